What follows belongs to an exercise in optimizing a design on an open flow for small area; a production flow would make more cautious choices. RTL that was checked went through simulation tests only; none was proved equivalent to the original. Runs are listed by start time; runs that overlapped did not see each other's results, and the first one shown may already differ from the original design. The series may have gaps, and a smaller design here may also do less where the tests do not look. Only the layout flow was run in runs 2 to 5, 14, 21 and 23; the RTL was not checked for function there. Power is estimated from default activity; no workload was simulated.

`design.v`:
```
package jac_pkg;
    localparam int ADC_BITS_DEF = 10;
endpackage
module joystick_axes_to_cursor_motion_unit #(
    parameter int ADC_BITS = 10
) (
    input  logic        clk,
    input  logic        rst_n,
    input  logic        s_axis_tvalid,
    output logic        s_axis_tready,
    input  logic [47:0] s_axis_tdata,
    output logic        m_axis_tvalid,
    input  logic        m_axis_tready,
    output logic [39:0] m_axis_tdata,
    input  logic        cfg_we,
    input  logic [2:0]  cfg_addr,
    input  logic [9:0]  cfg_data
);
    localparam logic [4:0] PH_IDLE  = 5'd0;
    localparam logic [4:0] PH_START = 5'd1;
    localparam logic [4:0] PH_N1    = 5'd2;    
    localparam logic [4:0] PH_N2    = 5'd3;    
    localparam logic [4:0] PH_S1    = 5'd4;    
    localparam logic [4:0] PH_S2    = 5'd5;    
    localparam logic [4:0] PH_D1    = 5'd6;    
    localparam logic [4:0] PH_D2    = 5'd7;    
    localparam logic [4:0] PH_M100  = 5'd8;    
    localparam logic [4:0] PH_DIVS  = 5'd9;    
    localparam logic [4:0] PH_LDPCT = 5'd10;   
    localparam logic [4:0] PH_DIVD  = 5'd11;   
    localparam logic [4:0] PH_CLRH  = 5'd12;
    localparam logic [4:0] PH_MULP  = 5'd13;   
    localparam logic [4:0] PH_MULMS = 5'd14;   
    localparam logic [4:0] PH_DIV100= 5'd15;   
    localparam logic [4:0] PH_SFIX  = 5'd16;   
    localparam logic [4:0] PH_EMIT  = 5'd17;   
    localparam logic [4:0] PH_FLAG  = 5'd18;
    localparam logic [4:0] PH_ACC   = 5'd19;
    logic [4:0]  ph, ph_n;
    logic [4:0]  cnt, cnt_n;
    logic [1:0]  axis;
    logic [21:0] z;
    logic [9:0]  m;
    logic        neg, zero, seen, vnz;
    logic [6:0]  acnt, cval;
    logic [9:0]  org [4];
    logic [9:0]  amin, amax;
    logic [7:0]  mspd, sdiv;
    logic [37:0] outr;
    logic        oval;
    logic [9:0]  r_i, o_i;
    logic [7:0]  d_eff;
    logic [11:0] f, y;
    logic        sub;
    logic [12:0] sum;
    logic        ge;
    logic [11:0] g;
    logic [6:0]  pctfix, sfix;
    logic        mb, ebit;
    logic [7:0]  v, vabs;
    logic        v_gt, v_lt, v_nz;
    logic [6:0]  cnew;
    logic        report;
    logic        last;
    assign r_i    = s_axis_tdata[axis*10 +: 10];
    assign o_i    = org[axis];
    assign d_eff  = (sdiv == 8'd0) ? 8'd1 : sdiv;
    assign f      = z[21:10];
    assign report = outr[37];
    assign last   = (cnt == 5'd0);
    always_comb
    begin
        y   = 12'd0;
        sub = 1'b1;
        case (ph)
            PH_N2:     y = {1'b0, o_i, 1'b0};
            PH_S2:     y = {1'b0, neg ? amin : o_i, 1'b0};
            PH_D2:     y = {1'b0, neg ? r_i : o_i, 1'b0};
            PH_M100:   begin y = {8'd100, 4'd0}; sub = 1'b0; end
            PH_DIVS:   y = {1'b0, m, 1'b0};
            PH_DIVD:   y = {3'd0, d_eff, 1'b0};
            PH_MULP:   begin y = {1'b0, m, 1'b0}; sub = 1'b0; end
            PH_MULMS:  begin y = {mspd, 4'd0}; sub = 1'b0; end
            PH_DIV100: y = {8'd100, 4'd0};
            PH_EMIT:   begin y = {3'd0, d_eff, 1'b0}; sub = 1'b0; end
            default:   ;
        endcase
        sum = {1'b0, f} + {1'b0, sub ? ~y : y} + {12'd0, sub};
        ge  = sum[12];
        g   = ge ? sum[11:0] : f;
    end
    always_comb
    begin
        pctfix = zero ? 7'd0 : ((z[7] || z[6:0] >= 7'd100) ? 7'd100 : z[6:0]);
        sfix   = !report ? 7'd0 : ((z[14:7] != 8'd0) ? 7'd127 : z[6:0]);
        ebit   = z[0] ^ (neg & seen);
        mb     = (ph == PH_EMIT) ? ebit : z[0];
        v      = z[10:3];
        v_gt   = !v[7] && (v[6:0] > 7'd5);
        v_lt   = v[7] && (v[6:0] < 7'd123);
        v_nz   = v != 8'd0;
        vabs   = v[7] ? (8'd0 - v) : v;
        cnew   = (vabs >= 8'd99) ? 7'd99 : vabs[6:0];
    end
    always_comb
    begin
        ph_n  = ph;
        cnt_n = cnt - 5'd1;
        case (ph)
            PH_IDLE:   if (s_axis_tvalid && !oval) ph_n = PH_START;
            PH_START:  ph_n = (acnt == 7'd100) ? PH_N1 : PH_SFIX;
            PH_N1:     ph_n = PH_N2;
            PH_N2:     ph_n = PH_S1;
            PH_S1:     ph_n = PH_S2;
            PH_S2:     ph_n = PH_D1;
            PH_D1:     ph_n = PH_D2;
            PH_D2:     begin ph_n = PH_M100; cnt_n = 5'd20; end
            PH_M100:   if (last) begin ph_n = PH_DIVS; cnt_n = 5'd7; end
            PH_DIVS:   if (last) ph_n = PH_LDPCT;
            PH_LDPCT:  begin ph_n = PH_DIVD; cnt_n = 5'd7; end
            PH_DIVD:   if (last) ph_n = PH_CLRH;
            PH_CLRH:   begin ph_n = PH_MULP; cnt_n = 5'd10; end
            PH_MULP:   if (last) begin ph_n = PH_MULMS; cnt_n = 5'd13; end
            PH_MULMS:  if (last) begin ph_n = PH_DIV100; cnt_n = 5'd14; end
            PH_DIV100: if (last) ph_n = PH_SFIX;
            PH_SFIX:   begin ph_n = PH_EMIT; cnt_n = 5'd7; end
            PH_EMIT:   if (last) ph_n = PH_FLAG;
            PH_FLAG:   ph_n = (axis == 2'd3) ? PH_ACC : (report ? PH_N1 : PH_SFIX);
            PH_ACC:    ph_n = PH_IDLE;
            default:   ph_n = PH_IDLE;
        endcase
    end
    assign s_axis_tready = (ph == PH_ACC);
    always_ff @(posedge clk or negedge rst_n)
    begin
        if (!rst_n)
        begin
            ph   <= PH_IDLE;
            oval <= 1'b0;
            acnt <= 7'd0;
            cval <= 7'd0;
            for (int i = 0; i < 4; i++)
                org[i] <= 10'd512;
            amin <= 10'd0;
            amax <= 10'd1023;
            mspd <= 8'd2;
            sdiv <= 8'd20;
        end
        else
        begin
            ph <= ph_n;
            if (ph == PH_ACC)
            begin
                oval <= 1'b1;
                acnt <= report ? cval : acnt + 7'd1;
            end
            else if (m_axis_tready)
                oval <= 1'b0;
            if (ph == PH_FLAG && v_nz && (axis == 2'd0 || (axis == 2'd1 && !vnz)))
                cval <= cnew;
            if (cfg_we)
            begin
                case (cfg_addr)
                    3'd0: org[0] <= cfg_data;
                    3'd1: org[1] <= cfg_data;
                    3'd2: org[2] <= cfg_data;
                    3'd3: org[3] <= cfg_data;
                    3'd4: amin   <= cfg_data;
                    3'd5: amax   <= cfg_data;
                    3'd6: mspd   <= cfg_data[7:0];
                    3'd7: sdiv   <= cfg_data[7:0];
                    default: ;
                endcase
            end
        end
    end
    always_ff @(posedge clk)
    begin
        cnt <= cnt_n;
        case (ph)
            PH_START:
            begin
                outr[37] <= acnt == 7'd100;
                outr[36] <= !s_axis_tdata[40];
                axis     <= 2'd0;
                vnz      <= 1'b0;
            end
            PH_N1:     z <= {1'b0, r_i, 11'd0};
            PH_N2:     neg <= !ge;
            PH_S1:     z <= {1'b0, neg ? o_i : amax, 11'd0};
            PH_S2:
            begin
                m    <= sum[10:1];
                zero <= !ge || (sum[10:1] == 10'd0);
            end
            PH_D1:     z <= {1'b0, neg ? o_i : r_i, 11'd0};
            PH_D2:     z[21:10] <= sum[11:0];
            PH_M100, PH_MULP, PH_MULMS, PH_EMIT:
                z <= mb ? {sum, z[9:1]} : {1'b0, f, z[9:1]};
            PH_DIVS, PH_DIVD, PH_DIV100:
                z <= {g[10:0], z[9:0], ge};
            PH_LDPCT:
            begin
                z <= {11'd0, pctfix, 4'd0};
                m <= {3'd0, pctfix};
            end
            PH_CLRH:   z[21:10] <= 12'd0;
            PH_SFIX:
            begin
                z    <= {15'd0, sfix};
                seen <= 1'b0;
            end
            PH_FLAG:
            begin
                axis <= axis + 2'd1;
                if (axis == 2'd0)
                begin
                    outr[32] <= v_gt;
                    outr[33] <= v_lt;
                    if (v_nz)
                        vnz <= 1'b1;
                end
                if (axis == 2'd1)
                begin
                    outr[34] <= v_gt;
                    outr[35] <= v_lt;
                end
            end
            default: ;
        endcase
        if (ph == PH_EMIT)
        begin
            outr[31:0] <= {ebit, outr[31:1]};
            seen       <= seen | z[0];
        end
    end
    assign m_axis_tvalid = oval;
    assign m_axis_tdata  = {2'b00, outr};
endmodule
```
`run.sh`:
```
#!/bin/bash
# synth_recipe.tcl (not shown) runs the flow's synth.tcl, then flattens the netlist and writes it again
# the make line also repeats each setting of config.mk as NAME=value (left out here)
make -C /OpenROAD-flow-scripts/flow DESIGN_CONFIG=/design/flow/config.mk WORK_HOME=/design/flow/orfs CLKGATE_MAP_FILE= SYNTH_SCRIPT=/design/flow/synth_recipe.tcl finish
```
`config.mk`:
```
export PLATFORM = sky130hd
export DESIGN_NAME = joystick_axes_to_cursor_motion_unit
export DESIGN_NICKNAME = joystick_axes_to_cursor_motion_unit
export VERILOG_FILES = /design/flow/design.v
export SDC_FILE = /design/flow/constraint.sdc
export NUM_CORES = 4
export LEC_CHECK = 0
export CAP_MARGIN = 20
export CORE_MARGIN = 2
export CORE_UTILIZATION = 40
export SLEW_MARGIN = 20
```
`constraint.sdc`:
```
create_clock -name core_clock -period 8.0 [get_ports {clk}]
set_input_delay 1.6000 -clock core_clock [delete_from_list [all_inputs] [get_ports {clk}]]
set_output_delay 1.6000 -clock core_clock [all_outputs]
set_load 0.01 [all_outputs]
```
==> notes.md, run 1 <==
Clocking:
- CTS saw 177 sinks.
- The H-tree depth is 4.
- The number of setup buffers added after CTS is 0.
- The CTS tree is done.
- The clock root buffer is sky130_fd_sc_hd__clkbuf_16.
- The number of buffers added by the clock tree synthesis step is 17.
- The number of gates resized after CTS is 0.
- The clock-pin slew on the worst setup and hold paths is 0.07 ns.
- The count of hold-fix buffers inserted at cts is 0.
- The deepest clock path buffer count is 2.
- The clock latency on the worst-skew pair is 0.45 ns.

Floorplan:
- The initial utilization of the core area, before any placement, comes to 40.5%.
- The full die area is 26600 um^2.
- From left edge to right edge, the die measures 163 um.
- The die is 163 um tall.
- The core area is 25000 um^2.
- The initialized floorplan defines 58 standard-cell rows.
- The top-level I/O count is 108.

GRT:
- The met3 usage in global routing is 4.75%.
- The total grt overflow is 0.
- The initial antenna violation count came to 0.
- met2 is the most crowded layer.
- The met1 track utilization from global routing is 30.1%.
- The aggregate global-route resource usage is 21.5%.
- The global routing met2 resource utilization is 33.9%.
- The first-pass GRT wire length is 44000 um.
- The number of global-route vias before repair is 7593.
- Entering global routing, the biggest net connects 53 pins.

Logic synthesis:
- Sequential cells were found to cover 47.4% of the synthesized design area.
- In the synthesized netlist the async set-or-reset flop fraction comes to 54.2%.
- After synthesis the cells add up to 10100 um^2.
- The most frequently used flop master after synthesis is sky130_fd_sc_hd__dfrtp_1.
- The synthesized design contains 76 enable-type register cells.
- Synthesis inferred 177 register bits.
- The yosys synthesis warning count is 2.
- Yosys mapped the design onto 83 distinct sky130hd cell types.
- The gate count after technology mapping is 957.
- Each instance of the synthesized netlist takes up on average 10.6 um^2.

Drt:
- After detailed routing, the average wire length per cell comes to 20.6 um.
- The first-pass detailed-route iteration total is 7.
- The number of vias in the routed layout is 8174.
- In this run the remaining antenna-violating nets after routing total 0.
- In the routed layout, each cell is associated on average with a via count of 5.94.
- For this run, design rule violations remaining after detail routing come to 0.
- The iteration-0 DRC count of the detailed router is 819.
- The wire length after detailed routing is 28400 um.

Min path:
- The path with the worst hold slack has its endpoint at outr[7].
- The classification of the worst-slack hold path is reg2reg.
- In this run the most critical hold path is launched from outr[8].
- The worst hold path was traced through 0 stages.

STA:
- The final clock skew is 0.0174 ns.
- The final period utilization is 72.7%.
- Subtracting the final worst setup slack from the clock period gives 5.82 ns.
- The accumulated negative setup slack is 0 ns.
- The headroom to the max-slew limit is 26.0%.
- The final hold violation count is 0.
- Setup repair after global routing left no endpoint under its margin.
- The final-report max-slew violation count came to 0.
- The maximum clock rate is 172 MHz.
- The total of endpoints with negative setup slack in the final report is 0.
- For the pin with the worst max-slew slack, the measured transition is 1.10 ns.

Final layout:
- The signed area change from the synthesized netlist to the final layout is 18.7%.
- The top cell types in the final layout, fill and taps aside, are 97 x sky130_fd_sc_hd__clkdlybuf4s50_1, 87 x sky130_fd_sc_hd__nand2_1, 79 x sky130_fd_sc_hd__dfrtp_1, 77 x sky130_fd_sc_hd__mux2_2, 76 x sky130_fd_sc_hd__edfxtp_1.
- The number of fill cells is 2330.
- In the final design database the tool counted 1125 nets.
- The leading cell type in the layout, fill and taps excluded is sky130_fd_sc_hd__clkdlybuf4s50_1.
- The diode insertion count for antenna repair is 0.
- The fraction of layout instances using a drive strength above 1 is 16.4%.

Outcome:
- The run finished with no timing, DRC or antenna violations.

Worst setup path:
- The sort of element at the start of the critical path is a flip-flop.
- The number of cell instances on the worst register-to-register path is 14.
- In this run the worst setup path begins at ph[4].
- The element type at the critical path end is a flip-flop.
- The launching point of the worst reg2reg path is ph[4].
- Data on the critical path is required at its endpoint by 8.19 ns.
- The cell family contributing the most delay on the critical path is compound AO/OA/AOI/OAI gates.
- The standard cell with the maximum stage delay on the critical path is sky130_fd_sc_hd__dfrtp_1.
- Together, buffers and inverters on the worst path number 1.
- The critical path start-end classification is reg2reg.
- In this design, the stage delay of the slowest critical-path cell is 0.84 ns.
- Walking the worst path, the cells encountered are nor3b_1 -> a21oi_1 -> nor3_1 -> o21ai_0 -> o2111ai_1 -> xnor2_1 -> fa_1 -> a211oi_1 -> o21ai_0 -> o21ai_1 -> nand2_1 -> inv_1 -> nor3_1 -> o32a_1.
- The endpoint identified for the worst register-to-register timing path is z[11].
- The arrival time of the worst setup path is 6.01 ns.
- The setup slack of the worst register-to-register path is 2.18 ns.
- In this run the worst path has a maximum fanout of 25.

Placement:
- At the end of routability-driven placement, the weighted congestion stood at 0.948.
- The number of buffer cells added on primary ports is 98.
- The half-perimeter wire length after detailed placement is 20600 um.

Power and ir drop:
- The highest ir drop seen on vdd is 0.178 mV.
- Power comes to 5.32 mW.
- The analysis attributes to cell leakage a power of 4.47 nW.
- For this design the ratio of total power to cell area is 442 nW/um^2.

Flow run:
- The total of max-cap violations is 0.
==> cell families after synthesis <==
family / count (synthesis) / synth area share [%]
other: 1 / 0.0370
AO/OA/AOI/OAI: 286 / 19.3
AND/OR/NAND/NOR: 258 / 12.9
multiplexers: 92 / 11.3
flip-flops: 177 / 47.4
XOR/XNOR: 25 / 2.16
buffers and inverters: 92 / 3.67
adder cells (fa/ha/maj): 26 / 3.29
==> worst max-delay path by stage <==
stage	end	slack [ns]	cells after the start
finish	z[11]	2.18	14
CTS	z[11]	2.24	15
global route	z[11]	1.89	16
detailed placement	z[11]	1.94	14
global placement	z[11]	1.97	14
floorplan	z[11]	2.16	17
==> report_power, final <==
part           internal (mW)  total [mW]  leakage (nW)  switching [mW]
clock                  0.426       0.854         0.298           0.428
sequential              1.34        1.64          1.89           0.299
combinational           1.09        2.83          2.28            1.74
==> final cells by class <==
cell class	count	area [um^2]	area share, %
clock buffer	17	425	3.54
clock inverter	15	183	1.52
inverter	34	128	1.06
multi-input combinational	689	4970	41.4
sequential	177	4810	40.0
tap	330	413	3.43
timing repair buffer	114	1100	9.13
==> metal layers <==
layer | vias up | routed length [um]
met4 | 0 | 376
met5 | - | 0
met1 | 4000 | 12800
met3 | 30 | 2140
li1 | 3814 | -
met2 | 330 | 13000
==> flip-flops by register name, summed over array words and instances (netlist names) <==
| name | flops |
|---|---|
| oval | 1 |
| mspd | 8 |
| ph | 5 |
| axis | 2 |
| amin | 10 |
| amax | 10 |
| zero | 1 |
| org | 40 |
| cnt | 5 |
| neg | 1 |
| acnt | 7 |
| outr | 38 |
| vnz | 1 |
| z | 22 |
| seen | 1 |
| sdiv | 8 |
| cval | 7 |
| m | 10 |
==> worst reg2reg max path, delay by kind of cell (launching register included) <==
family	cells	cell delay, ns
compound gates	7	2.19
flops	1	0.84
xor+xnor	1	0.15
fa+ha+maj	1	0.46
simple gates	4	1.70
buf+inv	1	0.26
==> synthesized netlist by cell type, types with 8 or more instances <==
master | instances | area share [%]
sky130_fd_sc_hd__mux2_2 | 77 | 8.6
sky130_fd_sc_hd__nand2_1 | 87 | 3.2
sky130_fd_sc_hd__o211ai_1 | 18 | 1.3
sky130_fd_sc_hd__o21ai_0 | 69 | 3.4
sky130_fd_sc_hd__nor2_1 | 43 | 1.6
sky130_fd_sc_hd__nor2b_1 | 8 | 0.49
sky130_fd_sc_hd__a22oi_1 | 19 | 1.4
sky130_fd_sc_hd__a222oi_1 | 16 | 1.6
sky130_fd_sc_hd__ha_1 | 25 | 3.1
sky130_fd_sc_hd__a21oi_1 | 60 | 3.0
sky130_fd_sc_hd__nor3b_1 | 8 | 0.59
sky130_fd_sc_hd__dfrtp_1 | 79 | 20
sky130_fd_sc_hd__nand2b_1 | 11 | 0.68
sky130_fd_sc_hd__nor4_1 | 8 | 0.49
sky130_fd_sc_hd__dfstp_2 | 17 | 4.4
sky130_fd_sc_hd__a22o_1 | 13 | 1.1
sky130_fd_sc_hd__nand3_1 | 23 | 1.1
sky130_fd_sc_hd__nor3_1 | 24 | 1.2
sky130_fd_sc_hd__inv_1 | 32 | 1.2
sky130_fd_sc_hd__mux4_2 | 10 | 2.2
sky130_fd_sc_hd__xnor2_1 | 19 | 1.6
sky130_fd_sc_hd__edfxtp_1 | 76 | 23
sky130_fd_sc_hd__a211o_1 | 8 | 0.69
sky130_fd_sc_hd__and3_1 | 8 | 0.49
sky130_fd_sc_hd__clkbuf_1 | 42 | 1.6
==> metrics by stage <==
step | area, um^2 | instances | hold WS (ns) | utilization, % | worst slack [ns]
floorplan | 10100 | 958 | 0.443 | - | 2.16
global placement | 11400 | 1344 | 0.431 | 45.6 | 1.97
detailed placement | 11400 | 1344 | 0.434 | 45.6 | 1.94
CTS | 12000 | 1376 | 0.457 | 48.0 | 2.24
global route | 12000 | 1376 | 0.462 | 48.0 | 1.89
finish | 12000 | 1376 | 0.454 | 48.0 | 2.18
==> run 2, diff against run 1 <==
--- a/design.v
+++ b/design.v
@@ -52,5 +52,5 @@
     logic [7:0]  d_eff;
     logic [11:0] f, y;
-    logic        sub;
+    logic        sub, rev;
     logic [12:0] sum;
     logic        ge;
@@ -73,8 +73,9 @@
         y   = 12'd0;
         sub = 1'b1;
+        rev = 1'b0;
         case (ph)
             PH_N2:     y = {1'b0, o_i, 1'b0};
-            PH_S2:     y = {1'b0, neg ? amin : o_i, 1'b0};
-            PH_D2:     y = {1'b0, neg ? r_i : o_i, 1'b0};
+            PH_S2:     begin y = {1'b0, o_i, 1'b0}; sub = !neg; rev = neg; end
+            PH_D2:     begin y = {1'b0, o_i, 1'b0}; sub = !neg; rev = neg; end
             PH_M100:   begin y = {8'd100, 4'd0}; sub = 1'b0; end
             PH_DIVS:   y = {1'b0, m, 1'b0};
@@ -86,5 +87,5 @@
             default:   ;
         endcase
-        sum = {1'b0, f} + {1'b0, sub ? ~y : y} + {12'd0, sub};
+        sum = {1'b0, rev ? ~f : f} + {1'b0, sub ? ~y : y} + {12'd0, sub | rev};
         ge  = sum[12];
         g   = ge ? sum[11:0] : f;
@@ -188,5 +189,5 @@
             PH_N1:     z <= {1'b0, r_i, 11'd0};
             PH_N2:     neg <= !ge;
-            PH_S1:     z <= {1'b0, neg ? o_i : amax, 11'd0};
+            PH_S1:     z <= {1'b0, neg ? amin : amax, 11'd0};
             PH_S2:
             begin
@@ -194,5 +195,5 @@
                 zero <= !ge || (sum[10:1] == 10'd0);
             end
-            PH_D1:     z <= {1'b0, neg ? o_i : r_i, 11'd0};
+            PH_D1:     z <= {1'b0, r_i, 11'd0};
             PH_D2:     z[21:10] <= sum[11:0];
             PH_M100, PH_MULP, PH_MULMS, PH_EMIT:
==> flow/run.sh (new file) <==
#!/bin/bash
set -euo pipefail
bash standard.sh \
  "BUFFER_PORTS_ARGS=-buffer_cell sky130_fd_sc_hd__buf_1" \
  "CTS_ARGS=-sink_clustering_enable -repair_clock_nets -dont_use_dummy_load" \
  finish > run_standard.log 2>&1
==> standard.sh (new file) <==
#!/bin/bash
# synth_recipe.tcl (not shown) runs the flow's synth.tcl, then flattens the netlist and writes it again
# the make line also repeats each setting of config.mk as NAME=value (left out here)
make -C /OpenROAD-flow-scripts/flow DESIGN_CONFIG=/design/flow/config.mk WORK_HOME=/design/flow/orfs CLKGATE_MAP_FILE= SYNTH_SCRIPT=/design/flow/synth_recipe.tcl "${@:-finish}"
removed: run.sh
==> run 2 against run 1 <==
Still clean. Final area is 8.8% lower. Via count is 7.3% lower. Clock skew is 0.012 ns higher. Global-route usage is 1.6 points lower. Synthesized area is 2.5% lower. Critical path type unchanged. Largest power group unchanged.
==> notes.md, run 2 <==
Clocking:
- The H-tree depth is 4 (unchanged).
- CTS placed an instance of sky130_fd_sc_hd__clkbuf_16 at the clock tree root.
- The number of setup buffers added after CTS is 0 (unchanged).
- The number of buffers added by the clock tree synthesis step is 17 (unchanged).
- The number of gates resized after CTS is 0 (unchanged).
- The number of clock sinks is 177 (unchanged).
- TritonCTS built the clock tree.
- The clock latency on the worst-skew pair is 0.43 ns (-0.02 ns).
- The deepest clock path buffer count is 2 (unchanged).
- The clock-pin slew on the worst setup and hold paths is 0.06 ns (about the same).
- The count of hold-fix buffers inserted at cts is 0 (unchanged).

GRT:
- The first-pass GRT wire length came to 40300 um (-8.3%).
- The aggregate global-route resource usage is 19.9% (-1.6 points).
- The pin count of the biggest net entering global routing is 77 (+45%).
- The total grt overflow is 0 (unchanged).
- The number of global-route vias before repair is 7105 (-6.4%).
- The initial antenna violation count is 0 (unchanged).

Flow run:
- The total of max-cap violations is 0 (unchanged).

Drt:
- The wire length after detailed routing is 26100 um (-8.0%).
- The vias per cell came to 5.77 (-2.8%).
- The iteration-0 DRC count of the detailed router is 767 (-6.3%).
- The first-pass detailed-route iteration total came to 7 (unchanged).
- The average routed wire per standard cell is 19.9 um (-3.5%).
- The number of vias in the routed layout was 7576 (-7.3%).
- The remaining design rule violation count is 0 (unchanged).
- The remaining antenna violation count is 0 (unchanged).

STA:
- Setup repair after global routing left no endpoint under its margin.
- The time the final worst path needs with I/O delays and setup came to 5.57 ns (-0.249 ns).
- The final period utilization is 69.6% (-3.1 points).
- The worst hold-check slack is 0.439 ns (-0.0147 ns).
- The final clock skew is 0.0294 ns (+0.0120 ns).
- The final setup slack of the worst path is 2.43 ns (+0.249 ns).
- The final hold violation count is 0 (unchanged).
- The total of endpoints with negative setup slack in the final report is 0 (unchanged).
- The accumulated negative setup slack came to 0 ns (unchanged).
- The maximum clock rate came to 180 MHz (+4.5%).
- The final-report max-slew violation count is 0 (unchanged).
- The headroom to the max-slew limit is 28.4% (+2.4 points).
- The transition time of the tightest slew-check pin is 1.06 ns (-0.0395 ns).

Logic synthesis:
- The gate count after technology mapping is 915 (-4.4%).
- The portion of the post-synthesis area used by sequential elements was 48.7% (+1.2 points).
- In the post-synthesis netlist, the biggest area contributors are sky130_fd_sc_hd__edfxtp_1 23%, sky130_fd_sc_hd__dfrtp_1 20%, sky130_fd_sc_hd__mux2_2 9.5%.
- The number of synthesized flops with an enable pin is 76 (unchanged).
- The most frequently used flop master after synthesis is sky130_fd_sc_hd__dfrtp_1.
- The share of flip-flops with an asynchronous set or reset after synthesis is 54.2% (unchanged).
- The area share of the largest cell type after synthesis came to 23.1% (+0.59 points).
- The post-synthesis average cell area is 10.8 um^2 (+1.9%).
- The commonest cells after synthesis are 83 x sky130_fd_sc_hd__mux2_2, 79 x sky130_fd_sc_hd__dfrtp_1, 76 x sky130_fd_sc_hd__edfxtp_1.
- The dominant cell by count in the synthesized netlist is sky130_fd_sc_hd__mux2_2.
- The synthesized flop and latch total came to 177 (unchanged).
- The synthesized cell area is 9870 um^2 (-2.5%).
- The yosys synthesis warning count is 2 (unchanged).
- The biggest area consumer among synthesized cells is sky130_fd_sc_hd__edfxtp_1.
- The count of different cell masters after synthesis is 73 (-12%).

Worst setup path:
- The arrival time of the worst setup path came to 5.73 ns (-0.28 ns).
- The worst setup path is launched from a flip-flop.
- The standard cell with the maximum stage delay on the critical path is sky130_fd_sc_hd__dfrtp_1.
- The critical path goes through nand2b_1 -> nor2_1 -> and3_1 -> nor2_1 -> inv_2 -> fa_1 -> fa_1 -> nand2b_1 -> a21oi_1 -> o31a_1 -> o41a_1 -> inv_1 -> and3_1 -> a31oi_1 -> a22oi_1.
- The largest driver fanout on the critical path is 24 (-4.0%).
- The element type at the critical path end is a flip-flop.
- The worst path required time is 8.16 ns (-0.03 ns).
- The critical path start-end classification is reg2reg.
- The largest stage delay on the critical path is 0.79 ns (-0.05 ns).

Final layout:
- The diode insertion count for antenna repair is 0 (unchanged).
- The top cell types in the final layout, fill and taps aside, are 97 x sky130_fd_sc_hd__buf_1, 83 x sky130_fd_sc_hd__mux2_2, 79 x sky130_fd_sc_hd__dfrtp_1, 76 x sky130_fd_sc_hd__edfxtp_1, 70 x sky130_fd_sc_hd__nor2_1.
- The final-stage net count is 1078 (-4.2%).
- The leading cell type in the layout, fill and taps excluded is sky130_fd_sc_hd__buf_1.
- The signed area change from the synthesized netlist to the final layout is 11.2%.
- The number of fill cells is 2332 (+0.086%).
- The fraction of layout instances using a drive strength above 1 is 16.1% (-0.35 points).
- The multi-input combinational cell area is 4730 um^2 (-4.9%).
- Counting flops per register, the top entry is org.
- In the final layout, the registers with the most flip-flops are org: 40 flops, outr: 38 flops, z: 22 flops.
- The flip-flop count of the largest register after layout is 40 (unchanged).
- The flip-flop and latch area is 4810 um^2 (unchanged).

Floorplan:
- The die boundary width is 161 um (-1.2%).
- The top-level I/O count came to 108 (unchanged).
- The starting density of the core came to 40.7% (+0.25 points).
- The core area is 24200 um^2 (-3.1%).
- The full die area is 26000 um^2 (-2.5%).
- The die outline height is 161 um (-1.2%).
- The total number of placement rows came to 57 (-1.7%).

Power and ir drop:
- The static leakage came to 4.14 nW (-7.4%).
- The total power is 4.92 mW (-7.5%).
- The highest ir drop seen on vdd came to 0.173 mV (-2.9%).
- The cell area power density is 448 nW/um^2 (+1.3%).

Placement:
- The placer congestion estimate was 0.876 (-7.6%).
- The half-perimeter wire length after detailed placement is 18800 um (-8.7%).
- The number of buffer cells added on primary ports is 98 (unchanged).
- The worst setup timing slack at the placement stage is 2.40 ns (+0.462 ns).

Outcome:
- The flow ran to the end and the layout has no timing, DRC or antenna violations.

Min path:
- The classification of the worst-slack hold path is reg2reg.
[run 2: critical path, delay by kind of cell, from the launching register on]
family	cells	cell delay, ns
AO/OA/AOI/OAI	5	1.27
AND/OR/NAND/NOR	6	1.83
flip-flops	1	0.79
buffers and inverters	2	0.51
adder cells (fa/ha/maj)	2	0.92
[run 2: metal layers]
layer | vias to the layer above | part of all wire, % | GRT usage (%)
met5 | - | 0 | 0
met3 | 21 | 5.2 | 3.31
met4 | 0 | 1.5 | 4.83
met2 | 241 | 46 | 31.4
met1 | 3750 | 47 | 28.9
li1 | 3564 | - | -
[run 2: worst paths after layout]
kind / from / end / slack, ns / depth (start not counted)
worst max-delay path: ph[3] / z[19] / 2.43 / 15
max in group asynchronous: rst_n / sdiv[7] / 5.64 / 2
worst max register to register: ph[3] / z[19] / 2.43 / 15
worst min register to register: outr[31] / outr[30] / 0.44 / 0
min in group asynchronous: rst_n / cval[2] / 1.11 / 1
worst min-delay path: outr[31] / outr[30] / 0.44 / 0
[run 2: final cells by class]
type	instances	area share, %
well taps	324	3.69
repair buffers	114	4.48
clock buffers	17	3.88
multi-input cells	650	43.1
inverters	30	1.03
flip-flops and latches	177	43.8
[run 2: through the flow]
stage / cells / area, um^2 / utilization, %
3_5_place_dp: 1295 / 10500 / 43.5
3_3_place_gp: 1295 / 10500 / 43.5
4_1_cts: 1312 / 11000 / 45.3
6_report: 1312 / 11000 / 45.3
2_1_floorplan: 916 / 9880 / -
5_1_grt: 1312 / 11000 / 45.3
[run 2: cell families after synthesis]
logic type / share of synthesized area, %
compound gates: 16.2
simple gates: 11.8
flops: 48.7
mux: 13.3
buf+inv: 3.55
xor+xnor: 3.55
fa+ha+maj: 2.94
other cells: 0.0380
[run 2: power breakdown]
part           switching [mW]  internal, mW  total [mW]
combinational            1.57          1.02        2.59
clock                   0.307         0.370       0.677
sequential              0.280          1.37        1.65
total                    2.16          2.76        4.92
==> run 3, diff against run 2 <==
--- a/design.v
+++ b/design.v
@@ -39,13 +39,13 @@
     logic [4:0]  ph, ph_n;
     logic [4:0]  cnt, cnt_n;
-    logic [1:0]  axis;
+    logic [1:0]  axis, lane;
     logic [21:0] z;
     logic [9:0]  m;
-    logic        neg, zero, seen, vnz;
+    logic        neg, zero, seen;
     logic [6:0]  acnt, cval;
     logic [9:0]  org [4];
     logic [9:0]  amin, amax;
     logic [7:0]  mspd, sdiv;
-    logic [37:0] outr;
+    logic [29:0] outr;    
     logic        oval;
     logic [9:0]  r_i, o_i;
@@ -62,11 +62,13 @@
     logic [6:0]  cnew;
     logic        report;
-    logic        last;
-    assign r_i    = s_axis_tdata[axis*10 +: 10];
-    assign o_i    = org[axis];
+    logic        last, last3;
+    assign lane   = {axis[1], axis[1] ? axis[0] : !axis[0]};
+    assign r_i    = s_axis_tdata[lane*10 +: 10];
+    assign o_i    = org[lane];
     assign d_eff  = (sdiv == 8'd0) ? 8'd1 : sdiv;
     assign f      = z[21:10];
-    assign report = outr[37];
+    assign report = outr[29];
     assign last   = (cnt == 5'd0);
+    assign last3  = (ph == PH_EMIT) && (axis == 2'd3);
     always_comb
     begin
@@ -158,5 +160,5 @@
             else if (m_axis_tready)
                 oval <= 1'b0;
-            if (ph == PH_FLAG && v_nz && (axis == 2'd0 || (axis == 2'd1 && !vnz)))
+            if (ph == PH_FLAG && v_nz && !axis[1])
                 cval <= cnew;
             if (cfg_we)
@@ -182,8 +184,7 @@
             PH_START:
             begin
-                outr[37] <= acnt == 7'd100;
-                outr[36] <= !s_axis_tdata[40];
+                outr[29] <= acnt == 7'd100;
+                outr[28] <= !s_axis_tdata[40];
                 axis     <= 2'd0;
-                vnz      <= 1'b0;
             end
             PH_N1:     z <= {1'b0, r_i, 11'd0};
@@ -198,5 +199,5 @@
             PH_D2:     z[21:10] <= sum[11:0];
             PH_M100, PH_MULP, PH_MULMS, PH_EMIT:
-                z <= mb ? {sum, z[9:1]} : {1'b0, f, z[9:1]};
+                z <= (mb && !last3) ? {sum, z[9:1]} : {last3 & ebit, f, z[9:1]};
             PH_DIVS, PH_DIVD, PH_DIV100:
                 z <= {g[10:0], z[9:0], ge};
@@ -217,13 +218,11 @@
                 if (axis == 2'd0)
                 begin
-                    outr[32] <= v_gt;
-                    outr[33] <= v_lt;
-                    if (v_nz)
-                        vnz <= 1'b1;
+                    outr[26] <= v_gt;
+                    outr[27] <= v_lt;
                 end
                 if (axis == 2'd1)
                 begin
-                    outr[34] <= v_gt;
-                    outr[35] <= v_lt;
+                    outr[24] <= v_gt;
+                    outr[25] <= v_lt;
                 end
             end
@@ -232,9 +231,10 @@
         if (ph == PH_EMIT)
         begin
-            outr[31:0] <= {ebit, outr[31:1]};
+            if (axis != 2'd3)
+                outr[23:0] <= {ebit, outr[23:1]};
             seen       <= seen | z[0];
         end
     end
     assign m_axis_tvalid = oval;
-    assign m_axis_tdata  = {2'b00, outr};
+    assign m_axis_tdata  = {2'b00, outr[29:28], outr[27:24], z[21:14], outr[23:16], outr[7:0], outr[15:8]};
 endmodule
==> flow/run.sh (replaced) <==
#!/bin/bash
set -euo pipefail
bash standard.sh \
  "BUFFER_PORTS_ARGS=-buffer_cell sky130_fd_sc_hd__buf_1" \
  "CTS_ARGS=-sink_clustering_enable -repair_clock_nets -dont_use_dummy_load -buf_list sky130_fd_sc_hd__clkbuf_4 sky130_fd_sc_hd__clkbuf_8" \
  finish > run_standard.log 2>&1
==> run 3 against run 2 <==
The run now fails in clock tree synthesis. Synthesized cell count decreased by 3.8%. Synthesized area fell by 2.6%.
==> notes.md, run 3 <==
Outcome:
- The flow did not finish.
- The last flow stage reached is clock tree synthesis.
- The first error in the log reads "[ERROR STA-0564] clock_tree_synthesis positional arguments not supported".

Logic synthesis:
- The area share of the largest cell type after synthesis is 20.9% (-2.2 points).
- By area the synthesized netlist is led by sky130_fd_sc_hd__edfxtp_1 21%, sky130_fd_sc_hd__dfrtp_1 21%, sky130_fd_sc_hd__mux2_2 9.0%.
- The number of synthesized flops with an enable pin is 67 (-12%).
- In the post-synthesis netlist, the cell with the most instances is sky130_fd_sc_hd__dfrtp_1.
- The synthesized cell area is 9620 um^2 (-2.6%).
- The count of different cell masters after synthesis is 81 (+11%).
- The commonest cells after synthesis are 79 x sky130_fd_sc_hd__dfrtp_1, 77 x sky130_fd_sc_hd__mux2_2, 67 x sky130_fd_sc_hd__edfxtp_1.
- The synthesized flop and latch total is 168 (-5.1%).
- The post-synthesis average cell area is 10.9 um^2 (+1.3%).
- The portion of the post-synthesis area used by sequential elements was 47.2% (-1.5 points).
- The share of flip-flops with an asynchronous set or reset after synthesis is 57.1% (+2.9 points).
- Among all flip-flop cells after synthesis, the most frequent one is sky130_fd_sc_hd__dfrtp_1.
- The yosys synthesis warning count is 2 (unchanged).
- The gate count after technology mapping is 880 (-3.8%).
- The largest total area in the synthesized netlist belongs to sky130_fd_sc_hd__edfxtp_1.

Floorplan:
- The die boundary width is 159 um (-1.3%).
- The total number of placement rows is 56 (-1.8%).
- The die outline height is 159 um (-1.3%).
- The top-level I/O count is 108 (unchanged).
- The starting density of the core is 40.8% (+0.13 points).

Placement:
- The half-perimeter wire length after detailed placement came to 18200 um (-3.4%).
- The number of buffer cells added on primary ports is 98 (unchanged).
- The placer congestion estimate was 0.862 (-1.6%).
run 3: stage by stage:
step	area (um^2)	setup WS [ns]	hold slack [ns]	instances
2_1_floorplan	9620	3.89	0.473	881
3_3_place_gp	10200	2.45	0.433	1249
3_5_place_dp	10200	2.41	0.434	1249
run 3: logic make-up after synthesis:
| logic type | after synthesis | synth area share, % |
|---|---|---|
| xor+xnor | 40 | 3.64 |
| simple gates | 232 | 12.3 |
| other cells | 1 | 0.0390 |
| flops | 168 | 47.2 |
| compound gates | 217 | 15.7 |
| fa+ha+maj | 24 | 3.28 |
| mux | 110 | 13.8 |
| buf+inv | 88 | 4.20 |
run 3: how the worst max path moves through the flow:
stage	to	start	slack (ns)	cells past startpoint
floorplan	z[21]	axis[1]	3.89	18
global placement	z[17]	ph[4]	2.45	13
detailed placement	z[17]	ph[2]	2.41	15
run 3: power groups by stage:
stage | logic (mW) | registers, mW | clock network (mW)
after floorplan | 2.34 | 1.48 | 0
after global placement | 2.87 | 1.59 | 0
after detailed placement | 2.88 | 1.59 | 0
==> run 4, diff against run 3 <==
==> flow/run.sh (replaced) <==
#!/bin/bash
set -euo pipefail
bash standard.sh \
  "BUFFER_PORTS_ARGS=-buffer_cell sky130_fd_sc_hd__buf_1" \
  "CTS_ARGS=-sink_clustering_enable -repair_clock_nets -dont_use_dummy_load -buf_list sky130_fd_sc_hd__clkbuf_8 -sink_clustering_size 30" \
  finish > run_standard.log 2>&1
==> run 4 against run 3 <==
Now clean on timing, DRC and antenna. Synthesized cell count is the same. Synthesized area did not move.
==> notes.md, run 4 <==
Logic synthesis:
- The area share of the largest cell type after synthesis came to 20.9% (unchanged).
- By count the netlist is led by 79 x sky130_fd_sc_hd__dfrtp_1, 77 x sky130_fd_sc_hd__mux2_2, 67 x sky130_fd_sc_hd__edfxtp_1.
- The synthesized flop and latch total is 168 (unchanged).
- By area the synthesized netlist is led by sky130_fd_sc_hd__edfxtp_1 21%, sky130_fd_sc_hd__dfrtp_1 21%, sky130_fd_sc_hd__mux2_2 9.0%.
- The most frequently used flop master after synthesis is sky130_fd_sc_hd__dfrtp_1.
- The synthesized cell area came to 9620 um^2 (unchanged).
- The dominant cell by count in the synthesized netlist is sky130_fd_sc_hd__dfrtp_1.
- The gate count after technology mapping was 880 (unchanged).
- The count of different cell masters after synthesis is 81 (unchanged).
- The share of flip-flops with an asynchronous set or reset after synthesis is 57.1% (unchanged).
- The portion of the post-synthesis area used by sequential elements came to 47.2% (unchanged).
- Summed over all instances, the cell type with the most area after synthesis is sky130_fd_sc_hd__edfxtp_1.
- The number of synthesized flops with an enable pin is 67 (unchanged).
- The yosys synthesis warning count was 2 (unchanged).
- The post-synthesis average cell area came to 10.9 um^2 (unchanged).

Clocking:
- The number of hold buffers added after CTS was 0.
- The number of setup buffers added after CTS is 0.
- Clock-pin slew was measured on the worst setup and hold paths at 0.09 ns.
- The later pin in the worst-skew pair is clocked with a latency of 0.47 ns.
- TritonCTS built the clock tree.
- The H-tree depth is 4.
- The number of clock sinks is 168.
- The number of gates resized after CTS is 0.
- The deepest clock path buffer count is 2.
- The number of buffers added by the clock tree synthesis step is 17.
- The clock root buffer is sky130_fd_sc_hd__clkbuf_8.

Final layout:
- The register name with the most flops is org.
- 0 antenna diodes ended up in the layout.
- The library cells used most frequently in the layout, excluding fill and tap cells, are 97 x sky130_fd_sc_hd__buf_1, 79 x sky130_fd_sc_hd__dfrtp_1, 77 x sky130_fd_sc_hd__mux2_2, 67 x sky130_fd_sc_hd__edfxtp_1.
- The largest registers in the layout are org: 40 flops, outr: 30 flops, z: 22 flops.
- Leaving out fill and tap cells, the most frequent cell in the layout is sky130_fd_sc_hd__buf_1.
- The signed area change from the synthesized netlist to the final layout is 8.20%.
- The flip-flop count of the largest register after layout is 40.
- The final-stage net count is 1039.
- In the final layout, the share of cells above drive strength 1 is 16.3%.
- Counting the fill cells in the layout gives 2258.

STA:
- The final hold violation count is 0.
- The time the final worst path needs with I/O delays and setup is 5.70 ns.
- Setup repair after global routing left no endpoint under its margin.
- Derived from the worst setup path, the maximum achievable clock frequency is 175 MHz.
- The final-report max-slew violation count is 0.
- The headroom to the max-slew limit is 35.3%.
- The final period utilization is 71.3%.
- The final clock skew is 0.0321 ns.
- For the pin with the worst max-slew slack, the measured transition is 0.968 ns.
- The total of endpoints with negative setup slack in the final report is 0.
- Adding up every negative setup slack in the final design gives 0 ns.

Floorplan:
- The top-level I/O count is 108 (unchanged).
- The full die area is 25300 um^2.
- The die boundary width is 159 um (unchanged).
- The core area is 23500 um^2.
- The starting density of the core is 40.8% (unchanged).
- The die outline height is 159 um (unchanged).
- The total number of placement rows was 56 (unchanged).

Worst setup path:
- The worst path required time is 8.19 ns.
- The worst setup path is launched from a flip-flop.
- The setup slack of the worst register-to-register path is 2.30 ns.
- The critical path start-end classification is reg2reg.
- At the worst endpoint, the arrival time is 5.89 ns.
- The element type at the critical path end is a flip-flop.
- The critical path goes through or3b_1 -> nand2_1 -> a211oi_2 -> buf_4 -> and2_1 -> inv_2 -> fa_1 -> fa_1 -> nand2b_1 -> a21oi_2 -> o21bai_1 -> o21ai_2 -> mux2_2 -> a22oi_1 -> a22oi_1.
- The standard cell with the maximum stage delay on the critical path is sky130_fd_sc_hd__dfrtp_1.
- The family with the most delay on the worst path is compound AO/OA/AOI/OAI gates.
- Along the worst path, the maximum fanout reaches 26.
- The number of buffers and inverters on the critical path is 2.
- The largest stage delay on the critical path is 0.89 ns.

Power and ir drop:
- The internal power is 2.60 mW.
- The power spent charging and discharging nets is 2.39 mW.
- After layout, the design draws a total of 4.99 mW.
- The switching portion of total power is 47.9%.
- The static leakage is 3.88 nW.
- The worst-case IR drop observed on VDD is 0.254 mV.
- The part of the power in registers is 31.7%.
- The cell area power density is 480 nW/um^2.
- The part of the total power dissipated in the clock network is 9.3%.
- The combinational share of power is 59.1%.

Placement:
- The placer congestion estimate is 0.862 (unchanged).
- The half-perimeter wire length after detailed placement is 18200 um (unchanged).
- The number of buffer cells added on primary ports is 98 (unchanged).

Drt:
- The final layout contains routed wiring with a total length of 25000 um.
- In the routed layout, each cell is associated on average with a via count of 5.73.
- The average routed wire per standard cell is 19.8 um.
- Across all layers, the routed design uses 7260 vias.
- In this run, the number of DRC markers left after iteration 0 of detailed routing was 811.
- The remaining antenna violation count is 0.
- The pre-antenna-repair detailed-routing pass consisted of 6 iterations.
- After detailed routing, the number of remaining DRC violations is 0.

GRT:
- Summed over all layers, the global routing overflow is 0.
- The number of global-route vias before repair is 7000.
- The first-pass GRT wire length is 40000 um.
- The initial antenna violation count came to 0.
- The pin count of the biggest net entering global routing is 77.
- Global routing used 20.1% of the available tracks.

Min path:
- The classification of the worst-slack hold path is reg2reg.

Flow run:
- The total of max-cap violations is 0.

Outcome:
- The flow ran to the end and the layout has no timing, DRC or antenna violations.
## run 4: cell counts after synthesis
Identical to the previous run, type by type.
## run 4: layer usage
layer  vias to the layer above  share of wire (%)  GRT usage, %
met3                        33                5.4          3.23
li1                       3406                  -             -
met2                       261                 46          30.9
met5                         -                  0             0
met4                         0                2.1          6.61
met1                      3560                 47          29.0
## run 4: path summary, 6_finish.rpt
path / start / end / depth (start not counted)
max: ph[2] / z[17] / 15
min: outr[16] / outr[15] / 0
max reg2reg: ph[2] / z[17] / 15
min reg2reg: outr[16] / outr[15] / 0
max in group asynchronous: rst_n / org[1][8] / 2
min in group asynchronous: rst_n / acnt[1] / 1
## run 4: cell type report
type | instances | area, um^2 | area share (%)
clock buffer | 17 | 234 | 2.25
inverter | 31 | 116 | 1.12
multi-input combinational | 625 | 4690 | 45.1
sequential | 168 | 4540 | 43.6
tap | 319 | 399 | 3.84
timing repair buffer | 106 | 432 | 4.15
## run 4: cell families (layout without fill, tap and decap cells)
group	after synthesis	in the layout	synth area share [%]
other	1	2	0.0390
flip-flops	168	168	47.2
XOR/XNOR	40	40	3.64
adder cells (fa/ha/maj)	24	24	3.28
multiplexers	110	110	13.8
AO/OA/AOI/OAI	217	217	15.7
buffers and inverters	88	154	4.20
AND/OR/NAND/NOR	232	232	12.3
## run 4: worst register-to-register path, delay by kind of cell (launching register included)
family                   cells  cell delay [ns]
buffers and inverters        2             0.45
AO/OA/AOI/OAI                6             1.53
adder cells (fa/ha/maj)      2             0.94
multiplexers                 1             0.42
AND/OR/NAND/NOR              4             1.20
flip-flops                   1             0.89
## run 4: metrics by stage
| step | area (um^2) | cells | util (%) | worst slack (ns) | hold WS [ns] |
|---|---|---|---|---|---|
| 2_1_floorplan | 9620 | 881 | - | 3.89 | 0.473 |
| 3_3_place_gp | 10200 | 1249 | 43.2 | 2.45 | 0.433 |
| 3_5_place_dp | 10200 | 1249 | 43.2 | 2.41 | 0.434 |
| 4_1_cts | 10400 | 1266 | 44.2 | 2.39 | 0.458 |
| 5_1_grt | 10400 | 1266 | 44.2 | 1.99 | 0.465 |
| 6_report | 10400 | 1266 | 44.2 | 2.30 | 0.458 |
## run 4: power by group through the flow
stage | clock network (mW) | logic, mW | registers (mW)
6_report | 0.463 | 2.95 | 1.58
5_1_grt | 0.516 | 3.22 | 1.62
4_1_cts | 0.478 | 2.91 | 1.58
3_5_place_dp | 0 | 2.88 | 1.59
3_3_place_gp | 0 | 2.87 | 1.59
2_1_floorplan | 0 | 2.34 | 1.48
==> run 5, diff against run 4 <==
==> flow/run.sh (replaced) <==
#!/bin/bash
set -euo pipefail
bash standard.sh \
  "BUFFER_PORTS_ARGS=-buffer_cell sky130_fd_sc_hd__buf_1" \
  "CTS_ARGS=-sink_clustering_enable -repair_clock_nets -dont_use_dummy_load -buf_list {sky130_fd_sc_hd__clkbuf_4 sky130_fd_sc_hd__clkbuf_8}" \
  finish > run_standard.log 2>&1
==> run 5 against run 4 <==
First-iteration DRC count is the same. Critical path type unchanged. Clock skew stayed put. Hold slack stayed put. Die area did not move. Largest power group unchanged. Power unchanged. Still clean. Critical endpoint unchanged. Sequential power hardly changed.
==> notes.md, run 5 <==
Outcome:
- The run finished with no timing, DRC or antenna violations.

Final layout:
- The flip-flop count of the largest register after layout is 40 (unchanged).
- org holds more flip-flops than any other register.
- The largest registers in the layout are org: 40 flops, outr: 30 flops, z: 22 flops.
- The diode insertion count for antenna repair is 0 (unchanged).
- The final-stage net count is 1039 (unchanged).
- The library cells used most frequently in the layout, excluding fill and tap cells, are 97 x sky130_fd_sc_hd__buf_1, 79 x sky130_fd_sc_hd__dfrtp_1, 77 x sky130_fd_sc_hd__mux2_2, 67 x sky130_fd_sc_hd__edfxtp_1.
- The library cell used most frequently in the layout, excluding fill and tap cells, is sky130_fd_sc_hd__buf_1.
- The signed area change from the synthesized netlist to the final layout is 8.20% (unchanged).
- The number of non-filler instances in the completed layout is 1266 (unchanged).
- The fraction of layout instances using a drive strength above 1 is 16.3% (unchanged).

Clocking:
- The H-tree depth is 4 (unchanged).
- The number of buffers added by the clock tree synthesis step is 17 (unchanged).
- TritonCTS built the clock tree.
- The deepest clock path buffer count is 2 (unchanged).
- The number of clock sinks is 168 (unchanged).
- The clock root buffer is sky130_fd_sc_hd__clkbuf_8.
- The clock-pin slew on the worst setup and hold paths was 0.09 ns (about the same).
- The number of gates resized after CTS is 0 (unchanged).
- The clock latency on the worst-skew pair was 0.47 ns (about the same).
- The number of setup buffers added after CTS is 0 (unchanged).
- The count of hold-fix buffers inserted at cts is 0 (unchanged).

Worst setup path:
- The largest driver fanout on the critical path was 26 (unchanged).
- The element type at the critical path end is a flip-flop.
- The launching point of the worst reg2reg path is ph[2].
- The worst path required time is 8.19 ns (about the same).
- The worst setup path startpoint is ph[2].
- The end of the worst register-to-register path is z[17].
- The number of cell instances on the worst register-to-register path was 15 (unchanged).
- The setup slack of the worst register-to-register path is 2.30 ns (about the same).
- Following the worst setup path forward leads to its endpoint at z[17].
- The buffers plus inverters on the worst setup path is 2 (unchanged).
- The critical path start-end classification is reg2reg.
- STA classifies the critical path startpoint as a flip-flop.
- The arrival time of the worst setup path came to 5.89 ns (about the same).
- Traced cell by cell, the critical path runs through or3b_1 -> nand2_1 -> a211oi_2 -> buf_4 -> and2_1 -> inv_2 -> fa_1 -> fa_1 -> nand2b_1 -> a21oi_2 -> o21bai_1 -> o21ai_2 -> mux2_2 -> a22oi_1 -> a22oi_1.
- The count of cell instances traversed by the critical path is 15 (unchanged).
- The kind of cell with the highest combined delay along the critical path is compound AO/OA/AOI/OAI gates.
- On the critical path, the stage with the largest delay is an instance of sky130_fd_sc_hd__dfrtp_1.
- The largest stage delay on the critical path is 0.89 ns (about the same).

Drt:
- The iteration-0 DRC count of the detailed router is 811 (unchanged).
- The wire length after detailed routing is 25000 um (unchanged).
- The number of vias in the routed layout is 7260 (unchanged).
- The remaining design rule violation count came to 0 (unchanged).
- The vias per cell came to 5.73 (unchanged).
- The first-pass detailed-route iteration total was 6 (unchanged).
- The average routed wire per standard cell is 19.8 um (unchanged).
- The remaining antenna violation count was 0 (unchanged).

STA:
- The time the final worst path needs with I/O delays and setup was 5.70 ns (unchanged).
- The transition time of the tightest slew-check pin is 0.968 ns (unchanged).
- The accumulated negative setup slack is 0 ns (unchanged).
- The maximum clock rate is 175 MHz (unchanged).
- Setup repair after global routing left no endpoint under its margin.
- The final hold violation count is 0 (unchanged).
- The total of endpoints with negative setup slack in the final report is 0 (unchanged).
- The headroom to the max-slew limit came to 35.3% (unchanged).
- The final-report max-slew violation count is 0 (unchanged).
- The final clock skew is 0.0321 ns (unchanged).
- The worst hold-check slack is 0.458 ns (unchanged).
- The final period utilization is 71.3% (unchanged).

Logic synthesis:
- The portion of the post-synthesis area used by sequential elements is 47.2% (unchanged).
- The synthesized cell area is 9620 um^2 (unchanged).
- The area share of the largest cell type after synthesis came to 20.9% (unchanged).
- By instance count, the leading cell after synthesis is sky130_fd_sc_hd__dfrtp_1.
- The commonest cells after synthesis are 79 x sky130_fd_sc_hd__dfrtp_1, 77 x sky130_fd_sc_hd__mux2_2, 67 x sky130_fd_sc_hd__edfxtp_1.
- The yosys synthesis warning count was 2 (unchanged).
- The fraction of synthesized area in multiplexers came to 13.8% (unchanged).
- The synthesized flop and latch total came to 168 (unchanged).
- The simple-gate share of the synthesized area is 12.3% (unchanged).
- The post-synthesis average cell area is 10.9 um^2 (unchanged).
- Sorting the synthesized cells by area gives the leading types as sky130_fd_sc_hd__edfxtp_1 21%, sky130_fd_sc_hd__dfrtp_1 21%, sky130_fd_sc_hd__mux2_2 9.0%.
- The dominant combinational cell family by area after synthesis is compound AO/OA/AOI/OAI gates.
- The arithmetic-cell share of the synthesized area counting full adders, half adders and majority gates is 3.28% (unchanged).
- The gate count after technology mapping is 880 (unchanged).
- The xor and xnor fraction of the mapped netlist area is 3.64% (unchanged).
- The count of different cell masters after synthesis is 81 (unchanged).
- The most frequently used flop master after synthesis is sky130_fd_sc_hd__dfrtp_1.
- The share of flip-flops with an asynchronous set or reset after synthesis is 57.1% (unchanged).
- The number of synthesized flops with an enable pin is 67 (unchanged).
- The biggest area consumer among synthesized cells is sky130_fd_sc_hd__edfxtp_1.
- The complex-gate fraction of the synthesized area is 15.7% (unchanged).

GRT:
- The initial antenna violation count is 0 (unchanged).
- The first-pass GRT wire length came to 40000 um (unchanged).
- The pin count of the biggest net entering global routing is 77 (unchanged).
- The number of global-route vias before repair is 7000 (unchanged).
- The total grt overflow is 0 (unchanged).
- The aggregate global-route resource usage is 20.1% (unchanged).

Placement:
- The number of placed cells counting well taps is 1249 (unchanged).
- The placer congestion estimate is 0.862 (unchanged).
- The number of buffer cells added on primary ports is 98 (unchanged).
- The half-perimeter wire length after detailed placement is 18200 um (unchanged).

Floorplan:
- The total number of placement rows is 56 (unchanged).
- The die boundary width is 159 um (unchanged).
- The die outline height was 159 um (unchanged).
- The full die area is 25300 um^2 (unchanged).
- The top-level I/O count is 108 (unchanged).
- The core area is 23500 um^2 (unchanged).
- The starting density of the core is 40.8% (unchanged).

Power and ir drop:
- The static leakage came to 3.88 nW (unchanged).
- The highest ir drop seen on vdd is 0.254 mV (unchanged).
- The cell area power density was 480 nW/um^2 (unchanged).

Flow run:
- The total of max-cap violations came to 0 (unchanged).

Min path:
- The path class of the tightest hold or removal check is reg2reg.
-- run 5: cell counts after synthesis --
No cell type changed its count.
-- run 5: worst register-to-register path: stages (launching register included) --
cell	delay (ns)
sky130_fd_sc_hd__dfrtp_1	0.89
sky130_fd_sc_hd__or3b_1	0.48
sky130_fd_sc_hd__nand2_1	0.12
sky130_fd_sc_hd__a211oi_2	0.20
sky130_fd_sc_hd__buf_4	0.26
sky130_fd_sc_hd__and2_1	0.40
sky130_fd_sc_hd__inv_2	0.19
sky130_fd_sc_hd__fa_1	0.49
sky130_fd_sc_hd__fa_1	0.45
sky130_fd_sc_hd__nand2b_1	0.20
sky130_fd_sc_hd__a21oi_2	0.24
sky130_fd_sc_hd__o21bai_1	0.17
sky130_fd_sc_hd__o21ai_2	0.61
sky130_fd_sc_hd__mux2_2	0.42
sky130_fd_sc_hd__a22oi_1	0.20
sky130_fd_sc_hd__a22oi_1	0.11
-- run 5: final cells by class --
type / instances / area (um^2)
Tap cell: 319 / 399
Inverter: 31 / 116
Multi-Input combinational cell: 625 / 4690
Clock buffer: 17 / 234
Sequential cell: 168 / 4540
Fill cell: 2258 / 13100
Timing Repair Buffer: 106 / 432
-- run 5: logic make-up (layout without fill, tap and decap cells) --
group,count (synthesis),count (layout)
buffers and inverters,88,154
adder cells (fa/ha/maj),24,24
AO/OA/AOI/OAI,217,217
flip-flops,168,168
other,1,2
multiplexers,110,110
XOR/XNOR,40,40
AND/OR/NAND/NOR,232,232
-- run 5: routing by layer --
metal / share of wire [%] / track usage (%) / vias to the layer above
met2: 46 / 30.9 / 261
met1: 47 / 29.0 / 3560
li1: - / - / 3406
met4: 2.1 / 6.61 / 0
met3: 5.4 / 3.23 / 33
met5: 0 / 0 / -
-- run 5: worst min-delay path by stage --
| stage | cells past startpoint | slack, ns | startpoint | to |
|---|---|---|---|---|
| CTS | 0 | 0.46 | outr[16] | outr[15] |
| detailed placement | 0 | 0.43 | outr[16] | outr[15] |
| floorplan | 2 | 0.47 | cval[3] | acnt[3] |
| finish | 0 | 0.46 | outr[16] | outr[15] |
| global placement | 0 | 0.43 | outr[23] | outr[22] |
| global route | 0 | 0.46 | outr[16] | outr[15] |
-- run 5: power by group --
group	total (mW)	leakage (nW)	internal, mW	switching, mW
Clock	0.463	0.122	0.188	0.275
Sequential	1.58	1.79	1.30	0.277
Combinational	2.95	1.97	1.11	1.84
-- run 5: stage by stage --
stage	instance area, um^2	setup WS, ns	total power [mW]	utilization [%]
finish	10400	2.30	4.99	44.2
global placement	10200	2.45	4.46	43.2
CTS	10400	2.39	4.96	44.2
detailed placement	10200	2.41	4.47	43.2
floorplan	9620	3.89	3.81	-
global route	10400	1.99	5.35	44.2
==> run 6, diff against run 5 <==
--- a/design.v
+++ b/design.v
@@ -25,16 +25,16 @@
     localparam logic [4:0] PH_D1    = 5'd6;    
     localparam logic [4:0] PH_D2    = 5'd7;    
-    localparam logic [4:0] PH_M100  = 5'd8;    
-    localparam logic [4:0] PH_DIVS  = 5'd9;    
-    localparam logic [4:0] PH_LDPCT = 5'd10;   
-    localparam logic [4:0] PH_DIVD  = 5'd11;   
-    localparam logic [4:0] PH_CLRH  = 5'd12;
-    localparam logic [4:0] PH_MULP  = 5'd13;   
-    localparam logic [4:0] PH_MULMS = 5'd14;   
-    localparam logic [4:0] PH_DIV100= 5'd15;   
-    localparam logic [4:0] PH_SFIX  = 5'd16;   
-    localparam logic [4:0] PH_EMIT  = 5'd17;   
-    localparam logic [4:0] PH_FLAG  = 5'd18;
-    localparam logic [4:0] PH_ACC   = 5'd19;
+    localparam logic [4:0] PH_M100  = 5'd16;    
+    localparam logic [4:0] PH_DIVS  = 5'd25;    
+    localparam logic [4:0] PH_LDPCT = 5'd8;   
+    localparam logic [4:0] PH_DIVD  = 5'd26;   
+    localparam logic [4:0] PH_CLRH  = 5'd9;
+    localparam logic [4:0] PH_MULP  = 5'd17;   
+    localparam logic [4:0] PH_MULMS = 5'd19;   
+    localparam logic [4:0] PH_DIV100= 5'd24;   
+    localparam logic [4:0] PH_SFIX  = 5'd10;   
+    localparam logic [4:0] PH_EMIT  = 5'd18;   
+    localparam logic [4:0] PH_FLAG  = 5'd11;
+    localparam logic [4:0] PH_ACC   = 5'd12;
     logic [4:0]  ph, ph_n;
     logic [4:0]  cnt, cnt_n;
@@ -73,20 +73,21 @@
     always_comb
     begin
-        y   = 12'd0;
-        sub = 1'b1;
-        rev = 1'b0;
-        case (ph)
-            PH_N2:     y = {1'b0, o_i, 1'b0};
-            PH_S2:     begin y = {1'b0, o_i, 1'b0}; sub = !neg; rev = neg; end
-            PH_D2:     begin y = {1'b0, o_i, 1'b0}; sub = !neg; rev = neg; end
-            PH_M100:   begin y = {8'd100, 4'd0}; sub = 1'b0; end
-            PH_DIVS:   y = {1'b0, m, 1'b0};
-            PH_DIVD:   y = {3'd0, d_eff, 1'b0};
-            PH_MULP:   begin y = {1'b0, m, 1'b0}; sub = 1'b0; end
-            PH_MULMS:  begin y = {mspd, 4'd0}; sub = 1'b0; end
-            PH_DIV100: y = {8'd100, 4'd0};
-            PH_EMIT:   begin y = {3'd0, d_eff, 1'b0}; sub = 1'b0; end
-            default:   ;
-        endcase
+        if (ph[4])
+        begin
+            case (ph[1:0])
+                2'd0:    y = {8'd100, 4'd0};
+                2'd1:    y = {1'b0, m, 1'b0};
+                2'd2:    y = {3'd0, d_eff, 1'b0};
+                default: y = {mspd, 4'd0};
+            endcase
+            sub = ph[3];
+            rev = 1'b0;
+        end
+        else
+        begin
+            y   = {1'b0, o_i, 1'b0};
+            rev = neg && (ph == PH_S2 || ph == PH_D2);
+            sub = !rev;
+        end
         sum = {1'b0, rev ? ~f : f} + {1'b0, sub ? ~y : y} + {12'd0, sub | rev};
         ge  = sum[12];
@@ -181,4 +182,11 @@
     begin
         cnt <= cnt_n;
+        if (ph[4])
+        begin
+            if (ph[3])
+                z <= {g[10:0], z[9:0], ge};
+            else
+                z <= (mb && !last3) ? {sum, z[9:1]} : {last3 & ebit, f, z[9:1]};
+        end
         case (ph)
             PH_START:
@@ -198,8 +206,4 @@
             PH_D1:     z <= {1'b0, r_i, 11'd0};
             PH_D2:     z[21:10] <= sum[11:0];
-            PH_M100, PH_MULP, PH_MULMS, PH_EMIT:
-                z <= (mb && !last3) ? {sum, z[9:1]} : {last3 & ebit, f, z[9:1]};
-            PH_DIVS, PH_DIVD, PH_DIV100:
-                z <= {g[10:0], z[9:0], ge};
             PH_LDPCT:
             begin
==> flow/run.sh (replaced) <==
#!/bin/bash
set -euo pipefail
bash standard.sh \
  "BUFFER_PORTS_ARGS=-buffer_cell sky130_fd_sc_hd__buf_1" \
  "CTS_ARGS=-sink_clustering_enable -repair_clock_nets -dont_use_dummy_load -buf_list sky130_fd_sc_hd__clkbuf_8" \
  "RECOVER_POWER=100" \
  finish > run_standard.log 2>&1
==> run 6 against run 5 <==
The layout now fails its checks (max-capacitance violations, max-slew violations). First-iteration DRC count decreased by 35%. Register-to-register slack got worse by 0.47 ns. Sequential cell count unchanged. Non-clock buffer count increased by 4. Highest routed layer unchanged. Critical endpoint is now z[20]. Critical path type unchanged. Via count decreased by 0.91%. Largest cell class unchanged. Worst setup slack got worse by 0.47 ns. Routed wire length increased by 0.48%. Synthesized cell count increased by 0.11%. Power decreased by 3.4%.
==> notes.md, run 6 <==
Floorplan:
- The total number of placement rows was 56 (unchanged).
- The full die area is 25200 um^2 (-0.23%).
- The die outline height came to 159 um (-0.12%).
- The top-level I/O count came to 108 (unchanged).
- The starting density of the core is 40.8% (-0.096 points).
- The core area came to 23500 um^2 (unchanged).
- The die boundary width came to 159 um (-0.12%).

Final layout:
- The flip-flop count of the largest register after layout came to 40 (unchanged).
- The number of fill cells is 2338 (+3.5%).
- The utilization after layout came to 43.8% (-0.42 points).
- The diode insertion count for antenna repair is 0 (unchanged).
- The design area was 10300 um^2 (-0.95%).
- The final-stage net count was 1043 (+0.38%).
- The register with the most flip-flops in the final layout is org.
- The fraction of layout instances using a drive strength above 1 is 15.0% (-1.2 points).
- The library cells used most frequently in the layout, excluding fill and tap cells, are 94 x sky130_fd_sc_hd__buf_1, 80 x sky130_fd_sc_hd__mux2_2, 79 x sky130_fd_sc_hd__dfrtp_1, 75 x sky130_fd_sc_hd__nand2_1, 67 x sky130_fd_sc_hd__edfxtp_1.
- Leaving out fill and tap cells, the most frequent cell in the layout is sky130_fd_sc_hd__buf_1.
- Relative to the synthesized area, the layout overhead comes to 7.42%.
- In the final layout, the registers with the most flip-flops are org: 40 flops, outr: 30 flops, z: 22 flops.

Logic synthesis:
- Among all flip-flop cells after synthesis, the most frequent one is sky130_fd_sc_hd__dfrtp_1.
- The share of flip-flops with an asynchronous set or reset after synthesis is 57.1% (unchanged).
- The synthesized flop and latch total is 168 (unchanged).
- The biggest area consumer among synthesized cells is sky130_fd_sc_hd__edfxtp_1.
- The count of different cell masters after synthesis is 81 (unchanged).
- Sorting the synthesized cells by how often they occur yields 80 x sky130_fd_sc_hd__mux2_2, 79 x sky130_fd_sc_hd__dfrtp_1, 75 x sky130_fd_sc_hd__nand2_1.
- The synthesized cell area was 9590 um^2 (-0.23%).
- The yosys synthesis warning count was 2 (unchanged).
- The post-synthesis average cell area was 10.9 um^2 (-0.35%).
- The dominant cell by count in the synthesized netlist is sky130_fd_sc_hd__mux2_2.
- The area share of the largest cell type after synthesis is 21.0% (+0.049 points).
- By area the synthesized netlist is led by sky130_fd_sc_hd__edfxtp_1 21%, sky130_fd_sc_hd__dfrtp_1 21%, sky130_fd_sc_hd__mux2_2 9.4%.
- The gate count after technology mapping is 881 (+0.11%).
- The portion of the post-synthesis area used by sequential elements is 47.3% (+0.11 points).
- The number of synthesized flops with an enable pin came to 67 (unchanged).

STA:
- The final setup slack of the worst path was 1.83 ns (-0.469 ns).
- The headroom to the max-slew limit was -154% (-190 points).
- The final period utilization came to 77.1% (+5.9 points).
- The transition time of the tightest slew-check pin is 3.81 ns (+2.84 ns).
- The accumulated negative setup slack is 0 ns (unchanged).
- The time the final worst path needs with I/O delays and setup came to 6.17 ns (+0.469 ns).
- The final hold violation count is 0 (unchanged).
- The total of endpoints with negative setup slack in the final report is 0 (unchanged).
- The maximum clock rate is 162 MHz (-7.6%).
- The final clock skew is 0.0398 ns (+0.00777 ns).
- Setup repair after global routing left no endpoint under its margin.
- The final-report max-slew violation count was 141 (+141).

Placement:
- The placed cell area came to 10200 um^2 (-0.12%).
- The placer congestion estimate is 0.877 (+1.7%).
- The number of buffer cells added on primary ports came to 98 (unchanged).
- The half-perimeter wire length after detailed placement was 18300 um (+0.79%).
- The worst setup timing slack at the placement stage was 2.59 ns (+0.178 ns).

Worst setup path:
- The largest driver fanout on the critical path is 31 (+19%).
- The setup slack of the worst register-to-register path is 1.83 ns (-0.47 ns).
- The buffers plus inverters on the worst setup path is 4 (+2).
- The endpoint identified for the worst register-to-register timing path is z[20].
- The family with the most delay on the worst path is buffers and inverters.
- STA classifies the critical path endpoint as a flip-flop.
- For this design, the slowest cell found on the critical path is sky130_fd_sc_hd__clkbuf_1.
- The worst path required time was 8.20 ns (about the same).
- The launching point of the worst reg2reg path is ph[3].
- The largest stage delay on the critical path is 1.22 ns (+0.33 ns).
- The critical path start-end classification is reg2reg.
- The sort of element at the start of the critical path is a flip-flop.
- Traced cell by cell, the critical path runs through clkbuf_1 -> inv_1 -> nand2_1 -> o21ai_0 -> clkbuf_1 -> fa_1 -> fa_1 -> nor2b_1 -> o211ai_1 -> a211oi_2 -> o22ai_2 -> inv_1 -> mux2_2 -> o221a_1.
- The arrival time of the worst setup path is 6.37 ns (+0.48 ns).
- The number of cell instances on the worst register-to-register path is 14 (-1).

Power and ir drop:
- The highest ir drop seen on vdd is 0.238 mV (-6.3%).
- The total power is 4.82 mW (-3.4%).
- The cell area power density is 468 nW/um^2 (-2.4%).
- The static leakage is 3.96 nW (+2.1%).

Outcome:
- The layout checks failed on max-capacitance violations, max-slew violations.
- The flow ran to the end, but the layout failed its checks.

Clocking:
- The clock root buffer is sky130_fd_sc_hd__clkbuf_8.
- The number of buffers added by the clock tree synthesis step is 17 (unchanged).
- The deepest clock path buffer count was 2 (unchanged).
- The count of hold-fix buffers inserted at cts is 0 (unchanged).
- The clock-pin slew on the worst setup and hold paths came to 0.09 ns (about the same).
- The CTS tree is done.
- The number of gates resized after CTS is 0 (unchanged).
- The number of setup buffers added after CTS is 0 (unchanged).
- The number of clock sinks was 168 (unchanged).
- The clock latency on the worst-skew pair is 0.46 ns (about the same).
- The H-tree depth is 4 (unchanged).

Min path:
- The path with the worst hold slack has its endpoint at outr[22].
- The beginning of the worst hold path is outr[23].
- The cell count of the worst hold path is 0 (unchanged).
- The min-delay analysis places its worst path in the category reg2reg.

GRT:
- The pin count of the biggest net entering global routing is 73 (-5.2%).
- The initial antenna violation count is 0 (unchanged).
- The number of global-route vias before repair is 6877 (-1.8%).
- The first-pass GRT wire length is 39300 um (-1.8%).
- The aggregate global-route resource usage is 19.9% (-0.17 points).
- The total grt overflow is 0 (unchanged).

Drt:
- The first-pass detailed-route iteration total is 5 (-1).
- The vias per cell was 5.66 (-1.2%).
- The average routed wire per standard cell was 19.8 um (+0.17%).
- The remaining design rule violation count was 0 (unchanged).
- The wire length after detailed routing is 25200 um (+0.48%).
- The iteration-0 DRC count of the detailed router is 530 (-35%).
- The remaining antenna violation count is 0 (unchanged).
- The number of vias in the routed layout is 7194 (-0.91%).

Flow run:
- The total of max-cap violations was 4 (+4).
-- run 6: layout make-up --
cell class                 count  area (um^2)  area share, %
inverter                      27          101          0.983
sequential                   168         4540           44.0
multi-input combinational    629         4600           44.7
timing repair buffer         110          432           4.19
clock buffer                  17          234           2.27
tap                          319          399           3.87
-- run 6: where the power goes --
part / total, mW / internal, mW / switching [mW]
clock: 0.459 / 0.188 / 0.271
sequential: 1.50 / 1.28 / 0.219
combinational: 2.87 / 1.10 / 1.77
-- run 6: worst max path at each step --
stage	depth (start not counted)	startpoint	endpoint
2_1_floorplan	15	ph[3]	z[20]
3_3_place_gp	14	ph[3]	z[20]
3_5_place_dp	14	ph[3]	z[20]
4_1_cts	14	ph[3]	z[20]
5_1_grt	2	rst_n	org[0][0]
6_report	14	ph[3]	z[20]
-- run 6: metrics by stage --
step           std cells  hold slack (ns)
2_1_floorplan        882            0.472
3_3_place_gp        1252            0.432
3_5_place_dp        1253            0.433
4_1_cts             1270            0.449
5_1_grt             1270            0.471
6_report            1270            0.444
-- run 6: cell families after synthesis --
kind of cell	count (synthesis)	share of synthesized area (%)
DFF	168	47.3
adders and majority gates	24	3.29
buffers and inverters	85	4.32
xor gates and xnor gates	41	3.74
muxes	119	14.8
and+or+nand+nor	225	11.3
AOI/OAI and AO/OA	218	15.3
other	1	0.0391
-- run 6: metal layers --
layer | up-vias | wire length [um] | GRT usage, %
met3 | 13 | 1530 | 3.16
li1 | 3374 | - | -
met4 | 0 | 222 | 3.60
met2 | 262 | 11900 | 32.2
met1 | 3545 | 11500 | 28.6
met5 | - | 0 | 0
==> run 7, diff against run 6 <==
==> flow/run.sh (replaced) <==
#!/bin/bash
set -euo pipefail
bash standard.sh \
  "BUFFER_PORTS_ARGS=-buffer_cell sky130_fd_sc_hd__buf_1" \
  "CTS_ARGS=-sink_clustering_enable -repair_clock_nets -dont_use_dummy_load -buf_list sky130_fd_sc_hd__clkbuf_8" \
  finish > run_standard.log 2>&1
==> run 7 against run 6 <==
The run now finishes clean. Clock skew is essentially flat. Largest power group unchanged. Synthesized area is the same. Global-route usage is the same. Sequential power is essentially flat. Sequential share of layout area shrank 0.36 points. Final cell count is the same. Die area is the same. Synthesized cell count is the same. Combinational power grew 2%. Sequential cell count is the same. Highest routed layer unchanged. Utilization grew 0.36 points. Routed wire length grew 0.23%.
==> notes.md, run 7 <==
Clocking:
- The number of gates resized after CTS is 0 (unchanged).
- The number of buffers added by the clock tree synthesis step is 17 (unchanged).
- The deepest clock path buffer count is 2 (unchanged).
- The clock latency on the worst-skew pair is 0.46 ns (about the same).
- The number of clock sinks is 168 (unchanged).
- The H-tree depth is 4 (unchanged).
- The tree is rooted in a sky130_fd_sc_hd__clkbuf_8.
- The clock-pin slew on the worst setup and hold paths is 0.09 ns (about the same).
- The number of setup buffers added after CTS was 0 (unchanged).
- The count of hold-fix buffers inserted at cts is 0 (unchanged).
- The CTS tree is done.

Power and ir drop:
- The cell area power density is 470 nW/um^2 (+0.33%).
- The static leakage is 4.01 nW (+1.1%).
- The part of the total power dissipated in the clock network is 9.4% (about the same).
- The switching portion of total power is 46.8% (about the same).
- The highest ir drop seen on vdd was 0.246 mV (+3.6%).
- The part of the power in registers is 30.7% (-0.3 points).
- The combinational share of power is 59.9% (+0.4 points).
- The power spent charging and discharging nets was 2.29 mW (+1.2%).
- The internal power is 2.59 mW (+1.1%).

STA:
- The final clock skew is 0.0401 ns (+0.000282 ns).
- The time the final worst path needs with I/O delays and setup came to 5.30 ns (-0.873 ns).
- The final-report max-slew violation count came to 0 (-100%).
- The final setup slack of the worst path was 2.70 ns (+0.873 ns).
- The final hold violation count was 0 (unchanged).
- The transition time of the tightest slew-check pin was 0.908 ns (-2.90 ns).
- The accumulated negative setup slack is 0 ns (unchanged).
- The final period utilization is 66.2% (-11 points).
- Setup repair after global routing left no endpoint under its margin.
- The total of endpoints with negative setup slack in the final report was 0 (unchanged).
- The maximum clock rate is 189 MHz (+16%).
- The headroom to the max-slew limit is 39.5% (+190 points).

Final layout:
- The final-stage net count is 1043 (unchanged).
- The utilization after layout is 44.1% (+0.36 points).
- In the final layout, the registers with the most flip-flops are org: 40 flops, outr: 30 flops, z: 22 flops.
- The design area is 10400 um^2 (+0.81%).
- Leaving out fill and tap cells, the most frequent cell in the layout is sky130_fd_sc_hd__buf_1.
- The multi-input combinational cell area is 4660 um^2 (+1.2%).
- The number of non-filler instances in the completed layout is 1270 (unchanged).
- The flip-flop and latch area is 4540 um^2 (unchanged).
- The register name with the most flops is org.
- The fraction of layout instances using a drive strength above 1 is 16.8% (+1.8 points).
- The number of fill cells came to 2326 (-0.51%).
- The flip-flop count of the largest register after layout was 40 (unchanged).
- The top cell types in the final layout, fill and taps aside, are 97 x sky130_fd_sc_hd__buf_1, 80 x sky130_fd_sc_hd__mux2_2, 79 x sky130_fd_sc_hd__dfrtp_1, 75 x sky130_fd_sc_hd__nand2_1, 67 x sky130_fd_sc_hd__edfxtp_1.
- The diode insertion count for antenna repair is 0 (unchanged).
- The signed area change from the synthesized netlist to the final layout is 8.29%.

GRT:
- The global routing met2 resource utilization came to 32.2% (unchanged).
- The number of global-route vias before repair is 6877 (unchanged).
- After global routing, the most crowded layer is met2.
- The total grt overflow is 0 (unchanged).
- The aggregate global-route resource usage is 19.9% (unchanged).
- The pin count of the biggest net entering global routing came to 73 (unchanged).
- The initial antenna violation count is 0 (unchanged).
- The met3 usage in global routing was 3.16% (unchanged).
- The met1 track utilization from global routing is 28.6% (unchanged).
- The first-pass GRT wire length is 39300 um (unchanged).

Worst setup path:
- The sort of element at the start of the critical path is a flip-flop.
- The largest stage delay on the critical path is 0.92 ns (-0.30 ns).
- The worst path required time is 8.20 ns (about the same).
- The setup slack of the worst register-to-register path came to 2.70 ns (+0.87 ns).
- STA classifies the critical path endpoint as a flip-flop.
- Counting stages on the worst path, the most repeated cell is sky130_fd_sc_hd__a21oi_1.
- The arrival time of the worst setup path came to 5.50 ns (-0.87 ns).
- The largest driver fanout on the critical path was 21 (-32%).
- The largest individual stage delay along the critical path comes from the cell sky130_fd_sc_hd__edfxtp_1.
- The critical path start-end classification is reg2reg.
- Walking the worst path, the cells encountered are inv_1 -> ha_1 -> a222oi_1 -> nand2_1 -> a21oi_1 -> a21oi_1 -> xnor2_1 -> ha_1 -> a21o_2 -> a21oi_1 -> a211oi_2 -> o22ai_2 -> inv_1 -> mux2_2 -> o221a_1.

Logic synthesis:
- The biggest area consumer among synthesized cells is sky130_fd_sc_hd__edfxtp_1.
- The post-synthesis average cell area is 10.9 um^2 (unchanged).
- The number of synthesized flops with an enable pin is 67 (unchanged).
- In the synthesized netlist, the cells that appear most often are 80 x sky130_fd_sc_hd__mux2_2, 79 x sky130_fd_sc_hd__dfrtp_1, 75 x sky130_fd_sc_hd__nand2_1.
- By area the synthesized netlist is led by sky130_fd_sc_hd__edfxtp_1 21%, sky130_fd_sc_hd__dfrtp_1 21%, sky130_fd_sc_hd__mux2_2 9.4%.
- The most frequently used flop master after synthesis is sky130_fd_sc_hd__dfrtp_1.
- The area share of the largest cell type after synthesis is 21.0% (unchanged).
- The gate count after technology mapping is 881 (unchanged).
- The share of flip-flops with an asynchronous set or reset after synthesis came to 57.1% (unchanged).
- The synthesized cell area came to 9590 um^2 (unchanged).
- The count of different cell masters after synthesis is 81 (unchanged).
- The yosys synthesis warning count came to 2 (unchanged).
- The portion of the post-synthesis area used by sequential elements came to 47.3% (unchanged).
- The synthesized flop and latch total is 168 (unchanged).
- The dominant cell by count in the synthesized netlist is sky130_fd_sc_hd__mux2_2.

Drt:
- The first-pass detailed-route iteration total is 5 (unchanged).
- The wire length after detailed routing is 25200 um (+0.23%).
- The average routed wire per standard cell came to 19.9 um (+0.23%).
- The iteration-0 DRC count of the detailed router is 568 (+7.2%).
- The remaining design rule violation count was 0 (unchanged).
- The number of vias in the routed layout is 7192 (-0.028%).
- The remaining antenna violation count is 0 (unchanged).
- The vias per cell is 5.66 (about the same).

Placement:
- The worst setup timing slack at the placement stage was 2.59 ns (unchanged).
- The half-perimeter wire length after detailed placement is 18300 um (unchanged).
- The placed cell area is 10200 um^2 (unchanged).
- The placer congestion estimate is 0.877 (unchanged).
- The number of placed cells counting well taps is 1253 (unchanged).
- The number of buffer cells added on primary ports came to 98 (unchanged).

Floorplan:
- The core area is 23500 um^2 (unchanged).
- The die boundary width is 159 um (unchanged).
- The starting density of the core is 40.8% (unchanged).
- The total number of placement rows is 56 (unchanged).
- The top-level I/O count is 108 (unchanged).
- The die outline height is 159 um (unchanged).
- The full die area came to 25200 um^2 (unchanged).

Min path:
- The classification of the worst-slack hold path is reg2reg.

Outcome:
- The run finished with no timing, DRC or antenna violations.

Flow run:
- The total of max-cap violations is 0 (-4).
-- run 7: path summary, 6_finish.rpt --
path	startpoint	endpoint	depth (start not counted)
max reg2reg	axis[1]	z[20]	15
min in group asynchronous	rst_n	acnt[2]	1
max	axis[1]	z[20]	15
max in group asynchronous	rst_n	org[0][0]	2
min reg2reg	outr[23]	outr[22]	0
min	outr[23]	outr[22]	0
-- run 7: worst max-delay path, delay by kind of cell (launching register included) --
kind	cells	cell delay (ns)
mux	1	0.33
simple gates	1	0.10
flops	1	0.92
compound gates	8	2.28
xor+xnor	1	0.17
fa+ha+maj	2	0.79
buf+inv	2	0.44
-- run 7: metal layers --
metal | share of wire (%) | vias to the layer above
met3 | 5.7 | 16
met5 | 0 | -
met1 | 46 | 3553
li1 | - | 3383
met2 | 47 | 240
met4 | 0.93 | 0
-- run 7: logic make-up after synthesis --
logic type / count (synthesis) / share of synthesized area (%)
buffers and inverters: 85 / 4.32
flip-flops: 168 / 47.3
AND/OR/NAND/NOR: 225 / 11.3
adder cells (fa/ha/maj): 24 / 3.29
AO/OA/AOI/OAI: 218 / 15.3
XOR/XNOR: 41 / 3.74
multiplexers: 119 / 14.8
other: 1 / 0.0391
-- run 7: power groups by stage --
stage | clock, mW | combinational [mW] | sequential, mW
floorplan | 0 | 2.29 | 1.41
global placement | 0 | 2.87 | 1.51
detailed placement | 0 | 2.89 | 1.51
CTS | 0.477 | 2.89 | 1.49
global route | 0.510 | 3.20 | 1.53
finish | 0.459 | 2.92 | 1.50
-- run 7: metrics by stage --
stage	total power [mW]	hold slack, ns
final	4.88	0.446
after global routing	5.24	0.471
after CTS	4.87	0.449
after detailed placement	4.40	0.433
after global placement	4.37	0.432
after floorplan	3.70	0.472
-- run 7: final cells by class --
cell class              count  share of cell area (%)
repair buffers            110                    4.44
multi-input cells         629                    44.8
inverters                  27                   0.975
well taps                 319                    3.84
flip-flops and latches    168                    43.7
clock buffers              17                    2.25
==> run 8, diff against run 7 <==
--- a/config.mk
+++ b/config.mk
@@ -8,4 +8,4 @@
 export CAP_MARGIN = 20
 export CORE_MARGIN = 2
-export CORE_UTILIZATION = 40
+export CORE_UTILIZATION = 65
 export SLEW_MARGIN = 20
==> run 8 against run 7 <==
Critical endpoint unchanged. Utilization rose by 26 points. Sequential power barely moved. Largest cell class unchanged. Critical path depth did not move. Still clean.
==> notes.md, run 8 <==
Final layout:
- The multi-input combinational cell area is 4670 um^2 (+0.19%).
- The fraction of layout instances using a drive strength above 1 is 16.7% (-0.14 points).
- The flip-flop and latch area is 4540 um^2 (unchanged).
- The number of non-filler instances in the completed layout came to 1131 (-11%).
- The largest registers in the layout are org: 40 flops, outr: 30 flops, z: 22 flops.
- The utilization after layout is 70.4% (+26 points).
- The final-stage net count is 1039 (-0.38%).
- Leaving out fill and tap cells, the most frequent cells in the layout are 97 x sky130_fd_sc_hd__buf_1, 80 x sky130_fd_sc_hd__mux2_2, 79 x sky130_fd_sc_hd__dfrtp_1, 75 x sky130_fd_sc_hd__nand2_1, 67 x sky130_fd_sc_hd__edfxtp_1.
- The flip-flop count of the largest register after layout is 40 (unchanged).
- The register name with the most flops is org.
- Leaving out fill and tap cells, the most frequent cell in the layout is sky130_fd_sc_hd__buf_1.
- The number of fill cells came to 1080 (-54%).
- Relative to the synthesized area, the layout overhead comes to 6.31%.
- The diode insertion count for antenna repair is 0 (unchanged).

Logic synthesis:
- The most frequently used flop master after synthesis is sky130_fd_sc_hd__dfrtp_1.
- By area the synthesized netlist is led by sky130_fd_sc_hd__edfxtp_1 21%, sky130_fd_sc_hd__dfrtp_1 21%, sky130_fd_sc_hd__mux2_2 9.4%.
- The share of flip-flops with an asynchronous set or reset after synthesis is 57.1% (unchanged).
- The synthesized cell area came to 9590 um^2 (unchanged).
- The count of different cell masters after synthesis is 81 (unchanged).
- The synthesized flop and latch total was 168 (unchanged).
- Yosys instantiated no cell more often than sky130_fd_sc_hd__mux2_2.
- After synthesis, the most frequently instantiated cells are 80 x sky130_fd_sc_hd__mux2_2, 79 x sky130_fd_sc_hd__dfrtp_1, 75 x sky130_fd_sc_hd__nand2_1.
- The number of synthesized flops with an enable pin came to 67 (unchanged).
- The gate count after technology mapping is 881 (unchanged).
- The post-synthesis average cell area is 10.9 um^2 (unchanged).
- The area share of the largest cell type after synthesis came to 21.0% (unchanged).
- The yosys synthesis warning count is 2 (unchanged).
- The portion of the post-synthesis area used by sequential elements was 47.3% (unchanged).
- Summed over all instances, the cell type with the most area after synthesis is sky130_fd_sc_hd__edfxtp_1.

GRT:
- The number of global-route vias before repair came to 7104 (+3.3%).
- The aggregate global-route resource usage was 31.6% (+12 points).
- The initial antenna violation count is 0 (unchanged).
- The pin count of the biggest net entering global routing is 82 (+12%).
- The total grt overflow is 0 (unchanged).
- The first-pass GRT wire length was 38800 um (-1.4%).

Floorplan:
- The die boundary width is 125 um (-21%).
- The total number of placement rows came to 44 (-21%).
- The starting density of the core is 66.3% (+26 points).
- The full die area is 15700 um^2 (-38%).
- The top-level I/O count is 108 (unchanged).
- The core area came to 14500 um^2 (-38%).
- The die outline height is 125 um (-21%).

Worst setup path:
- The launching point of the worst reg2reg path is axis[1].
- The critical path start-end classification is reg2reg.
- The number of cell instances on the worst register-to-register path came to 15 (unchanged).
- The setup slack of the worst register-to-register path is 2.62 ns (-0.08 ns).
- The endpoint identified for the worst register-to-register timing path is z[20].
- The largest driver fanout on the critical path is 21 (unchanged).
- The arrival time of the worst setup path was 5.59 ns (+0.09 ns).
- STA classifies the critical path startpoint as a flip-flop.
- The worst path required time was 8.21 ns (about the same).
- The worst setup path is captured at a flip-flop.

Drt:
- The wire length after detailed routing is 24500 um (-2.9%).
- The remaining antenna violation count is 0 (unchanged).
- The vias per cell is 6.60 (+17%).
- The number of vias in the routed layout was 7470 (+3.9%).
- The first-pass detailed-route iteration total is 6 (+1).
- The average routed wire per standard cell came to 21.7 um (+9.0%).
- The iteration-0 DRC count of the detailed router is 818 (+44%).
- The remaining design rule violation count was 0 (unchanged).

Clocking:
- The deepest clock path buffer count was 2 (unchanged).
- The count of hold-fix buffers inserted at cts was 0 (unchanged).
- The CTS tree is done.
- The clock latency on the worst-skew pair is 0.46 ns (about the same).
- The H-tree depth was 4 (unchanged).
- The number of setup buffers added after CTS is 0 (unchanged).
- The clock-pin slew on the worst setup and hold paths is 0.07 ns (-0.02 ns).
- The number of clock sinks came to 168 (unchanged).
- Clock tree synthesis selected as its root buffer the cell sky130_fd_sc_hd__clkbuf_8.
- The number of gates resized after CTS was 0 (unchanged).
- The number of buffers added by the clock tree synthesis step is 17 (unchanged).

Flow run:
- The total of max-cap violations came to 0 (unchanged).

STA:
- The final-report max-slew violation count is 0 (unchanged).
- The worst hold-check slack is 0.451 ns (+0.00503 ns).
- The headroom to the max-slew limit is 33.6% (-5.9 points).
- The total of endpoints with negative setup slack in the final report was 0 (unchanged).
- The final clock skew is 0.0256 ns (-0.0145 ns).
- The final period utilization is 67.2% (+1.0 points).
- The time the final worst path needs with I/O delays and setup is 5.38 ns (+0.0809 ns).
- The accumulated negative setup slack is 0 ns (unchanged).
- The transition time of the tightest slew-check pin is 0.988 ns (+0.0806 ns).
- Setup repair after global routing left no endpoint under its margin.
- The maximum clock rate is 186 MHz (-1.5%).
- The final hold violation count is 0 (unchanged).

Placement:
- The placer congestion estimate is 0.987 (+13%).
- The number of placed cells counting well taps is 1114 (-11%).
- The half-perimeter wire length after detailed placement is 17900 um (-2.3%).
- The number of buffer cells added on primary ports is 98 (unchanged).

Power and ir drop:
- The cell area power density is 489 nW/um^2 (+4.2%).
- The highest ir drop seen on vdd is 0.246 mV (-0.20%).
- The static leakage was 3.99 nW (-0.58%).

Min path:
- The classification of the worst-slack hold path is reg2reg.
- The worst min-delay path endpoint is outr[14].
- The cell count of the worst hold path is 0 (unchanged).
- The startpoint identified for the worst hold timing path is outr[15].

Outcome:
- The run finished with no timing, DRC or antenna violations.
## run 8: cell families after synthesis
family | count (synthesis) | share of synthesized area, %
AOI/OAI and AO/OA | 218 | 15.3
muxes | 119 | 14.8
buffers and inverters | 85 | 4.32
xor gates and xnor gates | 41 | 3.74
other | 1 | 0.0391
DFF | 168 | 47.3
and+or+nand+nor | 225 | 11.3
adders and majority gates | 24 | 3.29
## run 8: layer usage
metal / routed length (um) / track usage, % / part of all wire [%]
met1: 10200 / 43.7 / 42
met2: 11800 / 51.1 / 48
met3: 1890 / 6.38 / 7.7
met4: 533 / 9.41 / 2.2
met5: 0 / 0 / 0
## run 8: how the worst max path moves through the flow
stage,endpoint,cells past startpoint,slack (ns),start
global route,z[20],15,2.48,axis[1]
detailed placement,z[20],15,2.69,axis[1]
global placement,z[20],14,2.66,ph[4]
finish,z[20],15,2.62,axis[1]
CTS,z[20],15,2.68,axis[1]
floorplan,z[20],15,3.98,ph[3]
## run 8: critical path, cell delays in order (launching register included)
cell and delay (ns):
sky130_fd_sc_hd__edfxtp_1 0.89, sky130_fd_sc_hd__inv_1 0.20, sky130_fd_sc_hd__ha_1 0.43, sky130_fd_sc_hd__a222oi_1 0.47, sky130_fd_sc_hd__a211oi_1 0.19, sky130_fd_sc_hd__a21oi_1 0.25
sky130_fd_sc_hd__xor2_1 0.27, sky130_fd_sc_hd__inv_1 0.10, sky130_fd_sc_hd__fa_1 0.44, sky130_fd_sc_hd__nor2b_1 0.23, sky130_fd_sc_hd__o211ai_1 0.17, sky130_fd_sc_hd__a211oi_2 0.30
sky130_fd_sc_hd__o22ai_2 0.34, sky130_fd_sc_hd__inv_1 0.24, sky130_fd_sc_hd__mux2_2 0.35, sky130_fd_sc_hd__o221a_1 0.24
## run 8: layout make-up
type | instances | area share [%]
Tap cell | 184 | 2.26
Timing Repair Buffer | 106 | 4.23
Clock buffer | 17 | 2.29
Inverter | 27 | 0.994
Multi-Input combinational cell | 629 | 45.8
Sequential cell | 168 | 44.5
## run 8: stage by stage
stage                     instance area, um^2  worst slack, ns  power, mW
final                                   10200             2.62       4.99
after detailed placement                 9950             2.69       4.45
after floorplan                          9600             3.98       3.70
after global placement                   9950             2.66       4.37
after CTS                               10200             2.68       4.92
after global routing                    10200             2.48       5.30
## run 8: power breakdown
part	total, mW	internal (mW)	switching (mW)
registers	1.51	1.28	0.234
clock network	0.456	0.188	0.268
logic	3.02	1.13	1.90
total	4.99	2.59	2.40
==> run 9, diff against run 8 <==
--- a/design.v
+++ b/design.v
@@ -40,5 +40,5 @@
     logic [4:0]  cnt, cnt_n;
     logic [1:0]  axis, lane;
-    logic [21:0] z;
+    logic [22:0] z;
     logic [9:0]  m;
     logic        neg, zero, seen;
@@ -51,9 +51,15 @@
     logic [9:0]  r_i, o_i;
     logic [7:0]  d_eff;
-    logic [11:0] f, y;
+    logic [12:0] f;
+    logic [11:0] y;
     logic        sub, rev;
     logic [12:0] sum;
+    logic [13:0] cy;
+    logic [8:0]  vc;
+    logic [5:0]  cb;
+    logic [7:0]  ac;
+    logic [6:0]  acnt_inc;
+    logic [12:0] xa, yb;
     logic        ge;
-    logic [11:0] g;
     logic [6:0]  pctfix, sfix;
     logic        mb, ebit;
@@ -67,7 +73,16 @@
     assign o_i    = org[lane];
     assign d_eff  = (sdiv == 8'd0) ? 8'd1 : sdiv;
-    assign f      = z[21:10];
+    assign f      = z[22:10];
     assign report = outr[29];
     assign last   = (cnt == 5'd0);
+    always_comb
+    begin
+        ac[0] = 1'b1;
+        for (int i = 0; i < 7; i++)
+        begin
+            acnt_inc[i] = acnt[i] ^ ac[i];
+            ac[i+1]     = acnt[i] & ac[i];
+        end
+    end
     assign last3  = (ph == PH_EMIT) && (axis == 2'd3);
     always_comb
@@ -81,5 +96,5 @@
                 default: y = {mspd, 4'd0};
             endcase
-            sub = ph[3];
+            sub = ph[3] && !f[12];
             rev = 1'b0;
         end
@@ -90,7 +105,13 @@
             sub = !rev;
         end
-        sum = {1'b0, rev ? ~f : f} + {1'b0, sub ? ~y : y} + {12'd0, sub | rev};
-        ge  = sum[12];
-        g   = ge ? sum[11:0] : f;
+        xa     = rev ? ~f : f;
+        yb     = sub ? ~{1'b0, y} : {1'b0, y};
+        cy[0]  = sub | rev;
+        for (int i = 0; i < 13; i++)
+        begin
+            sum[i]  = xa[i] ^ yb[i] ^ cy[i];
+            cy[i+1] = (xa[i] & yb[i]) | (cy[i] & (xa[i] ^ yb[i]));
+        end
+        ge  = !sum[12];
     end
     always_comb
@@ -104,5 +125,10 @@
         v_lt   = v[7] && (v[6:0] < 7'd123);
         v_nz   = v != 8'd0;
-        vabs   = v[7] ? (8'd0 - v) : v;
+        vc[0]  = v[7];
+        for (int i = 0; i < 8; i++)
+        begin
+            vabs[i]  = (v[i] ^ v[7]) ^ vc[i];
+            vc[i+1]  = (v[i] ^ v[7]) & vc[i];
+        end
         cnew   = (vabs >= 8'd99) ? 7'd99 : vabs[6:0];
     end
@@ -110,5 +136,10 @@
     begin
         ph_n  = ph;
-        cnt_n = cnt - 5'd1;
+        cb[0] = 1'b1;
+        for (int i = 0; i < 5; i++)
+        begin
+            cnt_n[i] = cnt[i] ^ cb[i];
+            cb[i+1]  = !cnt[i] & cb[i];
+        end
         case (ph)
             PH_IDLE:   if (s_axis_tvalid && !oval) ph_n = PH_START;
@@ -157,5 +188,5 @@
             begin
                 oval <= 1'b1;
-                acnt <= report ? cval : acnt + 7'd1;
+                acnt <= report ? cval : acnt_inc;
             end
             else if (m_axis_tready)
@@ -185,7 +216,7 @@
         begin
             if (ph[3])
-                z <= {g[10:0], z[9:0], ge};
+                z <= {sum[11:0], z[9:0], ge};
             else
-                z <= (mb && !last3) ? {sum, z[9:1]} : {last3 & ebit, f, z[9:1]};
+                z <= (mb && !last3) ? {1'b0, sum, z[9:1]} : {1'b0, last3 & ebit, f[11:0], z[9:1]};
         end
         case (ph)
@@ -196,7 +227,7 @@
                 axis     <= 2'd0;
             end
-            PH_N1:     z <= {1'b0, r_i, 11'd0};
+            PH_N1:     z <= {2'b0, r_i, 11'd0};
             PH_N2:     neg <= !ge;
-            PH_S1:     z <= {1'b0, neg ? amin : amax, 11'd0};
+            PH_S1:     z <= {2'b0, neg ? amin : amax, 11'd0};
             PH_S2:
             begin
@@ -204,20 +235,20 @@
                 zero <= !ge || (sum[10:1] == 10'd0);
             end
-            PH_D1:     z <= {1'b0, r_i, 11'd0};
-            PH_D2:     z[21:10] <= sum[11:0];
+            PH_D1:     z <= {2'b0, r_i, 11'd0};
+            PH_D2:     z[22:10] <= sum;
             PH_LDPCT:
             begin
-                z <= {11'd0, pctfix, 4'd0};
+                z <= {12'd0, pctfix, 4'd0};
                 m <= {3'd0, pctfix};
             end
-            PH_CLRH:   z[21:10] <= 12'd0;
+            PH_CLRH:   z[22:10] <= 13'd0;
             PH_SFIX:
             begin
-                z    <= {15'd0, sfix};
+                z    <= {16'd0, sfix};
                 seen <= 1'b0;
             end
             PH_FLAG:
             begin
-                axis <= axis + 2'd1;
+                axis <= {axis[1] ^ axis[0], !axis[0]};
                 if (axis == 2'd0)
                 begin
==> run 9 against run 8 <==
Clock power is essentially flat. First-iteration DRC count shrank 21%. Clock skew grew 0.0026 ns. Largest cell class is now registers.
==> notes.md, run 9 <==
Final layout:
- The top cell types in the final layout, fill and taps aside, are 97 x sky130_fd_sc_hd__buf_1, 79 x sky130_fd_sc_hd__dfrtp_1, 68 x sky130_fd_sc_hd__mux2_2, 68 x sky130_fd_sc_hd__edfxtp_1, 55 x sky130_fd_sc_hd__nand2_1.
- The diode insertion count for antenna repair is 0 (unchanged).
- The library cell used most frequently in the layout, excluding fill and tap cells, is sky130_fd_sc_hd__buf_1.
- Counting flops per register, the top entry is org.
- The utilization after layout is 71.5% (+1.1 points).
- The area growth from synthesis to layout is 6.83%.
- The largest registers in the layout are org: 40 flops, outr: 30 flops, z: 23 flops.
- The flip-flop count of the largest register after layout came to 40 (unchanged).
- The final-stage net count is 999 (-3.8%).
- The fraction of layout instances using a drive strength above 1 is 15.6% (-1.0 points).

Logic synthesis:
- The commonest cells after synthesis are 79 x sky130_fd_sc_hd__dfrtp_1, 68 x sky130_fd_sc_hd__edfxtp_1, 68 x sky130_fd_sc_hd__mux2_2.
- The share of flip-flops with an asynchronous set or reset after synthesis is 56.8% (-0.34 points).
- The synthesized cell area is 9370 um^2 (-2.4%).
- The most common cell in the synthesized netlist is sky130_fd_sc_hd__dfrtp_1.
- The area share of the largest cell type after synthesis is 21.8% (+0.83 points).
- The number of synthesized flops with an enable pin is 68 (+1.5%).
- The synthesized flop and latch total is 169 (+0.60%).
- The gate count after technology mapping was 826 (-6.2%).
- The yosys synthesis warning count is 2 (unchanged).
- The portion of the post-synthesis area used by sequential elements is 48.7% (+1.5 points).
- The count of different cell masters after synthesis is 68 (-16%).
- The post-synthesis average cell area is 11.3 um^2 (+4.1%).
- The synthesized design spends more area on one cell type than any other, namely sky130_fd_sc_hd__edfxtp_1.
- The most used flip-flop cell after synthesis is sky130_fd_sc_hd__dfrtp_1.
- By area the synthesized netlist is led by sky130_fd_sc_hd__edfxtp_1 22%, sky130_fd_sc_hd__dfrtp_1 21%, sky130_fd_sc_hd__mux2_2 8.2%.

STA:
- The total of endpoints with negative setup slack in the final report was 0 (unchanged).
- The transition time of the tightest slew-check pin is 1.08 ns (+0.0935 ns).
- The final-report max-slew violation count came to 0 (unchanged).
- The maximum clock rate came to 140 MHz (-24%).
- Setup repair after global routing left no endpoint under its margin.
- The headroom to the max-slew limit was 27.4% (-6.2 points).
- The final clock skew was 0.0283 ns (+0.00265 ns).
- The final hold violation count is 0 (unchanged).
- The time the final worst path needs with I/O delays and setup was 7.12 ns (+1.74 ns).
- The final period utilization is 89.0% (+22 points).
- The accumulated negative setup slack came to 0 ns (unchanged).

Worst setup path:
- The element type at the critical path end is a flip-flop.
- The worst path required time is 8.18 ns (-0.03 ns).
- The worst setup path is launched from a flip-flop.
- The family with the most delay on the worst path is adder cells.
- The buffers plus inverters on the worst setup path was 3 (unchanged).
- By startpoint and endpoint, the worst setup path is classified as reg2reg.
- The largest driver fanout on the critical path was 15 (-29%).
- The arrival time of the worst setup path is 7.30 ns (+1.71 ns).
- The critical path's most frequent cell is sky130_fd_sc_hd__fa_1.
- The signal on the critical path passes through inv_1 -> ha_1 -> a222oi_1 -> mux2i_1 -> o21ai_0 -> xnor2_1 -> fa_1 -> fa_1 -> fa_1 -> fa_1 -> fa_1 -> fa_1 -> fa_1 -> inv_1 -> fa_1 -> fa_1 -> fa_1 -> fa_1 -> xor2_1 -> inv_1 -> a311oi_1 -> a21oi_1.
- Among all stages on the critical path, the largest delay is contributed by sky130_fd_sc_hd__edfxtp_1.
- The largest stage delay on the critical path is 0.83 ns (-0.06 ns).

Clocking:
- TritonCTS built the clock tree.
- The number of buffers added by the clock tree synthesis step came to 17 (unchanged).
- CTS placed an instance of sky130_fd_sc_hd__clkbuf_8 at the clock tree root.
- The clock-pin slew on the worst setup and hold paths is 0.08 ns (about the same).
- The number of clock sinks is 169 (+0.60%).
- The deepest clock path buffer count is 2 (unchanged).
- The count of hold-fix buffers inserted at cts is 0 (unchanged).
- The clock latency on the worst-skew pair was 0.46 ns (about the same).
- The number of setup buffers added after CTS was 0 (unchanged).
- The number of gates resized after CTS was 0 (unchanged).
- The H-tree depth came to 4 (unchanged).

Drt:
- The number of vias in the routed layout was 6918 (-7.4%).
- The wire length after detailed routing came to 22700 um (-7.4%).
- The first-pass detailed-route iteration total was 5 (-1).
- The vias per cell was 6.44 (-2.6%).
- The average routed wire per standard cell is 21.1 um (-2.6%).
- The iteration-0 DRC count of the detailed router came to 648 (-21%).
- The remaining antenna violation count is 0 (unchanged).
- The remaining design rule violation count was 0 (unchanged).

GRT:
- The number of global-route vias before repair was 6627 (-6.7%).
- The first-pass GRT wire length is 35100 um (-9.5%).
- The total grt overflow is 0 (unchanged).
- The pin count of the biggest net entering global routing is 79 (-3.7%).
- The initial antenna violation count is 0 (unchanged).
- The aggregate global-route resource usage is 30.2% (-1.3 points).

Min path:
- The classification of the worst-slack hold path is reg2reg.

Floorplan:
- The top-level I/O count is 108 (unchanged).
- The total number of placement rows was 43 (-2.3%).
- The die boundary width was 124 um (-1.2%).
- The die outline height was 124 um (-1.2%).
- The starting density of the core is 67.0% (+0.70 points).
- The core area is 14000 um^2 (-3.4%).
- The full die area is 15400 um^2 (-2.3%).

Power and ir drop:
- The cell area power density is 465 nW/um^2 (-5.0%).
- The highest ir drop seen on vdd is 0.237 mV (-3.7%).
- The total power is 4.65 mW (-6.8%).
- The static leakage is 3.93 nW (-1.3%).

Placement:
- The number of buffer cells added on primary ports is 98 (unchanged).
- The placer congestion estimate is 0.944 (-4.4%).
- The half-perimeter wire length after detailed placement was 16200 um (-9.7%).

Outcome:
- The flow ran to the end and the layout has no timing, DRC or antenna violations.

Flow run:
- The total of max-cap violations is 0 (unchanged).
run 9: cell count changes in the layout (fill, tap and decap cells not counted), sizes merged, moves of 8 or more:
cell	change
nand2	-20
a21oi	-17
a221oi	+15
nor2	-15
a211oi	-14
inv	+14
mux2	-13
mux2i	+13
xor2	-11
fa	+10
a222oi	-9
buf	+8
run 9: path summary, 6_finish.rpt:
kind / from / to / slack [ns] / depth (start not counted)
worst max-delay path: axis[1] / z[21] / 0.88 / 22
worst min-delay path: outr[12] / outr[11] / 0.45 / 0
worst max register to register: axis[1] / z[21] / 0.88 / 22
worst min register to register: outr[12] / outr[11] / 0.45 / 0
max in group asynchronous: rst_n / mspd[3] / 5.68 / 2
min in group asynchronous: rst_n / acnt[6] / 1.05 / 1
run 9: kinds of logic (layout without fill, tap and decap cells):
| logic type | count (synthesis) | count (layout) | synth area share [%] |
|---|---|---|---|
| compound gates | 179 | 179 | 12.6 |
| mux | 119 | 119 | 15.0 |
| flops | 169 | 169 | 48.7 |
| fa+ha+maj | 36 | 36 | 5.77 |
| buf+inv | 104 | 172 | 5.09 |
| other cells | 1 | 2 | 0.0400 |
| simple gates | 185 | 185 | 9.74 |
| xor+xnor | 33 | 33 | 3.09 |
run 9: layout make-up:
type / count / area [um^2]
inverters: 41 / 154
clock buffers: 17 / 234
flip-flops and latches: 169 / 4570
multi-input cells: 554 / 4340
repair buffers: 114 / 492
well taps: 180 / 225
fillers: 1028 / 3980
run 9: metal layers:
layer  GRT usage (%)  vias to the layer above  part of all wire, %
met5               0                        -                    0
met3            4.99                       45                  6.8
met4            10.6                        0                  2.6
met1            41.3                     3408                   41
met2            49.2                      324                   49
li1                -                     3141                    -
run 9: power by group:
part,leakage [nW],total (mW),internal (mW),switching (mW)
Clock,0.122,0.456,0.188,0.268
Combinational,1.98,2.65,1.06,1.59
Sequential,1.83,1.54,1.33,0.211
Total,3.93,4.65,2.58,2.07
run 9: per-stage QoR:
step / cells / worst slack, ns / hold WS [ns] / instance area, um^2
finish: 1075 / 0.880 / 0.453 / 10000
detailed placement: 1058 / 1.11 / 0.435 / 9770
global placement: 1058 / 1.20 / 0.430 / 9770
global route: 1075 / 0.538 / 0.473 / 10000
CTS: 1075 / 0.972 / 0.454 / 10000
floorplan: 827 / 1.66 / 0.469 / 9370
==> run 10, diff against run 9 <==
--- a/design.v
+++ b/design.v
@@ -29,5 +29,4 @@
     localparam logic [4:0] PH_LDPCT = 5'd8;   
     localparam logic [4:0] PH_DIVD  = 5'd26;   
-    localparam logic [4:0] PH_CLRH  = 5'd9;
     localparam logic [4:0] PH_MULP  = 5'd17;   
     localparam logic [4:0] PH_MULMS = 5'd19;   
@@ -40,5 +39,6 @@
     logic [4:0]  cnt, cnt_n;
     logic [1:0]  axis, lane;
-    logic [22:0] z;
+    logic [22:0] z, znext;
+    logic        zhold;
     logic [9:0]  m;
     logic        neg, zero, seen;
@@ -135,4 +135,27 @@
     always_comb
     begin
+        if (ph[4] && ph[3])
+        begin
+            if (ph == PH_DIVD && last)
+                znext = {12'd0, z[9:0], ge};
+            else
+                znext = {sum[11:0], z[9:0], ge};
+        end
+        else
+        begin
+            case (ph)
+                PH_N1, PH_D1: znext = {2'b0, r_i, 11'd0};
+                PH_S1:        znext = {2'b0, neg ? amin : amax, 11'd0};
+                PH_D2:        znext = {sum, 10'd0};
+                PH_LDPCT:     znext = {12'd0, pctfix, 4'd0};
+                PH_SFIX:      znext = {16'd0, sfix};
+                default:      znext = (mb && !last3) ? {1'b0, sum, z[9:1]}
+                                                     : {1'b0, last3 & ebit, f[11:0], z[9:1]};
+            endcase
+        end
+    end
+    assign zhold = (ph == PH_IDLE) || (ph == PH_START) || (ph == PH_FLAG) || (ph == PH_ACC);
+    always_comb
+    begin
         ph_n  = ph;
         cb[0] = 1'b1;
@@ -154,6 +177,5 @@
             PH_DIVS:   if (last) ph_n = PH_LDPCT;
             PH_LDPCT:  begin ph_n = PH_DIVD; cnt_n = 5'd7; end
-            PH_DIVD:   if (last) ph_n = PH_CLRH;
-            PH_CLRH:   begin ph_n = PH_MULP; cnt_n = 5'd10; end
+            PH_DIVD:   if (last) begin ph_n = PH_MULP; cnt_n = 5'd10; end
             PH_MULP:   if (last) begin ph_n = PH_MULMS; cnt_n = 5'd13; end
             PH_MULMS:  if (last) begin ph_n = PH_DIV100; cnt_n = 5'd14; end
@@ -213,11 +235,9 @@
     begin
         cnt <= cnt_n;
-        if (ph[4])
-        begin
-            if (ph[3])
-                z <= {sum[11:0], z[9:0], ge};
-            else
-                z <= (mb && !last3) ? {1'b0, sum, z[9:1]} : {1'b0, last3 & ebit, f[11:0], z[9:1]};
-        end
+        z[22]    <= znext[22];
+        z[13:0]  <= znext[13:0];
+        if (!zhold)
+            z[21:14] <= znext[21:14];
+        seen <= (ph != PH_SFIX) && (seen || z[0]);
         case (ph)
             PH_START:
@@ -227,7 +247,5 @@
                 axis     <= 2'd0;
             end
-            PH_N1:     z <= {2'b0, r_i, 11'd0};
             PH_N2:     neg <= !ge;
-            PH_S1:     z <= {2'b0, neg ? amin : amax, 11'd0};
             PH_S2:
             begin
@@ -235,17 +253,5 @@
                 zero <= !ge || (sum[10:1] == 10'd0);
             end
-            PH_D1:     z <= {2'b0, r_i, 11'd0};
-            PH_D2:     z[22:10] <= sum;
-            PH_LDPCT:
-            begin
-                z <= {12'd0, pctfix, 4'd0};
-                m <= {3'd0, pctfix};
-            end
-            PH_CLRH:   z[22:10] <= 13'd0;
-            PH_SFIX:
-            begin
-                z    <= {16'd0, sfix};
-                seen <= 1'b0;
-            end
+            PH_LDPCT:  m <= {3'd0, pctfix};
             PH_FLAG:
             begin
@@ -268,5 +274,4 @@
             if (axis != 2'd3)
                 outr[23:0] <= {ebit, outr[23:1]};
-            seen       <= seen | z[0];
         end
     end
==> run 10 against run 9 <==
Still clean. Synthesized cell count down 0.61%. Final area down 0.64%. Synthesized area down 0.56%. Clock-buffer cell count unchanged.
==> notes.md, run 10 <==
Outcome:
- The run finished with no timing, DRC or antenna violations.

Placement:
- The placer congestion estimate was 0.959 (+1.6%).
- The placed cell area came to 9700 um^2 (-0.72%).
- The number of buffer cells added on primary ports is 98 (unchanged).
- The half-perimeter wire length after detailed placement came to 16900 um (+4.5%).
- The worst setup timing slack at the placement stage was 0.991 ns (-0.118 ns).

Floorplan:
- The die boundary width is 124 um (-0.27%).
- The die outline height is 124 um (-0.27%).
- The top-level I/O count is 108 (unchanged).
- The total number of placement rows is 43 (unchanged).
- The core area is 13900 um^2 (-0.38%).
- The full die area is 15300 um^2 (-0.54%).
- The starting density of the core came to 66.8% (-0.12 points).

GRT:
- The initial antenna violation count came to 0 (unchanged).
- The pin count of the biggest net entering global routing is 81 (+2.5%).
- The aggregate global-route resource usage came to 31.5% (+1.2 points).
- The first-pass GRT wire length is 36100 um (+2.8%).
- The number of global-route vias before repair was 6722 (+1.4%).
- The total grt overflow is 0 (unchanged).

Logic synthesis:
- The gate count after technology mapping is 821 (-0.61%).
- The most common cell in the synthesized netlist is sky130_fd_sc_hd__dfrtp_1.
- After synthesis, the most frequently instantiated cells are 79 x sky130_fd_sc_hd__dfrtp_1, 74 x sky130_fd_sc_hd__mux2_2, 59 x sky130_fd_sc_hd__edfxtp_1.
- In the synthesized netlist the dominant register cell turns out to be sky130_fd_sc_hd__dfrtp_1.
- The count of different cell masters after synthesis is 80 (+18%).
- The synthesized flop and latch total is 169 (unchanged).
- The synthesized cell area was 9310 um^2 (-0.56%).
- The area share of the largest cell type after synthesis is 21.2% (-0.58 points).
- The post-synthesis average cell area is 11.3 um^2 (about the same).
- The portion of the post-synthesis area used by sequential elements is 48.1% (-0.69 points).
- The number of synthesized flops with an enable pin is 59 (-13%).
- Yosys attributes the largest share of cell area to sky130_fd_sc_hd__dfrtp_1 21%, sky130_fd_sc_hd__edfxtp_1 19%, sky130_fd_sc_hd__mux2_2 8.9%.
- The largest total area in the synthesized netlist belongs to sky130_fd_sc_hd__dfrtp_1.
- The yosys synthesis warning count is 2 (unchanged).
- The share of flip-flops with an asynchronous set or reset after synthesis came to 56.8% (unchanged).

Clocking:
- The count of hold-fix buffers inserted at cts is 0 (unchanged).
- The clock root buffer is sky130_fd_sc_hd__clkbuf_8.
- The number of setup buffers added after CTS is 0 (unchanged).
- The number of buffers added by the clock tree synthesis step is 17 (unchanged).
- TritonCTS built the clock tree.
- The clock-pin slew on the worst setup and hold paths is 0.10 ns (+0.02 ns).
- The clock latency on the worst-skew pair is 0.46 ns (about the same).
- The number of clock sinks came to 169 (unchanged).
- The deepest clock path buffer count is 2 (unchanged).
- The number of gates resized after CTS is 0 (unchanged).
- The H-tree depth is 4 (unchanged).

STA:
- The headroom to the max-slew limit is 31.4% (+4.0 points).
- The maximum clock rate is 140 MHz (-0.21%).
- The final-report max-slew violation count is 0 (unchanged).
- The final clock skew came to 0.0311 ns (+0.00280 ns).
- The final period utilization is 89.2% (+0.19 points).
- The total of endpoints with negative setup slack in the final report was 0 (unchanged).
- Setup repair after global routing left no endpoint under its margin.
- The transition time of the tightest slew-check pin was 1.03 ns (-0.0561 ns).
- The final hold violation count is 0 (unchanged).
- The time the final worst path needs with I/O delays and setup was 7.14 ns (+0.0150 ns).
- The accumulated negative setup slack is 0 ns (unchanged).
- The final setup slack of the worst path is 0.865 ns (-0.0150 ns).

Power and ir drop:
- The cell area power density is 265 nW/um^2 (-43%).
- The highest ir drop seen on vdd came to 0.158 mV (-34%).
- The static leakage is 4.00 nW (+1.8%).

Drt:
- Routed signal wires occupy layers up through met4.
- The sum of routed wire segments on met1 is 9490 um (+1.4%).
- The vias per cell is 6.54 (+1.7%).
- The remaining design rule violation count is 0 (unchanged).
- The wire length on met2 came to 11400 um (+1.6%).
- The iteration-0 DRC count of the detailed router is 664 (+2.5%).
- The first-pass detailed-route iteration total is 5 (unchanged).
- The number of vias in the routed layout is 6974 (+0.81%).
- The wire length after detailed routing is 23100 um (+1.8%).
- The wire length on met3 came to 1480 um (-4.0%).
- The average routed wire per standard cell is 21.6 um (+2.6%).
- The remaining antenna violation count is 0 (unchanged).

Final layout:
- The register name with the most flops is org.
- The flip-flop count of the largest register after layout was 40 (unchanged).
- Leaving out fill and tap cells, the most frequent cells in the layout are 97 x sky130_fd_sc_hd__buf_1, 79 x sky130_fd_sc_hd__dfrtp_1, 74 x sky130_fd_sc_hd__mux2_2, 59 x sky130_fd_sc_hd__edfxtp_1, 56 x sky130_fd_sc_hd__a21oi_1.
- The diode insertion count for antenna repair is 0 (unchanged).
- The signed area change from the synthesized netlist to the final layout is 6.74% (about the same).
- The leading cell type in the layout, fill and taps excluded is sky130_fd_sc_hd__buf_1.
- In the final layout, the registers with the most flip-flops are org: 40 flops, outr: 30 flops, z: 23 flops.
- The design area is 9940 um^2 (-0.64%).
- The fraction of layout instances using a drive strength above 1 is 17.0% (+1.4 points).
- The final-stage net count is 990 (-0.90%).
- The number of fill cells is 1007 (-2.0%).

Worst setup path:
- The largest driver fanout on the critical path is 15 (unchanged).
- The worst setup path is captured at a flip-flop.
- The critical path start-end classification is reg2reg.
- The arrival time of the worst setup path is 7.35 ns (+0.05 ns).
- STA classifies the critical path startpoint as a flip-flop.
- The worst path required time is 8.21 ns (+0.03 ns).

Flow run:
- The total of max-cap violations is 0 (unchanged).

Min path:
- The classification of the worst-slack hold path is reg2reg.
-- run 10: cell count changes in the layout (fill, tap and decap cells not counted), sizes merged, moves of 8 or more --
cell and change:
a21oi +16, dfxtp +9, o21ai -23, edfxtp -9, nor2b -8, mux2i -23, nor2 +9, o2111ai +8
-- run 10: cell families after synthesis --
kind of cell,Yosys count,share of synthesized area [%]
other,1,0.0403
and+or+nand+nor,189,10.4
adders and majority gates,37,5.91
AOI/OAI and AO/OA,185,14.0
DFF,169,48.1
muxes,103,13.4
xor gates and xnor gates,33,3.10
buffers and inverters,104,5.10
-- run 10: critical path, cell delays in order (launching register included) --
cell	delay, ns
sky130_fd_sc_hd__edfxtp_1	0.82
sky130_fd_sc_hd__inv_1	0.21
sky130_fd_sc_hd__ha_1	0.40
sky130_fd_sc_hd__a222oi_1	0.36
sky130_fd_sc_hd__nand2_1	0.08
sky130_fd_sc_hd__o21ai_0	0.08
sky130_fd_sc_hd__o21ai_0	0.13
sky130_fd_sc_hd__xnor2_1	0.17
sky130_fd_sc_hd__fa_1	0.41
sky130_fd_sc_hd__fa_1	0.39
sky130_fd_sc_hd__fa_1	0.40
sky130_fd_sc_hd__fa_1	0.39
sky130_fd_sc_hd__fa_1	0.39
sky130_fd_sc_hd__fa_1	0.39
sky130_fd_sc_hd__fa_1	0.37
sky130_fd_sc_hd__inv_1	0.08
sky130_fd_sc_hd__fa_1	0.16
sky130_fd_sc_hd__inv_1	0.05
sky130_fd_sc_hd__fa_1	0.36
sky130_fd_sc_hd__inv_1	0.09
sky130_fd_sc_hd__fa_1	0.20
sky130_fd_sc_hd__fa_1	0.25
sky130_fd_sc_hd__xor2_1	0.34
sky130_fd_sc_hd__o21ai_0	0.14
sky130_fd_sc_hd__a31o_1	0.23
-- run 10: worst paths after layout --
check                         from      end  slack [ns]  cells after the start
min reg2reg                outr[9]  outr[8]        0.46                      0
min                        outr[9]  outr[8]        0.46                      0
min in group asynchronous    rst_n  acnt[0]        1.03                      1
max in group asynchronous    rst_n  mspd[7]        5.71                      2
max                        axis[1]    z[21]        0.86                     24
max reg2reg                axis[1]    z[21]        0.86                     24
-- run 10: cell type report --
class	count	area [um^2]	share of cell area (%)
clock buffer	17	234	2.35
inverter	38	143	1.43
multi-input combinational	549	4380	44.1
sequential	169	4480	45.0
tap	180	225	2.27
timing repair buffer	113	484	4.87
-- run 10: where the power goes --
part / internal (mW) / total [mW] / switching, mW / leakage, nW
combinational: 0.408 / 0.976 / 0.568 / 2.02
clock: 0.188 / 0.452 / 0.265 / 0.122
sequential: 1.09 / 1.21 / 0.122 / 1.86
-- run 10: layer usage --
layer	vias up	global-route usage (%)
met5	-	0
met4	0	13.6
met3	66	5.04
met2	340	51.2
met1	3443	42.1
li1	3125	-
-- run 10: per-stage QoR --
step	hold slack [ns]	util [%]	total power, mW	instances
2_1_floorplan	0.437	-	1.87	822
3_3_place_gp	0.432	69.6	2.16	1049
6_report	0.460	71.3	2.64	1066
5_1_grt	0.460	71.3	2.77	1066
4_1_cts	0.458	71.3	2.62	1066
3_5_place_dp	0.435	69.6	2.17	1049
==> run 11, diff against run 10 <==
--- a/design.v
+++ b/design.v
@@ -72,5 +72,5 @@
     assign r_i    = s_axis_tdata[lane*10 +: 10];
     assign o_i    = org[lane];
-    assign d_eff  = (sdiv == 8'd0) ? 8'd1 : sdiv;
+    assign d_eff  = sdiv;
     assign f      = z[22:10];
     assign report = outr[29];
@@ -226,5 +226,5 @@
                     3'd5: amax   <= cfg_data;
                     3'd6: mspd   <= cfg_data[7:0];
-                    3'd7: sdiv   <= cfg_data[7:0];
+                    3'd7: sdiv   <= {cfg_data[7:1], cfg_data[0] | (cfg_data[7:1] == 7'd0)};
                     default: ;
                 endcase
==> run 11 against run 10 <==
Utilization shrank 0.17 points. Critical endpoint unchanged. Worst setup slack gained 0.037 ns. Still clean. Routed wire length shrank 6.0%. Highest routed layer unchanged. Non-clock buffer count shrank 1. Hold slack lost 0.0063 ns. Largest cell class unchanged. Combinational power grew to 2.5 times the previous value. Clock skew shrank 0.0063 ns. Clock power is essentially flat. First-iteration DRC count grew 21%. Critical path depth is the same. Via count shrank 4.7%.
==> notes.md, run 11 <==
Outcome:
- The run finished with no timing, DRC or antenna violations.

Logic synthesis:
- The post-synthesis average cell area is 11.3 um^2 (about the same).
- The portion of the post-synthesis area used by sequential elements was 48.7% (+0.60 points).
- The synthesized flop and latch total is 169 (unchanged).
- Sorting the synthesized cells by area gives the leading types as sky130_fd_sc_hd__dfrtp_1 21%, sky130_fd_sc_hd__edfxtp_1 19%, sky130_fd_sc_hd__mux2_2 9.5%.
- The synthesized cell area was 9200 um^2 (-1.2%).
- The share of flip-flops with an asynchronous set or reset after synthesis is 56.8% (unchanged).
- The gate count after technology mapping is 811 (-1.2%).
- The number of synthesized flops with an enable pin was 59 (unchanged).
- The count of different cell masters after synthesis is 65 (-19%).
- The yosys synthesis warning count was 2 (unchanged).
- For this run, the leading register cell type out of synthesis is sky130_fd_sc_hd__dfrtp_1.
- The area share of the largest cell type after synthesis came to 21.5% (+0.27 points).
- The largest total area in the synthesized netlist belongs to sky130_fd_sc_hd__dfrtp_1.
- In the synthesized netlist, the cells that appear most often are 79 x sky130_fd_sc_hd__dfrtp_1, 78 x sky130_fd_sc_hd__mux2_2, 61 x sky130_fd_sc_hd__nand2_1.
- Among all cell types in the netlist, the one instantiated most often is sky130_fd_sc_hd__dfrtp_1.

Power and ir drop:
- The switching portion of total power came to 43.2% (+7.0 points).
- The static leakage was 3.86 nW (-3.6%).
- The cell area power density is 448 nW/um^2 (+69%).
- The combinational share of power was 55.2% (+18 points).
- The highest ir drop seen on vdd was 0.295 mV (+87%).
- The internal power came to 2.51 mW (+49%).
- The power spent charging and discharging nets was 1.90 mW (+99%).
- The part of the total power dissipated in the clock network is 10.2% (-6.9 points).
- The part of the power in registers was 34.5% (-11 points).
- The total power is 4.41 mW (+67%).

GRT:
- The initial antenna violation count came to 0 (unchanged).
- The aggregate global-route resource usage was 29.6% (-1.9 points).
- The pin count of the biggest net entering global routing is 83 (+2.5%).
- The total grt overflow came to 0 (unchanged).
- The number of global-route vias before repair is 6518 (-3.0%).
- The first-pass GRT wire length is 33700 um (-6.5%).

Worst setup path:
- The worst path required time came to 8.19 ns (-0.02 ns).
- The launching point of the worst reg2reg path is axis[1].
- The number of cell instances on the worst register-to-register path came to 24 (unchanged).
- The sort of element at the start of the critical path is a flip-flop.
- The end of the worst register-to-register path is z[21].
- The arrival time of the worst setup path is 7.29 ns (-0.06 ns).
- The element type at the critical path end is a flip-flop.
- The largest driver fanout on the critical path came to 15 (unchanged).
- In this run the worst setup path begins at axis[1].
- The critical path start-end classification is reg2reg.
- The critical path endpoint is z[21].
- The setup slack of the worst register-to-register path is 0.90 ns (+0.04 ns).

Final layout:
- The signed area change from the synthesized netlist to the final layout is 6.99%.
- The fraction of layout instances using a drive strength above 1 came to 16.7% (-0.34 points).
- The diode insertion count for antenna repair is 0 (unchanged).
- The final-stage net count came to 978 (-1.2%).
- The number of non-filler instances in the completed layout is 1054 (-1.1%).
- The flip-flop count of the largest register after layout is 40 (unchanged).
- The number of fill cells is 1017 (+0.99%).
- The register name with the most flops is org.
- Leaving out fill and tap cells, the most frequent cells in the layout are 97 x sky130_fd_sc_hd__buf_1, 79 x sky130_fd_sc_hd__dfrtp_1, 78 x sky130_fd_sc_hd__mux2_2, 61 x sky130_fd_sc_hd__nand2_1, 59 x sky130_fd_sc_hd__edfxtp_1.
- The design area is 9840 um^2 (-1.0%).
- The leading cell type in the layout, fill and taps excluded is sky130_fd_sc_hd__buf_1.
- The largest registers in the layout are org: 40 flops, outr: 30 flops, z: 23 flops.

STA:
- The total of endpoints with negative setup slack in the final report is 0 (unchanged).
- The maximum clock rate is 141 MHz (+0.52%).
- The accumulated negative setup slack is 0 ns (unchanged).
- The headroom to the max-slew limit is 33.1% (+1.8 points).
- The final clock skew is 0.0248 ns (-0.00625 ns).
- The time the final worst path needs with I/O delays and setup is 7.10 ns (-0.0365 ns).
- The transition time of the tightest slew-check pin is 0.998 ns (-0.0284 ns).
- The final hold violation count is 0 (unchanged).
- Setup repair after global routing left no endpoint under its margin.
- The final-report max-slew violation count is 0 (unchanged).
- The final period utilization is 88.7% (-0.46 points).

Clocking:
- The number of buffers added by the clock tree synthesis step is 17 (unchanged).
- The CTS tree is done.
- The H-tree depth was 4 (unchanged).
- The deepest clock path buffer count is 2 (unchanged).
- The clock root buffer is sky130_fd_sc_hd__clkbuf_8.
- The count of hold-fix buffers inserted at cts is 0 (unchanged).
- The clock latency on the worst-skew pair is 0.45 ns (about the same).
- The clock-pin slew on the worst setup and hold paths was 0.09 ns (about the same).
- The number of gates resized after CTS is 0 (unchanged).
- The number of setup buffers added after CTS is 0 (unchanged).
- The number of clock sinks came to 169 (unchanged).

Placement:
- The placed cell area is 9600 um^2 (-0.95%).
- The number of placed cells counting well taps is 1037 (-1.1%).
- The number of buffer cells added on primary ports is 98 (unchanged).
- The half-perimeter wire length after detailed placement is 15800 um (-6.8%).
- The placer congestion estimate came to 0.940 (-2.0%).

Drt:
- The remaining design rule violation count is 0 (unchanged).
- The vias per cell was 6.31 (-3.6%).
- The remaining antenna violation count came to 0 (unchanged).
- The iteration-0 DRC count of the detailed router is 805 (+21%).
- The number of vias in the routed layout came to 6648 (-4.7%).
- The wire length after detailed routing is 21700 um (-6.0%).
- The average routed wire per standard cell is 20.6 um (-4.9%).
- The first-pass detailed-route iteration total is 7 (+2).

Min path:
- The min-delay analysis places its worst path in the category reg2reg.

Floorplan:
- The full die area is 15100 um^2 (-1.2%).
- The total number of placement rows came to 43 (unchanged).
- The top-level I/O count is 108 (unchanged).
- The starting density of the core is 66.5% (-0.31 points).
- The core area is 13800 um^2 (-0.77%).
- The die outline height came to 123 um (-0.60%).
- The die boundary width is 123 um (-0.60%).

Flow run:
- The total of max-cap violations was 0 (unchanged).
-- run 11: cell types whose count changed after synthesis, sizes merged, moves of 8 or more --
| cell | previous run | this run |
|---|---|---|
| clkbuf | 30 | 48 |
| xor2 | 21 | 13 |
| o21ai | 26 | 50 |
| a21oi | 56 | 31 |
| a222oi | 3 | 18 |
| a221oi | 18 | 6 |
| o2111ai | 8 | 0 |
| nor2 | 57 | 41 |
| buf | 36 | 19 |
| mux2i | 18 | 32 |
| xnor2 | 12 | 20 |
| nand3 | 23 | 12 |
-- run 11: per-layer routing --
layer	global-route usage (%)	wire length (um)	up-vias
li1	-	-	3054
met1	39.3	8830	3286
met2	50.1	11000	271
met3	5.03	1470	37
met4	9.05	351	0
met5	0	0	-
-- run 11: through the flow --
stage / worst slack (ns) / hold WS [ns] / util, %
global route: 0.519 / 0.466 / 71.2
finish: 0.901 / 0.454 / 71.2
CTS: 0.956 / 0.452 / 71.2
floorplan: 1.55 / 0.448 / -
detailed placement: 0.957 / 0.431 / 69.5
global placement: 1.10 / 0.432 / 69.5
-- run 11: worst min-delay path by stage --
stage,start,to,slack [ns],cells after the start
finish,outr[12],outr[11],0.45,0
global route,outr[2],outr[1],0.47,0
CTS,outr[13],outr[12],0.45,0
detailed placement,outr[17],outr[16],0.43,0
global placement,outr[10],outr[9],0.43,0
floorplan,seen,seen,0.45,1
-- run 11: layout make-up --
type,count,area (um^2),share of cell area [%]
flip-flops and latches,169,4480,45.5
clock buffers,17,234,2.38
multi-input cells,536,4280,43.5
inverters,40,150,1.53
repair buffers,112,480,4.88
well taps,180,225,2.29
-- run 11: logic make-up after synthesis --
logic type      count (synthesis)  share of synthesized area (%)
other cells                     1                         0.0408
simple gates                  179                           9.51
flops                         169                           48.7
mux                           120                           15.5
xor+xnor                       33                           3.14
compound gates                166                           12.2
fa+ha+maj                      36                           5.88
buf+inv                       107                           5.07
-- run 11: worst max-delay path, stage by stage, from the launching register on --
cell and delay (ns):
sky130_fd_sc_hd__edfxtp_1 0.84, sky130_fd_sc_hd__inv_1 0.22, sky130_fd_sc_hd__ha_1 0.40, sky130_fd_sc_hd__a222oi_1 0.39, sky130_fd_sc_hd__mux2i_1 0.12, sky130_fd_sc_hd__o21ai_0 0.21
sky130_fd_sc_hd__xnor2_1 0.12, sky130_fd_sc_hd__fa_1 0.43, sky130_fd_sc_hd__fa_1 0.40, sky130_fd_sc_hd__fa_1 0.40, sky130_fd_sc_hd__fa_1 0.40, sky130_fd_sc_hd__fa_1 0.40
sky130_fd_sc_hd__fa_1 0.40, sky130_fd_sc_hd__fa_1 0.37, sky130_fd_sc_hd__inv_1 0.07, sky130_fd_sc_hd__fa_1 0.16, sky130_fd_sc_hd__inv_1 0.06, sky130_fd_sc_hd__fa_1 0.38
sky130_fd_sc_hd__inv_1 0.09, sky130_fd_sc_hd__fa_1 0.21, sky130_fd_sc_hd__fa_1 0.25, sky130_fd_sc_hd__xnor2_1 0.20, sky130_fd_sc_hd__inv_1 0.09, sky130_fd_sc_hd__a21oi_1 0.13
sky130_fd_sc_hd__o31ai_1 0.09
-- run 11: power groups by stage --
stage / Sequential (mW) / Combinational (mW) / Clock, mW
floorplan: 1.42 / 1.88 / 0
global placement: 1.51 / 2.31 / 0
detailed placement: 1.53 / 2.40 / 0
CTS: 1.52 / 2.40 / 0.459
global route: 1.55 / 2.67 / 0.492
finish: 1.52 / 2.44 / 0.452
==> run 12, diff against run 11 <==
==> flow/run.sh (replaced) <==
#!/bin/bash
set -euo pipefail
bash standard.sh \
  "BUFFER_PORTS_ARGS=-buffer_cell sky130_fd_sc_hd__buf_1" \
  "CTS_ARGS=-sink_clustering_enable -repair_clock_nets -dont_use_dummy_load -buf_list sky130_fd_sc_hd__clkbuf_8 -sink_clustering_size 30 -sink_clustering_max_diameter 100" \
  finish > run_standard.log 2>&1
==> run 12 against run 11 <==
Critical endpoint unchanged. Register-to-register slack about the same. First-iteration DRC count unchanged. Power unchanged. Die area unchanged. Critical path depth unchanged. Sequential power about the same. Still clean on timing, DRC and antenna. Routed wire length unchanged. Critical path type unchanged. Fmax unchanged. Clock power about the same. Sequential share of layout area unchanged. Combinational power about the same.
==> notes.md, run 12 <==
GRT:
- The first-pass GRT wire length is 33700 um (unchanged).
- The pin count of the biggest net entering global routing came to 83 (unchanged).
- The initial antenna violation count was 0 (unchanged).
- The total grt overflow is 0 (unchanged).
- The aggregate global-route resource usage is 29.6% (unchanged).
- The number of global-route vias before repair is 6518 (unchanged).

Power and ir drop:
- The combinational share of power is 55.2% (about the same).
- The static leakage is 3.86 nW (unchanged).
- The part of the power in registers is 34.5% (about the same).
- The cell area power density is 448 nW/um^2 (unchanged).
- The highest ir drop seen on vdd was 0.295 mV (unchanged).
- The power spent charging and discharging nets is 1.90 mW (unchanged).
- The switching portion of total power was 43.2% (unchanged).
- The part of the total power dissipated in the clock network is 10.2% (about the same).
- The internal power is 2.51 mW (unchanged).

Placement:
- The half-perimeter wire length after detailed placement is 15800 um (unchanged).
- The placer congestion estimate is 0.940 (unchanged).
- The number of buffer cells added on primary ports is 98 (unchanged).

Clocking:
- The H-tree depth was 4 (unchanged).
- The CTS tree is done.
- The clock latency on the worst-skew pair is 0.45 ns (about the same).
- The number of clock sinks is 169 (unchanged).
- The deepest clock path buffer count is 2 (unchanged).
- The clock root buffer is sky130_fd_sc_hd__clkbuf_8.
- The clock-pin slew on the worst setup and hold paths came to 0.09 ns (about the same).
- The number of gates resized after CTS was 0 (unchanged).
- The number of buffers added by the clock tree synthesis step came to 17 (unchanged).
- The count of hold-fix buffers inserted at cts is 0 (unchanged).
- The number of setup buffers added after CTS is 0 (unchanged).

Logic synthesis:
- The count of different cell masters after synthesis was 65 (unchanged).
- The gate count after technology mapping was 811 (unchanged).
- The synthesized flop and latch total is 169 (unchanged).
- The number of synthesized flops with an enable pin came to 59 (unchanged).
- The area share of the largest cell type after synthesis came to 21.5% (unchanged).
- The portion of the post-synthesis area used by sequential elements is 48.7% (unchanged).
- By count the netlist is led by 79 x sky130_fd_sc_hd__dfrtp_1, 78 x sky130_fd_sc_hd__mux2_2, 61 x sky130_fd_sc_hd__nand2_1.
- The share of flip-flops with an asynchronous set or reset after synthesis is 56.8% (unchanged).
- The dominant cell by count in the synthesized netlist is sky130_fd_sc_hd__dfrtp_1.
- The yosys synthesis warning count is 2 (unchanged).
- The post-synthesis average cell area is 11.3 um^2 (unchanged).
- The synthesized design spends more area on one cell type than any other, namely sky130_fd_sc_hd__dfrtp_1.
- The synthesized cell area is 9200 um^2 (unchanged).
- Among all flip-flop cells after synthesis, the most frequent one is sky130_fd_sc_hd__dfrtp_1.
- Sorting the synthesized cells by area gives the leading types as sky130_fd_sc_hd__dfrtp_1 21%, sky130_fd_sc_hd__edfxtp_1 19%, sky130_fd_sc_hd__mux2_2 9.5%.

Worst setup path:
- The arrival time of the worst setup path is 7.29 ns (about the same).
- The critical path's most frequent cell is sky130_fd_sc_hd__fa_1.
- The largest driver fanout on the critical path is 15 (unchanged).
- The largest stage delay on the critical path is 0.84 ns (about the same).
- The sort of element at the start of the critical path is a flip-flop.
- The worst setup path is captured at a flip-flop.
- The critical path starts at axis[1].
- The startpoint identified for the worst register-to-register timing path is axis[1].
- Traced cell by cell, the critical path runs through inv_1 -> ha_1 -> a222oi_1 -> mux2i_1 -> o21ai_0 -> xnor2_1 -> fa_1 -> fa_1 -> fa_1 -> fa_1 -> fa_1 -> fa_1 -> fa_1 -> inv_1 -> fa_1 -> inv_1 -> fa_1 -> inv_1 -> fa_1 -> fa_1 -> xnor2_1 -> inv_1 -> a21oi_1 -> o31ai_1.
- The critical path start-end classification is reg2reg.
- The worst path required time is 8.19 ns (about the same).
- The slowest stage of the critical path belongs to the cell sky130_fd_sc_hd__edfxtp_1.

Final layout:
- The fraction of layout instances using a drive strength above 1 is 16.7% (unchanged).
- The signed area change from the synthesized netlist to the final layout was 6.99% (unchanged).
- The largest registers in the layout are org: 40 flops, outr: 30 flops, z: 23 flops.
- The final-stage net count is 978 (unchanged).
- The flip-flop count of the largest register after layout is 40 (unchanged).
- The library cells used most frequently in the layout, excluding fill and tap cells, are 97 x sky130_fd_sc_hd__buf_1, 79 x sky130_fd_sc_hd__dfrtp_1, 78 x sky130_fd_sc_hd__mux2_2, 61 x sky130_fd_sc_hd__nand2_1, 59 x sky130_fd_sc_hd__edfxtp_1.
- The diode insertion count for antenna repair came to 0 (unchanged).
- The flip-flop and latch area is 4480 um^2 (unchanged).
- The register with the most flip-flops in the final layout is org.
- The number of fill cells is 1017 (unchanged).
- The multi-input combinational cell area is 4280 um^2 (unchanged).
- The utilization after layout came to 71.2% (unchanged).
- The leading cell type in the layout, fill and taps excluded is sky130_fd_sc_hd__buf_1.

STA:
- The final hold violation count is 0 (unchanged).
- The transition time of the tightest slew-check pin was 0.998 ns (unchanged).
- The accumulated negative setup slack is 0 ns (unchanged).
- The total of endpoints with negative setup slack in the final report is 0 (unchanged).
- The final period utilization is 88.7% (unchanged).
- The time the final worst path needs with I/O delays and setup came to 7.10 ns (unchanged).
- The headroom to the max-slew limit is 33.1% (unchanged).
- Setup repair after global routing left no endpoint under its margin.
- The final-report max-slew violation count is 0 (unchanged).
- The maximum clock rate is 141 MHz (unchanged).
- The final clock skew is 0.0248 ns (unchanged).

Floorplan:
- The full die area is 15100 um^2 (unchanged).
- The die boundary width is 123 um (unchanged).
- The top-level I/O count is 108 (unchanged).
- The die outline height is 123 um (unchanged).
- The total number of placement rows was 43 (unchanged).
- The starting density of the core is 66.5% (unchanged).
- The core area is 13800 um^2 (unchanged).

Drt:
- The vias per cell is 6.31 (unchanged).
- The iteration-0 DRC count of the detailed router is 805 (unchanged).
- The remaining design rule violation count is 0 (unchanged).
- The number of vias in the routed layout is 6648 (unchanged).
- The remaining antenna violation count is 0 (unchanged).
- The first-pass detailed-route iteration total is 7 (unchanged).
- The average routed wire per standard cell came to 20.6 um (unchanged).
- The wire length after detailed routing was 21700 um (unchanged).

Min path:
- The min-delay analysis places its worst path in the category reg2reg.
- The beginning of the worst hold path is outr[12].

Outcome:
- The run finished with no timing, DRC or antenna violations.

Flow run:
- The total of max-cap violations is 0 (unchanged).
-- run 12: cell counts in the layout (fill, tap and decap cells not counted) --
Identical to the previous run, type by type.
-- run 12: cell families (layout without fill, tap and decap cells) --
family / after synthesis / count (layout) / synth area share (%)
AOI/OAI and AO/OA: 166 / 166 / 12.2
xor gates and xnor gates: 33 / 33 / 3.14
adders and majority gates: 36 / 36 / 5.88
buffers and inverters: 107 / 169 / 5.07
DFF: 169 / 169 / 48.7
muxes: 120 / 120 / 15.5
other: 1 / 2 / 0.0408
and+or+nand+nor: 179 / 179 / 9.51
-- run 12: final timing paths --
kind,cells after the start,slack [ns],to
setup / recovery,24,0.90,z[21]
hold / removal,0,0.45,outr[11]
setup reg to reg,24,0.90,z[21]
hold reg to reg,0,0.45,outr[11]
max in group asynchronous,2,6.01,amin[7]
min in group asynchronous,1,1.02,acnt[5]
-- run 12: power groups by stage --
stage	Clock (mW)	Combinational [mW]	Sequential, mW
final	0.452	2.44	1.52
after global routing	0.492	2.67	1.55
after CTS	0.459	2.40	1.52
after detailed placement	0	2.40	1.53
after global placement	0	2.31	1.51
after floorplan	0	1.88	1.42
-- run 12: worst max-delay path: cells and delay by family, from the launching register on --
kind | cells | cell delay [ns]
adder cells (fa/ha/maj) | 12 | 4.20
flip-flops | 1 | 0.84
AO/OA/AOI/OAI | 4 | 0.82
buffers and inverters | 5 | 0.53
XOR/XNOR | 2 | 0.32
multiplexers | 1 | 0.12
-- run 12: layer usage --
metal,global-route usage (%),vias up,wire length [um]
met3,5.03,37,1470
met5,0,-,0
met1,39.3,3286,8830
met2,50.1,271,11000
met4,9.05,0,351
li1,-,3054,-
-- run 12: cell type report --
| class | instances | area share [%] |
|---|---|---|
| flip-flops and latches | 169 | 45.5 |
| inverters | 40 | 1.53 |
| repair buffers | 112 | 4.88 |
| well taps | 180 | 2.29 |
| multi-input cells | 536 | 43.5 |
| clock buffers | 17 | 2.38 |
-- run 12: stage by stage --
step	hold WS, ns	cells	instance area, um^2	total power, mW	setup WS (ns)
after global placement	0.432	1037	9600	3.83	1.10
after floorplan	0.448	812	9200	3.30	1.55
after global routing	0.466	1054	9840	4.71	0.519
after detailed placement	0.431	1037	9600	3.93	0.957
final	0.454	1054	9840	4.41	0.901
after CTS	0.452	1054	9840	4.37	0.956
==> run 13, diff against run 12 <==
==> flow/run.sh (replaced) <==
#!/bin/bash
set -euo pipefail
bash standard.sh \
  "BUFFER_PORTS_ARGS=-buffer_cell sky130_fd_sc_hd__buf_1" \
  "CTS_ARGS=-sink_clustering_enable -repair_clock_nets -dont_use_dummy_load -buf_list sky130_fd_sc_hd__clkbuf_8 -sink_clustering_size 50 -sink_clustering_max_diameter 200" \
  finish > run_standard.log 2>&1
==> run 13 against run 12 <==
Critical endpoint unchanged. Die area did not move. Still clean. Worst setup slack is the same. Clock skew is the same. Routed wire length is the same. Clock power about the same. Sequential power hardly changed. Highest routed layer unchanged. Final area unchanged. Via count is the same. Combinational power about the same. Synthesized cell count unchanged. Critical path depth did not move. Largest power group unchanged. Non-clock buffer count did not move.
==> notes.md, run 13 <==
Power and ir drop:
- The part of the power in registers came to 34.5% (about the same).
- The static leakage is 3.86 nW (unchanged).
- The highest ir drop seen on vdd is 0.295 mV (unchanged).
- The cell area power density is 448 nW/um^2 (unchanged).
- The part of the total power dissipated in the clock network is 10.2% (about the same).
- The combinational share of power is 55.2% (about the same).
- The switching portion of total power is 43.2% (unchanged).
- The power spent charging and discharging nets is 1.90 mW (unchanged).
- The internal power came to 2.51 mW (unchanged).

Clocking:
- TritonCTS built the clock tree.
- The clock latency on the worst-skew pair came to 0.45 ns (about the same).
- The deepest clock path buffer count is 2 (unchanged).
- The clock-pin slew on the worst setup and hold paths is 0.09 ns (about the same).
- The number of clock sinks is 169 (unchanged).
- The number of buffers added by the clock tree synthesis step is 17 (unchanged).
- The number of gates resized after CTS is 0 (unchanged).
- The number of setup buffers added after CTS is 0 (unchanged).
- The count of hold-fix buffers inserted at cts is 0 (unchanged).
- The tree is rooted in a sky130_fd_sc_hd__clkbuf_8.
- The H-tree depth is 4 (unchanged).

Worst setup path:
- The count of cell instances traversed by the critical path is 24 (unchanged).
- The critical path goes through inv_1 -> ha_1 -> a222oi_1 -> mux2i_1 -> o21ai_0 -> xnor2_1 -> fa_1 -> fa_1 -> fa_1 -> fa_1 -> fa_1 -> fa_1 -> fa_1 -> inv_1 -> fa_1 -> inv_1 -> fa_1 -> inv_1 -> fa_1 -> fa_1 -> xnor2_1 -> inv_1 -> a21oi_1 -> o31ai_1.
- The critical path start-end classification is reg2reg.
- The largest stage delay on the critical path is 0.84 ns (about the same).
- The arrival time of the worst setup path is 7.29 ns (about the same).
- The worst path required time came to 8.19 ns (about the same).
- In this run the worst setup path begins at axis[1].
- The setup slack of the worst register-to-register path is 0.90 ns (about the same).
- In this run the critical register-to-register path is captured at z[21].
- The buffers plus inverters on the worst setup path came to 5 (unchanged).
- In this run the critical register-to-register path is launched from axis[1].
- In this run the worst setup path terminates at z[21].
- The element type at the critical path end is a flip-flop.
- The worst setup path is launched from a flip-flop.
- The largest driver fanout on the critical path came to 15 (unchanged).
- The number of cell instances on the worst register-to-register path was 24 (unchanged).
- The critical path's most frequent cell is sky130_fd_sc_hd__fa_1.
- The family with the most delay on the worst path is adder cells.
- Among all stages on the critical path, the largest delay is contributed by sky130_fd_sc_hd__edfxtp_1.

Floorplan:
- The die outline height is 123 um (unchanged).
- The top-level I/O count was 108 (unchanged).
- The core area was 13800 um^2 (unchanged).
- The starting density of the core is 66.5% (unchanged).
- The die boundary width is 123 um (unchanged).
- The full die area was 15100 um^2 (unchanged).
- The total number of placement rows came to 43 (unchanged).

Final layout:
- The design area is 9840 um^2 (unchanged).
- The signed area change from the synthesized netlist to the final layout is 6.99% (unchanged).
- The fraction of layout instances using a drive strength above 1 was 16.7% (unchanged).
- The register with the most flip-flops in the final layout is org.
- The final-stage net count came to 978 (unchanged).
- In the final layout, the registers with the most flip-flops are org: 40 flops, outr: 30 flops, z: 23 flops.
- The library cell used most frequently in the layout, excluding fill and tap cells, is sky130_fd_sc_hd__buf_1.
- The flip-flop count of the largest register after layout is 40 (unchanged).
- In the layout the commonest cells are 97 x sky130_fd_sc_hd__buf_1, 79 x sky130_fd_sc_hd__dfrtp_1, 78 x sky130_fd_sc_hd__mux2_2, 61 x sky130_fd_sc_hd__nand2_1, 59 x sky130_fd_sc_hd__edfxtp_1.
- The diode insertion count for antenna repair is 0 (unchanged).
- The utilization after layout was 71.2% (unchanged).

STA:
- The maximum clock rate is 141 MHz (unchanged).
- The final period utilization is 88.7% (unchanged).
- The total of endpoints with negative setup slack in the final report is 0 (unchanged).
- The final-report max-slew violation count came to 0 (unchanged).
- The worst hold-check slack is 0.454 ns (unchanged).
- The transition time of the tightest slew-check pin is 0.998 ns (unchanged).
- The final clock skew was 0.0248 ns (unchanged).
- The time the final worst path needs with I/O delays and setup came to 7.10 ns (unchanged).
- The final hold violation count was 0 (unchanged).
- Setup repair after global routing left no endpoint under its margin.
- The final setup slack of the worst path is 0.901 ns (unchanged).
- The headroom to the max-slew limit is 33.1% (unchanged).
- The accumulated negative setup slack is 0 ns (unchanged).

Drt:
- The vias per cell is 6.31 (unchanged).
- The iteration-0 DRC count of the detailed router is 805 (unchanged).
- The number of vias in the routed layout is 6648 (unchanged).
- The first-pass detailed-route iteration total is 7 (unchanged).
- The wire length after detailed routing is 21700 um (unchanged).
- The remaining antenna violation count came to 0 (unchanged).
- The remaining design rule violation count is 0 (unchanged).
- The average routed wire per standard cell was 20.6 um (unchanged).

Logic synthesis:
- The yosys synthesis warning count is 2 (unchanged).
- The synthesized cell area is 9200 um^2 (unchanged).
- The biggest area consumer among synthesized cells is sky130_fd_sc_hd__dfrtp_1.
- The area share of the largest cell type after synthesis is 21.5% (unchanged).
- The synthesized flop and latch total is 169 (unchanged).
- The portion of the post-synthesis area used by sequential elements came to 48.7% (unchanged).
- The count of different cell masters after synthesis was 65 (unchanged).
- Counting instances in the post-synthesis netlist gives the leading cell types as 79 x sky130_fd_sc_hd__dfrtp_1, 78 x sky130_fd_sc_hd__mux2_2, 61 x sky130_fd_sc_hd__nand2_1.
- The gate count after technology mapping is 811 (unchanged).
- The share of flip-flops with an asynchronous set or reset after synthesis is 56.8% (unchanged).
- The post-synthesis average cell area was 11.3 um^2 (unchanged).
- Sorting the synthesized cells by area gives the leading types as sky130_fd_sc_hd__dfrtp_1 21%, sky130_fd_sc_hd__edfxtp_1 19%, sky130_fd_sc_hd__mux2_2 9.5%.
- The dominant cell by count in the synthesized netlist is sky130_fd_sc_hd__dfrtp_1.
- The number of synthesized flops with an enable pin is 59 (unchanged).
- The most frequently used flop master after synthesis is sky130_fd_sc_hd__dfrtp_1.

GRT:
- The initial antenna violation count was 0 (unchanged).
- The number of global-route vias before repair is 6518 (unchanged).
- The total grt overflow is 0 (unchanged).
- The pin count of the biggest net entering global routing is 83 (unchanged).
- The aggregate global-route resource usage is 29.6% (unchanged).
- The first-pass GRT wire length is 33700 um (unchanged).

Placement:
- The placer congestion estimate is 0.940 (unchanged).
- The number of buffer cells added on primary ports came to 98 (unchanged).
- The placed cell area came to 9600 um^2 (unchanged).
- The worst setup timing slack at the placement stage came to 0.957 ns (unchanged).
- The half-perimeter wire length after detailed placement came to 15800 um (unchanged).

Outcome:
- The run finished with no timing, DRC or antenna violations.

Min path:
- The classification of the worst-slack hold path is reg2reg.

Flow run:
- The total of max-cap violations is 0 (unchanged).
## run 13: cells by family after synthesis
family	count (synthesis)	share of synthesized area, %
adders and majority gates	36	5.88
AOI/OAI and AO/OA	166	12.2
xor gates and xnor gates	33	3.14
buffers and inverters	107	5.07
DFF	169	48.7
other	1	0.0408
and+or+nand+nor	179	9.51
muxes	120	15.5
## run 13: metrics by stage
| step | power [mW] | instances |
|---|---|---|
| floorplan | 3.30 | 812 |
| CTS | 4.37 | 1054 |
| finish | 4.41 | 1054 |
| detailed placement | 3.93 | 1037 |
| global placement | 3.83 | 1037 |
| global route | 4.71 | 1054 |
## run 13: layer usage
layer | vias up | GRT usage (%) | wire (um)
met5 | - | 0 | 0
met4 | 0 | 9.05 | 351
li1 | 3054 | - | -
met2 | 271 | 50.1 | 11000
met3 | 37 | 5.03 | 1470
met1 | 3286 | 39.3 | 8830
## run 13: how the worst min path moves through the flow
stage / endpoint / cells past startpoint / from / slack [ns]
2_1_floorplan: seen / 1 / seen / 0.45
3_3_place_gp: outr[9] / 0 / outr[10] / 0.43
3_5_place_dp: outr[16] / 0 / outr[17] / 0.43
4_1_cts: outr[12] / 0 / outr[13] / 0.45
5_1_grt: outr[1] / 0 / outr[2] / 0.47
6_report: outr[11] / 0 / outr[12] / 0.45
## run 13: power by group through the flow
stage / clock (mW) / sequential (mW) / combinational, mW
6_report: 0.452 / 1.52 / 2.44
5_1_grt: 0.492 / 1.55 / 2.67
4_1_cts: 0.459 / 1.52 / 2.40
3_5_place_dp: 0 / 1.53 / 2.40
3_3_place_gp: 0 / 1.51 / 2.31
2_1_floorplan: 0 / 1.42 / 1.88
## run 13: final cells by class
class                   instances  area [um^2]
multi-input cells             536         4280
repair buffers                112          480
well taps                     180          225
fillers                      1017         3990
clock buffers                  17          234
inverters                      40          150
flip-flops and latches        169         4480
==> run 14, diff against run 13 <==
--- a/design.v
+++ b/design.v
@@ -36,4 +36,5 @@
     localparam logic [4:0] PH_FLAG  = 5'd11;
     localparam logic [4:0] PH_ACC   = 5'd12;
+    localparam logic [4:0] PH_VALID = 5'd14;   
     logic [4:0]  ph, ph_n;
     logic [4:0]  cnt, cnt_n;
@@ -48,5 +49,4 @@
     logic [7:0]  mspd, sdiv;
     logic [29:0] outr;    
-    logic        oval;
     logic [9:0]  r_i, o_i;
     logic [7:0]  d_eff;
@@ -155,5 +155,5 @@
         end
     end
-    assign zhold = (ph == PH_IDLE) || (ph == PH_START) || (ph == PH_FLAG) || (ph == PH_ACC);
+    assign zhold = (ph == PH_IDLE) || (ph == PH_START) || (ph == PH_FLAG) || (ph == PH_ACC) || (ph == PH_VALID);
     always_comb
     begin
@@ -166,5 +166,5 @@
         end
         case (ph)
-            PH_IDLE:   if (s_axis_tvalid && !oval) ph_n = PH_START;
+            PH_IDLE:   if (s_axis_tvalid) ph_n = PH_START;
             PH_START:  ph_n = (acnt == 7'd100) ? PH_N1 : PH_SFIX;
             PH_N1:     ph_n = PH_N2;
@@ -184,5 +184,6 @@
             PH_EMIT:   if (last) ph_n = PH_FLAG;
             PH_FLAG:   ph_n = (axis == 2'd3) ? PH_ACC : (report ? PH_N1 : PH_SFIX);
-            PH_ACC:    ph_n = PH_IDLE;
+            PH_ACC:    ph_n = PH_VALID;
+            PH_VALID:  if (m_axis_tready) ph_n = PH_IDLE;
             default:   ph_n = PH_IDLE;
         endcase
@@ -194,5 +195,4 @@
         begin
             ph   <= PH_IDLE;
-            oval <= 1'b0;
             acnt <= 7'd0;
             cval <= 7'd0;
@@ -208,10 +208,5 @@
             ph <= ph_n;
             if (ph == PH_ACC)
-            begin
-                oval <= 1'b1;
                 acnt <= report ? cval : acnt_inc;
-            end
-            else if (m_axis_tready)
-                oval <= 1'b0;
             if (ph == PH_FLAG && v_nz && !axis[1])
                 cval <= cnew;
@@ -244,5 +239,4 @@
             begin
                 outr[29] <= acnt == 7'd100;
-                outr[28] <= !s_axis_tdata[40];
                 axis     <= 2'd0;
             end
@@ -254,4 +248,5 @@
             end
             PH_LDPCT:  m <= {3'd0, pctfix};
+            PH_ACC:    m[9] <= !s_axis_tdata[40];
             PH_FLAG:
             begin
@@ -276,5 +271,5 @@
         end
     end
-    assign m_axis_tvalid = oval;
-    assign m_axis_tdata  = {2'b00, outr[29:28], outr[27:24], z[21:14], outr[23:16], outr[7:0], outr[15:8]};
+    assign m_axis_tvalid = (ph == PH_VALID);
+    assign m_axis_tdata  = {2'b00, outr[29], m[9], outr[27:24], z[21:14], outr[23:16], outr[7:0], outr[15:8]};
 endmodule
==> flow/run.sh (replaced) <==
#!/bin/bash
set -euo pipefail
bash standard.sh \
  "BUFFER_PORTS_ARGS=-buffer_cell sky130_fd_sc_hd__buf_1" \
  "CTS_ARGS=-sink_clustering_enable -repair_clock_nets -dont_use_dummy_load -buf_list sky130_fd_sc_hd__clkbuf_8" \
  finish > run_standard.log 2>&1
==> run 14 against run 13 <==
Synthesized area increased by 1.0%. Die area is 1.0% higher. Clock-buffer cell count is the same. Still clean. Utilization decreased by 0.074 points. Power rose by 3.0%. Clock skew grew 0.00054 ns. Fmax rose by 4.4%. Sequential cell count decreased by 2. Final area up 0.67%. Non-clock buffer count grew 2. Highest routed layer unchanged. Combinational power increased by 7%.
==> notes.md, run 14 <==
Final layout:
- The utilization after layout is 71.1% (-0.074 points).
- The design area came to 9910 um^2 (+0.67%).
- The flip-flop count of the largest register after layout came to 40 (unchanged).
- The final-stage net count came to 987 (+0.92%).
- In the layout the commonest cells are 97 x sky130_fd_sc_hd__buf_1, 78 x sky130_fd_sc_hd__dfrtp_1, 70 x sky130_fd_sc_hd__mux2_2, 58 x sky130_fd_sc_hd__edfxtp_1, 49 x sky130_fd_sc_hd__a21oi_1.
- In the final layout, the registers with the most flip-flops are org: 40 flops, outr: 29 flops, z: 23 flops.
- The diode insertion count for antenna repair was 0 (unchanged).
- The fraction of layout instances using a drive strength above 1 is 17.3% (+0.62 points).
- The register name with the most flops is org.
- Leaving out fill and tap cells, the most frequent cell in the layout is sky130_fd_sc_hd__buf_1.
- The signed area change from the synthesized netlist to the final layout is 6.61%.

Min path:
- The beginning of the worst hold path is outr[15].
- The worst hold path belongs to the class reg2reg.
- The cell count of the worst hold path came to 0 (unchanged).
- The worst min-delay path endpoint is outr[14].

Worst setup path:
- The largest driver fanout on the critical path is 14 (-1).
- The worst setup path is captured at a flip-flop.
- The end of the worst register-to-register path is z[21].
- The arrival time of the worst setup path is 6.99 ns (-0.30 ns).
- The worst path required time came to 8.19 ns (about the same).
- The setup slack of the worst register-to-register path is 1.20 ns (+0.30 ns).
- The critical path start-end classification is reg2reg.
- STA classifies the critical path startpoint as a flip-flop.
- In this run the critical register-to-register path is launched from ph[3].
- The number of cell instances on the worst register-to-register path came to 24 (unchanged).

Logic synthesis:
- The most frequently used flop master after synthesis is sky130_fd_sc_hd__dfrtp_1.
- The gate count after technology mapping is 817 (+0.74%).
- The area share of the largest cell type after synthesis is 21.0% (-0.49 points).
- After synthesis, the most frequently instantiated cells are 78 x sky130_fd_sc_hd__dfrtp_1, 70 x sky130_fd_sc_hd__mux2_2, 58 x sky130_fd_sc_hd__edfxtp_1.
- By area the synthesized netlist is led by sky130_fd_sc_hd__dfrtp_1 21%, sky130_fd_sc_hd__edfxtp_1 19%, sky130_fd_sc_hd__mux2_2 8.5%.
- The number of synthesized flops with an enable pin is 58 (-1.7%).
- The yosys synthesis warning count is 2 (unchanged).
- Summed over all instances, the cell type with the most area after synthesis is sky130_fd_sc_hd__dfrtp_1.
- The portion of the post-synthesis area used by sequential elements is 47.6% (-1.1 points).
- The post-synthesis average cell area is 11.4 um^2 (+0.29%).
- The synthesized cell area is 9290 um^2 (+1.0%).
- The count of different cell masters after synthesis is 74 (+14%).
- The synthesized flop and latch total is 167 (-1.2%).
- Among all cell types in the netlist, the one instantiated most often is sky130_fd_sc_hd__dfrtp_1.
- The share of flip-flops with an asynchronous set or reset after synthesis is 56.9% (+0.081 points).

Drt:
- The remaining antenna violation count is 0 (unchanged).
- The remaining design rule violation count is 0 (unchanged).
- The first-pass detailed-route iteration total is 5 (-2).
- The average routed wire per standard cell is 20.9 um (+1.5%).
- The number of vias in the routed layout came to 6814 (+2.5%).
- The iteration-0 DRC count of the detailed router is 677 (-16%).
- The wire length after detailed routing was 22200 um (+2.4%).
- The vias per cell is 6.41 (+1.6%).

Power and ir drop:
- The static leakage is 3.86 nW (about the same).
- The total power is 4.54 mW (+3.0%).
- The highest ir drop seen on vdd was 0.275 mV (-6.8%).
- The cell area power density is 458 nW/um^2 (+2.3%).

Floorplan:
- The full die area is 15300 um^2 (+1.0%).
- The top-level I/O count was 108 (unchanged).
- The die boundary width is 124 um (+0.50%).
- The core area is 13900 um^2 (+0.78%).
- The starting density of the core was 66.7% (+0.17 points).
- The total number of placement rows is 43 (unchanged).
- The die outline height is 124 um (+0.50%).

STA:
- The headroom to the max-slew limit came to 25.0% (-8.1 points).
- Setup repair after global routing left no endpoint under its margin.
- The time the final worst path needs with I/O delays and setup was 6.80 ns (-0.296 ns).
- The transition time of the tightest slew-check pin came to 1.12 ns (+0.118 ns).
- The maximum clock rate is 147 MHz (+4.4%).
- The final period utilization is 85.0% (-3.7 points).
- The accumulated negative setup slack was 0 ns (unchanged).
- The total of endpoints with negative setup slack in the final report came to 0 (unchanged).
- The final setup slack of the worst path is 1.20 ns (+0.296 ns).
- The final-report max-slew violation count is 0 (unchanged).
- The final hold violation count came to 0 (unchanged).
- The final clock skew is 0.0254 ns (+0.000543 ns).

Placement:
- The half-perimeter wire length after detailed placement is 16500 um (+4.4%).
- The worst setup timing slack at the placement stage came to 1.32 ns (+0.364 ns).
- The number of buffer cells added on primary ports is 98 (unchanged).
- The placer congestion estimate was 0.957 (+1.9%).
- The placed cell area came to 9670 um^2 (+0.66%).

GRT:
- The met1 track utilization from global routing is 40.5% (+1.3 points).
- The global routing met2 resource utilization is 49.9% (-0.28 points).
- The pin count of the biggest net entering global routing was 81 (-2.4%).
- The met3 usage in global routing is 5.49% (+0.47 points).
- The number of global-route vias before repair came to 6503 (-0.23%).
- The aggregate global-route resource usage is 30.1% (+0.49 points).
- The total grt overflow is 0 (unchanged).
- The first-pass GRT wire length is 34600 um (+2.6%).
- The initial antenna violation count came to 0 (unchanged).
- The peak-usage layer in the global routing report is met2.

Clocking:
- The CTS tree is done.
- The clock-pin slew on the worst setup and hold paths is 0.09 ns (about the same).
- The count of hold-fix buffers inserted at cts was 0 (unchanged).
- The deepest clock path buffer count is 2 (unchanged).
- The H-tree depth is 4 (unchanged).
- The clock root buffer is sky130_fd_sc_hd__clkbuf_8.
- The number of clock sinks is 167 (-1.2%).
- The clock latency on the worst-skew pair is 0.45 ns (about the same).
- The number of gates resized after CTS was 0 (unchanged).
- The number of buffers added by the clock tree synthesis step came to 17 (unchanged).
- The number of setup buffers added after CTS came to 0 (unchanged).

Outcome:
- The flow ran to the end and the layout has no timing, DRC or antenna violations.

Flow run:
- The total of max-cap violations is 0 (unchanged).
## run 14: cell count changes in the layout (fill, tap and decap cells not counted), moves of 5 or more
cell	change
sky130_fd_sc_hd__a21oi_1	+18
sky130_fd_sc_hd__a221oi_1	+20
sky130_fd_sc_hd__a222oi_1	-18
sky130_fd_sc_hd__a22o_1	+5
sky130_fd_sc_hd__mux2_2	-8
sky130_fd_sc_hd__nand2_1	-14
sky130_fd_sc_hd__o211ai_1	-8
sky130_fd_sc_hd__o21ai_0	-12
sky130_fd_sc_hd__o2bb2ai_1	+6
## run 14: where the power goes
group          switching, mW  total [mW]  internal (mW)
Combinational           1.54        2.60           1.06
Sequential             0.217        1.50           1.28
Clock                  0.257       0.445          0.188
## run 14: how the worst max path moves through the flow
stage | slack [ns] | from | cells past startpoint | end
after floorplan | 1.66 | ph[3] | 24 | z[21]
after global placement | 1.35 | ph[3] | 24 | z[21]
final | 1.20 | ph[3] | 24 | z[21]
after global routing | 0.86 | ph[3] | 24 | z[21]
after CTS | 1.25 | ph[3] | 24 | z[21]
after detailed placement | 1.32 | ph[3] | 24 | z[21]
## run 14: routing by layer
layer,vias to the layer above,wire (um),part of all wire (%)
met5,-,0,0
met4,0,520,2.3
met3,44,1290,5.8
met2,255,11200,50
met1,3408,9200,41
li1,3107,-,-
## run 14: worst max-delay path, cell delays in order, from the launching register on
cell,delay (ns)
sky130_fd_sc_hd__dfrtp_1,0.37
sky130_fd_sc_hd__and2b_1,0.36
sky130_fd_sc_hd__nand4_1,0.13
sky130_fd_sc_hd__buf_4,0.23
sky130_fd_sc_hd__a21oi_1,0.19
sky130_fd_sc_hd__buf_4,0.23
sky130_fd_sc_hd__inv_1,0.12
sky130_fd_sc_hd__fa_1,0.45
sky130_fd_sc_hd__fa_1,0.40
sky130_fd_sc_hd__fa_1,0.39
sky130_fd_sc_hd__fa_1,0.38
sky130_fd_sc_hd__fa_1,0.40
sky130_fd_sc_hd__fa_1,0.40
sky130_fd_sc_hd__fa_1,0.40
sky130_fd_sc_hd__fa_1,0.36
sky130_fd_sc_hd__inv_1,0.08
sky130_fd_sc_hd__fa_1,0.16
sky130_fd_sc_hd__inv_1,0.05
sky130_fd_sc_hd__fa_1,0.35
sky130_fd_sc_hd__inv_1,0.08
sky130_fd_sc_hd__fa_1,0.20
sky130_fd_sc_hd__fa_1,0.24
sky130_fd_sc_hd__xor2_1,0.29
sky130_fd_sc_hd__nand2_1,0.09
sky130_fd_sc_hd__a31o_2,0.20
## run 14: layout make-up
cell class                 instances  area (um^2)
fill                            1035         4030
sequential                       167         4420
timing repair buffer             114          495
multi-input combinational        545         4380
tap                              180          225
inverter                          40          150
clock buffer                      17          234
## run 14: stage by stage
stage / hold slack (ns) / instances
finish: 0.443 / 1063
global route: 0.441 / 1063
CTS: 0.437 / 1063
detailed placement: 0.437 / 1046
global placement: 0.431 / 1046
floorplan: 0.433 / 818
## run 14: cells by family after synthesis
| group | synth area share [%] |
|---|---|
| simple gates | 9.68 |
| compound gates | 14.2 |
| xor+xnor | 3.11 |
| fa+ha+maj | 5.82 |
| other cells | 0.0403 |
| buf+inv | 5.44 |
| mux | 14.1 |
| flops | 47.6 |
==> run 15, diff against run 14 <==
==> design.v: back to that of run 11 <==
--- a/config.mk
+++ b/config.mk
@@ -6,4 +6,5 @@
 export NUM_CORES = 4
 export LEC_CHECK = 0
+export ABC_AREA = 1
 export CAP_MARGIN = 20
 export CORE_MARGIN = 2
==> run 15 against run 14 <==
Routed wire length up 6.4%. Still clean. Non-clock buffer count is 11 lower. Critical endpoint unchanged. Sequential power decreased by 4%.
==> notes.md, run 15 <==
Logic synthesis:
- The portion of the post-synthesis area used by sequential elements is 47.3% (-0.24 points).
- The most frequently used flop master after synthesis is sky130_fd_sc_hd__dfrtp_1.
- The post-synthesis average cell area is 8.37 um^2 (-26%).
- The synthesized cell area is 9460 um^2 (+1.8%).
- In the post-synthesis netlist, the cell with the most instances is sky130_fd_sc_hd__nand2_1.
- The biggest area consumer among synthesized cells is sky130_fd_sc_hd__dfrtp_1.
- The area share of the largest cell type after synthesis was 20.9% (-0.097 points).
- The synthesized flop and latch total is 169 (+1.2%).
- The commonest cells after synthesis are 310 x sky130_fd_sc_hd__nand2_1, 126 x sky130_fd_sc_hd__o21ai_0, 100 x sky130_fd_sc_hd__inv_1.
- The share of flip-flops with an asynchronous set or reset after synthesis came to 56.8% (-0.081 points).
- The number of synthesized flops with an enable pin is 59 (+1.7%).
- The gate count after technology mapping was 1130 (+38%).
- After synthesis, the cell types taking the most area are sky130_fd_sc_hd__dfrtp_1 21%, sky130_fd_sc_hd__edfxtp_1 19%, sky130_fd_sc_hd__nand2_1 12%.
- The yosys synthesis warning count is 2 (unchanged).
- The count of different cell masters after synthesis is 44 (-41%).

Final layout:
- The library cell used most frequently in the layout, excluding fill and tap cells, is sky130_fd_sc_hd__nand2_1.
- The register name with the most flops is org.
- The largest registers in the layout are org: 40 flops, outr: 30 flops, z: 23 flops.
- The diode insertion count for antenna repair is 0 (unchanged).
- The design area is 10000 um^2 (+1.4%).
- The number of non-filler instances in the completed layout came to 1380 (+30%).
- From synthesis to final layout, the design area changed by 6.23%.
- The final-stage net count came to 1300 (+32%).
- The top cell types in the final layout, fill and taps aside, are 310 x sky130_fd_sc_hd__nand2_1, 126 x sky130_fd_sc_hd__o21ai_0, 100 x sky130_fd_sc_hd__inv_1, 97 x sky130_fd_sc_hd__buf_1, 79 x sky130_fd_sc_hd__dfrtp_1.
- The fraction of layout instances using a drive strength above 1 is 7.44% (-9.9 points).
- The flip-flop count of the largest register after layout came to 40 (unchanged).

Floorplan:
- The die boundary width was 125 um (+0.84%).
- The core area is 14400 um^2 (+3.1%).
- The total number of placement rows was 44 (+2.3%).
- The starting density of the core came to 65.8% (-0.88 points).
- The full die area came to 15500 um^2 (+1.7%).
- The top-level I/O count is 108 (unchanged).
- The die outline height is 125 um (+0.84%).

STA:
- The transition time of the tightest slew-check pin is 0.893 ns (-0.223 ns).
- The worst hold-check slack is 0.435 ns (-0.00733 ns).
- The maximum clock rate is 143 MHz (-2.9%).
- Setup repair after global routing left no endpoint under its margin.
- The headroom to the max-slew limit came to 40.5% (+15 points).
- The final-report max-slew violation count is 0 (unchanged).
- The accumulated negative setup slack is 0 ns (unchanged).
- The total of endpoints with negative setup slack in the final report was 0 (unchanged).
- The final hold violation count is 0 (unchanged).
- The final clock skew was 0.0381 ns (+0.0128 ns).
- The final period utilization is 87.6% (+2.5 points).
- The time the final worst path needs with I/O delays and setup is 7.01 ns (+0.204 ns).

Drt:
- The first-pass detailed-route iteration total is 6 (+1).
- The remaining antenna violation count is 0 (unchanged).
- The number of vias in the routed layout was 7904 (+16%).
- The average routed wire per standard cell was 17.1 um (-18%).
- The wire length after detailed routing is 23600 um (+6.4%).
- The iteration-0 DRC count of the detailed router is 744 (+9.9%).
- The vias per cell is 5.73 (-11%).
- The remaining design rule violation count came to 0 (unchanged).

Placement:
- The placed cell area is 9810 um^2 (+1.4%).
- The placer congestion estimate was 0.953 (-0.45%).
- The half-perimeter wire length after detailed placement is 17000 um (+3.3%).
- The number of placed cells counting well taps is 1363 (+30%).
- The number of buffer cells added on primary ports is 98 (unchanged).

GRT:
- The aggregate global-route resource usage is 31.6% (+1.4 points).
- The pin count of the biggest net entering global routing is 71 (-12%).
- The total grt overflow is 0 (unchanged).
- The number of global-route vias before repair was 7444 (+14%).
- The first-pass GRT wire length is 38500 um (+11%).
- The initial antenna violation count came to 0 (unchanged).

Clocking:
- The H-tree depth was 4 (unchanged).
- The number of gates resized after CTS came to 0 (unchanged).
- The number of clock sinks is 169 (+1.2%).
- The number of setup buffers added after CTS was 0 (unchanged).
- The CTS tree is done.
- The count of hold-fix buffers inserted at cts is 0 (unchanged).
- The clock latency on the worst-skew pair is 0.48 ns (+0.03 ns).
- The deepest clock path buffer count is 2 (unchanged).
- The clock-pin slew on the worst setup and hold paths came to 0.10 ns (about the same).
- The number of buffers added by the clock tree synthesis step is 17 (unchanged).
- The tree is rooted in a sky130_fd_sc_hd__clkbuf_8.

Worst setup path:
- The largest driver fanout on the critical path came to 18 (+4).
- The worst setup path is launched from a flip-flop.
- The largest stage delay on the critical path came to 0.77 ns (+0.32 ns).
- For this design, the slowest cell found on the critical path is sky130_fd_sc_hd__edfxtp_1.
- The setup slack of the worst register-to-register path is 0.99 ns (-0.20 ns).
- STA classifies the critical path endpoint as a flip-flop.
- The critical path start-end classification is reg2reg.
- The startpoint identified for the worst register-to-register timing path is axis[1].
- The number of cell instances on the worst register-to-register path is 26 (+8.3%).
- The end of the worst register-to-register path is z[21].
- The arrival time of the worst setup path is 7.23 ns (+0.24 ns).
- The worst path required time came to 8.22 ns (+0.03 ns).
- The critical path's most frequent cell is sky130_fd_sc_hd__fa_1.

Power and ir drop:
- The static leakage is 4.56 nW (+18%).
- The cell area power density is 417 nW/um^2 (-9.0%).
- The total power is 4.19 mW (-7.7%).
- The highest ir drop seen on vdd is 0.199 mV (-28%).

Min path:
- In this run the worst hold path is classified as reg2reg.
- The cell count of the worst hold path is 0 (unchanged).
- The beginning of the worst hold path is outr[18].
- The path with the worst hold slack has its endpoint at outr[17].

Outcome:
- The flow ran to the end and the layout has no timing, DRC or antenna violations.

Flow run:
- The total of max-cap violations is 0 (unchanged).
==> run 15: where the power goes <==
part	leakage, nW	switching [mW]	internal (mW)
Clock	0.122	0.270	0.188
Combinational	2.58	1.54	0.759
Sequential	1.87	0.198	1.24
==> run 15: final cells by class <==
cell class	instances	area, um^2
Sequential cell	169	4480
Fill cell	1258	4320
Multi-Input combinational cell	788	4250
Inverter	119	452
Timing Repair Buffer	103	409
Clock buffer	17	234
Tap cell	184	230
==> run 15: worst max-delay path, delay by kind of cell, from the launching register on <==
kind / cells / cell delay [ns]
xor gates and xnor gates: 2 / 0.52
and+or+nand+nor: 3 / 0.42
DFF: 1 / 0.77
buffers and inverters: 6 / 0.71
adders and majority gates: 12 / 4.03
AOI/OAI and AO/OA: 3 / 0.34
==> run 15: how the worst max path moves through the flow <==
stage                 start    end  slack, ns  cells past startpoint
finish              axis[1]  z[21]       0.99                     26
global route        axis[1]  z[21]       0.63                     26
CTS                 axis[1]  z[21]       1.07                     26
detailed placement  axis[1]  z[21]       1.09                     26
global placement    axis[1]  z[21]       1.22                     26
floorplan           axis[1]  z[21]       1.89                     25
==> run 15: kinds of logic after synthesis <==
| kind of cell | count (synthesis) | share of synthesized area [%] |
|---|---|---|
| AO/OA/AOI/OAI | 205 | 11.6 |
| XOR/XNOR | 32 | 2.96 |
| adder cells (fa/ha/maj) | 36 | 5.72 |
| buffers and inverters | 174 | 7.90 |
| flip-flops | 169 | 47.3 |
| multiplexers | 6 | 0.635 |
| other | 1 | 0.0397 |
| AND/OR/NAND/NOR | 507 | 23.9 |
==> run 15: layer usage <==
metal,GRT usage (%),wire [um],vias up
met1,43.1,10100,3691
met5,0,0,-
met2,49.5,11000,316
li1,-,-,3843
met4,13.3,777,0
met3,6.62,1690,54
==> run 15: through the flow <==
| step | util [%] | worst slack, ns |
|---|---|---|
| after global routing | 69.9 | 0.633 |
| final | 69.9 | 0.993 |
| after global placement | 68.3 | 1.22 |
| after floorplan | - | 1.89 |
| after CTS | 69.9 | 1.07 |
| after detailed placement | 68.3 | 1.09 |
==> run 16, diff against run 15 <==
--- a/config.mk
+++ b/config.mk
@@ -6,7 +6,8 @@
 export NUM_CORES = 4
 export LEC_CHECK = 0
-export ABC_AREA = 1
 export CAP_MARGIN = 20
 export CORE_MARGIN = 2
 export CORE_UTILIZATION = 65
+export GPL_ROUTABILITY_DRIVEN = 0
+export GPL_TIMING_DRIVEN = 0
 export SLEW_MARGIN = 20
==> run 16 against run 15 <==
Synthesized cell count decreased by 28%. Sequential share of layout area decreased by 0.23 points. Worst setup slack got worse by 0.40 ns. Via count decreased by 11%. Sequential cell count unchanged. Final cell count decreased by 20%. Critical endpoint is now zero.
==> notes.md, run 16 <==
Clocking:
- The deepest clock path buffer count came to 2 (unchanged).
- The CTS tree is done.
- The count of hold-fix buffers inserted at cts is 0 (unchanged).
- The number of setup buffers added after CTS is 0 (unchanged).
- The number of gates resized after CTS is 0 (unchanged).
- The H-tree depth was 4 (unchanged).
- The clock root buffer is sky130_fd_sc_hd__clkbuf_8.
- The clock latency on the worst-skew pair is 0.47 ns (about the same).
- The clock-pin slew on the worst setup and hold paths was 0.09 ns (about the same).
- The number of clock sinks came to 169 (unchanged).
- The number of buffers added by the clock tree synthesis step is 17 (unchanged).

Power and ir drop:
- The total power is 4.53 mW (+8.1%).
- The highest ir drop seen on vdd is 0.257 mV (+29%).
- The static leakage is 3.96 nW (-13%).
- The cell area power density came to 449 nW/um^2 (+7.5%).

Final layout:
- The fraction of layout instances using a drive strength above 1 is 16.5% (+9.0 points).
- The final-stage net count was 1034 (-20%).
- The top cell types in the final layout, fill and taps aside, are 98 x sky130_fd_sc_hd__buf_1, 79 x sky130_fd_sc_hd__dfrtp_1, 78 x sky130_fd_sc_hd__mux2_2, 61 x sky130_fd_sc_hd__nand2_1, 59 x sky130_fd_sc_hd__edfxtp_1.
- The register name with the most flops is org.
- Leaving out fill and tap cells, the most frequent cell in the layout is sky130_fd_sc_hd__buf_1.
- The flip-flop count of the largest register after layout was 40 (unchanged).
- The signed area change from the synthesized netlist to the final layout is 9.77%.
- The design area was 10100 um^2 (+0.51%).
- The largest registers in the layout are org: 40 flops, outr: 30 flops, z: 23 flops.
- The number of fill cells is 1014 (-19%).
- The diode insertion count for antenna repair is 0 (unchanged).

Logic synthesis:
- The portion of the post-synthesis area used by sequential elements was 48.7% (+1.3 points).
- The most common cell in the synthesized netlist is sky130_fd_sc_hd__dfrtp_1.
- The simple-gate share of the synthesized area is 9.51% (-14 points).
- By area the synthesized netlist is led by sky130_fd_sc_hd__dfrtp_1 21%, sky130_fd_sc_hd__edfxtp_1 19%, sky130_fd_sc_hd__mux2_2 9.5%.
- The number of synthesized flops with an enable pin is 59 (unchanged).
- The complex-gate fraction of the synthesized area is 12.2% (+0.66 points).
- The biggest area consumer among synthesized cells is sky130_fd_sc_hd__dfrtp_1.
- The most frequently used flop master after synthesis is sky130_fd_sc_hd__dfrtp_1.
- The gate count after technology mapping is 811 (-28%).
- The area share of the largest cell type after synthesis is 21.5% (+0.59 points).
- The fraction of synthesized area in multiplexers is 15.5% (+15 points).
- The yosys synthesis warning count is 2 (unchanged).
- By area, the combinational part of the netlist is dominated by multiplexers.
- The xor and xnor fraction of the mapped netlist area is 3.14% (+0.18 points).
- The count of different cell masters after synthesis is 65 (+48%).
- The synthesized flop and latch total is 169 (unchanged).
- The arithmetic-cell share of the synthesized area counting full adders, half adders and majority gates is 5.88% (+0.16 points).
- Sorting the synthesized cells by how often they occur yields 79 x sky130_fd_sc_hd__dfrtp_1, 78 x sky130_fd_sc_hd__mux2_2, 61 x sky130_fd_sc_hd__nand2_1.
- The post-synthesis average cell area is 11.3 um^2 (+36%).
- The synthesized cell area was 9200 um^2 (-2.7%).
- The share of flip-flops with an asynchronous set or reset after synthesis is 56.8% (unchanged).

Drt:
- The remaining antenna violation count was 0 (unchanged).
- The vias per cell came to 6.35 (+11%).
- The remaining design rule violation count is 0 (unchanged).
- The first-pass detailed-route iteration total is 6 (unchanged).
- The number of vias in the routed layout is 7046 (-11%).
- The wire length after detailed routing is 22400 um (-5.2%).
- The iteration-0 DRC count of the detailed router is 767 (+3.1%).
- The average routed wire per standard cell was 20.2 um (+18%).

GRT:
- The met3 usage in global routing is 7.38% (+0.76 points).
- The number of global-route vias before repair is 6890 (-7.4%).
- The first-pass GRT wire length was 35700 um (-7.1%).
- The initial antenna violation count is 0 (unchanged).
- The total grt overflow was 0 (unchanged).
- The aggregate global-route resource usage is 31.2% (-0.35 points).
- The layer flagged by global routing as most heavily used is met2.
- The pin count of the biggest net entering global routing was 37 (-48%).
- The met1 track utilization from global routing is 41.0% (-2.1 points).
- The global routing met2 resource utilization came to 49.5% (about the same).

Worst setup path:
- The worst path required time is 8.22 ns (about the same).
- The arrival time of the worst setup path is 7.62 ns (+0.39 ns).
- By startpoint and endpoint, the worst setup path is classified as reg2reg.
- The element type at the critical path end is a flip-flop.
- The largest driver fanout on the critical path was 10 (-8).
- STA classifies the critical path startpoint as a flip-flop.

STA:
- The time the final worst path needs with I/O delays and setup was 7.40 ns (+0.397 ns).
- The transition time of the tightest slew-check pin is 0.955 ns (+0.0619 ns).
- The total of endpoints with negative setup slack in the final report is 0 (unchanged).
- The final period utilization was 92.5% (+5.0 points).
- The final-report max-slew violation count is 0 (unchanged).
- The maximum clock rate was 135 MHz (-5.4%).
- The final setup slack of the worst path is 0.597 ns (-0.397 ns).
- The final hold violation count came to 0 (unchanged).
- The final clock skew is 0.0300 ns (-0.00815 ns).
- Setup repair after global routing left no endpoint under its margin.
- The accumulated negative setup slack is 0 ns (unchanged).
- The headroom to the max-slew limit is 36.3% (-4.1 points).

Placement:
- The placed cell area is 9860 um^2 (+0.56%).
- The number of buffer cells added on primary ports was 95 (-3.1%).
- The worst setup timing slack at the placement stage is 0.401 ns (-0.686 ns).
- The half-perimeter wire length after detailed placement was 16600 um (-2.4%).

Min path:
- The classification of the worst-slack hold path is reg2reg.

Floorplan:
- The starting density of the core came to 66.5% (+0.71 points).
- The top-level I/O count is 108 (unchanged).
- The total number of placement rows came to 43 (-2.3%).
- The full die area came to 15100 um^2 (-2.6%).
- The core area came to 13800 um^2 (-3.8%).
- The die outline height was 123 um (-1.3%).
- The die boundary width is 123 um (-1.3%).

Outcome:
- The flow ran to the end and the layout has no timing, DRC or antenna violations.

Flow run:
- The total of max-cap violations is 0 (unchanged).
run 16: cell families after synthesis:
| logic type | Yosys count |
|---|---|
| simple gates | 179 |
| buf+inv | 107 |
| fa+ha+maj | 36 |
| flops | 169 |
| xor+xnor | 33 |
| compound gates | 166 |
| mux | 120 |
| other cells | 1 |
run 16: path summary, 6_finish.rpt:
kind                         start        end  slack (ns)  cells after the start
setup / recovery           axis[1]       zero        0.60                     24
hold / removal             outr[2]    outr[1]        0.45                      0
setup reg to reg           axis[1]       zero        0.60                     24
hold reg to reg            outr[2]    outr[1]        0.45                      0
max in group asynchronous    rst_n    amax[6]        6.10                      2
min in group asynchronous    rst_n  org[0][7]        1.19                      1
run 16: final cells by class:
| type | instances | area (um^2) | area share (%) |
|---|---|---|---|
| sequential | 169 | 4480 | 44.3 |
| multi-input combinational | 536 | 4270 | 42.3 |
| tap | 180 | 225 | 2.23 |
| inverter | 40 | 150 | 1.49 |
| timing repair buffer | 101 | 423 | 4.19 |
| buffer | 67 | 318 | 3.15 |
| clock buffer | 17 | 234 | 2.32 |
run 16: where the power goes:
part / internal (mW) / switching [mW]
clock: 0.187 / 0.262
sequential: 1.29 / 0.160
combinational: 1.09 / 1.54
run 16: critical path, stage by stage, from the launching register on:
cell and delay [ns]:
sky130_fd_sc_hd__edfxtp_1 0.50, sky130_fd_sc_hd__clkbuf_2 0.37, sky130_fd_sc_hd__inv_1 0.16, sky130_fd_sc_hd__ha_1 0.21, sky130_fd_sc_hd__clkbuf_1 0.25, sky130_fd_sc_hd__a222oi_1 0.43, sky130_fd_sc_hd__mux2i_1 0.18, sky130_fd_sc_hd__o21ai_0 0.28
sky130_fd_sc_hd__xnor2_1 0.13, sky130_fd_sc_hd__fa_1 0.41, sky130_fd_sc_hd__fa_1 0.39, sky130_fd_sc_hd__fa_1 0.39, sky130_fd_sc_hd__fa_1 0.41, sky130_fd_sc_hd__fa_1 0.40, sky130_fd_sc_hd__fa_1 0.41, sky130_fd_sc_hd__fa_1 0.38
sky130_fd_sc_hd__inv_1 0.08, sky130_fd_sc_hd__fa_1 0.16, sky130_fd_sc_hd__inv_1 0.05, sky130_fd_sc_hd__fa_1 0.35, sky130_fd_sc_hd__inv_1 0.08, sky130_fd_sc_hd__fa_1 0.20, sky130_fd_sc_hd__inv_1 0.08, sky130_fd_sc_hd__or4_1 0.51
sky130_fd_sc_hd__o41ai_1 0.35
run 16: per-layer routing:
metal	vias up	part of all wire, %
met5	-	0
met1	3489	40
li1	3169	-
met3	55	7.5
met2	333	49
met4	0	3.6
run 16: per-stage QoR:
stage               std cells  util [%]  hold WS, ns
finish                   1110      73.0        0.451
detailed placement       1093      71.3        0.432
global route             1110      73.0        0.458
global placement         1087      70.8        0.432
floorplan                 812         -        0.448
CTS                      1110      73.0        0.456
==> run 17, diff against run 16 <==
--- a/config.mk
+++ b/config.mk
@@ -6,8 +6,6 @@
 export NUM_CORES = 4
 export LEC_CHECK = 0
-export CAP_MARGIN = 20
+export CAP_MARGIN = 0
 export CORE_MARGIN = 2
 export CORE_UTILIZATION = 65
-export GPL_ROUTABILITY_DRIVEN = 0
-export GPL_TIMING_DRIVEN = 0
-export SLEW_MARGIN = 20
+export SLEW_MARGIN = 0
==> run 17 against run 16 <==
Non-clock buffer count decreased by 56. Clock skew decreased by 0.0058 ns. Hold slack improved by 0.0040 ns. Via count decreased by 5.7%. Largest power group unchanged. Global-route usage decreased by 1.6 points. Largest cell class unchanged. Routed wire length decreased by 2.7%. Die area unchanged.
==> notes.md, run 17 <==
Floorplan:
- The total number of placement rows is 43 (unchanged).
- The top-level I/O count is 108 (unchanged).
- The core area was 13800 um^2 (unchanged).
- The die boundary width is 123 um (unchanged).
- The starting density of the core is 66.5% (unchanged).
- The full die area was 15100 um^2 (unchanged).
- The die outline height is 123 um (unchanged).

GRT:
- The initial antenna violation count came to 0 (unchanged).
- The number of global-route vias before repair was 6518 (-5.4%).
- The pin count of the biggest net entering global routing came to 83 (+120%).
- The total grt overflow came to 0 (unchanged).
- The first-pass GRT wire length is 33700 um (-5.7%).
- The aggregate global-route resource usage is 29.6% (-1.6 points).

Logic synthesis:
- The fraction of synthesized area in multiplexers came to 15.5% (unchanged).
- In the post-synthesis netlist, the cell with the most instances is sky130_fd_sc_hd__dfrtp_1.
- For this run, the leading register cell type out of synthesis is sky130_fd_sc_hd__dfrtp_1.
- By area, the combinational part of the netlist is dominated by multiplexers.
- The xor and xnor fraction of the mapped netlist area is 3.14% (unchanged).
- Of all cell types, the one taking the most synthesized area is sky130_fd_sc_hd__dfrtp_1.
- The share of flip-flops with an asynchronous set or reset after synthesis is 56.8% (unchanged).
- The gate count after technology mapping came to 811 (unchanged).
- The count of different cell masters after synthesis is 65 (unchanged).
- The area share of the largest cell type after synthesis is 21.5% (unchanged).
- The post-synthesis average cell area is 11.3 um^2 (unchanged).
- The portion of the post-synthesis area used by sequential elements came to 48.7% (unchanged).
- The arithmetic-cell share of the synthesized area counting full adders, half adders and majority gates is 5.88% (unchanged).
- The synthesized cell area came to 9200 um^2 (unchanged).
- The synthesized flop and latch total is 169 (unchanged).
- After synthesis, the most frequently instantiated cells are 79 x sky130_fd_sc_hd__dfrtp_1, 78 x sky130_fd_sc_hd__mux2_2, 61 x sky130_fd_sc_hd__nand2_1.
- The complex-gate fraction of the synthesized area is 12.2% (unchanged).
- In the post-synthesis netlist, the biggest area contributors are sky130_fd_sc_hd__dfrtp_1 21%, sky130_fd_sc_hd__edfxtp_1 19%, sky130_fd_sc_hd__mux2_2 9.5%.
- The number of synthesized flops with an enable pin is 59 (unchanged).
- The simple-gate share of the synthesized area is 9.51% (unchanged).
- The yosys synthesis warning count is 2 (unchanged).

Final layout:
- The final-stage net count is 978 (-5.4%).
- The number of non-filler instances in the completed layout was 1054 (-5.0%).
- The number of fill cells is 1018 (+0.39%).
- The flip-flop and latch area was 4480 um^2 (unchanged).
- The flip-flop count of the largest register after layout is 40 (unchanged).
- The diode insertion count for antenna repair was 0 (unchanged).
- The area growth from synthesis to layout is 6.95%.
- The leading cell type in the layout, fill and taps excluded is sky130_fd_sc_hd__buf_1.
- In the layout the commonest cells are 97 x sky130_fd_sc_hd__buf_1, 79 x sky130_fd_sc_hd__dfrtp_1, 78 x sky130_fd_sc_hd__mux2_2, 61 x sky130_fd_sc_hd__nand2_1, 59 x sky130_fd_sc_hd__edfxtp_1.
- The multi-input combinational cell area came to 4280 um^2 (+0.12%).
- In the final layout, the registers with the most flip-flops are org: 40 flops, outr: 30 flops, z: 23 flops.
- More flip-flops sit in one register than any other, and that register is org.
- The fraction of layout instances using a drive strength above 1 is 16.7% (+0.25 points).

Drt:
- The first-pass detailed-route iteration total is 7 (+1).
- The wire length after detailed routing came to 21800 um (-2.7%).
- The remaining antenna violation count is 0 (unchanged).
- The vias per cell came to 6.31 (-0.67%).
- The average routed wire per standard cell is 20.7 um (+2.5%).
- The number of vias in the routed layout came to 6646 (-5.7%).
- The iteration-0 DRC count of the detailed router is 737 (-3.9%).
- The remaining design rule violation count is 0 (unchanged).

Worst setup path:
- The worst setup path is launched from a flip-flop.
- By startpoint and endpoint, the worst setup path is classified as reg2reg.
- The critical path endpoint is z[21].
- The largest driver fanout on the critical path was 15 (+5).
- The end of the worst register-to-register path is z[21].
- The arrival time of the worst setup path came to 7.30 ns (-0.32 ns).
- The worst path required time is 8.18 ns (-0.04 ns).
- The number of cell instances on the worst register-to-register path is 24 (unchanged).
- The startpoint identified for the worst register-to-register timing path is axis[1].
- The standard cell with the maximum stage delay on the critical path is sky130_fd_sc_hd__edfxtp_1.
- The setup slack of the worst register-to-register path is 0.88 ns (+0.29 ns).
- The largest stage delay on the critical path is 0.84 ns (+0.33 ns).
- The element type at the critical path end is a flip-flop.
- The critical path goes through inv_1 -> ha_1 -> a222oi_1 -> mux2i_1 -> o21ai_0 -> xnor2_1 -> fa_1 -> fa_1 -> fa_1 -> fa_1 -> fa_1 -> fa_1 -> fa_1 -> inv_1 -> fa_1 -> inv_1 -> fa_1 -> inv_1 -> fa_1 -> fa_1 -> xnor2_1 -> inv_1 -> a21oi_1 -> o31ai_1.
- The cell that appears most often on the critical path is sky130_fd_sc_hd__fa_1.
- Tracing the worst setup path back leads to its startpoint at axis[1].

Clocking:
- The number of gates resized after CTS is 0 (unchanged).
- The root buffer cell chosen for the clock tree is sky130_fd_sc_hd__clkbuf_8.
- The clock latency on the worst-skew pair was 0.45 ns (-0.02 ns).
- The count of hold-fix buffers inserted at cts is 0 (unchanged).
- The number of buffers added by the clock tree synthesis step is 17 (unchanged).
- The CTS tree is done.
- The H-tree depth is 4 (unchanged).
- The number of setup buffers added after CTS is 0 (unchanged).
- The clock-pin slew on the worst setup and hold paths is 0.09 ns (about the same).
- The deepest clock path buffer count came to 2 (unchanged).
- The number of clock sinks is 169 (unchanged).

STA:
- The final-report max-slew violation count was 0 (unchanged).
- The transition time of the tightest slew-check pin came to 1.03 ns (+0.0790 ns).
- The final clock skew is 0.0242 ns (-0.00580 ns).
- The total of endpoints with negative setup slack in the final report came to 0 (unchanged).
- The accumulated negative setup slack came to 0 ns (unchanged).
- Setup repair after global routing left no endpoint under its margin.
- The final hold violation count is 0 (unchanged).
- The maximum clock rate is 140 MHz (+4.0%).
- The headroom to the max-slew limit is 31.1% (-5.3 points).
- The worst hold-check slack is 0.455 ns (+0.00401 ns).
- The time the final worst path needs with I/O delays and setup came to 7.12 ns (-0.286 ns).
- The final period utilization is 89.0% (-3.6 points).

Power and ir drop:
- The cell area power density is 449 nW/um^2 (+0.17%).
- The highest ir drop seen on vdd was 0.289 mV (+12%).
- The static leakage is 3.86 nW (-2.6%).

Flow run:
- The total of max-cap violations is 0 (unchanged).

Placement:
- The number of placed cells counting well taps is 1037 (-5.1%).
- The congestion estimate from routability-driven global placement came to 0.940.
- The number of buffer cells added on primary ports was 98 (+3.2%).
- The half-perimeter wire length after detailed placement is 15800 um (-5.0%).

Outcome:
- The run finished with no timing, DRC or antenna violations.

Min path:
- The classification of the worst-slack hold path is reg2reg.
run 17: cell counts after synthesis:
No cell type changed its count.
run 17: kinds of logic after synthesis:
| logic type | Yosys count |
|---|---|
| buf+inv | 107 |
| flops | 169 |
| compound gates | 166 |
| other cells | 1 |
| xor+xnor | 33 |
| mux | 120 |
| simple gates | 179 |
| fa+ha+maj | 36 |
run 17: layout make-up:
type,instances,area share (%)
well taps,180,2.29
repair buffers,112,4.85
flip-flops and latches,169,45.5
multi-input cells,536,43.5
clock buffers,17,2.38
inverters,40,1.53
run 17: worst min path at each step:
stage,from,to,depth (start not counted)
6_report,outr[12],outr[11],0
5_1_grt,outr[2],outr[1],0
4_1_cts,outr[13],outr[12],0
3_5_place_dp,outr[17],outr[16],0
3_3_place_gp,outr[10],outr[9],0
2_1_floorplan,seen,seen,1
run 17: metal layers:
metal  GRT usage [%]  wire (um)  up-vias  share of wire, %
met5               0          0        -                 0
met4            9.05        309        0               1.4
met2            50.1      11000      285                51
met1            39.3       8970     3278                41
li1                -          -     3056                 -
met3            5.03       1470       27               6.8
run 17: stage by stage:
stage	power [mW]	utilization (%)	setup WS [ns]	instance area (um^2)
4_1_cts	4.37	71.2	0.956	9840
5_1_grt	4.71	71.2	0.519	9840
6_report	4.42	71.2	0.882	9840
3_3_place_gp	3.83	69.5	1.10	9600
3_5_place_dp	3.93	69.5	0.957	9600
2_1_floorplan	3.30	-	1.55	9200
run 17: worst max-delay path, delay by kind of cell (launching register included):
family          cells  cell delay, ns
compound gates      4            0.83
xor+xnor            2            0.31
fa+ha+maj          12            4.19
buf+inv             5            0.54
flops               1            0.84
mux                 1            0.13
run 17: where the power goes:
part / switching [mW] / leakage [nW] / total (mW) / internal [mW]
logic: 1.42 / 1.91 / 2.45 / 1.03
registers: 0.231 / 1.83 / 1.52 / 1.29
clock network: 0.264 / 0.122 / 0.452 / 0.188
total: 1.91 / 3.86 / 4.42 / 2.51
==> run 18, diff against run 17 <==
--- a/design.v
+++ b/design.v
@@ -36,4 +36,9 @@
     localparam logic [4:0] PH_FLAG  = 5'd11;
     localparam logic [4:0] PH_ACC   = 5'd12;
+    localparam logic [4:0] LF20 = 5'd7;    
+    localparam logic [4:0] LF7 = 5'd29;    
+    localparam logic [4:0] LF10 = 5'd27;    
+    localparam logic [4:0] LF13 = 5'd3;    
+    localparam logic [4:0] LF14 = 5'd17;    
     logic [4:0]  ph, ph_n;
     logic [4:0]  cnt, cnt_n;
@@ -57,5 +62,4 @@
     logic [13:0] cy;
     logic [8:0]  vc;
-    logic [5:0]  cb;
     logic [7:0]  ac;
     logic [6:0]  acnt_inc;
@@ -75,5 +79,5 @@
     assign f      = z[22:10];
     assign report = outr[29];
-    assign last   = (cnt == 5'd0);
+    assign last   = (cnt == 5'd1);
     always_comb
     begin
@@ -159,10 +163,5 @@
     begin
         ph_n  = ph;
-        cb[0] = 1'b1;
-        for (int i = 0; i < 5; i++)
-        begin
-            cnt_n[i] = cnt[i] ^ cb[i];
-            cb[i+1]  = !cnt[i] & cb[i];
-        end
+        cnt_n = {cnt[3:0], cnt[4] ^ cnt[2]};
         case (ph)
             PH_IDLE:   if (s_axis_tvalid && !oval) ph_n = PH_START;
@@ -173,13 +172,13 @@
             PH_S2:     ph_n = PH_D1;
             PH_D1:     ph_n = PH_D2;
-            PH_D2:     begin ph_n = PH_M100; cnt_n = 5'd20; end
-            PH_M100:   if (last) begin ph_n = PH_DIVS; cnt_n = 5'd7; end
+            PH_D2:     begin ph_n = PH_M100; cnt_n = LF20; end
+            PH_M100:   if (last) begin ph_n = PH_DIVS; cnt_n = LF7; end
             PH_DIVS:   if (last) ph_n = PH_LDPCT;
-            PH_LDPCT:  begin ph_n = PH_DIVD; cnt_n = 5'd7; end
-            PH_DIVD:   if (last) begin ph_n = PH_MULP; cnt_n = 5'd10; end
-            PH_MULP:   if (last) begin ph_n = PH_MULMS; cnt_n = 5'd13; end
-            PH_MULMS:  if (last) begin ph_n = PH_DIV100; cnt_n = 5'd14; end
+            PH_LDPCT:  begin ph_n = PH_DIVD; cnt_n = LF7; end
+            PH_DIVD:   if (last) begin ph_n = PH_MULP; cnt_n = LF10; end
+            PH_MULP:   if (last) begin ph_n = PH_MULMS; cnt_n = LF13; end
+            PH_MULMS:  if (last) begin ph_n = PH_DIV100; cnt_n = LF14; end
             PH_DIV100: if (last) ph_n = PH_SFIX;
-            PH_SFIX:   begin ph_n = PH_EMIT; cnt_n = 5'd7; end
+            PH_SFIX:   begin ph_n = PH_EMIT; cnt_n = LF7; end
             PH_EMIT:   if (last) ph_n = PH_FLAG;
             PH_FLAG:   ph_n = (axis == 2'd3) ? PH_ACC : (report ? PH_N1 : PH_SFIX);
==> flow/run.sh (replaced) <==
#!/bin/bash
set -euo pipefail
bash standard.sh \
  "BUFFER_PORTS_ARGS=-buffer_cell sky130_fd_sc_hd__buf_1" \
  "CTS_ARGS=-sink_clustering_enable -sink_clustering_levels 1 -sink_clustering_size 40 -sink_clustering_max_diameter 150 -repair_clock_nets -dont_use_dummy_load -buf_list sky130_fd_sc_hd__clkbuf_16" \
  finish > run_standard.log 2>&1
--- a/config.mk
+++ b/config.mk
@@ -6,6 +6,6 @@
 export NUM_CORES = 4
 export LEC_CHECK = 0
-export CAP_MARGIN = 0
+export CAP_MARGIN = 20
 export CORE_MARGIN = 2
 export CORE_UTILIZATION = 65
-export SLEW_MARGIN = 0
+export SLEW_MARGIN = 20
==> run 18 against run 17 <==
Largest power group unchanged. Clock-buffer cell count unchanged. Global-route usage up 0.85 points. Final area is 1.9% higher. Still clean. Combinational power grew 9.0%. Highest routed layer unchanged. Synthesized cell count down 0.62%. Power is 9.3% higher.
==> notes.md, run 18 <==
Outcome:
- The flow ran to the end and the layout has no timing, DRC or antenna violations.

Clocking:
- The deepest clock path buffer count is 2 (unchanged).
- The clock latency on the worst-skew pair was 0.43 ns (-0.02 ns).
- The number of buffers added by the clock tree synthesis step is 17 (unchanged).
- The H-tree depth is 4 (unchanged).
- The number of clock sinks came to 169 (unchanged).
- The number of setup buffers added after CTS was 0 (unchanged).
- The count of hold-fix buffers inserted at cts is 0 (unchanged).
- The clock-pin slew on the worst setup and hold paths is 0.05 ns (-0.04 ns).
- The CTS tree is done.
- The number of gates resized after CTS was 0 (unchanged).
- The clock root buffer is sky130_fd_sc_hd__clkbuf_16.

Final layout:
- Relative to the synthesized area, the layout overhead comes to 9.25%.
- The register with the most flip-flops in the final layout is org.
- The flip-flop count of the largest register after layout is 40 (unchanged).
- In the final layout, the registers with the most flip-flops are org: 40 flops, outr: 30 flops, z: 23 flops.
- The utilization after layout is 72.5% (+1.3 points).
- The number of non-filler instances in the completed layout was 1055 (+0.095%).
- In the layout the commonest cells are 97 x sky130_fd_sc_hd__buf_1, 79 x sky130_fd_sc_hd__dfrtp_1, 69 x sky130_fd_sc_hd__mux2_2, 59 x sky130_fd_sc_hd__edfxtp_1, 58 x sky130_fd_sc_hd__nand2_1.
- The final-stage net count is 976 (-0.20%).
- The fraction of layout instances using a drive strength above 1 was 16.7% (-0.019 points).
- The diode insertion count for antenna repair came to 0 (unchanged).
- The library cell used most frequently in the layout, excluding fill and tap cells, is sky130_fd_sc_hd__buf_1.
- The design area came to 10000 um^2 (+1.9%).

Drt:
- The remaining antenna violation count is 0 (unchanged).
- The number of vias in the routed layout is 6737 (+1.4%).
- The first-pass detailed-route iteration total is 5 (-2).
- The remaining design rule violation count is 0 (unchanged).
- The average routed wire per standard cell is 20.8 um (+0.47%).
- The wire length after detailed routing is 21900 um (+0.56%).
- The vias per cell is 6.39 (+1.3%).
- The iteration-0 DRC count of the detailed router came to 923 (+25%).

Worst setup path:
- The critical path start-end classification is reg2reg.
- The signal on the critical path passes through buf_4 -> nor2b_1 -> and3_1 -> o22a_1 -> buf_4 -> inv_1 -> fa_1 -> fa_1 -> fa_1 -> fa_1 -> fa_1 -> fa_1 -> fa_1 -> fa_1 -> inv_1 -> fa_1 -> inv_1 -> fa_1 -> inv_1 -> fa_1 -> fa_1 -> xnor2_1 -> o21ai_0 -> a31o_2.
- The arrival time of the worst setup path was 7.42 ns (+0.12 ns).
- The most critical setup path has its startpoint at ph[2].
- The largest stage delay on the critical path was 0.45 ns (-0.39 ns).
- STA classifies the critical path endpoint as a flip-flop.
- The number of cell instances on the worst register-to-register path was 24 (unchanged).
- The largest driver fanout on the critical path is 25 (+10).
- The worst register-to-register path begins at ph[2].
- The setup slack of the worst register-to-register path came to 0.76 ns (-0.12 ns).
- The critical path's most frequent cell is sky130_fd_sc_hd__fa_1.
- On the critical path, the stage with the largest delay is an instance of sky130_fd_sc_hd__fa_1.
- STA classifies the critical path startpoint as a flip-flop.
- The end of the worst register-to-register path is z[21].
- The critical path endpoint is z[21].
- The worst path required time is 8.18 ns (about the same).

Power and ir drop:
- The highest ir drop seen on vdd was 0.322 mV (+12%).
- The total power is 4.83 mW (+9.3%).
- The cell area power density is 482 nW/um^2 (+7.3%).
- The static leakage is 3.98 nW (+3.1%).

STA:
- The worst hold-check slack is 0.452 ns (-0.00302 ns).
- The transition time of the tightest slew-check pin is 0.902 ns (-0.132 ns).
- The time the final worst path needs with I/O delays and setup was 7.24 ns (+0.122 ns).
- The maximum clock rate was 138 MHz (-1.7%).
- The final hold violation count was 0 (unchanged).
- The final clock skew is 0.0187 ns (-0.00549 ns).
- The accumulated negative setup slack is 0 ns (unchanged).
- The final setup slack of the worst path was 0.760 ns (-0.122 ns).
- Setup repair after global routing left no endpoint under its margin.
- The final period utilization is 90.5% (+1.5 points).
- The total of endpoints with negative setup slack in the final report is 0 (unchanged).
- The final-report max-slew violation count is 0 (unchanged).
- The headroom to the max-slew limit was 39.8% (+8.8 points).

Logic synthesis:
- The synthesized cell area was 9180 um^2 (-0.26%).
- The synthesized design spends more area on one cell type than any other, namely sky130_fd_sc_hd__dfrtp_1.
- The portion of the post-synthesis area used by sequential elements is 48.8% (+0.13 points).
- The gate count after technology mapping is 806 (-0.62%).
- The count of different cell masters after synthesis is 71 (+9.2%).
- The most frequently used flop master after synthesis is sky130_fd_sc_hd__dfrtp_1.
- The post-synthesis average cell area is 11.4 um^2 (+0.36%).
- The commonest cells after synthesis are 79 x sky130_fd_sc_hd__dfrtp_1, 69 x sky130_fd_sc_hd__mux2_2, 59 x sky130_fd_sc_hd__edfxtp_1.
- The yosys synthesis warning count is 2 (unchanged).
- In the post-synthesis netlist, the cell with the most instances is sky130_fd_sc_hd__dfrtp_1.
- The share of flip-flops with an asynchronous set or reset after synthesis is 56.8% (unchanged).
- Sorting the synthesized cells by area gives the leading types as sky130_fd_sc_hd__dfrtp_1 22%, sky130_fd_sc_hd__edfxtp_1 19%, sky130_fd_sc_hd__mux2_2 8.5%.
- The number of synthesized flops with an enable pin is 59 (unchanged).
- The area share of the largest cell type after synthesis is 21.5% (+0.056 points).
- The synthesized flop and latch total is 169 (unchanged).

Placement:
- The half-perimeter wire length after detailed placement is 16100 um (+2.2%).
- The placed cell area is 9590 um^2 (-0.12%).
- The number of buffer cells added on primary ports came to 98 (unchanged).
- The number of placed cells counting well taps is 1038 (+0.096%).
- The placer congestion estimate is 1.02 (+8.0%).
- The worst setup timing slack at the placement stage is 0.970 ns (+0.0137 ns).

GRT:
- The total grt overflow came to 0 (unchanged).
- The number of global-route vias before repair came to 6603 (+1.3%).
- The aggregate global-route resource usage is 30.5% (+0.85 points).
- The first-pass GRT wire length is 34300 um (+1.7%).
- The initial antenna violation count was 0 (unchanged).
- The pin count of the biggest net entering global routing is 67 (-19%).

Floorplan:
- The core area is 13800 um^2 (unchanged).
- The top-level I/O count is 108 (unchanged).
- The total number of placement rows is 43 (unchanged).
- The die boundary width was 123 um (-0.12%).
- The die outline height came to 123 um (-0.12%).
- The full die area was 15100 um^2 (-0.24%).
- The starting density of the core is 66.4% (-0.17 points).

Min path:
- The classification of the worst-slack hold path is reg2reg.

Flow run:
- The total of max-cap violations was 0 (unchanged).
## run 18: critical path, delay by kind of cell (launching register included)
| family | cells | cell delay [ns] |
|---|---|---|
| buffers and inverters | 6 | 0.80 |
| AND/OR/NAND/NOR | 2 | 0.84 |
| flip-flops | 1 | 0.33 |
| adder cells (fa/ha/maj) | 12 | 4.15 |
| XOR/XNOR | 1 | 0.23 |
| AO/OA/AOI/OAI | 3 | 0.62 |
## run 18: per-layer routing
layer | GRT usage [%] | vias up | part of all wire (%)
li1 | - | 3055 | -
met1 | 41.0 | 3294 | 41
met2 | 48.7 | 345 | 48
met3 | 6.69 | 43 | 8.2
met4 | 11.4 | 0 | 2.7
met5 | 0 | - | 0
## run 18: area by class of cell
| cell class | instances | area (um^2) |
|---|---|---|
| Inverter | 33 | 124 |
| Clock buffer | 17 | 425 |
| Fill cell | 998 | 3800 |
| Tap cell | 180 | 225 |
| Timing Repair Buffer | 112 | 477 |
| Multi-Input combinational cell | 544 | 4300 |
| Sequential cell | 169 | 4480 |
## run 18: how the worst min path moves through the flow
| stage | from | slack (ns) | to | cells after the start |
|---|---|---|---|---|
| floorplan | cnt[1] | 0.42 | cnt[2] | 1 |
| global placement | outr[23] | 0.43 | outr[22] | 0 |
| detailed placement | outr[23] | 0.44 | outr[22] | 0 |
| CTS | outr[20] | 0.45 | outr[19] | 0 |
| global route | outr[20] | 0.46 | outr[19] | 0 |
| finish | outr[23] | 0.45 | outr[22] | 0 |
## run 18: cells by family (layout without fill, tap and decap cells)
| logic type | Yosys count | after routing | synth area share, % |
|---|---|---|---|
| compound gates | 164 | 164 | 12.4 |
| xor+xnor | 32 | 32 | 3.05 |
| fa+ha+maj | 33 | 33 | 5.48 |
| buf+inv | 94 | 162 | 4.57 |
| flops | 169 | 169 | 48.8 |
| mux | 117 | 117 | 15.1 |
| other cells | 1 | 2 | 0.0409 |
| simple gates | 196 | 196 | 10.6 |
## run 18: power breakdown
part / internal [mW] / switching [mW] / leakage, nW
clock network: 0.368 / 0.285 / 0.209
logic: 1.09 / 1.58 / 1.95
registers: 1.30 / 0.208 / 1.82
total: 2.76 / 2.07 / 3.98
==> run 19, diff against run 18 <==
==> flow/run.sh (replaced) <==
#!/bin/bash
set -euo pipefail
bash standard.sh \
  "BUFFER_PORTS_ARGS=-buffer_cell sky130_fd_sc_hd__buf_1" \
  "CTS_ARGS=-repair_clock_nets -dont_use_dummy_load -buf_list sky130_fd_sc_hd__clkbuf_8" \
  finish > run_standard.log 2>&1
==> run 19 against run 18 <==
Still clean. Via count fell by 0.77%. Combinational power barely moved. Sequential power barely moved. Worst setup slack improved by 0.010 ns. Synthesized cell count did not move. Utilization fell by 1.4 points. Clock power fell by 32%. Power fell by 4.7%. Die area did not move. Hold slack got worse by 0.00087 ns. Largest power group unchanged.
==> notes.md, run 19 <==
STA:
- The maximum clock rate is 138 MHz (+0.14%).
- The total of endpoints with negative setup slack in the final report is 0 (unchanged).
- The final period utilization is 90.4% (-0.13 points).
- The final-report max-slew violation count is 0 (unchanged).
- The final hold violation count is 0 (unchanged).
- The transition time of the tightest slew-check pin is 0.916 ns (+0.0136 ns).
- The time the final worst path needs with I/O delays and setup is 7.23 ns (-0.0101 ns).
- The headroom to the max-slew limit was 38.9% (-0.91 points).
- Setup repair after global routing left no endpoint under its margin.
- The accumulated negative setup slack is 0 ns (unchanged).
- The final clock skew is 0.0236 ns (+0.00494 ns).

Clocking:
- The clock-pin slew on the worst setup and hold paths is 0.07 ns (+0.02 ns).
- The H-tree depth was 4 (unchanged).
- The number of clock sinks was 169 (unchanged).
- The number of setup buffers added after CTS is 0 (unchanged).
- The number of gates resized after CTS was 0 (unchanged).
- The CTS tree is done.
- The number of buffers added by the clock tree synthesis step is 17 (unchanged).
- The clock latency on the worst-skew pair is 0.46 ns (+0.03 ns).
- The count of hold-fix buffers inserted at cts is 0 (unchanged).
- The tree is rooted in a sky130_fd_sc_hd__clkbuf_8.
- The deepest clock path buffer count is 2 (unchanged).

Worst setup path:
- STA classifies the critical path endpoint as a flip-flop.
- The largest driver fanout on the critical path is 25 (unchanged).
- Traced cell by cell, the critical path runs through buf_4 -> nor2b_1 -> and3_1 -> o22a_1 -> buf_4 -> inv_1 -> fa_1 -> fa_1 -> fa_1 -> fa_1 -> fa_1 -> fa_1 -> fa_1 -> fa_1 -> inv_1 -> fa_1 -> inv_1 -> fa_1 -> inv_1 -> fa_1 -> fa_1 -> xnor2_1 -> o21ai_0 -> a31o_2.
- The largest individual stage delay along the critical path comes from the cell sky130_fd_sc_hd__fa_1.
- The family with the most delay on the worst path is adder cells.
- The arrival time of the worst setup path is 7.43 ns (about the same).
- The worst setup path is of the reg2reg kind.
- The setup slack of the worst register-to-register path is 0.77 ns (about the same).
- The sort of element at the start of the critical path is a flip-flop.
- The worst path required time was 8.20 ns (+0.02 ns).
- The critical path's most frequent cell is sky130_fd_sc_hd__fa_1.
- The buffers plus inverters on the worst setup path is 6 (unchanged).
- The largest stage delay on the critical path is 0.45 ns (about the same).

Final layout:
- The diode insertion count for antenna repair came to 0 (unchanged).
- The number of non-filler instances in the completed layout was 1055 (unchanged).
- The library cells used most frequently in the layout, excluding fill and tap cells, are 97 x sky130_fd_sc_hd__buf_1, 79 x sky130_fd_sc_hd__dfrtp_1, 69 x sky130_fd_sc_hd__mux2_2, 59 x sky130_fd_sc_hd__edfxtp_1, 58 x sky130_fd_sc_hd__nand2_1.
- Leaving out fill and tap cells, the most frequent cell in the layout is sky130_fd_sc_hd__buf_1.
- The register name with the most flops is org.
- Compared with the post-synthesis result, the final layout area differs by 7.16%.
- The final-stage net count came to 976 (unchanged).
- The fraction of layout instances using a drive strength above 1 was 16.7% (unchanged).
- The flip-flop count of the largest register after layout is 40 (unchanged).
- The largest registers in the layout are org: 40 flops, outr: 30 flops, z: 23 flops.
- The utilization after layout is 71.1% (-1.4 points).

Logic synthesis:
- The biggest area consumer among synthesized cells is sky130_fd_sc_hd__dfrtp_1.
- The synthesized cell area came to 9180 um^2 (unchanged).
- The most frequently used flop master after synthesis is sky130_fd_sc_hd__dfrtp_1.
- The portion of the post-synthesis area used by sequential elements was 48.8% (unchanged).
- By area the synthesized netlist is led by sky130_fd_sc_hd__dfrtp_1 22%, sky130_fd_sc_hd__edfxtp_1 19%, sky130_fd_sc_hd__mux2_2 8.5%.
- The synthesized flop and latch total is 169 (unchanged).
- The count of different cell masters after synthesis came to 71 (unchanged).
- The yosys synthesis warning count is 2 (unchanged).
- The dominant cell by count in the synthesized netlist is sky130_fd_sc_hd__dfrtp_1.
- The share of flip-flops with an asynchronous set or reset after synthesis is 56.8% (unchanged).
- The area share of the largest cell type after synthesis was 21.5% (unchanged).
- The commonest cells after synthesis are 79 x sky130_fd_sc_hd__dfrtp_1, 69 x sky130_fd_sc_hd__mux2_2, 59 x sky130_fd_sc_hd__edfxtp_1.
- The post-synthesis average cell area is 11.4 um^2 (unchanged).
- The number of synthesized flops with an enable pin is 59 (unchanged).
- The gate count after technology mapping came to 806 (unchanged).

Placement:
- The half-perimeter wire length after detailed placement is 16100 um (unchanged).
- The number of placed cells counting well taps is 1038 (unchanged).
- The number of buffer cells added on primary ports was 98 (unchanged).
- The placer congestion estimate came to 1.02 (unchanged).

Floorplan:
- The die boundary width was 123 um (unchanged).
- The starting density of the core came to 66.4% (unchanged).
- The full die area is 15100 um^2 (unchanged).
- The total number of placement rows was 43 (unchanged).
- The core area came to 13800 um^2 (unchanged).
- The die outline height was 123 um (unchanged).
- The top-level I/O count is 108 (unchanged).

GRT:
- The aggregate global-route resource usage came to 30.1% (-0.35 points).
- The total grt overflow is 0 (unchanged).
- The number of global-route vias before repair is 6521 (-1.2%).
- The initial antenna violation count is 0 (unchanged).
- The first-pass GRT wire length is 33800 um (-1.3%).
- The pin count of the biggest net entering global routing is 67 (unchanged).

Min path:
- The classification of the worst-slack hold path is reg2reg.

Drt:
- The number of vias in the routed layout is 6685 (-0.77%).
- The first-pass detailed-route iteration total is 6 (+1).
- The wire length after detailed routing was 21600 um (-1.5%).
- The remaining antenna violation count came to 0 (unchanged).
- The iteration-0 DRC count of the detailed router is 895 (-3.0%).
- The vias per cell is 6.34 (-0.77%).
- The remaining design rule violation count is 0 (unchanged).
- The average routed wire per standard cell came to 20.4 um (-1.5%).

Power and ir drop:
- The combinational share of power is 57.6% (+2.3 points).
- The cell area power density is 468 nW/um^2 (-2.9%).
- The highest ir drop seen on vdd is 0.292 mV (-9.5%).
- The internal power is 2.58 mW (-6.7%).
- The static leakage was 3.89 nW (-2.2%).
- The switching portion of total power is 44.0% (+1.2 points).
- The part of the power in registers came to 32.7% (+1.5 points).
- The part of the total power dissipated in the clock network is 9.7% (-3.8 points).
- The power spent charging and discharging nets is 2.03 mW (-2.1%).
- The total power came to 4.60 mW (-4.7%).

Outcome:
- The flow ran to the end and the layout has no timing, DRC or antenna violations.

Flow run:
- The total of max-cap violations came to 0 (unchanged).
run 19: cell counts after synthesis:
No cell type changed its count.
run 19: path summary, 6_finish.rpt:
check                           startpoint        to  cells after the start
worst min-delay path              outr[20]  outr[19]                      0
min in group asynchronous            rst_n   acnt[1]                      1
max in group asynchronous            rst_n   sdiv[1]                      2
worst max-delay path                 ph[2]     z[21]                     24
worst min register to register    outr[20]  outr[19]                      0
worst max register to register       ph[2]     z[21]                     24
run 19: cell families after synthesis:
| kind of cell | synth area share [%] |
|---|---|
| AND/OR/NAND/NOR | 10.6 |
| adder cells (fa/ha/maj) | 5.48 |
| multiplexers | 15.1 |
| XOR/XNOR | 3.05 |
| other | 0.0409 |
| flip-flops | 48.8 |
| buffers and inverters | 4.57 |
| AO/OA/AOI/OAI | 12.4 |
run 19: area by class of cell:
type,instances,area [um^2]
clock buffers,17,234
multi-input cells,544,4300
fillers,1031,4000
well taps,180,225
repair buffers,112,477
inverters,33,124
flip-flops and latches,169,4480
run 19: per-stage QoR:
| step | cell area [um^2] | setup slack [ns] | hold slack (ns) |
|---|---|---|---|
| finish | 9830 | 0.770 | 0.451 |
| global route | 9830 | 0.450 | 0.455 |
| CTS | 9830 | 0.898 | 0.451 |
| detailed placement | 9590 | 0.970 | 0.441 |
| global placement | 9590 | 1.03 | 0.430 |
| floorplan | 9180 | 1.58 | 0.417 |
run 19: routing by layer:
| layer | global-route usage, % | wire [um] |
|---|---|---|
| met3 | 7.06 | 1850 |
| met2 | 48.1 | 10300 |
| met4 | 11.1 | 533 |
| met1 | 40.3 | 8850 |
| met5 | 0 | 0 |
run 19: worst reg2reg max path: stages (launching register included):
cell                      delay, ns
sky130_fd_sc_hd__dfrtp_1       0.33
sky130_fd_sc_hd__buf_4         0.26
sky130_fd_sc_hd__nor2b_1       0.39
sky130_fd_sc_hd__and3_1        0.43
sky130_fd_sc_hd__o22a_1        0.19
sky130_fd_sc_hd__buf_4         0.20
sky130_fd_sc_hd__inv_1         0.13
sky130_fd_sc_hd__fa_1          0.45
sky130_fd_sc_hd__fa_1          0.39
sky130_fd_sc_hd__fa_1          0.39
sky130_fd_sc_hd__fa_1          0.39
sky130_fd_sc_hd__fa_1          0.40
sky130_fd_sc_hd__fa_1          0.39
sky130_fd_sc_hd__fa_1          0.39
sky130_fd_sc_hd__fa_1          0.37
sky130_fd_sc_hd__inv_1         0.08
sky130_fd_sc_hd__fa_1          0.15
sky130_fd_sc_hd__inv_1         0.05
sky130_fd_sc_hd__fa_1          0.35
sky130_fd_sc_hd__inv_1         0.08
sky130_fd_sc_hd__fa_1          0.22
sky130_fd_sc_hd__fa_1          0.24
sky130_fd_sc_hd__xnor2_1       0.24
sky130_fd_sc_hd__o21ai_0       0.19
sky130_fd_sc_hd__a31o_2        0.28
run 19: power groups by stage:
stage               Clock (mW)  Combinational [mW]  Sequential, mW
global placement             0                2.53            1.50
CTS                      0.453                2.61            1.50
floorplan                    0                1.97            1.43
finish                   0.447                2.65            1.50
detailed placement           0                2.59            1.52
global route             0.483                2.90            1.53
==> run 20, diff against run 19 <==
==> flow/run.sh (replaced) <==
#!/bin/bash
set -euo pipefail
bash standard.sh \
  "BUFFER_PORTS_ARGS=-buffer_cell sky130_fd_sc_hd__buf_1" \
  "CTS_ARGS=-sink_clustering_enable -repair_clock_nets -dont_use_dummy_load -buf_list sky130_fd_sc_hd__clkbuf_8" \
  finish > run_standard.log 2>&1
==> run 20 against run 19 <==
Non-clock buffer count did not move. Hold slack did not move. Routed wire length did not move. Combinational power barely moved. Synthesized cell count did not move. Clock skew did not move. Highest routed layer unchanged. Critical path type unchanged.
==> notes.md, run 20 <==
Placement:
- The number of placed cells counting well taps was 1038 (unchanged).
- The worst setup timing slack at the placement stage is 0.970 ns (unchanged).
- The placed cell area is 9590 um^2 (unchanged).
- The half-perimeter wire length after detailed placement is 16100 um (unchanged).
- The placer congestion estimate is 1.02 (unchanged).
- The number of buffer cells added on primary ports was 98 (unchanged).

Worst setup path:
- The element type at the critical path end is a flip-flop.
- The launching point of the worst reg2reg path is ph[2].
- The number of cell instances on the worst register-to-register path is 24 (unchanged).
- The worst setup path is launched from a flip-flop.
- The end of the worst register-to-register path is z[21].
- The arrival time of the worst setup path was 7.43 ns (about the same).
- The largest driver fanout on the critical path came to 25 (unchanged).
- The worst path required time came to 8.20 ns (about the same).
- The critical path start-end classification is reg2reg.
- The worst setup path startpoint is ph[2].
- The setup slack of the worst register-to-register path came to 0.77 ns (about the same).

GRT:
- The pin count of the biggest net entering global routing was 67 (unchanged).
- The initial antenna violation count is 0 (unchanged).
- The first-pass GRT wire length is 33800 um (unchanged).
- The total grt overflow is 0 (unchanged).
- The aggregate global-route resource usage was 30.1% (unchanged).
- The number of global-route vias before repair is 6521 (unchanged).

Logic synthesis:
- The most frequently used flop master after synthesis is sky130_fd_sc_hd__dfrtp_1.
- The portion of the post-synthesis area used by sequential elements is 48.8% (unchanged).
- Yosys attributes the largest share of cell area to sky130_fd_sc_hd__dfrtp_1 22%, sky130_fd_sc_hd__edfxtp_1 19%, sky130_fd_sc_hd__mux2_2 8.5%.
- The synthesized flop and latch total was 169 (unchanged).
- The biggest area consumer among synthesized cells is sky130_fd_sc_hd__dfrtp_1.
- The synthesized cell area is 9180 um^2 (unchanged).
- In the post-synthesis netlist, the cell with the most instances is sky130_fd_sc_hd__dfrtp_1.
- The area share of the largest cell type after synthesis is 21.5% (unchanged).
- The share of flip-flops with an asynchronous set or reset after synthesis is 56.8% (unchanged).
- The post-synthesis average cell area came to 11.4 um^2 (unchanged).
- The count of different cell masters after synthesis is 71 (unchanged).
- The number of synthesized flops with an enable pin is 59 (unchanged).
- The yosys synthesis warning count is 2 (unchanged).
- The commonest cells after synthesis are 79 x sky130_fd_sc_hd__dfrtp_1, 69 x sky130_fd_sc_hd__mux2_2, 59 x sky130_fd_sc_hd__edfxtp_1.
- The gate count after technology mapping was 806 (unchanged).

STA:
- Setup repair after global routing left no endpoint under its margin.
- The transition time of the tightest slew-check pin is 0.916 ns (unchanged).
- The final clock skew is 0.0236 ns (unchanged).
- The worst hold-check slack is 0.451 ns (unchanged).
- The total of endpoints with negative setup slack in the final report is 0 (unchanged).
- The final hold violation count came to 0 (unchanged).
- The final-report max-slew violation count is 0 (unchanged).
- The maximum clock rate is 138 MHz (unchanged).
- The accumulated negative setup slack is 0 ns (unchanged).
- The time the final worst path needs with I/O delays and setup is 7.23 ns (unchanged).
- The headroom to the max-slew limit is 38.9% (unchanged).
- The final period utilization is 90.4% (unchanged).
- The final setup slack of the worst path came to 0.770 ns (unchanged).

Min path:
- For hold timing, the worst endpoint is outr[19].
- The cell count of the worst hold path was 0 (unchanged).
- The tightest min-delay check is of the reg2reg type.
- The beginning of the worst hold path is outr[20].

Drt:
- The highest layer touched by signal routing is met4.
- The vias per cell is 6.34 (unchanged).
- The sum of routed wire segments on met1 is 8850 um (unchanged).
- The wire length on met2 came to 10300 um (unchanged).
- The remaining design rule violation count came to 0 (unchanged).
- The remaining antenna violation count was 0 (unchanged).
- The iteration-0 DRC count of the detailed router is 895 (unchanged).
- The wire length after detailed routing is 21600 um (unchanged).
- The average routed wire per standard cell is 20.4 um (unchanged).
- The wire length on met3 is 1850 um (unchanged).
- The first-pass detailed-route iteration total came to 6 (unchanged).
- The number of vias in the routed layout came to 6685 (unchanged).

Floorplan:
- The die outline height came to 123 um (unchanged).
- The core area is 13800 um^2 (unchanged).
- The full die area is 15100 um^2 (unchanged).
- The starting density of the core was 66.4% (unchanged).
- The top-level I/O count came to 108 (unchanged).
- The die boundary width came to 123 um (unchanged).
- The total number of placement rows came to 43 (unchanged).

Clocking:
- The CTS tree is done.
- The number of gates resized after CTS is 0 (unchanged).
- The deepest clock path buffer count is 2 (unchanged).
- The count of hold-fix buffers inserted at cts is 0 (unchanged).
- The clock root buffer is sky130_fd_sc_hd__clkbuf_8.
- The number of clock sinks is 169 (unchanged).
- The clock-pin slew on the worst setup and hold paths was 0.07 ns (about the same).
- The number of buffers added by the clock tree synthesis step is 17 (unchanged).
- The H-tree depth is 4 (unchanged).
- The number of setup buffers added after CTS is 0 (unchanged).
- The clock latency on the worst-skew pair is 0.46 ns (about the same).

Final layout:
- Leaving out fill and tap cells, the most frequent cell in the layout is sky130_fd_sc_hd__buf_1.
- The flip-flop count of the largest register after layout was 40 (unchanged).
- In the final layout, the registers with the most flip-flops are org: 40 flops, outr: 30 flops, z: 23 flops.
- The design area came to 9830 um^2 (unchanged).
- The number of fill cells was 1031 (unchanged).
- The flip-flop and latch area is 4480 um^2 (unchanged).
- The diode insertion count for antenna repair is 0 (unchanged).
- The signed area change from the synthesized netlist to the final layout came to 7.16% (unchanged).
- The multi-input combinational cell area is 4300 um^2 (unchanged).
- The fraction of layout instances using a drive strength above 1 is 16.7% (unchanged).
- The number of non-filler instances in the completed layout is 1055 (unchanged).
- The register name with the most flops is org.
- The final-stage net count is 976 (unchanged).
- In the layout the commonest cells are 97 x sky130_fd_sc_hd__buf_1, 79 x sky130_fd_sc_hd__dfrtp_1, 69 x sky130_fd_sc_hd__mux2_2, 59 x sky130_fd_sc_hd__edfxtp_1, 58 x sky130_fd_sc_hd__nand2_1.

Power and ir drop:
- The static leakage is 3.89 nW (unchanged).
- The highest ir drop seen on vdd is 0.292 mV (unchanged).
- The cell area power density is 468 nW/um^2 (unchanged).

Outcome:
- The flow ran to the end and the layout has no timing, DRC or antenna violations.

Flow run:
- The total of max-cap violations is 0 (unchanged).
## run 20: cell counts after synthesis
Identical to the previous run, type by type.
## run 20: how the worst max path moves through the flow
stage | to | slack (ns)
CTS | z[21] | 0.90
global placement | z[21] | 1.03
finish | z[21] | 0.77
detailed placement | z[21] | 0.97
global route | z[21] | 0.45
floorplan | z[21] | 1.58
## run 20: cell families after synthesis
kind of cell             share of synthesized area [%]
XOR/XNOR                                          3.05
AO/OA/AOI/OAI                                     12.4
adder cells (fa/ha/maj)                           5.48
AND/OR/NAND/NOR                                   10.6
other                                           0.0409
multiplexers                                      15.1
flip-flops                                        48.8
buffers and inverters                             4.57
## run 20: final cells by class
class                      instances  area share, %
clock buffer                      17           2.38
inverter                          33           1.26
multi-input combinational        544           43.7
sequential                       169           45.5
tap                              180           2.29
timing repair buffer             112           4.85
## run 20: worst max-delay path, cell delays in order, from the launching register on
cell                      delay [ns]
sky130_fd_sc_hd__dfrtp_1        0.33
sky130_fd_sc_hd__buf_4          0.26
sky130_fd_sc_hd__nor2b_1        0.39
sky130_fd_sc_hd__and3_1         0.43
sky130_fd_sc_hd__o22a_1         0.19
sky130_fd_sc_hd__buf_4          0.20
sky130_fd_sc_hd__inv_1          0.13
sky130_fd_sc_hd__fa_1           0.45
sky130_fd_sc_hd__fa_1           0.39
sky130_fd_sc_hd__fa_1           0.39
sky130_fd_sc_hd__fa_1           0.39
sky130_fd_sc_hd__fa_1           0.40
sky130_fd_sc_hd__fa_1           0.39
sky130_fd_sc_hd__fa_1           0.39
sky130_fd_sc_hd__fa_1           0.37
sky130_fd_sc_hd__inv_1          0.08
sky130_fd_sc_hd__fa_1           0.15
sky130_fd_sc_hd__inv_1          0.05
sky130_fd_sc_hd__fa_1           0.35
sky130_fd_sc_hd__inv_1          0.08
sky130_fd_sc_hd__fa_1           0.21
sky130_fd_sc_hd__fa_1           0.24
sky130_fd_sc_hd__xnor2_1        0.24
sky130_fd_sc_hd__o21ai_0        0.19
sky130_fd_sc_hd__a31o_2         0.28
## run 20: metal layers
layer	GRT usage (%)	vias to the layer above
li1	-	3062
met1	40.3	3242
met2	48.1	340
met3	7.06	41
met4	11.1	0
met5	0	-
## run 20: report_power, final
part / switching [mW] / internal [mW] / total (mW) / leakage (nW)
clock: 0.260 / 0.187 / 0.447 / 0.122
combinational: 1.56 / 1.09 / 2.65 / 1.95
sequential: 0.205 / 1.30 / 1.50 / 1.82
total: 2.03 / 2.58 / 4.60 / 3.89
## run 20: per-stage QoR
stage	utilization (%)	total power [mW]
floorplan	-	3.40
global placement	69.3	4.03
detailed placement	69.4	4.11
CTS	71.1	4.56
global route	71.1	4.92
finish	71.1	4.60
==> run 21, diff against run 20 <==
--- a/design.v
+++ b/design.v
@@ -61,5 +61,4 @@
     logic [12:0] sum;
     logic [13:0] cy;
-    logic [8:0]  vc;
     logic [7:0]  ac;
     logic [6:0]  acnt_inc;
@@ -68,5 +67,7 @@
     logic [6:0]  pctfix, sfix;
     logic        mb, ebit;
-    logic [7:0]  v, vabs;
+    logic [7:0]  v;
+    logic [6:0]  vones, ain;
+    logic        vclamp, cnew_neg, cneg;
     logic        v_gt, v_lt, v_nz;
     logic [6:0]  cnew;
@@ -82,9 +83,10 @@
     always_comb
     begin
-        ac[0] = 1'b1;
+        ain   = report ? cval : acnt;
+        ac[0] = report ? cneg : 1'b1;
         for (int i = 0; i < 7; i++)
         begin
-            acnt_inc[i] = acnt[i] ^ ac[i];
-            ac[i+1]     = acnt[i] & ac[i];
+            acnt_inc[i] = ain[i] ^ ac[i];
+            ac[i+1]     = ain[i] & ac[i];
         end
     end
@@ -129,11 +131,8 @@
         v_lt   = v[7] && (v[6:0] < 7'd123);
         v_nz   = v != 8'd0;
-        vc[0]  = v[7];
-        for (int i = 0; i < 8; i++)
-        begin
-            vabs[i]  = (v[i] ^ v[7]) ^ vc[i];
-            vc[i+1]  = (v[i] ^ v[7]) & vc[i];
-        end
-        cnew   = (vabs >= 8'd99) ? 7'd99 : vabs[6:0];
+        vones  = v[6:0] ^ {7{v[7]}};
+        vclamp = v[7] ? (vones >= 7'd98) : (vones >= 7'd99);
+        cnew   = vclamp ? 7'd99 : vones;
+        cnew_neg = v[7] && !vclamp;
     end
     always_comb
@@ -196,4 +195,5 @@
             acnt <= 7'd0;
             cval <= 7'd0;
+            cneg <= 1'b0;
             for (int i = 0; i < 4; i++)
                 org[i] <= 10'd512;
@@ -209,10 +209,13 @@
             begin
                 oval <= 1'b1;
-                acnt <= report ? cval : acnt_inc;
+                acnt <= acnt_inc;
             end
             else if (m_axis_tready)
                 oval <= 1'b0;
             if (ph == PH_FLAG && v_nz && !axis[1])
+            begin
                 cval <= cnew;
+                cneg <= cnew_neg;
+            end
             if (cfg_we)
             begin
==> run 21 against run 20 <==
Still clean on timing, DRC and antenna. Worst setup slack better by 0.058 ns. Sequential power is 4% higher. Power hardly changed. Routed wire length is 8.6% higher. Final cell count is 1.1% lower. First-iteration DRC count is 47% lower. Critical path depth is 1 lower. Fmax is 0.81% higher. Non-clock buffer count stayed put. Register-to-register slack better by 0.06 ns. Hold slack better by 0.0099 ns. Final area is 0.33% higher.
==> notes.md, run 21 <==
Logic synthesis:
- The synthesized flop and latch total is 170 (+0.59%).
- The gate count after technology mapping is 797 (-1.1%).
- Ranked by total cell area, the synthesized netlist is headed by sky130_fd_sc_hd__dfrtp_1 22%, sky130_fd_sc_hd__edfxtp_1 19%, sky130_fd_sc_hd__mux2_2 12%.
- The area share of the largest cell type after synthesis is 21.6% (+0.075 points).
- The yosys synthesis warning count is 2 (unchanged).
- The portion of the post-synthesis area used by sequential elements is 48.6% (-0.17 points).
- Sorting the synthesized cells by how often they occur yields 97 x sky130_fd_sc_hd__mux2_2, 80 x sky130_fd_sc_hd__dfrtp_1, 71 x sky130_fd_sc_hd__nand2_1.
- The number of synthesized flops with an enable pin was 59 (unchanged).
- The most frequently used flop master after synthesis is sky130_fd_sc_hd__dfrtp_1.
- The share of flip-flops with an asynchronous set or reset after synthesis is 57.1% (+0.25 points).
- The post-synthesis average cell area is 11.6 um^2 (+2.1%).
- The dominant cell by count in the synthesized netlist is sky130_fd_sc_hd__mux2_2.
- The synthesized cell area was 9260 um^2 (+0.91%).
- The count of different cell masters after synthesis came to 81 (+14%).
- The biggest area consumer among synthesized cells is sky130_fd_sc_hd__dfrtp_1.

GRT:
- The aggregate global-route resource usage was 32.0% (+1.9 points).
- The total grt overflow is 0 (unchanged).
- The pin count of the biggest net entering global routing is 81 (+21%).
- The number of global-route vias before repair is 6741 (+3.4%).
- The initial antenna violation count is 0 (unchanged).
- The first-pass GRT wire length is 36200 um (+7.1%).

Power and ir drop:
- The static leakage was 3.89 nW (about the same).
- The cell area power density is 467 nW/um^2 (-0.36%).
- The total power is 4.60 mW (about the same).
- The highest ir drop seen on vdd is 0.296 mV (+1.6%).

Final layout:
- The diode insertion count for antenna repair is 0 (unchanged).
- The final-stage net count is 957 (-1.9%).
- The flip-flop count of the largest register after layout was 40 (unchanged).
- Leaving out fill and tap cells, the most frequent cells in the layout are 97 x sky130_fd_sc_hd__mux2_2, 97 x sky130_fd_sc_hd__buf_1, 80 x sky130_fd_sc_hd__dfrtp_1, 71 x sky130_fd_sc_hd__nand2_1, 59 x sky130_fd_sc_hd__edfxtp_1.
- The fraction of layout instances using a drive strength above 1 came to 20.0% (+3.4 points).
- The number of fill cells is 1034 (+0.29%).
- The number of non-filler instances in the completed layout was 1043 (-1.1%).
- The register with the most flip-flops in the final layout is org.
- The design area is 9860 um^2 (+0.33%).
- The utilization after layout is 71.1% (about the same).
- In the final layout, the registers with the most flip-flops are org: 40 flops, outr: 30 flops, z: 23 flops.
- Compared with the post-synthesis result, the final layout area differs by 6.54%.

Drt:
- The remaining design rule violation count is 0 (unchanged).
- The remaining antenna violation count came to 0 (unchanged).
- The number of vias in the routed layout is 6777 (+1.4%).
- The first-pass detailed-route iteration total is 6 (unchanged).
- The average routed wire per standard cell is 22.5 um (+9.9%).
- The iteration-0 DRC count of the detailed router came to 477 (-47%).
- The wire length after detailed routing is 23400 um (+8.6%).
- The vias per cell is 6.50 (+2.5%).

Floorplan:
- The full die area came to 15200 um^2 (+0.88%).
- The core area came to 13900 um^2 (+0.39%).
- The top-level I/O count is 108 (unchanged).
- The die boundary width was 123 um (+0.44%).
- The starting density of the core is 66.7% (+0.35 points).
- The total number of placement rows was 43 (unchanged).
- The die outline height is 123 um (+0.44%).

Flow run:
- The total of max-cap violations came to 0 (unchanged).

Placement:
- The half-perimeter wire length after detailed placement is 17100 um (+6.2%).
- The placed cell area is 9620 um^2 (+0.31%).
- The placer congestion estimate is 0.994 (-2.1%).
- The worst setup timing slack at the placement stage is 0.952 ns (-0.0183 ns).
- The number of buffer cells added on primary ports came to 98 (unchanged).
- The number of placed cells counting well taps was 1025 (-1.3%).

Worst setup path:
- The largest driver fanout on the critical path is 16 (-36%).
- By startpoint and endpoint, the worst setup path is classified as reg2reg.
- The arrival time of the worst setup path is 7.37 ns (-0.06 ns).
- STA classifies the critical path endpoint as a flip-flop.
- The worst setup path is launched from a flip-flop.
- The worst path required time came to 8.20 ns (about the same).

Min path:
- The classification of the worst-slack hold path is reg2reg.

STA:
- The time the final worst path needs with I/O delays and setup is 7.17 ns (-0.0582 ns).
- The final-report max-slew violation count is 0 (unchanged).
- The transition time of the tightest slew-check pin came to 1.00 ns (+0.0890 ns).
- The final hold violation count is 0 (unchanged).
- The final period utilization is 89.6% (-0.73 points).
- The accumulated negative setup slack is 0 ns (unchanged).
- The final setup slack of the worst path is 0.829 ns (+0.0582 ns).
- The worst hold-check slack is 0.461 ns (+0.00987 ns).
- The headroom to the max-slew limit came to 33.0% (-5.9 points).
- Setup repair after global routing left no endpoint under its margin.
- The maximum clock rate is 139 MHz (+0.81%).
- The final clock skew came to 0.0270 ns (+0.00336 ns).
- The total of endpoints with negative setup slack in the final report was 0 (unchanged).

Clocking:
- The number of setup buffers added after CTS came to 0 (unchanged).
- The number of buffers added by the clock tree synthesis step came to 17 (unchanged).
- TritonCTS built the clock tree.
- The number of clock sinks is 170 (+0.59%).
- The clock latency on the worst-skew pair is 0.46 ns (about the same).
- The deepest clock path buffer count is 2 (unchanged).
- The number of gates resized after CTS is 0 (unchanged).
- The count of hold-fix buffers inserted at cts is 0 (unchanged).
- The H-tree depth came to 4 (unchanged).
- The clock-pin slew on the worst setup and hold paths is 0.08 ns (about the same).
- Clock tree synthesis selected as its root buffer the cell sky130_fd_sc_hd__clkbuf_8.

Outcome:
- The run finished with no timing, DRC or antenna violations.
-- run 21: area by class of cell --
type	instances	area (um^2)	area share (%)
multi-input cells	543	4350	44.1
inverters	21	78.8	0.799
flip-flops and latches	170	4500	45.6
well taps	180	225	2.28
repair buffers	112	477	4.83
clock buffers	17	234	2.37
-- run 21: power by group --
part	internal (mW)	total, mW	switching, mW
Clock	0.188	0.454	0.267
Sequential	1.30	1.56	0.252
Combinational	1.08	2.59	1.51
Total	2.58	4.60	2.03
-- run 21: final timing paths --
check	cells past startpoint	slack, ns	to	from
setup / recovery	23	0.83	z[21]	axis[1]
hold / removal	0	0.46	outr[12]	outr[13]
setup reg to reg	23	0.83	z[21]	axis[1]
hold reg to reg	0	0.46	outr[12]	outr[13]
max in group asynchronous	2	5.68	sdiv[0]	rst_n
min in group asynchronous	1	1.03	ph[4]	rst_n
-- run 21: cell families after synthesis --
| kind of cell | share of synthesized area [%] |
|---|---|
| AO/OA/AOI/OAI | 11.5 |
| XOR/XNOR | 3.22 |
| adder cells (fa/ha/maj) | 4.49 |
| buffers and inverters | 4.51 |
| flip-flops | 48.6 |
| multiplexers | 16.3 |
| other | 0.0405 |
| AND/OR/NAND/NOR | 11.4 |
-- run 21: critical path: stages (launching register included) --
cell and delay, ns:
sky130_fd_sc_hd__edfxtp_1 0.92, sky130_fd_sc_hd__inv_1 0.23, sky130_fd_sc_hd__ha_1 0.32, sky130_fd_sc_hd__inv_1 0.33, sky130_fd_sc_hd__mux2i_1 0.28, sky130_fd_sc_hd__o21ai_0 0.12
sky130_fd_sc_hd__xnor2_1 0.19, sky130_fd_sc_hd__fa_1 0.45, sky130_fd_sc_hd__fa_1 0.39, sky130_fd_sc_hd__fa_1 0.39, sky130_fd_sc_hd__fa_1 0.40, sky130_fd_sc_hd__fa_1 0.39
sky130_fd_sc_hd__fa_1 0.39, sky130_fd_sc_hd__fa_1 0.36, sky130_fd_sc_hd__inv_1 0.07, sky130_fd_sc_hd__fa_1 0.17, sky130_fd_sc_hd__inv_1 0.05, sky130_fd_sc_hd__fa_1 0.35
sky130_fd_sc_hd__inv_1 0.07, sky130_fd_sc_hd__fa_1 0.20, sky130_fd_sc_hd__fa_1 0.24, sky130_fd_sc_hd__xnor2_1 0.24, sky130_fd_sc_hd__a211oi_1 0.13, sky130_fd_sc_hd__o21a_1 0.21
-- run 21: metal layers --
metal	track usage, %	vias up	part of all wire [%]
met4	15.2	0	3.6
met2	51.1	298	49
met5	0	-	0
met3	6.96	51	6.7
met1	41.8	3381	41
li1	-	3047	-
==> run 22, diff against run 21 <==
--- a/design.v
+++ b/design.v
@@ -36,4 +36,5 @@
     localparam logic [4:0] PH_FLAG  = 5'd11;
     localparam logic [4:0] PH_ACC   = 5'd12;
+    localparam logic [4:0] PH_VALID = 5'd14;   
     localparam logic [4:0] LF20 = 5'd7;    
     localparam logic [4:0] LF7 = 5'd29;    
@@ -53,5 +54,4 @@
     logic [7:0]  mspd, sdiv;
     logic [29:0] outr;    
-    logic        oval;
     logic [9:0]  r_i, o_i;
     logic [7:0]  d_eff;
@@ -61,4 +61,5 @@
     logic [12:0] sum;
     logic [13:0] cy;
+    logic [8:0]  vc;
     logic [7:0]  ac;
     logic [6:0]  acnt_inc;
@@ -67,7 +68,5 @@
     logic [6:0]  pctfix, sfix;
     logic        mb, ebit;
-    logic [7:0]  v;
-    logic [6:0]  vones, ain;
-    logic        vclamp, cnew_neg, cneg;
+    logic [7:0]  v, vabs;
     logic        v_gt, v_lt, v_nz;
     logic [6:0]  cnew;
@@ -83,10 +82,9 @@
     always_comb
     begin
-        ain   = report ? cval : acnt;
-        ac[0] = report ? cneg : 1'b1;
+        ac[0] = 1'b1;
         for (int i = 0; i < 7; i++)
         begin
-            acnt_inc[i] = ain[i] ^ ac[i];
-            ac[i+1]     = ain[i] & ac[i];
+            acnt_inc[i] = acnt[i] ^ ac[i];
+            ac[i+1]     = acnt[i] & ac[i];
         end
     end
@@ -131,8 +129,11 @@
         v_lt   = v[7] && (v[6:0] < 7'd123);
         v_nz   = v != 8'd0;
-        vones  = v[6:0] ^ {7{v[7]}};
-        vclamp = v[7] ? (vones >= 7'd98) : (vones >= 7'd99);
-        cnew   = vclamp ? 7'd99 : vones;
-        cnew_neg = v[7] && !vclamp;
+        vc[0]  = v[7];
+        for (int i = 0; i < 8; i++)
+        begin
+            vabs[i]  = (v[i] ^ v[7]) ^ vc[i];
+            vc[i+1]  = (v[i] ^ v[7]) & vc[i];
+        end
+        cnew   = (vabs >= 8'd99) ? 7'd99 : vabs[6:0];
     end
     always_comb
@@ -158,5 +159,5 @@
         end
     end
-    assign zhold = (ph == PH_IDLE) || (ph == PH_START) || (ph == PH_FLAG) || (ph == PH_ACC);
+    assign zhold = (ph == PH_IDLE) || (ph == PH_START) || (ph == PH_FLAG) || (ph == PH_ACC) || (ph == PH_VALID);
     always_comb
     begin
@@ -164,5 +165,5 @@
         cnt_n = {cnt[3:0], cnt[4] ^ cnt[2]};
         case (ph)
-            PH_IDLE:   if (s_axis_tvalid && !oval) ph_n = PH_START;
+            PH_IDLE:   if (s_axis_tvalid) ph_n = PH_START;
             PH_START:  ph_n = (acnt == 7'd100) ? PH_N1 : PH_SFIX;
             PH_N1:     ph_n = PH_N2;
@@ -182,5 +183,6 @@
             PH_EMIT:   if (last) ph_n = PH_FLAG;
             PH_FLAG:   ph_n = (axis == 2'd3) ? PH_ACC : (report ? PH_N1 : PH_SFIX);
-            PH_ACC:    ph_n = PH_IDLE;
+            PH_ACC:    ph_n = PH_VALID;
+            PH_VALID:  if (m_axis_tready) ph_n = PH_IDLE;
             default:   ph_n = PH_IDLE;
         endcase
@@ -192,8 +194,6 @@
         begin
             ph   <= PH_IDLE;
-            oval <= 1'b0;
             acnt <= 7'd0;
             cval <= 7'd0;
-            cneg <= 1'b0;
             for (int i = 0; i < 4; i++)
                 org[i] <= 10'd512;
@@ -207,15 +207,7 @@
             ph <= ph_n;
             if (ph == PH_ACC)
-            begin
-                oval <= 1'b1;
-                acnt <= acnt_inc;
-            end
-            else if (m_axis_tready)
-                oval <= 1'b0;
+                acnt <= report ? cval : acnt_inc;
             if (ph == PH_FLAG && v_nz && !axis[1])
-            begin
                 cval <= cnew;
-                cneg <= cnew_neg;
-            end
             if (cfg_we)
             begin
@@ -246,5 +238,4 @@
             begin
                 outr[29] <= acnt == 7'd100;
-                outr[28] <= !s_axis_tdata[40];
                 axis     <= 2'd0;
             end
@@ -256,4 +247,5 @@
             end
             PH_LDPCT:  m <= {3'd0, pctfix};
+            PH_ACC:    m[9] <= !s_axis_tdata[40];
             PH_FLAG:
             begin
@@ -278,5 +270,5 @@
         end
     end
-    assign m_axis_tvalid = oval;
-    assign m_axis_tdata  = {2'b00, outr[29:28], outr[27:24], z[21:14], outr[23:16], outr[7:0], outr[15:8]};
+    assign m_axis_tvalid = (ph == PH_VALID);
+    assign m_axis_tdata  = {2'b00, outr[29], m[9], outr[27:24], z[21:14], outr[23:16], outr[7:0], outr[15:8]};
 endmodule
==> run 22 against run 21 <==
Fmax increased by 1.4%. Via count decreased by 0.78%. Worst setup slack improved by 0.10 ns. Clock power decreased by 2%. Power increased by 0.38%. Sequential cell count decreased by 3. First-iteration DRC count increased by 78%. Critical path depth increased by 2. Clock skew increased by 0.00095 ns. Critical path type unchanged.
==> notes.md, run 22 <==
Logic synthesis:
- The gate count after technology mapping was 806 (+1.1%).
- The share of flip-flops with an asynchronous set or reset after synthesis is 56.9% (-0.17 points).
- The yosys synthesis warning count is 2 (unchanged).
- The count of different cell masters after synthesis is 73 (-9.9%).
- The synthesized cell area is 9140 um^2 (-1.3%).
- The xor and xnor fraction of the mapped netlist area came to 3.07% (-0.15 points).
- The simple-gate share of the synthesized area was 10.6% (-0.80 points).
- The complex-gate fraction of the synthesized area was 12.9% (+1.4 points).
- After synthesis, the largest family of logic cells by area is multiplexers.
- Sorting the synthesized cells by area gives the leading types as sky130_fd_sc_hd__dfrtp_1 21%, sky130_fd_sc_hd__edfxtp_1 19%, sky130_fd_sc_hd__mux2_2 8.9%.
- The number of synthesized flops with an enable pin is 58 (-1.7%).
- The area share of the largest cell type after synthesis was 21.3% (-0.27 points).
- By count the netlist is led by 78 x sky130_fd_sc_hd__dfrtp_1, 72 x sky130_fd_sc_hd__mux2_2, 59 x sky130_fd_sc_hd__nand2_1.
- The synthesized flop and latch total is 167 (-1.8%).
- The portion of the post-synthesis area used by sequential elements is 48.4% (-0.26 points).
- The biggest area consumer among synthesized cells is sky130_fd_sc_hd__dfrtp_1.
- The most frequently used flop master after synthesis is sky130_fd_sc_hd__dfrtp_1.
- The post-synthesis average cell area is 11.3 um^2 (-2.4%).
- The most common cell in the synthesized netlist is sky130_fd_sc_hd__dfrtp_1.
- The arithmetic-cell share of the synthesized area counting full adders, half adders and majority gates is 5.50% (+1.0 points).
- The fraction of synthesized area in multiplexers is 14.7% (-1.6 points).

Worst setup path:
- The element type at the critical path end is a flip-flop.
- The arrival time of the worst setup path was 7.27 ns (-0.10 ns).
- The setup slack of the worst register-to-register path is 0.93 ns (+0.10 ns).
- The largest driver fanout on the critical path is 23 (+7).
- The most critical setup path has its startpoint at ph[2].
- The critical path ends at z[21].
- In this run the critical register-to-register path is launched from ph[2].
- The critical path start-end classification is reg2reg.
- The worst path required time is 8.19 ns (about the same).
- The number of cell instances on the worst register-to-register path came to 25 (+8.7%).
- The end of the worst register-to-register path is z[21].
- The worst setup path is launched from a flip-flop.

GRT:
- The first-pass GRT wire length is 34500 um (-4.7%).
- The number of global-route vias before repair is 6514 (-3.4%).
- The pin count of the biggest net entering global routing is 84 (+3.7%).
- The peak-usage layer in the global routing report is met2.
- The met3 usage in global routing is 5.11% (-1.9 points).
- The met1 track utilization from global routing is 38.6% (-3.2 points).
- The aggregate global-route resource usage is 30.4% (-1.7 points).
- The initial antenna violation count is 0 (unchanged).
- The total grt overflow is 0 (unchanged).
- The global routing met2 resource utilization came to 51.3% (+0.22 points).

STA:
- The final period utilization is 88.4% (-1.2 points).
- The final clock skew came to 0.0279 ns (+0.000952 ns).
- The maximum clock rate is 141 MHz (+1.4%).
- The total of endpoints with negative setup slack in the final report is 0 (unchanged).
- Setup repair after global routing left no endpoint under its margin.
- The headroom to the max-slew limit was 19.5% (-14 points).
- The final-report max-slew violation count was 0 (unchanged).
- The final hold violation count is 0 (unchanged).
- The transition time of the tightest slew-check pin came to 1.20 ns (+0.193 ns).
- The time the final worst path needs with I/O delays and setup came to 7.07 ns (-0.0996 ns).
- The accumulated negative setup slack was 0 ns (unchanged).

Power and ir drop:
- The part of the total power dissipated in the clock network is 9.6% (-0.3 points).
- The static leakage is 3.86 nW (-0.85%).
- The power spent charging and discharging nets is 2.05 mW (+1.2%).
- The internal power is 2.57 mW (-0.26%).
- The cell area power density is 471 nW/um^2 (+1.0%).
- The switching portion of total power is 44.4% (+0.36 points).
- The combinational share of power is 57.4% (+1.1 points).
- The part of the power in registers is 32.9% (-0.9 points).
- The highest ir drop seen on vdd is 0.332 mV (+12%).
- The total power was 4.62 mW (+0.38%).

Clocking:
- The number of buffers added by the clock tree synthesis step is 17 (unchanged).
- The number of clock sinks is 167 (-1.8%).
- The number of setup buffers added after CTS was 0 (unchanged).
- The count of hold-fix buffers inserted at cts is 0 (unchanged).
- The clock root buffer is sky130_fd_sc_hd__clkbuf_8.
- The clock latency on the worst-skew pair is 0.46 ns (about the same).
- The clock-pin slew on the worst setup and hold paths is 0.08 ns (about the same).
- The deepest clock path buffer count was 2 (unchanged).
- The CTS tree is done.
- The H-tree depth is 4 (unchanged).
- The number of gates resized after CTS is 0 (unchanged).

Drt:
- The remaining design rule violation count is 0 (unchanged).
- The wire length after detailed routing was 21800 um (-6.8%).
- The number of vias in the routed layout is 6724 (-0.78%).
- The average routed wire per standard cell is 20.7 um (-7.6%).
- The first-pass detailed-route iteration total is 9 (+3).
- The remaining antenna violation count is 0 (unchanged).
- The vias per cell is 6.39 (-1.6%).
- The iteration-0 DRC count of the detailed router is 847 (+78%).

Floorplan:
- The die outline height is 123 um (-0.61%).
- The top-level I/O count is 108 (unchanged).
- The total number of placement rows is 43 (unchanged).
- The full die area was 15000 um^2 (-1.2%).
- The core area is 13800 um^2 (-0.39%).
- The starting density of the core came to 66.1% (-0.58 points).
- The die boundary width is 123 um (-0.61%).

Final layout:
- The fraction of layout instances using a drive strength above 1 is 16.6% (-3.4 points).
- The leading cell type in the layout, fill and taps excluded is sky130_fd_sc_hd__buf_1.
- In the layout the commonest cells are 97 x sky130_fd_sc_hd__buf_1, 78 x sky130_fd_sc_hd__dfrtp_1, 72 x sky130_fd_sc_hd__mux2_2, 59 x sky130_fd_sc_hd__nand2_1, 58 x sky130_fd_sc_hd__edfxtp_1.
- The design area was 9800 um^2 (-0.65%).
- The utilization after layout was 70.9% (-0.18 points).
- The register with the most flip-flops in the final layout is org.
- The diode insertion count for antenna repair is 0 (unchanged).
- Relative to the synthesized area, the layout overhead comes to 7.20%.
- The flip-flop count of the largest register after layout came to 40 (unchanged).
- The largest registers in the layout are org: 40 flops, outr: 29 flops, z: 23 flops.
- The final-stage net count is 973 (+1.7%).

Outcome:
- The flow ran to the end and the layout has no timing, DRC or antenna violations.

Placement:
- The placer congestion estimate is 0.923 (-7.2%).
- The number of buffer cells added on primary ports is 98 (unchanged).
- The half-perimeter wire length after detailed placement is 16100 um (-6.1%).
- The placed cell area is 9560 um^2 (-0.68%).

Min path:
- The tightest min-delay check is of the reg2reg type.
- In this run the most critical hold path is launched from outr[23].

Flow run:
- The total of max-cap violations is 0 (unchanged).
==> run 22: cell count changes in the layout (fill, tap and decap cells not counted), sizes merged, moves of 8 or more <==
| cell | previous run | this run |
|---|---|---|
| inv | 21 | 32 |
| xor2 | 8 | 17 |
| xnor2 | 26 | 15 |
| nand2b | 18 | 5 |
| a31oi | 19 | 7 |
| nand2 | 72 | 59 |
| nor3 | 16 | 25 |
| a222oi | 10 | 18 |
| mux2i | 19 | 31 |
| nor3b | 3 | 13 |
| nor2 | 48 | 40 |
| mux2 | 97 | 72 |
| o21ai | 25 | 50 |
==> run 22: power groups by stage <==
stage                     clock network [mW]  registers, mW  logic, mW
after floorplan                            0           1.42       1.98
after global placement                     0           1.51       2.54
after detailed placement                   0           1.53       2.59
after CTS                              0.457           1.51       2.62
after global routing                   0.484           1.55       2.89
final                                  0.446           1.52       2.65
==> run 22: worst min path at each step <==
stage               end  slack [ns]  cells past startpoint
2_1_floorplan    cnt[2]        0.42                      2
3_3_place_gp   outr[12]        0.43                      0
3_5_place_dp    outr[8]        0.44                      0
4_1_cts        outr[13]        0.45                      0
5_1_grt        outr[13]        0.46                      0
6_report       outr[22]        0.45                      0
==> run 22: logic make-up (layout without fill, tap and decap cells) <==
group / Yosys count / in the layout
buffers and inverters: 100 / 165
muxes: 113 / 113
other: 1 / 2
adders and majority gates: 33 / 33
xor gates and xnor gates: 32 / 32
and+or+nand+nor: 190 / 190
AOI/OAI and AO/OA: 170 / 170
DFF: 167 / 167
==> run 22: through the flow <==
stage	hold slack [ns]	worst slack (ns)	std cells
finish	0.452	0.928	1052
global route	0.463	0.534	1052
CTS	0.448	0.975	1052
detailed placement	0.436	1.01	1035
global placement	0.430	1.11	1035
floorplan	0.423	1.50	807
==> run 22: worst max-delay path, cell delays in order (launching register included) <==
cell,delay [ns]
sky130_fd_sc_hd__dfrtp_1,0.33
sky130_fd_sc_hd__buf_4,0.24
sky130_fd_sc_hd__clkinv_1,0.31
sky130_fd_sc_hd__nor4_2,0.29
sky130_fd_sc_hd__buf_4,0.27
sky130_fd_sc_hd__o22ai_1,0.11
sky130_fd_sc_hd__buf_4,0.22
sky130_fd_sc_hd__fa_1,0.45
sky130_fd_sc_hd__fa_1,0.39
sky130_fd_sc_hd__fa_1,0.39
sky130_fd_sc_hd__fa_1,0.39
sky130_fd_sc_hd__fa_1,0.39
sky130_fd_sc_hd__fa_1,0.39
sky130_fd_sc_hd__fa_1,0.40
sky130_fd_sc_hd__fa_1,0.38
sky130_fd_sc_hd__inv_1,0.08
sky130_fd_sc_hd__fa_1,0.16
sky130_fd_sc_hd__inv_1,0.05
sky130_fd_sc_hd__fa_1,0.35
sky130_fd_sc_hd__inv_1,0.07
sky130_fd_sc_hd__fa_1,0.19
sky130_fd_sc_hd__fa_1,0.24
sky130_fd_sc_hd__xnor2_1,0.18
sky130_fd_sc_hd__inv_1,0.10
sky130_fd_sc_hd__a22o_1,0.21
sky130_fd_sc_hd__a31o_2,0.23
==> run 22: layout make-up <==
cell class	instances	area, um^2
timing repair buffer	114	495
inverter	34	128
fill	1016	4030
tap	180	225
sequential	167	4420
clock buffer	17	234
multi-input combinational	540	4300
==> run 22: metal layers <==
metal | up-vias | part of all wire [%]
li1 | 3079 | -
met5 | - | 0
met4 | 0 | 3.6
met3 | 60 | 6.2
met1 | 3280 | 39
met2 | 305 | 51
==> run 23, diff against run 22 <==
--- a/design.v
+++ b/design.v
@@ -37,4 +37,5 @@
     localparam logic [4:0] PH_ACC   = 5'd12;
     localparam logic [4:0] PH_VALID = 5'd14;   
+    localparam logic [4:0] PH_RPT   = 5'd15;   
     localparam logic [4:0] LF20 = 5'd7;    
     localparam logic [4:0] LF7 = 5'd29;    
@@ -53,5 +54,5 @@
     logic [9:0]  amin, amax;
     logic [7:0]  mspd, sdiv;
-    logic [29:0] outr;    
+    logic [27:0] outr;    
     logic [9:0]  r_i, o_i;
     logic [7:0]  d_eff;
@@ -78,5 +79,5 @@
     assign d_eff  = sdiv;
     assign f      = z[22:10];
-    assign report = outr[29];
+    assign report = (acnt == 7'd100);
     assign last   = (cnt == 5'd1);
     always_comb
@@ -159,5 +160,5 @@
         end
     end
-    assign zhold = (ph == PH_IDLE) || (ph == PH_START) || (ph == PH_FLAG) || (ph == PH_ACC) || (ph == PH_VALID);
+    assign zhold = (ph == PH_IDLE) || (ph == PH_START) || (ph == PH_RPT) || (ph == PH_FLAG) || (ph == PH_ACC) || (ph == PH_VALID);
     always_comb
     begin
@@ -166,5 +167,6 @@
         case (ph)
             PH_IDLE:   if (s_axis_tvalid) ph_n = PH_START;
-            PH_START:  ph_n = (acnt == 7'd100) ? PH_N1 : PH_SFIX;
+            PH_START:  ph_n = PH_RPT;
+            PH_RPT:    ph_n = report ? PH_N1 : PH_SFIX;
             PH_N1:     ph_n = PH_N2;
             PH_N2:     ph_n = PH_S1;
@@ -194,5 +196,5 @@
         begin
             ph   <= PH_IDLE;
-            acnt <= 7'd0;
+            acnt <= 7'd127;    
             cval <= 7'd0;
             for (int i = 0; i < 4; i++)
@@ -206,5 +208,5 @@
         begin
             ph <= ph_n;
-            if (ph == PH_ACC)
+            if (ph == PH_START)
                 acnt <= report ? cval : acnt_inc;
             if (ph == PH_FLAG && v_nz && !axis[1])
@@ -237,5 +239,4 @@
             PH_START:
             begin
-                outr[29] <= acnt == 7'd100;
                 axis     <= 2'd0;
             end
@@ -271,4 +272,4 @@
     end
     assign m_axis_tvalid = (ph == PH_VALID);
-    assign m_axis_tdata  = {2'b00, outr[29], m[9], outr[27:24], z[21:14], outr[23:16], outr[7:0], outr[15:8]};
+    assign m_axis_tdata  = {2'b00, report, m[9], outr[27:24], z[21:14], outr[23:16], outr[7:0], outr[15:8]};
 endmodule
==> run 23 against run 22 <==
Utilization grew 0.20 points. Routed wire length up 1.2%. Synthesized area rose by 0.59%. Power decreased by 0.94%. First-iteration DRC count down 26%. Critical path depth shrank 4. Sequential cell count decreased by 1. Critical path type unchanged. Highest routed layer unchanged.
==> notes.md, run 23 <==
Worst setup path:
- The buffers plus inverters on the worst setup path is 4 (-4).
- The largest driver fanout on the critical path is 14 (-39%).
- The largest stage delay on the critical path is 0.87 ns (+0.42 ns).
- STA classifies the critical path startpoint as a flip-flop.
- The family with the most delay on the worst path is adder cells.
- The worst path required time is 8.27 ns (+0.08 ns).
- The critical path's most frequent cell is sky130_fd_sc_hd__fa_1.
- The number of cell instances on the worst register-to-register path is 21 (-16%).
- The worst setup path is captured at a flip-flop.
- The slowest stage of the critical path belongs to the cell sky130_fd_sc_hd__edfxtp_1.
- Traced cell by cell, the critical path runs through nand3_2 -> buf_4 -> a21oi_1 -> buf_4 -> inv_1 -> fa_1 -> fa_1 -> fa_1 -> fa_1 -> fa_1 -> fa_1 -> fa_1 -> fa_1 -> fa_1 -> fa_1 -> inv_1 -> fa_1 -> fa_1 -> xor2_1 -> a41oi_1 -> o31ai_1.
- The count of cell instances traversed by the critical path is 21 (-16%).
- The critical path start-end classification is reg2reg.
- The setup slack of the worst register-to-register path came to 0.92 ns (about the same).
- The arrival time of the worst setup path is 7.35 ns (+0.08 ns).

Logic synthesis:
- sky130_fd_sc_hd__dfrtp_1 takes more of the synthesized area than any other cell.
- The most frequently used flop master after synthesis is sky130_fd_sc_hd__dfrtp_1.
- The post-synthesis average cell area is 11.5 um^2 (+1.5%).
- In the post-synthesis netlist, the biggest area contributors are sky130_fd_sc_hd__dfrtp_1 19%, sky130_fd_sc_hd__edfxtp_1 19%, sky130_fd_sc_hd__mux2_2 9.6%.
- The synthesized flop and latch total is 166 (-0.60%).
- The synthesized cell area is 9200 um^2 (+0.59%).
- In the post-synthesis netlist, the cell with the most instances is sky130_fd_sc_hd__mux2_2.
- Counting instances in the post-synthesis netlist gives the leading cell types as 78 x sky130_fd_sc_hd__mux2_2, 71 x sky130_fd_sc_hd__dfrtp_1, 58 x sky130_fd_sc_hd__nand2_1, 58 x sky130_fd_sc_hd__nor2_1, 57 x sky130_fd_sc_hd__edfxtp_1.
- The area share of the largest cell type after synthesis is 19.3% (-2.0 points).
- The yosys synthesis warning count is 2 (unchanged).
- The count of different cell masters after synthesis is 74 (+1.4%).
- The portion of the post-synthesis area used by sequential elements is 47.8% (-0.51 points).
- The share of flip-flops with an asynchronous set or reset after synthesis was 57.2% (+0.34 points).
- The gate count after technology mapping is 799 (-0.87%).
- The number of synthesized flops with an enable pin is 57 (-1.7%).

Min path:
- The cell count of the worst hold path was 0 (unchanged).
- The tightest min-delay check is of the reg2reg type.

Clocking:
- The deepest clock path buffer count is 2 (unchanged).
- The clock-pin slew on the worst setup and hold paths was 0.09 ns (about the same).
- The H-tree depth is 4 (unchanged).
- TritonCTS built the clock tree.
- The number of setup buffers added after CTS is 0 (unchanged).
- The number of clock sinks is 166 (-0.60%).
- The tree is rooted in a sky130_fd_sc_hd__clkbuf_8.
- The number of buffers added by the clock tree synthesis step is 17 (unchanged).
- The clock latency on the worst-skew pair is 0.46 ns (about the same).
- The count of hold-fix buffers inserted at cts is 0 (unchanged).
- The number of gates resized after CTS is 0 (unchanged).

Final layout:
- The flip-flop and latch area is 4400 um^2 (-0.48%).
- The register name with the most flops is org.
- In the final layout, the registers with the most flip-flops are org: 40 flops, outr: 28 flops, z: 23 flops.
- The flip-flop count of the largest register after layout came to 40 (unchanged).
- The multi-input combinational cell area came to 4350 um^2 (+1.1%).
- The number of fill cells is 1002 (-1.4%).
- The design area is 9830 um^2 (+0.28%).
- The diode insertion count for antenna repair is 0 (unchanged).
- The top cell types in the final layout, fill and taps aside, are 97 x sky130_fd_sc_hd__buf_1, 78 x sky130_fd_sc_hd__mux2_2, 71 x sky130_fd_sc_hd__dfrtp_1, 58 x sky130_fd_sc_hd__nand2_1.
- The utilization after layout came to 71.1% (+0.20 points).
- The area growth from synthesis to layout is 6.87%.
- The final-stage net count is 969 (-0.41%).
- The fraction of layout instances using a drive strength above 1 is 19.5% (+2.8 points).
- The leading cell type in the layout, fill and taps excluded is sky130_fd_sc_hd__buf_1.

Placement:
- The placed cell area came to 9580 um^2 (+0.22%).
- The placer congestion estimate was 0.937 (+1.5%).
- The number of buffer cells added on primary ports is 98 (unchanged).
- The half-perimeter wire length after detailed placement is 16400 um (+1.9%).

Power and ir drop:
- The part of the power in registers came to 32.9% (about the same).
- The combinational share of power is 57.4% (about the same).
- The cell area power density is 466 nW/um^2 (-1.2%).
- The internal power is 2.53 mW (-1.4%).
- The power spent charging and discharging nets was 2.04 mW (-0.40%).
- The switching portion of total power was 44.6% (+0.24 points).
- The static leakage is 3.75 nW (-2.8%).
- The highest ir drop seen on vdd is 0.250 mV (-25%).
- The part of the total power dissipated in the clock network was 9.7% (about the same).

STA:
- The accumulated negative setup slack is 0 ns (unchanged).
- The final clock skew is 0.0303 ns (+0.00234 ns).
- The time the final worst path needs with I/O delays and setup is 7.08 ns (+0.00892 ns).
- The maximum clock rate was 141 MHz (-0.13%).
- The final-report max-slew violation count is 0 (unchanged).
- The total of endpoints with negative setup slack in the final report is 0 (unchanged).
- The final period utilization was 88.5% (+0.11 points).
- The headroom to the max-slew limit is 38.9% (+19 points).
- Setup repair after global routing left no endpoint under its margin.
- The transition time of the tightest slew-check pin was 0.913 ns (-0.285 ns).
- The final hold violation count was 0 (unchanged).

Floorplan:
- The die boundary width is 123 um (+0.29%).
- The top-level I/O count came to 108 (unchanged).
- The core area is 13800 um^2 (unchanged).
- The die outline height was 123 um (+0.29%).
- The starting density of the core is 66.5% (+0.39 points).
- The full die area is 15100 um^2 (+0.57%).
- The total number of placement rows came to 43 (unchanged).

Drt:
- The number of vias in the routed layout is 6720 (-0.059%).
- The vias per cell is 6.41 (+0.32%).
- The wire length after detailed routing is 22100 um (+1.2%).
- The iteration-0 DRC count of the detailed router is 629 (-26%).
- The first-pass detailed-route iteration total is 5 (-4).
- The remaining design rule violation count is 0 (unchanged).
- The remaining antenna violation count is 0 (unchanged).
- The average routed wire per standard cell came to 21.1 um (+1.6%).

Flow run:
- The total of max-cap violations is 0 (unchanged).

GRT:
- The pin count of the biggest net entering global routing is 88 (+4.8%).
- The number of global-route vias before repair is 6503 (-0.17%).
- The total grt overflow is 0 (unchanged).
- The aggregate global-route resource usage is 30.1% (-0.26 points).
- The initial antenna violation count is 0 (unchanged).
- The first-pass GRT wire length is 34300 um (-0.74%).

Outcome:
- The flow ran to the end and the layout has no timing, DRC or antenna violations.
==> run 23: cell count changes after synthesis, sizes merged, moves of 9 or more <==
| cell | delta |
|---|---|
| a21oi | +10 |
| a221oi | +16 |
| buf | +13 |
| clkbuf | -14 |
| nor2 | +19 |
| nor3 | -12 |
| o211ai | +9 |
| o21ai | -17 |
| o31ai | -9 |
==> run 23: metrics by stage <==
stage	power [mW]	hold WS, ns	setup WS (ns)	cells
floorplan	3.37	0.426	1.41	800
global route	4.85	0.449	0.599	1048
finish	4.58	0.449	0.919	1048
CTS	4.53	0.450	0.979	1048
detailed placement	4.08	0.438	1.04	1031
global placement	4.01	0.430	1.17	1031
==> run 23: cell families after synthesis <==
kind of cell	Yosys count	share of synthesized area, %
XOR/XNOR	33	3.14
AND/OR/NAND/NOR	192	10.4
other	1	0.0408
buffers and inverters	95	5.14
multiplexers	120	15.5
adder cells (fa/ha/maj)	33	5.47
flip-flops	166	47.8
AO/OA/AOI/OAI	159	12.5
==> run 23: final timing paths <==
path / end / startpoint
setup / recovery: z[21] / neg
hold / removal: outr[20] / outr[21]
setup reg to reg: z[21] / neg
hold reg to reg: outr[20] / outr[21]
max in group asynchronous: amin[0] / rst_n
min in group asynchronous: cval[6] / rst_n
==> run 23: power groups by stage <==
stage	clock, mW	combinational [mW]	sequential (mW)
4_1_cts	0.454	2.58	1.50
6_report	0.446	2.63	1.50
3_5_place_dp	0	2.57	1.51
3_3_place_gp	0	2.51	1.50
2_1_floorplan	0	1.96	1.41
5_1_grt	0.483	2.84	1.53
==> run 23: metal layers <==
metal  vias up  global-route usage [%]  wire length (um)  part of all wire [%]
met5         -                       0                 0                     0
met4         0                    12.8               732                   3.3
met3        57                    5.30              1350                   6.1
met2       297                    49.4             10900                    49
met1      3332                    39.7              9110                    41
li1       3034                       -                 -                     -
==> run 23: area by class of cell <==
class	instances	share of cell area, %
sequential	166	44.8
multi-input combinational	539	44.2
timing repair buffer	116	5.19
clock buffer	17	2.38
tap	180	2.29
inverter	30	1.15
==> run 24, diff against run 23 <==
--- a/design.v
+++ b/design.v
@@ -37,5 +37,4 @@
     localparam logic [4:0] PH_ACC   = 5'd12;
     localparam logic [4:0] PH_VALID = 5'd14;   
-    localparam logic [4:0] PH_RPT   = 5'd15;   
     localparam logic [4:0] LF20 = 5'd7;    
     localparam logic [4:0] LF7 = 5'd29;    
@@ -54,5 +53,5 @@
     logic [9:0]  amin, amax;
     logic [7:0]  mspd, sdiv;
-    logic [27:0] outr;    
+    logic [29:0] outr;    
     logic [9:0]  r_i, o_i;
     logic [7:0]  d_eff;
@@ -79,5 +78,5 @@
     assign d_eff  = sdiv;
     assign f      = z[22:10];
-    assign report = (acnt == 7'd100);
+    assign report = outr[29];
     assign last   = (cnt == 5'd1);
     always_comb
@@ -160,5 +159,5 @@
         end
     end
-    assign zhold = (ph == PH_IDLE) || (ph == PH_START) || (ph == PH_RPT) || (ph == PH_FLAG) || (ph == PH_ACC) || (ph == PH_VALID);
+    assign zhold = (ph == PH_IDLE) || (ph == PH_START) || (ph == PH_FLAG) || (ph == PH_ACC) || (ph == PH_VALID);
     always_comb
     begin
@@ -167,6 +166,5 @@
         case (ph)
             PH_IDLE:   if (s_axis_tvalid) ph_n = PH_START;
-            PH_START:  ph_n = PH_RPT;
-            PH_RPT:    ph_n = report ? PH_N1 : PH_SFIX;
+            PH_START:  ph_n = (acnt == 7'd100) ? PH_N1 : PH_SFIX;
             PH_N1:     ph_n = PH_N2;
             PH_N2:     ph_n = PH_S1;
@@ -196,5 +194,5 @@
         begin
             ph   <= PH_IDLE;
-            acnt <= 7'd127;    
+            acnt <= 7'd0;
             cval <= 7'd0;
             for (int i = 0; i < 4; i++)
@@ -208,5 +206,5 @@
         begin
             ph <= ph_n;
-            if (ph == PH_START)
+            if (ph == PH_ACC)
                 acnt <= report ? cval : acnt_inc;
             if (ph == PH_FLAG && v_nz && !axis[1])
@@ -239,4 +237,5 @@
             PH_START:
             begin
+                outr[29] <= acnt == 7'd100;
                 axis     <= 2'd0;
             end
@@ -272,4 +271,4 @@
     end
     assign m_axis_tvalid = (ph == PH_VALID);
-    assign m_axis_tdata  = {2'b00, report, m[9], outr[27:24], z[21:14], outr[23:16], outr[7:0], outr[15:8]};
+    assign m_axis_tdata  = {2'b00, outr[29], m[9], outr[27:24], z[21:14], outr[23:16], outr[7:0], outr[15:8]};
 endmodule
--- a/config.mk
+++ b/config.mk
@@ -8,4 +8,4 @@
 export CAP_MARGIN = 20
 export CORE_MARGIN = 2
-export CORE_UTILIZATION = 65
+export CORE_UTILIZATION = 75
 export SLEW_MARGIN = 20
==> run 24 against run 23 <==
Critical path depth rose by 4. Utilization is 11 points higher. Fmax up 0.42%. Via count increased by 2.5%. Final area shrank 0.56%. Combinational power is essentially flat. Largest cell class unchanged. Critical endpoint unchanged.
==> notes.md, run 24 <==
Final layout:
- The fraction of layout instances using a drive strength above 1 is 16.7% (-2.7 points).
- Leaving out fill and tap cells, the most frequent cells in the layout are 97 x sky130_fd_sc_hd__buf_1, 78 x sky130_fd_sc_hd__dfrtp_1, 72 x sky130_fd_sc_hd__mux2_2, 59 x sky130_fd_sc_hd__nand2_1, 58 x sky130_fd_sc_hd__edfxtp_1.
- The largest registers in the layout are org: 40 flops, outr: 29 flops, z: 23 flops.
- The diode insertion count for antenna repair came to 0 (unchanged).
- The leading cell type in the layout, fill and taps excluded is sky130_fd_sc_hd__buf_1.
- The number of non-filler instances in the completed layout is 1019 (-2.8%).
- The design area was 9770 um^2 (-0.56%).
- The utilization after layout is 81.7% (+11 points).
- The flip-flop count of the largest register after layout is 40 (unchanged).
- org holds more flip-flops than any other register.
- The signed area change from the synthesized netlist to the final layout is 6.90% (about the same).
- The number of fill cells is 735 (-27%).
- The final-stage net count came to 973 (+0.41%).

Clocking:
- The number of setup buffers added after CTS is 0 (unchanged).
- The number of clock sinks is 167 (+0.60%).
- TritonCTS built the clock tree.
- The count of hold-fix buffers inserted at cts is 0 (unchanged).
- The clock-pin slew on the worst setup and hold paths is 0.09 ns (about the same).
- The deepest clock path buffer count is 2 (unchanged).
- The clock latency on the worst-skew pair came to 0.47 ns (about the same).
- In this run the clock root is driven by a sky130_fd_sc_hd__clkbuf_8.
- The H-tree depth is 4 (unchanged).
- The number of gates resized after CTS was 0 (unchanged).
- The number of buffers added by the clock tree synthesis step is 17 (unchanged).

Floorplan:
- The total number of placement rows is 40 (-7.0%).
- The die outline height is 114 um (-6.9%).
- The top-level I/O count came to 108 (unchanged).
- The starting density of the core was 76.4% (+9.9 points).
- The core area came to 12000 um^2 (-13%).
- The full die area is 13100 um^2 (-13%).
- The die boundary width is 114 um (-6.9%).

Drt:
- The vias per cell is 6.76 (+5.4%).
- The remaining antenna violation count was 0 (unchanged).
- The remaining design rule violation count was 0 (unchanged).
- The iteration-0 DRC count of the detailed router is 908 (+44%).
- The average routed wire per standard cell was 21.7 um (+3.1%).
- The first-pass detailed-route iteration total was 9 (+4).
- The wire length after detailed routing came to 22100 um (+0.23%).
- The number of vias in the routed layout is 6887 (+2.5%).

Flow run:
- The total of max-cap violations is 0 (unchanged).

Logic synthesis:
- sky130_fd_sc_hd__dfrtp_1 takes more of the synthesized area than any other cell.
- The yosys synthesis warning count is 2 (unchanged).
- The number of synthesized flops with an enable pin came to 58 (+1.8%).
- The portion of the post-synthesis area used by sequential elements is 48.4% (+0.51 points).
- The count of different cell masters after synthesis is 73 (-1.4%).
- After synthesis, the most frequently instantiated cells are 78 x sky130_fd_sc_hd__dfrtp_1, 72 x sky130_fd_sc_hd__mux2_2, 59 x sky130_fd_sc_hd__nand2_1.
- The dominant cell by count in the synthesized netlist is sky130_fd_sc_hd__dfrtp_1.
- Yosys attributes the largest share of cell area to sky130_fd_sc_hd__dfrtp_1 21%, sky130_fd_sc_hd__edfxtp_1 19%, sky130_fd_sc_hd__mux2_2 8.9%.
- The synthesized cell area is 9140 um^2 (-0.59%).
- The synthesized flop and latch total was 167 (+0.60%).
- The share of flip-flops with an asynchronous set or reset after synthesis was 56.9% (-0.34 points).
- The area share of the largest cell type after synthesis is 21.3% (+2.0 points).
- The gate count after technology mapping was 806 (+0.88%).
- The post-synthesis average cell area is 11.3 um^2 (-1.4%).
- The most used flip-flop cell after synthesis is sky130_fd_sc_hd__dfrtp_1.

STA:
- Setup repair after global routing left no endpoint under its margin.
- The transition time of the tightest slew-check pin is 0.935 ns (+0.0214 ns).
- The final hold violation count came to 0 (unchanged).
- The final-report max-slew violation count is 0 (unchanged).
- The final period utilization is 88.1% (-0.37 points).
- The final setup slack of the worst path is 0.949 ns (+0.0293 ns).
- The total of endpoints with negative setup slack in the final report is 0 (unchanged).
- The time the final worst path needs with I/O delays and setup is 7.05 ns (-0.0293 ns).
- The maximum clock rate came to 142 MHz (+0.42%).
- The accumulated negative setup slack is 0 ns (unchanged).
- The final clock skew came to 0.0263 ns (-0.00394 ns).
- The headroom to the max-slew limit was 36.9% (-2.0 points).
- The worst hold-check slack was 0.435 ns (-0.0136 ns).

GRT:
- The aggregate global-route resource usage is 35.0% (+4.9 points).
- The first-pass GRT wire length was 34600 um (+1.0%).
- The total grt overflow is 0 (unchanged).
- The pin count of the biggest net entering global routing was 85 (-3.4%).
- The number of global-route vias before repair is 6651 (+2.3%).
- The initial antenna violation count is 0 (unchanged).

Worst setup path:
- The worst setup path is of the reg2reg kind.
- The worst path required time is 8.23 ns (-0.04 ns).
- The arrival time of the worst setup path was 7.28 ns (-0.07 ns).
- The sort of element at the start of the critical path is a flip-flop.
- The element type at the critical path end is a flip-flop.
- The largest driver fanout on the critical path is 23 (+9).

Power and ir drop:
- The highest ir drop seen on vdd is 0.345 mV (+38%).
- The internal power is 2.56 mW (+1.1%).
- The part of the total power dissipated in the clock network is 9.8% (about the same).
- The cell area power density is 472 nW/um^2 (+1.4%).
- The total power was 4.61 mW (+0.80%).
- The static leakage was 3.86 nW (+2.9%).
- The combinational share of power came to 57.0% (-0.4 points).
- The part of the power in registers is 33.3% (+0.4 points).
- The switching portion of total power is 44.4% (-0.19 points).
- The power spent charging and discharging nets came to 2.05 mW (+0.37%).

Placement:
- The placer congestion estimate is 0.987 (+5.4%).
- The number of placed cells counting well taps is 1001 (-2.9%).
- The worst setup timing slack at the placement stage is 1.02 ns (-0.0234 ns).
- The placed cell area is 9520 um^2 (-0.64%).
- The half-perimeter wire length after detailed placement is 16000 um (-2.4%).
- The number of buffer cells added on primary ports is 98 (unchanged).

Min path:
- The path class of the tightest hold or removal check is reg2reg.

Outcome:
- The flow ran to the end and the layout has no timing, DRC or antenna violations.
[run 24: changes by cell type after synthesis, sizes merged, moves of 12 or more]
cell,delta
nor2,-19
clkbuf,+14
buf,-13
a221oi,-16
nor3,+12
o21ai,+17
[run 24: logic make-up after synthesis]
group	share of synthesized area [%]
XOR/XNOR	3.07
multiplexers	14.7
adder cells (fa/ha/maj)	5.50
flip-flops	48.4
AND/OR/NAND/NOR	10.6
other	0.0410
buffers and inverters	4.82
AO/OA/AOI/OAI	12.9
[run 24: path summary, 6_finish.rpt]
check | from | cells past startpoint | slack (ns) | end
max | ph[2] | 25 | 0.95 | z[21]
min | outr[14] | 0 | 0.44 | outr[13]
max reg2reg | ph[2] | 25 | 0.95 | z[21]
min reg2reg | outr[14] | 0 | 0.44 | outr[13]
max in group asynchronous | rst_n | 2 | 6.04 | amin[7]
min in group asynchronous | rst_n | 1 | 0.99 | cval[5]
[run 24: area by class of cell]
cell class                      instances  area, um^2  area share, %
Clock buffer                           17         234           2.39
Timing Repair Buffer                  114         495           5.07
Tap cell                              147         184           1.88
Sequential cell                       167        4420           45.2
Inverter                               34         128           1.31
Multi-Input combinational cell        540        4310           44.1
[run 24: worst max-delay path, stage by stage (launching register included)]
cell and delay, ns:
sky130_fd_sc_hd__dfrtp_1 0.32, sky130_fd_sc_hd__buf_4 0.24, sky130_fd_sc_hd__clkinv_1 0.32, sky130_fd_sc_hd__nor4_4 0.28, sky130_fd_sc_hd__buf_4 0.28, sky130_fd_sc_hd__o22ai_1 0.11, sky130_fd_sc_hd__buf_4 0.22, sky130_fd_sc_hd__fa_1 0.46
sky130_fd_sc_hd__fa_1 0.40, sky130_fd_sc_hd__fa_1 0.39, sky130_fd_sc_hd__fa_1 0.39, sky130_fd_sc_hd__fa_1 0.39, sky130_fd_sc_hd__fa_1 0.39, sky130_fd_sc_hd__fa_1 0.39, sky130_fd_sc_hd__fa_1 0.37, sky130_fd_sc_hd__inv_1 0.08
sky130_fd_sc_hd__fa_1 0.16, sky130_fd_sc_hd__inv_1 0.05, sky130_fd_sc_hd__fa_1 0.36, sky130_fd_sc_hd__inv_1 0.08, sky130_fd_sc_hd__fa_1 0.19, sky130_fd_sc_hd__fa_1 0.25, sky130_fd_sc_hd__xnor2_1 0.18, sky130_fd_sc_hd__inv_1 0.09
sky130_fd_sc_hd__a22o_1 0.21, sky130_fd_sc_hd__a31o_2 0.24
[run 24: layer usage]
layer  up-vias  GRT usage [%]  wire length [um]
li1       3095              -                 -
met1      3337           44.6              8520
met2       378           57.8             11100
met3        77           7.25              1660
met4         0           16.4               869
met5         -              0                 0
[run 24: power by group through the flow]
stage	Combinational, mW	Sequential, mW	Clock (mW)
after floorplan	1.98	1.42	0
after global placement	2.51	1.52	0
after detailed placement	2.56	1.54	0
after CTS	2.59	1.53	0.451
after global routing	2.85	1.56	0.475
final	2.63	1.53	0.450
==> run 25, diff against run 24 <==
--- a/config.mk
+++ b/config.mk
@@ -8,4 +8,4 @@
 export CAP_MARGIN = 20
 export CORE_MARGIN = 2
-export CORE_UTILIZATION = 75
+export CORE_UTILIZATION = 55
 export SLEW_MARGIN = 20
==> run 25 against run 24 <==
Critical path depth fell by 1. Routed wire length rose by 5.7%. Die area rose by 35%. Combinational power rose by 2%. Non-clock buffer count rose by 1. Utilization fell by 22 points. Final area rose by 0.96%. Worst setup slack improved by 0.093 ns.
==> notes.md, run 25 <==
Clocking:
- The H-tree depth is 4 (unchanged).
- The number of clock sinks came to 167 (unchanged).
- The count of hold-fix buffers inserted at cts is 0 (unchanged).
- The deepest clock path buffer count is 2 (unchanged).
- The root buffer cell chosen for the clock tree is sky130_fd_sc_hd__clkbuf_8.
- The number of buffers added by the clock tree synthesis step is 17 (unchanged).
- TritonCTS built the clock tree.
- The number of setup buffers added after CTS is 0 (unchanged).
- The number of gates resized after CTS was 0 (unchanged).
- The clock-pin slew on the worst setup and hold paths is 0.09 ns (about the same).
- The clock latency on the worst-skew pair came to 0.46 ns (about the same).

Power and ir drop:
- The highest ir drop seen on vdd was 0.240 mV (-30%).
- The combinational share of power is 57.9% (+0.9 points).
- The static leakage is 3.86 nW (about the same).
- The part of the power in registers came to 32.4% (-0.9 points).
- The cell area power density is 471 nW/um^2 (-0.19%).
- The power spent charging and discharging nets is 2.08 mW (+1.4%).
- The part of the total power dissipated in the clock network was 9.7% (about the same).
- The switching portion of total power is 44.7% (+0.29 points).
- The internal power was 2.57 mW (+0.25%).

GRT:
- The initial antenna violation count is 1 (+1).
- The first-pass GRT wire length is 37200 um (+7.6%).
- The number of global-route vias before repair is 6726 (+1.1%).
- The peak-usage layer in the global routing report is met2.
- The global routing met2 resource utilization is 44.6% (-13 points).
- The aggregate global-route resource usage is 27.6% (-7.4 points).
- The pin count of the biggest net entering global routing is 84 (-1.2%).
- The met3 usage in global routing is 5.56% (-1.7 points).
- The met1 track utilization from global routing came to 36.0% (-8.6 points).
- The total grt overflow is 0 (unchanged).

Floorplan:
- The total number of placement rows was 47 (+18%).
- The die outline height was 133 um (+16%).
- The die boundary width is 133 um (+16%).
- The starting density of the core is 55.7% (-21 points).
- The core area is 16400 um^2 (+37%).
- The full die area is 17700 um^2 (+35%).
- The top-level I/O count is 108 (unchanged).

Outcome:
- The run finished with no timing, DRC or antenna violations.

Final layout:
- Relative to the synthesized area, the layout overhead comes to 7.92%.
- The largest registers in the layout are org: 40 flops, outr: 29 flops, z: 23 flops.
- The fraction of layout instances using a drive strength above 1 is 16.7% (-0.019 points).
- The flip-flop count of the largest register after layout is 40 (unchanged).
- The design area is 9870 um^2 (+0.96%).
- The library cells used most frequently in the layout, excluding fill and tap cells, are 97 x sky130_fd_sc_hd__buf_1, 78 x sky130_fd_sc_hd__dfrtp_1, 72 x sky130_fd_sc_hd__mux2_2, 59 x sky130_fd_sc_hd__nand2_1, 58 x sky130_fd_sc_hd__edfxtp_1.
- The leading cell type in the layout, fill and taps excluded is sky130_fd_sc_hd__buf_1.
- org holds more flip-flops than any other register.
- The number of non-filler instances in the completed layout is 1093 (+7.3%).
- The final-stage net count is 974 (+0.10%).
- The diode insertion count for antenna repair is 0 (unchanged).

Drt:
- The average routed wire per standard cell is 21.4 um (-1.4%).
- The vias per cell is 6.13 (-9.4%).
- The wire length after detailed routing is 23400 um (+5.7%).
- The iteration-0 DRC count of the detailed router is 517 (-43%).
- The first-pass detailed-route iteration total is 8 (-1).
- The number of vias in the routed layout is 6695 (-2.8%).
- The remaining design rule violation count came to 0 (unchanged).
- The remaining antenna violation count is 0 (unchanged).

Worst setup path:
- The sort of element at the start of the critical path is a flip-flop.
- Walking the worst path, the cells encountered are inv_1 -> ha_1 -> a222oi_1 -> mux2i_1 -> o21ai_0 -> xnor2_1 -> fa_1 -> fa_1 -> fa_1 -> fa_1 -> fa_1 -> fa_1 -> fa_1 -> inv_1 -> fa_1 -> inv_1 -> fa_1 -> inv_1 -> fa_1 -> fa_1 -> xnor2_1 -> inv_1 -> a22o_1 -> a31o_2.
- The kind of cell with the highest combined delay along the critical path is adder cells.
- In this run the critical register-to-register path is launched from axis[0].
- In this run the critical register-to-register path is captured at z[21].
- The worst setup path startpoint is axis[0].
- The buffers plus inverters on the worst setup path is 5 (-3).
- The setup slack of the worst register-to-register path is 1.04 ns (+0.09 ns).
- The largest stage delay on the critical path is 0.48 ns (+0.02 ns).
- The critical path's most frequent cell is sky130_fd_sc_hd__fa_1.
- The largest driver fanout on the critical path is 10 (-57%).
- The worst path required time was 8.20 ns (-0.03 ns).
- The number of cell instances on the worst register-to-register path is 24 (-4.0%).
- The element type at the critical path end is a flip-flop.
- The standard cell with the maximum stage delay on the critical path is sky130_fd_sc_hd__edfxtp_1.
- The setup path with the least slack is of type reg2reg.
- The arrival time of the worst setup path is 7.16 ns (-0.12 ns).

Logic synthesis:
- The most frequently used flop master after synthesis is sky130_fd_sc_hd__dfrtp_1.
- By count the netlist is led by 78 x sky130_fd_sc_hd__dfrtp_1, 72 x sky130_fd_sc_hd__mux2_2, 59 x sky130_fd_sc_hd__nand2_1.
- The dominant cell by count in the synthesized netlist is sky130_fd_sc_hd__dfrtp_1.
- The share of flip-flops with an asynchronous set or reset after synthesis is 56.9% (unchanged).
- The post-synthesis average cell area was 11.3 um^2 (unchanged).
- The biggest area consumer among synthesized cells is sky130_fd_sc_hd__dfrtp_1.
- The yosys synthesis warning count is 2 (unchanged).
- The count of different cell masters after synthesis is 73 (unchanged).
- The synthesized cell area is 9140 um^2 (unchanged).
- The gate count after technology mapping is 806 (unchanged).
- The synthesized flop and latch total came to 167 (unchanged).
- The portion of the post-synthesis area used by sequential elements is 48.4% (unchanged).
- By area the synthesized netlist is led by sky130_fd_sc_hd__dfrtp_1 21%, sky130_fd_sc_hd__edfxtp_1 19%, sky130_fd_sc_hd__mux2_2 8.9%.
- The area share of the largest cell type after synthesis was 21.3% (unchanged).
- The number of synthesized flops with an enable pin was 58 (unchanged).

Flow run:
- The total of max-cap violations is 0 (unchanged).

STA:
- The time the final worst path needs with I/O delays and setup is 6.96 ns (-0.0927 ns).
- The maximum clock rate is 144 MHz (+1.3%).
- The total of endpoints with negative setup slack in the final report was 0 (unchanged).
- The final hold violation count came to 0 (unchanged).
- The final setup slack of the worst path is 1.04 ns (+0.0927 ns).
- Setup repair after global routing left no endpoint under its margin.
- The accumulated negative setup slack is 0 ns (unchanged).
- The final period utilization is 87.0% (-1.2 points).
- The transition time of the tightest slew-check pin is 1.08 ns (+0.141 ns).
- The headroom to the max-slew limit came to 27.9% (-9.0 points).
- The final-report max-slew violation count is 0 (unchanged).
- The final clock skew is 0.0290 ns (+0.00264 ns).

Min path:
- The worst min-delay path endpoint is outr[2].
- In this run the most critical hold path is launched from outr[3].
- The cell count of the worst hold path is 0 (unchanged).
- The classification of the worst-slack hold path is reg2reg.

Placement:
- The placed cell area is 9620 um^2 (+1.1%).
- The half-perimeter wire length after detailed placement came to 17200 um (+7.6%).
- The number of buffer cells added on primary ports is 98 (unchanged).
- The worst setup timing slack at the placement stage is 1.20 ns (+0.180 ns).
- The placer congestion estimate is 0.942 (-4.6%).
- The number of placed cells counting well taps is 1076 (+7.5%).
run 25: cell counts after synthesis:
Identical to the previous run, type by type.
run 25: how the worst max path moves through the flow:
stage,endpoint,slack (ns),cells after the start
6_report,z[21],1.04,24
5_1_grt,z[21],0.80,24
4_1_cts,z[21],1.16,24
3_5_place_dp,z[21],1.20,24
3_3_place_gp,z[21],1.29,23
2_1_floorplan,z[21],1.50,26
run 25: cell families (layout without fill, tap and decap cells):
logic type,after synthesis,count (layout),share of synthesized area [%]
DFF,167,167,48.4
other,1,2,0.0410
muxes,113,113,14.7
AOI/OAI and AO/OA,170,170,12.9
adders and majority gates,33,33,5.50
and+or+nand+nor,190,190,10.6
buffers and inverters,100,166,4.82
xor gates and xnor gates,32,32,3.07
run 25: power by group through the flow:
stage | Sequential, mW | Combinational, mW | Clock, mW
after floorplan | 1.42 | 1.98 | 0
final | 1.50 | 2.69 | 0.453
after detailed placement | 1.52 | 2.64 | 0
after global placement | 1.51 | 2.61 | 0
after global routing | 1.54 | 2.92 | 0.504
after CTS | 1.50 | 2.66 | 0.471
run 25: layout make-up:
cell class	instances	area, um^2
clock buffers	17	234
flip-flops and latches	167	4420
well taps	220	275
multi-input cells	540	4310
fillers	1398	6540
repair buffers	115	503
inverters	34	128
run 25: routing by layer:
| layer | vias up | part of all wire [%] | wire [um] |
|---|---|---|---|
| met5 | - | 0 | 0 |
| met2 | 208 | 49 | 11500 |
| li1 | 3086 | - | - |
| met4 | 0 | 3.6 | 835 |
| met3 | 50 | 5.0 | 1170 |
| met1 | 3351 | 42 | 9870 |
run 25: through the flow:
stage	hold slack, ns	power, mW	util [%]
finish	0.429	4.65	60.1
global route	0.459	4.96	60.1
detailed placement	0.433	4.16	58.6
CTS	0.437	4.64	60.1
global placement	0.434	4.12	58.6
floorplan	0.423	3.40	-
==> run 26, diff against run 25 <==
--- a/design.v
+++ b/design.v
@@ -96,5 +96,5 @@
             case (ph[1:0])
                 2'd0:    y = {8'd100, 4'd0};
-                2'd1:    y = {1'b0, m, 1'b0};
+                2'd1:    y = {1'b0, m, ph[3]};    
                 2'd2:    y = {3'd0, d_eff, 1'b0};
                 default: y = {mspd, 4'd0};
@@ -111,5 +111,8 @@
         xa     = rev ? ~f : f;
         yb     = sub ? ~{1'b0, y} : {1'b0, y};
-        cy[0]  = sub | rev;
+        if (ph == PH_DIVS)
+            cy[0] = !sub;
+        else
+            cy[0] = (sub | rev) && (ph != PH_S2);
         for (int i = 0; i < 13; i++)
         begin
@@ -243,6 +246,6 @@
             PH_S2:
             begin
-                m    <= sum[10:1];
-                zero <= !ge || (sum[10:1] == 10'd0);
+                m    <= sum[10:1];       
+                zero <= !ge;                 
             end
             PH_LDPCT:  m <= {3'd0, pctfix};
--- a/config.mk
+++ b/config.mk
@@ -8,4 +8,4 @@
 export CAP_MARGIN = 20
 export CORE_MARGIN = 2
-export CORE_UTILIZATION = 55
+export CORE_UTILIZATION = 65
 export SLEW_MARGIN = 20
==> run 26 against run 25 <==
Critical path depth shrank 1. Synthesized cell count shrank 0.12%. Non-clock buffer count grew 4. Highest routed layer unchanged. First-iteration DRC count grew 27%. Clock-buffer cell count is the same. Largest power group unchanged. Critical endpoint unchanged. Die area shrank 15%. Critical path type unchanged.
==> notes.md, run 26 <==
Clocking:
- The clock latency on the worst-skew pair came to 0.46 ns (about the same).
- The number of setup buffers added after CTS is 0 (unchanged).
- The tree is rooted in a sky130_fd_sc_hd__clkbuf_8.
- The H-tree depth is 4 (unchanged).
- The number of gates resized after CTS is 0 (unchanged).
- The count of hold-fix buffers inserted at cts is 0 (unchanged).
- The deepest clock path buffer count was 2 (unchanged).
- The number of clock sinks is 167 (unchanged).
- The clock-pin slew on the worst setup and hold paths is 0.08 ns (about the same).
- The number of buffers added by the clock tree synthesis step is 17 (unchanged).
- TritonCTS built the clock tree.

Drt:
- The iteration-0 DRC count of the detailed router is 659 (+27%).
- The remaining design rule violation count was 0 (unchanged).
- The wire length after detailed routing is 21700 um (-7.2%).
- The number of vias in the routed layout is 6655 (-0.60%).
- The remaining antenna violation count is 0 (unchanged).
- The first-pass detailed-route iteration total is 7 (-1).
- The average routed wire per standard cell is 20.6 um (-3.8%).
- The vias per cell came to 6.31 (+3.1%).

Final layout:
- Counting flops per register, the top entry is org.
- The fraction of layout instances using a drive strength above 1 came to 16.8% (+0.095 points).
- The number of fill cells is 1048 (-25%).
- The top cell types in the final layout, fill and taps aside, are 97 x sky130_fd_sc_hd__buf_1, 78 x sky130_fd_sc_hd__dfrtp_1, 68 x sky130_fd_sc_hd__mux2_2, 58 x sky130_fd_sc_hd__edfxtp_1, 57 x sky130_fd_sc_hd__a21oi_1.
- From synthesis to final layout, the design area changed by 7.40%.
- The flip-flop and latch area was 4420 um^2 (unchanged).
- The diode insertion count for antenna repair was 0 (unchanged).
- In the final layout, the registers with the most flip-flops are org: 40 flops, outr: 29 flops, z: 23 flops.
- The leading cell type in the layout, fill and taps excluded is sky130_fd_sc_hd__buf_1.
- The flip-flop count of the largest register after layout is 40 (unchanged).
- The final-stage net count is 974 (unchanged).
- The multi-input combinational cell area is 4240 um^2 (-1.5%).

Power and ir drop:
- The static leakage is 3.85 nW (-0.44%).
- The cell area power density is 448 nW/um^2 (-4.9%).
- The total power is 4.37 mW (-6.0%).
- The highest ir drop seen on vdd is 0.230 mV (-4.4%).

STA:
- The final hold violation count is 0 (unchanged).
- The final-report max-slew violation count is 0 (unchanged).
- The accumulated negative setup slack came to 0 ns (unchanged).
- The total of endpoints with negative setup slack in the final report is 0 (unchanged).
- The final clock skew is 0.0315 ns (+0.00250 ns).
- The final setup slack of the worst path is 1.03 ns (-0.00996 ns).
- The maximum clock rate is 144 MHz (-0.14%).
- Setup repair after global routing left no endpoint under its margin.
- The final period utilization is 87.1% (+0.12 points).
- The time the final worst path needs with I/O delays and setup is 6.97 ns (+0.00996 ns).
- The headroom to the max-slew limit was 35.5% (+7.6 points).
- The transition time of the tightest slew-check pin is 0.968 ns (-0.108 ns).

GRT:
- The total grt overflow is 0 (unchanged).
- The aggregate global-route resource usage came to 30.7% (+3.1 points).
- The number of global-route vias before repair is 6580 (-2.2%).
- The pin count of the biggest net entering global routing was 80 (-4.8%).
- The first-pass GRT wire length was 34800 um (-6.5%).
- The initial antenna violation count is 0 (-1).

Placement:
- The number of buffer cells added on primary ports is 98 (unchanged).
- The worst setup timing slack at the placement stage is 1.16 ns (-0.0400 ns).
- The placer congestion estimate was 0.942 (about the same).
- The half-perimeter wire length after detailed placement is 15700 um (-8.6%).

Outcome:
- The flow ran to the end and the layout has no timing, DRC or antenna violations.

Worst setup path:
- The element type at the critical path end is a flip-flop.
- The sort of element at the start of the critical path is a flip-flop.
- The critical path start-end classification is reg2reg.
- The worst path required time is 8.18 ns (-0.02 ns).
- The arrival time of the worst setup path came to 7.15 ns (about the same).
- The largest driver fanout on the critical path was 21 (+11).

Floorplan:
- The die outline height is 122 um (-8.1%).
- The die boundary width was 122 um (-8.1%).
- The starting density of the core came to 66.0% (+10 points).
- The total number of placement rows is 43 (-8.5%).
- The core area is 13800 um^2 (-16%).
- The top-level I/O count is 108 (unchanged).
- The full die area was 14900 um^2 (-15%).

Logic synthesis:
- The synthesized cell area is 9080 um^2 (-0.64%).
- The area share of the largest cell type after synthesis came to 21.5% (+0.14 points).
- The post-synthesis average cell area came to 11.3 um^2 (-0.52%).
- The share of flip-flops with an asynchronous set or reset after synthesis is 56.9% (unchanged).
- The gate count after technology mapping is 805 (-0.12%).
- The count of different cell masters after synthesis is 65 (-11%).
- The synthesized flop and latch total is 167 (unchanged).
- The biggest area consumer among synthesized cells is sky130_fd_sc_hd__dfrtp_1.
- After synthesis, the cell types taking the most area are sky130_fd_sc_hd__dfrtp_1 21%, sky130_fd_sc_hd__edfxtp_1 19%, sky130_fd_sc_hd__mux2_2 8.4%.
- The number of synthesized flops with an enable pin was 58 (unchanged).
- The portion of the post-synthesis area used by sequential elements is 48.7% (+0.31 points).
- The most frequently used flop master after synthesis is sky130_fd_sc_hd__dfrtp_1.
- The yosys synthesis warning count is 2 (unchanged).
- Among all cell types in the netlist, the one instantiated most often is sky130_fd_sc_hd__dfrtp_1.
- Sorting the synthesized cells by how often they occur yields 78 x sky130_fd_sc_hd__dfrtp_1, 68 x sky130_fd_sc_hd__mux2_2, 58 x sky130_fd_sc_hd__edfxtp_1.

Min path:
- The min-delay analysis places its worst path in the category reg2reg.

Flow run:
- The total of max-cap violations is 0 (unchanged).
==> run 26: changes by cell type after synthesis, moves of 9 or more <==
cell / change
sky130_fd_sc_hd__a222oi_1: -18
sky130_fd_sc_hd__a221oi_1: +15
sky130_fd_sc_hd__nor3b_1: -9
sky130_fd_sc_hd__nand2_1: -13
sky130_fd_sc_hd__a21oi_1: +31
sky130_fd_sc_hd__o21ai_0: -15
sky130_fd_sc_hd__o31ai_1: -9
==> run 26: critical path: stages (launching register included) <==
cell                       delay [ns]
sky130_fd_sc_hd__dfrtp_1         0.36
sky130_fd_sc_hd__buf_4           0.20
sky130_fd_sc_hd__nor3b_1         0.42
sky130_fd_sc_hd__and3_1          0.22
sky130_fd_sc_hd__buf_4           0.24
sky130_fd_sc_hd__o22a_1          0.17
sky130_fd_sc_hd__buf_4           0.22
sky130_fd_sc_hd__xnor2_1         0.13
sky130_fd_sc_hd__fa_1            0.42
sky130_fd_sc_hd__fa_1            0.40
sky130_fd_sc_hd__fa_1            0.40
sky130_fd_sc_hd__fa_1            0.39
sky130_fd_sc_hd__fa_1            0.40
sky130_fd_sc_hd__fa_1            0.40
sky130_fd_sc_hd__fa_1            0.40
sky130_fd_sc_hd__fa_1            0.40
sky130_fd_sc_hd__fa_1            0.37
sky130_fd_sc_hd__inv_1           0.08
sky130_fd_sc_hd__fa_1            0.19
sky130_fd_sc_hd__fa_1            0.19
sky130_fd_sc_hd__fa_1            0.24
sky130_fd_sc_hd__xor2_1          0.14
sky130_fd_sc_hd__o211ai_1        0.20
sky130_fd_sc_hd__o221ai_1        0.13
==> run 26: path summary, 6_finish.rpt <==
path | from | endpoint | slack (ns) | cells past startpoint
setup / recovery | ph[4] | z[21] | 1.03 | 23
hold / removal | outr[21] | outr[20] | 0.45 | 0
setup reg to reg | ph[4] | z[21] | 1.03 | 23
hold reg to reg | outr[21] | outr[20] | 0.45 | 0
max in group asynchronous | rst_n | amin[1] | 5.73 | 2
min in group asynchronous | rst_n | acnt[2] | 1.03 | 1
==> run 26: power breakdown <==
group          switching [mW]  total, mW  internal [mW]
clock network           0.259      0.447          0.188
registers               0.232       1.52           1.29
logic                    1.39       2.41           1.01
total                    1.89       4.37           2.49
==> run 26: kinds of logic after synthesis <==
| logic type | after synthesis | share of synthesized area, % |
|---|---|---|
| AOI/OAI and AO/OA | 185 | 13.3 |
| xor gates and xnor gates | 35 | 3.37 |
| adders and majority gates | 33 | 5.51 |
| buffers and inverters | 96 | 4.74 |
| DFF | 167 | 48.7 |
| muxes | 110 | 14.4 |
| other | 1 | 0.0413 |
| and+or+nand+nor | 178 | 9.92 |
==> run 26: layout make-up <==
| cell class | count | area share (%) |
|---|---|---|
| clock buffer | 17 | 2.40 |
| inverter | 28 | 1.08 |
| multi-input combinational | 543 | 43.5 |
| sequential | 167 | 45.3 |
| tap | 180 | 2.31 |
| timing repair buffer | 119 | 5.43 |
==> run 26: per-layer routing <==
layer	up-vias	GRT usage [%]	routed length, um
met2	293	48.6	10600
met4	0	11.4	595
li1	3059	-	-
met3	45	6.51	1540
met5	-	0	0
met1	3258	41.9	8990
==> run 26: per-stage QoR <==
stage          utilization [%]  instances  hold WS [ns]  cell area, um^2
3_5_place_dp              69.1       1037         0.433             9520
5_1_grt                   70.8       1054         0.451             9760
2_1_floorplan                -        806         0.412             9090
6_report                  70.8       1054         0.446             9760
3_3_place_gp              69.1       1037         0.426             9520
4_1_cts                   70.8       1054         0.441             9760

## what the ideal ports hide
In the flow no input, the clock included, has a driving cell. The finished layouts below were timed again as built, in two steps.
Step 1 assumes that a clkbuf_16 drives the clock port and a buf_2 every other input.
Step 2 adds t to the input delays and takes it off the output delays; t is the mean of the earliest and latest rising clock arrival at the registers after step 1. Input paths then give back, and output paths get back, about the clock's delay inside the block.
Three values: no drivers, after step 1, after step 2; two values: the first two.
run	t, ns	slack for setup (ns)	worst register clock-pin slew, ns	pins driven straight from the clock port
run 1	0.486	2.180 / 2.180 / 1.880	0.08 / 0.08	1
run 2	0.460	2.429 / 2.429 / 2.429	0.08 / 0.08	1
run 4	0.498	2.298 / 2.298 / 2.298	0.10 / 0.10	1
run 5	0.498	2.298 / 2.298 / 2.298	0.10 / 0.10	1
run 6	0.482	1.829 / 1.829 / 1.804	0.11 / 0.11	1
run 7	0.482	2.702 / 2.702 / 2.702	0.11 / 0.11	1
run 8	0.497	2.621 / 2.621 / 2.621	0.09 / 0.09	1
run 9	0.485	0.880 / 0.880 / 0.880	0.09 / 0.09	1
run 10	0.485	0.865 / 0.865 / 0.865	0.10 / 0.10	1
run 11	0.484	0.901 / 0.901 / 0.901	0.09 / 0.09	1
run 12	0.484	0.901 / 0.901 / 0.901	0.09 / 0.09	1
run 13	0.484	0.901 / 0.901 / 0.901	0.09 / 0.09	1
run 14	0.481	1.197 / 1.197 / 1.197	0.09 / 0.09	1
run 15	0.499	0.993 / 0.993 / 0.993	0.10 / 0.10	1
run 16	0.491	0.597 / 0.597 / 0.597	0.09 / 0.09	1
run 17	0.483	0.882 / 0.882 / 0.882	0.09 / 0.09	1
run 18	0.463	0.760 / 0.760 / 0.760	0.07 / 0.07	1
run 19	0.488	0.770 / 0.770 / 0.770	0.09 / 0.09	1
run 20	0.488	0.770 / 0.770 / 0.770	0.09 / 0.09	1
run 21	0.487	0.829 / 0.829 / 0.829	0.09 / 0.09	1
run 22	0.490	0.928 / 0.928 / 0.928	0.09 / 0.09	1
run 23	0.482	0.919 / 0.919 / 0.919	0.09 / 0.09	1
run 24	0.495	0.949 / 0.949 / 0.949	0.09 / 0.09	1
run 25	0.487	1.041 / 1.041 / 1.041	0.09 / 0.09	1
run 26	0.485	1.031 / 1.031 / 1.031	0.09 / 0.09	1
The setup slack of run 1, which loses most, moves by 0.000 ns with the drivers and by -0.300 ns with both steps. The worst setup slack also covers recovery checks on asynchronous resets.
